Context: an optimization exercise on an open-source flow, tuned for small area, a short achievable clock period and few clock cycles. The choices shown serve that exercise and are no tape-out recipe.
At most, simulation tests tie the RTL to the original design; equivalence was not proved.
Order is by start time. A run may have started before the one above it ended, and the first run may already hold edits.
Not every run is shown, and edits may drop behaviour that the tests do not exercise.
Function not checked in runs 2, 3, 10, 12, 18 to 20 and 23: the RTL went through the layout flow alone.
Power and IR drop assume default switching activity.

<file path="flow/config.mk">
export PLATFORM = sky130hd
export DESIGN_NAME = lc4_core
export DESIGN_NICKNAME = lc4_core
export VERILOG_FILES = /design/flow/design.v
export SDC_FILE = /design/flow/constraint.sdc
export NUM_CORES = 4
export LEC_CHECK = 0
export CAP_MARGIN = 20
export CORE_MARGIN = 2
export CORE_UTILIZATION = 40
export SLEW_MARGIN = 20
</file>
<file path="flow/constraint.sdc">
create_clock -name core_clock -period 4.6 [get_ports {gwe}]
set_input_delay 0.9200 -clock core_clock [delete_from_list [all_inputs] [get_ports {gwe}]]
set_output_delay 0.9200 -clock core_clock [all_outputs]
set_load 0.01 [all_outputs]
</file>
<file path="flow/run.sh">
#!/bin/bash
# synth_recipe.tcl (not shown) runs the flow's synth.tcl, then flattens the netlist and writes it again
# the make line also repeats each setting of config.mk as NAME=value (left out here)
make -C /OpenROAD-flow-scripts/flow DESIGN_CONFIG=/design/flow/config.mk WORK_HOME=/design/flow/orfs CLKGATE_MAP_FILE= SYNTH_SCRIPT=/design/flow/synth_recipe.tcl finish
</file>
<file path="flow/design.v">
`timescale 1ns/1ps
`default_nettype none
module lc4_fetch (
  input  wire        gwe,
  input  wire        i_rst_n,
  input  wire        i_flush,       
  input  wire [15:0] i_target,      
  input  wire [15:0] i_imem_data,   
  output wire [15:0] o_imem_addr,
  output reg  [15:0] o_d_pc,
  output reg  [15:0] o_d_insn,
  output reg         o_d_valid
);
  localparam [15:0] rst_pc   = 16'h8200;   
  localparam [15:0] nop_insn = 16'h0000;   
  reg  [15:0] pc_q;
  wire [15:0] pc_next;
  assign pc_next     = i_flush ? i_target : pc_q + 16'd1;
  assign o_imem_addr = pc_q;
  always @(posedge gwe) begin
    if (!i_rst_n) begin
      pc_q      <= rst_pc;
      o_d_valid <= 1'b0;
    end else begin
      pc_q      <= pc_next;
      o_d_valid <= !i_flush;   
    end
  end
  always @(posedge gwe) begin
    o_d_pc   <= pc_q;
    o_d_insn <= i_flush ? nop_insn : i_imem_data;
  end
endmodule
`default_nettype wire
`timescale 1ns/1ps
`default_nettype none
module lc4_decoder (
  input  wire [15:0] i_insn,
  input  wire        i_valid,
  output reg  [12:0] o_ctrl
);
  localparam [3:0] op_br    = 4'b0000;   
  localparam [3:0] op_arith = 4'b0001;   
  localparam [3:0] op_logic = 4'b0101;   
  localparam [3:0] op_const = 4'b1001;   
  localparam [1:0] sub_add  = 2'b00;
  localparam [1:0] sub_sub  = 2'b10;     
  reg writes;   
  reg is_branch;
  always @(*) begin
    writes    = 1'b0;
    is_branch = 1'b0;
    case (i_insn[15:12])
      op_br:    is_branch = i_valid;
      op_arith: writes = i_insn[5] || i_insn[4:3] == sub_add || i_insn[4:3] == sub_sub;
      op_logic: writes = 1'b1;   
      op_const: writes = 1'b1;
      default:  writes = 1'b0;   
    endcase
    o_ctrl = {i_insn[8:6],           
              i_insn[2:0],           
              i_insn[11:9],          
              i_valid && writes,     
              i_valid && writes,     
              is_branch,
              i_valid};
  end
endmodule
`default_nettype wire
`timescale 1ns/1ps
`default_nettype none
module lc4_regfile (
  input  wire        gwe,
  input  wire        i_rst_n,
  input  wire [2:0]  i_rs_sel,
  input  wire [2:0]  i_rt_sel,
  input  wire        i_wb_valid,   
  input  wire        i_wb_we,
  input  wire [2:0]  i_wb_wsel,
  input  wire [15:0] i_wb_result,
  output wire [15:0] o_rs_data,
  output wire [15:0] o_rt_data
);
  reg  [15:0] regs [0:7];   
  wire        wr_en;
  integer     i;
  assign wr_en = i_wb_valid && i_wb_we;
  always @(posedge gwe) begin
    if (!i_rst_n) begin
      for (i = 0; i < 8; i = i + 1) regs[i] <= 16'd0;
    end else if (wr_en) begin
      regs[i_wb_wsel] <= i_wb_result;
    end
  end
  assign o_rs_data = (wr_en && i_wb_wsel == i_rs_sel) ? i_wb_result : regs[i_rs_sel];
  assign o_rt_data = (wr_en && i_wb_wsel == i_rt_sel) ? i_wb_result : regs[i_rt_sel];
endmodule
`default_nettype wire
`timescale 1ns/1ps
`default_nettype none
module lc4_alu (
  input  wire [15:0] i_insn,
  input  wire [15:0] i_pc,
  input  wire [15:0] i_rs,
  input  wire [15:0] i_rt,
  output reg  [15:0] o_result,
  output wire [15:0] o_target    
);
  localparam [3:0] op_arith = 4'b0001;
  localparam [3:0] op_logic = 4'b0101;
  localparam [3:0] op_const = 4'b1001;
  localparam [1:0] sub_add  = 2'b00;
  localparam [1:0] sub_sub  = 2'b10;
  localparam [1:0] sub_and  = 2'b00;
  localparam [1:0] sub_not  = 2'b01;
  localparam [1:0] sub_or   = 2'b10;
  wire [15:0] imm5_sext;
  wire [15:0] imm9_sext;
  assign imm5_sext = {{11{i_insn[4]}}, i_insn[4:0]};
  assign imm9_sext = {{7{i_insn[8]}}, i_insn[8:0]};
  assign o_target  = i_pc + 16'd1 + imm9_sext;
  always @(*) begin
    o_result = 16'd0;
    case (i_insn[15:12])
      op_arith: begin
        if (i_insn[5]) o_result = i_rs + imm5_sext;   
        else if (i_insn[4:3] == sub_add) o_result = i_rs + i_rt;
        else if (i_insn[4:3] == sub_sub) o_result = i_rs - i_rt;
      end
      op_logic: begin
        if (i_insn[5]) o_result = i_rs & imm5_sext;   
        else begin
          case (i_insn[4:3])
            sub_and: o_result = i_rs & i_rt;
            sub_not: o_result = ~i_rs;
            sub_or:  o_result = i_rs | i_rt;
            default: o_result = i_rs ^ i_rt;   
          endcase
        end
      end
      op_const: o_result = imm9_sext;
      default:  o_result = 16'd0;   
    endcase
  end
endmodule
`default_nettype wire
`timescale 1ns/1ps
`default_nettype none
module lc4_execute (
  input  wire        gwe,
  input  wire        i_rst_n,
  input  wire [15:0] i_d_pc,
  input  wire [15:0] i_d_insn,
  input  wire [12:0] i_d_ctrl,
  input  wire [15:0] i_rs_data,
  input  wire [15:0] i_rt_data,
  input  wire [56:0] i_m,        
  input  wire [56:0] i_w,        
  input  wire [2:0]  i_nzp,      
  output wire [56:0] o_x,
  output wire        o_flush,
  output wire [15:0] o_target
);
  localparam [15:0] nop_insn = 16'h0000;
  reg  [15:0] x_pc;
  reg  [15:0] x_insn;
  reg  [12:0] x_ctrl;
  reg  [15:0] x_rs_data;
  reg  [15:0] x_rt_data;
  wire [15:0] rs_byp;
  wire [15:0] rt_byp;
  wire [15:0] alu_out;
  wire [2:0]  x_nzp;
  wire [2:0]  br_nzp;
  wire        m_valid  = i_m[56];
  wire        m_we     = i_m[23];
  wire [2:0]  m_wsel   = i_m[22:20];
  wire [15:0] m_result = i_m[19:4];
  wire        m_nzp_we = i_m[3];
  wire [2:0]  m_nzp    = i_m[2:0];
  wire        w_valid  = i_w[56];
  wire        w_we     = i_w[23];
  wire [2:0]  w_wsel   = i_w[22:20];
  wire [15:0] w_result = i_w[19:4];
  wire        w_nzp_we = i_w[3];
  wire [2:0]  w_nzp    = i_w[2:0];
  always @(posedge gwe) begin
    x_pc      <= i_d_pc;
    x_rs_data <= i_rs_data;
    x_rt_data <= i_rt_data;
    if (!i_rst_n || o_flush) begin   
      x_ctrl <= 13'd0;
      x_insn <= nop_insn;
    end else begin
      x_ctrl <= i_d_ctrl;
      x_insn <= i_d_insn;
    end
  end
  assign rs_byp = (m_valid && m_we && m_wsel == x_ctrl[12:10]) ? m_result :
                  (w_valid && w_we && w_wsel == x_ctrl[12:10]) ? w_result : x_rs_data;
  assign rt_byp = (m_valid && m_we && m_wsel == x_ctrl[9:7]) ? m_result :
                  (w_valid && w_we && w_wsel == x_ctrl[9:7]) ? w_result : x_rt_data;
  lc4_alu u_alu (
    .i_insn   (x_insn),
    .i_pc     (x_pc),
    .i_rs     (rs_byp),
    .i_rt     (rt_byp),
    .o_result (alu_out),
    .o_target (o_target)
  );
  assign x_nzp = alu_out[15] ? 3'b100 : (alu_out == 16'd0) ? 3'b010 : 3'b001;
  assign br_nzp = (m_valid && m_nzp_we) ? m_nzp :
                  (w_valid && w_nzp_we) ? w_nzp : i_nzp;
  assign o_flush = x_ctrl[0] && x_ctrl[1] && |(x_insn[11:9] & br_nzp);
  assign o_x = {x_ctrl[0], x_pc, x_insn, x_ctrl[3], x_ctrl[6:4], alu_out, x_ctrl[2], x_nzp};
endmodule
`default_nettype wire
`timescale 1ns/1ps
`default_nettype none
module lc4_writeback (
  input  wire        gwe,
  input  wire        i_rst_n,
  input  wire [56:0] i_x,     
  output reg  [56:0] o_m,     
  output reg  [56:0] o_w,     
  output reg  [2:0]  o_nzp    
);
  always @(posedge gwe) begin
    o_m <= i_x;
    o_w <= o_m;
    if (!i_rst_n) begin
      o_m[56] <= 1'b0;
      o_m[23] <= 1'b0;
      o_m[3]  <= 1'b0;
      o_w[56] <= 1'b0;
      o_w[23] <= 1'b0;
      o_w[3]  <= 1'b0;
    end
  end
  always @(posedge gwe) begin
    if (!i_rst_n) begin
      o_nzp <= 3'd0;
    end else if (o_w[56] && o_w[3]) begin
      o_nzp <= o_w[2:0];
    end
  end
endmodule
`default_nettype wire
`timescale 1ns/1ps
`default_nettype none
module lc4_core (
  input  wire        gwe,
  input  wire        i_rst_n,
  input  wire [15:0] i_imem_data,
  output wire [15:0] o_imem_addr,
  output wire        o_retire_valid,
  output wire [15:0] o_retire_pc,
  output wire [15:0] o_retire_insn,
  output wire        o_retire_regfile_we,
  output wire [2:0]  o_retire_wsel,
  output wire [15:0] o_retire_result,
  output wire        o_retire_nzp_we,
  output wire [2:0]  o_retire_nzp
);
  wire [15:0] d_pc;
  wire [15:0] d_insn;
  wire        d_valid;
  wire [12:0] d_ctrl;
  wire [15:0] rs_data;
  wire [15:0] rt_data;
  wire [56:0] x_res;
  wire [56:0] m_res;
  wire [56:0] w_res;
  wire [2:0]  nzp;
  wire        flush;       
  wire [15:0] br_target;
  lc4_fetch u_fetch (
    .gwe         (gwe),
    .i_rst_n     (i_rst_n),
    .i_flush     (flush),
    .i_target    (br_target),
    .i_imem_data (i_imem_data),
    .o_imem_addr (o_imem_addr),
    .o_d_pc      (d_pc),
    .o_d_insn    (d_insn),
    .o_d_valid   (d_valid)
  );
  lc4_decoder u_decoder (.i_insn(d_insn), .i_valid(d_valid), .o_ctrl(d_ctrl));
  lc4_regfile u_regfile (
    .gwe         (gwe),
    .i_rst_n     (i_rst_n),
    .i_rs_sel    (d_ctrl[12:10]),
    .i_rt_sel    (d_ctrl[9:7]),
    .i_wb_valid  (w_res[56]),
    .i_wb_we     (w_res[23]),
    .i_wb_wsel   (w_res[22:20]),
    .i_wb_result (w_res[19:4]),
    .o_rs_data   (rs_data),
    .o_rt_data   (rt_data)
  );
  lc4_execute u_execute (
    .gwe (gwe), .i_rst_n (i_rst_n),
    .i_d_pc (d_pc), .i_d_insn (d_insn), .i_d_ctrl (d_ctrl),
    .i_rs_data (rs_data), .i_rt_data (rt_data),
    .i_m (m_res), .i_w (w_res), .i_nzp (nzp),
    .o_x (x_res), .o_flush (flush), .o_target (br_target)
  );
  lc4_writeback u_writeback (
    .gwe (gwe), .i_rst_n (i_rst_n), .i_x (x_res),
    .o_m (m_res), .o_w (w_res), .o_nzp (nzp)
  );
  assign o_retire_valid      = w_res[56];
  assign o_retire_pc         = w_res[55:40];
  assign o_retire_insn       = w_res[39:24];
  assign o_retire_regfile_we = w_res[23];
  assign o_retire_wsel       = w_res[22:20];
  assign o_retire_result     = w_res[19:4];
  assign o_retire_nzp_we     = w_res[3];
  assign o_retire_nzp        = w_res[2:0];
endmodule
`default_nettype wire
</file>
==> reports/qor.csv, run 1 <==
stage,metric,value,unit
synth,yosysWarnings,6,
place,dpl.hpwl,34.1,mm
clock_network,clock_sinks,353,
final_layout,fin_area,20800,sq um
place,place_area,19300,sq um
synth,synth_ff_type,dfxtp_1,
die,fp.dieH,212,microns
sta,fmax,227,MHz
clock_network,cts_tree,built,
worst_setup_path,worst-path-max-fanout,22,
clock_network,hold_buffers,0,
drt,ant_nets,0,
final_layout,final_nets,1846,
clock_network,cts_made_buffers,40,
synth,syn_nets,1724,
worst_setup_path,crit_start,u_writeback.o_m[34],
synth,ys_seq_area_share,48.1,%
synth,syn_inst,1623,
sta,tns,0,ns
drt,drt_iter0_markers,1101,
final_layout,drive_gt1_share,15.2,%
sta,period_share,95.6,%
sta,fin_ws,0.204,ns
synth,synth_top_area_cell,dfxtp_1,
pwr,peakVddDrop,234,uV
global_route,grt_max_degree,52,
global_route,grt_pass1_wl,73.4,mm
synth,synth_seq_cells,353,
die,io_pins,91,
synth,async_flop_share,0,%
sta,worst_pin_slew,1.00,ns
run,cap_violations,0,
drt,via_per_inst,5.31,
die,core_area,43000,sq um
final_layout,nFillCells,3899,
synth,ys_types,71,
place,dpl_worst_slack,0.0286,ns
clock_network,cts_max_level,2,
synth,synth_area_leaders,"dfxtp_1 26%, edfxtp_1 22%, mux4_2 8.4%",
place,place_inst,2283,
final_layout,multi_input_area,8500,sq um
sta,whs,0.323,ns
synth,mappedNetlistArea,17400,sq um
place,io_buffers,90,
sta,fin_skew,0.0121,ns
place,gp_congestion,0.948,
drt,wl_per_cell,20.2,microns
worst_setup_path,cp.required,5.09,ns
die,fp.dieArea,45100,sq um
sta,slew_headroom,33.0,%
synth,avgSynthCellArea,10.7,sq um
die,floorplan.initialDensity,40.4,%
worst_setup_path,r2r_setup_slack,0.20,ns
worst_setup_path,r2r-start,u_writeback.o_m[34],
worst_setup_path,critPathCaptureType,flip-flop,
die,row_count,76,
global_route,grt-ovfl-total,0,
sta,drv_slew,0,
worst_setup_path,arrival,4.89,ns
synth,synth_commonest_cells,"225 x dfxtp_1, 156 x and2_1, 146 x nand2_1, 128 x edfxtp_1, 106 x o21ai_0",
drt,drc,0,
clock_network,cts_root_buffer,clkbuf_16,
synth,synth_most_common_cell,dfxtp_1,
worst_hold_path,hold_path.class,flip-flop to flip-flop,
worst_setup_path,timing.setup.critical_path_class,flip-flop to flip-flop,
status,status,timing/DRC/antenna clean,
sta,finalHoldViolations,0,
clock_network,clk_pin_slew,0.06,ns
sta,setup_viol,0,
drt,firstDrtPassIters,6,
die,die_w,212,microns
pwr,leakagePower,8.34,nW
worst_hold_path,hp-start,u_writeback.o_m[46],
synth,synth_edf_count,128,
clock_network,clk_latency,0.55,ns
pwr,power_density,379,nW/um^2
global_route,antenna_found_initial,1,
final_layout,syn_to_final_growth,19.7,%
clock_network,clk_path_buf_depth,3,
global_route,grtUsageTotal,21.4,%
sta,period_minus_slack,4.40,ns
final_layout,fin_cells,2359,
drt,vias,12500,
worst_setup_path,crit_path_start_kind,flip-flop,
final_layout,antenna_cells,0,
drt,wirelength,47.6,mm
synth,yosysTopAreaCellShare,26.0,%
final_layout,area.sequential,8360,sq um
global_route,grt_pass1_vias,12500,
per-layer routing:
metal	global-route usage (%)	wire (microns)
met1	29.2	21100
met2	34.9	22500
met3	3.80	2880
met4	6.58	1150
met5	0	13
repair_timing:
item / CTS / global route
gates resized for setup: 0 / 39
endpoints found under the setup margin: 0 / 5
setup buffers: 0 / 5
final cells by class:
class                           instances  area share, %
Clock buffer                           51           5.31
Clock inverter                         20           1.14
Inverter                               62           1.12
Multi-Input combinational cell       1105           40.9
Sequential cell                       353           40.2
Tap cell                              585           3.52
Timing Repair Buffer                  183           7.75
flip-flops by register name, indices dropped and copies added, names as in the netlist:
name and flops:
u_regfile.regs 128, u_fetch.pc_q 16, u_execute.x_insn 16, u_writeback.o_m 53, u_fetch.o_d_insn 16, u_execute.x_rt_data 16
u_fetch.o_d_valid 1, u_writeback.o_w 53, u_writeback.o_nzp 3, u_execute.x_ctrl 3, u_execute.x_rs_data 16, u_execute.x_pc 16
u_fetch.o_d_pc 16
path summary, 6_finish.rpt:
kind	endpoint	cells after the start
worst max-delay path	u_writeback.o_m[1]	16
worst max register to register	u_writeback.o_m[1]	16
worst min-delay path	u_writeback.o_w[46]	0
worst min register to register	u_writeback.o_w[46]	0
layout by cell type (no fill, tap or decap), types with 20 or more instances in the layout:
cell and n:
buf_4 90, and2_1 156, nand3_1 25, xor2_1 32, mux2i_1 55, o21ai_0 93, xnor2_1 36, inv_1 59
and3_1 27, ha_1 76, nand2_1 146, nor3_1 20, a21oi_1 63, mux4_2 65, edfxtp_1 128, nor2_1 86
clkbuf_16 41, clkdlybuf4s50_1 90, dfxtp_1 217
cell families after synthesis:
logic type      count (synthesis)  share of synthesized area (%)
compound gates                301                           10.9
mux                           123                           11.8
fa+ha+maj                      83                           6.16
simple gates                  529                           15.6
buf+inv                       165                           3.86
xor+xnor                       69                           3.53
flops                         353                           48.1
power by group:
part	leakage, nW	total, mW	internal, mW	switching (mW)
Clock	0.654	3.23	1.98	1.25
Sequential	3.17	3.51	3.38	0.131
Combinational	4.52	1.14	0.510	0.628
Total	8.34	7.88	5.87	2.01
critical path, stage by stage (launching register included):
cell and delay, ns:
dfxtp_1 0.34, xor2_1 0.19, or4_4 0.57, buf_6 0.20, o21ai_0 0.51, inv_1 0.19, ha_1 0.40, inv_1 0.13
a31oi_1 0.05, a21oi_1 0.22, nor2b_1 0.20, xnor2_1 0.08, a21oi_1 0.14, o211ai_1 0.13, or4_1 0.59, nor4_4 0.16
and4bb_1 0.23
metrics by stage:
step	util (%)	power, mW
6_report	48.3	7.88
3_3_place_gp	44.8	4.66
5_1_grt	48.3	8.22
3_5_place_dp	44.8	4.67
2_1_floorplan	-	4.25
4_1_cts	47.9	7.91
Testbench counts, summed over its fixed seeds: cycles 28,380.
==> run 2: changes to the inputs <==
==> flow/design.v (replaced) <==
`timescale 1ns/1ps
`default_nettype none
module lc4_core (
  input  wire        gwe,
  input  wire        i_rst_n,
  input  wire [15:0] i_imem_data,
  output wire [15:0] o_imem_addr,
  output wire        o_retire_valid,
  output wire [15:0] o_retire_pc,
  output wire [15:0] o_retire_insn,
  output wire        o_retire_regfile_we,
  output wire [2:0]  o_retire_wsel,
  output wire [15:0] o_retire_result,
  output wire        o_retire_nzp_we,
  output wire [2:0]  o_retire_nzp
);
  localparam [15:0] rst_pc = 16'h8200;
  reg         r_valid;
  reg  [15:0] r_pc;
  reg  [15:0] r_insn;
  reg  [15:0] r_result;
  reg         r_taken;    
  reg  [2:0]  nzp_q;      
  reg  [15:0] regs [0:7];
  wire [15:0] r_imm9 = {{7{r_insn[8]}}, r_insn[8:0]};
  wire [15:0] pc = r_pc + 16'd1 + (r_taken ? r_imm9 : 16'd0);
  assign o_imem_addr = pc;
  wire       r_writes = r_insn[15:12] == 4'b1001 || r_insn[15:12] == 4'b0101 ||
                        (r_insn[15:12] == 4'b0001 && (r_insn[5] || !r_insn[3]));
  wire [2:0] r_nzp    = r_result[15] ? 3'b100 : (r_result == 16'd0) ? 3'b010 : 3'b001;
  wire [2:0] nzp      = (r_valid && r_writes) ? r_nzp : nzp_q;
  wire [15:0] insn = i_imem_data;
  wire [3:0]  op   = insn[15:12];
  wire [2:0]  rd   = insn[11:9];
  wire [15:0] rs_v = regs[insn[8:6]];
  wire [15:0] rt_v = regs[insn[2:0]];
  wire [15:0] imm5 = {{11{insn[4]}}, insn[4:0]};
  wire [15:0] imm9 = {{7{insn[8]}}, insn[8:0]};
  wire        writes = op == 4'b1001 || op == 4'b0101 ||
                       (op == 4'b0001 && (insn[5] || !insn[3]));
  wire        taken  = op == 4'b0000 && |(rd & nzp);
  wire        is_sub = !insn[5] && insn[4];
  wire [15:0] b      = insn[5] ? imm5 : rt_v;
  wire [15:0] sum    = rs_v + (is_sub ? ~b : b) + {15'd0, is_sub};
  reg  [15:0] logic_v;
  always @(*) begin
    case ({insn[5], insn[4:3]})
      3'b000:  logic_v = rs_v & rt_v;
      3'b001:  logic_v = ~rs_v;
      3'b010:  logic_v = rs_v | rt_v;
      3'b011:  logic_v = rs_v ^ rt_v;
      default: logic_v = rs_v & imm5;
    endcase
  end
  wire [15:0] result = op[3] ? imm9 : op[2] ? logic_v : sum;
  wire        we = i_rst_n && writes;
  wire [15:0] wd = i_rst_n ? result : 16'd0;   
  integer i;
  always @(posedge gwe) begin
    for (i = 0; i < 8; i = i + 1)
      if (!i_rst_n || (we && rd == i)) regs[i] <= wd;
  end
  always @(posedge gwe) begin
    if (!i_rst_n) begin
      r_valid <= 1'b0;
      r_pc    <= rst_pc - 16'd1;
      r_taken <= 1'b0;
      nzp_q   <= 3'b000;
    end else begin
      r_valid <= 1'b1;
      r_pc    <= pc;
      r_taken <= taken;
      nzp_q   <= nzp;
    end
  end
  always @(posedge gwe) begin
    r_insn   <= insn;
    r_result <= result;
  end
  assign o_retire_valid      = r_valid;
  assign o_retire_pc         = r_pc;
  assign o_retire_insn       = r_insn;
  assign o_retire_regfile_we = r_writes;
  assign o_retire_wsel       = r_insn[11:9];
  assign o_retire_result     = r_result;
  assign o_retire_nzp_we     = r_writes;
  assign o_retire_nzp        = r_nzp;
endmodule
`default_nettype wire
==> run 2 against run 1 <==
Net effect: still clean; cell count is 32% lower; sequential cell count is 172 lower; worst hold slack better by 0.18 ns; design area is 34% lower; power is 32% lower.
==> reports/qor.csv, run 2 <==
stage,metric,value,unit,change
status,status,timing/DRC/antenna clean,,
sta,finalHoldViolations,0,,unchanged
synth,synth_ff_type,edfxtp_1,,
worst_hold_path,hold_path.class,flip-flop to flip-flop,,
final_layout,final_cell_mix,"191 x buf_4, 128 x edfxtp_1, 83 x clkdlybuf4s50_1",,
die,row_count,59,,-22%
worst_setup_path,cp_cell_sequence,clkdlybuf4s50_1 > buf_4 > and2b_1 > a22o_1 > a221o_1 > o22ai_1 > inv_1 > ha_1 > nor2b_1 > o21ai_2 > a21boi_2 > or2_2 > a31o_2 > a21o_1 > a21oi_1 > xor2_1 > a211oi_4 > buf_12,,
synth,synth_top_area_cell,edfxtp_1,,
sta,setup_viol,0,,unchanged
global_route,grtUsageTotal,24.4,%,+2.9 points
synth,synth_commonest_cells,"128 x edfxtp_1, 80 x nor2_1, 69 x a21oi_1, 65 x nand2_1, 60 x o21ai_0",,
synth,ys_types,81,,+14%
worst_setup_path,worst-path-max-fanout,8,,-64%
place,dpl_worst_slack,-0.805,ns,-0.834 ns
synth,mappedNetlistArea,10500,sq um,-40%
die,fp.dieH,166,microns,-22%
drt,wl_met2,15.8,mm,-30%
worst_setup_path,slowest_stage,clkdlybuf4s50_1,,
final_layout,final_nets,1318,,-29%
drt,drc,0,,unchanged
synth,async_flop_share,0,%,unchanged
drt,via_per_inst,5.72,,+7.7%
worst_setup_path,crit_path_start_kind,primary input,,
clock_network,clk_pin_slew,0.08,ns,+0.02 ns
synth,ys_seq_area_share,46.9,%,-1.2 points
die,fp.dieArea,27500,sq um,-39%
drt,routed.top_layer,met4,,
sta,fmax,224,MHz,-1.5%
synth,avgSynthCellArea,10.4,sq um,-2.6%
drt,wirelength,34.1,mm,-28%
synth,yosysWarnings,2,,-4
run,cap_violations,0,,unchanged
place,gp_congestion,0.930,,-1.9%
drt,drt_iter0_markers,983,,-11%
final_layout,post-route-util,53.4,%,+5.1 points
drt,ant_nets,0,,unchanged
synth,yosysTopAreaCellShare,36.7,%,+11 points
synth,syn_nets,1070,,-38%
die,io_pins,91,,unchanged
clock_network,clk_path_buf_depth,2,,-1
synth,synth_most_common_cell,edfxtp_1,,
clock_network,cts_made_buffers,17,,-57%
sta,slew_headroom,47.1,%,+14 points
worst_hold_path,hold_depth,2,,+2
synth,syn_inst,1005,,-38%
clock_network,clk_latency,0.44,ns,-0.11 ns
final_layout,final_common_cell,buf_4,,
die,floorplan.initialDensity,40.5,%,+0.13 points
pwr,power_density,388,nW/um^2,+2.2%
synth,synth_edf_count,128,,unchanged
synth,synth_seq_cells,181,,-49%
clock_network,cts_root_buffer,clkbuf_16,,
worst_setup_path,cp_top_family,compound AO/OA/AOI/OAI gates,,
die,die_w,166,microns,-22%
worst_setup_path,cp_num_buf_inv,4,,+1
sta,worst_pin_slew,0.773,ns,-0.231 ns
global_route,grt_pass1_wl,51.9,mm,-29%
global_route,grt_pass1_vias,8868,,-29%
worst_setup_path,cpPeakStageDelay,0.39,ns,-0.20 ns
sta,fin_skew,0.0180,ns,+0.00594 ns
sta,period_share,97.0,%,+1.5 points
worst_hold_path,worstHoldEndpoint,nzp_q[1],,
worst_setup_path,rr_endpoint,regs[6][12],,
drt,firstDrtPassIters,6,,unchanged
pwr,leakagePower,5.61,nW,-33%
die,core_area,25800,sq um,-40%
global_route,grt_max_degree,48,,-7.7%
worst_setup_path,critPathCaptureType,flip-flop,,
global_route,grt-ovfl-total,0,,unchanged
worst_setup_path,timing.setup.critical_path_class,primary input to flip-flop,,
worst_setup_path,arrival,4.66,ns,-0.23 ns
place,io_buffers,90,,unchanged
drt,wl_per_cell,21.3,microns,+5.4%
sta,whs,0.502,ns,+0.180 ns
final_layout,largest_reg_flops,128,,unchanged
final_layout,top_register,regs,,
pwr,peakVddDrop,279,uV,+19%
final_layout,drive_gt1_share,23.7,%,+8.5 points
clock_network,cts_tree,built,,
worst_setup_path,rr_worst_depth,18,,+2
worst_setup_path,r2r_setup_slack,0.75,ns,+0.55 ns
drt,met1_length,14.8,mm,-30%
clock_network,clock_sinks,181,,-49%
final_layout,nFillCells,2288,,-41%
sta,drv_slew,0,,unchanged
drt,vias,9156,,-27%
sta,period_minus_slack,4.46,ns,+0.0680 ns
worst_hold_path,hp-start,nzp_q[1],,
synth,synth_area_leaders,"edfxtp_1 37%, dfxtp_1 10%, ha_1 5.4%",,
worst_setup_path,cp.required,4.79,ns,-0.30 ns
drt,wl_met3,2.40,mm,-17%
sta,fin_ws,0.136,ns,-0.0680 ns
global_route,antenna_found_initial,0,,-1
worst_setup_path,r2r-start,regs[2][1],,
final_layout,syn_to_final_growth,31.9,%,
place,dpl.hpwl,24.9,mm,-27%
clock_network,cts_max_level,4,,+2
final_layout,antenna_cells,0,,unchanged
## run 2: cell families after synthesis
kind of cell             Yosys count  share of synthesized area, %
AND/OR/NAND/NOR                  276                          13.0
multiplexers                      52                          6.34
adder cells (fa/ha/maj)           47                          5.76
XOR/XNOR                          38                          3.18
flip-flops                       181                          46.9
AO/OA/AOI/OAI                    304                          20.4
buffers and inverters            107                          4.40
## run 2: per-stage QoR
step	instance area, sq um	setup TNS [ns]	instances	power (mW)
after floorplan	10500	0	1005	2.95
after global placement	13100	-42.08	1566	3.77
after detailed placement	13100	-48.57	1566	3.79
after CTS	13700	0	1599	5.32
after global routing	13800	-0.127	1601	5.59
final	13800	0	1601	5.35
## run 2: layout make-up
| class | count | area (sq um) | area share [%] |
|---|---|---|---|
| clock buffers | 17 | 425 | 3.08 |
| clock inverters | 15 | 214 | 1.55 |
| inverters | 48 | 180 | 1.31 |
| multi-input cells | 717 | 5200 | 37.7 |
| flip-flops and latches | 181 | 4910 | 35.6 |
| well taps | 335 | 419 | 3.04 |
| repair buffers | 288 | 2450 | 17.8 |
## run 2: worst min-delay path, cell delays in order (launching register included)
cell and delay [ns]:
dfxtp_1 0.31, mux2i_1 0.08, nor2_1 0.08
## run 2: worst max path at each step
stage / end / start / slack (ns) / cells after the start
2_1_floorplan: regs[0][10] / i_imem_data[1] / 0.01 / 19
5_1_grt: regs[6][10] / i_imem_data[8] / -0.01 / 18
6_report: regs[6][10] / i_imem_data[8] / 0.14 / 18
4_1_cts: regs[7][14] / i_imem_data[1] / 0.002 / 21
3_5_place_dp: regs[1][14] / i_imem_data[2] / -0.81 / 20
3_3_place_gp: regs[1][14] / i_imem_data[1] / -0.67 / 21
## run 2: report_power, final
part           leakage (nW)  internal, mW  switching, mW  total (mW)
Combinational          3.56         0.885          0.870        1.75
Clock                 0.306         0.759          0.779        1.54
Sequential             1.75          1.95          0.103        2.06
Total                  5.61          3.60           1.75        5.35
## run 2: timing repair
action                                  4_1_cts  5_1_grt
gates cloned                                  0        0
hold buffers                                  0        0
gates resized for setup                      12       16
endpoints found under the setup margin       59       67
setup buffers                                 1        2
hold endpoints to repair                      0        0
pin swaps                                     2        4
## run 2: layer usage
layer,up-vias,track usage (%)
met2,407,39.9
li1,4281,-
met4,0,8.70
met5,-,0
met3,66,3.84
met1,4402,32.9
==> run 3: changes to the inputs <==
==> flow/design.v (replaced) <==
`timescale 1ns/1ps
`default_nettype none
module lc4_add16 (
  input  wire [15:0] i_a,
  input  wire [15:0] i_b,
  input  wire        i_cin,
  output wire [15:0] o_sum
);
  wire [15:0] p = i_a ^ i_b;
  wire [15:0] g0 = i_a & i_b;
  wire [15:0] gl [0:4];
  wire [15:0] pl [0:4];
  assign gl[0] = {g0[15:1], g0[0] | (p[0] & i_cin)};
  assign pl[0] = p;
  genvar k, i;
  generate
    for (k = 0; k < 4; k = k + 1) begin : lvl
      for (i = 0; i < 16; i = i + 1) begin : bit_
        if (i >= (1 << k)) begin : comb
          assign gl[k+1][i] = gl[k][i] | (pl[k][i] & gl[k][i-(1<<k)]);
          assign pl[k+1][i] = pl[k][i] & pl[k][i-(1<<k)];
        end else begin : pass
          assign gl[k+1][i] = gl[k][i];
          assign pl[k+1][i] = pl[k][i];
        end
      end
    end
  endgenerate
  assign o_sum = p ^ {gl[4][14:0], i_cin};
endmodule
`default_nettype wire
`timescale 1ns/1ps
`default_nettype none
module lc4_core (
  input  wire        gwe,
  input  wire        i_rst_n,
  input  wire [15:0] i_imem_data,
  output wire [15:0] o_imem_addr,
  output wire        o_retire_valid,
  output wire [15:0] o_retire_pc,
  output wire [15:0] o_retire_insn,
  output wire        o_retire_regfile_we,
  output wire [2:0]  o_retire_wsel,
  output wire [15:0] o_retire_result,
  output wire        o_retire_nzp_we,
  output wire [2:0]  o_retire_nzp
);
  localparam [15:0] rst_pc = 16'h8200;
  reg  [15:0] regs [0:7];
  reg  [15:0] pc_q;       
  reg         x_valid;
  reg  [15:0] x_insn;
  reg  [15:0] x_a;        
  reg  [15:0] x_b;        
  reg         x_byp_a;    
  reg         x_byp_b;
  reg         r_valid;
  reg  [15:0] r_pc;
  reg  [15:0] r_insn;
  reg  [15:0] r_result;
  reg  [2:0]  nzp_q;      
  function automatic writes_f(input [15:0] w);
    writes_f = w[15:12] == 4'b1001 || w[15:12] == 4'b0101 ||
               (w[15:12] == 4'b0001 && (w[5] || !w[3]));
  endfunction
  wire       r_writes = r_valid && writes_f(r_insn);
  wire [2:0] r_nzp    = r_result[15] ? 3'b100 : (r_result == 16'd0) ? 3'b010 : 3'b001;
  wire [2:0] nzp      = r_writes ? r_nzp : nzp_q;
  wire        x_writes = x_valid && writes_f(x_insn);
  wire [15:0] a      = x_byp_a ? r_result : x_a;
  wire [15:0] b      = x_byp_b ? r_result : x_b;
  wire        is_sub = !x_insn[5] && x_insn[4];
  wire [15:0] sum;
  lc4_add16 u_add (.i_a(a), .i_b(b ^ {16{is_sub}}), .i_cin(is_sub), .o_sum(sum));
  reg  [15:0] logic_v;
  always @(*) begin
    case ({x_insn[5], x_insn[4:3]})
      3'b001:  logic_v = ~a;
      3'b010:  logic_v = a | b;
      3'b011:  logic_v = a ^ b;
      default: logic_v = a & b;
    endcase
  end
  wire [15:0] x_imm9  = {{7{x_insn[8]}}, x_insn[8:0]};
  wire [15:0] result  = x_insn[15] ? x_imm9 : x_insn[14] ? logic_v : sum;
  wire        x_taken = x_valid && x_insn[15:12] == 4'b0000 && |(x_insn[11:9] & nzp);
  wire [15:0] insn = i_imem_data;
  wire [15:0] imm5 = {{11{insn[4]}}, insn[4:0]};
  wire [2:0]  r_rd = r_insn[11:9];
  wire [15:0] rs_v = (r_writes && r_rd == insn[8:6]) ? r_result : regs[insn[8:6]];
  wire [15:0] rt_v = (r_writes && r_rd == insn[2:0]) ? r_result : regs[insn[2:0]];
  wire [15:0] pc_inc, pc_dec, pc_tgt;
  lc4_add16 u_inc (.i_a(pc_q), .i_b(16'd0),     .i_cin(1'b1), .o_sum(pc_inc));
  lc4_add16 u_dec (.i_a(pc_q), .i_b(16'hffff),  .i_cin(1'b0), .o_sum(pc_dec));
  lc4_add16 u_tgt (.i_a(pc_q), .i_b(x_imm9),    .i_cin(1'b0), .o_sum(pc_tgt));
  assign o_imem_addr = pc_q;
  wire [15:0] wd = i_rst_n ? r_result : 16'd0;   
  integer i;
  always @(posedge gwe) begin
    for (i = 0; i < 8; i = i + 1)
      if (!i_rst_n || (r_writes && r_rd == i)) regs[i] <= wd;
  end
  always @(posedge gwe) begin
    if (!i_rst_n) begin
      pc_q    <= rst_pc;
      x_valid <= 1'b0;
      r_valid <= 1'b0;
      nzp_q   <= 3'b000;
    end else begin
      pc_q    <= x_taken ? pc_tgt : pc_inc;
      x_valid <= !x_taken;
      r_valid <= x_valid;
      nzp_q   <= nzp;
    end
  end
  always @(posedge gwe) begin
    x_insn   <= insn;
    x_a      <= rs_v;
    x_b      <= insn[5] ? imm5 : rt_v;
    x_byp_a  <= x_writes && x_insn[11:9] == insn[8:6];
    x_byp_b  <= x_writes && x_insn[11:9] == insn[2:0] && !insn[5];
    r_pc     <= pc_dec;   
    r_insn   <= x_insn;
    r_result <= result;
  end
  assign o_retire_valid      = r_valid;
  assign o_retire_pc         = r_pc;
  assign o_retire_insn       = r_insn;
  assign o_retire_regfile_we = writes_f(r_insn);
  assign o_retire_wsel       = r_insn[11:9];
  assign o_retire_result     = r_result;
  assign o_retire_nzp_we     = writes_f(r_insn);
  assign o_retire_nzp        = r_nzp;
endmodule
`default_nettype wire
==> run 3 against run 2 <==
Net effect: critical path type is now flip-flop to flip-flop; cell count up 14%; combinational power down 29%; first-iteration DRC count down 2.2%; clock-buffer cell count up 26; highest routed layer is now met5; largest power group unchanged.
==> reports/qor.csv, run 3 <==
stage,metric,value,unit,change
sta,slew_headroom,33.9,%,-13 points
worst_hold_path,hold_path.class,flip-flop to flip-flop,,
synth,ys_types,71,,-12%
clock_network,clk_pin_slew,0.06,ns,-0.02 ns
final_layout,largest_reg_flops,128,,unchanged
pwr,peakVddDrop,224,uV,-19%
drt,vias,10100,,+11%
drt,wl_per_cell,20.5,microns,-3.6%
final_layout,final_nets,1437,,+9.0%
synth,synth_most_common_cell,edfxtp_1,,
synth,mappedNetlistArea,13200,sq um,+26%
run,cap_violations,0,,unchanged
pwr,clkPwrFrac,34.4,%,+5.6 points
global_route,grt_pass1_vias,9737,,+9.8%
sta,worst_pin_slew,0.988,ns,+0.215 ns
drt,drt_iter0_markers,961,,-2.2%
sta,fmax,270,MHz,+20%
final_layout,nFillCells,3002,,+31%
pwr,p_sw,1.75,mW,-0.13%
global_route,antenna_found_initial,0,,unchanged
clock_network,clk_latency,0.53,ns,+0.09 ns
final_layout,final_common_cell,edfxtp_1,,
synth,avgSynthCellArea,10.3,sq um,-1.0%
pwr,power_density,394,nW/um^2,+1.7%
final_layout,antenna_cells,0,,unchanged
place,dpl_worst_slack,0.895,ns,+1.70 ns
final_layout,post-route-util,47.6,%,-5.8 points
die,core_area,32500,sq um,+26%
final_layout,syn_to_final_growth,17.5,%,
die,io_pins,91,,unchanged
synth,async_flop_share,0,%,unchanged
drt,drc,0,,unchanged
synth,ys_seq_area_share,47.2,%,+0.33 points
drt,wirelength,37.3,mm,+9.4%
global_route,grt-ovfl-total,0,,unchanged
synth,syn_inst,1280,,+27%
clock_network,cts_made_buffers,27,,+10
pwr,pwr-share-comb,20.3,%,-12 points
clock_network,hold_buffers,0,,unchanged
place,io_buffers,90,,unchanged
worst_setup_path,crit_path_start_kind,flip-flop,,
clock_network,post_cts_buffers,0,,-1
die,fp.dieArea,34400,sq um,+25%
place,place_area,14600,sq um,+12%
synth,synth_top_area_cell,edfxtp_1,,
sta,fin_ws,0.891,ns,+0.755 ns
worst_setup_path,critPathCaptureType,flip-flop,,
clock_network,ctsResizeCount,0,,-12
global_route,grtUsageTotal,21.7,%,-2.6 points
drt,firstDrtPassIters,7,,+1
status,status,timing/DRC/antenna clean,,
place,dpl.hpwl,26.1,mm,+4.8%
synth,synth_commonest_cells,"128 x edfxtp_1, 119 x dfxtp_1, 117 x nand2_1, 103 x nor2_1, 80 x o21ai_0",,
pwr,switching_share,28.6,%,-4.1 points
sta,drv_slew,0,,unchanged
place,gp_congestion,0.866,,-6.9%
pwr,pwr-share-seq,45.3,%,+6.9 points
final_layout,drive_gt1_share,10.8,%,-13 points
worst_setup_path,cp.required,4.97,ns,+0.18 ns
drt,via_per_inst,5.57,,-2.6%
sta,rsz0062_at_grt,false,,
pwr,leakagePower,6.19,nW,+10%
final_layout,fin_cells,1818,,+14%
sta,tns,0,ns,unchanged
die,floorplan.initialDensity,40.5,%,about the same
synth,yosysWarnings,3,,+1
final_layout,fin_area,15500,sq um,+12%
synth,synth_area_leaders,"edfxtp_1 29%, dfxtp_1 18%, ha_1 5.8%",,
clock_network,clock_sinks,247,,+36%
drt,ant_nets,0,,unchanged
clock_network,cts_root_buffer,clkbuf_16,,
global_route,use_met2,35.8,%,-4.1 points
final_layout,area.sequential,6230,sq um,+27%
synth,synth_ff_type,edfxtp_1,,
worst_setup_path,arrival,4.08,ns,-0.58 ns
final_layout,top_register,regs,,
pwr,internal_power,4.36,mW,+21%
final_layout,multi_input_area,6460,sq um,+24%
sta,period_share,80.6,%,-16 points
global_route,grt-busiest-layer,met2,,
sta,fin_skew,0.0113,ns,-0.00676 ns
sta,setup_viol,0,,unchanged
die,fp.dieH,186,microns,+12%
global_route,grt_util_met3,3.60,%,-0.24 points
clock_network,cts_max_level,1,,-3
worst_setup_path,timing.setup.critical_path_class,flip-flop to flip-flop,,
global_route,use_met1,30.0,%,-3.0 points
clock_network,cts_tree,built,,
sta,finalHoldViolations,0,,unchanged
synth,synth_edf_count,128,,unchanged
synth,syn_nets,1361,,+27%
synth,yosysTopAreaCellShare,29.1,%,-7.6 points
die,die_w,186,microns,+12%
place,place_inst,1769,,+13%
global_route,grt_pass1_wl,57.7,mm,+11%
final_layout,final_cell_mix,"128 x edfxtp_1, 119 x dfxtp_1, 117 x nand2_1",,
sta,period_minus_slack,3.71,ns,-0.755 ns
worst_setup_path,worst-path-max-fanout,13,,+5
clock_network,clk_path_buf_depth,3,,+1
global_route,grt_max_degree,37,,-23%
die,row_count,66,,+12%
synth,synth_seq_cells,247,,+36%
-- run 3: cell types whose count changed in the layout (fill, tap and decap cells not counted), sizes merged, moves of 20 or more --
cell,previous run,this run
buf,200,40
dfxtp,53,119
nand2,66,117
mux2i,28,54
clkbuf,18,43
nor2,80,103
xor2,7,30
o21ai,62,82
-- run 3: area by class of cell --
| type | count | share of cell area, % |
|---|---|---|
| clock inverter | 6 | 0.379 |
| inverter | 68 | 1.65 |
| tap | 442 | 3.57 |
| multi-input combinational | 886 | 41.7 |
| clock buffer | 43 | 5.15 |
| sequential | 247 | 40.2 |
| timing repair buffer | 126 | 7.43 |
-- run 3: logic make-up (layout without fill, tap and decap cells) --
family | Yosys count | count (layout) | share of synthesized area, %
adders and majority gates | 64 | 64 | 6.18
xor gates and xnor gates | 77 | 77 | 5.17
and+or+nand+nor | 341 | 341 | 11.9
AOI/OAI and AO/OA | 312 | 312 | 15.6
muxes | 92 | 92 | 9.50
DFF | 247 | 247 | 47.2
buffers and inverters | 147 | 243 | 4.41
-- run 3: per-stage QoR --
step           power (mW)  hold slack, ns
3_5_place_dp         4.04           0.365
2_1_floorplan        3.57           0.344
3_3_place_gp         4.02           0.359
4_1_cts              6.14           0.373
6_report             6.11           0.371
5_1_grt              6.40           0.387
-- run 3: per-layer routing --
layer	wire length (microns)	vias to the layer above	part of all wire [%]
met3	2770	50	7.4
met5	36	-	0.097
li1	-	4814	-
met4	702	2	1.9
met1	16500	4887	44
met2	17200	372	46
-- run 3: final timing paths --
| kind | from | slack (ns) | end | cells after the start |
|---|---|---|---|---|
| worst max register to register | x_insn[4] | 0.89 | r_result[14] | 14 |
| worst max-delay path | x_insn[4] | 0.89 | r_result[14] | 14 |
| worst min-delay path | x_insn[13] | 0.37 | r_insn[13] | 0 |
| worst min register to register | x_insn[13] | 0.37 | r_insn[13] | 0 |
-- run 3: worst max-delay path, cell delays in order, from the launching register on --
cell and delay (ns):
dfxtp_1 0.63, nor2b_1 0.27, buf_4 0.29, xnor2_1 0.11
ha_1 0.34, nor2b_1 0.23, o21ai_0 0.17, or2_2 0.33
o221ai_1 0.21, nor4_2 0.09, o31ai_2 0.33, nand2_1 0.09
a21bo_1 0.21, mux2i_1 0.16, a31oi_1 0.09
-- run 3: power groups by stage --
stage               combinational, mW  sequential (mW)  clock, mW
global placement                 1.21             2.81          0
finish                           1.24             2.77       2.10
detailed placement               1.23             2.81          0
CTS                              1.23             2.77       2.14
global route                     1.38             2.79       2.23
floorplan                       0.837             2.74          0
==> run 4: changes to the inputs <==
--- a/flow/design.v
+++ b/flow/design.v
@@ -48,11 +48,17 @@
   localparam [15:0] rst_pc = 16'h8200;
   reg  [15:0] regs [0:7];
-  reg  [15:0] pc_q;       
+  reg  [15:0] seq_q;
+  reg  [15:0] tgt_q;
+  reg         taken_q;
   reg         x_valid;
   reg  [15:0] x_insn;
   reg  [15:0] x_a;        
   reg  [15:0] x_b;        
-  reg         x_byp_a;    
-  reg         x_byp_b;
+  reg         x_sub;
+  reg         x_writes;
+  reg         x_logic;
+  reg         x_const;
+  reg  [1:0]  x_lop;      
+  reg  [2:0]  x_cnzp;     
   reg         r_valid;
   reg  [15:0] r_pc;
@@ -64,35 +70,63 @@
                (w[15:12] == 4'b0001 && (w[5] || !w[3]));
   endfunction
+  function automatic [2:0] nzp_f(input [15:0] v);
+    nzp_f = v[15] ? 3'b100 : (v == 16'd0) ? 3'b010 : 3'b001;
+  endfunction
   wire       r_writes = r_valid && writes_f(r_insn);
-  wire [2:0] r_nzp    = r_result[15] ? 3'b100 : (r_result == 16'd0) ? 3'b010 : 3'b001;
-  wire [2:0] nzp      = r_writes ? r_nzp : nzp_q;
-  wire        x_writes = x_valid && writes_f(x_insn);
-  wire [15:0] a      = x_byp_a ? r_result : x_a;
-  wire [15:0] b      = x_byp_b ? r_result : x_b;
-  wire        is_sub = !x_insn[5] && x_insn[4];
+  wire [2:0] r_nzp    = nzp_f(r_result);
+  wire [2:0] nzp_r    = r_writes ? r_nzp : nzp_q;   
+  wire [15:0] a = x_a;
+  wire [15:0] b = x_b;
   wire [15:0] sum;
-  lc4_add16 u_add (.i_a(a), .i_b(b ^ {16{is_sub}}), .i_cin(is_sub), .o_sum(sum));
+  lc4_add16 u_add (.i_a(a), .i_b(b), .i_cin(x_sub), .o_sum(sum));
   reg  [15:0] logic_v;
+  reg         z_logic;
+  reg         n_logic;
   always @(*) begin
-    case ({x_insn[5], x_insn[4:3]})
-      3'b001:  logic_v = ~a;
-      3'b010:  logic_v = a | b;
-      3'b011:  logic_v = a ^ b;
-      default: logic_v = a & b;
+    case (x_lop)
+      2'b00:   begin logic_v = a & b; z_logic = ~|(a & b);   n_logic = a[15] & b[15]; end
+      2'b01:   begin logic_v = ~a;    z_logic = &a;          n_logic = ~a[15];        end
+      2'b10:   begin logic_v = a | b; z_logic = ~|(a | b);   n_logic = a[15] | b[15]; end
+      default: begin logic_v = a ^ b; z_logic = a == b;      n_logic = a[15] ^ b[15]; end
     endcase
   end
-  wire [15:0] x_imm9  = {{7{x_insn[8]}}, x_insn[8:0]};
-  wire [15:0] result  = x_insn[15] ? x_imm9 : x_insn[14] ? logic_v : sum;
-  wire        x_taken = x_valid && x_insn[15:12] == 4'b0000 && |(x_insn[11:9] & nzp);
+  wire [15:0] result = x_const ? x_b : x_logic ? logic_v : sum;
+  wire [15:0] p     = a ^ b;
+  wire [15:0] o     = a | b;
+  wire        z_add = &(p ~^ {o[14:0], x_sub});
+  wire [15:0] fa   = taken_q ? tgt_q : seq_q;
   wire [15:0] insn = i_imem_data;
+  wire [3:0]  op   = insn[15:12];
+  wire [2:0]  m    = insn[11:9];    
   wire [15:0] imm5 = {{11{insn[4]}}, insn[4:0]};
+  wire [15:0] imm9 = {{7{insn[8]}}, insn[8:0]};
   wire [2:0]  r_rd = r_insn[11:9];
+  wire [2:0]  x_rd = x_insn[11:9];
+  wire        x_wr = x_valid && x_writes;
   wire [15:0] rs_v = (r_writes && r_rd == insn[8:6]) ? r_result : regs[insn[8:6]];
   wire [15:0] rt_v = (r_writes && r_rd == insn[2:0]) ? r_result : regs[insn[2:0]];
-  wire [15:0] pc_inc, pc_dec, pc_tgt;
-  lc4_add16 u_inc (.i_a(pc_q), .i_b(16'd0),     .i_cin(1'b1), .o_sum(pc_inc));
-  lc4_add16 u_dec (.i_a(pc_q), .i_b(16'hffff),  .i_cin(1'b0), .o_sum(pc_dec));
-  lc4_add16 u_tgt (.i_a(pc_q), .i_b(x_imm9),    .i_cin(1'b0), .o_sum(pc_tgt));
-  assign o_imem_addr = pc_q;
+  wire        f_sub   = op == 4'b0001 && !insn[5] && insn[4:3] == 2'b10;
+  wire        f_const = op == 4'b1001;
+  wire        byp_a   = x_wr && x_rd == insn[8:6];
+  wire        byp_b   = x_wr && x_rd == insn[2:0] && !insn[5] && !f_const;
+  wire [15:0] a_next  = byp_a ? result : rs_v;
+  wire [15:0] b_next  = byp_b ? result : f_const ? imm9 : insn[5] ? imm5 : rt_v;
+  wire hit_add   = sum[15] ? m[2] : z_add ? m[1] : m[0];
+  wire hit_logic = n_logic ? m[2] : z_logic ? m[1] : m[0];
+  wire hit_const = |(m & x_cnzp);
+  wire hit_r     = |(m & nzp_r);
+  wire hit_x     = x_const ? hit_const : x_logic ? hit_logic : hit_add;
+  wire f_taken   = op == 4'b0000 && (x_wr ? hit_x : hit_r);
+  wire [9:0]  tgt_lo = {1'b0, fa[8:0]} + {1'b0, imm9[8:0]} + 10'd1;
+  wire [6:0]  hi_up, hi_dn;
+  wire [15:0] fa_inc, seq_dec, hi_up16, hi_dn16;
+  lc4_add16 u_inc (.i_a(fa),    .i_b(16'd0),    .i_cin(1'b1), .o_sum(fa_inc));
+  lc4_add16 u_dec (.i_a(seq_q), .i_b(16'hffff), .i_cin(1'b0), .o_sum(seq_dec));
+  lc4_add16 u_up  (.i_a({9'd0, fa[15:9]}), .i_b(16'd0),    .i_cin(1'b1), .o_sum(hi_up16));
+  lc4_add16 u_dn  (.i_a({9'd0, fa[15:9]}), .i_b(16'hffff), .i_cin(1'b0), .o_sum(hi_dn16));
+  assign hi_up = hi_up16[6:0];
+  assign hi_dn = hi_dn16[6:0];
+  wire [6:0]  tgt_hi = (tgt_lo[9] == insn[8]) ? fa[15:9] : tgt_lo[9] ? hi_up : hi_dn;
+  assign o_imem_addr = fa;
   wire [15:0] wd = i_rst_n ? r_result : 16'd0;   
   integer i;
@@ -103,22 +137,29 @@
   always @(posedge gwe) begin
     if (!i_rst_n) begin
-      pc_q    <= rst_pc;
+      seq_q   <= rst_pc;
+      taken_q <= 1'b0;
       x_valid <= 1'b0;
       r_valid <= 1'b0;
       nzp_q   <= 3'b000;
     end else begin
-      pc_q    <= x_taken ? pc_tgt : pc_inc;
-      x_valid <= !x_taken;
+      seq_q   <= fa_inc;
+      taken_q <= f_taken;
+      x_valid <= 1'b1;
       r_valid <= x_valid;
-      nzp_q   <= nzp;
+      nzp_q   <= nzp_r;
     end
   end
   always @(posedge gwe) begin
+    tgt_q    <= {tgt_hi, tgt_lo[8:0]};
     x_insn   <= insn;
-    x_a      <= rs_v;
-    x_b      <= insn[5] ? imm5 : rt_v;
-    x_byp_a  <= x_writes && x_insn[11:9] == insn[8:6];
-    x_byp_b  <= x_writes && x_insn[11:9] == insn[2:0] && !insn[5];
-    r_pc     <= pc_dec;   
+    x_a      <= a_next;
+    x_b      <= b_next ^ {16{f_sub}};
+    x_sub    <= f_sub;
+    x_writes <= writes_f(insn);
+    x_logic  <= op == 4'b0101;
+    x_const  <= f_const;
+    x_lop    <= insn[5] ? 2'b00 : insn[4:3];
+    x_cnzp   <= nzp_f(imm9);
+    r_pc     <= seq_dec;   
     r_insn   <= x_insn;
     r_result <= result;
--- a/flow/config.mk
+++ b/flow/config.mk
@@ -9,3 +9,4 @@
 export CORE_MARGIN = 2
 export CORE_UTILIZATION = 40
+export SETUP_SLACK_MARGIN = 1.5
 export SLEW_MARGIN = 20
==> run 4 against run 3 <==
Net effect: still clean; clock-buffer cell count is 2 higher; sequential cell count is 24 higher; global-route usage increased by 1.7 points; wire length up 17%; power is 26% higher; fmax up 20%; non-clock buffer count grew 11; core utilization about the same; critical endpoint is now o_imem_addr[12]; clock power grew 11%; highest routed layer unchanged; synthesized cell count grew 5.9%; synthesized area is 8.3% higher; largest cell class unchanged.
==> reports/qor.csv, run 4 <==
stage,metric,value,unit,change
worst_setup_path,arrival,2.16,ns,-1.92 ns
sta,period_minus_slack,3.08,ns,-0.628 ns
synth,synth_ff_type,dfxtp_1,,
pwr,pwr-share-seq,43.7,%,-1.6 points
sta,fmax,325,MHz,+20%
global_route,antenna_found_initial,1,,+1
drt,vias,11000,,+8.8%
sta,slew_headroom,41.0,%,+7.2 points
place,dpl.hpwl,31.3,mm,+20%
sta,finalHoldViolations,0,,unchanged
final_layout,area.sequential,6720,sq um,+8.0%
final_layout,nFillCells,3277,,+9.2%
sta,worst_pin_slew,0.883,ns,-0.106 ns
final_layout,fin_area,16800,sq um,+8.7%
sta,drv_slew,0,,unchanged
sta,period_share,67.0,%,-14 points
final_layout,multi_input_area,7000,sq um,+8.3%
synth,syn_nets,1421,,+4.4%
sta,setup_viol,0,,unchanged
clock_network,cts_max_level,1,,unchanged
clock_network,cts_root_buffer,clkbuf_16,,
die,fp.dieH,193,microns,+4.0%
drt,via_per_inst,5.75,,+3.2%
worst_hold_path,hold_path.class,flip-flop to flip-flop,,
status,status,timing/DRC/antenna clean,,
place,place_inst,1855,,+4.9%
worst_setup_path,crit_path_start_kind,flip-flop,,
clock_network,hold_buffers,0,,unchanged
run,cap_violations,0,,unchanged
final_layout,largest_reg_flops,128,,unchanged
clock_network,cts_made_buffers,29,,+7.4%
drt,drt_iter0_markers,1089,,+13%
pwr,leakagePower,6.52,nW,+5.3%
clock_network,clock_sinks,271,,+9.7%
place,gp_congestion,0.927,,+7.1%
synth,ys_types,89,,+25%
synth,mappedNetlistArea,14300,sq um,+8.3%
worst_setup_path,worst-path-max-fanout,10,,-3
die,io_pins,91,,unchanged
synth,syn_inst,1355,,+5.9%
final_layout,fin_cells,1916,,+5.4%
worst_setup_path,cp.required,3.68,ns,-1.29 ns
sta,whs,0.323,ns,-0.0486 ns
pwr,clkPwrFrac,30.4,%,-4.0 points
drt,drc,0,,unchanged
pwr,power,7.71,mW,+26%
global_route,grtUsageTotal,23.4,%,+1.7 points
worst_setup_path,timing.setup.critical_path_class,flip-flop to primary output,,
die,row_count,69,,+4.5%
synth,yosysTopAreaCellShare,26.9,%,-2.2 points
sta,tns,0,ns,unchanged
synth,ys_seq_area_share,46.9,%,-0.26 points
worst_setup_path,r2r_setup_slack,1.58,ns,+0.69 ns
global_route,grt_pass1_vias,10600,,+8.7%
synth,synth_edf_count,128,,unchanged
drt,wl_per_cell,22.8,microns,+11%
final_layout,final_nets,1498,,+4.2%
pwr,internal_power,5.26,mW,+21%
synth,synth_top_area_cell,edfxtp_1,,
drt,ant_nets,0,,unchanged
synth,async_flop_share,0,%,unchanged
final_layout,final_common_cell,dfxtp_1,,
global_route,grt_pass1_wl,65.9,mm,+14%
drt,wirelength,43.6,mm,+17%
synth,synth_most_common_cell,dfxtp_1,,
die,die_w,193,microns,+4.0%
global_route,grt_max_degree,31,,-16%
die,fp.dieArea,37200,sq um,+8.1%
synth,synth_seq_cells,271,,+9.7%
place,place_area,15700,sq um,+7.0%
clock_network,clk_path_buf_depth,3,,unchanged
pwr,pwr-share-comb,25.9,%,+5.6 points
pwr,peakVddDrop,327,uV,+46%
final_layout,syn_to_final_growth,17.9,%,
clock_network,clk_latency,0.55,ns,+0.02 ns
synth,avgSynthCellArea,10.5,sq um,+2.3%
pwr,power_density,458,nW/um^2,+16%
clock_network,cts_tree,built,,
synth,synth_commonest_cells,"143 x dfxtp_1, 128 x edfxtp_1, 95 x nand2_1, 86 x inv_1, 68 x nor2_1",,
final_layout,final_cell_mix,"133 x dfxtp_1, 128 x edfxtp_1, 95 x nand2_1",,
synth,yosysWarnings,3,,unchanged
clock_network,clk_pin_slew,0.06,ns,about the same
pwr,switching_share,31.8,%,+3.2 points
final_layout,top_register,regs,,
die,core_area,35400,sq um,+8.8%
worst_setup_path,critPathCaptureType,primary output,,
place,io_buffers,90,,unchanged
synth,synth_area_leaders,"edfxtp_1 27%, dfxtp_1 20%, mux4_2 4.6%",,
die,floorplan.initialDensity,40.4,%,-0.18 points
pwr,p_sw,2.45,mW,+40%
final_layout,antenna_cells,0,,unchanged
sta,rsz0062_at_grt,true,,
final_layout,drive_gt1_share,15.7,%,+4.9 points
drt,firstDrtPassIters,5,,-2
sta,fin_skew,0.0202,ns,+0.00889 ns
global_route,grt-ovfl-total,0,,unchanged
-- run 4: cell count changes after synthesis, moves of 12 or more --
cell      change
ha_1         -16
nand2_1      -22
a21oi_1      -16
buf_2        +32
inv_1        +24
mux2_2       +17
and2_1       +12
dfxtp_1      +24
nor2_1       -35
clkbuf_1     -22
o21ai_0      -29
a211oi_1     +15
-- run 4: routing by layer --
layer | part of all wire [%] | vias up | global-route usage [%]
li1 | - | 5138 | -
met1 | 46 | 5426 | 32.7
met2 | 47 | 371 | 38.3
met3 | 5.2 | 76 | 2.77
met4 | 2.4 | 2 | 6.67
met5 | 0.030 | - | 0
-- run 4: metrics by stage --
stage	worst slack, ns	util (%)
detailed placement	0.915	44.3
finish	1.52	47.6
floorplan	1.54	-
global route	1.43	47.6
CTS	1.47	47.3
global placement	0.899	44.3
-- run 4: timing repair --
action                                 CTS  global route
pin swaps                                3             5
endpoints found under the hold margin    0             0
setup buffers                            2             5
setup endpoints to repair               20            23
gates resized for setup                 27            14
-- run 4: power groups by stage --
stage | clock, mW | sequential (mW) | combinational, mW
2_1_floorplan | 0 | 3.27 | 1.20
3_3_place_gp | 0 | 3.39 | 1.92
3_5_place_dp | 0 | 3.39 | 1.93
4_1_cts | 2.38 | 3.36 | 1.95
5_1_grt | 2.47 | 3.40 | 2.16
6_report | 2.34 | 3.37 | 2.00
-- run 4: layout make-up --
cell class                      count  share of cell area, %
Tap cell                          461                   3.42
Sequential cell                   271                   39.9
Timing Repair Buffer              137                   7.44
Clock inverter                      9                  0.453
Inverter                           87                   1.94
Clock buffer                       45                   5.30
Multi-Input combinational cell    906                   41.5
-- run 4: critical path, cell delays in order, from the launching register on --
cell and delay (ns):
dfxtp_4 0.44, buf_12 0.19, mux2_2 0.45, clkdlybuf4s50_1 0.53
-- run 4: logic make-up (layout without fill, tap and decap cells) --
family	after synthesis	in the layout	synth area share (%)
XOR/XNOR	77	77	4.72
buffers and inverters	178	278	5.26
AO/OA/AOI/OAI	289	289	14.1
AND/OR/NAND/NOR	378	378	13.8
adder cells (fa/ha/maj)	48	48	4.36
multiplexers	114	114	10.8
flip-flops	271	271	46.9
-- run 4: path summary, 6_finish.rpt --
kind,start,depth (start not counted),to
max reg2reg,x_a[6],10,x_b[15]
max,taken_q,3,o_imem_addr[12]
min,x_insn[15],0,r_insn[15]
min reg2reg,x_insn[15],0,r_insn[15]
Testbench counts for the RTL of run 4, summed over its fixed seeds: cycles 24,008.
==> run 5: changes to the inputs <==
--- a/flow/config.mk
+++ b/flow/config.mk
@@ -9,4 +9,3 @@
 export CORE_MARGIN = 2
 export CORE_UTILIZATION = 40
-export SETUP_SLACK_MARGIN = 1.5
 export SLEW_MARGIN = 20
==> run 5 against run 4 <==
Net effect: still clean; power down 0.56%; sequential share of layout area grew 0.53 points; clock-buffer cell count is 3 lower; synthesized area is the same; register-to-register slack got worse by 0.38 ns; combinational power down 5%; clock power rose by 3%; synthesized cell count unchanged; clock skew fell by 0.0028 ns; first-iteration DRC count down 12%; setup slack worse by 0.52 ns; fmax fell by 14%; critical path type unchanged; largest power group unchanged.
==> reports/qor.csv, run 5 <==
stage,metric,value,unit,change
status,status,timing/DRC/antenna clean,,
synth,synth_commonest_cells,"143 x dfxtp_1, 128 x edfxtp_1, 95 x nand2_1, 86 x inv_1, 68 x nor2_1",,
drt,via_per_inst,5.75,,+0.12%
synth,yosysTopAreaCellShare,26.9,%,unchanged
clock_network,post_cts_buffers,0,,-2
worst_setup_path,timing.setup.critical_path_class,flip-flop to primary output,,
clock_network,clk_pin_slew,0.06,ns,about the same
sta,finalHoldViolations,0,,unchanged
drt,vias,10900,,-0.77%
drt,wl_per_cell,22.1,microns,-3.0%
synth,synth_edf_count,128,,unchanged
clock_network,ctsResizeCount,0,,-100%
sta,fin_skew,0.0174,ns,-0.00277 ns
clock_network,cts_made_buffers,29,,unchanged
global_route,grt-ovfl-total,0,,unchanged
sta,fmax,278,MHz,-14%
place,gp_congestion,0.932,,+0.47%
clock_network,cts_tree,built,,
synth,synth_seq_cells,271,,unchanged
synth,synth_simple_gate_area_share,13.8,%,unchanged
synth,avgSynthCellArea,10.5,sq um,unchanged
pwr,peakVddDrop,350,uV,+7.0%
clock_network,clk_path_buf_depth,3,,unchanged
drt,firstDrtPassIters,5,,unchanged
die,core_area,35400,sq um,unchanged
clock_network,clock_sinks,271,,unchanged
sta,setup_viol,0,,unchanged
synth,ys_seq_area_share,46.9,%,unchanged
final_layout,drive_gt1_share,12.7,%,-3.0 points
global_route,grt_max_degree,37,,+19%
final_layout,final_nets,1483,,-1.0%
pwr,power_density,462,nW/um^2,+0.98%
worst_setup_path,cpPeakStageDelay,0.59,ns,+0.06 ns
synth,synth_ff_type,dfxtp_1,,
synth,synth_xor_area_share,4.72,%,unchanged
global_route,grt_pass1_wl,63.9,mm,-3.0%
global_route,grtUsageTotal,22.5,%,-0.90 points
final_layout,final_common_cell,dfxtp_1,,
drt,drc,0,,unchanged
sta,drv_slew,0,,unchanged
run,cap_violations,0,,unchanged
synth,yosysWarnings,3,,unchanged
die,fp.dieArea,37200,sq um,unchanged
final_layout,syn_to_final_growth,16.1,%,
die,floorplan.initialDensity,40.4,%,unchanged
worst_hold_path,hold_path.class,flip-flop to flip-flop,,
synth,syn_nets,1421,,unchanged
worst_setup_path,arrival,2.68,ns,+0.52 ns
final_layout,fin_area,16600,sq um,-1.5%
final_layout,largest_reg_flops,128,,unchanged
die,fp.dieH,193,microns,unchanged
drt,ant_nets,0,,unchanged
worst_setup_path,slowest_stage,dfxtp_1,,
sta,period_minus_slack,3.60,ns,+0.519 ns
global_route,antenna_found_initial,0,,-1
worst_setup_path,crit_path_start_kind,flip-flop,,
final_layout,antenna_cells,0,,unchanged
place,dpl_worst_slack,0.928,ns,+0.0131 ns
synth,synth_most_common_cell,dfxtp_1,,
synth,mappedNetlistArea,14300,sq um,unchanged
synth,ys_types,89,,unchanged
die,io_pins,91,,unchanged
synth,synth_compound_area_share,14.1,%,unchanged
sta,tns,0,ns,unchanged
sta,slew_headroom,42.4,%,+1.4 points
place,dpl.hpwl,30.2,mm,-3.7%
synth,synth_comb_area_leader,compound AO/OA/AOI/OAI gates,,
synth,synth_top_area_cell,edfxtp_1,,
worst_setup_path,worst-path-max-fanout,10,,unchanged
synth,synth_area_leaders,"edfxtp_1 27%, dfxtp_1 20%, mux4_2 4.6%",,
synth,synthAdderAreaFrac,4.36,%,unchanged
drt,drt_iter0_markers,953,,-12%
global_route,grt_pass1_vias,10700,,+1.4%
worst_setup_path,r2r_setup_slack,1.20,ns,-0.38 ns
worst_setup_path,critPathCaptureType,primary output,,
clock_network,hold_buffers,0,,unchanged
drt,wirelength,41.9,mm,-3.9%
synth,synthMuxAreaShare,10.8,%,unchanged
sta,worst_pin_slew,0.862,ns,-0.0208 ns
die,row_count,69,,unchanged
pwr,leakagePower,6.36,nW,-2.3%
clock_network,cts_max_level,1,,unchanged
final_layout,final_cell_mix,"143 x dfxtp_1, 128 x edfxtp_1, 95 x nand2_1",,
clock_network,cts_root_buffer,clkbuf_16,,
die,die_w,193,microns,unchanged
synth,async_flop_share,0,%,unchanged
clock_network,clk_latency,0.56,ns,about the same
sta,period_share,78.2,%,+11 points
sta,fin_ws,1.00,ns,-0.519 ns
synth,syn_inst,1355,,unchanged
sta,rsz0062_at_grt,false,,
final_layout,top_register,regs,,
worst_setup_path,cp.required,3.68,ns,about the same
pwr,power,7.67,mW,-0.56%
place,place_area,15600,sq um,-0.39%
worst_setup_path,cp_cell_sequence,buf_4 > mux2i_1 > inv_1 > clkdlybuf4s50_1,,
place,io_buffers,90,,unchanged
## run 5: kinds of logic (layout without fill, tap and decap cells)
family | count (synthesis) | count (layout)
AO/OA/AOI/OAI | 289 | 289
AND/OR/NAND/NOR | 378 | 378
XOR/XNOR | 77 | 77
buffers and inverters | 178 | 261
flip-flops | 271 | 271
adder cells (fa/ha/maj) | 48 | 48
multiplexers | 114 | 114
## run 5: stage by stage
stage	utilization (%)	instances	hold slack [ns]
6_report	46.9	1899	0.325
5_1_grt	46.9	1899	0.330
4_1_cts	46.9	1899	0.328
3_5_place_dp	44.1	1847	0.312
3_3_place_gp	44.0	1846	0.311
2_1_floorplan	-	1355	0.310
## run 5: layer usage
layer / track usage, % / share of wire (%)
met2: 36.5 / 46
met5: 0 / 0
met1: 31.1 / 45
met4: 7.93 / 3.3
met3: 2.73 / 5.6
## run 5: cell type report
class                   count  area, sq um
well taps                 461          577
clock buffers              42          857
clock inverters            10          129
repair buffers            122         1120
flip-flops and latches    271         6710
fillers                  3288        18800
multi-input cells         906         6880
inverters                  87          327
## run 5: worst paths after layout
kind,from,endpoint,depth (start not counted)
max,taken_q,o_imem_addr[11],4
min,x_insn[12],r_insn[12],0
max reg2reg,taken_q,tgt_q[10],9
min reg2reg,x_insn[12],r_insn[12],0
## run 5: power by group
group          total, mW  internal [mW]  switching (mW)
combinational       1.91          0.837            1.08
sequential          3.36           3.00           0.363
clock               2.40           1.45           0.943
total               7.67           5.29            2.38
## run 5: critical path, delay by kind of cell (launching register included)
kind,cells,cell delay [ns]
buffers and inverters,3,0.99
muxes,1,0.55
DFF,1,0.59
==> run 6: changes to the inputs <==
--- a/flow/config.mk
+++ b/flow/config.mk
@@ -9,3 +9,4 @@
 export CORE_MARGIN = 2
 export CORE_UTILIZATION = 40
+export SETUP_SLACK_MARGIN = 2.5
 export SLEW_MARGIN = 20
==> run 6 against run 5 <==
Net effect: highest routed layer unchanged; register-to-register slack better by 0.71 ns; wire length is 14% higher; still clean; sequential power hardly changed; power is 15% higher; clock-buffer cell count is 7 higher; sequential cell count stayed put; worst hold slack better by 0.0032 ns; non-clock buffer count is 164 higher; critical path depth stayed put.
==> reports/qor.csv, run 6 <==
stage,metric,value,unit,change
die,io_pins,91,,unchanged
global_route,antenna_found_initial,0,,unchanged
die,core_area,35400,sq um,unchanged
synth,synth_simple_gate_area_share,13.8,%,unchanged
drt,drc,0,,unchanged
pwr,p_sw,2.85,mW,+20%
synth,synth_seq_cells,271,,unchanged
clock_network,clk_latency,0.58,ns,+0.02 ns
synth,synthAdderAreaFrac,4.36,%,unchanged
die,die_w,193,microns,unchanged
clock_network,clk_path_buf_depth,3,,unchanged
pwr,peakVddDrop,313,uV,-10%
drt,vias,11900,,+9.3%
pwr,pwr-share-seq,38.1,%,-5.7 points
synth,synthMuxAreaShare,10.8,%,unchanged
synth,synth_area_leaders,"edfxtp_1 27%, dfxtp_1 20%, mux4_2 4.6%",,
sta,fin_ws,1.89,ns,+0.886 ns
synth,avgSynthCellArea,10.5,sq um,unchanged
global_route,grt-ovfl-total,0,,unchanged
sta,slew_headroom,55.0,%,+13 points
die,fp.dieH,193,microns,unchanged
sta,period_minus_slack,2.71,ns,-0.886 ns
synth,synth_ff_type,dfxtp_1,,
sta,fmax,369,MHz,+33%
clock_network,hold_buffers,0,,unchanged
worst_setup_path,timing.setup.critical_path_class,flip-flop to primary output,,
final_layout,drive_gt1_share,39.9,%,+27 points
worst_setup_path,arrival,1.79,ns,-0.89 ns
synth,yosysWarnings,3,,unchanged
global_route,grtUsageTotal,25.4,%,+2.9 points
die,floorplan.initialDensity,40.4,%,unchanged
global_route,grt_pass1_vias,11800,,+9.8%
run,cap_violations,0,,unchanged
drt,wirelength,48.0,mm,+14%
drt,wl_per_cell,23.2,microns,+5.1%
synth,syn_nets,1421,,unchanged
synth,ys_seq_area_share,46.9,%,unchanged
worst_setup_path,worst-path-max-fanout,3,,-7
synth,synth_commonest_cells,"143 x dfxtp_1, 128 x edfxtp_1, 95 x nand2_1, 86 x inv_1, 68 x nor2_1",,
global_route,grt_max_degree,31,,-16%
synth,syn_inst,1355,,unchanged
worst_setup_path,r2r_setup_slack,1.91,ns,+0.71 ns
sta,fin_skew,0.0271,ns,+0.00966 ns
pwr,pwr-share-comb,34.8,%,+9.8 points
pwr,power,8.81,mW,+15%
clock_network,cts_made_buffers,30,,+3.4%
clock_network,clock_sinks,271,,unchanged
synth,synth_top_area_cell,edfxtp_1,,
synth,synth_compound_area_share,14.1,%,unchanged
final_layout,nFillCells,2977,,-9.5%
drt,drt_iter0_markers,1091,,+14%
clock_network,cts_root_buffer,clkbuf_16,,
final_layout,final_common_cell,edfxtp_1,,
clock_network,clk_pin_slew,0.06,ns,about the same
drt,via_per_inst,5.77,,+0.33%
worst_setup_path,crit_path_start_kind,flip-flop,,
place,gp_congestion,0.928,,-0.43%
sta,period_share,59.0,%,-19 points
drt,firstDrtPassIters,6,,+1
die,fp.dieArea,37200,sq um,unchanged
synth,mappedNetlistArea,14300,sq um,unchanged
pwr,power_density,442,nW/um^2,-4.3%
final_layout,syn_to_final_growth,39.4,%,
synth,yosysTopAreaCellShare,26.9,%,unchanged
final_layout,final_nets,1650,,+11%
sta,whs,0.328,ns,+0.00322 ns
final_layout,final_cell_mix,"128 x edfxtp_1, 116 x buf_4, 95 x dfxtp_1",,
pwr,leakagePower,7.78,nW,+22%
clock_network,cts_max_level,1,,unchanged
worst_hold_path,hold_path.class,flip-flop to flip-flop,,
pwr,switching_share,32.4,%,+1.3 points
worst_setup_path,cp.required,3.68,ns,about the same
sta,setup_viol,0,,unchanged
synth,synth_xor_area_share,4.72,%,unchanged
worst_hold_path,hp-start,x_insn[2],,
sta,rsz0062_at_grt,true,,
final_layout,antenna_cells,0,,unchanged
drt,ant_nets,0,,unchanged
final_layout,largest_reg_flops,128,,unchanged
synth,synth_comb_area_leader,compound AO/OA/AOI/OAI gates,,
synth,synth_most_common_cell,dfxtp_1,,
place,dpl_worst_slack,1.06,ns,+0.130 ns
sta,finalHoldViolations,0,,unchanged
worst_setup_path,critPathCaptureType,primary output,,
sta,drv_slew,0,,unchanged
synth,async_flop_share,0,%,unchanged
pwr,internal_power,5.95,mW,+13%
sta,worst_pin_slew,0.675,ns,-0.187 ns
clock_network,cts_tree,built,,
sta,tns,0,ns,unchanged
final_layout,top_register,regs,,
global_route,grt_pass1_wl,71.8,mm,+12%
synth,ys_types,89,,unchanged
worst_setup_path,crit_start,r_result[1],,
worst_setup_path,r2r-start,x_a[0],,
place,dpl.hpwl,30.1,mm,-0.20%
synth,synth_edf_count,128,,unchanged
die,row_count,69,,unchanged
status,status,timing/DRC/antenna clean,,
pwr,clkPwrFrac,27.1,%,-4.1 points
place,io_buffers,90,,unchanged
run 6: cell count changes in the layout (fill, tap and decap cells not counted), sizes merged:
cell,delta
clkdlybuf4s15,+18
dlygate4sd2,+16
bufbuf,+3
buf,+203
clkinv,-1
or4,+2
clkinvlp,+2
clkbuf,+12
inv,-1
bufinv,-3
clkdlybuf4s50,-81
run 6: cell families (layout without fill, tap and decap cells):
logic type      count (synthesis)  count (layout)
compound gates                289             289
fa+ha+maj                      48              48
flops                         271             271
simple gates                  378             380
buf+inv                       178             429
mux                           114             114
xor+xnor                       77              77
run 6: final timing paths:
| check | to | cells after the start |
|---|---|---|
| hold reg to reg | r_insn[2] | 0 |
| setup reg to reg | x_a[10] | 12 |
| setup / recovery | o_retire_nzp[1] | 4 |
| hold / removal | r_insn[2] | 0 |
run 6: area by class of cell:
type                            count  area (sq um)  area share [%]
Multi-Input combinational cell    908          8290            41.6
Sequential cell                   271          6830            34.3
Timing Repair Buffer              286          2860            14.4
Clock buffer                       49           933            4.69
Tap cell                          461           577            2.90
Inverter                           87           352            1.77
Clock inverter                      7          67.6           0.339
run 6: layer usage:
| layer | part of all wire [%] | global-route usage [%] | vias to the layer above | wire, microns |
|---|---|---|---|---|
| met5 | 0 | 0 | - | 0 |
| met1 | 43 | 35.6 | 5917 | 20800 |
| li1 | - | - | 5444 | - |
| met2 | 48 | 41.4 | 480 | 22900 |
| met3 | 5.9 | 2.79 | 105 | 2860 |
| met4 | 3.1 | 7.60 | 0 | 1480 |
run 6: through the flow:
step | std cells | utilization, % | instance area [sq um]
finish | 2069 | 56.2 | 19900
floorplan | 1355 | - | 14900
global route | 2069 | 56.2 | 19900
global placement | 1842 | 45.0 | 15900
detailed placement | 1843 | 45.1 | 16000
CTS | 2031 | 54.1 | 19200
run 6: worst max-delay path, stage by stage (launching register included):
cell and delay (ns):
dfxtp_4 0.36, nor4_2 0.31, and4_4 0.35, buf_6 0.12, buf_6 0.09
run 6: power by group through the flow:
stage          registers, mW  logic, mW  clock network (mW)
2_1_floorplan           3.27       1.34                   0
3_3_place_gp            3.39       1.97                   0
3_5_place_dp            3.40       1.99                   0
4_1_cts                 3.34       2.73                2.42
5_1_grt                 3.39       3.24                2.52
6_report                3.36       3.06                2.39
run 6: what timing repair did:
action | CTS | global route
cloned | 6 | 0
gates resized for setup | 535 | 119
pin swaps | 93 | 55
setup buffers | 126 | 38
setup endpoints to repair | 174 | 116
==> run 7: changes to the inputs <==
--- a/flow/config.mk
+++ b/flow/config.mk
@@ -9,4 +9,4 @@
 export CORE_MARGIN = 2
 export CORE_UTILIZATION = 40
-export SETUP_SLACK_MARGIN = 2.5
+export SETUP_SLACK_MARGIN = 2.0
 export SLEW_MARGIN = 20
==> run 7 against run 6 <==
Net effect: still clean; clock skew decreased by 0.0085 ns; synthesized area is the same; via count down 3.9%; power fell by 6.9%; critical path type unchanged; largest power group unchanged; highest routed layer unchanged.
==> reports/qor.csv, run 7 <==
stage,metric,value,unit,change
status,status,timing/DRC/antenna clean,,
synth,synth_most_common_cell,dfxtp_1,,
synth,yosysTopAreaCellShare,26.9,%,unchanged
synth,synth_xor_area_share,4.72,%,unchanged
global_route,antenna_found_initial,1,,+1
sta,drv_slew,0,,unchanged
place,dpl.hpwl,30.7,mm,+1.9%
global_route,grt_pass1_wl,68.2,mm,-5.0%
synth,syn_inst,1355,,unchanged
clock_network,cts_tree,built,,
synth,synth_compound_area_share,14.1,%,unchanged
clock_network,clk_pin_slew,0.06,ns,about the same
sta,rsz0062_at_grt,true,,
synth,synth_seq_cells,271,,unchanged
global_route,grt_pass1_vias,11200,,-5.2%
die,row_count,69,,unchanged
synth,synth_commonest_cells,"143 x dfxtp_1, 128 x edfxtp_1, 95 x nand2_1, 86 x inv_1, 68 x nor2_1",,
synth,synthAdderAreaFrac,4.36,%,unchanged
global_route,grt_max_degree,42,,+35%
pwr,power,8.20,mW,-6.9%
die,die_w,193,microns,unchanged
synth,synth_ff_type,dfxtp_1,,
clock_network,hold_buffers,0,,unchanged
worst_setup_path,critPathCaptureType,primary output,,
synth,synth_area_leaders,"edfxtp_1 27%, dfxtp_1 20%, mux4_2 4.6%",,
worst_setup_path,crit_path_start_kind,flip-flop,,
run,cap_violations,0,,unchanged
die,io_pins,91,,unchanged
worst_setup_path,rr_endpoint,tgt_q[10],,
worst_setup_path,r2r_setup_slack,1.93,ns,+0.02 ns
sta,slew_headroom,45.2,%,-9.8 points
clock_network,cts_made_buffers,30,,unchanged
sta,fmax,371,MHz,+0.71%
final_layout,final_common_cell,edfxtp_1,,
worst_setup_path,timing.setup.critical_path_class,flip-flop to primary output,,
synth,synth_top_area_cell,edfxtp_1,,
final_layout,drive_gt1_share,25.6,%,-14 points
die,core_area,35400,sq um,unchanged
global_route,grtUsageTotal,24.1,%,-1.3 points
synth,synth_simple_gate_area_share,13.8,%,unchanged
worst_setup_path,arrival,1.77,ns,-0.02 ns
final_layout,syn_to_final_growth,25.9,%,
clock_network,clk_path_buf_depth,3,,unchanged
synth,yosysWarnings,3,,unchanged
clock_network,cts_root_buffer,clkbuf_16,,
sta,fin_ws,1.91,ns,+0.0192 ns
sta,worst_pin_slew,0.814,ns,+0.139 ns
drt,wirelength,45.2,mm,-5.8%
synth,avgSynthCellArea,10.5,sq um,unchanged
worst_setup_path,cp_cell_sequence,buf_12 > buf_12 > buf_6 > mux2_4 > buf_6,,
drt,via_per_inst,5.84,,+1.2%
worst_setup_path,cp_top_family,buffers and inverters,,
drt,drc,0,,unchanged
worst_setup_path,rr_worst_depth,12,,unchanged
synth,ys_types,89,,unchanged
final_layout,top_register,regs,,
pwr,power_density,456,nW/um^2,+3.1%
worst_setup_path,cpPeakStageDelay,0.38,ns,+0.02 ns
worst_setup_path,critPathCapture,o_imem_addr[12],,
sta,tns,0,ns,unchanged
drt,drt_iter0_markers,1066,,-2.3%
die,floorplan.initialDensity,40.4,%,unchanged
place,io_buffers,90,,unchanged
sta,finalHoldViolations,0,,unchanged
synth,ys_seq_area_share,46.9,%,unchanged
synth,mappedNetlistArea,14300,sq um,unchanged
worst_hold_path,hold_path.class,flip-flop to flip-flop,,
worst_setup_path,slowest_stage,dfxtp_4,,
global_route,grt-ovfl-total,0,,unchanged
drt,vias,11500,,-3.9%
sta,fin_skew,0.0186,ns,-0.00847 ns
synth,async_flop_share,0,%,unchanged
final_layout,largest_reg_flops,128,,unchanged
worst_setup_path,cp.required,3.68,ns,about the same
clock_network,cts_max_level,1,,unchanged
die,fp.dieArea,37200,sq um,unchanged
place,gp_congestion,0.951,,+2.5%
sta,period_share,58.6,%,-0.42 points
sta,period_minus_slack,2.69,ns,-0.0192 ns
synth,synth_edf_count,128,,unchanged
die,fp.dieH,193,microns,unchanged
clock_network,clk_latency,0.57,ns,about the same
worst_setup_path,r2r-start,taken_q,,
pwr,peakVddDrop,318,uV,+1.6%
worst_setup_path,cp_num_buf_inv,4,,+2
clock_network,clock_sinks,271,,unchanged
worst_setup_path,worst-path-max-fanout,6,,+3
worst_setup_path,crit_cells,5,,+1
place,dpl_worst_slack,1.05,ns,-0.00609 ns
drt,firstDrtPassIters,6,,unchanged
sta,setup_viol,0,,unchanged
pwr,leakagePower,6.88,nW,-12%
drt,ant_nets,0,,unchanged
drt,wl_per_cell,23.0,microns,-0.91%
synth,syn_nets,1421,,unchanged
worst_setup_path,crit_start,taken_q,,
final_layout,nFillCells,3137,,+5.4%
synth,synthMuxAreaShare,10.8,%,unchanged
synth,synth_comb_area_leader,compound AO/OA/AOI/OAI gates,,
sta,whs,0.326,ns,-0.00192 ns
final_layout,antenna_cells,0,,unchanged
final_layout,final_nets,1547,,-6.2%
final_layout,final_cell_mix,"128 x edfxtp_1, 111 x dfxtp_1, 94 x nand2_1",,
-- run 7: cell counts after synthesis --
Identical to the previous run, type by type.
-- run 7: where the power goes --
part	leakage [nW]	internal, mW	switching [mW]
clock	0.504	1.51	1.00
combinational	3.88	1.05	1.27
sequential	2.50	3.03	0.354
-- run 7: cell families (layout without fill, tap and decap cells) --
group	after synthesis	in the layout
xor gates and xnor gates	77	77
AOI/OAI and AO/OA	289	289
adders and majority gates	48	48
DFF	271	271
and+or+nand+nor	378	378
muxes	114	114
buffers and inverters	178	328
-- run 7: worst min path at each step --
| stage | end | slack [ns] | from | cells past startpoint |
|---|---|---|---|---|
| finish | r_insn[2] | 0.33 | x_insn[2] | 0 |
| global route | r_insn[6] | 0.33 | x_insn[6] | 0 |
| CTS | r_insn[2] | 0.33 | x_insn[2] | 0 |
| detailed placement | r_insn[8] | 0.31 | x_insn[8] | 0 |
| global placement | r_insn[1] | 0.31 | x_insn[1] | 0 |
| floorplan | r_insn[0] | 0.31 | x_insn[0] | 0 |
-- run 7: timing repair --
action | 4_1_cts | 5_1_grt
endpoints found under the hold margin | 0 | 0
gates cloned | 0 | 0
resized for setup | 232 | 56
pin swaps | 18 | 19
setup endpoints to repair | 80 | 59
setup buffers | 51 | 17
-- run 7: routing by layer --
metal	up-vias	share of wire (%)	track usage (%)
met5	-	0	0
met4	0	3.2	8.22
met3	101	6.8	2.82
met2	513	46	38.8
met1	5633	44	33.7
li1	5238	-	-
-- run 7: area by class of cell --
class | count | area [sq um] | area share, %
repair buffers | 185 | 1740 | 9.70
clock buffers | 40 | 838 | 4.66
multi-input cells | 906 | 7500 | 41.7
flip-flops and latches | 271 | 6770 | 37.7
clock inverters | 16 | 209 | 1.16
well taps | 461 | 577 | 3.21
inverters | 87 | 343 | 1.91
-- run 7: per-stage QoR --
step	std cells	cell area (sq um)	util (%)
detailed placement	1842	15600	44.1
global placement	1842	15600	44.1
floorplan	1355	14400	-
global route	1966	18000	50.8
CTS	1949	17600	49.8
finish	1966	18000	50.8
==> run 8: changes to the inputs <==
--- a/flow/config.mk
+++ b/flow/config.mk
@@ -9,4 +9,5 @@
 export CORE_MARGIN = 2
 export CORE_UTILIZATION = 40
+export CTS_BUF_LIST = sky130_fd_sc_hd__clkbuf_4 sky130_fd_sc_hd__clkbuf_8
 export SETUP_SLACK_MARGIN = 2.0
 export SLEW_MARGIN = 20
==> run 8 against run 7 <==
Net effect: critical path depth unchanged; synthesized cell count unchanged; worst hold slack got worse by 0.0018 ns; sequential share of layout area about the same; critical path type unchanged.
==> reports/qor.csv, run 8 <==
stage,metric,value,unit,change
drt,wirelength,45.9,mm,+1.5%
synth,synth_commonest_cells,"143 x dfxtp_1, 128 x edfxtp_1, 95 x nand2_1, 86 x inv_1, 68 x nor2_1",,
synth,synth_most_common_cell,dfxtp_1,,
drt,wl_per_cell,23.0,microns,+0.21%
worst_setup_path,cpPeakStageDelay,0.36,ns,-0.02 ns
sta,fin_skew,0.0536,ns,+0.0350 ns
global_route,use_met2,38.8,%,about the same
global_route,grt_pass1_vias,11300,,+1.3%
place,dpl_worst_slack,1.05,ns,unchanged
pwr,power,8.08,mW,-1.5%
global_route,antenna_found_initial,1,,unchanged
final_layout,final_cell_mix,"128 x edfxtp_1, 106 x dfxtp_1, 94 x nand2_1",,
die,core_area,35400,sq um,unchanged
global_route,grt_pass1_wl,68.9,mm,+1.0%
run,cap_violations,0,,unchanged
final_layout,final_common_cell,edfxtp_1,,
status,status,timing/DRC/antenna clean,,
synth,ys_seq_area_share,46.9,%,unchanged
worst_setup_path,slowest_stage,dfxtp_4,,
clock_network,clk_latency,0.59,ns,+0.02 ns
drt,drc,0,,unchanged
drt,drt_iter0_markers,1090,,+2.3%
die,row_count,69,,unchanged
clock_network,clk_pin_slew,0.06,ns,about the same
drt,via_per_inst,5.84,,about the same
synth,mappedNetlistArea,14300,sq um,unchanged
worst_setup_path,rr_endpoint,tgt_q[10],,
worst_setup_path,cp.required,3.68,ns,about the same
drt,ant_nets,0,,unchanged
sta,setup_viol,0,,unchanged
synth,synth_area_leaders,"edfxtp_1 27%, dfxtp_1 20%, mux4_2 4.6%",,
sta,whs,0.324,ns,-0.00182 ns
clock_network,hold_buffers,0,,unchanged
place,place_area,15600,sq um,unchanged
synth,synth_comb_area_leader,compound AO/OA/AOI/OAI gates,,
sta,period_minus_slack,2.70,ns,+0.00424 ns
synth,synthMuxAreaShare,10.8,%,unchanged
worst_setup_path,rr_worst_depth,12,,unchanged
global_route,use_met1,33.6,%,-0.085 points
pwr,leakagePower,6.89,nW,about the same
final_layout,largest_reg_flops,128,,unchanged
die,fp.dieArea,37200,sq um,unchanged
worst_setup_path,cp_cell_sequence,buf_4 > buf_12 > buf_12 > mux2_4 > buf_6,,
worst_hold_path,worstHoldEndpoint,r_insn[2],,
sta,finalHoldViolations,0,,unchanged
worst_setup_path,crit_path_start_kind,flip-flop,,
die,fp.dieH,193,microns,unchanged
worst_setup_path,critPathCaptureType,primary output,,
synth,async_flop_share,0,%,unchanged
clock_network,cts_made_buffers,48,,+60%
final_layout,final_nets,1561,,+0.90%
worst_setup_path,r2r-start,taken_q,,
final_layout,drive_gt1_share,27.8,%,+2.2 points
clock_network,clk_path_buf_depth,3,,unchanged
final_layout,syn_to_final_growth,25.8,%,about the same
worst_setup_path,cp_top_family,buffers and inverters,,
sta,fin_ws,1.90,ns,-0.00424 ns
global_route,grt_util_met3,3.73,%,+0.90 points
place,dpl.hpwl,30.7,mm,unchanged
clock_network,cts_max_level,2,,+1
synth,synth_edf_count,128,,unchanged
place,io_buffers,90,,unchanged
worst_setup_path,cp_num_buf_inv,4,,unchanged
worst_setup_path,timing.setup.critical_path_class,flip-flop to primary output,,
synth,syn_inst,1355,,unchanged
synth,synth_ff_type,dfxtp_1,,
worst_hold_path,hp-start,x_insn[2],,
synth,yosysWarnings,3,,unchanged
synth,synthAdderAreaFrac,4.36,%,unchanged
die,floorplan.initialDensity,40.4,%,unchanged
final_layout,antenna_cells,0,,unchanged
global_route,grt-ovfl-total,0,,unchanged
worst_setup_path,arrival,1.78,ns,about the same
sta,fmax,371,MHz,-0.16%
drt,vias,11600,,+1.3%
synth,synth_compound_area_share,14.1,%,unchanged
synth,synth_simple_gate_area_share,13.8,%,unchanged
worst_setup_path,worst-path-max-fanout,5,,-1
synth,syn_nets,1421,,unchanged
pwr,peakVddDrop,188,uV,-41%
die,die_w,193,microns,unchanged
clock_network,clock_sinks,271,,unchanged
synth,synth_seq_cells,271,,unchanged
place,gp_congestion,0.951,,unchanged
worst_setup_path,r2r_setup_slack,1.91,ns,-0.02 ns
sta,tns,0,ns,unchanged
clock_network,cts_root_buffer,clkbuf_8,,
final_layout,top_register,regs,,
global_route,grt-busiest-layer,met2,,
worst_hold_path,hold_path.class,flip-flop to flip-flop,,
global_route,grt_max_degree,42,,unchanged
die,io_pins,91,,unchanged
drt,firstDrtPassIters,8,,+2
final_layout,fin_area,18000,sq um,about the same
sta,worst_pin_slew,0.790,ns,-0.0240 ns
sta,rsz0062_at_grt,true,,
synth,synth_top_area_cell,edfxtp_1,,
clock_network,cts_tree,built,,
synth,avgSynthCellArea,10.5,sq um,unchanged
global_route,grtUsageTotal,24.4,%,+0.31 points
synth,ys_types,89,,unchanged
pwr,power_density,450,nW/um^2,-1.4%
synth,yosysTopAreaCellShare,26.9,%,unchanged
sta,period_share,58.7,%,+0.092 points
worst_setup_path,crit_top_cell,buf_12,,
sta,drv_slew,0,,unchanged
sta,slew_headroom,46.8,%,+1.6 points
worst_hold_path,hold_depth,0,,unchanged
synth,synth_xor_area_share,4.72,%,unchanged
[run 8: cell counts after synthesis]
No cell type changed its count.
[run 8: timing repair]
action / 4_1_cts / 5_1_grt
setup endpoints to repair: 82 / 59
gates resized for setup: 219 / 81
setup buffers: 41 / 21
pin swaps: 26 / 26
cloned: 2 / 0
[run 8: layout make-up]
cell class                 instances  area [sq um]
tap                              461           577
fill                            3159         17400
timing repair buffer             180          1690
clock inverter                    21           174
inverter                          87           339
sequential                       271          6770
clock buffer                      65           832
multi-input combinational        907          7600
[run 8: report_power, final]
group	switching [mW]	total, mW	internal [mW]
clock network	1.01	2.35	1.34
logic	1.26	2.33	1.06
registers	0.384	3.41	3.02
total	2.66	8.08	5.43
[run 8: worst max-delay path by stage]
stage | from | slack (ns) | cells after the start | endpoint
6_report | taken_q | 1.90 | 5 | o_imem_addr[12]
5_1_grt | taken_q | 1.83 | 12 | tgt_q[10]
4_1_cts | taken_q | 1.83 | 5 | o_imem_addr[11]
3_5_place_dp | i_imem_data[2] | 1.05 | 8 | x_b[11]
3_3_place_gp | i_imem_data[2] | 1.11 | 8 | x_b[11]
2_1_floorplan | i_imem_data[0] | 1.83 | 11 | tgt_q[10]
[run 8: kinds of logic after synthesis]
family	count (synthesis)
flops	271
simple gates	378
buf+inv	178
compound gates	289
mux	114
xor+xnor	77
fa+ha+maj	48
[run 8: worst reg2reg max path, stage by stage, from the launching register on]
cell and delay [ns]:
dfxtp_4 0.36, buf_12 0.14, buf_12 0.13, mux2_4 0.33
ha_4 0.22, nor2b_4 0.12, o21a_1 0.21, o31ai_4 0.22
a21oi_2 0.12, a31oi_4 0.22, buf_12 0.16, mux2_4 0.30
mux2i_1 0.11
[run 8: metrics by stage]
step | cells | util, %
after floorplan | 1355 | -
after global placement | 1842 | 44.1
after detailed placement | 1842 | 44.1
after CTS | 1971 | 49.5
after global routing | 1992 | 50.8
final | 1992 | 50.8
[run 8: metal layers]
layer | vias to the layer above | wire [microns]
met3 | 109 | 3280
met5 | - | 0
met2 | 522 | 21300
li1 | 5266 | -
met4 | 0 | 1450
met1 | 5735 | 19900
==> run 9: changes to the inputs <==
--- a/flow/design.v
+++ b/flow/design.v
@@ -56,9 +56,4 @@
   reg  [15:0] x_b;        
   reg         x_sub;
-  reg         x_writes;
-  reg         x_logic;
-  reg         x_const;
-  reg  [1:0]  x_lop;      
-  reg  [2:0]  x_cnzp;     
   reg         r_valid;
   reg  [15:0] r_pc;
@@ -76,4 +71,9 @@
   wire [2:0] r_nzp    = nzp_f(r_result);
   wire [2:0] nzp_r    = r_writes ? r_nzp : nzp_q;   
+  wire        x_writes = writes_f(x_insn);
+  wire        x_logic  = x_insn[15:12] == 4'b0101;
+  wire        x_const  = x_insn[15:12] == 4'b1001;
+  wire [1:0]  x_lop    = x_insn[5] ? 2'b00 : x_insn[4:3];   
+  wire [2:0]  x_cnzp   = nzp_f(x_b);                        
   wire [15:0] a = x_a;
   wire [15:0] b = x_b;
@@ -156,9 +156,4 @@
     x_b      <= b_next ^ {16{f_sub}};
     x_sub    <= f_sub;
-    x_writes <= writes_f(insn);
-    x_logic  <= op == 4'b0101;
-    x_const  <= f_const;
-    x_lop    <= insn[5] ? 2'b00 : insn[4:3];
-    x_cnzp   <= nzp_f(imm9);
     r_pc     <= seq_dec;   
     r_insn   <= x_insn;
==> flow/flow/run.sh (new file) <==
#!/bin/bash
# The standard layout, with buf_2 as the cell that buffers each input and output
# port (the default picks a delay cell). Everything else is standard.sh.
set -euo pipefail
export BUFFER_PORTS_ARGS="-buffer_cell sky130_fd_sc_hd__buf_2"
bash standard.sh > standard.log 2>&1
==> flow/standard.sh (new file) <==
#!/bin/bash
# synth_recipe.tcl (not shown) runs the flow's synth.tcl, then flattens the netlist and writes it again
# the make line also repeats each setting of config.mk as NAME=value (left out here)
make -C /OpenROAD-flow-scripts/flow DESIGN_CONFIG=/design/flow/config.mk WORK_HOME=/design/flow/orfs CLKGATE_MAP_FILE= SYNTH_SCRIPT=/design/flow/synth_recipe.tcl "${@:-finish}"
removed: flow/run.sh
==> run 9 against run 8 <==
Net effect: power decreased by 1.5%; largest cell class unchanged; largest power group unchanged; synthesized cell count increased by 5.2%; non-clock buffer count increased by 7; highest routed layer unchanged; still clean on timing, DRC and antenna.
==> reports/qor.csv, run 9 <==
stage,metric,value,unit,change
status,status,timing/DRC/antenna clean,,
final_layout,nFillCells,3101,,-1.8%
synth,synth_top_area_cell,edfxtp_1,,
drt,drt_iter0_markers,1272,,+17%
worst_hold_path,hp-start,x_insn[8],,
final_layout,largest_reg_flops,128,,unchanged
clock_network,clk_pin_slew,0.06,ns,about the same
global_route,grt_max_degree,34,,-19%
final_layout,post-route-util,50.8,%,+0.056 points
sta,fin_skew,0.0385,ns,-0.0151 ns
clock_network,hold_buffers,0,,unchanged
die,row_count,68,,-1.4%
worst_setup_path,r2r_setup_slack,1.93,ns,+0.02 ns
worst_setup_path,r2r-start,x_b[0],,
worst_setup_path,cp.required,3.68,ns,about the same
worst_setup_path,cp_num_buf_inv,1,,-3
worst_setup_path,cp_top_family,simple AND/OR/NAND/NOR gates,,
synth,yosysTopAreaCellShare,27.4,%,+0.46 points
synth,synth_most_common_cell,dfxtp_1,,
global_route,grtUsageTotal,24.3,%,-0.091 points
clock_network,cts_root_buffer,clkbuf_8,,
run,cap_violations,0,,unchanged
final_layout,final_cell_mix,"128 x edfxtp_1, 114 x dfxtp_1, 108 x nor2_1",,
clock_network,cts_max_level,2,,unchanged
synth,async_flop_share,0,%,unchanged
synth,synth_seq_cells,263,,-3.0%
synth,mappedNetlistArea,14000,sq um,-1.7%
synth,synth_area_leaders,"edfxtp_1 27%, dfxtp_1 19%, mux2i_1 4.3%",,
die,core_area,34500,sq um,-2.4%
sta,period_minus_slack,2.70,ns,-0.00327 ns
final_layout,final_common_cell,edfxtp_1,,
global_route,grt_pass1_wl,68.1,mm,-1.2%
clock_network,clk_path_buf_depth,3,,unchanged
place,place_inst,1909,,+3.6%
clock_network,cts_tree,built,,
place,io_buffers,90,,unchanged
final_layout,antenna_cells,0,,unchanged
synth,synth_ff_type,dfxtp_1,,
worst_setup_path,cp_cell_sequence,nor4_4 > and4_4 > nor2_4 > buf_6,,
pwr,leakagePower,6.98,nW,+1.4%
drt,wirelength,45.7,mm,-0.30%
drt,via_per_inst,5.78,,-1.0%
worst_hold_path,hold_path.class,flip-flop to flip-flop,,
worst_setup_path,crit_start,r_result[13],,
pwr,peakVddDrop,216,uV,+15%
place,gp_congestion,0.933,,-1.9%
synth,syn_inst,1425,,+5.2%
die,floorplan.initialDensity,40.7,%,+0.31 points
synth,avgSynthCellArea,9.86,sq um,-6.5%
die,fp.dieArea,36600,sq um,-1.6%
worst_setup_path,critPathCaptureType,primary output,,
pwr,power_density,453,nW/um^2,+0.80%
sta,drv_slew,0,,unchanged
worst_setup_path,cpPeakStageDelay,0.36,ns,about the same
sta,rsz0062_at_grt,true,,
final_layout,fin_area,17600,sq um,-2.3%
clock_network,clock_sinks,263,,-3.0%
final_layout,syn_to_final_growth,25.0,%,
place,dpl_worst_slack,1.11,ns,+0.0556 ns
sta,setup_viol,0,,unchanged
clock_network,clk_latency,0.58,ns,about the same
worst_setup_path,timing.setup.critical_path_class,flip-flop to primary output,,
sta,worst_pin_slew,0.813,ns,+0.0225 ns
synth,syn_nets,1491,,+4.9%
sta,fmax,371,MHz,+0.12%
sta,fin_ws,1.90,ns,+0.00327 ns
worst_hold_path,worstHoldEndpoint,r_insn[8],,
place,place_area,15100,sq um,-3.6%
global_route,grt_pass1_vias,11300,,-0.23%
synth,synth_commonest_cells,"135 x dfxtp_1, 128 x edfxtp_1, 111 x nor2_1, 96 x a21oi_1, 88 x nand2_1",,
final_layout,top_register,regs,,
synth,yosysWarnings,3,,unchanged
sta,finalHoldViolations,0,,unchanged
drt,wl_per_cell,22.2,microns,-3.5%
global_route,antenna_found_initial,0,,-1
final_layout,fin_cells,2059,,+3.4%
drt,vias,11900,,+2.3%
worst_setup_path,arrival,1.78,ns,about the same
synth,synth_edf_count,128,,unchanged
global_route,grt-ovfl-total,0,,unchanged
sta,period_share,58.6,%,-0.071 points
worst_setup_path,rr_endpoint,x_b[14],,
clock_network,cts_made_buffers,45,,-6.3%
place,dpl.hpwl,31.2,mm,+1.8%
die,die_w,191,microns,-0.82%
synth,ys_seq_area_share,46.6,%,-0.34 points
final_layout,drive_gt1_share,27.6,%,-0.21 points
drt,ant_nets,0,,unchanged
worst_setup_path,worst-path-max-fanout,4,,-1
worst_hold_path,hold_depth,0,,unchanged
worst_setup_path,rr_worst_depth,12,,unchanged
drt,drc,0,,unchanged
sta,slew_headroom,45.6,%,-1.2 points
drt,firstDrtPassIters,6,,-2
die,io_pins,91,,unchanged
sta,tns,0,ns,unchanged
worst_setup_path,slowest_stage,dfxtp_4,,
final_layout,final_nets,1634,,+4.7%
die,fp.dieH,191,microns,-0.82%
synth,ys_types,81,,-9.0%
worst_setup_path,crit_path_start_kind,flip-flop,,
## run 9: cell type report
cell class / count / area (sq um) / area share, %
multi-input cells: 982 / 7620 / 43.4
flip-flops and latches: 263 / 6600 / 37.6
repair buffers: 187 / 1380 / 7.84
clock buffers: 65 / 838 / 4.77
well taps: 455 / 569 / 3.24
inverters: 89 / 348 / 1.98
clock inverters: 18 / 214 / 1.22
## run 9: logic make-up (layout without fill, tap and decap cells)
logic type | after synthesis | in the layout | synth area share (%)
buf+inv | 180 | 359 | 5.37
xor+xnor | 80 | 80 | 4.99
mux | 79 | 79 | 6.76
compound gates | 361 | 361 | 16.8
fa+ha+maj | 48 | 48 | 4.44
simple gates | 414 | 414 | 15.1
flops | 263 | 263 | 46.6
## run 9: what timing repair did
item	CTS	global route
cloned	1	0
setup buffers	26	39
pin swaps	21	40
setup endpoints to repair	66	60
resized for setup	119	85
## run 9: per-stage QoR
step                power [mW]  hold WS [ns]
finish                    7.96         0.326
global route              8.29         0.328
CTS                       7.76         0.326
detailed placement        5.08         0.312
global placement          5.09         0.310
floorplan                 4.38         0.310
## run 9: worst max-delay path by stage
stage          cells after the start              end
3_5_place_dp                      11        tgt_q[13]
6_report                           4  o_retire_nzp[0]
3_3_place_gp                      11        tgt_q[13]
4_1_cts                            4  o_retire_nzp[0]
2_1_floorplan                     13        tgt_q[14]
5_1_grt                           12          x_b[14]
## run 9: where the power goes
| part | switching, mW | total (mW) | internal [mW] |
|---|---|---|---|
| sequential | 0.364 | 3.31 | 2.94 |
| combinational | 1.28 | 2.23 | 0.946 |
| clock | 0.969 | 2.43 | 1.46 |
## run 9: per-layer routing
metal / vias to the layer above / track usage (%) / wire (microns)
met4: 0 / 7.60 / 1280
met1: 5836 / 33.7 / 20000
met5: - / 0 / 0
met2: 480 / 39.5 / 21400
met3: 88 / 2.99 / 3020
li1: 5494 / - / -
Testbench counts for the RTL of run 9, summed over its fixed seeds: cycles 24,008.
==> run 10: changes to the inputs <==
--- a/flow/design.v
+++ b/flow/design.v
@@ -5,5 +5,6 @@
   input  wire [15:0] i_b,
   input  wire        i_cin,
-  output wire [15:0] o_sum
+  output wire [15:0] o_sum,
+  output wire [15:0] o_carry    
 );
   wire [15:0] p = i_a ^ i_b;
@@ -27,5 +28,6 @@
     end
   endgenerate
-  assign o_sum = p ^ {gl[4][14:0], i_cin};
+  assign o_carry = {gl[4][14:0], i_cin};
+  assign o_sum   = p ^ o_carry;
 endmodule
 `default_nettype wire
@@ -78,6 +80,6 @@
   wire [15:0] a = x_a;
   wire [15:0] b = x_b;
-  wire [15:0] sum;
-  lc4_add16 u_add (.i_a(a), .i_b(b), .i_cin(x_sub), .o_sum(sum));
+  wire [15:0] sum, carry;
+  lc4_add16 u_add (.i_a(a), .i_b(b), .i_cin(x_sub), .o_sum(sum), .o_carry(carry));
   reg  [15:0] logic_v;
   reg         z_logic;
@@ -91,5 +93,7 @@
     endcase
   end
-  wire [15:0] result = x_const ? x_b : x_logic ? logic_v : sum;
+  wire        x_add   = !x_const && !x_logic;
+  wire [15:0] x_oth   = x_const ? x_b : logic_v;    
+  wire [15:0] result  = x_add ? sum : x_oth;
   wire [15:0] p     = a ^ b;
   wire [15:0] o     = a | b;
@@ -104,12 +108,27 @@
   wire [2:0]  x_rd = x_insn[11:9];
   wire        x_wr = x_valid && x_writes;
-  wire [15:0] rs_v = (r_writes && r_rd == insn[8:6]) ? r_result : regs[insn[8:6]];
-  wire [15:0] rt_v = (r_writes && r_rd == insn[2:0]) ? r_result : regs[insn[2:0]];
   wire        f_sub   = op == 4'b0001 && !insn[5] && insn[4:3] == 2'b10;
   wire        f_const = op == 4'b1001;
-  wire        byp_a   = x_wr && x_rd == insn[8:6];
-  wire        byp_b   = x_wr && x_rd == insn[2:0] && !insn[5] && !f_const;
-  wire [15:0] a_next  = byp_a ? result : rs_v;
-  wire [15:0] b_next  = byp_b ? result : f_const ? imm9 : insn[5] ? imm5 : rt_v;
+  wire        r_hit_a = r_writes && r_rd == insn[8:6];
+  wire        r_hit_b = r_writes && r_rd == insn[2:0];
+  wire        x_hit_a = x_wr && x_rd == insn[8:6];
+  wire        x_hit_b = x_wr && x_rd == insn[2:0];
+  wire        b_imm   = f_const || insn[5];
+  wire        sa_reg  = !x_hit_a && !r_hit_a;
+  wire        sa_r    = !x_hit_a && r_hit_a;
+  wire        sa_sum  = x_hit_a && x_add;
+  wire        sa_oth  = x_hit_a && !x_add;
+  wire        sb_reg  = !b_imm && !x_hit_b && !r_hit_b;
+  wire        sb_r    = !b_imm && !x_hit_b && r_hit_b;
+  wire        sb_sum  = !b_imm && x_hit_b && x_add;
+  wire        sb_oth  = !b_imm && x_hit_b && !x_add;
+  wire [15:0] fsub16  = {16{f_sub}};
+  wire [15:0] sum_x   = (p ^ fsub16) ^ carry;     
+  wire [15:0] a_next  = ({16{sa_reg}} & regs[insn[8:6]]) | ({16{sa_r}} & r_result) |
+                        ({16{sa_sum}} & sum) | ({16{sa_oth}} & x_oth);
+  wire [15:0] b_next  = ({16{b_imm}} & (f_const ? imm9 : imm5)) |
+                        ({16{sb_reg}} & (regs[insn[2:0]] ^ fsub16)) |
+                        ({16{sb_r}} & (r_result ^ fsub16)) |
+                        ({16{sb_sum}} & sum_x) | ({16{sb_oth}} & (x_oth ^ fsub16));
   wire hit_add   = sum[15] ? m[2] : z_add ? m[1] : m[0];
   wire hit_logic = n_logic ? m[2] : z_logic ? m[1] : m[0];
@@ -154,5 +173,5 @@
     x_insn   <= insn;
     x_a      <= a_next;
-    x_b      <= b_next ^ {16{f_sub}};
+    x_b      <= b_next;
     x_sub    <= f_sub;
     r_pc     <= seq_dec;   
==> flow/run.sh (new file) <==
#!/bin/bash
# synth_recipe.tcl (not shown) runs the flow's synth.tcl, then flattens the netlist and writes it again
# the make line also repeats each setting of config.mk as NAME=value (left out here)
make -C /OpenROAD-flow-scripts/flow DESIGN_CONFIG=/design/flow/config.mk WORK_HOME=/design/flow/orfs CLKGATE_MAP_FILE= SYNTH_SCRIPT=/design/flow/synth_recipe.tcl finish
removed: flow/flow/run.sh
removed: flow/standard.sh
==> run 10 against run 9 <==
Net effect: die area is 4.2% higher; still clean on timing, DRC and antenna; highest routed layer unchanged; non-clock buffer count increased by 10; sequential power is 2% higher.
==> reports/qor.csv, run 10 <==
stage,metric,value,unit,change
status,status,timing/DRC/antenna clean,,
clock_network,cts_made_buffers,45,,unchanged
sta,period_share,60.1,%,+1.5 points
sta,drv_slew,0,,unchanged
synth,mappedNetlistArea,14600,sq um,+4.3%
global_route,grt-ovfl-total,0,,unchanged
worst_setup_path,worst-path-max-fanout,3,,-1
final_layout,largest_reg_flops,128,,unchanged
clock_network,cts_max_level,2,,unchanged
synth,avgSynthCellArea,10.3,sq um,+4.5%
drt,wl_per_cell,23.3,microns,+4.8%
drt,via_per_inst,5.81,,+0.52%
clock_network,cts_tree,built,,
die,floorplan.initialDensity,40.3,%,-0.37 points
die,fp.dieH,195,microns,+2.1%
drt,ant_nets,0,,unchanged
run,cap_violations,0,,unchanged
global_route,grt_pass1_wl,72.9,mm,+7.0%
drt,drt_iter0_markers,1204,,-5.3%
worst_setup_path,crit_path_start_kind,flip-flop,,
sta,finalHoldViolations,0,,unchanged
worst_hold_path,hold_path.class,flip-flop to flip-flop,,
die,row_count,70,,+2.9%
synth,yosysTopAreaCellShare,26.2,%,-1.1 points
sta,fmax,362,MHz,-2.5%
synth,yosysWarnings,3,,unchanged
global_route,grt_pass1_vias,11900,,+5.8%
global_route,use_met1,33.2,%,-0.46 points
place,place_inst,1917,,+0.42%
global_route,grtUsageTotal,24.9,%,+0.58 points
drt,drc,0,,unchanged
die,die_w,195,microns,+2.1%
place,io_buffers,90,,unchanged
clock_network,clk_pin_slew,0.06,ns,about the same
synth,synth_ff_type,dfxtp_1,,
pwr,peakVddDrop,364,uV,+69%
die,io_pins,91,,unchanged
synth,synth_area_leaders,"edfxtp_1 26%, dfxtp_1 18%, mux4_2 4.8%",,
synth,ys_types,84,,+3.7%
synth,synth_top_area_cell,edfxtp_1,,
worst_setup_path,crit_start,r_insn[15],,
worst_setup_path,cp.required,3.68,ns,about the same
pwr,leakagePower,7.19,nW,+3.0%
synth,synth_seq_cells,263,,unchanged
final_layout,final_nets,1641,,+0.43%
worst_setup_path,critPathCaptureType,primary output,,
worst_hold_path,hp-start,x_insn[8],,
final_layout,final_common_cell,edfxtp_1,,
synth,synth_commonest_cells,"135 x dfxtp_1, 128 x edfxtp_1, 98 x nor2_1, 95 x nand2_1, 80 x a21oi_1",,
clock_network,cts_root_buffer,clkbuf_8,,
die,core_area,36300,sq um,+5.2%
place,dpl_worst_slack,0.726,ns,-0.381 ns
sta,rsz0062_at_grt,true,,
synth,synth_most_common_cell,dfxtp_1,,
final_layout,final_cell_mix,"128 x edfxtp_1, 99 x dfxtp_1, 94 x nor2_1",,
pwr,power_density,441,nW/um^2,-2.6%
sta,tns,0,ns,unchanged
final_layout,top_register,regs,,
sta,fin_skew,0.0334,ns,-0.00510 ns
global_route,grt_util_met3,3.71,%,+0.72 points
sta,fin_ws,1.84,ns,-0.0681 ns
clock_network,clk_path_buf_depth,3,,unchanged
synth,synth_edf_count,128,,unchanged
drt,firstDrtPassIters,6,,unchanged
final_layout,drive_gt1_share,27.1,%,-0.54 points
final_layout,fin_cells,2079,,+0.97%
drt,vias,12100,,+1.5%
global_route,use_met2,40.8,%,+1.3 points
worst_setup_path,r2r-start,x_sub,,
worst_setup_path,timing.setup.critical_path_class,flip-flop to primary output,,
worst_setup_path,arrival,1.84,ns,+0.06 ns
sta,slew_headroom,47.1,%,+1.4 points
global_route,antenna_found_initial,2,,+2
place,gp_congestion,0.923,,-1.0%
place,dpl.hpwl,32.6,mm,+4.5%
synth,async_flop_share,0,%,unchanged
synth,syn_nets,1488,,-0.20%
global_route,grt-busiest-layer,met2,,
clock_network,clock_sinks,263,,unchanged
sta,worst_pin_slew,0.787,ns,-0.0260 ns
drt,wirelength,48.4,mm,+5.9%
synth,syn_inst,1422,,-0.21%
clock_network,clk_latency,0.59,ns,about the same
final_layout,syn_to_final_growth,26.2,%,
sta,setup_viol,0,,unchanged
die,fp.dieArea,38200,sq um,+4.2%
global_route,grt_max_degree,51,,+50%
sta,period_minus_slack,2.76,ns,+0.0681 ns
synth,ys_seq_area_share,44.7,%,-1.9 points
==> run 10: cell types whose count changed after synthesis, moves of 13 or more <==
cell,before,now
a21oi_1,96,80
buf_2,21,37
clkbuf_1,52,39
inv_1,85,71
mux2_2,7,21
mux4_2,12,31
nor2_1,111,98
o21a_1,6,19
o21ai_0,78,47
xnor2_1,55,40
xor2_1,25,40
==> run 10: final timing paths <==
kind | to | slack [ns] | cells after the start
max reg2reg | x_b[11] | 1.88 | 11
min | r_insn[8] | 0.33 | 0
max | o_retire_regfile_we | 1.84 | 4
min reg2reg | r_insn[8] | 0.33 | 0
==> run 10: cells by family after synthesis <==
family                   Yosys count  synth area share [%]
AO/OA/AOI/OAI                    320                  15.0
XOR/XNOR                          80                  4.78
adder cells (fa/ha/maj)           48                  4.25
buffers and inverters            165                  4.88
flip-flops                       263                  44.7
multiplexers                     106                  10.1
AND/OR/NAND/NOR                  440                  16.3
==> run 10: worst max-delay path, stage by stage (launching register included) <==
cell and delay (ns):
dfxtp_2 0.32, or4b_4 0.53, and3_4 0.20, buf_6 0.11, buf_6 0.11
==> run 10: metal layers <==
| layer | vias to the layer above | share of wire [%] |
|---|---|---|
| li1 | 5575 | - |
| met1 | 5925 | 43 |
| met2 | 441 | 47 |
| met3 | 135 | 6.0 |
| met4 | 0 | 4.0 |
| met5 | - | 0 |
==> run 10: what timing repair did <==
item | in CTS | in global routing
endpoints found under the setup margin | 90 | 55
hold buffers | 0 | 0
setup buffers | 57 | 22
gates resized for setup | 246 | 91
pin swaps | 40 | 40
==> run 10: final cells by class <==
class | count | area, sq um
repair buffers | 197 | 1810
clock inverters | 23 | 171
inverters | 74 | 293
clock buffers | 59 | 768
flip-flops and latches | 263 | 6620
fillers | 3245 | 17900
diodes | 1 | 2.50
multi-input cells | 994 | 8230
well taps | 468 | 586
==> run 10: power breakdown <==
group	switching (mW)	internal (mW)
combinational	1.42	1.15
clock	1.01	1.21
sequential	0.408	2.96
total	2.84	5.32
==> run 10: through the flow <==
| step | hold slack, ns | total power, mW | util [%] | instance area [sq um] |
|---|---|---|---|---|
| CTS | 0.328 | 7.97 | 49.4 | 17900 |
| global route | 0.335 | 8.50 | 50.9 | 18500 |
| detailed placement | 0.318 | 5.43 | 44.1 | 16000 |
| global placement | 0.311 | 5.42 | 44.1 | 16000 |
| floorplan | 0.310 | 4.55 | - | 14800 |
| finish | 0.328 | 8.16 | 50.9 | 18500 |
==> run 11: changes to the inputs <==
==> flow/design.v: back to that of run 9 <==
==> flow/flow/run.sh (new file) <==
#!/bin/bash
# The standard layout, with buf_2 as the cell that buffers each input and output
# port (the default picks a delay cell). Everything else is standard.sh.
set -euo pipefail
export BUFFER_PORTS_ARGS="-buffer_cell sky130_fd_sc_hd__buf_2"
bash standard.sh > standard.log 2>&1
==> flow/standard.sh (new file) <==
#!/bin/bash
# synth_recipe.tcl (not shown) runs the flow's synth.tcl, then flattens the netlist and writes it again
# the make line also repeats each setting of config.mk as NAME=value (left out here)
make -C /OpenROAD-flow-scripts/flow DESIGN_CONFIG=/design/flow/config.mk WORK_HOME=/design/flow/orfs CLKGATE_MAP_FILE= SYNTH_SCRIPT=/design/flow/synth_recipe.tcl "${@:-finish}"
--- a/flow/config.mk
+++ b/flow/config.mk
@@ -12,2 +12,3 @@
 export SETUP_SLACK_MARGIN = 2.0
 export SLEW_MARGIN = 20
+export TNS_END_PERCENT = 5
removed: flow/run.sh
==> run 11 against run 10 <==
Net effect: still clean on timing, DRC and antenna; sequential power decreased by 2%; clock skew decreased by 0.0050 ns; via count decreased by 0.96%; setup slack improved by 0.061 ns; synthesized area decreased by 4.1%; wire length decreased by 5.5%; critical path type unchanged.
==> reports/qor.csv, run 11 <==
stage,metric,value,unit,change
global_route,grt_max_degree,38,,-25%
drt,vias,12000,,-0.96%
worst_hold_path,hold_depth,0,,unchanged
clock_network,cts_root_buffer,clkbuf_8,,
synth,synth_seq_cells,263,,unchanged
pwr,power,7.71,mW,-5.5%
worst_setup_path,timing.setup.critical_path_class,flip-flop to primary output,,
worst_setup_path,crit_path_start_kind,flip-flop,,
synth,yosysTopAreaCellShare,27.4,%,+1.1 points
sta,drv_slew,0,,unchanged
synth,synth_commonest_cells,"135 x dfxtp_1, 128 x edfxtp_1, 111 x nor2_1, 96 x a21oi_1, 88 x nand2_1",,
global_route,antenna_found_initial,0,,-2
global_route,grt_pass1_wl,68.5,mm,-5.9%
status,status,timing/DRC/antenna clean,,
synth,synth_simple_gate_area_share,15.1,%,-1.2 points
die,fp.dieH,191,microns,-2.0%
final_layout,final_common_cell,edfxtp_1,,
synth,synth_xor_area_share,4.99,%,+0.20 points
pwr,power_density,449,nW/um^2,+1.7%
worst_hold_path,hold_path.class,flip-flop to flip-flop,,
die,row_count,68,,-2.9%
synth,synthAdderAreaFrac,4.44,%,+0.18 points
synth,synth_top_area_cell,edfxtp_1,,
sta,fmax,370,MHz,+2.3%
drt,wl_per_cell,22.3,microns,-4.0%
synth,syn_inst,1425,,+0.21%
synth,ys_types,81,,-3.6%
die,floorplan.initialDensity,40.7,%,+0.37 points
synth,synth_compound_area_share,16.8,%,+1.8 points
pwr,clkPwrFrac,28.8,%,+1.6 points
synth,synth_ff_type,dfxtp_1,,
worst_setup_path,cpPeakStageDelay,0.38,ns,-0.15 ns
final_layout,fin_area,17200,sq um,-7.1%
worst_setup_path,cp_num_buf_inv,1,,-1
sta,rsz0062_at_grt,true,,
final_layout,syn_to_final_growth,22.3,%,
sta,worst_pin_slew,0.988,ns,+0.201 ns
worst_setup_path,cp_cell_sequence,nor4_4 > and4_4 > nor2_4 > buf_6,,
clock_network,cts_made_buffers,44,,-2.2%
clock_network,clock_sinks,263,,unchanged
pwr,pwr-share-comb,28.2,%,-3.3 points
synth,synth_most_common_cell,dfxtp_1,,
place,dpl_worst_slack,1.22,ns,+0.496 ns
sta,fin_ws,1.90,ns,+0.0610 ns
clock_network,clk_pin_slew,0.06,ns,about the same
synth,synth_comb_area_leader,compound AO/OA/AOI/OAI gates,,
pwr,internal_power,5.12,mW,-3.8%
sta,fin_skew,0.0283,ns,-0.00505 ns
sta,setup_viol,0,,unchanged
worst_setup_path,arrival,1.78,ns,-0.06 ns
worst_setup_path,rr_worst_depth,12,,+1
sta,finalHoldViolations,0,,unchanged
sta,slew_headroom,34.0,%,-13 points
worst_setup_path,critPathCaptureType,primary output,,
synth,async_flop_share,0,%,unchanged
drt,wirelength,45.8,mm,-5.5%
pwr,leakagePower,6.83,nW,-5.0%
final_layout,top_register,regs,,
synth,yosysWarnings,3,,unchanged
place,place_inst,1908,,-0.47%
clock_network,cts_tree,built,,
clock_network,clk_path_buf_depth,3,,unchanged
drt,drc,0,,unchanged
pwr,p_sw,2.59,mW,-8.8%
sta,period_minus_slack,2.70,ns,-0.0610 ns
worst_setup_path,cp_top_family,simple AND/OR/NAND/NOR gates,,
die,io_pins,91,,unchanged
sta,tns,0,ns,unchanged
worst_setup_path,cp.required,3.68,ns,about the same
place,place_area,15100,sq um,-6.1%
synth,synth_area_leaders,"edfxtp_1 27%, dfxtp_1 19%, mux2i_1 4.3%",,
place,gp_congestion,0.941,,+1.9%
die,die_w,191,microns,-2.0%
pwr,switching_share,33.6,%,-1.2 points
place,io_buffers,90,,unchanged
synth,mappedNetlistArea,14000,sq um,-4.1%
final_layout,final_nets,1624,,-1.0%
die,fp.dieArea,36600,sq um,-4.0%
drt,firstDrtPassIters,5,,-1
synth,avgSynthCellArea,9.86,sq um,-4.3%
worst_setup_path,worst-path-max-fanout,5,,+2
drt,drt_iter0_markers,1135,,-5.7%
final_layout,final_cell_mix,"128 x edfxtp_1, 106 x nor2_1, 106 x dfxtp_1",,
clock_network,clk_latency,0.58,ns,about the same
global_route,grt-ovfl-total,0,,unchanged
drt,ant_nets,0,,unchanged
global_route,grtUsageTotal,24.4,%,-0.46 points
run,cap_violations,0,,unchanged
worst_setup_path,slowest_stage,dfxtp_2,,
synth,synthMuxAreaShare,6.76,%,-3.3 points
global_route,grt_pass1_vias,11500,,-3.9%
clock_network,cts_max_level,2,,unchanged
final_layout,fin_cells,2048,,-1.5%
final_layout,drive_gt1_share,26.3,%,-0.78 points
synth,synth_edf_count,128,,unchanged
final_layout,antenna_cells,0,,-1
pwr,pwr-share-seq,43.0,%,+1.7 points
final_layout,largest_reg_flops,128,,unchanged
sta,period_share,58.7,%,-1.3 points
place,dpl.hpwl,30.8,mm,-5.7%
synth,syn_nets,1491,,+0.20%
worst_setup_path,crit_cells,4,,unchanged
synth,ys_seq_area_share,46.6,%,+1.9 points
pwr,peakVddDrop,207,uV,-43%
drt,via_per_inst,5.84,,+0.54%
die,core_area,34500,sq um,-5.0%
-- run 11: cell count changes after synthesis, moves of 13 or more --
cell      delta
clkbuf_1    +13
mux4_2      -19
mux2_2      -14
xnor2_1     +15
nor2_1      +13
inv_1       +14
xor2_1      -15
a21oi_1     +16
o21a_1      -13
o21ai_0     +31
buf_2       -16
-- run 11: cell type report --
class / count / area [sq um]
fillers: 3187 / 17400
multi-input cells: 982 / 7480
flip-flops and latches: 263 / 6610
repair buffers: 178 / 1220
clock buffers: 65 / 820
well taps: 455 / 569
inverters: 89 / 349
clock inverters: 16 / 133
-- run 11: what timing repair did --
item                                   CTS  global route
gates cloned                             1             0
pin swaps                               24            34
endpoints found under the hold margin    0             0
hold buffers                             0             0
setup buffers                           37            21
resized for setup                       88            82
setup endpoints to repair               64            73
-- run 11: final timing paths --
path | endpoint | slack, ns | start
hold reg to reg | r_insn[0] | 0.33 | x_insn[0]
hold / removal | r_insn[0] | 0.33 | x_insn[0]
setup reg to reg | x_b[8] | 1.92 | x_a[0]
setup / recovery | o_retire_nzp[0] | 1.90 | r_result[0]
-- run 11: per-layer routing --
| layer | routed length [microns] | global-route usage, % | share of wire (%) |
|---|---|---|---|
| met1 | 19900 | 33.4 | 43 |
| met2 | 21300 | 39.0 | 47 |
| met3 | 3140 | 3.89 | 6.9 |
| met4 | 1410 | 8.88 | 3.1 |
| met5 | 0 | 0 | 0 |
-- run 11: metrics by stage --
stage                     hold WS (ns)  util, %
final                            0.327     49.7
after global routing             0.330     49.7
after CTS                        0.327     48.4
after detailed placement         0.317     43.6
after global placement           0.311     43.5
after floorplan                  0.310        -
-- run 11: kinds of logic (layout without fill, tap and decap cells) --
kind of cell    Yosys count  after routing
xor+xnor                 80             80
simple gates            414            414
fa+ha+maj                48             48
flops                   263            263
buf+inv                 180            348
compound gates          361            361
mux                      79             79
-- run 11: power by group through the flow --
stage                     registers, mW  clock network (mW)  logic, mW
after CTS                          3.29                2.26       1.98
final                              3.31                2.22       2.18
after detailed placement           3.33                   0       1.76
after global routing               3.34                2.36       2.34
after floorplan                    3.20                   0       1.18
after global placement             3.33                   0       1.74
Testbench counts for the RTL of run 11, summed over its fixed seeds: cycles 24,008.
==> run 12: changes to the inputs <==
--- a/flow/design.v
+++ b/flow/design.v
@@ -48,7 +48,6 @@
   localparam [15:0] rst_pc = 16'h8200;
   reg  [15:0] regs [0:7];
-  reg  [15:0] seq_q;
-  reg  [15:0] tgt_q;
-  reg         taken_q;
+  reg  [15:0] pc_q;       
+  reg  [15:0] x_pc;       
   reg         x_valid;
   reg  [15:0] x_insn;
@@ -95,5 +94,5 @@
   wire [15:0] o     = a | b;
   wire        z_add = &(p ~^ {o[14:0], x_sub});
-  wire [15:0] fa   = taken_q ? tgt_q : seq_q;
+  wire [15:0] fa   = pc_q;
   wire [15:0] insn = i_imem_data;
   wire [3:0]  op   = insn[15:12];
@@ -120,7 +119,6 @@
   wire [9:0]  tgt_lo = {1'b0, fa[8:0]} + {1'b0, imm9[8:0]} + 10'd1;
   wire [6:0]  hi_up, hi_dn;
-  wire [15:0] fa_inc, seq_dec, hi_up16, hi_dn16;
+  wire [15:0] fa_inc, hi_up16, hi_dn16;
   lc4_add16 u_inc (.i_a(fa),    .i_b(16'd0),    .i_cin(1'b1), .o_sum(fa_inc));
-  lc4_add16 u_dec (.i_a(seq_q), .i_b(16'hffff), .i_cin(1'b0), .o_sum(seq_dec));
   lc4_add16 u_up  (.i_a({9'd0, fa[15:9]}), .i_b(16'd0),    .i_cin(1'b1), .o_sum(hi_up16));
   lc4_add16 u_dn  (.i_a({9'd0, fa[15:9]}), .i_b(16'hffff), .i_cin(1'b0), .o_sum(hi_dn16));
@@ -128,4 +126,5 @@
   assign hi_dn = hi_dn16[6:0];
   wire [6:0]  tgt_hi = (tgt_lo[9] == insn[8]) ? fa[15:9] : tgt_lo[9] ? hi_up : hi_dn;
+  wire [15:0] fa_tgt = {tgt_hi, tgt_lo[8:0]};
   assign o_imem_addr = fa;
   wire [15:0] wd = i_rst_n ? r_result : 16'd0;   
@@ -137,12 +136,10 @@
   always @(posedge gwe) begin
     if (!i_rst_n) begin
-      seq_q   <= rst_pc;
-      taken_q <= 1'b0;
+      pc_q    <= rst_pc;
       x_valid <= 1'b0;
       r_valid <= 1'b0;
       nzp_q   <= 3'b000;
     end else begin
-      seq_q   <= fa_inc;
-      taken_q <= f_taken;
+      pc_q    <= f_taken ? fa_tgt : fa_inc;
       x_valid <= 1'b1;
       r_valid <= x_valid;
@@ -151,10 +148,10 @@
   end
   always @(posedge gwe) begin
-    tgt_q    <= {tgt_hi, tgt_lo[8:0]};
+    x_pc     <= pc_q;
     x_insn   <= insn;
     x_a      <= a_next;
     x_b      <= b_next ^ {16{f_sub}};
     x_sub    <= f_sub;
-    r_pc     <= seq_dec;   
+    r_pc     <= x_pc;
     r_insn   <= x_insn;
     r_result <= result;
--- a/flow/config.mk
+++ b/flow/config.mk
@@ -12,3 +12,2 @@
 export SETUP_SLACK_MARGIN = 2.0
 export SLEW_MARGIN = 20
-export TNS_END_PERCENT = 5
==> run 12 against run 11 <==
Net effect: core utilization grew 0.71 points; design area shrank 1.3%; fmax shrank 10%; first-iteration DRC count shrank 1.5%; setup slack lost 0.31 ns; non-clock buffer count grew 7; worst hold slack lost 0.0092 ns; global-route usage is essentially flat; critical endpoint is now x_b[14]; highest routed layer unchanged.
==> reports/qor.csv, run 12 <==
stage,metric,value,unit,change
status,status,timing/DRC/antenna clean,,
final_layout,drive_gt1_share,28.6,%,+2.3 points
pwr,clkPwrFrac,29.0,%,+0.2 points
clock_network,clk_latency,0.57,ns,about the same
sta,rsz0062_at_grt,true,,
synth,synth_edf_count,128,,unchanged
pwr,peakVddDrop,237,uV,+14%
final_layout,antenna_cells,0,,unchanged
drt,via_per_inst,5.85,,+0.14%
sta,slew_headroom,43.7,%,+9.7 points
pwr,pwr-share-seq,40.6,%,-2.4 points
pwr,switching_share,33.4,%,-0.17 points
synth,synth_seq_cells,262,,-0.38%
place,place_area,14800,sq um,-2.0%
worst_setup_path,rr_worst_depth,12,,unchanged
drt,wirelength,44.8,mm,-2.1%
drt,drt_iter0_markers,1118,,-1.5%
final_layout,multi_input_area,7230,sq um,-3.4%
global_route,grt_max_degree,43,,+13%
worst_setup_path,slowest_stage,fa_2,,
global_route,grt_pass1_vias,11300,,-2.0%
worst_setup_path,cp_top_family,compound AO/OA/AOI/OAI gates,,
worst_setup_path,crit_cells,12,,+8
sta,worst_pin_slew,0.844,ns,-0.144 ns
drt,firstDrtPassIters,7,,+2
place,gp_congestion,1.01,,+7.4%
die,io_pins,91,,unchanged
global_route,grt_pass1_wl,67.5,mm,-1.4%
synth,syn_nets,1457,,-2.3%
pwr,pwr-share-comb,30.4,%,+2.2 points
drt,ant_nets,0,,unchanged
synth,synth_commonest_cells,"134 x dfxtp_1, 128 x edfxtp_1, 123 x nor2_1, 116 x a21oi_1, 83 x nand2_1",,
sta,drv_slew,0,,unchanged
place,io_buffers,90,,unchanged
synth,yosysTopAreaCellShare,28.1,%,+0.78 points
synth,synth_top_area_cell,edfxtp_1,,
drt,drc,0,,unchanged
worst_setup_path,cpPeakStageDelay,0.43,ns,+0.05 ns
sta,period_share,65.6,%,+6.8 points
worst_hold_path,hold_depth,0,,unchanged
final_layout,largest_reg_flops,128,,unchanged
worst_setup_path,cp.required,5.02,ns,+1.34 ns
drt,vias,11800,,-1.3%
die,die_w,189,microns,-1.4%
die,fp.dieArea,35600,sq um,-2.7%
final_layout,fin_area,17000,sq um,-1.3%
sta,setup_viol,0,,unchanged
run,cap_violations,0,,unchanged
worst_setup_path,cp_num_buf_inv,1,,unchanged
clock_network,cts_max_level,2,,unchanged
final_layout,syn_to_final_growth,24.2,%,
worst_setup_path,crit_path_start_kind,flip-flop,,
final_layout,area.sequential,6590,sq um,-0.30%
worst_setup_path,r2r-start,x_sub,,
synth,ys_types,79,,-2.5%
synth,synth_area_leaders,"edfxtp_1 28%, dfxtp_1 20%, a21oi_1 4.3%",,
die,row_count,67,,-1.5%
sta,fin_skew,0.0248,ns,-0.00351 ns
synth,synth_most_common_cell,dfxtp_1,,
worst_setup_path,worst-path-max-fanout,3,,-2
die,fp.dieH,189,microns,-1.4%
clock_network,cts_made_buffers,47,,+6.8%
drt,wl_per_cell,22.2,microns,-0.60%
worst_hold_path,worstHoldEndpoint,r_pc[13],,
pwr,p_sw,2.67,mW,+3.1%
worst_hold_path,hp-start,x_pc[13],,
sta,fmax,331,MHz,-10%
final_layout,final_cell_mix,"128 x edfxtp_1, 121 x nor2_1, 103 x dfxtp_1",,
global_route,antenna_found_initial,0,,unchanged
worst_setup_path,critPathCaptureType,flip-flop,,
worst_setup_path,arrival,3.44,ns,+1.66 ns
global_route,grt-ovfl-total,0,,unchanged
clock_network,clk_pin_slew,0.06,ns,about the same
synth,avgSynthCellArea,9.81,sq um,-0.47%
worst_setup_path,crit_top_cell,fa_2,,
die,core_area,33600,sq um,-2.7%
synth,synth_ff_type,dfxtp_1,,
worst_setup_path,r2r_setup_slack,1.58,ns,-0.34 ns
synth,yosysWarnings,3,,unchanged
sta,tns,0,ns,unchanged
clock_network,cts_tree,built,,
clock_network,cts_root_buffer,clkbuf_8,,
die,floorplan.initialDensity,40.6,%,about the same
sta,finalHoldViolations,0,,unchanged
clock_network,clk_path_buf_depth,3,,unchanged
final_layout,final_common_cell,edfxtp_1,,
place,dpl.hpwl,30.2,mm,-1.8%
worst_hold_path,hold_path.class,flip-flop to flip-flop,,
synth,syn_inst,1392,,-2.3%
worst_setup_path,rr_endpoint,x_b[14],,
synth,mappedNetlistArea,13700,sq um,-2.8%
sta,period_minus_slack,3.02,ns,+0.315 ns
worst_setup_path,crit_start,x_sub,,
worst_setup_path,cp_cell_sequence,fa_2 > inv_2 > fa_2 > nor2b_1 > o21a_1 > a31o_4 > a32o_2 > o311a_1 > a311o_1 > a21oi_2 > o22ai_2 > xnor2_1,,
synth,ys_seq_area_share,47.8,%,+1.2 points
final_layout,final_nets,1597,,-1.7%
worst_setup_path,timing.setup.critical_path_class,flip-flop to flip-flop,,
clock_network,clock_sinks,262,,-0.38%
pwr,internal_power,5.32,mW,+3.8%
final_layout,top_register,regs,,
pwr,leakagePower,6.69,nW,-2.0%
final_layout,nFillCells,2999,,-5.9%
synth,async_flop_share,0,%,unchanged
global_route,grtUsageTotal,24.5,%,+0.046 points
clock_network,hold_buffers,0,,unchanged
pwr,power_density,471,nW/um^2,+4.9%
run 12: cell count changes after synthesis, sizes merged, moves of 10 or more:
cell	previous run	this run
nor2b	26	16
a22oi	19	9
a221oi	31	20
xnor2	55	42
mux2i	60	48
a21oi	96	118
nor2	112	124
inv	86	68
nor3	34	46
o21ai	83	72
clkbuf	52	62
nand3	14	32
run 12: worst max path at each step:
stage               endpoint
floorplan           pc_q[15]
global placement    pc_q[13]
detailed placement  pc_q[13]
CTS                 pc_q[13]
global route        pc_q[12]
finish               x_b[14]
run 12: stage by stage:
stage	hold WS, ns	power, mW	cells	setup slack (ns)	utilization, %
final	0.317	7.98	2018	1.58	50.5
after global routing	0.325	8.35	2018	1.50	50.5
after CTS	0.313	7.77	2007	1.61	49.4
after detailed placement	0.312	5.02	1878	0.928	43.9
after global placement	0.310	5.02	1877	0.938	43.9
after floorplan	0.310	4.37	1392	1.56	-
run 12: cell families (layout without fill, tap and decap cells):
| family | Yosys count | after routing | share of synthesized area (%) |
|---|---|---|---|
| XOR/XNOR | 60 | 60 | 3.85 |
| adder cells (fa/ha/maj) | 47 | 47 | 4.47 |
| AO/OA/AOI/OAI | 372 | 372 | 17.7 |
| multiplexers | 68 | 68 | 6.35 |
| buffers and inverters | 165 | 343 | 4.89 |
| AND/OR/NAND/NOR | 418 | 418 | 15.0 |
| flip-flops | 262 | 262 | 47.8 |
run 12: power groups by stage:
stage / clock [mW] / sequential [mW] / combinational (mW)
after floorplan: 0 / 3.15 / 1.22
after global placement: 0 / 3.23 / 1.79
after detailed placement: 0 / 3.24 / 1.78
after CTS: 2.35 / 3.23 / 2.19
after global routing: 2.48 / 3.28 / 2.59
final: 2.31 / 3.24 / 2.43
run 12: final cells by class:
cell class / instances / share of cell area (%)
timing repair buffer: 185 / 7.58
tap: 448 / 3.31
sequential: 262 / 38.8
inverter: 71 / 1.63
clock inverter: 17 / 0.723
clock buffer: 70 / 5.31
multi-input combinational: 965 / 42.6
run 12: what timing repair did:
action                                  4_1_cts  5_1_grt
pin swaps                                    42       25
hold endpoints to repair                      0        0
endpoints found under the setup margin       48       53
setup buffers                                42       11
resized for setup                           123       70
run 12: per-layer routing:
layer | share of wire (%) | global-route usage (%) | vias up | wire [microns]
met5 | 0 | 0 | - | 0
li1 | - | - | 5414 | -
met2 | 45 | 38.0 | 563 | 20400
met4 | 4.0 | 10.9 | 0 | 1810
met1 | 42 | 33.4 | 5702 | 19000
met3 | 8.0 | 4.53 | 122 | 3600
==> run 13: changes to the inputs <==
--- a/flow/design.v
+++ b/flow/design.v
@@ -48,6 +48,7 @@
   localparam [15:0] rst_pc = 16'h8200;
   reg  [15:0] regs [0:7];
-  reg  [15:0] pc_q;       
-  reg  [15:0] x_pc;       
+  reg  [15:0] seq_q;
+  reg  [15:0] tgt_q;
+  reg         taken_q;
   reg         x_valid;
   reg  [15:0] x_insn;
@@ -94,5 +95,5 @@
   wire [15:0] o     = a | b;
   wire        z_add = &(p ~^ {o[14:0], x_sub});
-  wire [15:0] fa   = pc_q;
+  wire [15:0] fa   = taken_q ? tgt_q : seq_q;
   wire [15:0] insn = i_imem_data;
   wire [3:0]  op   = insn[15:12];
@@ -119,6 +120,7 @@
   wire [9:0]  tgt_lo = {1'b0, fa[8:0]} + {1'b0, imm9[8:0]} + 10'd1;
   wire [6:0]  hi_up, hi_dn;
-  wire [15:0] fa_inc, hi_up16, hi_dn16;
+  wire [15:0] fa_inc, seq_dec, hi_up16, hi_dn16;
   lc4_add16 u_inc (.i_a(fa),    .i_b(16'd0),    .i_cin(1'b1), .o_sum(fa_inc));
+  lc4_add16 u_dec (.i_a(seq_q), .i_b(16'hffff), .i_cin(1'b0), .o_sum(seq_dec));
   lc4_add16 u_up  (.i_a({9'd0, fa[15:9]}), .i_b(16'd0),    .i_cin(1'b1), .o_sum(hi_up16));
   lc4_add16 u_dn  (.i_a({9'd0, fa[15:9]}), .i_b(16'hffff), .i_cin(1'b0), .o_sum(hi_dn16));
@@ -126,5 +128,4 @@
   assign hi_dn = hi_dn16[6:0];
   wire [6:0]  tgt_hi = (tgt_lo[9] == insn[8]) ? fa[15:9] : tgt_lo[9] ? hi_up : hi_dn;
-  wire [15:0] fa_tgt = {tgt_hi, tgt_lo[8:0]};
   assign o_imem_addr = fa;
   wire [15:0] wd = i_rst_n ? r_result : 16'd0;   
@@ -136,10 +137,12 @@
   always @(posedge gwe) begin
     if (!i_rst_n) begin
-      pc_q    <= rst_pc;
+      seq_q   <= rst_pc;
+      taken_q <= 1'b0;
       x_valid <= 1'b0;
       r_valid <= 1'b0;
       nzp_q   <= 3'b000;
     end else begin
-      pc_q    <= f_taken ? fa_tgt : fa_inc;
+      seq_q   <= fa_inc;
+      taken_q <= f_taken;
       x_valid <= 1'b1;
       r_valid <= x_valid;
@@ -148,10 +151,10 @@
   end
   always @(posedge gwe) begin
-    x_pc     <= pc_q;
+    tgt_q    <= {tgt_hi, tgt_lo[8:0]};
     x_insn   <= insn;
     x_a      <= a_next;
     x_b      <= b_next ^ {16{f_sub}};
     x_sub    <= f_sub;
-    r_pc     <= x_pc;
+    r_pc     <= seq_dec;   
     r_insn   <= x_insn;
     r_result <= result;
--- a/flow/config.mk
+++ b/flow/config.mk
@@ -8,6 +8,7 @@
 export CAP_MARGIN = 20
 export CORE_MARGIN = 2
-export CORE_UTILIZATION = 40
+export CORE_UTILIZATION = 55
 export CTS_BUF_LIST = sky130_fd_sc_hd__clkbuf_4 sky130_fd_sc_hd__clkbuf_8
 export SETUP_SLACK_MARGIN = 2.0
 export SLEW_MARGIN = 20
+export TNS_END_PERCENT = 5
==> run 13 against run 12 <==
Net effect: core utilization grew 16 points; sequential cell count grew 1; die area shrank 25%; first-iteration DRC count grew 29%; clock-buffer cell count shrank 5; largest cell class unchanged; sequential share of layout area grew 0.88 points; still clean; power shrank 5.1%; global-route usage grew 7.9 points; critical path depth shrank 8; non-clock buffer count shrank 40.
==> reports/qor.csv, run 13 <==
stage,metric,value,unit,change
global_route,grt_max_degree,38,,-12%
worst_setup_path,timing.setup.critical_path_class,flip-flop to primary output,,
synth,syn_inst,1425,,+2.4%
clock_network,clk_path_buf_depth,3,,unchanged
global_route,grt_pass1_wl,66.0,mm,-2.3%
place,place_area,14900,sq um,+0.83%
pwr,power,7.57,mW,-5.1%
worst_hold_path,hold_path.class,flip-flop to flip-flop,,
drt,wl_per_cell,23.4,microns,+5.4%
sta,drv_slew,0,,unchanged
sta,rsz0062_at_grt,true,,
clock_network,clk_pin_slew,0.07,ns,about the same
place,gp_congestion,0.947,,-6.3%
synth,synth_simple_gate_area_share,15.1,%,+0.10 points
drt,vias,11700,,-0.82%
sta,finalHoldViolations,0,,unchanged
run,cap_violations,0,,unchanged
clock_network,cts_tree,built,,
synth,synth_edf_count,128,,unchanged
die,floorplan.initialDensity,55.9,%,+15 points
sta,tns,0,ns,unchanged
synth,ys_types,81,,+2.5%
drt,drc,0,,unchanged
final_layout,post-route-util,66.1,%,+16 points
final_layout,syn_to_final_growth,18.2,%,
sta,period_minus_slack,2.75,ns,-0.264 ns
synth,synthAdderAreaFrac,4.44,%,-0.035 points
synth,syn_nets,1491,,+2.3%
synth,ys_seq_area_share,46.6,%,-1.2 points
synth,yosysTopAreaCellShare,27.4,%,-0.78 points
pwr,power_density,456,nW/um^2,-3.1%
sta,fin_skew,0.0238,ns,-0.00100 ns
worst_setup_path,crit_path_start_kind,flip-flop,,
final_layout,largest_reg_flops,128,,unchanged
synth,avgSynthCellArea,9.86,sq um,+0.48%
sta,fmax,363,MHz,+9.6%
die,row_count,58,,-13%
worst_setup_path,cp.required,3.68,ns,-1.34 ns
status,status,timing/DRC/antenna clean,,
synth,async_flop_share,0,%,unchanged
die,fp.dieArea,26800,sq um,-25%
place,io_buffers,90,,unchanged
final_layout,final_common_cell,edfxtp_1,,
place,dpl.hpwl,30.7,mm,+1.7%
drt,ant_nets,0,,unchanged
final_layout,fin_area,16600,sq um,-2.1%
worst_setup_path,critPathCaptureType,primary output,,
final_layout,drive_gt1_share,23.1,%,-5.5 points
drt,wirelength,44.1,mm,-1.7%
final_layout,top_register,regs,,
final_layout,final_nets,1590,,-0.44%
global_route,grtUsageTotal,32.4,%,+7.9 points
drt,via_per_inst,6.22,,+6.3%
synth,yosysWarnings,3,,unchanged
place,place_inst,1782,,-5.1%
clock_network,cts_max_level,2,,unchanged
sta,worst_pin_slew,0.809,ns,-0.0351 ns
global_route,grt-ovfl-total,0,,unchanged
synth,synth_area_leaders,"edfxtp_1 27%, dfxtp_1 19%, mux2i_1 4.3%",,
clock_network,cts_made_buffers,43,,-8.5%
synth,synth_most_common_cell,dfxtp_1,,
synth,synth_ff_type,dfxtp_1,,
synth,synth_xor_area_share,4.99,%,+1.1 points
worst_setup_path,worst-path-max-fanout,3,,unchanged
die,die_w,164,microns,-13%
clock_network,hold_buffers,0,,unchanged
die,fp.dieH,164,microns,-13%
clock_network,clk_latency,0.56,ns,about the same
global_route,antenna_found_initial,0,,unchanged
final_layout,nFillCells,2017,,-33%
sta,setup_viol,0,,unchanged
synth,mappedNetlistArea,14000,sq um,+2.9%
drt,firstDrtPassIters,6,,-1
final_layout,antenna_cells,0,,unchanged
sta,period_share,59.9,%,-5.7 points
die,io_pins,91,,unchanged
die,core_area,25100,sq um,-25%
synth,synth_commonest_cells,"135 x dfxtp_1, 128 x edfxtp_1, 111 x nor2_1, 96 x a21oi_1, 88 x nand2_1",,
global_route,grt_pass1_vias,11200,,-0.54%
pwr,peakVddDrop,311,uV,+32%
final_layout,fin_cells,1883,,-6.7%
drt,drt_iter0_markers,1437,,+29%
clock_network,clock_sinks,263,,+0.38%
pwr,leakagePower,6.65,nW,-0.71%
sta,slew_headroom,45.9,%,+2.2 points
synth,synthMuxAreaShare,6.76,%,+0.41 points
synth,synth_compound_area_share,16.8,%,-0.91 points
clock_network,cts_root_buffer,clkbuf_8,,
worst_setup_path,arrival,1.83,ns,-1.61 ns
synth,synth_seq_cells,263,,+0.38%
final_layout,final_cell_mix,"128 x edfxtp_1, 112 x dfxtp_1, 107 x nor2_1",,
synth,synth_comb_area_leader,compound AO/OA/AOI/OAI gates,,
synth,synth_top_area_cell,edfxtp_1,,
==> run 13: changes by cell type in the layout (fill, tap and decap cells not counted), sizes merged, moves of 12 or more <==
cell and change:
buf -45, a21oi -22, inv +18, nand3 -18
xnor2 +13, mux2i +12, nor2 -12, nor3 -12
==> run 13: worst paths after layout <==
kind | startpoint | end | slack, ns | depth (start not counted)
max reg2reg | taken_q | tgt_q[14] | 1.90 | 11
min | x_insn[2] | r_insn[2] | 0.33 | 0
min reg2reg | x_insn[2] | r_insn[2] | 0.33 | 0
max | r_result[14] | o_retire_nzp[0] | 1.85 | 4
==> run 13: layer usage <==
layer | vias up | track usage [%] | share of wire [%]
met4 | 0 | 13.0 | 3.8
met3 | 121 | 5.98 | 8.2
met1 | 5629 | 44.0 | 42
li1 | 5398 | - | -
met2 | 556 | 51.5 | 46
met5 | - | 0 | 0
==> run 13: metrics by stage <==
step | setup slack [ns] | hold slack (ns)
2_1_floorplan | 1.87 | 0.310
3_3_place_gp | 1.20 | 0.311
3_5_place_dp | 1.17 | 0.315
4_1_cts | 1.89 | 0.328
5_1_grt | 1.83 | 0.335
6_report | 1.85 | 0.325
==> run 13: final cells by class <==
class / count / area, sq um / area share [%]
multi-input combinational: 982 / 7330 / 44.1
sequential: 263 / 6600 / 39.7
timing repair buffer: 145 / 988 / 5.95
clock buffer: 65 / 813 / 4.90
tap: 330 / 413 / 2.49
inverter: 89 / 348 / 2.09
clock inverter: 9 / 125 / 0.753
==> run 13: worst max-delay path: stages (launching register included) <==
cell	delay (ns)
dfxtp_4	0.36
nor4_4	0.40
and4_4	0.34
nor2_4	0.05
buf_6	0.12
==> run 13: logic make-up after synthesis <==
group,after synthesis
and+or+nand+nor,414
AOI/OAI and AO/OA,361
DFF,263
buffers and inverters,180
xor gates and xnor gates,80
muxes,79
adders and majority gates,48
==> run 13: what timing repair did <==
| item | 4_1_cts | 5_1_grt |
|---|---|---|
| setup endpoints to repair | 63 | 63 |
| cloned | 2 | 0 |
| setup buffers | 19 | 6 |
| pin swaps | 14 | 12 |
| gates resized for setup | 91 | 42 |
==> run 13: report_power, final <==
group | leakage, nW | switching (mW) | internal (mW)
Sequential | 2.44 | 0.381 | 2.94
Combinational | 3.72 | 1.21 | 0.845
Clock | 0.491 | 0.910 | 1.29
Testbench counts for the RTL of run 13, summed over its fixed seeds: cycles 24,008.
==> run 14: changes to the inputs <==
--- a/flow/config.mk
+++ b/flow/config.mk
@@ -8,6 +8,8 @@
 export CAP_MARGIN = 20
 export CORE_MARGIN = 2
-export CORE_UTILIZATION = 55
-export CTS_BUF_LIST = sky130_fd_sc_hd__clkbuf_4 sky130_fd_sc_hd__clkbuf_8
+export CORE_UTILIZATION = 40
+export CTS_BUF_LIST = sky130_fd_sc_hd__clkbuf_8 sky130_fd_sc_hd__clkbuf_16
+export CTS_CLUSTER_DIAMETER = 100
+export CTS_CLUSTER_SIZE = 30
 export SETUP_SLACK_MARGIN = 2.0
 export SLEW_MARGIN = 20
==> run 14 against run 13 <==
Net effect: sequential share of layout area increased by 1.0 points; still clean on timing, DRC and antenna; first-iteration DRC count fell by 19%; cell count up 3.8%; register-to-register slack barely moved; largest cell class unchanged; synthesized area unchanged.
==> reports/qor.csv, run 14 <==
stage,metric,value,unit,change
worst_setup_path,worst-path-max-fanout,8,,+5
drt,ant_nets,0,,unchanged
place,dpl_worst_slack,1.22,ns,+0.0484 ns
run,cap_violations,0,,unchanged
clock_network,cts_root_buffer,clkbuf_16,,
worst_setup_path,cp_cell_sequence,inv_1 > ha_2 > a21o_1 > a31o_2 > o211ai_1 > a211oi_2 > mux2i_2 > o21ai_0 > o41ai_2 > a211oi_1,,
die,floorplan.initialDensity,40.7,%,-15 points
clock_network,cts_tree,built,,
synth,ys_seq_area_share,46.6,%,unchanged
worst_setup_path,crit_path_start_kind,flip-flop,,
clock_network,clock_sinks,263,,unchanged
sta,fin_ws,1.91,ns,+0.0680 ns
final_layout,area.sequential,6590,sq um,about the same
sta,rsz0062_at_grt,true,,
global_route,antenna_found_initial,1,,+1
sta,fmax,372,MHz,+2.5%
synth,syn_inst,1425,,unchanged
drt,vias,11500,,-1.6%
synth,synth_area_leaders,"edfxtp_1 27%, dfxtp_1 19%, mux2i_1 4.3%",,
drt,firstDrtPassIters,5,,-1
worst_setup_path,rr_endpoint,taken_q,,
sta,drv_slew,0,,unchanged
drt,wirelength,44.2,mm,+0.31%
synth,mappedNetlistArea,14000,sq um,unchanged
drt,drc,0,,unchanged
synth,synth_commonest_cells,"135 x dfxtp_1, 128 x edfxtp_1, 111 x nor2_1, 96 x a21oi_1, 88 x nand2_1",,
die,row_count,68,,+17%
clock_network,hold_buffers,0,,unchanged
worst_setup_path,rr_worst_depth,10,,-1
sta,worst_pin_slew,0.978,ns,+0.168 ns
drt,via_per_inst,5.89,,-5.2%
synth,synth_most_common_cell,dfxtp_1,,
worst_hold_path,hp-start,x_insn[0],,
synth,synth_seq_cells,263,,unchanged
worst_hold_path,hold_path.class,flip-flop to flip-flop,,
clock_network,clk_pin_slew,0.11,ns,+0.04 ns
pwr,peakVddDrop,205,uV,-34%
clock_network,clk_latency,0.50,ns,-0.06 ns
worst_setup_path,critPathCaptureType,flip-flop,,
place,dpl.hpwl,30.8,mm,+0.13%
final_layout,top_register,regs,,
die,core_area,34500,sq um,+38%
synth,yosysWarnings,3,,unchanged
synth,synth_top_area_cell,edfxtp_1,,
final_layout,fin_cells,1955,,+3.8%
sta,fin_skew,0.0235,ns,-0.000377 ns
drt,drt_iter0_markers,1169,,-19%
worst_setup_path,cpPeakStageDelay,0.42,ns,+0.02 ns
status,status,timing/DRC/antenna clean,,
synth,ys_types,81,,unchanged
final_layout,largest_reg_flops,128,,unchanged
synth,syn_nets,1491,,unchanged
final_layout,multi_input_area,7330,sq um,about the same
pwr,leakagePower,6.36,nW,-4.3%
global_route,grt_pass1_wl,66.8,mm,+1.2%
global_route,grtUsageTotal,23.7,%,-8.8 points
worst_setup_path,timing.setup.critical_path_class,flip-flop to flip-flop,,
final_layout,antenna_cells,0,,unchanged
die,fp.dieH,191,microns,+17%
sta,slew_headroom,34.7,%,-11 points
global_route,grt-ovfl-total,0,,unchanged
sta,tns,0,ns,unchanged
sta,period_share,58.4,%,-1.5 points
sta,setup_viol,0,,unchanged
synth,yosysTopAreaCellShare,27.4,%,unchanged
clock_network,cts_max_level,1,,-1
worst_setup_path,critPathCapture,taken_q,,
place,io_buffers,90,,unchanged
place,place_inst,1908,,+7.1%
die,die_w,191,microns,+17%
drt,wl_per_cell,22.6,microns,-3.4%
synth,avgSynthCellArea,9.86,sq um,unchanged
clock_network,cts_made_buffers,13,,-70%
worst_setup_path,crit_start,x_b[4],,
final_layout,nFillCells,3258,,+62%
global_route,grt_max_degree,38,,unchanged
pwr,power_density,411,nW/um^2,-9.8%
synth,synth_ff_type,dfxtp_1,,
sta,finalHoldViolations,0,,unchanged
final_layout,final_cell_mix,"128 x edfxtp_1, 114 x dfxtp_1, 107 x nor2_1",,
worst_setup_path,r2r-start,x_b[4],,
final_layout,syn_to_final_growth,15.2,%,
worst_setup_path,slowest_stage,ha_2,,
worst_setup_path,cp.required,4.96,ns,+1.28 ns
place,gp_congestion,0.941,,-0.62%
sta,period_minus_slack,2.69,ns,-0.0680 ns
die,fp.dieArea,36600,sq um,+37%
die,io_pins,91,,unchanged
global_route,grt_pass1_vias,10900,,-2.3%
synth,async_flop_share,0,%,unchanged
worst_setup_path,r2r_setup_slack,1.91,ns,about the same
final_layout,final_nets,1560,,-1.9%
synth,synth_edf_count,128,,unchanged
clock_network,clk_path_buf_depth,3,,unchanged
final_layout,final_common_cell,edfxtp_1,,
worst_setup_path,arrival,3.04,ns,+1.21 ns
final_layout,drive_gt1_share,20.0,%,-3.1 points
run 14: cell counts after synthesis:
Identical to the previous run, type by type.
run 14: worst max-delay path: cells and delay by family (launching register included):
kind / cells / cell delay (ns)
AO/OA/AOI/OAI: 7 / 1.27
adder cells (fa/ha/maj): 1 / 0.42
buffers and inverters: 1 / 0.06
flip-flops: 1 / 0.41
multiplexers: 1 / 0.41
run 14: cell type report:
cell class / instances / share of cell area [%]
repair buffers: 145 / 5.89
inverters: 89 / 2.14
clock buffers: 13 / 2.01
flip-flops and latches: 263 / 40.7
clock inverters: 8 / 0.387
well taps: 455 / 3.52
multi-input cells: 982 / 45.3
run 14: timing repair:
action / 4_1_cts / 5_1_grt
cloned: 1 / 0
gates resized for setup: 87 / 31
endpoints found under the setup margin: 63 / 64
pin swaps: 15 / 7
setup buffers: 23 / 2
run 14: through the flow:
stage	hold slack [ns]	area [sq um]	utilization (%)	total power, mW
after CTS	0.341	16000	46.3	6.59
after global placement	0.311	15000	43.5	5.07
after global routing	0.345	16200	46.8	6.96
after floorplan	0.310	14200	-	4.38
after detailed placement	0.317	15100	43.6	5.08
final	0.340	16200	46.8	6.65
run 14: power by group:
group          internal, mW  leakage (nW)  total [mW]  switching [mW]
registers              2.94          2.44        3.30           0.365
logic                 0.824          3.72        2.04            1.21
clock network         0.544         0.205        1.31           0.770
run 14: worst min-delay path by stage:
| stage | cells past startpoint | end | slack [ns] |
|---|---|---|---|
| floorplan | 0 | r_insn[0] | 0.31 |
| global placement | 0 | r_insn[8] | 0.31 |
| detailed placement | 0 | r_insn[1] | 0.32 |
| CTS | 0 | r_insn[0] | 0.34 |
| global route | 0 | r_insn[0] | 0.34 |
| finish | 0 | r_insn[0] | 0.34 |
run 14: kinds of logic after synthesis:
| group | count (synthesis) | share of synthesized area (%) |
|---|---|---|
| AOI/OAI and AO/OA | 361 | 16.8 |
| xor gates and xnor gates | 80 | 4.99 |
| muxes | 79 | 6.76 |
| buffers and inverters | 180 | 5.37 |
| DFF | 263 | 46.6 |
| adders and majority gates | 48 | 4.44 |
| and+or+nand+nor | 414 | 15.1 |
run 14: layer usage:
metal	vias up	share of wire [%]	GRT usage [%]
met2	451	46	37.9
met5	-	0	0
met3	89	6.4	2.77
met4	0	2.8	6.83
met1	5637	44	33.6
li1	5342	-	-
==> run 15: changes to the inputs <==
==> flow/flow/run.sh (replaced) <==
#!/bin/bash
# The standard layout, with two changes:
#  - buf_2 is the cell that buffers each input and output port (the default
#    picks a delay cell);
#  - synthesis leaves adders to ABC (no extract_fa / full-adder cell mapping),
#    so carry chains can be restructured for speed. Registers are unchanged.
# Everything else is standard.sh.
set -euo pipefail
export BUFFER_PORTS_ARGS="-buffer_cell sky130_fd_sc_hd__buf_2"
export ADDER_MAP_FILE=
bash standard.sh > standard.log 2>&1
--- a/flow/config.mk
+++ b/flow/config.mk
@@ -8,5 +8,5 @@
 export CAP_MARGIN = 20
 export CORE_MARGIN = 2
-export CORE_UTILIZATION = 40
+export CORE_UTILIZATION = 55
 export CTS_BUF_LIST = sky130_fd_sc_hd__clkbuf_8 sky130_fd_sc_hd__clkbuf_16
 export CTS_CLUSTER_DIAMETER = 100
==> run 15 against run 14 <==
Net effect: global-route usage up 6.1 points; first-iteration DRC count down 11%; combinational power decreased by 11%; highest routed layer unchanged; sequential share of layout area grew 1.3 points; cell count decreased by 8.4%; critical path depth grew 1; worst hold slack got worse by 0.0036 ns; core utilization rose by 16 points; sequential power grew 3%; critical endpoint is now tgt_q[9].
==> reports/qor.csv, run 15 <==
stage,metric,value,unit,change
synth,synth_ff_type,dfxtp_1,,
sta,slew_headroom,44.4,%,+9.7 points
final_layout,syn_to_final_growth,11.8,%,
place,place_area,14800,sq um,-1.5%
worst_setup_path,crit_path_start_kind,flip-flop,,
global_route,grt_max_degree,48,,+26%
sta,tns,0,ns,unchanged
pwr,power_density,410,nW/um^2,-0.23%
sta,worst_pin_slew,0.835,ns,-0.143 ns
synth,synth_commonest_cells,"135 x dfxtp_1, 128 x edfxtp_1, 102 x nand2_1, 95 x nor2_1",,
worst_hold_path,hold_depth,0,,unchanged
global_route,grt-ovfl-total,0,,unchanged
synth,syn_inst,1407,,-1.3%
sta,finalHoldViolations,0,,unchanged
worst_setup_path,rr_worst_depth,11,,+1
worst_setup_path,arrival,3.26,ns,+0.22 ns
sta,period_share,62.8,%,+4.4 points
clock_network,clock_sinks,263,,unchanged
clock_network,clk_path_buf_depth,3,,unchanged
drt,drc,0,,unchanged
clock_network,clk_pin_slew,0.11,ns,about the same
final_layout,final_cell_mix,"128 x edfxtp_1, 110 x dfxtp_1, 102 x nand2_1",,
clock_network,cts_max_level,1,,unchanged
worst_setup_path,critPathCaptureType,flip-flop,,
synth,synth_edf_count,128,,unchanged
synth,ys_seq_area_share,46.6,%,about the same
global_route,antenna_found_initial,2,,+1
worst_setup_path,worst-path-max-fanout,8,,unchanged
place,dpl.hpwl,27.6,mm,-10%
synth,syn_nets,1425,,-4.4%
sta,period_minus_slack,2.89,ns,+0.202 ns
synth,mappedNetlistArea,14000,sq um,about the same
synth,ys_types,87,,+7.4%
sta,drv_slew,0,,unchanged
run,cap_violations,0,,unchanged
sta,whs,0.336,ns,-0.00360 ns
drt,wirelength,40.0,mm,-9.5%
drt,firstDrtPassIters,5,,unchanged
final_layout,final_common_cell,edfxtp_1,,
die,row_count,58,,-15%
synth,synth_seq_cells,263,,unchanged
synth,yosysWarnings,3,,unchanged
worst_setup_path,rr_endpoint,tgt_q[9],,
final_layout,drive_gt1_share,20.6,%,+0.58 points
die,die_w,164,microns,-14%
die,io_pins,91,,unchanged
pwr,leakagePower,5.94,nW,-6.6%
worst_setup_path,timing.setup.critical_path_class,flip-flop to flip-flop,,
die,fp.dieArea,26800,sq um,-27%
synth,synth_most_common_cell,dfxtp_1,,
clock_network,hold_buffers,0,,unchanged
synth,synth_top_area_cell,edfxtp_1,,
worst_setup_path,r2r-start,taken_q,,
place,gp_congestion,0.903,,-4.0%
drt,wl_per_cell,22.4,microns,-1.2%
final_layout,fin_area,15700,sq um,-3.0%
sta,rsz0062_at_grt,true,,
drt,ant_nets,0,,unchanged
global_route,grtUsageTotal,29.8,%,+6.1 points
global_route,grt_pass1_wl,61.7,mm,-7.6%
final_layout,post-route-util,62.5,%,+16 points
pwr,peakVddDrop,427,uV,+110%
synth,avgSynthCellArea,9.98,sq um,+1.2%
clock_network,clk_latency,0.49,ns,about the same
die,core_area,25100,sq um,-27%
die,fp.dieH,164,microns,-14%
pwr,power,6.44,mW,-3.2%
worst_hold_path,worstHoldEndpoint,r_insn[8],,
sta,fin_skew,0.0192,ns,-0.00425 ns
synth,yosysTopAreaCellShare,27.4,%,about the same
final_layout,top_register,regs,,
drt,vias,11300,,-2.2%
drt,drt_iter0_markers,1042,,-11%
clock_network,cts_tree,built,,
synth,async_flop_share,0,%,unchanged
status,status,timing/DRC/antenna clean,,
worst_hold_path,hold_path.class,flip-flop to flip-flop,,
final_layout,final_nets,1474,,-5.5%
clock_network,cts_root_buffer,clkbuf_16,,
die,floorplan.initialDensity,55.9,%,+15 points
sta,fmax,346,MHz,-7.0%
place,io_buffers,90,,unchanged
global_route,grt_pass1_vias,10600,,-2.8%
worst_hold_path,hp-start,x_insn[8],,
sta,setup_viol,0,,unchanged
clock_network,cts_made_buffers,12,,-1
drt,via_per_inst,6.29,,+6.8%
worst_setup_path,r2r_setup_slack,1.71,ns,-0.20 ns
synth,synth_area_leaders,"edfxtp_1 27%, dfxtp_1 19%, mux2i_1 4.8%",,
worst_setup_path,cp.required,4.97,ns,about the same
final_layout,largest_reg_flops,128,,unchanged
-- run 15: metrics by stage --
stage / instances / setup slack (ns)
CTS: 1777 / 1.74
detailed placement: 1752 / 0.996
global route: 1790 / 1.61
floorplan: 1407 / 1.49
finish: 1790 / 1.71
global placement: 1752 / 1.06
-- run 15: repair_timing --
action	4_1_cts	5_1_grt
resized for setup	53	37
pin swaps	10	11
endpoints found under the setup margin	74	78
setup buffers	9	10
cloned	0	0
hold endpoints to repair	0	0
-- run 15: cell families after synthesis --
group | share of synthesized area, %
buf+inv | 4.54
flops | 46.6
fa+ha+maj | 0.285
mux | 11.0
xor+xnor | 5.68
compound gates | 17.1
simple gates | 14.8
-- run 15: worst max-delay path by stage --
stage,startpoint,end,slack (ns)
3_5_place_dp,i_imem_data[0],tgt_q[15],1.0
5_1_grt,taken_q,tgt_q[13],1.61
6_report,taken_q,tgt_q[9],1.71
3_3_place_gp,i_imem_data[0],tgt_q[15],1.06
4_1_cts,i_imem_data[0],tgt_q[14],1.74
2_1_floorplan,i_imem_data[0],tgt_q[15],1.49
-- run 15: critical path, cell delays in order, from the launching register on --
cell	delay [ns]
dfxtp_4	0.46
mux2i_4	0.28
inv_2	0.08
and2_4	0.18
a311oi_4	0.39
nor4b_4	0.10
o41ai_4	0.40
buf_4	0.18
a31oi_4	0.10
or2_4	0.31
mux2i_1	0.17
xnor2_1	0.10
-- run 15: layout make-up --
type / count / area, sq um
clock buffers: 13 / 325
repair buffers: 142 / 888
multi-input cells: 983 / 7250
well taps: 330 / 413
fillers: 2199 / 9410
inverters: 54 / 208
clock inverters: 3 / 13.8
diodes: 2 / 5.00
flip-flops and latches: 263 / 6590
-- run 15: where the power goes --
part	internal (mW)	leakage (nW)	switching (mW)
registers	2.92	2.43	0.491
clock network	0.515	0.170	0.691
logic	0.776	3.34	1.05
-- run 15: routing by layer --
layer | GRT usage, % | vias to the layer above | wire [microns]
met1 | 41.2 | 5505 | 17400
li1 | - | 5299 | -
met2 | 48.9 | 386 | 19100
met3 | 3.13 | 71 | 2300
met4 | 10.4 | 0 | 1180
met5 | 0 | - | 0
==> run 16: changes to the inputs <==
==> flow/flow/run.sh (replaced) <==
#!/bin/bash
# The standard layout, with buf_2 as the cell that buffers each input and output
# port (the default picks a delay cell). Everything else is standard.sh.
set -euo pipefail
export BUFFER_PORTS_ARGS="-buffer_cell sky130_fd_sc_hd__buf_2"
bash standard.sh > standard.log 2>&1
--- a/flow/config.mk
+++ b/flow/config.mk
@@ -10,6 +10,6 @@
 export CORE_UTILIZATION = 55
 export CTS_BUF_LIST = sky130_fd_sc_hd__clkbuf_8 sky130_fd_sc_hd__clkbuf_16
-export CTS_CLUSTER_DIAMETER = 100
-export CTS_CLUSTER_SIZE = 30
+export CTS_CLUSTER_DIAMETER = 80
+export CTS_CLUSTER_SIZE = 24
 export SETUP_SLACK_MARGIN = 2.0
 export SLEW_MARGIN = 20
==> run 16 against run 15 <==
Net effect: still clean on timing, DRC and antenna; synthesized area about the same; synthesized cell count is 1.3% higher; sequential power is 3% lower; fmax increased by 7.1%; largest cell class unchanged.
==> reports/qor.csv, run 16 <==
stage,metric,value,unit,change
sta,fmax,371,MHz,+7.1%
worst_setup_path,critPathCaptureType,flip-flop,,
synth,synth_top_area_cell,edfxtp_1,,
synth,async_flop_share,0,%,unchanged
pwr,leakagePower,6.42,nW,+8.0%
sta,period_share,58.6,%,-4.1 points
worst_hold_path,hp-start,x_insn[2],,
place,dpl.hpwl,30.7,mm,+11%
synth,mappedNetlistArea,14000,sq um,about the same
pwr,peakVddDrop,466,uV,+9.2%
final_layout,syn_to_final_growth,15.1,%,
die,row_count,58,,unchanged
global_route,grtUsageTotal,32.1,%,+2.4 points
sta,worst_pin_slew,0.825,ns,-0.00917 ns
worst_hold_path,worstHoldEndpoint,r_insn[2],,
global_route,grt_max_degree,38,,-21%
drt,firstDrtPassIters,8,,+3
drt,routed.top_layer,met4,,
drt,drc,0,,unchanged
final_layout,nFillCells,2080,,-5.4%
clock_network,clock_sinks,263,,unchanged
final_layout,final_nets,1562,,+6.0%
clock_network,cts_max_level,1,,unchanged
worst_setup_path,rr_worst_depth,12,,+1
drt,met1_length,18.6,mm,+6.8%
final_layout,area.sequential,6600,sq um,about the same
synth,ys_seq_area_share,46.6,%,about the same
status,status,timing/DRC/antenna clean,,
global_route,grt_pass1_vias,11000,,+3.4%
final_layout,multi_input_area,7320,sq um,+0.93%
drt,wl_met3,3.54,mm,+54%
place,gp_congestion,0.947,,+4.8%
worst_hold_path,hold_depth,0,,unchanged
synth,ys_types,81,,-6.9%
synth,synth_seq_cells,263,,unchanged
sta,fin_ws,1.90,ns,+0.191 ns
synth,yosysWarnings,3,,unchanged
drt,via_per_inst,6.33,,+0.61%
worst_setup_path,r2r-start,x_b[0],,
clock_network,clk_pin_slew,0.09,ns,-0.02 ns
run,cap_violations,0,,unchanged
final_layout,largest_reg_flops,128,,unchanged
clock_network,hold_buffers,0,,unchanged
pwr,power_density,431,nW/um^2,+5.0%
synth,yosysTopAreaCellShare,27.4,%,about the same
die,die_w,164,microns,about the same
synth,synth_commonest_cells,"135 x dfxtp_1, 128 x edfxtp_1, 111 x nor2_1, 96 x a21oi_1, 88 x nand2_1",,
sta,period_minus_slack,2.70,ns,-0.191 ns
worst_setup_path,crit_path_start_kind,flip-flop,,
global_route,grt_pass1_wl,65.6,mm,+6.4%
die,io_pins,91,,unchanged
sta,setup_viol,0,,unchanged
synth,synth_most_common_cell,dfxtp_1,,
worst_setup_path,r2r_setup_slack,1.90,ns,+0.19 ns
final_layout,final_cell_mix,"128 x edfxtp_1, 111 x dfxtp_1, 107 x nor2_1",,
synth,syn_inst,1425,,+1.3%
sta,tns,0,ns,unchanged
clock_network,cts_tree,built,,
worst_hold_path,hold_path.class,flip-flop to flip-flop,,
final_layout,antenna_cells,0,,-2
synth,syn_nets,1491,,+4.6%
global_route,grt-ovfl-total,0,,unchanged
drt,wirelength,43.5,mm,+8.8%
clock_network,cts_root_buffer,clkbuf_16,,
drt,drt_iter0_markers,1310,,+26%
synth,synth_ff_type,dfxtp_1,,
worst_setup_path,worst-path-max-fanout,4,,-4
synth,synth_edf_count,128,,unchanged
place,io_buffers,90,,unchanged
sta,fin_skew,0.0313,ns,+0.0121 ns
sta,rsz0062_at_grt,true,,
clock_network,clk_latency,0.51,ns,+0.02 ns
final_layout,drive_gt1_share,20.6,%,+0.022 points
clock_network,clk_path_buf_depth,3,,unchanged
sta,finalHoldViolations,0,,unchanged
final_layout,final_common_cell,edfxtp_1,,
worst_setup_path,cp.required,5.02,ns,+0.05 ns
die,core_area,25100,sq um,unchanged
global_route,antenna_found_initial,0,,-2
place,dpl_worst_slack,1.17,ns,+0.178 ns
drt,ant_nets,0,,unchanged
worst_setup_path,rr_endpoint,x_b[8],,
die,fp.dieH,164,microns,about the same
worst_setup_path,arrival,3.11,ns,-0.15 ns
sta,drv_slew,0,,unchanged
clock_network,cts_made_buffers,17,,+5
die,floorplan.initialDensity,55.9,%,about the same
drt,vias,11600,,+3.1%
synth,synth_area_leaders,"edfxtp_1 27%, dfxtp_1 19%, mux2i_1 4.3%",,
sta,slew_headroom,44.8,%,+0.45 points
final_layout,top_register,regs,,
drt,wl_met2,19.8,mm,+3.9%
worst_setup_path,timing.setup.critical_path_class,flip-flop to flip-flop,,
synth,avgSynthCellArea,9.86,sq um,-1.2%
die,fp.dieArea,26800,sq um,about the same
drt,wl_per_cell,23.7,microns,+6.2%
-- run 16: logic make-up after synthesis --
family          after synthesis  share of synthesized area [%]
xor+xnor                     80                           4.99
compound gates              361                           16.8
simple gates                414                           15.1
mux                          79                           6.76
flops                       263                           46.6
buf+inv                     180                           5.37
fa+ha+maj                    48                           4.44
-- run 16: final cells by class --
type                            count  share of cell area, %
Clock buffer                       18                   2.79
Clock inverter                     10                  0.634
Inverter                           89                   2.15
Multi-Input combinational cell    982                   45.2
Sequential cell                   263                   40.8
Tap cell                          330                   2.55
Timing Repair Buffer              143                   5.83
-- run 16: how the worst max path moves through the flow --
stage / from / to / slack, ns / depth (start not counted)
CTS: taken_q / o_imem_addr[10] / 1.92 / 4
global placement: i_imem_data[2] / x_b[4] / 1.20 / 10
floorplan: i_imem_data[0] / tgt_q[14] / 1.87 / 13
finish: x_b[0] / x_b[8] / 1.90 / 12
detailed placement: i_imem_data[2] / x_b[4] / 1.17 / 10
global route: x_b[0] / x_b[8] / 1.81 / 12
-- run 16: power by group --
part,internal (mW),switching (mW)
combinational,0.846,1.21
clock,0.750,0.854
sequential,2.93,0.380
total,4.53,2.44
-- run 16: worst max-delay path, stage by stage, from the launching register on --
cell and delay, ns:
dfxtp_4 0.37, fa_2 0.38, inv_2 0.07, fa_2 0.25, nor2b_4 0.06, o2111ai_2 0.24
nand3b_1 0.18, a21oi_2 0.24, mux2i_2 0.29, a211oi_2 0.11, buf_4 0.18, o22ai_2 0.13
xnor2_1 0.13
-- run 16: timing repair --
action                     4_1_cts  5_1_grt
gates resized for setup         84       48
pin swaps                        8       18
gates cloned                     1        0
setup buffers                   13       11
setup endpoints to repair       64       63
-- run 16: metrics by stage --
stage / utilization [%] / std cells / power (mW) / instance area (sq um) / hold slack [ns]
2_1_floorplan: - / 1425 / 4.38 / 14200 / 0.310
3_3_place_gp: 59.2 / 1781 / 5.07 / 14900 / 0.311
3_5_place_dp: 59.3 / 1782 / 5.07 / 14900 / 0.315
4_1_cts: 63.3 / 1824 / 6.86 / 15900 / 0.335
5_1_grt: 64.4 / 1835 / 7.27 / 16200 / 0.343
6_report: 64.4 / 1835 / 6.97 / 16200 / 0.335
-- run 16: metal layers --
metal	up-vias	global-route usage, %
met1	5595	44.6
met3	115	4.92
met2	564	51.4
met5	-	0
li1	5340	-
met4	0	11.2
==> run 17: changes to the inputs <==
--- a/flow/config.mk
+++ b/flow/config.mk
@@ -12,5 +12,5 @@
 export CTS_CLUSTER_DIAMETER = 80
 export CTS_CLUSTER_SIZE = 24
-export SETUP_SLACK_MARGIN = 2.0
+export SETUP_SLACK_MARGIN = 2.3
 export SLEW_MARGIN = 20
 export TNS_END_PERCENT = 5
==> run 17 against run 16 <==
Net effect: wire length rose by 2.7%; largest power group unchanged; fmax is 0.41% higher; sequential power hardly changed; via count up 2.8%; clock-buffer cell count stayed put; worst hold slack got worse by 0.0019 ns; non-clock buffer count increased by 32; highest routed layer unchanged; synthesized area unchanged; synthesized cell count stayed put; sequential cell count is the same; clock skew decreased by 0.00088 ns.
==> reports/qor.csv, run 17 <==
stage,metric,value,unit,change
status,status,timing/DRC/antenna clean,,
worst_setup_path,critPathCaptureType,primary output,,
sta,finalHoldViolations,0,,unchanged
worst_setup_path,cp_top_family,simple AND/OR/NAND/NOR gates,,
clock_network,cts_made_buffers,16,,-1
worst_setup_path,arrival,1.77,ns,-1.34 ns
drt,via_per_inst,6.39,,+1.0%
sta,fin_ws,1.91,ns,+0.0109 ns
drt,drt_iter0_markers,1256,,-4.1%
synth,avgSynthCellArea,9.86,sq um,unchanged
pwr,power_density,431,nW/um^2,about the same
place,place_area,14900,sq um,+0.19%
final_layout,fin_area,16700,sq um,+3.1%
place,dpl.hpwl,30.5,mm,-0.91%
sta,fin_skew,0.0305,ns,-0.000875 ns
die,io_pins,91,,unchanged
sta,slew_headroom,28.7,%,-16 points
sta,setup_viol,0,,unchanged
final_layout,fin_cells,1867,,+1.7%
place,io_buffers,90,,unchanged
clock_network,cts_max_level,1,,unchanged
worst_hold_path,hold_path.class,flip-flop to flip-flop,,
worst_setup_path,cpPeakStageDelay,0.37,ns,about the same
final_layout,nFillCells,1998,,-3.9%
clock_network,clk_pin_slew,0.09,ns,about the same
die,core_area,25100,sq um,unchanged
pwr,power,7.18,mW,+3.1%
clock_network,hold_buffers,0,,unchanged
final_layout,post-route-util,66.4,%,+2.0 points
synth,syn_nets,1491,,unchanged
synth,synth_ff_type,dfxtp_1,,
global_route,grt_max_degree,36,,-5.3%
run,cap_violations,0,,unchanged
worst_setup_path,worst-path-max-fanout,5,,+1
worst_setup_path,crit_path_start_kind,flip-flop,,
worst_setup_path,cp.required,3.68,ns,-1.34 ns
synth,syn_inst,1425,,unchanged
final_layout,antenna_cells,0,,unchanged
synth,mappedNetlistArea,14000,sq um,unchanged
die,floorplan.initialDensity,55.9,%,unchanged
final_layout,final_common_cell,edfxtp_1,,
synth,ys_seq_area_share,46.6,%,unchanged
synth,synth_top_area_cell,edfxtp_1,,
drt,wl_per_cell,24.0,microns,+0.94%
final_layout,area.sequential,6620,sq um,+0.25%
sta,rsz0062_at_grt,true,,
synth,synth_seq_cells,263,,unchanged
synth,ys_types,81,,unchanged
final_layout,syn_to_final_growth,18.7,%,
synth,synth_area_leaders,"edfxtp_1 27%, dfxtp_1 19%, mux2i_1 4.3%",,
pwr,leakagePower,6.63,nW,+3.3%
sta,whs,0.333,ns,-0.00193 ns
drt,ant_nets,0,,unchanged
synth,synth_most_common_cell,dfxtp_1,,
drt,wirelength,44.7,mm,+2.7%
clock_network,clock_sinks,263,,unchanged
global_route,grt_pass1_vias,11100,,+0.61%
pwr,peakVddDrop,398,uV,-15%
global_route,grtUsageTotal,32.7,%,+0.55 points
worst_setup_path,timing.setup.critical_path_class,flip-flop to primary output,,
clock_network,cts_root_buffer,clkbuf_16,,
die,row_count,58,,unchanged
global_route,antenna_found_initial,0,,unchanged
synth,synth_commonest_cells,"135 x dfxtp_1, 128 x edfxtp_1, 111 x nor2_1, 96 x a21oi_1, 88 x nand2_1",,
synth,synth_edf_count,128,,unchanged
clock_network,cts_tree,built,,
final_layout,final_cell_mix,"128 x edfxtp_1, 108 x dfxtp_1, 106 x nor2_1",,
final_layout,top_register,regs,,
global_route,grt-ovfl-total,0,,unchanged
sta,tns,0,ns,unchanged
synth,yosysTopAreaCellShare,27.4,%,unchanged
global_route,grt_pass1_wl,66.6,mm,+1.5%
drt,firstDrtPassIters,7,,-1
die,fp.dieArea,26800,sq um,unchanged
final_layout,largest_reg_flops,128,,unchanged
place,gp_congestion,0.951,,+0.46%
sta,fmax,372,MHz,+0.41%
clock_network,clk_latency,0.51,ns,about the same
synth,async_flop_share,0,%,unchanged
sta,worst_pin_slew,1.07,ns,+0.244 ns
place,dpl_worst_slack,1.05,ns,-0.120 ns
final_layout,drive_gt1_share,24.5,%,+3.9 points
drt,drc,0,,unchanged
sta,drv_slew,0,,unchanged
sta,period_minus_slack,2.69,ns,-0.0109 ns
die,die_w,164,microns,unchanged
final_layout,multi_input_area,7470,sq um,+2.1%
sta,period_share,58.4,%,-0.24 points
final_layout,final_nets,1594,,+2.0%
clock_network,clk_path_buf_depth,3,,unchanged
worst_setup_path,cp_num_buf_inv,1,,-1
worst_setup_path,slowest_stage,nor4_4,,
drt,vias,11900,,+2.8%
worst_setup_path,cp_cell_sequence,nor4_4 > and4_4 > nor2_4 > buf_6,,
die,fp.dieH,164,microns,unchanged
place,place_inst,1784,,+0.11%
synth,yosysWarnings,3,,unchanged
-- run 17: cell count changes in the layout (fill, tap and decap cells not counted), moves of 5 or more --
| cell | previous run | this run |
|---|---|---|
| a21oi_2 | 4 | 9 |
| buf_4 | 47 | 72 |
| buf_6 | 6 | 11 |
| inv_2 | 2 | 12 |
| inv_1 | 88 | 77 |
| dfxtp_4 | 9 | 14 |
| a21oi_1 | 91 | 86 |
-- run 17: cells by family (layout without fill, tap and decap cells) --
group	Yosys count	in the layout	share of synthesized area, %
simple gates	414	415	15.1
xor+xnor	80	80	4.99
fa+ha+maj	48	48	4.44
compound gates	361	361	16.8
buf+inv	180	291	5.37
flops	263	263	46.6
mux	79	79	6.76
-- run 17: power by group --
group | internal [mW] | total, mW | switching [mW]
Sequential | 2.93 | 3.30 | 0.371
Combinational | 0.915 | 2.18 | 1.27
Clock | 0.878 | 1.70 | 0.819
Total | 4.73 | 7.18 | 2.46
-- run 17: per-layer routing --
metal / vias up / wire, microns / part of all wire (%) / track usage (%)
met5: - / 0 / 0 / 0
met4: 0 / 1960 / 4.4 / 12.3
met3: 138 / 3650 / 8.2 / 5.38
met2: 653 / 20300 / 45 / 52.0
met1: 5733 / 18800 / 42 / 45.1
li1: 5411 / - / - / -
-- run 17: what timing repair did --
item / in CTS / in global routing
gates resized for setup: 154 / 29
pin swaps: 31 / 15
cloned: 3 / 1
setup buffers: 38 / 14
setup endpoints to repair: 110 / 131
-- run 17: area by class of cell --
type,count,share of cell area (%)
clock inverter,9,0.916
clock buffer,18,2.63
sequential,263,39.7
tap,330,2.48
timing repair buffer,175,7.41
inverter,89,2.09
multi-input combinational,983,44.8
-- run 17: worst paths after layout --
check | startpoint | endpoint | slack, ns | cells after the start
worst min-delay path | x_insn[6] | r_insn[6] | 0.33 | 0
worst max register to register | x_b[4] | x_b[7] | 1.95 | 10
worst min register to register | x_insn[6] | r_insn[6] | 0.33 | 0
worst max-delay path | r_result[14] | o_retire_nzp[0] | 1.91 | 4
-- run 17: worst reg2reg max path: cells and delay by family (launching register included) --
kind                     cells  cell delay [ns]
AO/OA/AOI/OAI                5             1.10
XOR/XNOR                     2             0.42
adder cells (fa/ha/maj)      1             0.20
buffers and inverters        1             0.16
flip-flops                   1             0.38
AND/OR/NAND/NOR              1             0.33
==> run 18: changes to the inputs <==
--- a/flow/design.v
+++ b/flow/design.v
@@ -104,6 +104,6 @@
   wire [2:0]  x_rd = x_insn[11:9];
   wire        x_wr = x_valid && x_writes;
-  wire [15:0] rs_v = (r_writes && r_rd == insn[8:6]) ? r_result : regs[insn[8:6]];
-  wire [15:0] rt_v = (r_writes && r_rd == insn[2:0]) ? r_result : regs[insn[2:0]];
+  wire [15:0] rs_v = regs[insn[8:6]];
+  wire [15:0] rt_v = regs[insn[2:0]];
   wire        f_sub   = op == 4'b0001 && !insn[5] && insn[4:3] == 2'b10;
   wire        f_const = op == 4'b1001;
@@ -129,9 +129,9 @@
   wire [6:0]  tgt_hi = (tgt_lo[9] == insn[8]) ? fa[15:9] : tgt_lo[9] ? hi_up : hi_dn;
   assign o_imem_addr = fa;
-  wire [15:0] wd = i_rst_n ? r_result : 16'd0;   
+  wire [15:0] wd = i_rst_n ? result : 16'd0;   
   integer i;
   always @(posedge gwe) begin
     for (i = 0; i < 8; i = i + 1)
-      if (!i_rst_n || (r_writes && r_rd == i)) regs[i] <= wd;
+      if (!i_rst_n || (x_wr && x_rd == i)) regs[i] <= wd;
   end
   always @(posedge gwe) begin
--- a/flow/config.mk
+++ b/flow/config.mk
@@ -12,5 +12,5 @@
 export CTS_CLUSTER_DIAMETER = 80
 export CTS_CLUSTER_SIZE = 24
-export SETUP_SLACK_MARGIN = 2.3
+export SETUP_SLACK_MARGIN = 2.0
 export SLEW_MARGIN = 20
 export TNS_END_PERCENT = 5
==> run 18 against run 17 <==
Net effect: wire length decreased by 4.5%; core utilization decreased by 2.0 points; clock power decreased by about 10%; synthesized area decreased by 0.53%; non-clock buffer count decreased by 25; clock skew increased by 0.0040 ns; critical path depth increased by 6; setup slack got worse by 0.054 ns; power decreased by 1.1%; clock-buffer cell count unchanged; largest cell class unchanged.
==> reports/qor.csv, run 18 <==
stage,metric,value,unit,change
synth,syn_nets,1422,,-4.6%
final_layout,final_nets,1497,,-6.1%
sta,tns,0,ns,unchanged
final_layout,fin_cells,1771,,-5.1%
sta,worst_pin_slew,0.734,ns,-0.335 ns
synth,synth_area_leaders,"edfxtp_1 28%, dfxtp_1 19%, ha_1 4.0%",,
sta,period_share,59.6,%,+1.2 points
synth,syn_inst,1356,,-4.8%
final_layout,drive_gt1_share,23.7,%,-0.80 points
status,status,timing/DRC/antenna clean,,
final_layout,antenna_cells,0,,unchanged
final_layout,final_cell_mix,"128 x edfxtp_1, 117 x dfxtp_1, 88 x buf_2",,
place,dpl.hpwl,29.7,mm,-2.4%
place,dpl_worst_slack,0.911,ns,-0.143 ns
final_layout,top_register,regs,,
sta,setup_viol,0,,unchanged
die,fp.dieArea,26700,sq um,-0.51%
sta,period_minus_slack,2.74,ns,+0.0541 ns
clock_network,clk_path_buf_depth,3,,unchanged
worst_setup_path,arrival,3.00,ns,+1.23 ns
final_layout,area.sequential,6590,sq um,-0.36%
synth,ys_seq_area_share,46.8,%,+0.25 points
worst_setup_path,worst-path-max-fanout,8,,+3
clock_network,clk_latency,0.52,ns,about the same
die,core_area,25000,sq um,-0.29%
global_route,grt-ovfl-total,0,,unchanged
clock_network,cts_tree,built,,
synth,ys_types,91,,+12%
clock_network,clock_sinks,263,,unchanged
global_route,use_met1,45.7,%,+0.65 points
synth,async_flop_share,0,%,unchanged
die,fp.dieH,163,microns,-0.26%
synth,yosysTopAreaCellShare,27.5,%,+0.14 points
synth,synth_commonest_cells,"135 x dfxtp_1, 128 x edfxtp_1, 90 x nor2_1, 79 x nand2_1, 73 x inv_1",,
pwr,power_density,441,nW/um^2,+2.3%
drt,drc,0,,unchanged
global_route,grt_max_degree,38,,+5.6%
die,io_pins,91,,unchanged
global_route,grt_util_met3,6.32,%,+0.94 points
sta,whs,0.341,ns,+0.00839 ns
drt,wirelength,42.7,mm,-4.5%
die,row_count,58,,unchanged
synth,synth_seq_cells,263,,unchanged
worst_setup_path,crit_path_start_kind,flip-flop,,
sta,fmax,365,MHz,-2.0%
global_route,grt_pass1_vias,10500,,-4.9%
global_route,use_met2,48.6,%,-3.4 points
final_layout,fin_area,16100,sq um,-3.3%
sta,drv_slew,0,,unchanged
worst_setup_path,cp_num_buf_inv,2,,+1
sta,fin_skew,0.0345,ns,+0.00402 ns
synth,synth_top_area_cell,edfxtp_1,,
drt,wl_per_cell,24.1,microns,+0.68%
clock_network,cts_made_buffers,16,,unchanged
place,place_area,14700,sq um,-1.4%
run,cap_violations,0,,unchanged
worst_setup_path,crit_top_cell,fa_2,,
pwr,peakVddDrop,367,uV,-7.8%
global_route,antenna_found_initial,1,,+1
worst_setup_path,cp.required,4.86,ns,+1.18 ns
synth,avgSynthCellArea,10.3,sq um,+4.5%
place,place_inst,1715,,-3.9%
worst_setup_path,critPathCaptureType,flip-flop,,
synth,synth_most_common_cell,dfxtp_1,,
place,io_buffers,90,,unchanged
final_layout,largest_reg_flops,128,,unchanged
sta,fin_ws,1.86,ns,-0.0541 ns
die,die_w,163,microns,-0.26%
global_route,grtUsageTotal,31.7,%,-1.0 points
drt,drt_iter0_markers,1199,,-4.5%
sta,finalHoldViolations,0,,unchanged
final_layout,multi_input_area,7380,sq um,-1.2%
clock_network,hold_buffers,0,,unchanged
clock_network,clk_pin_slew,0.09,ns,about the same
sta,slew_headroom,50.7,%,+22 points
worst_setup_path,timing.setup.critical_path_class,flip-flop to flip-flop,,
global_route,grt-busiest-layer,met2,,
worst_setup_path,cpPeakStageDelay,0.39,ns,+0.02 ns
synth,yosysWarnings,3,,unchanged
final_layout,final_common_cell,edfxtp_1,,
pwr,leakagePower,6.19,nW,-6.6%
clock_network,cts_max_level,1,,unchanged
global_route,grt_pass1_wl,64.3,mm,-3.3%
clock_network,cts_root_buffer,clkbuf_16,,
final_layout,nFillCells,2041,,+2.2%
place,gp_congestion,0.974,,+2.4%
drt,via_per_inst,6.38,,-0.21%
sta,rsz0062_at_grt,true,,
final_layout,post-route-util,64.4,%,-2.0 points
synth,synth_edf_count,128,,unchanged
worst_setup_path,cp_cell_sequence,fa_2 > inv_1 > fa_2 > nor2b_2 > o31a_1 > o21a_1 > a311oi_2 > o211ai_1 > buf_4 > and3_4,,
die,floorplan.initialDensity,55.8,%,-0.13 points
worst_setup_path,cp_top_family,compound AO/OA/AOI/OAI gates,,
worst_hold_path,hold_path.class,flip-flop to flip-flop,,
drt,ant_nets,0,,unchanged
final_layout,syn_to_final_growth,15.3,%,
synth,mappedNetlistArea,14000,sq um,-0.53%
pwr,power,7.11,mW,-1.1%
worst_setup_path,slowest_stage,fa_2,,
drt,vias,11300,,-5.3%
synth,synth_ff_type,dfxtp_1,,
drt,firstDrtPassIters,5,,-2
[run 18: changes by cell type in the layout (fill, tap and decap cells not counted), sizes merged, moves of 9 or more]
cell,previous run,this run
a21oi,96,67
inv,89,80
nor2,112,91
o21ai,83,66
nand2b,12,21
o22ai,22,13
mux2i,60,43
a221oi,31,17
nand3,14,36
nand2,88,79
buf,174,149
o211ai,7,17
[run 18: power by group]
group	switching (mW)	internal, mW
combinational	1.34	0.965
sequential	0.310	2.96
clock	0.820	0.714
total	2.47	4.64
[run 18: path summary, 6_finish.rpt]
| kind | to | cells past startpoint | start | slack (ns) |
|---|---|---|---|---|
| worst min register to register | r_insn[1] | 0 | x_insn[1] | 0.34 |
| worst max register to register | regs[3][10] | 10 | x_b[0] | 1.86 |
| worst max-delay path | regs[3][10] | 10 | x_b[0] | 1.86 |
| worst min-delay path | r_insn[1] | 0 | x_insn[1] | 0.34 |
[run 18: area by class of cell]
type                            instances  share of cell area, %
Clock buffer                           18                   2.72
Clock inverter                         10                  0.536
Inverter                               75                   1.77
Multi-Input combinational cell        925                   45.8
Sequential cell                       263                   40.9
Tap cell                              330                   2.56
Timing Repair Buffer                  150                   5.74
[run 18: cells by family after synthesis]
group / share of synthesized area [%]
XOR/XNOR: 4.64
multiplexers: 7.19
flip-flops: 46.8
adder cells (fa/ha/maj): 4.46
AO/OA/AOI/OAI: 16.6
AND/OR/NAND/NOR: 15.1
buffers and inverters: 5.20
[run 18: timing repair]
action / CTS / global route
pin swaps: 17 / 15
setup endpoints to repair: 173 / 159
hold endpoints to repair: 0 / 0
setup buffers: 20 / 7
gates cloned: 1 / 0
gates resized for setup: 110 / 48
[run 18: worst reg2reg max path, cell delays in order (launching register included)]
cell and delay (ns):
dfxtp_4 0.36, fa_2 0.39, inv_1 0.09, fa_2 0.20, nor2b_2 0.06, o31a_1 0.31, o21a_1 0.24, a311oi_2 0.31
o211ai_1 0.15, buf_4 0.19, and3_4 0.22
[run 18: per-layer routing]
metal  part of all wire, %  routed length, microns
met5                 0.023                      10
met2                    44                   19000
met3                   9.2                    3930
met1                    43                   18600
met4                   2.9                    1230
==> run 19: changes to the inputs <==
--- a/flow/config.mk
+++ b/flow/config.mk
@@ -8,5 +8,5 @@
 export CAP_MARGIN = 20
 export CORE_MARGIN = 2
-export CORE_UTILIZATION = 55
+export CORE_UTILIZATION = 65
 export CTS_BUF_LIST = sky130_fd_sc_hd__clkbuf_8 sky130_fd_sc_hd__clkbuf_16
 export CTS_CLUSTER_DIAMETER = 80
==> run 19 against run 18 <==
Net effect: wire length shrank 0.86%; non-clock buffer count decreased by 2; die area down 15%; sequential cell count unchanged; still clean; first-iteration DRC count increased by 7.5%; power fell by 1.8%; combinational power decreased by 2%; setup slack got worse by 0.0066 ns.
==> reports/qor.csv, run 19 <==
stage,metric,value,unit,change
final_layout,final_cell_mix,"128 x edfxtp_1, 123 x dfxtp_1, 87 x nor2_1",,
worst_setup_path,worst-path-max-fanout,8,,unchanged
die,die_w,151,microns,-7.8%
pwr,leakagePower,6.17,nW,-0.38%
sta,finalHoldViolations,0,,unchanged
die,row_count,53,,-8.6%
place,dpl.hpwl,28.8,mm,-3.0%
sta,slew_headroom,43.9,%,-6.7 points
synth,synth_area_leaders,"edfxtp_1 28%, dfxtp_1 19%, ha_1 4.0%",,
clock_network,clk_latency,0.52,ns,about the same
status,status,timing/DRC/antenna clean,,
global_route,grt_pass1_vias,10900,,+3.9%
global_route,antenna_found_initial,1,,unchanged
die,fp.dieH,151,microns,-7.8%
drt,drc,0,,unchanged
final_layout,final_common_cell,edfxtp_1,,
sta,drv_slew,0,,unchanged
synth,synth_commonest_cells,"135 x dfxtp_1, 128 x edfxtp_1, 90 x nor2_1, 79 x nand2_1, 73 x inv_1",,
synth,syn_inst,1356,,unchanged
clock_network,cts_made_buffers,15,,-1
pwr,power_density,440,nW/um^2,-0.26%
clock_network,clk_pin_slew,0.10,ns,about the same
worst_hold_path,hold_path.class,flip-flop to flip-flop,,
sta,tns,0,ns,unchanged
clock_network,cts_root_buffer,clkbuf_16,,
die,floorplan.initialDensity,66.3,%,+10 points
synth,synth_ff_type,dfxtp_1,,
place,gp_congestion,1.01,,+3.7%
synth,yosysTopAreaCellShare,27.5,%,unchanged
place,io_buffers,90,,unchanged
worst_setup_path,critPathCaptureType,flip-flop,,
global_route,grt_max_degree,36,,-5.3%
drt,via_per_inst,6.82,,+6.9%
pwr,power,6.98,mW,-1.8%
synth,async_flop_share,0,%,unchanged
synth,avgSynthCellArea,10.3,sq um,unchanged
die,io_pins,91,,unchanged
synth,yosysWarnings,3,,unchanged
sta,setup_viol,0,,unchanged
clock_network,cts_tree,built,,
worst_setup_path,timing.setup.critical_path_class,flip-flop to flip-flop,,
drt,firstDrtPassIters,8,,+3
sta,fin_skew,0.0315,ns,-0.00300 ns
synth,synth_edf_count,128,,unchanged
synth,mappedNetlistArea,14000,sq um,unchanged
drt,vias,11700,,+3.3%
synth,synth_seq_cells,263,,unchanged
drt,drt_iter0_markers,1289,,+7.5%
run,cap_violations,0,,unchanged
die,fp.dieArea,22700,sq um,-15%
sta,period_share,59.7,%,+0.14 points
worst_setup_path,arrival,3.02,ns,+0.02 ns
worst_setup_path,crit_path_start_kind,flip-flop,,
sta,worst_pin_slew,0.839,ns,+0.105 ns
final_layout,final_nets,1494,,-0.20%
synth,ys_seq_area_share,46.8,%,unchanged
final_layout,drive_gt1_share,21.9,%,-1.8 points
clock_network,clock_sinks,263,,unchanged
worst_setup_path,cp.required,4.87,ns,about the same
final_layout,largest_reg_flops,128,,unchanged
pwr,peakVddDrop,308,uV,-16%
synth,ys_types,91,,unchanged
sta,fmax,364,MHz,-0.24%
final_layout,fin_area,15900,sq um,-1.5%
synth,synth_top_area_cell,edfxtp_1,,
drt,ant_nets,0,,unchanged
final_layout,antenna_cells,0,,unchanged
global_route,grtUsageTotal,37.1,%,+5.4 points
synth,syn_nets,1422,,unchanged
drt,wirelength,42.3,mm,-0.86%
global_route,grt_pass1_wl,63.9,mm,-0.68%
drt,wl_per_cell,24.7,microns,+2.6%
die,core_area,21100,sq um,-16%
sta,rsz0062_at_grt,true,,
final_layout,syn_to_final_growth,13.6,%,
place,place_area,14600,sq um,-0.80%
clock_network,clk_path_buf_depth,3,,unchanged
final_layout,top_register,regs,,
global_route,grt-ovfl-total,0,,unchanged
sta,period_minus_slack,2.75,ns,+0.00659 ns
clock_network,cts_max_level,1,,unchanged
synth,synth_most_common_cell,dfxtp_1,,
==> run 19: where the power goes <==
part | switching [mW] | total (mW) | internal, mW | leakage [nW]
sequential | 0.323 | 3.28 | 2.95 | 2.43
clock | 0.772 | 1.44 | 0.670 | 0.253
combinational | 1.33 | 2.26 | 0.927 | 3.48
total | 2.43 | 6.98 | 4.55 | 6.17
==> run 19: metal layers <==
layer	vias to the layer above	global-route usage, %	routed length [microns]
met5	-	0	0
met4	0	17.3	2130
met3	165	6.55	4550
met2	748	55.5	18700
met1	5593	52.8	17000
li1	5165	-	-
==> run 19: worst paths after layout <==
kind | start | end | slack (ns) | depth (start not counted)
worst max-delay path | x_b[0] | regs[5][10] | 1.85 | 10
worst min-delay path | x_insn[1] | r_insn[1] | 0.33 | 0
worst max register to register | x_b[0] | regs[5][10] | 1.85 | 10
worst min register to register | x_insn[1] | r_insn[1] | 0.33 | 0
==> run 19: final cells by class <==
cell class                 instances  area, sq um
clock buffer                      15          375
clock inverter                    11         87.6
fill                            1445         5220
inverter                          75          287
multi-input combinational        925         7280
sequential                       263         6570
tap                              275          344
timing repair buffer             148          928
==> run 19: repair_timing <==
action | 4_1_cts | 5_1_grt
pin swaps | 19 | 15
setup buffers | 26 | 4
hold buffers | 0 | 0
setup endpoints to repair | 186 | 162
gates resized for setup | 100 | 28
==> run 19: kinds of logic (layout without fill, tap and decap cells) <==
logic type	Yosys count	count (layout)	share of synthesized area, %
AND/OR/NAND/NOR	397	397	15.1
AO/OA/AOI/OAI	332	332	16.6
flip-flops	263	263	46.8
buffers and inverters	168	249	5.20
XOR/XNOR	74	74	4.64
multiplexers	74	74	7.19
adder cells (fa/ha/maj)	48	48	4.46
==> run 19: critical path, cell delays in order (launching register included) <==
cell and delay [ns]:
dfxtp_2 0.37, fa_2 0.39, inv_2 0.08, fa_2 0.22, nor2b_2 0.06, o31a_1 0.30
o21a_1 0.25, a311oi_2 0.28, o211ai_1 0.15, buf_4 0.19, and3_4 0.22
==> run 19: metrics by stage <==
step | setup WS, ns | hold WS (ns) | instances | utilization, %
after floorplan | 1.83 | 0.310 | 1356 | -
after global placement | 1.27 | 0.311 | 1656 | 69.2
after detailed placement | 1.15 | 0.315 | 1656 | 69.2
after CTS | 1.91 | 0.328 | 1708 | 74.4
after global routing | 1.78 | 0.331 | 1712 | 75.3
final | 1.85 | 0.329 | 1712 | 75.3
==> run 20: changes to the inputs <==
--- a/flow/config.mk
+++ b/flow/config.mk
@@ -8,5 +8,5 @@
 export CAP_MARGIN = 20
 export CORE_MARGIN = 2
-export CORE_UTILIZATION = 65
+export CORE_UTILIZATION = 55
 export CTS_BUF_LIST = sky130_fd_sc_hd__clkbuf_8 sky130_fd_sc_hd__clkbuf_16
 export CTS_CLUSTER_DIAMETER = 80
@@ -14,3 +14,3 @@
 export SETUP_SLACK_MARGIN = 2.0
 export SLEW_MARGIN = 20
-export TNS_END_PERCENT = 5
+export TNS_END_PERCENT = 0
==> run 20 against run 19 <==
Net effect: critical path depth fell by 1; first-iteration DRC count fell by 14%; largest cell class unchanged; sequential power about the same; still clean; sequential cell count stayed put.
==> reports/qor.csv, run 20 <==
stage,metric,value,unit,change
status,status,timing/DRC/antenna clean,,
synth,syn_inst,1356,,unchanged
sta,setup_viol,0,,unchanged
final_layout,final_cell_mix,"128 x edfxtp_1, 125 x dfxtp_1, 88 x buf_2",,
final_layout,post-route-util,62.5,%,-13 points
pwr,leakagePower,6.06,nW,-1.7%
clock_network,clk_latency,0.51,ns,about the same
clock_network,clk_path_buf_depth,3,,unchanged
synth,ys_seq_area_share,46.8,%,unchanged
worst_setup_path,arrival,3.09,ns,+0.07 ns
die,row_count,58,,+9.4%
worst_setup_path,worst-path-max-fanout,8,,unchanged
sta,period_share,60.4,%,+0.67 points
final_layout,multi_input_area,7090,sq um,-2.5%
synth,synth_most_common_cell,dfxtp_1,,
sta,slew_headroom,44.1,%,+0.14 points
synth,synth_edf_count,128,,unchanged
synth,yosysTopAreaCellShare,27.5,%,unchanged
synth,yosysWarnings,3,,unchanged
sta,worst_pin_slew,0.837,ns,-0.00211 ns
sta,fin_skew,0.0398,ns,+0.00829 ns
place,place_inst,1714,,+3.5%
worst_setup_path,timing.setup.critical_path_class,flip-flop to flip-flop,,
sta,rsz0062_at_grt,true,,
sta,period_minus_slack,2.78,ns,+0.0309 ns
synth,synth_commonest_cells,"135 x dfxtp_1, 128 x edfxtp_1, 90 x nor2_1, 79 x nand2_1, 73 x inv_1",,
final_layout,final_common_cell,edfxtp_1,,
die,die_w,163,microns,+8.5%
drt,vias,11200,,-3.8%
pwr,power_density,436,nW/um^2,-0.87%
final_layout,top_register,regs,,
place,dpl.hpwl,30.2,mm,+4.6%
synth,ys_types,91,,unchanged
pwr,pwr-share-comb,31.4,%,-1.0 points
die,core_area,25000,sq um,+19%
place,place_area,14700,sq um,+0.70%
drt,ant_nets,0,,unchanged
place,gp_congestion,0.960,,-5.0%
clock_network,hold_buffers,0,,unchanged
die,fp.dieArea,26700,sq um,+18%
sta,drv_slew,0,,unchanged
final_layout,antenna_cells,0,,unchanged
final_layout,area.sequential,6570,sq um,about the same
sta,finalHoldViolations,0,,unchanged
final_layout,largest_reg_flops,128,,unchanged
sta,tns,0,ns,unchanged
die,io_pins,91,,unchanged
global_route,antenna_found_initial,0,,-1
clock_network,cts_root_buffer,clkbuf_16,,
synth,synth_top_area_cell,edfxtp_1,,
worst_setup_path,critPathCaptureType,flip-flop,,
final_layout,drive_gt1_share,20.4,%,-1.4 points
worst_hold_path,hold_path.class,flip-flop to flip-flop,,
drt,wirelength,42.2,mm,-0.29%
synth,synth_ff_type,dfxtp_1,,
die,fp.dieH,163,microns,+8.5%
clock_network,clk_pin_slew,0.09,ns,about the same
place,dpl_worst_slack,1.20,ns,+0.0488 ns
pwr,clkPwrFrac,20.8,%,about the same
final_layout,fin_area,15600,sq um,-1.5%
die,floorplan.initialDensity,55.8,%,-10 points
drt,drt_iter0_markers,1107,,-14%
synth,synth_area_leaders,"edfxtp_1 28%, dfxtp_1 19%, ha_1 4.0%",,
drt,firstDrtPassIters,5,,-3
clock_network,cts_made_buffers,15,,unchanged
clock_network,cts_max_level,1,,unchanged
pwr,p_sw,2.35,mW,-3.2%
drt,via_per_inst,6.40,,-6.1%
pwr,peakVddDrop,401,uV,+30%
pwr,switching_share,34.5,%,-0.32 points
worst_setup_path,crit_path_start_kind,flip-flop,,
pwr,pwr-share-seq,47.8,%,+0.8 points
run,cap_violations,0,,unchanged
synth,syn_nets,1422,,unchanged
final_layout,nFillCells,2063,,+43%
global_route,grt_max_degree,43,,+19%
place,io_buffers,90,,unchanged
global_route,grtUsageTotal,31.5,%,-5.6 points
sta,fin_ws,1.82,ns,-0.0309 ns
final_layout,syn_to_final_growth,11.9,%,
synth,mappedNetlistArea,14000,sq um,unchanged
pwr,internal_power,4.47,mW,-1.9%
drt,drc,0,,unchanged
clock_network,clock_sinks,263,,unchanged
worst_setup_path,cp.required,4.91,ns,+0.04 ns
final_layout,final_nets,1482,,-0.80%
sta,fmax,360,MHz,-1.1%
synth,avgSynthCellArea,10.3,sq um,unchanged
global_route,grt_pass1_vias,10600,,-3.1%
global_route,grt-ovfl-total,0,,unchanged
drt,wl_per_cell,24.1,microns,-2.7%
global_route,grt_pass1_wl,63.7,mm,-0.26%
final_layout,fin_cells,1754,,+2.5%
synth,synth_seq_cells,263,,unchanged
synth,async_flop_share,0,%,unchanged
clock_network,cts_tree,built,,
run 20: kinds of logic after synthesis:
| family | synth area share [%] |
|---|---|
| AOI/OAI and AO/OA | 16.6 |
| xor gates and xnor gates | 4.64 |
| adders and majority gates | 4.46 |
| buffers and inverters | 5.20 |
| DFF | 46.8 |
| muxes | 7.19 |
| and+or+nand+nor | 15.1 |
run 20: layout make-up:
type | count | area share (%)
multi-input cells | 925 | 45.4
flip-flops and latches | 263 | 42.0
repair buffers | 136 | 5.31
well taps | 330 | 2.64
clock buffers | 15 | 2.40
inverters | 75 | 1.82
clock inverters | 10 | 0.464
run 20: worst paths after layout:
kind	start	endpoint	slack, ns	depth (start not counted)
max	x_b[0]	regs[1][8]	1.82	9
min reg2reg	x_insn[1]	r_insn[1]	0.33	0
max reg2reg	x_b[0]	regs[1][8]	1.82	9
min	x_insn[1]	r_insn[1]	0.33	0
run 20: through the flow:
stage	power [mW]	hold WS (ns)
2_1_floorplan	4.51	0.310
3_3_place_gp	5.18	0.310
3_5_place_dp	5.19	0.312
4_1_cts	6.78	0.334
5_1_grt	7.12	0.345
6_report	6.82	0.333
run 20: worst max-delay path, stage by stage, from the launching register on:
cell	delay, ns
dfxtp_2	0.36
fa_2	0.39
inv_1	0.09
fa_2	0.22
nor2b_2	0.06
o31a_1	0.34
o21a_1	0.24
or3b_1	0.39
a41o_4	0.30
nor2_4	0.22
run 20: what timing repair did:
action,CTS,global route
pin swaps,12,3
setup buffers,15,0
resized for setup,79,12
endpoints found under the setup margin,196,169
run 20: per-layer routing:
metal  part of all wire, %  GRT usage (%)
met5                     0              0
met1                    44           44.9
met3                   7.6           5.08
met4                   3.3           10.1
met2                    45           49.3
run 20: power groups by stage:
stage	Sequential (mW)	Combinational [mW]	Clock, mW
final	3.26	2.14	1.42
after global routing	3.30	2.30	1.52
after CTS	3.25	2.09	1.44
after detailed placement	3.28	1.92	0
after global placement	3.27	1.91	0
after floorplan	3.21	1.30	0
==> run 21: changes to the inputs <==
--- a/flow/design.v
+++ b/flow/design.v
@@ -104,6 +104,6 @@
   wire [2:0]  x_rd = x_insn[11:9];
   wire        x_wr = x_valid && x_writes;
-  wire [15:0] rs_v = regs[insn[8:6]];
-  wire [15:0] rt_v = regs[insn[2:0]];
+  wire [15:0] rs_v = (r_writes && r_rd == insn[8:6]) ? r_result : regs[insn[8:6]];
+  wire [15:0] rt_v = (r_writes && r_rd == insn[2:0]) ? r_result : regs[insn[2:0]];
   wire        f_sub   = op == 4'b0001 && !insn[5] && insn[4:3] == 2'b10;
   wire        f_const = op == 4'b1001;
@@ -129,9 +129,9 @@
   wire [6:0]  tgt_hi = (tgt_lo[9] == insn[8]) ? fa[15:9] : tgt_lo[9] ? hi_up : hi_dn;
   assign o_imem_addr = fa;
-  wire [15:0] wd = i_rst_n ? result : 16'd0;   
+  wire [15:0] wd = i_rst_n ? r_result : 16'd0;   
   integer i;
   always @(posedge gwe) begin
     for (i = 0; i < 8; i = i + 1)
-      if (!i_rst_n || (x_wr && x_rd == i)) regs[i] <= wd;
+      if (!i_rst_n || (r_writes && r_rd == i)) regs[i] <= wd;
   end
   always @(posedge gwe) begin
--- a/flow/config.mk
+++ b/flow/config.mk
@@ -12,4 +12,5 @@
 export CTS_CLUSTER_DIAMETER = 80
 export CTS_CLUSTER_SIZE = 24
+export GPL_TIMING_DRIVEN = 0
 export SETUP_SLACK_MARGIN = 2.0
 export SLEW_MARGIN = 20
==> run 21 against run 20 <==
Net effect: design area up 6.4%; power up 3.5%; worst hold slack better by 0.0022 ns; die area up 0.52%; critical path depth down 4; first-iteration DRC count up 34%; non-clock buffer count up 86; register-to-register slack better by 0.04 ns; setup slack better by 0.0039 ns; synthesized area up 0.53%; sequential share of layout area down 2.4 points; clock power up 7%; critical endpoint is now o_retire_nzp[0].
==> reports/qor.csv, run 21 <==
stage,metric,value,unit,change
pwr,internal_power,4.55,mW,+1.8%
sta,period_minus_slack,2.77,ns,-0.00387 ns
final_layout,fin_cells,1911,,+9.0%
synth,mappedNetlistArea,14000,sq um,+0.53%
die,io_pins,91,,unchanged
sta,tns,0,ns,unchanged
worst_setup_path,critPathCaptureType,primary output,,
status,status,timing/DRC/antenna clean,,
final_layout,final_nets,1640,,+11%
synth,yosysWarnings,3,,unchanged
drt,wl_per_cell,25.4,microns,+5.6%
drt,via_per_inst,6.45,,+0.80%
die,floorplan.initialDensity,55.9,%,+0.13 points
global_route,grt_pass1_vias,11600,,+9.9%
clock_network,clk_pin_slew,0.10,ns,about the same
worst_setup_path,cp.required,3.68,ns,-1.23 ns
worst_setup_path,crit_start,r_result[14],,
pwr,switching_share,35.6,%,+1.1 points
worst_setup_path,slowest_stage,dfxtp_4,,
synth,async_flop_share,0,%,unchanged
worst_hold_path,hp-start,x_insn[1],,
die,core_area,25100,sq um,+0.29%
synth,syn_inst,1425,,+5.1%
global_route,grt_pass1_wl,70.5,mm,+11%
clock_network,cts_made_buffers,16,,+1
drt,ant_nets,0,,unchanged
pwr,pwr-share-seq,46.5,%,-1.3 points
sta,period_share,60.3,%,-0.084 points
clock_network,cts_root_buffer,clkbuf_16,,
worst_setup_path,timing.setup.critical_path_class,flip-flop to primary output,,
final_layout,final_cell_mix,"128 x edfxtp_1, 114 x dfxtp_1, 106 x nor2_1",,
drt,firstDrtPassIters,6,,+1
synth,ys_seq_area_share,46.6,%,-0.25 points
final_layout,area.sequential,6590,sq um,+0.40%
worst_setup_path,arrival,1.85,ns,-1.24 ns
worst_setup_path,cp_cell_sequence,nor4_4 > and4_1 > clkbuf_8 > nor2_4 > buf_6,,
sta,setup_viol,0,,unchanged
synth,synth_most_common_cell,dfxtp_1,,
synth,synth_ff_type,dfxtp_1,,
worst_setup_path,cpPeakStageDelay,0.37,ns,-0.02 ns
final_layout,syn_to_final_growth,18.5,%,
synth,ys_types,81,,-11%
die,row_count,58,,unchanged
clock_network,cts_tree,built,,
synth,yosysTopAreaCellShare,27.4,%,-0.14 points
pwr,clkPwrFrac,21.5,%,+0.7 points
place,place_inst,1849,,+7.9%
place,gp_congestion,0.973,,+1.3%
sta,drv_slew,0,,unchanged
die,fp.dieArea,26800,sq um,+0.52%
clock_network,hold_buffers,0,,unchanged
worst_setup_path,worst-path-max-fanout,3,,-5
synth,synth_area_leaders,"edfxtp_1 27%, dfxtp_1 19%, mux2i_1 4.3%",,
final_layout,largest_reg_flops,128,,unchanged
drt,vias,12300,,+9.8%
worst_setup_path,r2r-start,x_b[4],,
synth,synth_edf_count,128,,unchanged
pwr,p_sw,2.51,mW,+6.9%
global_route,antenna_found_initial,1,,+1
worst_setup_path,crit_path_start_kind,flip-flop,,
sta,fmax,361,MHz,+0.14%
pwr,power_density,424,nW/um^2,-2.7%
synth,avgSynthCellArea,9.86,sq um,-4.3%
die,fp.dieH,164,microns,+0.26%
place,dpl.hpwl,34.8,mm,+15%
pwr,pwr-share-comb,32.0,%,+0.6 points
final_layout,top_register,regs,,
synth,synth_commonest_cells,"135 x dfxtp_1, 128 x edfxtp_1, 111 x nor2_1, 96 x a21oi_1, 88 x nand2_1",,
drt,drt_iter0_markers,1478,,+34%
final_layout,final_common_cell,edfxtp_1,,
clock_network,clock_sinks,263,,unchanged
drt,wirelength,48.6,mm,+15%
sta,slew_headroom,30.2,%,-14 points
clock_network,cts_max_level,1,,unchanged
final_layout,nFillCells,2096,,+1.6%
synth,syn_nets,1491,,+4.9%
sta,rsz0062_at_grt,true,,
final_layout,multi_input_area,7380,sq um,+4.0%
clock_network,clk_latency,0.52,ns,about the same
sta,fin_skew,0.0376,ns,-0.00216 ns
pwr,leakagePower,6.68,nW,+10%
final_layout,drive_gt1_share,22.5,%,+2.0 points
synth,synth_top_area_cell,edfxtp_1,,
worst_hold_path,hold_path.class,flip-flop to flip-flop,,
global_route,grt_max_degree,26,,-40%
clock_network,clk_path_buf_depth,3,,unchanged
run,cap_violations,0,,unchanged
global_route,grt-ovfl-total,0,,unchanged
drt,drc,0,,unchanged
global_route,grtUsageTotal,35.3,%,+3.8 points
die,die_w,164,microns,+0.26%
sta,worst_pin_slew,1.05,ns,+0.209 ns
synth,synth_seq_cells,263,,unchanged
pwr,peakVddDrop,398,uV,-0.69%
place,io_buffers,90,,unchanged
sta,finalHoldViolations,0,,unchanged
run 21: kinds of logic after synthesis:
logic type,Yosys count,share of synthesized area [%]
and+or+nand+nor,414,15.1
AOI/OAI and AO/OA,361,16.8
DFF,263,46.6
buffers and inverters,180,5.37
xor gates and xnor gates,80,4.99
muxes,79,6.76
adders and majority gates,48,4.44
run 21: path summary, 6_finish.rpt:
check,to,slack [ns],cells past startpoint
worst max register to register,taken_q,1.86,13
worst min register to register,r_insn[1],0.34,0
worst max-delay path,o_retire_nzp[0],1.83,5
worst min-delay path,r_insn[1],0.34,0
run 21: worst max-delay path: cells and delay by family (launching register included):
family	cells	cell delay [ns]
and+or+nand+nor	3	0.69
DFF	1	0.37
buffers and inverters	2	0.28
run 21: routing by layer:
| layer | share of wire (%) | vias up | GRT usage [%] |
|---|---|---|---|
| li1 | - | 5498 | - |
| met1 | 39 | 5899 | 45.2 |
| met2 | 46 | 758 | 56.9 |
| met3 | 9.4 | 171 | 7.05 |
| met4 | 5.4 | 0 | 18.4 |
| met5 | 0 | - | 0 |
run 21: layout make-up:
cell class              count  area share [%]
flip-flops and latches    263            39.6
clock buffers              17            2.56
inverters                  89            2.09
diodes                      1          0.0150
repair buffers            131            4.98
multi-input cells         982            44.3
well taps                 330            2.48
clock inverters             7           0.466
plain buffers              91            3.45
run 21: through the flow:
step           setup slack [ns]  area [sq um]  hold WS [ns]  utilization, %  total power, mW
2_1_floorplan              1.82         14100         0.310               -             4.37
3_3_place_gp              0.346         15000         0.310            59.7             5.09
3_5_place_dp              0.650         15200         0.314            60.4             5.12
4_1_cts                    1.85         16200         0.336            64.4             6.77
5_1_grt                    1.76         16600         0.339            66.3             7.31
6_report                   1.83         16600         0.335            66.3             7.06
run 21: repair_timing:
item | 4_1_cts | 5_1_grt
setup buffers | 12 | 24
endpoints found under the setup margin | 72 | 66
gates cloned | 0 | 1
pin swaps | 12 | 25
resized for setup | 115 | 84
run 21: power groups by stage:
| stage | Combinational (mW) | Sequential, mW | Clock [mW] |
|---|---|---|---|
| after floorplan | 1.17 | 3.20 | 0 |
| after global placement | 1.79 | 3.30 | 0 |
| after detailed placement | 1.82 | 3.30 | 0 |
| after CTS | 1.98 | 3.26 | 1.52 |
| after global routing | 2.39 | 3.31 | 1.61 |
| final | 2.26 | 3.28 | 1.52 |
Testbench counts for the RTL of run 21, summed over its fixed seeds: cycles 24,008.
==> run 22: changes to the inputs <==
--- a/flow/config.mk
+++ b/flow/config.mk
@@ -12,6 +12,5 @@
 export CTS_CLUSTER_DIAMETER = 80
 export CTS_CLUSTER_SIZE = 24
-export GPL_TIMING_DRIVEN = 0
-export SETUP_SLACK_MARGIN = 2.0
+export SETUP_SLACK_MARGIN = 2.3
 export SLEW_MARGIN = 20
 export TNS_END_PERCENT = 0
==> run 22 against run 21 <==
Net effect: design area down 3.2%; combinational power down 9.3%; largest power group unchanged; critical path type is now primary input to flip-flop; clock power about the same; core utilization down 2.1 points; still clean on timing, DRC and antenna.
==> reports/qor.csv, run 22 <==
stage,metric,value,unit,change
final_layout,final_common_cell,edfxtp_1,,
synth,yosysWarnings,3,,unchanged
pwr,peakVddDrop,384,uV,-3.5%
synth,synth_top_area_cell,edfxtp_1,,
drt,wl_per_cell,23.4,microns,-7.8%
synth,syn_inst,1425,,unchanged
sta,tns,0,ns,unchanged
worst_setup_path,slowest_stage,nor3_1,,
drt,vias,11500,,-6.4%
die,fp.dieArea,26800,sq um,unchanged
die,io_pins,91,,unchanged
final_layout,final_cell_mix,"128 x edfxtp_1, 108 x dfxtp_1, 107 x nor2_1",,
worst_hold_path,hold_path.class,flip-flop to flip-flop,,
final_layout,largest_reg_flops,128,,unchanged
synth,async_flop_share,0,%,unchanged
clock_network,cts_max_level,1,,unchanged
sta,drv_slew,0,,unchanged
place,dpl.hpwl,30.4,mm,-13%
synth,ys_types,81,,unchanged
place,gp_congestion,0.968,,-0.50%
die,fp.dieH,164,microns,unchanged
sta,slew_headroom,25.9,%,-4.4 points
synth,synth_commonest_cells,"135 x dfxtp_1, 128 x edfxtp_1, 111 x nor2_1, 96 x a21oi_1, 88 x nand2_1",,
run,cap_violations,0,,unchanged
global_route,grt_max_degree,44,,+69%
global_route,grtUsageTotal,31.6,%,-3.7 points
clock_network,clock_sinks,263,,unchanged
pwr,leakagePower,6.38,nW,-4.5%
clock_network,clk_pin_slew,0.09,ns,about the same
synth,synth_area_leaders,"edfxtp_1 27%, dfxtp_1 19%, mux2i_1 4.3%",,
drt,drc,0,,unchanged
clock_network,clk_path_buf_depth,3,,unchanged
die,row_count,58,,unchanged
sta,fmax,375,MHz,+4.1%
synth,ys_seq_area_share,46.6,%,unchanged
pwr,power,6.86,mW,-2.8%
global_route,grt_pass1_vias,10800,,-7.0%
pwr,power_density,426,nW/um^2,+0.43%
die,core_area,25100,sq um,unchanged
sta,period_share,57.9,%,-2.4 points
clock_network,clk_latency,0.52,ns,about the same
sta,period_minus_slack,2.66,ns,-0.110 ns
drt,via_per_inst,6.30,,-2.4%
final_layout,drive_gt1_share,20.8,%,-1.6 points
clock_network,cts_made_buffers,16,,unchanged
die,die_w,164,microns,unchanged
global_route,antenna_found_initial,1,,unchanged
worst_setup_path,timing.setup.critical_path_class,primary input to flip-flop,,
drt,ant_nets,0,,unchanged
sta,worst_pin_slew,1.11,ns,+0.0653 ns
synth,avgSynthCellArea,9.86,sq um,unchanged
synth,synth_edf_count,128,,unchanged
die,floorplan.initialDensity,55.9,%,unchanged
clock_network,hold_buffers,0,,unchanged
synth,synth_seq_cells,263,,unchanged
final_layout,nFillCells,2087,,-0.43%
synth,mappedNetlistArea,14000,sq um,unchanged
final_layout,antenna_cells,0,,-1
worst_setup_path,arrival,3.09,ns,+1.24 ns
final_layout,area.sequential,6610,sq um,+0.19%
sta,fin_skew,0.0327,ns,-0.00494 ns
synth,yosysTopAreaCellShare,27.4,%,unchanged
worst_setup_path,cpPeakStageDelay,0.57,ns,+0.20 ns
drt,wirelength,43.0,mm,-12%
drt,drt_iter0_markers,1444,,-2.3%
status,status,timing/DRC/antenna clean,,
worst_setup_path,cp_cell_sequence,buf_2 > buf_4 > xor2_1 > nor4_2 > buf_4 > nor3_1 > a21oi_1 > a21oi_1,,
sta,finalHoldViolations,0,,unchanged
global_route,grt_pass1_wl,64.8,mm,-8.1%
sta,rsz0062_at_grt,true,,
worst_setup_path,cp_top_family,buffers and inverters,,
final_layout,multi_input_area,7350,sq um,-0.46%
worst_setup_path,critPathCaptureType,flip-flop,,
final_layout,syn_to_final_growth,14.7,%,
place,io_buffers,90,,unchanged
synth,synth_ff_type,dfxtp_1,,
synth,synth_most_common_cell,dfxtp_1,,
worst_setup_path,crit_path_start_kind,primary input,,
worst_setup_path,cp.required,5.03,ns,+1.35 ns
drt,firstDrtPassIters,6,,unchanged
clock_network,cts_tree,built,,
final_layout,final_nets,1561,,-4.8%
clock_network,cts_root_buffer,clkbuf_16,,
global_route,grt-ovfl-total,0,,unchanged
worst_setup_path,cp_num_buf_inv,3,,+1
sta,setup_viol,0,,unchanged
synth,syn_nets,1491,,unchanged
final_layout,top_register,regs,,
worst_setup_path,worst-path-max-fanout,32,,+29
[run 22: worst reg2reg max path, delay by kind of cell, from the launching register on]
family                   cells  cell delay (ns)
flip-flops                   1             0.36
XOR/XNOR                     1             0.14
buffers and inverters        2             0.32
adder cells (fa/ha/maj)      1             0.29
AO/OA/AOI/OAI                6             1.30
multiplexers                 1             0.14
[run 22: where the power goes]
group          internal, mW  switching (mW)  leakage, nW
clock                 0.693           0.805        0.253
combinational         0.848            1.20         3.69
sequential             2.93           0.385         2.44
total                  4.47            2.39         6.38
[run 22: cells by family after synthesis]
logic type,synth area share (%)
adder cells (fa/ha/maj),4.44
AND/OR/NAND/NOR,15.1
XOR/XNOR,4.99
AO/OA/AOI/OAI,16.8
buffers and inverters,5.37
flip-flops,46.6
multiplexers,6.76
[run 22: per-layer routing]
metal  vias up  global-route usage (%)  part of all wire [%]  wire length (microns)
li1       5340                       -                     -                      -
met1      5588                    44.8                    44                  18800
met2       534                    50.4                    46                  19600
met3        78                    4.42                   7.5                   3240
met4         0                    10.0                   3.1                   1320
met5         -                       0                     0                      0
[run 22: final cells by class]
cell class	count	share of cell area, %
Clock inverter	9	0.505
Tap cell	330	2.56
Multi-Input combinational cell	982	45.6
Clock buffer	17	2.64
Sequential cell	263	41.0
Timing Repair Buffer	143	5.60
Inverter	89	2.11
[run 22: timing repair]
| action | in CTS | in global routing |
|---|---|---|
| pin swaps | 13 | 24 |
| resized for setup | 108 | 35 |
| setup buffers | 10 | 14 |
| endpoints found under the setup margin | 111 | 113 |
[run 22: final timing paths]
kind	endpoint	slack, ns	startpoint	depth (start not counted)
max	x_a[0]	1.94	i_imem_data[8]	8
min	r_insn[1]	0.33	x_insn[1]	0
max reg2reg	x_b[15]	1.95	x_a[3]	11
min reg2reg	r_insn[1]	0.33	x_insn[1]	0
[run 22: through the flow]
stage	instances	setup WS (ns)	hold slack, ns	utilization, %	area (sq um)
CTS	1819	1.97	0.334	63.2	15900
global placement	1782	1.23	0.311	59.0	14800
global route	1833	1.87	0.339	64.2	16100
finish	1833	1.94	0.334	64.2	16100
floorplan	1425	1.82	0.310	-	14100
detailed placement	1783	1.14	0.312	59.0	14800
==> run 23: changes to the inputs <==
--- a/flow/design.v
+++ b/flow/design.v
@@ -104,6 +104,6 @@
   wire [2:0]  x_rd = x_insn[11:9];
   wire        x_wr = x_valid && x_writes;
-  wire [15:0] rs_v = (r_writes && r_rd == insn[8:6]) ? r_result : regs[insn[8:6]];
-  wire [15:0] rt_v = (r_writes && r_rd == insn[2:0]) ? r_result : regs[insn[2:0]];
+  wire [15:0] rs_v = regs[insn[8:6]];
+  wire [15:0] rt_v = regs[insn[2:0]];
   wire        f_sub   = op == 4'b0001 && !insn[5] && insn[4:3] == 2'b10;
   wire        f_const = op == 4'b1001;
@@ -129,9 +129,9 @@
   wire [6:0]  tgt_hi = (tgt_lo[9] == insn[8]) ? fa[15:9] : tgt_lo[9] ? hi_up : hi_dn;
   assign o_imem_addr = fa;
-  wire [15:0] wd = i_rst_n ? r_result : 16'd0;   
+  wire [15:0] wd = i_rst_n ? result : 16'd0;   
   integer i;
   always @(posedge gwe) begin
     for (i = 0; i < 8; i = i + 1)
-      if (!i_rst_n || (r_writes && r_rd == i)) regs[i] <= wd;
+      if (!i_rst_n || (x_wr && x_rd == i)) regs[i] <= wd;
   end
   always @(posedge gwe) begin
==> flow/flow/run.sh (replaced) <==
#!/bin/bash
# The standard layout, with two changes:
#  - buf_2 is the cell that buffers each input and output port (the default
#    picks a delay cell);
#  - synthesis leaves adders to ABC (no extract_fa / full-adder cell mapping),
#    so carry chains can be restructured for speed. Registers are unchanged.
# Everything else is standard.sh.
set -euo pipefail
export BUFFER_PORTS_ARGS="-buffer_cell sky130_fd_sc_hd__buf_2"
export ADDER_MAP_FILE=
bash standard.sh > standard.log 2>&1
--- a/flow/config.mk
+++ b/flow/config.mk
@@ -12,5 +12,5 @@
 export CTS_CLUSTER_DIAMETER = 80
 export CTS_CLUSTER_SIZE = 24
-export SETUP_SLACK_MARGIN = 2.3
+export SETUP_SLACK_MARGIN = 2.0
 export SLEW_MARGIN = 20
 export TNS_END_PERCENT = 0
==> run 23 against run 22 <==
Net effect: worst hold slack gained 0.0029 ns; non-clock buffer count increased by 11; design area is 3.6% lower; cell count shrank 2.7%; synthesized area is 2.7% lower; largest cell class unchanged; register-to-register slack worse by 0.18 ns; sequential power shrank 3%; largest power group unchanged; combinational power decreased by 7%; wire length decreased by 3.3%; critical path depth up 2; fmax is 6.0% lower.
==> reports/qor.csv, run 23 <==
stage,metric,value,unit,change
pwr,pwr-share-comb,28.7,%,-1.1 points
die,core_area,24400,sq um,-2.9%
drt,ant_nets,0,,unchanged
sta,rsz0062_at_grt,true,,
final_layout,drive_gt1_share,21.8,%,+0.97 points
place,io_buffers,90,,unchanged
synth,synth_top_area_cell,edfxtp_1,,
sta,fin_skew,0.0309,ns,-0.00181 ns
drt,drt_iter0_markers,1273,,-12%
synth,synth_ff_type,dfxtp_1,,
sta,worst_pin_slew,0.768,ns,-0.344 ns
drt,wirelength,41.6,mm,-3.3%
sta,tns,0,ns,unchanged
clock_network,cts_tree,built,,
pwr,clkPwrFrac,22.8,%,+1.0 points
clock_network,cts_root_buffer,clkbuf_16,,
sta,drv_slew,0,,unchanged
synth,synth_edf_count,128,,unchanged
clock_network,clk_path_buf_depth,3,,unchanged
worst_setup_path,worst-path-max-fanout,8,,-75%
die,die_w,162,microns,-1.3%
clock_network,cts_made_buffers,16,,unchanged
clock_network,clk_latency,0.52,ns,about the same
sta,finalHoldViolations,0,,unchanged
run,cap_violations,0,,unchanged
clock_network,clk_pin_slew,0.10,ns,about the same
worst_setup_path,cp.required,4.85,ns,-0.18 ns
pwr,internal_power,4.36,mW,-2.5%
status,status,timing/DRC/antenna clean,,
final_layout,top_register,regs,,
synth,ys_seq_area_share,47.9,%,+1.3 points
die,fp.dieH,162,microns,-1.3%
drt,firstDrtPassIters,5,,-1
synth,synth_commonest_cells,"135 x dfxtp_1, 129 x nor2_1, 128 x edfxtp_1, 79 x nand2_1, 79 x xnor2_1",,
synth,synth_seq_cells,263,,unchanged
place,dpl.hpwl,28.5,mm,-6.1%
worst_setup_path,arrival,3.09,ns,about the same
synth,mappedNetlistArea,13700,sq um,-2.7%
synth,yosysTopAreaCellShare,28.1,%,+0.75 points
place,place_area,14400,sq um,-2.9%
global_route,antenna_found_initial,0,,-1
worst_setup_path,crit_path_start_kind,flip-flop,,
synth,syn_nets,1400,,-6.1%
worst_setup_path,critPathCaptureType,flip-flop,,
global_route,grtUsageTotal,31.6,%,about the same
synth,ys_types,95,,+17%
die,io_pins,91,,unchanged
synth,synth_most_common_cell,dfxtp_1,,
drt,via_per_inst,6.35,,+0.85%
sta,setup_viol,0,,unchanged
final_layout,final_nets,1468,,-6.0%
place,gp_congestion,0.963,,-0.51%
clock_network,clock_sinks,263,,unchanged
synth,avgSynthCellArea,9.89,sq um,+0.36%
pwr,leakagePower,5.94,nW,-6.9%
die,floorplan.initialDensity,56.1,%,+0.11 points
clock_network,cts_max_level,1,,unchanged
place,place_inst,1729,,-3.0%
die,row_count,57,,-1.7%
worst_setup_path,timing.setup.critical_path_class,flip-flop to flip-flop,,
sta,period_share,61.6,%,+3.7 points
place,dpl_worst_slack,0.818,ns,-0.320 ns
final_layout,fin_cells,1784,,-2.7%
die,fp.dieArea,26100,sq um,-2.6%
sta,fin_ws,1.77,ns,-0.169 ns
final_layout,largest_reg_flops,128,,unchanged
synth,synth_area_leaders,"edfxtp_1 28%, dfxtp_1 20%, xnor2_1 5.1%",,
final_layout,final_common_cell,edfxtp_1,,
global_route,grt_pass1_vias,10400,,-4.2%
pwr,switching_share,34.4,%,-0.37 points
drt,drc,0,,unchanged
synth,syn_inst,1382,,-3.0%
final_layout,final_cell_mix,"128 x edfxtp_1, 119 x nor2_1, 114 x dfxtp_1",,
sta,slew_headroom,48.7,%,+23 points
pwr,pwr-share-seq,48.5,%,+0.2 points
sta,period_minus_slack,2.83,ns,+0.169 ns
sta,fmax,353,MHz,-6.0%
global_route,grt_max_degree,54,,+23%
global_route,grt-ovfl-total,0,,unchanged
pwr,power_density,428,nW/um^2,+0.63%
drt,vias,11300,,-1.8%
pwr,p_sw,2.29,mW,-4.1%
final_layout,syn_to_final_growth,13.6,%,
global_route,grt_pass1_wl,63.6,mm,-1.9%
synth,async_flop_share,0,%,unchanged
drt,wl_per_cell,23.3,microns,-0.61%
final_layout,fin_area,15500,sq um,-3.6%
worst_hold_path,hold_path.class,flip-flop to flip-flop,,
pwr,peakVddDrop,439,uV,+14%
synth,yosysWarnings,3,,unchanged
-- run 23: logic make-up after synthesis --
| logic type | Yosys count | synth area share [%] |
|---|---|---|
| AOI/OAI and AO/OA | 361 | 18.0 |
| xor gates and xnor gates | 90 | 5.77 |
| adders and majority gates | 8 | 0.604 |
| buffers and inverters | 158 | 5.02 |
| DFF | 263 | 47.9 |
| muxes | 87 | 7.61 |
| and+or+nand+nor | 415 | 15.1 |
-- run 23: metrics by stage --
stage	util (%)	hold WS, ns	power (mW)
after floorplan	-	0.310	4.32
final	63.7	0.337	6.65
after detailed placement	59.0	0.316	4.94
after global placement	59.0	0.310	4.93
after global routing	63.7	0.340	6.95
after CTS	62.8	0.333	6.58
-- run 23: worst max-delay path, cell delays in order (launching register included) --
cell and delay [ns]:
dfxtp_4 0.40, xnor2_4 0.15, or3_4 0.43, o211ai_4 0.23, o2111ai_4 0.20, buf_4 0.19
buf_4 0.14, a21oi_1 0.16, o21ai_1 0.11, a211o_4 0.35, and2_4 0.21
-- run 23: final timing paths --
| path | start | to | slack, ns | cells after the start |
|---|---|---|---|---|
| worst max-delay path | x_a[4] | regs[5][12] | 1.77 | 10 |
| worst min register to register | x_insn[1] | r_insn[1] | 0.34 | 0 |
| worst max register to register | x_a[4] | regs[5][12] | 1.77 | 10 |
| worst min-delay path | x_insn[1] | r_insn[1] | 0.34 | 0 |
-- run 23: area by class of cell --
| type | instances | area [sq um] |
|---|---|---|
| antenna | 1 | 2.50 |
| clock buffer | 17 | 425 |
| clock inverter | 10 | 86.3 |
| fill | 2066 | 8860 |
| inverter | 53 | 203 |
| multi-input combinational | 962 | 6850 |
| sequential | 263 | 6600 |
| tap | 324 | 405 |
| timing repair buffer | 154 | 957 |
-- run 23: repair_timing --
action                                  in CTS  in global routing
gates resized for setup                     82                 27
cloned                                       1                  0
endpoints found under the setup margin     252                190
hold buffers                                 0                  0
pin swaps                                   11                 12
setup buffers                               11                 15
-- run 23: power by group through the flow --
stage                     clock network [mW]  logic, mW  registers, mW
after floorplan                            0       1.21           3.11
after global placement                     0       1.69           3.24
after detailed placement                   0       1.69           3.25
after CTS                               1.55       1.82           3.21
after global routing                    1.64       2.05           3.26
final                                   1.52       1.91           3.23
-- run 23: layer usage --
metal / GRT usage (%) / routed length [microns] / up-vias / part of all wire (%)
met5: 0 / 0 / - / 0
met4: 12.8 / 1830 / 0 / 4.4
met3: 5.01 / 3260 / 111 / 7.8
met2: 49.8 / 18900 / 500 / 45
met1: 44.0 / 17600 / 5462 / 42
li1: - / - / 5254 / -
==> run 24: changes to the inputs <==
--- a/flow/design.v
+++ b/flow/design.v
@@ -104,6 +104,6 @@
   wire [2:0]  x_rd = x_insn[11:9];
   wire        x_wr = x_valid && x_writes;
-  wire [15:0] rs_v = regs[insn[8:6]];
-  wire [15:0] rt_v = regs[insn[2:0]];
+  wire [15:0] rs_v = (r_writes && r_rd == insn[8:6]) ? r_result : regs[insn[8:6]];
+  wire [15:0] rt_v = (r_writes && r_rd == insn[2:0]) ? r_result : regs[insn[2:0]];
   wire        f_sub   = op == 4'b0001 && !insn[5] && insn[4:3] == 2'b10;
   wire        f_const = op == 4'b1001;
@@ -129,9 +129,9 @@
   wire [6:0]  tgt_hi = (tgt_lo[9] == insn[8]) ? fa[15:9] : tgt_lo[9] ? hi_up : hi_dn;
   assign o_imem_addr = fa;
-  wire [15:0] wd = i_rst_n ? result : 16'd0;   
+  wire [15:0] wd = i_rst_n ? r_result : 16'd0;   
   integer i;
   always @(posedge gwe) begin
     for (i = 0; i < 8; i = i + 1)
-      if (!i_rst_n || (x_wr && x_rd == i)) regs[i] <= wd;
+      if (!i_rst_n || (r_writes && r_rd == i)) regs[i] <= wd;
   end
   always @(posedge gwe) begin
==> run 24 against run 23 <==
Net effect: critical path depth decreased by 4; power grew 1.5%; largest cell class unchanged; clock-buffer cell count is the same; die area increased by 2.6%.
==> reports/qor.csv, run 24 <==
stage,metric,value,unit,change
worst_setup_path,worst-path-max-fanout,9,,+1
final_layout,top_register,regs,,
sta,fmax,346,MHz,-1.9%
synth,synth_edf_count,128,,unchanged
synth,synth_ff_type,dfxtp_1,,
worst_setup_path,critPathCaptureType,primary output,,
clock_network,cts_tree,built,,
run,cap_violations,0,,unchanged
place,dpl_worst_slack,1.05,ns,+0.227 ns
final_layout,syn_to_final_growth,13.5,%,about the same
synth,yosysTopAreaCellShare,27.4,%,-0.74 points
status,status,timing/DRC/antenna clean,,
synth,synth_area_leaders,"edfxtp_1 27%, dfxtp_1 19%, mux2i_1 4.8%",,
sta,worst_pin_slew,0.872,ns,+0.105 ns
sta,period_share,62.8,%,+1.2 points
drt,firstDrtPassIters,7,,+2
global_route,grtUsageTotal,30.4,%,-1.2 points
pwr,peakVddDrop,426,uV,-3.0%
global_route,grt_pass1_wl,62.9,mm,-1.1%
sta,rsz0062_at_grt,true,,
sta,fin_skew,0.0222,ns,-0.00867 ns
die,io_pins,91,,unchanged
worst_hold_path,hold_path.class,flip-flop to flip-flop,,
drt,wirelength,40.9,mm,-1.7%
clock_network,clock_sinks,263,,unchanged
synth,synth_xor_area_share,5.68,%,-0.089 points
global_route,grt_max_degree,48,,-11%
synth,synth_simple_gate_area_share,14.8,%,-0.34 points
sta,slew_headroom,41.4,%,-7.3 points
sta,drv_slew,0,,unchanged
synth,syn_nets,1425,,+1.8%
synth,synth_most_common_cell,dfxtp_1,,
synth,synth_commonest_cells,"135 x dfxtp_1, 128 x edfxtp_1, 102 x nand2_1, 95 x nor2_1",,
final_layout,final_nets,1489,,+1.4%
final_layout,drive_gt1_share,21.0,%,-0.80 points
clock_network,cts_max_level,1,,unchanged
drt,drt_iter0_markers,1080,,-15%
die,fp.dieArea,26800,sq um,+2.6%
synth,syn_inst,1407,,+1.8%
die,floorplan.initialDensity,55.9,%,-0.13 points
final_layout,final_common_cell,edfxtp_1,,
synth,synthAdderAreaFrac,0.285,%,-0.32 points
place,place_area,14800,sq um,+3.2%
global_route,antenna_found_initial,0,,unchanged
synth,mappedNetlistArea,14000,sq um,+2.7%
clock_network,cts_made_buffers,16,,unchanged
synth,avgSynthCellArea,9.98,sq um,+0.87%
final_layout,largest_reg_flops,128,,unchanged
worst_setup_path,timing.setup.critical_path_class,flip-flop to primary output,,
sta,tns,0,ns,unchanged
synth,async_flop_share,0,%,unchanged
clock_network,clk_path_buf_depth,3,,unchanged
synth,synth_comb_area_leader,compound AO/OA/AOI/OAI gates,,
sta,period_minus_slack,2.89,ns,+0.0561 ns
pwr,leakagePower,6.10,nW,+2.7%
pwr,power_density,424,nW/um^2,-1.1%
synth,synth_compound_area_share,17.1,%,-0.90 points
sta,fin_ws,1.71,ns,-0.0561 ns
worst_setup_path,arrival,1.97,ns,-1.12 ns
synth,ys_types,87,,-8.4%
die,die_w,164,microns,+1.3%
clock_network,clk_latency,0.51,ns,about the same
worst_setup_path,crit_path_start_kind,flip-flop,,
clock_network,hold_buffers,0,,unchanged
global_route,grt-ovfl-total,0,,unchanged
synth,ys_seq_area_share,46.6,%,-1.3 points
die,row_count,58,,+1.8%
sta,finalHoldViolations,0,,unchanged
drt,via_per_inst,6.30,,-0.84%
sta,setup_viol,0,,unchanged
place,gp_congestion,0.918,,-4.7%
drt,ant_nets,0,,unchanged
die,fp.dieH,164,microns,+1.3%
worst_setup_path,cp.required,3.68,ns,-1.17 ns
clock_network,cts_root_buffer,clkbuf_16,,
place,io_buffers,90,,unchanged
clock_network,clk_pin_slew,0.10,ns,about the same
synth,yosysWarnings,3,,unchanged
drt,wl_per_cell,22.6,microns,-3.2%
global_route,grt_pass1_vias,10900,,+5.1%
synth,synth_top_area_cell,edfxtp_1,,
drt,drc,0,,unchanged
final_layout,final_cell_mix,"128 x edfxtp_1, 111 x dfxtp_1, 102 x nand2_1",,
place,dpl.hpwl,27.5,mm,-3.4%
synth,synthMuxAreaShare,11.0,%,+3.4 points
final_layout,antenna_cells,0,,-1
final_layout,fin_area,15900,sq um,+2.7%
synth,synth_seq_cells,263,,unchanged
drt,vias,11400,,+0.66%
die,core_area,25100,sq um,+2.9%
run 24: path summary, 6_finish.rpt:
kind | slack, ns | cells after the start | end | start
max | 1.71 | 6 | o_imem_addr[9] | taken_q
min | 0.33 | 0 | r_insn[6] | x_insn[6]
max reg2reg | 1.73 | 12 | tgt_q[9] | taken_q
min reg2reg | 0.33 | 0 | r_insn[6] | x_insn[6]
run 24: kinds of logic (layout without fill, tap and decap cells):
| logic type | Yosys count | count (layout) |
|---|---|---|
| AND/OR/NAND/NOR | 415 | 416 |
| AO/OA/AOI/OAI | 358 | 358 |
| buffers and inverters | 161 | 234 |
| flip-flops | 263 | 263 |
| multiplexers | 115 | 115 |
| XOR/XNOR | 91 | 91 |
| adder cells (fa/ha/maj) | 4 | 4 |
run 24: repair_timing:
item	CTS	global route
pin swaps	17	13
resized for setup	71	19
endpoints found under the hold margin	0	0
setup buffers	11	14
endpoints found under the setup margin	74	88
gates cloned	1	0
run 24: through the flow:
step | std cells | util [%] | hold WS, ns | power [mW]
after floorplan | 1407 | - | 0.310 | 4.50
after global placement | 1757 | 59.1 | 0.311 | 5.10
after detailed placement | 1757 | 59.1 | 0.313 | 5.12
after CTS | 1797 | 62.7 | 0.334 | 6.72
after global routing | 1811 | 63.5 | 0.343 | 7.07
final | 1811 | 63.5 | 0.331 | 6.75
run 24: final cells by class:
| cell class | count | area, sq um |
|---|---|---|
| fillers | 2101 | 9170 |
| multi-input cells | 984 | 7270 |
| flip-flops and latches | 263 | 6590 |
| repair buffers | 152 | 967 |
| clock buffers | 17 | 425 |
| well taps | 330 | 413 |
| inverters | 54 | 204 |
| clock inverters | 11 | 76.3 |
run 24: metal layers:
metal	part of all wire, %	wire length, microns	global-route usage, %
met5	0	0	0
met4	2.9	1170	9.33
met3	5.7	2330	3.64
met2	47	19200	49.9
met1	44	18100	42.4
run 24: worst max-delay path, stage by stage, from the launching register on:
cell and delay, ns:
dfxtp_4 0.44, buf_6 0.12, buf_12 0.13, buf_12 0.12, mux2i_4 0.29, inv_1 0.17, buf_2 0.18
run 24: report_power, final:
group | switching (mW) | internal, mW
clock | 0.824 | 0.699
combinational | 1.07 | 0.773
sequential | 0.474 | 2.92
total | 2.36 | 4.39
Testbench counts for the RTL of run 24, summed over its fixed seeds: cycles 24,008.
==> run 25: changes to the inputs <==
==> flow/flow/run.sh (replaced) <==
#!/bin/bash
# The standard layout, with buf_2 as the cell that buffers each input and output
# port (the default picks a delay cell). Everything else is standard.sh.
set -euo pipefail
export BUFFER_PORTS_ARGS="-buffer_cell sky130_fd_sc_hd__buf_2"
bash standard.sh > standard.log 2>&1
==> run 25 against run 24 <==
Net effect: sequential share of layout area up 0.050 points; combinational power rose by 6%; fmax up 5.4%; sequential power is 2% lower; clock skew grew 0.010 ns; first-iteration DRC count up 22%; wire length increased by 4.7%; setup slack improved by 0.15 ns; die area hardly changed; clock power barely moved; highest routed layer unchanged; register-to-register slack better by 0.20 ns; cell count rose by 0.72%.
==> reports/qor.csv, run 25 <==
stage,metric,value,unit,change
status,status,timing/DRC/antenna clean,,
synth,async_flop_share,0,%,unchanged
final_layout,final_common_cell,edfxtp_1,,
sta,period_minus_slack,2.74,ns,-0.149 ns
worst_setup_path,cp_cell_sequence,nor4_4 > and4_4 > nor2_1 > buf_2,,
pwr,internal_power,4.41,mW,+0.51%
place,gp_congestion,0.968,,+5.5%
sta,worst_pin_slew,1.10,ns,+0.226 ns
drt,vias,11400,,+0.39%
clock_network,clk_latency,0.51,ns,about the same
synth,ys_seq_area_share,46.6,%,about the same
synth,avgSynthCellArea,9.86,sq um,-1.2%
place,io_buffers,90,,unchanged
synth,synth_edf_count,128,,unchanged
final_layout,fin_area,15900,sq um,-0.24%
place,place_area,14800,sq um,-0.20%
pwr,leakagePower,6.32,nW,+3.7%
pwr,clkPwrFrac,22.2,%,-0.3 points
worst_setup_path,crit_path_start_kind,flip-flop,,
worst_setup_path,slowest_stage,dfxtp_1,,
final_layout,nFillCells,2111,,+0.48%
global_route,grt_pass1_wl,64.5,mm,+2.7%
worst_setup_path,cp_num_buf_inv,1,,-4
sta,setup_viol,0,,unchanged
sta,tns,0,ns,unchanged
global_route,grt_pass1_vias,10800,,-0.73%
pwr,switching_share,34.9,%,-0.074 points
die,row_count,58,,unchanged
global_route,grt-ovfl-total,0,,unchanged
synth,synth_most_common_cell,dfxtp_1,,
synth,synth_seq_cells,263,,unchanged
drt,firstDrtPassIters,6,,-1
clock_network,cts_tree,built,,
place,place_inst,1783,,+1.5%
worst_setup_path,critPathCaptureType,primary output,,
clock_network,cts_made_buffers,16,,unchanged
pwr,pwr-share-seq,49.1,%,-1.1 points
final_layout,syn_to_final_growth,13.2,%,
final_layout,final_cell_mix,"128 x edfxtp_1, 113 x dfxtp_1, 109 x nor2_1",,
place,dpl.hpwl,30.4,mm,+10%
worst_hold_path,hold_path.class,flip-flop to flip-flop,,
synth,syn_inst,1425,,+1.3%
pwr,p_sw,2.37,mW,+0.19%
sta,whs,0.333,ns,+0.00170 ns
worst_setup_path,cp_top_family,simple AND/OR/NAND/NOR gates,,
die,floorplan.initialDensity,55.9,%,about the same
worst_setup_path,timing.setup.critical_path_class,flip-flop to primary output,,
drt,drc,0,,unchanged
synth,synth_ff_type,dfxtp_1,,
synth,yosysTopAreaCellShare,27.4,%,about the same
final_layout,post-route-util,63.3,%,-0.15 points
final_layout,largest_reg_flops,128,,unchanged
sta,rsz0062_at_grt,true,,
final_layout,antenna_cells,0,,unchanged
synth,synth_commonest_cells,"135 x dfxtp_1, 128 x edfxtp_1, 111 x nor2_1, 96 x a21oi_1, 88 x nand2_1",,
sta,slew_headroom,26.7,%,-15 points
die,fp.dieArea,26800,sq um,about the same
synth,mappedNetlistArea,14000,sq um,about the same
global_route,grt_max_degree,44,,-8.3%
sta,period_share,59.6,%,-3.2 points
synth,syn_nets,1491,,+4.6%
worst_setup_path,worst-path-max-fanout,5,,-4
sta,finalHoldViolations,0,,unchanged
final_layout,final_nets,1552,,+4.2%
pwr,peakVddDrop,384,uV,-9.7%
sta,fmax,365,MHz,+5.4%
pwr,power_density,426,nW/um^2,+0.64%
sta,fin_skew,0.0324,ns,+0.0102 ns
drt,drt_iter0_markers,1314,,+22%
worst_setup_path,cpPeakStageDelay,0.42,ns,-0.02 ns
sta,drv_slew,0,,unchanged
die,io_pins,91,,unchanged
final_layout,fin_cells,1824,,+0.72%
synth,yosysWarnings,3,,unchanged
pwr,power,6.78,mW,+0.40%
final_layout,top_register,regs,,
final_layout,drive_gt1_share,18.9,%,-2.1 points
drt,via_per_inst,6.28,,-0.32%
die,die_w,164,microns,about the same
synth,synth_area_leaders,"edfxtp_1 27%, dfxtp_1 19%, mux2i_1 4.3%",,
pwr,pwr-share-comb,28.7,%,+1.4 points
worst_setup_path,cp.required,3.68,ns,about the same
drt,wirelength,42.8,mm,+4.7%
clock_network,cts_max_level,1,,unchanged
synth,ys_types,81,,-6.9%
clock_network,clk_pin_slew,0.09,ns,about the same
die,core_area,25100,sq um,unchanged
run,cap_violations,0,,unchanged
drt,wl_per_cell,23.5,microns,+4.0%
worst_setup_path,arrival,1.82,ns,-0.15 ns
clock_network,cts_root_buffer,clkbuf_16,,
clock_network,clock_sinks,263,,unchanged
global_route,grtUsageTotal,31.5,%,+1.1 points
die,fp.dieH,164,microns,about the same
drt,ant_nets,0,,unchanged
synth,synth_top_area_cell,edfxtp_1,,
clock_network,clk_path_buf_depth,3,,unchanged
sta,fin_ws,1.86,ns,+0.149 ns
place,dpl_worst_slack,1.14,ns,+0.0934 ns
global_route,antenna_found_initial,1,,+1
[run 25: final cells by class]
cell class                 count  area, sq um  share of cell area (%)
clock buffer                  17          425                    2.68
multi-input combinational    982         7250                    45.6
timing repair buffer         134          811                    5.10
inverter                      89          340                    2.14
tap                          330          413                    2.60
sequential                   263         6580                    41.4
clock inverter                 9         81.3                   0.511
[run 25: repair_timing]
item | 4_1_cts | 5_1_grt
pin swaps | 6 | 13
setup buffers | 6 | 9
hold buffers | 0 | 0
resized for setup | 70 | 42
endpoints found under the setup margin | 64 | 63
hold endpoints to repair | 0 | 0
[run 25: kinds of logic after synthesis]
family,share of synthesized area [%]
buffers and inverters,5.37
flip-flops,46.6
AND/OR/NAND/NOR,15.1
adder cells (fa/ha/maj),4.44
multiplexers,6.76
AO/OA/AOI/OAI,16.8
XOR/XNOR,4.99
[run 25: per-layer routing]
| metal | GRT usage (%) | share of wire (%) |
|---|---|---|
| met1 | 44.3 | 43 |
| met2 | 49.9 | 45 |
| met3 | 4.82 | 7.7 |
| met4 | 10.7 | 3.5 |
| met5 | 0 | 0 |
[run 25: power by group through the flow]
stage | clock network [mW] | registers [mW] | logic, mW
final | 1.50 | 3.33 | 1.95
after global routing | 1.60 | 3.36 | 2.11
after CTS | 1.53 | 3.30 | 1.85
after detailed placement | 0 | 3.32 | 1.74
after global placement | 0 | 3.33 | 1.73
after floorplan | 0 | 3.20 | 1.17
[run 25: worst paths after layout]
path	from	endpoint	slack [ns]	depth (start not counted)
worst max-delay path	r_result[12]	o_retire_nzp[0]	1.86	4
worst min-delay path	x_insn[1]	r_insn[1]	0.33	0
worst max register to register	x_insn[3]	x_b[1]	1.93	9
worst min register to register	x_insn[1]	r_insn[1]	0.33	0
==> run 26: changes to the inputs <==
--- a/flow/config.mk
+++ b/flow/config.mk
@@ -12,5 +12,5 @@
 export CTS_CLUSTER_DIAMETER = 80
 export CTS_CLUSTER_SIZE = 24
-export SETUP_SLACK_MARGIN = 2.0
+export SETUP_SLACK_MARGIN = 1.8
 export SLEW_MARGIN = 20
 export TNS_END_PERCENT = 0
==> run 26 against run 25 <==
Net effect: still clean; cell count down 0.16%; combinational power about the same; global-route usage down 1.3 points; register-to-register slack worse by 0.12 ns; clock-buffer cell count shrank 1; clock power is 3% higher; power fell by 0.40%; clock skew shrank 0.013 ns; critical path type unchanged; largest power group unchanged.
==> reports/qor.csv, run 26 <==
stage,metric,value,unit,change
synth,ys_types,81,,unchanged
sta,rsz0062_at_grt,true,,
final_layout,final_common_cell,dfxtp_1,,
synth,yosysWarnings,3,,unchanged
drt,drc,0,,unchanged
drt,vias,11300,,-1.2%
worst_setup_path,cp_top_family,simple AND/OR/NAND/NOR gates,,
sta,drv_slew,0,,unchanged
clock_network,cts_tree,built,,
synth,avgSynthCellArea,9.86,sq um,unchanged
worst_setup_path,critPathCaptureType,primary output,,
sta,setup_viol,0,,unchanged
worst_hold_path,hold_path.class,flip-flop to flip-flop,,
clock_network,cts_max_level,1,,unchanged
place,gp_congestion,0.943,,-2.6%
pwr,clkPwrFrac,22.9,%,+0.7 points
sta,fin_ws,1.80,ns,-0.0580 ns
sta,worst_pin_slew,0.971,ns,-0.128 ns
global_route,grt_max_degree,33,,-25%
global_route,grt-ovfl-total,0,,unchanged
clock_network,cts_root_buffer,clkbuf_16,,
worst_setup_path,timing.setup.critical_path_class,flip-flop to primary output,,
sta,whs,0.334,ns,+0.00112 ns
pwr,power_density,429,nW/um^2,+0.55%
sta,fin_skew,0.0196,ns,-0.0128 ns
synth,synth_most_common_cell,dfxtp_1,,
global_route,grt_pass1_wl,62.1,mm,-3.8%
final_layout,top_register,regs,,
die,row_count,58,,unchanged
pwr,pwr-share-seq,48.6,%,-0.5 points
global_route,grt_pass1_vias,10500,,-2.8%
die,floorplan.initialDensity,55.9,%,unchanged
pwr,internal_power,4.48,mW,+1.6%
worst_setup_path,r2r_setup_slack,1.81,ns,-0.12 ns
synth,synth_top_area_cell,edfxtp_1,,
worst_setup_path,crit_path_start_kind,flip-flop,,
pwr,switching_share,33.7,%,-1.3 points
drt,via_per_inst,6.21,,-1.0%
place,io_buffers,90,,unchanged
status,status,timing/DRC/antenna clean,,
final_layout,final_nets,1550,,-0.13%
drt,drt_iter0_markers,1171,,-11%
global_route,antenna_found_initial,1,,unchanged
pwr,p_sw,2.27,mW,-4.1%
worst_setup_path,rr_worst_depth,12,,+3
synth,synth_edf_count,128,,unchanged
sta,tns,0,ns,unchanged
final_layout,drive_gt1_share,16.8,%,-2.1 points
place,place_inst,1782,,-0.056%
synth,synth_seq_cells,263,,unchanged
drt,ant_nets,0,,unchanged
worst_setup_path,cp.required,3.68,ns,about the same
worst_hold_path,worstHoldEndpoint,r_insn[1],,
clock_network,clock_sinks,263,,unchanged
sta,fmax,357,MHz,-2.1%
synth,async_flop_share,0,%,unchanged
worst_setup_path,arrival,1.88,ns,+0.06 ns
final_layout,antenna_cells,0,,unchanged
worst_setup_path,slowest_stage,dfxtp_1,,
synth,mappedNetlistArea,14000,sq um,unchanged
worst_setup_path,crit_start,r_result[10],,
die,io_pins,91,,unchanged
die,fp.dieArea,26800,sq um,unchanged
worst_setup_path,r2r-start,x_a[0],,
worst_setup_path,rr_endpoint,x_b[8],,
synth,synth_area_leaders,"edfxtp_1 27%, dfxtp_1 19%, mux2i_1 4.3%",,
pwr,pwr-share-comb,28.5,%,-0.2 points
final_layout,largest_reg_flops,128,,unchanged
synth,yosysTopAreaCellShare,27.4,%,unchanged
final_layout,syn_to_final_growth,12.1,%,
worst_setup_path,cp_cell_sequence,nor4_4 > and4_4 > nor2_1 > buf_2,,
drt,wl_per_cell,22.8,microns,-2.9%
place,dpl.hpwl,29.6,mm,-2.7%
sta,period_minus_slack,2.80,ns,+0.0580 ns
die,die_w,164,microns,unchanged
sta,period_share,60.8,%,+1.3 points
clock_network,clk_path_buf_depth,3,,unchanged
worst_setup_path,crit_cells,4,,unchanged
clock_network,cts_made_buffers,15,,-1
pwr,leakagePower,6.31,nW,-0.20%
drt,wirelength,41.5,mm,-3.0%
place,dpl_worst_slack,1.01,ns,-0.128 ns
clock_network,clk_pin_slew,0.09,ns,about the same
drt,firstDrtPassIters,6,,unchanged
worst_hold_path,hold_depth,0,,unchanged
worst_setup_path,worst-path-max-fanout,5,,unchanged
pwr,peakVddDrop,381,uV,-0.77%
synth,synth_commonest_cells,"135 x dfxtp_1, 128 x edfxtp_1, 111 x nor2_1, 96 x a21oi_1, 88 x nand2_1",,
die,core_area,25100,sq um,unchanged
synth,ys_seq_area_share,46.6,%,unchanged
synth,synth_ff_type,dfxtp_1,,
sta,slew_headroom,35.3,%,+8.5 points
worst_setup_path,cpPeakStageDelay,0.39,ns,-0.03 ns
worst_setup_path,cp_num_buf_inv,1,,unchanged
final_layout,final_cell_mix,"129 x dfxtp_1, 128 x edfxtp_1, 109 x nor2_1",,
sta,finalHoldViolations,0,,unchanged
run,cap_violations,0,,unchanged
final_layout,fin_cells,1821,,-0.16%
worst_hold_path,hp-start,x_insn[1],,
synth,syn_inst,1425,,unchanged
clock_network,clk_latency,0.50,ns,about the same
global_route,grtUsageTotal,30.2,%,-1.3 points
synth,syn_nets,1491,,unchanged
die,fp.dieH,164,microns,unchanged
## run 26: cell counts after synthesis
No cell type changed its count.
## run 26: kinds of logic after synthesis
logic type                 count (synthesis)  share of synthesized area (%)
buffers and inverters                    180                           5.37
DFF                                      263                           46.6
xor gates and xnor gates                  80                           4.99
and+or+nand+nor                          414                           15.1
muxes                                     79                           6.76
AOI/OAI and AO/OA                        361                           16.8
adders and majority gates                 48                           4.44
## run 26: layout make-up
type | instances | area [sq um]
sequential | 263 | 6550
clock inverter | 8 | 115
tap | 330 | 413
multi-input combinational | 982 | 7130
fill | 2142 | 9360
clock buffer | 16 | 389
timing repair buffer | 133 | 810
inverter | 89 | 342
## run 26: routing by layer
layer	up-vias	wire, microns	track usage (%)	part of all wire (%)
met4	2	1460	9.97	3.5
met2	504	19000	48.4	46
met1	5389	18000	42.5	43
met5	-	16	0	0.039
li1	5316	-	-	-
met3	102	3000	3.81	7.2
## run 26: through the flow
stage	power [mW]	area, sq um	utilization [%]
2_1_floorplan	4.37	14100	-
3_3_place_gp	5.03	14800	58.9
3_5_place_dp	5.04	14800	58.9
4_1_cts	6.61	15400	61.3
5_1_grt	7.05	15800	62.7
6_report	6.75	15800	62.7
## run 26: how the worst max path moves through the flow
stage	to	slack [ns]
after floorplan	tgt_q[14]	1.80
after global placement	x_a[8]	1.03
after detailed placement	tgt_q[15]	1.01
after CTS	x_b[15]	1.58
after global routing	x_b[8]	1.72
final	o_retire_nzp[0]	1.80
## run 26: worst register-to-register path: stages (launching register included)
cell,delay [ns]
dfxtp_2,0.37
fa_1,0.45
inv_1,0.10
fa_2,0.26
nor2b_2,0.07
o2111ai_2,0.21
nand3b_1,0.19
a21oi_2,0.23
mux2i_1,0.10
a211oi_1,0.27
buf_4,0.19
o22ai_1,0.10
xnor2_1,0.15
## run 26: power by group through the flow
stage                     logic [mW]  registers [mW]  clock network, mW
final                           1.92            3.28               1.55
after global routing            2.08            3.31               1.65
after CTS                       1.78            3.25               1.57
after detailed placement        1.74            3.29                  0
after global placement          1.73            3.29                  0
after floorplan                 1.17            3.20                  0
## run 26: timing repair
item	in CTS	in global routing
pin swaps	2	6
hold buffers	0	0
setup buffers	3	12
setup endpoints to repair	47	54
resized for setup	10	59
==> run 27: changes to the inputs <==
--- a/flow/config.mk
+++ b/flow/config.mk
@@ -8,9 +8,9 @@
 export CAP_MARGIN = 20
 export CORE_MARGIN = 2
-export CORE_UTILIZATION = 55
+export CORE_UTILIZATION = 65
 export CTS_BUF_LIST = sky130_fd_sc_hd__clkbuf_8 sky130_fd_sc_hd__clkbuf_16
 export CTS_CLUSTER_DIAMETER = 80
 export CTS_CLUSTER_SIZE = 24
-export SETUP_SLACK_MARGIN = 1.8
+export SETUP_SLACK_MARGIN = 2.0
 export SLEW_MARGIN = 20
 export TNS_END_PERCENT = 0
==> run 27 against run 26 <==
Net effect: synthesized area unchanged; synthesized cell count unchanged; power decreased by 2.1%; clock skew increased by 0.024 ns; clock-buffer cell count decreased by 1; cell count decreased by 3.3%; critical path type is now flip-flop to flip-flop; critical endpoint is now x_b[15].
==> reports/qor.csv, run 27 <==
stage,metric,value,unit,change
place,dpl.hpwl,28.9,mm,-2.1%
drt,via_per_inst,6.67,,+7.4%
worst_setup_path,timing.setup.critical_path_class,flip-flop to flip-flop,,
worst_setup_path,worst-path-max-fanout,8,,+3
sta,drv_slew,0,,unchanged
worst_hold_path,hold_depth,0,,unchanged
pwr,clkPwrFrac,20.8,%,-2.1 points
synth,ys_types,81,,unchanged
clock_network,cts_tree,built,,
synth,mappedNetlistArea,14000,sq um,unchanged
synth,ys_seq_area_share,46.6,%,unchanged
synth,synth_commonest_cells,"135 x dfxtp_1, 128 x edfxtp_1, 111 x nor2_1, 96 x a21oi_1, 88 x nand2_1",,
sta,finalHoldViolations,0,,unchanged
place,dpl_worst_slack,1.23,ns,+0.215 ns
final_layout,antenna_cells,0,,unchanged
place,io_buffers,90,,unchanged
clock_network,cts_max_level,1,,unchanged
final_layout,fin_area,15500,sq um,-1.5%
sta,worst_pin_slew,0.949,ns,-0.0213 ns
place,gp_congestion,1.02,,+7.9%
global_route,grtUsageTotal,35.9,%,+5.8 points
synth,synth_area_leaders,"edfxtp_1 27%, dfxtp_1 19%, mux2i_1 4.3%",,
die,core_area,21100,sq um,-16%
worst_setup_path,rr_worst_depth,11,,-1
pwr,leakagePower,6.25,nW,-0.91%
pwr,peakVddDrop,485,uV,+27%
global_route,grt_pass1_vias,10900,,+3.2%
clock_network,cts_root_buffer,clkbuf_16,,
clock_network,clk_pin_slew,0.10,ns,about the same
worst_setup_path,cp.required,5.04,ns,+1.36 ns
final_layout,post-route-util,73.6,%,+11 points
drt,drt_iter0_markers,1363,,+16%
synth,synth_seq_cells,263,,unchanged
final_layout,final_common_cell,edfxtp_1,,
sta,tns,0,ns,unchanged
synth,syn_inst,1425,,unchanged
synth,synth_ff_type,dfxtp_1,,
final_layout,largest_reg_flops,128,,unchanged
synth,syn_nets,1491,,unchanged
clock_network,cts_made_buffers,15,,unchanged
die,fp.dieH,151,microns,-7.8%
final_layout,final_cell_mix,"128 x edfxtp_1, 119 x dfxtp_1, 109 x nor2_1",,
drt,vias,11700,,+3.8%
drt,wl_per_cell,23.5,microns,+3.0%
synth,synth_most_common_cell,dfxtp_1,,
sta,rsz0062_at_grt,true,,
worst_setup_path,arrival,3.21,ns,+1.33 ns
status,status,timing/DRC/antenna clean,,
pwr,p_sw,2.30,mW,+1.3%
synth,avgSynthCellArea,9.86,sq um,unchanged
die,fp.dieArea,22800,sq um,-15%
final_layout,drive_gt1_share,17.1,%,+0.26 points
sta,setup_viol,0,,unchanged
drt,wirelength,41.3,mm,-0.42%
clock_network,clk_latency,0.51,ns,about the same
sta,fin_ws,1.83,ns,+0.0300 ns
sta,period_share,60.2,%,-0.65 points
synth,yosysWarnings,3,,unchanged
final_layout,final_nets,1544,,-0.39%
sta,fmax,361,MHz,+1.1%
worst_setup_path,critPathCaptureType,flip-flop,,
pwr,internal_power,4.31,mW,-3.8%
drt,firstDrtPassIters,5,,-1
pwr,pwr-share-comb,28.9,%,+0.4 points
clock_network,hold_buffers,0,,unchanged
pwr,pwr-share-seq,50.2,%,+1.6 points
global_route,grt-ovfl-total,0,,unchanged
final_layout,syn_to_final_growth,10.5,%,
sta,period_minus_slack,2.77,ns,-0.0300 ns
sta,fin_skew,0.0439,ns,+0.0244 ns
global_route,grt_pass1_wl,62.3,mm,+0.37%
final_layout,top_register,regs,,
synth,async_flop_share,0,%,unchanged
global_route,grt_max_degree,47,,+42%
pwr,power,6.61,mW,-2.1%
clock_network,clk_path_buf_depth,3,,unchanged
synth,synth_top_area_cell,edfxtp_1,,
drt,ant_nets,0,,unchanged
die,floorplan.initialDensity,66.6,%,+11 points
pwr,power_density,426,nW/um^2,-0.67%
die,die_w,151,microns,-7.8%
drt,drc,0,,unchanged
synth,yosysTopAreaCellShare,27.4,%,unchanged
run,cap_violations,0,,unchanged
clock_network,clock_sinks,263,,unchanged
worst_hold_path,hold_path.class,flip-flop to flip-flop,,
global_route,antenna_found_initial,0,,-1
place,place_area,14700,sq um,-0.64%
pwr,switching_share,34.8,%,+1.2 points
worst_setup_path,crit_path_start_kind,flip-flop,,
die,row_count,53,,-8.6%
synth,synth_edf_count,128,,unchanged
sta,slew_headroom,36.6,%,+1.3 points
die,io_pins,91,,unchanged
==> run 27: final cells by class <==
type | count | area, sq um
Clock buffer | 15 | 375
Clock inverter | 10 | 70.1
Fill cell | 1554 | 5570
Inverter | 89 | 339
Multi-Input combinational cell | 982 | 7060
Sequential cell | 263 | 6570
Tap cell | 275 | 344
Timing Repair Buffer | 127 | 763
==> run 27: metrics by stage <==
stage,instances,hold slack [ns]
finish,1761,0.334
global route,1761,0.338
CTS,1761,0.332
detailed placement,1727,0.312
global placement,1727,0.311
floorplan,1425,0.310
==> run 27: power groups by stage <==
| stage | sequential (mW) | clock (mW) | combinational (mW) |
|---|---|---|---|
| 5_1_grt | 3.34 | 1.46 | 2.05 |
| 3_3_place_gp | 3.31 | 0 | 1.71 |
| 3_5_place_dp | 3.32 | 0 | 1.72 |
| 6_report | 3.32 | 1.38 | 1.91 |
| 4_1_cts | 3.29 | 1.38 | 1.84 |
| 2_1_floorplan | 3.20 | 0 | 1.17 |
==> run 27: cells by family after synthesis <==
logic type	count (synthesis)	synth area share, %
buffers and inverters	180	5.37
adder cells (fa/ha/maj)	48	4.44
flip-flops	263	46.6
AND/OR/NAND/NOR	414	15.1
multiplexers	79	6.76
AO/OA/AOI/OAI	361	16.8
XOR/XNOR	80	4.99
==> run 27: worst paths after layout <==
kind | slack (ns) | from | to
hold reg to reg | 0.33 | x_insn[0] | r_insn[0]
setup / recovery | 1.83 | x_a[3] | x_b[15]
hold / removal | 0.33 | x_insn[0] | r_insn[0]
setup reg to reg | 1.83 | x_a[3] | x_b[15]
==> run 27: worst max-delay path: stages, from the launching register on <==
cell	delay, ns
dfxtp_2	0.40
inv_1	0.08
ha_2	0.44
nand3_1	0.12
nor2_2	0.17
o211ai_1	0.14
a211oi_2	0.43
mux2i_2	0.38
o41ai_2	0.09
buf_4	0.17
a21oi_1	0.17
xnor2_1	0.13
==> run 27: per-layer routing <==
metal | up-vias | share of wire (%) | routed length (microns) | track usage (%)
li1 | 5302 | - | - | -
met1 | 5586 | 41 | 16800 | 50.3
met2 | 740 | 46 | 18900 | 57.5
met3 | 118 | 11 | 4360 | 5.99
met4 | 0 | 3.2 | 1320 | 11.8
met5 | - | 0 | 0 | 0
==> run 27: repair_timing <==
item | 4_1_cts | 5_1_grt
endpoints found under the setup margin | 70 | 56
setup buffers | 9 | 0
pin swaps | 7 | 1
gates resized for setup | 66 | 13
==> run 28: changes to the inputs <==
--- a/flow/design.v
+++ b/flow/design.v
@@ -60,4 +60,5 @@
   reg  [15:0] r_insn;
   reg  [15:0] r_result;
+  reg  [2:0]  r_nzp;      
   reg  [2:0]  nzp_q;      
   function automatic writes_f(input [15:0] w);
@@ -69,5 +70,4 @@
   endfunction
   wire       r_writes = r_valid && writes_f(r_insn);
-  wire [2:0] r_nzp    = nzp_f(r_result);
   wire [2:0] nzp_r    = r_writes ? r_nzp : nzp_q;   
   wire        x_writes = writes_f(x_insn);
@@ -95,4 +95,7 @@
   wire [15:0] o     = a | b;
   wire        z_add = &(p ~^ {o[14:0], x_sub});
+  wire [2:0]  nzp_add   = sum[15] ? 3'b100 : z_add ? 3'b010 : 3'b001;
+  wire [2:0]  nzp_logic = n_logic ? 3'b100 : z_logic ? 3'b010 : 3'b001;
+  wire [2:0]  nzp_x     = x_const ? x_cnzp : x_logic ? nzp_logic : nzp_add;
   wire [15:0] fa   = taken_q ? tgt_q : seq_q;
   wire [15:0] insn = i_imem_data;
@@ -159,4 +162,5 @@
     r_insn   <= x_insn;
     r_result <= result;
+    r_nzp    <= nzp_x;
   end
   assign o_retire_valid      = r_valid;
==> run 28 against run 27 <==
Net effect: die area is essentially flat; highest routed layer unchanged; register-to-register slack better by 0.04 ns; sequential power barely moved; fmax grew 1.4%; via count is 3.8% lower; setup slack improved by 0.038 ns; non-clock buffer count rose by 13; clock power rose by 13%; clock skew shrank 0.014 ns.
==> reports/qor.csv, run 28 <==
stage,metric,value,unit,change
worst_setup_path,slowest_stage,fa_2,,
final_layout,area.sequential,6600,sq um,+0.51%
pwr,peakVddDrop,491,uV,+1.3%
clock_network,cts_tree,built,,
die,die_w,151,microns,about the same
sta,period_share,59.3,%,-0.84 points
global_route,grt-busiest-layer,met2,,
drt,ant_nets,0,,unchanged
sta,fin_ws,1.87,ns,+0.0385 ns
worst_setup_path,cpPeakStageDelay,0.40,ns,-0.04 ns
die,row_count,53,,unchanged
sta,fmax,366,MHz,+1.4%
place,dpl.hpwl,27.9,mm,-3.5%
final_layout,nFillCells,1510,,-2.8%
die,fp.dieArea,22800,sq um,about the same
final_layout,final_nets,1484,,-3.9%
drt,drc,0,,unchanged
worst_setup_path,crit_path_start_kind,flip-flop,,
clock_network,cts_root_buffer,clkbuf_16,,
synth,ys_types,82,,+1.2%
pwr,leakagePower,6.31,nW,+0.88%
drt,via_per_inst,6.64,,-0.47%
worst_setup_path,cp.required,4.98,ns,-0.06 ns
synth,synth_commonest_cells,"137 x dfxtp_1, 128 x edfxtp_1, 99 x nand2_1, 80 x a21oi_1, 76 x o21ai_0",,
worst_setup_path,worst-path-max-fanout,4,,-4
final_layout,drive_gt1_share,21.0,%,+3.9 points
die,io_pins,91,,unchanged
synth,synth_top_area_cell,edfxtp_1,,
place,dpl_worst_slack,0.951,ns,-0.275 ns
global_route,grt-ovfl-total,0,,unchanged
global_route,grt_max_degree,42,,-11%
sta,finalHoldViolations,0,,unchanged
place,io_buffers,90,,unchanged
synth,avgSynthCellArea,10.5,sq um,+6.2%
clock_network,hold_buffers,0,,unchanged
drt,vias,11300,,-3.8%
global_route,grt_util_met3,5.78,%,-0.21 points
synth,ys_seq_area_share,46.9,%,+0.31 points
die,fp.dieH,151,microns,about the same
synth,syn_inst,1341,,-5.9%
status,status,timing/DRC/antenna clean,,
sta,whs,0.333,ns,-0.000551 ns
worst_setup_path,cp_cell_sequence,fa_2 > inv_2 > fa_2 > nand2b_4 > a21oi_4 > o21ai_2 > a31oi_1 > mux2_4 > a211oi_4 > a21oi_2 > xnor2_1,,
synth,synth_seq_cells,265,,+0.76%
final_layout,syn_to_final_growth,12.3,%,
clock_network,cts_made_buffers,16,,+1
sta,period_minus_slack,2.73,ns,-0.0385 ns
clock_network,clock_sinks,265,,+0.76%
clock_network,clk_pin_slew,0.09,ns,about the same
drt,drt_iter0_markers,1129,,-17%
run,cap_violations,0,,unchanged
die,floorplan.initialDensity,66.6,%,about the same
global_route,grtUsageTotal,35.4,%,-0.52 points
worst_setup_path,critPathCaptureType,flip-flop,,
synth,yosysWarnings,3,,unchanged
sta,setup_viol,0,,unchanged
worst_setup_path,arrival,3.11,ns,-0.10 ns
worst_hold_path,hold_path.class,flip-flop to flip-flop,,
synth,synth_most_common_cell,dfxtp_1,,
synth,synth_ff_type,dfxtp_1,,
sta,drv_slew,0,,unchanged
synth,mappedNetlistArea,14000,sq um,about the same
drt,wirelength,40.7,mm,-1.4%
sta,tns,0,ns,unchanged
synth,yosysTopAreaCellShare,27.4,%,about the same
worst_setup_path,timing.setup.critical_path_class,flip-flop to flip-flop,,
worst_setup_path,crit_top_cell,fa_2,,
sta,worst_pin_slew,1.04,ns,+0.0900 ns
final_layout,final_cell_mix,"130 x dfxtp_1, 128 x edfxtp_1, 98 x nand2_1",,
die,core_area,21100,sq um,unchanged
final_layout,largest_reg_flops,128,,unchanged
clock_network,cts_max_level,1,,unchanged
final_layout,final_common_cell,dfxtp_1,,
pwr,power_density,442,nW/um^2,+3.9%
sta,fin_skew,0.0299,ns,-0.0141 ns
global_route,antenna_found_initial,0,,unchanged
synth,syn_nets,1407,,-5.6%
synth,async_flop_share,0,%,unchanged
final_layout,multi_input_area,7120,sq um,+0.80%
global_route,grt_pass1_vias,10700,,-1.9%
final_layout,top_register,regs,,
clock_network,clk_path_buf_depth,3,,unchanged
synth,synth_edf_count,128,,unchanged
global_route,use_met2,57.4,%,about the same
sta,rsz0062_at_grt,true,,
global_route,grt_pass1_wl,61.4,mm,-1.4%
sta,slew_headroom,30.4,%,-6.2 points
synth,synth_area_leaders,"edfxtp_1 27%, dfxtp_1 20%, mux4_2 5.3%",,
global_route,use_met1,49.0,%,-1.3 points
clock_network,clk_latency,0.50,ns,about the same
drt,firstDrtPassIters,5,,unchanged
drt,wl_per_cell,23.9,microns,+2.0%
place,gp_congestion,1.01,,-0.83%
## run 28: cell count changes in the layout (fill, tap and decap cells not counted), moves of 15 or more
cell | previous run | this run
buf_4 | 33 | 48
nor2_1 | 109 | 71
a22oi_1 | 18 | 3
mux4_2 | 12 | 33
inv_1 | 92 | 72
a21oi_1 | 92 | 73
a221oi_1 | 30 | 6
## run 28: worst paths after layout
path,slack [ns],cells past startpoint,startpoint,to
worst max register to register,1.87,11,x_a[0],x_b[14]
worst min register to register,0.33,0,x_insn[1],r_insn[1]
worst max-delay path,1.87,11,x_a[0],x_b[14]
worst min-delay path,0.33,0,x_insn[1],r_insn[1]
## run 28: kinds of logic after synthesis
kind of cell / Yosys count / synth area share [%]
xor gates and xnor gates: 79 / 4.93
DFF: 265 / 46.9
buffers and inverters: 157 / 4.63
and+or+nand+nor: 370 / 13.7
muxes: 108 / 10.8
AOI/OAI and AO/OA: 314 / 14.6
adders and majority gates: 48 / 4.44
## run 28: area by class of cell
type | instances | share of cell area (%)
repair inverters | 1 | 0.0317
multi-input cells | 920 | 45.2
repair buffers | 140 | 5.57
clock inverters | 9 | 0.659
well taps | 275 | 2.18
diodes | 1 | 0.0159
clock buffers | 17 | 2.70
flip-flops and latches | 265 | 41.9
inverters | 74 | 1.80
## run 28: routing by layer
layer	share of wire [%]	vias to the layer above
met5	0	-
met3	9.9	113
met4	3.4	0
li1	-	5074
met1	40	5435
met2	47	677
## run 28: power by group
group | switching [mW] | internal (mW) | leakage (nW) | total, mW
combinational | 1.22 | 0.884 | 3.59 | 2.10
sequential | 0.356 | 2.95 | 2.45 | 3.31
clock | 0.807 | 0.752 | 0.274 | 1.56
total | 2.38 | 4.59 | 6.31 | 6.97
## run 28: critical path: cells and delay by family (launching register included)
kind | cells | cell delay, ns
fa+ha+maj | 2 | 0.66
flops | 1 | 0.38
buf+inv | 1 | 0.06
simple gates | 1 | 0.16
xor+xnor | 1 | 0.12
mux | 1 | 0.35
compound gates | 5 | 0.87
## run 28: repair_timing
| item | CTS | global route |
|---|---|---|
| endpoints found under the setup margin | 75 | 57 |
| setup buffers | 4 | 19 |
| resized for setup | 29 | 40 |
| gates cloned | 2 | 1 |
| pin swaps | 8 | 13 |
## run 28: stage by stage
stage	cell area [sq um]	instances	utilization (%)	power [mW]
6_report	15800	1702	74.8	6.97
5_1_grt	15800	1701	74.7	7.25
4_1_cts	15400	1681	73.1	6.82
3_5_place_dp	14700	1649	69.8	5.25
3_3_place_gp	14700	1649	69.8	5.22
2_1_floorplan	14100	1341	-	4.58
Testbench counts for the RTL of run 28, summed over its fixed seeds: cycles 24,008.
==> run 29: changes to the inputs <==
--- a/flow/config.mk
+++ b/flow/config.mk
@@ -8,5 +8,5 @@
 export CAP_MARGIN = 20
 export CORE_MARGIN = 2
-export CORE_UTILIZATION = 65
+export CORE_UTILIZATION = 55
 export CTS_BUF_LIST = sky130_fd_sc_hd__clkbuf_8 sky130_fd_sc_hd__clkbuf_16
 export CTS_CLUSTER_DIAMETER = 80
==> run 29 against run 28 <==
Net effect: wire length is 2.1% higher; worst hold slack better by 0.0013 ns; sequential share of layout area is 0.22 points higher; fmax is 0.30% higher; die area is 18% higher; power is 2.6% lower; cell count is 2.6% higher; combinational power hardly changed; global-route usage is 4.7 points lower; critical path type unchanged; highest routed layer unchanged.
==> reports/qor.csv, run 29 <==
stage,metric,value,unit,change
clock_network,clock_sinks,265,,unchanged
synth,mappedNetlistArea,14000,sq um,unchanged
worst_hold_path,hold_depth,0,,unchanged
pwr,power,6.79,mW,-2.6%
synth,synth_commonest_cells,"137 x dfxtp_1, 128 x edfxtp_1, 99 x nand2_1, 80 x a21oi_1, 76 x o21ai_0",,
die,floorplan.initialDensity,55.9,%,-11 points
synth,syn_nets,1407,,unchanged
worst_setup_path,rr_endpoint,x_b[8],,
drt,drt_iter0_markers,1078,,-4.5%
place,dpl.hpwl,29.4,mm,+5.2%
synth,synth_top_area_cell,edfxtp_1,,
synth,yosysTopAreaCellShare,27.4,%,unchanged
synth,avgSynthCellArea,10.5,sq um,unchanged
final_layout,final_cell_mix,"130 x dfxtp_1, 128 x edfxtp_1, 97 x nand2_1",,
sta,slew_headroom,31.6,%,+1.3 points
pwr,peakVddDrop,513,uV,+4.5%
sta,period_minus_slack,2.72,ns,-0.00813 ns
drt,via_per_inst,6.31,,-4.9%
worst_hold_path,hold_path.class,flip-flop to flip-flop,,
synth,syn_inst,1341,,unchanged
clock_network,cts_made_buffers,15,,-1
final_layout,syn_to_final_growth,11.6,%,
sta,finalHoldViolations,0,,unchanged
synth,synth_edf_count,128,,unchanged
worst_setup_path,r2r-start,x_a[0],,
final_layout,fin_area,15700,sq um,-0.57%
sta,setup_viol,0,,unchanged
place,place_area,14900,sq um,+0.88%
final_layout,drive_gt1_share,21.0,%,about the same
die,die_w,164,microns,+8.5%
synth,synth_seq_cells,265,,unchanged
synth,yosysWarnings,3,,unchanged
drt,vias,11000,,-2.5%
place,io_buffers,90,,unchanged
worst_hold_path,hp-start,x_insn[0],,
global_route,antenna_found_initial,0,,unchanged
place,gp_congestion,0.994,,-1.5%
clock_network,cts_tree,built,,
drt,wl_per_cell,23.8,microns,-0.47%
drt,ant_nets,0,,unchanged
global_route,grt_max_degree,33,,-21%
final_layout,largest_reg_flops,128,,unchanged
die,io_pins,91,,unchanged
synth,ys_seq_area_share,46.9,%,unchanged
sta,rsz0062_at_grt,true,,
drt,drc,0,,unchanged
die,row_count,58,,+9.4%
synth,async_flop_share,0,%,unchanged
worst_setup_path,rr_worst_depth,12,,+1
sta,worst_pin_slew,1.02,ns,-0.0226 ns
worst_setup_path,critPathCaptureType,flip-flop,,
sta,drv_slew,0,,unchanged
clock_network,hold_buffers,0,,unchanged
die,fp.dieArea,26800,sq um,+18%
synth,synth_area_leaders,"edfxtp_1 27%, dfxtp_1 20%, mux4_2 5.3%",,
global_route,grt_pass1_vias,10300,,-3.0%
worst_setup_path,r2r_setup_slack,1.88,ns,about the same
status,status,timing/DRC/antenna clean,,
sta,fin_skew,0.0209,ns,-0.00896 ns
worst_setup_path,worst-path-max-fanout,5,,+1
final_layout,final_nets,1476,,-0.54%
final_layout,final_common_cell,dfxtp_1,,
clock_network,cts_max_level,1,,unchanged
final_layout,antenna_cells,0,,-1
worst_setup_path,timing.setup.critical_path_class,flip-flop to flip-flop,,
clock_network,clk_pin_slew,0.09,ns,about the same
clock_network,clk_path_buf_depth,3,,unchanged
global_route,grt-ovfl-total,0,,unchanged
worst_setup_path,cp.required,5.00,ns,+0.02 ns
sta,fmax,367,MHz,+0.30%
run,cap_violations,0,,unchanged
pwr,power_density,433,nW/um^2,-2.0%
drt,wirelength,41.6,mm,+2.1%
sta,period_share,59.2,%,-0.18 points
sta,tns,0,ns,unchanged
drt,firstDrtPassIters,8,,+3
synth,synth_ff_type,dfxtp_1,,
global_route,grtUsageTotal,30.7,%,-4.7 points
clock_network,cts_root_buffer,clkbuf_16,,
synth,synth_most_common_cell,dfxtp_1,,
worst_setup_path,arrival,3.12,ns,about the same
pwr,leakagePower,6.23,nW,-1.2%
clock_network,clk_latency,0.50,ns,about the same
worst_hold_path,worstHoldEndpoint,r_insn[0],,
worst_setup_path,crit_path_start_kind,flip-flop,,
synth,ys_types,82,,unchanged
final_layout,top_register,regs,,
global_route,grt_pass1_wl,62.4,mm,+1.6%
die,core_area,25100,sq um,+19%
die,fp.dieH,164,microns,+8.5%
## run 29: report_power, final
part / switching [mW] / internal, mW
Clock: 0.759 / 0.640
Combinational: 1.23 / 0.859
Sequential: 0.343 / 2.95
## run 29: routing by layer
layer	part of all wire, %	wire (microns)	track usage, %	vias up
met4	3.3	1360	9.53	0
met5	0	0	0	-
met3	7.7	3180	4.19	92
met2	46	19100	49.7	526
li1	-	-	-	5068
met1	43	18000	43.1	5332
## run 29: layout make-up
cell class / instances / area [sq um]
multi-input cells: 919 / 7120
clock buffers: 17 / 403
well taps: 330 / 413
repair inverters: 1 / 5.00
fillers: 2132 / 9440
flip-flops and latches: 265 / 6600
inverters: 74 / 284
clock inverters: 6 / 38.8
repair buffers: 134 / 812
## run 29: worst max-delay path, cell delays in order (launching register included)
cell and delay (ns):
dfxtp_4 0.38, fa_2 0.22, inv_1 0.06, fa_1 0.41, nand2b_4 0.18, a21oi_4 0.17, buf_4 0.15, nor3_1 0.06
or3_1 0.38, mux2i_1 0.21, nand2_2 0.12, o22ai_2 0.14, xnor2_1 0.14
## run 29: per-stage QoR
step / std cells / hold slack [ns] / utilization [%] / setup WS, ns
3_5_place_dp: 1706 / 0.312 / 59.1 / 1.11
3_3_place_gp: 1705 / 0.310 / 59.1 / 1.10
6_report: 1746 / 0.334 / 62.4 / 1.88
2_1_floorplan: 1341 / 0.310 / - / 1.78
5_1_grt: 1746 / 0.346 / 62.4 / 1.75
4_1_cts: 1743 / 0.334 / 61.9 / 1.88
## run 29: worst max path at each step
stage	to	depth (start not counted)	from
floorplan	tgt_q[10]	13	i_imem_data[0]
global placement	x_b[8]	9	i_imem_data[2]
detailed placement	x_b[8]	9	i_imem_data[2]
CTS	o_imem_addr[14]	4	taken_q
global route	x_b[8]	12	x_a[0]
finish	x_b[8]	12	x_a[0]
## run 29: cells by family after synthesis
| group | Yosys count | share of synthesized area [%] |
|---|---|---|
| simple gates | 370 | 13.7 |
| compound gates | 314 | 14.6 |
| flops | 265 | 46.9 |
| buf+inv | 157 | 4.63 |
| mux | 108 | 10.8 |
| xor+xnor | 79 | 4.93 |
| fa+ha+maj | 48 | 4.44 |
## run 29: repair_timing
| item | in CTS | in global routing |
|---|---|---|
| gates cloned | 0 | 1 |
| endpoints found under the setup margin | 58 | 53 |
| resized for setup | 34 | 28 |
| pin swaps | 10 | 4 |
| setup buffers | 14 | 2 |
==> run 30: changes to the inputs <==
--- a/flow/config.mk
+++ b/flow/config.mk
@@ -8,8 +8,8 @@
 export CAP_MARGIN = 20
 export CORE_MARGIN = 2
-export CORE_UTILIZATION = 55
+export CORE_UTILIZATION = 40
 export CTS_BUF_LIST = sky130_fd_sc_hd__clkbuf_8 sky130_fd_sc_hd__clkbuf_16
-export CTS_CLUSTER_DIAMETER = 80
-export CTS_CLUSTER_SIZE = 24
+export CTS_CLUSTER_DIAMETER = 90
+export CTS_CLUSTER_SIZE = 28
 export SETUP_SLACK_MARGIN = 2.0
 export SLEW_MARGIN = 20
==> run 30 against run 29 <==
Net effect: global-route usage decreased by 8.2 points; clock power about the same; critical path type is now flip-flop to primary output; fmax increased by 1.9%; clock-buffer cell count decreased by 2; register-to-register slack improved by 0.07 ns; power increased by 0.94%; critical endpoint is now o_imem_addr[9]; still clean on timing, DRC and antenna; synthesized area unchanged.
==> reports/qor.csv, run 30 <==
stage,metric,value,unit,change
status,status,timing/DRC/antenna clean,,
global_route,grtUsageTotal,22.5,%,-8.2 points
clock_network,clk_pin_slew,0.11,ns,+0.02 ns
synth,synth_top_area_cell,edfxtp_1,,
drt,wirelength,42.0,mm,+1.0%
place,io_buffers,90,,unchanged
die,io_pins,91,,unchanged
pwr,switching_share,34.9,%,+0.50 points
worst_setup_path,crit_path_start_kind,flip-flop,,
sta,fmax,374,MHz,+1.9%
place,dpl.hpwl,29.9,mm,+1.8%
sta,worst_pin_slew,1.15,ns,+0.134 ns
synth,synth_commonest_cells,"137 x dfxtp_1, 128 x edfxtp_1, 99 x nand2_1, 80 x a21oi_1, 76 x o21ai_0",,
drt,vias,10900,,-1.2%
drt,firstDrtPassIters,6,,-2
place,dpl_worst_slack,1.10,ns,-0.0139 ns
clock_network,clk_latency,0.50,ns,about the same
worst_setup_path,worst-path-max-fanout,10,,+5
run,cap_violations,0,,unchanged
die,row_count,68,,+17%
final_layout,final_nets,1474,,-0.14%
synth,synth_ff_type,dfxtp_1,,
sta,drv_slew,0,,unchanged
synth,ys_types,82,,unchanged
sta,slew_headroom,23.3,%,-8.4 points
pwr,peakVddDrop,216,uV,-58%
clock_network,clk_path_buf_depth,3,,unchanged
clock_network,cts_made_buffers,14,,-1
final_layout,antenna_cells,0,,unchanged
final_layout,final_cell_mix,"128 x edfxtp_1, 125 x dfxtp_1, 97 x nand2_1",,
die,fp.dieH,191,microns,+17%
synth,synth_edf_count,128,,unchanged
pwr,p_sw,2.39,mW,+2.4%
die,core_area,34500,sq um,+38%
final_layout,nFillCells,3274,,+54%
worst_setup_path,cp.required,3.68,ns,-1.32 ns
final_layout,top_register,regs,,
die,floorplan.initialDensity,40.6,%,-15 points
synth,ys_seq_area_share,46.9,%,unchanged
final_layout,drive_gt1_share,21.8,%,+0.85 points
worst_setup_path,arrival,1.75,ns,-1.37 ns
synth,synth_area_leaders,"edfxtp_1 27%, dfxtp_1 20%, mux4_2 5.3%",,
clock_network,cts_max_level,1,,unchanged
sta,fin_skew,0.0262,ns,+0.00533 ns
sta,tns,0,ns,unchanged
worst_hold_path,hold_path.class,flip-flop to flip-flop,,
drt,wl_per_cell,22.5,microns,-5.7%
global_route,grt_max_degree,41,,+24%
pwr,leakagePower,6.25,nW,+0.23%
final_layout,largest_reg_flops,128,,unchanged
sta,rsz0062_at_grt,true,,
global_route,grt_pass1_vias,10400,,+0.25%
synth,synth_seq_cells,265,,unchanged
clock_network,cts_root_buffer,clkbuf_16,,
place,place_inst,1830,,+7.3%
final_layout,final_common_cell,edfxtp_1,,
pwr,power,6.85,mW,+0.94%
worst_setup_path,critPathCaptureType,primary output,,
sta,finalHoldViolations,0,,unchanged
pwr,internal_power,4.46,mW,+0.18%
synth,avgSynthCellArea,10.5,sq um,unchanged
drt,drt_iter0_markers,1067,,-1.0%
synth,mappedNetlistArea,14000,sq um,unchanged
sta,setup_viol,0,,unchanged
pwr,pwr-share-seq,48.5,%,about the same
place,gp_congestion,0.975,,-1.9%
synth,syn_inst,1341,,unchanged
sta,period_minus_slack,2.67,ns,-0.0500 ns
pwr,power_density,429,nW/um^2,-0.88%
global_route,grt_pass1_wl,63.3,mm,+1.4%
clock_network,clock_sinks,265,,unchanged
clock_network,cts_tree,built,,
die,die_w,191,microns,+17%
final_layout,syn_to_final_growth,13.7,%,
sta,period_share,58.1,%,-1.1 points
pwr,clkPwrFrac,20.9,%,+0.3 points
drt,ant_nets,0,,unchanged
global_route,grt-ovfl-total,0,,unchanged
synth,yosysWarnings,3,,unchanged
drt,via_per_inst,5.82,,-7.8%
worst_setup_path,timing.setup.critical_path_class,flip-flop to primary output,,
global_route,antenna_found_initial,0,,unchanged
sta,whs,0.338,ns,+0.00342 ns
synth,async_flop_share,0,%,unchanged
sta,fin_ws,1.93,ns,+0.0500 ns
final_layout,fin_cells,1871,,+7.2%
synth,yosysTopAreaCellShare,27.4,%,unchanged
synth,synth_most_common_cell,dfxtp_1,,
drt,drc,0,,unchanged
die,fp.dieArea,36600,sq um,+37%
pwr,pwr-share-comb,30.6,%,-0.2 points
synth,syn_nets,1407,,unchanged
## run 30: cell counts after synthesis
No cell type changed its count.
## run 30: per-stage QoR
step	util [%]	cell area (sq um)
2_1_floorplan	-	14100
3_3_place_gp	43.4	15000
3_5_place_dp	43.4	15000
4_1_cts	45.3	15700
5_1_grt	46.2	16000
6_report	46.2	16000
## run 30: what timing repair did
item,CTS,global route
pin swaps,5,9
setup buffers,6,9
hold buffers,0,0
endpoints found under the setup margin,76,72
gates cloned,1,1
resized for setup,32,55
## run 30: power groups by stage
stage | sequential, mW | clock, mW | combinational [mW]
after floorplan | 3.23 | 0 | 1.35
after global placement | 3.36 | 0 | 1.94
after detailed placement | 3.36 | 0 | 1.95
after CTS | 3.31 | 1.46 | 1.99
after global routing | 3.36 | 1.54 | 2.28
final | 3.32 | 1.43 | 2.10
## run 30: critical path, cell delays in order (launching register included)
cell     delay, ns
dfxtp_4       0.39
buf_12        0.18
buf_4         0.15
mux2i_4       0.21
inv_1         0.14
buf_2         0.17
## run 30: cell type report
cell class / count / area [sq um] / share of cell area (%)
inverters: 74 / 284 / 1.78
repair buffers: 133 / 855 / 5.35
clock inverters: 9 / 68.8 / 0.431
flip-flops and latches: 265 / 6610 / 41.4
multi-input cells: 919 / 7200 / 45.1
clock buffers: 15 / 375 / 2.35
well taps: 455 / 569 / 3.57
repair inverters: 1 / 5.00 / 0.0314
## run 30: logic make-up after synthesis
group | count (synthesis) | synth area share, %
fa+ha+maj | 48 | 4.44
flops | 265 | 46.9
xor+xnor | 79 | 4.93
mux | 108 | 10.8
compound gates | 314 | 14.6
simple gates | 370 | 13.7
buf+inv | 157 | 4.63
## run 30: worst paths after layout
check	from	to	slack, ns	cells past startpoint
hold reg to reg	x_insn[7]	r_insn[7]	0.34	0
setup / recovery	taken_q	o_imem_addr[9]	1.93	5
setup reg to reg	x_b[0]	x_b[14]	1.95	11
hold / removal	x_insn[7]	r_insn[7]	0.34	0
## run 30: layer usage
metal  track usage [%]  vias to the layer above  routed length (microns)
li1                  -                     5065                        -
met5                 0                        -                        0
met4              6.42                        0                     1330
met1              31.4                     5349                    18600
met3              1.91                       75                     2260
met2              37.5                      399                    19800
==> run 31: changes to the inputs <==
--- a/flow/config.mk
+++ b/flow/config.mk
@@ -12,5 +12,5 @@
 export CTS_CLUSTER_DIAMETER = 90
 export CTS_CLUSTER_SIZE = 28
-export SETUP_SLACK_MARGIN = 2.0
+export SETUP_SLACK_MARGIN = 2.2
 export SLEW_MARGIN = 20
 export TNS_END_PERCENT = 0
==> run 31 against run 30 <==
Net effect: critical endpoint is now o_imem_addr[7]; largest cell class unchanged; design area up 1.5%; clock-buffer cell count unchanged; setup slack improved by 0.011 ns; core utilization increased by 0.67 points; cell count grew 0.53%; still clean on timing, DRC and antenna; first-iteration DRC count fell by 4.0%; wire length is 1.0% higher; power up 0.68%; sequential power about the same; die area unchanged; critical path depth is 1 lower.
==> reports/qor.csv, run 31 <==
stage,metric,value,unit,change
worst_setup_path,crit_start,taken_q,,
status,status,timing/DRC/antenna clean,,
synth,yosysWarnings,3,,unchanged
sta,drv_slew,0,,unchanged
synth,syn_inst,1341,,unchanged
sta,rsz0062_at_grt,true,,
clock_network,hold_buffers,0,,unchanged
global_route,antenna_found_initial,0,,unchanged
global_route,grt_pass1_vias,10400,,+0.26%
global_route,grt-ovfl-total,0,,unchanged
sta,fin_skew,0.0271,ns,+0.000910 ns
worst_setup_path,arrival,1.74,ns,about the same
worst_setup_path,cp_cell_sequence,buf_6 > clkbuf_16 > mux2_2 > buf_2,,
pwr,peakVddDrop,217,uV,+0.63%
die,fp.dieH,191,microns,unchanged
sta,whs,0.338,ns,+0.000483 ns
clock_network,clk_latency,0.50,ns,about the same
worst_setup_path,critPathCaptureType,primary output,,
synth,synth_edf_count,128,,unchanged
clock_network,cts_tree,built,,
die,core_area,34500,sq um,unchanged
final_layout,top_register,regs,,
synth,synth_ff_type,dfxtp_1,,
drt,vias,11000,,+0.94%
place,dpl.hpwl,29.9,mm,unchanged
synth,avgSynthCellArea,10.5,sq um,unchanged
final_layout,final_cell_mix,"128 x edfxtp_1, 119 x dfxtp_1, 97 x nand2_1",,
worst_setup_path,worst-path-max-fanout,5,,-5
place,place_inst,1830,,unchanged
synth,syn_nets,1407,,unchanged
synth,synth_seq_cells,265,,unchanged
sta,setup_viol,0,,unchanged
global_route,grt_max_degree,41,,unchanged
drt,via_per_inst,5.84,,+0.40%
run,cap_violations,0,,unchanged
synth,synth_commonest_cells,"137 x dfxtp_1, 128 x edfxtp_1, 99 x nand2_1, 80 x a21oi_1, 76 x o21ai_0",,
worst_hold_path,hold_path.class,flip-flop to flip-flop,,
final_layout,drive_gt1_share,23.6,%,+1.7 points
clock_network,clk_path_buf_depth,3,,unchanged
drt,wirelength,42.5,mm,+1.0%
die,fp.dieArea,36600,sq um,unchanged
die,row_count,68,,unchanged
sta,finalHoldViolations,0,,unchanged
synth,mappedNetlistArea,14000,sq um,unchanged
worst_setup_path,cp.required,3.68,ns,about the same
sta,slew_headroom,33.7,%,+10 points
worst_setup_path,cp_num_buf_inv,3,,-1
clock_network,cts_made_buffers,14,,unchanged
worst_setup_path,r2r-start,taken_q,,
synth,synth_area_leaders,"edfxtp_1 27%, dfxtp_1 20%, mux4_2 5.3%",,
clock_network,clock_sinks,265,,unchanged
sta,period_minus_slack,2.66,ns,-0.0108 ns
sta,period_share,57.8,%,-0.23 points
global_route,grtUsageTotal,22.6,%,+0.078 points
sta,worst_pin_slew,0.989,ns,-0.161 ns
synth,ys_types,82,,unchanged
pwr,power_density,426,nW/um^2,-0.77%
worst_setup_path,cp_top_family,buffers and inverters,,
pwr,leakagePower,6.32,nW,+1.3%
synth,ys_seq_area_share,46.9,%,unchanged
die,io_pins,91,,unchanged
global_route,grt_pass1_wl,63.4,mm,+0.29%
final_layout,final_common_cell,edfxtp_1,,
final_layout,final_nets,1484,,+0.68%
final_layout,antenna_cells,0,,unchanged
clock_network,cts_root_buffer,clkbuf_16,,
drt,ant_nets,0,,unchanged
final_layout,largest_reg_flops,128,,unchanged
worst_setup_path,slowest_stage,dfxtp_4,,
sta,fmax,376,MHz,+0.40%
die,die_w,191,microns,unchanged
final_layout,syn_to_final_growth,15.3,%,
worst_hold_path,hp-start,x_insn[7],,
die,floorplan.initialDensity,40.6,%,unchanged
worst_setup_path,timing.setup.critical_path_class,flip-flop to primary output,,
worst_setup_path,cpPeakStageDelay,0.41,ns,+0.02 ns
place,gp_congestion,0.975,,unchanged
synth,async_flop_share,0,%,unchanged
drt,drt_iter0_markers,1024,,-4.0%
drt,firstDrtPassIters,5,,-1
final_layout,fin_cells,1881,,+0.53%
worst_setup_path,crit_path_start_kind,flip-flop,,
sta,tns,0,ns,unchanged
place,io_buffers,90,,unchanged
drt,drc,0,,unchanged
clock_network,cts_max_level,1,,unchanged
synth,synth_top_area_cell,edfxtp_1,,
clock_network,clk_pin_slew,0.11,ns,about the same
synth,synth_most_common_cell,dfxtp_1,,
synth,yosysTopAreaCellShare,27.4,%,unchanged
drt,wl_per_cell,22.6,microns,+0.51%
run 31: path summary, 6_finish.rpt:
check                                       to  slack [ns]  cells past startpoint
worst max-delay path            o_imem_addr[7]        1.94                      4
worst min-delay path                 r_insn[7]        0.34                      0
worst max register to register       tgt_q[10]        1.98                     12
worst min register to register       r_insn[7]        0.34                      0
run 31: cell type report:
type                            instances  area, sq um
Fill cell                            3232        18300
Multi-Input combinational cell        919         7300
Sequential cell                       265         6620
Timing Repair Buffer                  143          975
Tap cell                              455          569
Clock buffer                           15          375
Inverter                               74          284
Clock inverter                          9         68.8
Timing Repair inverter                  1         5.00
run 31: per-layer routing:
layer / vias up / wire [microns] / GRT usage [%]
met2: 446 / 19800 / 37.5
met4: 0 / 1420 / 6.60
li1: 5076 / - / -
met1: 5387 / 18700 / 31.6
met3: 81 / 2490 / 1.85
met5: - / 0 / 0
run 31: kinds of logic (layout without fill, tap and decap cells):
| group | Yosys count | after routing | share of synthesized area [%] |
|---|---|---|---|
| adder cells (fa/ha/maj) | 48 | 48 | 4.44 |
| multiplexers | 108 | 108 | 10.8 |
| buffers and inverters | 157 | 242 | 4.63 |
| AND/OR/NAND/NOR | 370 | 370 | 13.7 |
| flip-flops | 265 | 265 | 46.9 |
| XOR/XNOR | 79 | 79 | 4.93 |
| AO/OA/AOI/OAI | 314 | 314 | 14.6 |
run 31: per-stage QoR:
step / util, % / area (sq um) / setup slack [ns] / total power [mW]
global placement: 43.4 / 15000 / 1.15 / 5.30
floorplan: - / 14100 / 1.78 / 4.58
detailed placement: 43.4 / 15000 / 1.10 / 5.31
global route: 46.9 / 16200 / 1.89 / 7.22
finish: 46.9 / 16200 / 1.94 / 6.90
CTS: 45.8 / 15800 / 1.92 / 6.79
run 31: what timing repair did:
| item | CTS | global route |
|---|---|---|
| setup endpoints to repair | 105 | 93 |
| pin swaps | 15 | 17 |
| cloned | 2 | 2 |
| resized for setup | 51 | 61 |
| setup buffers | 12 | 11 |
run 31: where the power goes:
part | internal, mW | switching (mW)
Clock | 0.623 | 0.812
Combinational | 0.904 | 1.23
Sequential | 2.96 | 0.373

## separate check: timing with driven ports
How much do the figures lean on ideal ports? The routed layouts below were timed once more, with nothing changed but the port constraints. Step 1 (the two cells are an assumption about what drives the block):
set clk [get_ports {gwe}]
set_driving_cell -lib_cell sky130_fd_sc_hd__clkbuf_16 $clk
set_driving_cell -lib_cell sky130_fd_sc_hd__buf_2 [delete_from_list [all_inputs] $clk]
Step 2 times the ports against the registers' clock, not the clock port: input delays grow and output delays shrink by t, the midpoint of the rising clock arrivals with the driver on. a / b / c = no drivers / after step 1 / after step 2; a / b = the first two.
run | t, ns | slack for setup (ns) | worst slew at a driven data input, ns
run 1 | 0.599 | 0.204 / 0.204 / 0.204 | 0.05
run 2 | 0.485 | 0.136 / 0.135 / -0.321 | 0.05
run 3 | 0.577 | 0.891 / 0.891 / 0.891 | 0.07
run 4 | 0.595 | 1.519 / 1.469 / 1.028 | 0.05
run 5 | 0.603 | 1.001 / 0.946 / 0.887 | 0.05
run 6 | 0.617 | 1.886 / 1.836 / 1.445 | 0.07
run 7 | 0.617 | 1.906 / 1.853 / 1.350 | 0.05
run 8 | 0.615 | 1.901 / 1.851 / 1.399 | 0.05
run 9 | 0.616 | 1.905 / 1.853 / 1.456 | 0.04
run 10 | 0.629 | 1.837 / 1.785 / 1.447 | 0.06
run 11 | 0.617 | 1.898 / 1.847 / 1.401 | 0.07
run 12 | 0.603 | 1.583 / 1.583 / 1.199 | 0.04
run 13 | 0.591 | 1.847 / 1.801 / 1.407 | 0.04
run 14 | 0.538 | 1.915 / 1.878 / 1.444 | 0.04
run 15 | 0.532 | 1.712 / 1.703 / 1.172 | 0.07
run 16 | 0.545 | 1.903 / 1.873 / 1.476 | 0.05
run 17 | 0.551 | 1.914 / 1.861 / 1.473 | 0.06
run 18 | 0.550 | 1.860 / 1.821 / 1.406 | 0.05
run 19 | 0.552 | 1.853 / 1.814 / 1.365 | 0.05
run 20 | 0.543 | 1.822 / 1.822 / 1.334 | 0.04
run 21 | 0.554 | 1.826 / 1.774 / 1.305 | 0.03
run 22 | 0.554 | 1.936 / 1.914 / 1.412 | 0.05
run 23 | 0.551 | 1.767 / 1.767 / 1.317 | 0.05
run 24 | 0.551 | 1.711 / 1.659 / 1.205 | 0.05
run 25 | 0.553 | 1.860 / 1.807 / 1.399 | 0.05
run 26 | 0.540 | 1.802 / 1.752 / 1.324 | 0.04
run 27 | 0.535 | 1.832 / 1.810 / 1.331 | 0.04
run 28 | 0.539 | 1.870 / 1.870 / 1.421 | 0.04
run 29 | 0.536 | 1.878 / 1.857 / 1.404 | 0.04
run 30 | 0.542 | 1.928 / 1.875 / 1.505 | 0.04
run 31 | 0.543 | 1.939 / 1.887 / 1.515 | 0.03
With both steps, setup timing fails in run 2, where it was met with ideal ports. For run 7, which loses most, drivers alone change the setup slack by -0.053 ns; drivers and shift together by -0.556 ns.
